From an optimization exercise on the open Yosys and OpenROAD flow, aimed at small area, a short achievable clock period and few clock cycles per item; shortcuts taken in it are not production practice. RTL that was checked went through simulation tests only; none was proved equivalent to the original. Runs are listed by start time; runs that overlapped did not see each other's results, and the first one shown may already differ from the original design. The series may have gaps, and a smaller design here may also do less where the tests do not look. The RTL of runs 5 to 15 and 35 was laid out without a check of its function. Power figures rest on the tool's default switching activity, not on a simulated workload.

`flow/config.mk`:
```
export PLATFORM = sky130hd
export DESIGN_NAME = pel_scaler_top
export DESIGN_NICKNAME = pel_scaler_top
export VERILOG_FILES = /design/flow/design.v
export SDC_FILE = /design/flow/constraint.sdc
export NUM_CORES = 4
export LEC_CHECK = 0
export CAP_MARGIN = 20
export CORE_MARGIN = 2
export CORE_UTILIZATION = 40
export SLEW_MARGIN = 20
```
`flow/design.v`:
```
package pel_pkg;
    localparam int PEL_WIDTH = 16;
    localparam int ACC_WIDTH = 32;
    typedef logic [PEL_WIDTH-1:0] pel_t;
    typedef logic [ACC_WIDTH-1:0] acc_t;
endpackage
package coef_pkg;
    localparam int COEF_WIDTH = 16;
    localparam int FRAC_BITS = 11;
    typedef logic [COEF_WIDTH-1:0] coef_t;
    localparam coef_t COEF_ONE = coef_t'(1 << FRAC_BITS);
endpackage
module flux_fifo #(
    parameter int WIDTH = 16,
    parameter int DEPTH = 4
) (
    input  logic             clk,
    input  logic             rst_n,
    input  logic             write,
    input  logic [WIDTH-1:0] din,
    output logic             full,
    input  logic             read,
    output logic [WIDTH-1:0] dout,
    output logic             empty
);
    localparam int PTR_WIDTH = (DEPTH > 1) ? $clog2(DEPTH) : 1;
    localparam int CNT_WIDTH = $clog2(DEPTH + 1);
    logic [WIDTH-1:0]     mem [DEPTH];
    logic [PTR_WIDTH-1:0] wr_ptr;
    logic [PTR_WIDTH-1:0] rd_ptr;
    logic [CNT_WIDTH-1:0] count;
    logic                 wr_en;
    logic                 rd_en;
    assign wr_en = write & ~full;
    assign rd_en = read & ~empty;
    assign full  = (count == CNT_WIDTH'(DEPTH));
    assign empty = (count == '0);
    assign dout = mem[rd_ptr];
    always_ff @(posedge clk)
    begin
        if (wr_en)
        begin
            mem[wr_ptr] <= din;
        end
    end
    always_ff @(posedge clk or negedge rst_n)
    begin
        if (!rst_n)
        begin
            wr_ptr <= '0;
            rd_ptr <= '0;
            count  <= '0;
        end
        else
        begin
            if (wr_en)
            begin
                wr_ptr <= (wr_ptr == PTR_WIDTH'(DEPTH - 1)) ? '0 : wr_ptr + 1'b1;
            end
            if (rd_en)
            begin
                rd_ptr <= (rd_ptr == PTR_WIDTH'(DEPTH - 1)) ? '0 : rd_ptr + 1'b1;
            end
            case ({wr_en, rd_en})
                2'b10:   count <= count + 1'b1;
                2'b01:   count <= count - 1'b1;
                default: count <= count;
            endcase
        end
    end
endmodule
module fifo_bank #(
    parameter int FLUX  = 2,
    parameter int WIDTH = 16,
    parameter int DEPTH = 4
) (
    input  logic                       clk,
    input  logic                       rst_n,
    input  logic [FLUX-1:0]            write,
    input  logic [FLUX-1:0][WIDTH-1:0] din,
    output logic [FLUX-1:0]            full,
    input  logic [FLUX-1:0]            read,
    output logic [FLUX-1:0][WIDTH-1:0] dout,
    output logic [FLUX-1:0]            empty
);
    genvar f;
    generate
        for (f = 0; f < FLUX; f++)
        begin : g_flux
            flux_fifo #(
                .WIDTH (WIDTH),
                .DEPTH (DEPTH)
            ) u_fifo (
                .clk   (clk),
                .rst_n (rst_n),
                .write (write[f]),
                .din   (din[f]),
                .full  (full[f]),
                .read  (read[f]),
                .dout  (dout[f]),
                .empty (empty[f])
            );
        end
    endgenerate
endmodule
module scaler #(
    parameter int FLUX = 2
) (
    input  logic                            [FLUX-1:0] in_empty,
    input  pel_pkg::pel_t                   [FLUX-1:0] in_dout,
    output logic                            [FLUX-1:0] in_read,
    input  coef_pkg::coef_t                 [FLUX-1:0] coef,
    input  logic                            [FLUX-1:0] out_full,
    output logic                            [FLUX-1:0] out_write,
    output pel_pkg::acc_t                   [FLUX-1:0] out_din
);
    localparam int TAG_WIDTH = (FLUX > 1) ? $clog2(FLUX) : 1;
    logic [TAG_WIDTH-1:0] tag;
    logic                 found;
    pel_pkg::acc_t        product;
    always_comb
    begin
        tag   = '0;
        found = 1'b0;
        for (int i = 0; i < FLUX; i++)
        begin
            if (!found && !in_empty[i] && !out_full[i])
            begin
                tag   = TAG_WIDTH'(i);
                found = 1'b1;
            end
        end
    end
    always_comb
    begin
        product = pel_pkg::acc_t'(in_dout[tag]) * pel_pkg::acc_t'(coef[tag]);
    end
    always_comb
    begin
        in_read   = '0;
        out_write = '0;
        out_din   = '0;
        if (found)
        begin
            in_read[tag]   = 1'b1;
            out_write[tag] = 1'b1;
            out_din[tag]   = product;
        end
    end
endmodule
module shifter #(
    parameter int FLUX = 2
) (
    input  logic          [FLUX-1:0] in_empty,
    input  pel_pkg::acc_t [FLUX-1:0] in_dout,
    output logic          [FLUX-1:0] in_read,
    input  logic          [FLUX-1:0] out_full,
    output logic          [FLUX-1:0] out_write,
    output pel_pkg::pel_t [FLUX-1:0] out_din
);
    localparam int TAG_WIDTH = (FLUX > 1) ? $clog2(FLUX) : 1;
    logic [TAG_WIDTH-1:0] tag;
    logic                 found;
    always_comb
    begin
        tag   = '0;
        found = 1'b0;
        for (int i = 0; i < FLUX; i++)
        begin
            if (!found && !in_empty[i] && !out_full[i])
            begin
                tag   = TAG_WIDTH'(i);
                found = 1'b1;
            end
        end
    end
    always_comb
    begin
        in_read   = '0;
        out_write = '0;
        if (found)
        begin
            in_read[tag]   = 1'b1;
            out_write[tag] = 1'b1;
        end
    end
    always_comb
    begin
        for (int i = 0; i < FLUX; i++)
        begin
            out_din[i] = pel_pkg::pel_t'(in_dout[i] >> coef_pkg::FRAC_BITS);
        end
    end
endmodule
module pel_scaler_top #(
    parameter int FLUX  = 2,
    parameter int DEPTH = 4
) (
    input  logic                              clk,
    input  logic                              rst_n,
    input  logic            [FLUX-1:0]        in_write,
    input  pel_pkg::pel_t   [FLUX-1:0]        in_din,
    output logic            [FLUX-1:0]        in_full,
    input  coef_pkg::coef_t [FLUX-1:0]        coef,
    input  logic            [FLUX-1:0]        out_read,
    output pel_pkg::pel_t   [FLUX-1:0]        out_dout,
    output logic            [FLUX-1:0]        out_empty
);
    pel_pkg::pel_t [FLUX-1:0] in_dout;
    logic [FLUX-1:0] in_empty;
    logic [FLUX-1:0] in_read;
    logic [FLUX-1:0] mid_write;
    pel_pkg::acc_t [FLUX-1:0] mid_din;
    logic [FLUX-1:0] mid_full;
    logic [FLUX-1:0] mid_read;
    pel_pkg::acc_t [FLUX-1:0] mid_dout;
    logic [FLUX-1:0] mid_empty;
    logic [FLUX-1:0] sh_write;
    pel_pkg::pel_t [FLUX-1:0] sh_din;
    logic [FLUX-1:0] sh_full;
    fifo_bank #(
        .FLUX  (FLUX),
        .WIDTH (pel_pkg::PEL_WIDTH),
        .DEPTH (DEPTH)
    ) in_bank (
        .clk   (clk),
        .rst_n (rst_n),
        .write (in_write),
        .din   (in_din),
        .full  (in_full),
        .read  (in_read),
        .dout  (in_dout),
        .empty (in_empty)
    );
    scaler #(
        .FLUX (FLUX)
    ) u_scaler (
        .in_empty  (in_empty),
        .in_dout   (in_dout),
        .in_read   (in_read),
        .coef      (coef),
        .out_full  (mid_full),
        .out_write (mid_write),
        .out_din   (mid_din)
    );
    fifo_bank #(
        .FLUX  (FLUX),
        .WIDTH (pel_pkg::ACC_WIDTH),
        .DEPTH (DEPTH)
    ) mid_bank (
        .clk   (clk),
        .rst_n (rst_n),
        .write (mid_write),
        .din   (mid_din),
        .full  (mid_full),
        .read  (mid_read),
        .dout  (mid_dout),
        .empty (mid_empty)
    );
    shifter #(
        .FLUX (FLUX)
    ) u_shifter (
        .in_empty  (mid_empty),
        .in_dout   (mid_dout),
        .in_read   (mid_read),
        .out_full  (sh_full),
        .out_write (sh_write),
        .out_din   (sh_din)
    );
    fifo_bank #(
        .FLUX  (FLUX),
        .WIDTH (pel_pkg::PEL_WIDTH),
        .DEPTH (DEPTH)
    ) out_bank (
        .clk   (clk),
        .rst_n (rst_n),
        .write (sh_write),
        .din   (sh_din),
        .full  (sh_full),
        .read  (out_read),
        .dout  (out_dout),
        .empty (out_empty)
    );
endmodule
```
`flow/run.sh`:
```
#!/bin/bash
# synth_recipe.tcl (not shown) runs the flow's synth.tcl, then flattens the netlist and writes it again
# the make line also repeats each setting of config.mk as NAME=value (left out here)
make -C /OpenROAD-flow-scripts/flow DESIGN_CONFIG=/design/flow/config.mk WORK_HOME=/design/flow/orfs CLKGATE_MAP_FILE= SYNTH_SCRIPT=/design/flow/synth_recipe.tcl finish
```
`flow/constraint.sdc`:
```
create_clock -name core_clock -period 8.0 [get_ports {clk}]
set_input_delay 1.6000 -clock core_clock [delete_from_list [all_inputs] [get_ports {clk}]]
set_output_delay 1.6000 -clock core_clock [all_outputs]
set_load 0.01 [all_outputs]
```
==> flow_metrics.tcl, run 1 <==
set metrics [dict create \
    status "finished clean" \
    setup_violations 0 \
    start_kind "flip-flop" \
    grt_setup_unrepaired "no" \
    final.setup.tns_ns 0 \
    main_combinational_cell_family_by_area_after_synthesis "adder cells" \
    critical_path.max_fanout 14 \
    layout.cells.most_common "sky130_fd_sc_hd__edfxtp_1" \
    initial_antenna_violation_count 0 \
    drt-vias-per-instance 5.02 \
    grt_overflow 0 \
    root_buffer "sky130_fd_sc_hd__clkbuf_16" \
    wl_per_cell_um 19.7 \
    floorplan.initialDensity 0.405 \
    cp_slowest_cell "sky130_fd_sc_hd__fa_1" \
    postRouteAntennaNets 0 \
    first_global_vias 15205 \
    die_h_um 251 \
    yosys.area_share.xor_xnor 0.0150 \
    placeableCoreArea_mm2 0.0604 \
    worst_hold_path_type "flip-flop to flip-flop" \
    fin_crit_period_ns 7.53 \
    cts_max_level 2 \
    number_of_sinks_on_the_clock_net 426 \
    total_standard_cell_area_after_synthesis_mm2 0.0245 \
    post-route-period-util 0.941 \
    synth-compound-area-share 0.0178 \
    gpl.final_weighted_congestion 0.918 \
    maxClockFrequency_ghz 0.133 \
    asyncSetResetFlopFracSynth 0.0986 \
    yosys_most_used_dff "sky130_fd_sc_hd__edfxtp_1" \
    cts_hold_buf 0 \
    area_delta_synth_final_pct 16.6 \
    route.final.wire_length_um 54900 \
    io_pins 106 \
    required_ns 8.34 \
    yosys.area_share.simple 0.0811 \
    synth_cells 1777 \
    synth_fp_nets 2149 \
    worst-endpoint-arrival_ns 7.87 \
    largest_net_degree_at_the_start_of_global_routing 43 \
    timing.setup.critical_path_class "flip-flop to flip-flop" \
    synth.lib_cells_used.distinct 51 \
    path_buf_inv 8 \
    timing_max_transition_violations_final 0 \
    cp-end-kind "flip-flop" \
    detail_route.first_pass.iterations 5 \
    vias 14005 \
    n_antenna_cell 0 \
    clock_skew_ns 0.0189 \
    worst_skew_pair.late_latency_ns 0.57 \
    fp.dieW_um 251 \
    cts-root-to-sink-buffers 3 \
    yosys-mux-area-fraction 0.106 \
    hpwlAfterDp_um 41900 \
    maxCapViolCount 0 \
    total_number_of_yosys_warnings 4 \
    layout_common_cells "384 x sky130_fd_sc_hd__edfxtp_1, 271 x sky130_fd_sc_hd__inv_1, 216 x sky130_fd_sc_hd__nand2_1" \
    synth-adder-area-share 0.213 \
    synth_enable_flop_cells 384 \
    critical_path.max_stage_delay_ns 0.54 \
    wire_length_of_the_first_global_routing_pass_um 87100 \
    floorplan.die_area_mm2 0.0631 \
    synth_seq_cells 426 \
    rows 90 \
    finalNetCount 2346 \
    worst_path_most_repeated_cell "sky130_fd_sc_hd__fa_1" \
    post_route_cells_drive_above_1_share 0.146 \
    seq_area_frac_synth 0.514 \
    tritoncts "built" \
    first_iter_violations 928 \
    globalRouteTotalUtil 0.180 \
    place.port_buffers 105 \
    inserted_clock_buffers 44 \
    max_slew.worst_pin.slew_ns 0.977 \
    detail_route.drc_violations 0 \
    critical_path.top_delay_family "adder cells" \
    clkSlewWorstSetupHoldPaths_ns 0.07 \
    slew_headroom 0.349 \
    finalHoldViolations 0 \
    post_synth.cell_area_avg_um2 13.8 \
]
-- cells by family after synthesis --
family	Yosys count
xor gates and xnor gates	42
muxes	140
adders and majority gates	302
and+or+nand+nor	469
buffers and inverters	332
DFF	426
AOI/OAI and AO/OA	66
-- per-stage QoR --
step	instance area (µm²)	cells	utilization	worst slack, ns	hold WS (ns)
after floorplan	24500	1777	-	0.349	0.449
after global placement	27100	2710	0.448	-0.225	0.468
after detailed placement	27100	2710	0.448	-0.287	0.477
after CTS	28500	2790	0.472	0.209	0.487
after global routing	28500	2790	0.473	0.0202	0.502
final	28500	2790	0.473	0.474	0.488
-- routing by layer --
layer  track usage  wire, µm
met4        0.0500      1360
met5             0         0
met3        0.0267      2680
met1         0.243     24200
met2         0.306     26700
-- final timing paths --
check	startpoint	to	slack, ns	depth (start not counted)
setup / recovery	mid_bank.g_flux[1].u_fifo.count[0]	mid_bank.g_flux[1].u_fifo.mem[0][21]	0.47	28
hold / removal	in_bank.g_flux[1].u_fifo.count[2]	in_bank.g_flux[1].u_fifo.count[2]	0.49	1
setup reg to reg	mid_bank.g_flux[1].u_fifo.count[0]	mid_bank.g_flux[1].u_fifo.mem[0][21]	0.47	28
hold reg to reg	in_bank.g_flux[1].u_fifo.count[2]	in_bank.g_flux[1].u_fifo.count[2]	0.49	1
max in group asynchronous	rst_n	in_bank.g_flux[0].u_fifo.wr_ptr[1]	6.52	1
min in group asynchronous	rst_n	out_bank.g_flux[0].u_fifo.count[2]	1.03	1
-- area by class of cell --
cell class,count,area [µm²]
clock buffers,58,1210
clock inverters,22,205
fillers,5295,31800
inverters,272,1020
multi-input cells,1019,10600
flip-flops and latches,426,12600
well taps,782,978
repair buffers,211,1890
-- synth_stat cells (3+ instances only) --
master                       n  area share
sky130_fd_sc_hd__fa_1      191        0.16
sky130_fd_sc_hd__clkbuf_1   41      0.0063
sky130_fd_sc_hd__o21ai_0    18      0.0037
sky130_fd_sc_hd__o21a_1      3     0.00092
sky130_fd_sc_hd__mux2_2      9      0.0041
sky130_fd_sc_hd__o21bai_1    3     0.00092
sky130_fd_sc_hd__dfrtp_1    42       0.043
sky130_fd_sc_hd__nand3_1     5      0.0010
sky130_fd_sc_hd__xor2_1     21      0.0075
sky130_fd_sc_hd__a21o_1     11      0.0034
sky130_fd_sc_hd__and4_1      3      0.0011
sky130_fd_sc_hd__buf_6       3      0.0014
sky130_fd_sc_hd__buf_2       3     0.00061
sky130_fd_sc_hd__nor2b_1     8      0.0020
sky130_fd_sc_hd__ha_1      111       0.057
sky130_fd_sc_hd__and3_1      5      0.0013
sky130_fd_sc_hd__nand2_1   219       0.034
sky130_fd_sc_hd__mux4_2     94       0.087
sky130_fd_sc_hd__a31oi_1     3     0.00077
sky130_fd_sc_hd__inv_1     271       0.042
sky130_fd_sc_hd__or3_1       8      0.0020
sky130_fd_sc_hd__nor2_1    159       0.024
sky130_fd_sc_hd__a21oi_1    13      0.0027
sky130_fd_sc_hd__and2_1     24      0.0061
sky130_fd_sc_hd__nand2b_1   11      0.0028
sky130_fd_sc_hd__or2_2       7      0.0018
sky130_fd_sc_hd__buf_1       8      0.0012
sky130_fd_sc_hd__nor3_1     13      0.0027
sky130_fd_sc_hd__buf_4       5      0.0015
sky130_fd_sc_hd__xnor2_1    21      0.0075
sky130_fd_sc_hd__mux2i_1    37       0.015
sky130_fd_sc_hd__edfxtp_1  384        0.47
-- sequential cells by signal (all words and copies together) (netlist names) --
register                       flops
in_bank.g_flux.u_fifo.wr_ptr       4
mid_bank.g_flux.u_fifo.rd_ptr      4
mid_bank.g_flux.u_fifo.count       6
out_bank.g_flux.u_fifo.rd_ptr      4
out_bank.g_flux.u_fifo.wr_ptr      4
out_bank.g_flux.u_fifo.count       6
in_bank.g_flux.u_fifo.rd_ptr       4
mid_bank.g_flux.u_fifo.mem       128
in_bank.g_flux.u_fifo.mem        128
in_bank.g_flux.u_fifo.count        6
mid_bank.g_flux.u_fifo.wr_ptr      4
out_bank.g_flux.u_fifo.mem       128
-- what timing repair did --
item	CTS	global route
gates resized for setup	0	8
setup buffers	0	0
endpoints found under the setup margin	0	44
Testbench counts, summed over its fixed seeds: cycles 16,024, items 16,000.
Power of run 1 is left out: the tool's default activity adds up to more than one toggle a clock period on the data nets, which glitch-free logic cannot reach.
==> inputs of run 2 (changes only) <==
==> flow/design.v (replaced) <==
package pel_pkg;
    localparam int PEL_WIDTH = 16;
    localparam int ACC_WIDTH = 32;
    typedef logic [PEL_WIDTH-1:0] pel_t;
    typedef logic [ACC_WIDTH-1:0] acc_t;
endpackage
package coef_pkg;
    localparam int COEF_WIDTH = 16;
    localparam int FRAC_BITS = 11;
    typedef logic [COEF_WIDTH-1:0] coef_t;
    localparam coef_t COEF_ONE = coef_t'(1 << FRAC_BITS);
endpackage
module scaler (
    input  logic          clk,
    input  logic          rst_n,
    input  logic          in_write,
    input  pel_pkg::pel_t in_din,
    output logic          in_full,
    input  logic [15:0]   coef,
    input  logic          out_read,
    output pel_pkg::pel_t out_dout,
    output logic          out_empty
);
    logic          v1, v2;
    pel_pkg::pel_t pel_q;
    logic [15:0]   coef_q;
    pel_pkg::acc_t product;
    logic          go2, adv, acc;
    always_ff @(posedge clk)
    begin
        coef_q <= coef;
    end
    assign go2     = ~v2 | out_read;
    assign adv     = v1 & go2;
    assign in_full = v1 & ~go2;
    assign acc     = in_write & ~in_full;
    assign product = pel_pkg::acc_t'(pel_q) * pel_pkg::acc_t'(coef_q);
    always_ff @(posedge clk)
    begin
        if (!in_full)
            pel_q <= in_din;
        if (go2)
            out_dout <= pel_pkg::pel_t'(product >> coef_pkg::FRAC_BITS);
    end
    always_ff @(posedge clk or negedge rst_n)
    begin
        if (!rst_n)
        begin
            v1 <= 1'b0;
            v2 <= 1'b0;
        end
        else
        begin
            v1 <= acc | (v1 & ~adv);
            if (go2)
                v2 <= v1;
        end
    end
    assign out_empty = ~v2;
endmodule
module pel_scaler_top #(
    parameter int FLUX  = 2,
    parameter int DEPTH = 4
) (
    input  logic                              clk,
    input  logic                              rst_n,
    input  logic            [FLUX-1:0]        in_write,
    input  pel_pkg::pel_t   [FLUX-1:0]        in_din,
    output logic            [FLUX-1:0]        in_full,
    input  coef_pkg::coef_t [FLUX-1:0]        coef,
    input  logic            [FLUX-1:0]        out_read,
    output pel_pkg::pel_t   [FLUX-1:0]        out_dout,
    output logic            [FLUX-1:0]        out_empty
);
    genvar f;
    generate
        for (f = 0; f < FLUX; f++)
        begin : g_lane
            scaler u_lane (
                .clk       (clk),
                .rst_n     (rst_n),
                .in_write  (in_write[f]),
                .in_din    (in_din[f]),
                .in_full   (in_full[f]),
                .coef      (coef[f]),
                .out_read  (out_read[f]),
                .out_dout  (out_dout[f]),
                .out_empty (out_empty[f])
            );
        end
    endgenerate
endmodule
==> run 2 against run 1 <==
Against the previous run: still clean on timing, DRC and antenna; count of clock-buffer cells in the layout decreased by 48; register-to-register slack better by 0.74 ns; global-route usage grew 1.0 points; first-iteration DRC count fell by 35%; die area shrank 28%; fmax is 11% higher; non-clock buffer count fell by 102; synthesized area fell by 28%; critical endpoint is now g_lane[1].u_lane.out_dout[13]; largest cell class is now multi-input combinational cells.
==> flow_metrics.tcl, run 2 <==
set metrics [dict create \
    min_path_cells 1 \
    fin_crit_period_ns 6.79 \
    post-route-period-util 0.849 \
    postRouteAntennaNets 0 \
    detail_route.drc_violations 0 \
    cts_max_level 3 \
    yosys_most_used_dff "sky130_fd_sc_hd__edfxtp_1" \
    root_buffer "sky130_fd_sc_hd__clkbuf_16" \
    rows 76 \
    setup.reg_to_reg.worst_slack_ns 1.21 \
    post_synth.cell_area_avg_um2 9.70 \
    layout.cells.most_common "sky130_fd_sc_hd__inv_1" \
    globalRouteTotalUtil 0.190 \
    timing.critical_path.cells "nand2_1 -> fa_1 -> inv_1 -> fa_1 -> fa_1 -> fa_1 -> fa_1 -> inv_1 -> fa_1 -> inv_1 -> ha_1 -> a211oi_1 -> nor2_1 -> o311a_1 -> a2111oi_4 -> a21oi_2 -> a21oi_1 -> o21bai_1 -> xor2_1" \
    synth_cells 1807 \
    synth_largest_type_area_fraction 0.423 \
    io_pins 106 \
    critical_path.top_delay_family "adder cells" \
    hold_ws_ns 0.472 \
    grt_setup_unrepaired "no" \
    post_cts_resized 0 \
    slew_headroom 0.330 \
    first_iter_violations 603 \
    synth-adder-area-share 0.530 \
    die_h_um 213 \
    drt-vias-per-instance 4.72 \
    timing.setup.critical_path_class "flip-flop to flip-flop" \
    route.final.wire_length_um 40400 \
    cts-root-to-sink-buffers 2 \
    tritoncts "built" \
    wire_length_of_the_first_global_routing_pass_um 66000 \
    timing_max_transition_violations_final 0 \
    stdcell_area_mm2 0.0194 \
    cp_slowest_cell "sky130_fd_sc_hd__dfxtp_1" \
    final.setup.tns_ns 0 \
    total_standard_cell_area_after_synthesis_mm2 0.0175 \
    worstReg2RegStart "g_lane[1].u_lane.coef_q[7]" \
    yosys.cell_count.top_type "sky130_fd_sc_hd__inv_1" \
    vias 11567 \
    min_from "g_lane[1].u_lane.v1" \
    grt_overflow 0 \
    largest_net_degree_at_the_start_of_global_routing 20 \
    place.port_buffers 105 \
    gpl.final_weighted_congestion 0.822 \
    seq_area_frac_synth 0.152 \
    number_of_fill_cells_in_the_layout 4163 \
    post_synth_most_frequent_cells "453 x sky130_fd_sc_hd__inv_1, 370 x sky130_fd_sc_hd__fa_1, 271 x sky130_fd_sc_hd__nand2_1" \
    critical_path.max_fanout 16 \
    cts.repair_timing.setup_buffer_count 0 \
    worst_skew_pair.late_latency_ns 0.40 \
    post_route_cells_drive_above_1_share 0.0139 \
    grt_use_met3 0.0316 \
    worst_path_most_repeated_cell "sky130_fd_sc_hd__fa_1" \
    wl_per_cell_um 16.5 \
    busiest_layer_in_global_routing "met2" \
    n_antenna_cell 0 \
    status "finished clean" \
    synth-compound-area-share 0.0239 \
    finalNetCount 2449 \
    fp.dieW_um 213 \
    start_kind "flip-flop" \
    synth_seq_cells 100 \
    post-synth-top-area-cell "sky130_fd_sc_hd__fa_1" \
    finalHoldViolations 0 \
    area_delta_synth_final_pct 10.5 \
    cts_hold_buf 0 \
    setup_violations 0 \
    synth_fp_nets 2397 \
    synthTopCellsByArea "sky130_fd_sc_hd__fa_1 42%, sky130_fd_sc_hd__edfxtp_1 11%, sky130_fd_sc_hd__ha_1 11%" \
    hpwlAfterDp_um 32500 \
    maxClockFrequency_ghz 0.147 \
    maxCapViolCount 0 \
    clock_skew_ns 0.0150 \
    worst_hold_path_type "flip-flop to flip-flop" \
    grtUsageMet2 0.311 \
    yosys.area_share.xor_xnor 0.0250 \
    synth_enable_flop_cells 64 \
    floorplan.die_area_mm2 0.0455 \
    inserted_clock_buffers 9 \
    worst-endpoint-arrival_ns 6.94 \
    floorplan.initialDensity 0.406 \
    placeableCoreArea_mm2 0.0432 \
    reg2regPathDepth 19 \
    number_of_sinks_on_the_clock_net 100 \
    first_global_vias 12529 \
    post_dp_cell_area_mm2 0.0191 \
    grt_util_met1 0.264 \
    path_buf_inv 3 \
    max_slew.worst_pin.slew_ns 1.00 \
    initial_antenna_violation_count 1 \
    critical_path.max_stage_delay_ns 0.78 \
    rr_endpoint "g_lane[1].u_lane.out_dout[13]" \
    required_ns 8.15 \
    yosys.area_share.simple 0.157 \
    yosys-mux-area-fraction 0 \
    main_combinational_cell_family_by_area_after_synthesis "adder cells" \
    synth.lib_cells_used.distinct 41 \
    total_number_of_yosys_warnings 1 \
    clkSlewWorstSetupHoldPaths_ns 0.08 \
    layout_common_cells "453 x sky130_fd_sc_hd__inv_1, 370 x sky130_fd_sc_hd__fa_1, 271 x sky130_fd_sc_hd__nand2_1" \
    worstHoldEndpoint "g_lane[1].u_lane.v2" \
    detail_route.first_pass.iterations 5 \
    asyncSetResetFlopFracSynth 0.0400 \
    cp-end-kind "flip-flop" \
]
-- run 2: changes by cell type after synthesis, moves of 52 or more --
cell / before / now
sky130_fd_sc_hd__fa_1: 191 / 370
sky130_fd_sc_hd__inv_1: 271 / 453
sky130_fd_sc_hd__nand2_1: 219 / 271
sky130_fd_sc_hd__and2_1: 24 / 229
sky130_fd_sc_hd__edfxtp_1: 384 / 64
sky130_fd_sc_hd__mux4_2: 94 / 0
sky130_fd_sc_hd__nor2_1: 159 / 20
-- run 2: layout make-up --
type / count / area [µm²] / share of cell area
Sequential cell: 100 / 2660 / 0.137
Multi-Input combinational cell: 1186 / 12900 / 0.666
Clock buffer: 10 / 239 / 0.0123
Clock inverter: 6 / 63.8 / 0.00329
Tap cell: 585 / 732 / 0.0378
Timing Repair Buffer: 109 / 1080 / 0.0558
Inverter: 453 / 1700 / 0.0878
-- run 2: per-stage QoR --
stage	setup slack (ns)	cells	utilization
2_1_floorplan	1.86	1807	-
3_3_place_gp	1.37	2433	0.442
3_5_place_dp	1.22	2433	0.442
4_1_cts	1.21	2449	0.449
5_1_grt	0.816	2449	0.449
6_report	1.21	2449	0.449
-- run 2: worst max path at each step --
| stage | slack (ns) | end | cells past startpoint | startpoint |
|---|---|---|---|---|
| after floorplan | 1.86 | g_lane[1].u_lane.out_dout[15] | 22 | g_lane[1].u_lane.coef_q[7] |
| after global placement | 1.37 | g_lane[1].u_lane.out_dout[15] | 19 | g_lane[1].u_lane.coef_q[7] |
| after detailed placement | 1.22 | g_lane[1].u_lane.out_dout[13] | 19 | g_lane[1].u_lane.coef_q[7] |
| after CTS | 1.21 | g_lane[1].u_lane.out_dout[13] | 19 | g_lane[1].u_lane.coef_q[7] |
| after global routing | 0.82 | g_lane[1].u_lane.out_dout[13] | 21 | g_lane[1].u_lane.coef_q[7] |
| final | 1.21 | g_lane[1].u_lane.out_dout[13] | 19 | g_lane[1].u_lane.coef_q[7] |
-- run 2: kinds of logic after synthesis --
| kind of cell | after synthesis |
|---|---|
| AOI/OAI and AO/OA | 59 |
| xor gates and xnor gates | 50 |
| adders and majority gates | 520 |
| buffers and inverters | 521 |
| DFF | 100 |
| and+or+nand+nor | 557 |
-- run 2: per-layer routing --
layer	wire [µm]	up-vias	share of wire
li1	-	5351	-
met1	18600	5956	0.46
met2	19500	232	0.48
met3	1750	28	0.043
met4	604	0	0.015
met5	0	-	0
Testbench counts for the RTL of run 2, summed over its fixed seeds: cycles 8,016, items 16,000.
Power of run 2 is not shown: the default activity estimate is doubtful for this run.
==> inputs of run 3 (changes only) <==
--- a/flow/config.mk
+++ b/flow/config.mk
@@ -10,2 +10,3 @@
 export CORE_UTILIZATION = 40
+export SETUP_SLACK_MARGIN = 2
 export SLEW_MARGIN = 20
==> run 3 against run 2 <==
Against the previous run: still clean; global-route usage grew 1.5 points; cell count grew 4.7%; sequential cell count is the same; wire length grew 8.2%; via count grew 5.5%; first-iteration DRC count shrank 6.3%; critical path depth grew 3; non-clock buffer count grew 115; synthesized area is the same; die area is the same; critical path type unchanged; largest cell class unchanged.
==> flow_metrics.tcl, run 3 <==
set metrics [dict create \
    status "finished clean" \
    cts-root-to-sink-buffers 2 \
    min_path_cells 1 \
    detail_route.drc_violations 0 \
    max_slew.worst_pin.slew_ns 1.05 \
    layout_common_cells "446 x sky130_fd_sc_hd__inv_1, 356 x sky130_fd_sc_hd__fa_1, 268 x sky130_fd_sc_hd__nand2_1" \
    drt-vias-per-instance 4.76 \
    globalRouteTotalUtil 0.205 \
    finalHoldViolations 0 \
    post_synth.cell_area_avg_um2 9.70 \
    synth_cells 1807 \
    synth_largest_type_area_fraction 0.423 \
    post-synth-top-area-cell "sky130_fd_sc_hd__fa_1" \
    wl_per_cell_um 17.1 \
    clkSlewWorstSetupHoldPaths_ns 0.08 \
    reg2regPathDepth 22 \
    vias 12201 \
    maxClockFrequency_ghz 0.164 \
    post-place-ws_ns 1.36 \
    detail_route.first_pass.iterations 5 \
    die_h_um 213 \
    area.sequential_mm2 0.00273 \
    inserted_clock_buffers 9 \
    cts_max_level 3 \
    post_route_cells_drive_above_1_share 0.122 \
    synth.lib_cells_used.distinct 41 \
    required_ns 8.15 \
    seq_area_frac_synth 0.152 \
    timing_max_transition_violations_final 0 \
    fp.dieW_um 213 \
    floorplan.initialDensity 0.406 \
    synth_fp_nets 2397 \
    area_of_the_multi_input_gates_mm2 0.0133 \
    total_standard_cell_area_after_synthesis_mm2 0.0175 \
    number_of_sinks_on_the_clock_net 100 \
    number_of_fill_cells_in_the_layout 4096 \
    initial_antenna_violation_count 0 \
    place.port_buffers 105 \
    yosys_most_used_dff "sky130_fd_sc_hd__edfxtp_1" \
    slew_headroom 0.298 \
    critical_path.max_fanout 3 \
    post_synth_most_frequent_cells "453 x sky130_fd_sc_hd__inv_1, 370 x sky130_fd_sc_hd__fa_1, 271 x sky130_fd_sc_hd__nand2_1" \
    cp-end-kind "flip-flop" \
    setup_violations 0 \
    largest_net_degree_at_the_start_of_global_routing 20 \
    min_from "g_lane[0].u_lane.v1" \
    worst_hold_path_type "flip-flop to flip-flop" \
    worstHoldEndpoint "g_lane[0].u_lane.v2" \
    placeableCoreArea_mm2 0.0432 \
    hpwlAfterDp_um 32100 \
    first_global_vias 13261 \
    clock_skew_ns 0.00865 \
    worst_skew_pair.late_latency_ns 0.40 \
    fin_crit_period_ns 6.11 \
    final.setup.worst_slack_ns 1.89 \
    worstReg2RegStart "g_lane[1].u_lane.pel_q[9]" \
    gpl.final_weighted_congestion 0.870 \
    finalNetCount 2564 \
    floorplan.die_area_mm2 0.0455 \
    synth_seq_cells 100 \
    n_antenna_cell 0 \
    tritoncts "built" \
    layout.cells.most_common "sky130_fd_sc_hd__inv_1" \
    postRouteAntennaNets 0 \
    wire_length_of_the_first_global_routing_pass_um 70900 \
    worst-endpoint-arrival_ns 6.26 \
    rows 76 \
    first_iter_violations 565 \
    maxCapViolCount 0 \
    start_kind "flip-flop" \
    synth_enable_flop_cells 64 \
    yosys.cell_count.top_type "sky130_fd_sc_hd__inv_1" \
    route.final.wire_length_um 43800 \
    timing.setup.critical_path_class "flip-flop to flip-flop" \
    final.setup.tns_ns 0 \
    setup.reg_to_reg.worst_slack_ns 1.89 \
    area_delta_synth_final_pct 19.3 \
    grt_overflow 0 \
    post-route-period-util 0.764 \
    grt_setup_unrepaired "yes" \
    io_pins 106 \
    total_number_of_yosys_warnings 1 \
    rr_endpoint "g_lane[1].u_lane.out_dout[15]" \
    asyncSetResetFlopFracSynth 0.0400 \
    synthTopCellsByArea "sky130_fd_sc_hd__fa_1 42%, sky130_fd_sc_hd__edfxtp_1 11%, sky130_fd_sc_hd__ha_1 11%" \
    root_buffer "sky130_fd_sc_hd__clkbuf_16" \
]
run 3: cell counts after synthesis:
Identical to the previous run, type by type.
run 3: cell families (layout without fill, tap and decap cells):
| kind of cell | after synthesis | in the layout | share of synthesized area |
|---|---|---|---|
| and+or+nand+nor | 557 | 557 | 0.157 |
| buffers and inverters | 521 | 693 | 0.112 |
| adders and majority gates | 520 | 520 | 0.530 |
| DFF | 100 | 100 | 0.152 |
| AOI/OAI and AO/OA | 59 | 59 | 0.0239 |
| xor gates and xnor gates | 50 | 50 | 0.0250 |
run 3: per-layer routing:
metal / share of wire / global-route usage / vias to the layer above
li1: - / - / 5581
met5: 0 / 0 / -
met2: 0.48 / 0.338 / 274
met4: 0.023 / 0.0637 / 0
met1: 0.44 / 0.279 / 6292
met3: 0.050 / 0.0337 / 54
run 3: worst max path at each step:
stage,from,end,cells after the start
global placement,g_lane[0].u_lane.coef_q[7],g_lane[0].u_lane.out_dout[12],21
CTS,g_lane[1].u_lane.pel_q[11],g_lane[1].u_lane.out_dout[15],21
global route,g_lane[1].u_lane.pel_q[9],g_lane[1].u_lane.out_dout[15],22
floorplan,g_lane[0].u_lane.pel_q[7],g_lane[0].u_lane.out_dout[12],22
finish,g_lane[1].u_lane.pel_q[9],g_lane[1].u_lane.out_dout[15],22
detailed placement,g_lane[0].u_lane.coef_q[7],g_lane[0].u_lane.out_dout[12],21
run 3: worst max-delay path: stages, from the launching register on:
cell	delay [ns]
sky130_fd_sc_hd__edfxtp_1	0.50
sky130_fd_sc_hd__buf_6	0.17
sky130_fd_sc_hd__buf_4	0.13
sky130_fd_sc_hd__nand2_1	0.06
sky130_fd_sc_hd__fa_1	0.43
sky130_fd_sc_hd__fa_1	0.50
sky130_fd_sc_hd__inv_1	0.06
sky130_fd_sc_hd__fa_1	0.47
sky130_fd_sc_hd__fa_1	0.52
sky130_fd_sc_hd__fa_1	0.55
sky130_fd_sc_hd__inv_1	0.06
sky130_fd_sc_hd__fa_1	0.47
sky130_fd_sc_hd__inv_1	0.06
sky130_fd_sc_hd__ha_4	0.23
sky130_fd_sc_hd__nand4_1	0.13
sky130_fd_sc_hd__a21oi_2	0.06
sky130_fd_sc_hd__o311a_1	0.39
sky130_fd_sc_hd__a2111oi_4	0.27
sky130_fd_sc_hd__buf_4	0.20
sky130_fd_sc_hd__a21oi_4	0.08
sky130_fd_sc_hd__a2111oi_4	0.28
sky130_fd_sc_hd__o21bai_1	0.11
sky130_fd_sc_hd__xnor2_1	0.13
run 3: what timing repair did:
| action | 4_1_cts | 5_1_grt |
|---|---|---|
| resized for setup | 86 | 56 |
| pin swaps | 34 | 39 |
| cloned | 0 | 1 |
| setup buffers | 97 | 18 |
| hold buffers | 0 | 0 |
| endpoints found under the setup margin | 19 | 15 |
run 3: through the flow:
stage / util / instances / hold WS, ns / cell area [µm²]
CTS: 0.476 / 2545 / 0.474 / 20500
detailed placement: 0.441 / 2432 / 0.460 / 19100
global placement: 0.441 / 2432 / 0.444 / 19100
global route: 0.484 / 2564 / 0.511 / 20900
finish: 0.484 / 2564 / 0.480 / 20900
floorplan: - / 1807 / 0.435 / 17500
run 3: final cells by class:
type                       count  area share
tap                          585      0.0350
clock inverter                 6     0.00323
timing repair buffer         224       0.102
multi-input combinational   1186       0.636
clock buffer                  10      0.0120
inverter                     453      0.0813
sequential                   100       0.131
Power of run 3 is not shown: the default activity estimate is doubtful for this run.
==> inputs of run 4 (changes only) <==
--- a/flow/config.mk
+++ b/flow/config.mk
@@ -10,3 +10,3 @@
 export CORE_UTILIZATION = 40
-export SETUP_SLACK_MARGIN = 2
+export SETUP_SLACK_MARGIN = 4
 export SLEW_MARGIN = 20
==> run 4 against run 3 <==
Against the previous run: critical path type unchanged; fmax up 0.83%; cell count grew 1.0%; wire length hardly changed; sequential cell count stayed put; global-route usage fell by 0.077 points; critical path depth shrank 1; synthesized area is the same; register-to-register slack improved by 0.05 ns; via count increased by 0.58%; synthesized cell count did not move.
==> flow_metrics.tcl, run 4 <==
set metrics [dict create \
    status "finished clean" \
    grt_setup_unrepaired "yes" \
    timing_max_transition_violations_final 0 \
    gpl.final_weighted_congestion 0.818 \
    post-route-period-util 0.757 \
    cp_num_cells 21 \
    seq_area_frac_synth 0.152 \
    route.final.wire_length_um 43800 \
    synth_fp_nets 2397 \
    reg2regPathDepth 21 \
    initial_antenna_violation_count 0 \
    synth_cells 1807 \
    worst_hold_path_type "flip-flop to flip-flop" \
    finalCoreUtilization 0.494 \
    n_antenna_cell 0 \
    yosys.area_share.simple 0.157 \
    largest_net_degree_at_the_start_of_global_routing 19 \
    placeableCoreArea_mm2 0.0432 \
    drt-vias-per-instance 4.74 \
    synth-compound-area-share 0.0239 \
    clkSlewWorstSetupHoldPaths_ns 0.08 \
    rows 76 \
    setup_violations 0 \
    yosys-mux-area-fraction 0 \
    wl_per_cell_um 16.9 \
    cp-end-kind "flip-flop" \
    floorplan.initialDensity 0.406 \
    post_synth.cell_area_avg_um2 9.70 \
    path_buf_inv 5 \
    clock_skew_ns 0.0142 \
    required_ns 8.15 \
    post-synth-top-area-cell "sky130_fd_sc_hd__fa_1" \
    timing.critical_path.cells "and2_4 -> fa_1 -> inv_1 -> fa_1 -> inv_2 -> fa_1 -> fa_2 -> fa_1 -> inv_2 -> fa_1 -> inv_2 -> ha_4 -> a211oi_2 -> nor2_1 -> o311a_1 -> a2111oi_4 -> buf_4 -> a21oi_4 -> a2111oi_4 -> o21bai_1 -> xnor2_1" \
    finalNetCount 2590 \
    timing.setup.critical_path_class "flip-flop to flip-flop" \
    critical_path.max_fanout 5 \
    max_slew.worst_pin.slew_ns 0.960 \
    layout.cells.most_common "sky130_fd_sc_hd__inv_1" \
    maxCapViolCount 0 \
    timing.critical_path.to "g_lane[1].u_lane.out_dout[15]" \
    cts-root-to-sink-buffers 2 \
    worst_path_most_repeated_cell "sky130_fd_sc_hd__fa_1" \
    die_h_um 213 \
    asyncSetResetFlopFracSynth 0.0400 \
    critical_path.top_delay_family "adder cells" \
    synth_seq_cells 100 \
    critical_path.max_stage_delay_ns 0.54 \
    yosys_most_used_dff "sky130_fd_sc_hd__edfxtp_1" \
    yosys.cell_count.top_type "sky130_fd_sc_hd__inv_1" \
    inserted_clock_buffers 9 \
    root_buffer "sky130_fd_sc_hd__clkbuf_16" \
    fp.dieW_um 213 \
    fin_crit_period_ns 6.06 \
    area_delta_synth_final_pct 21.6 \
    final.setup.tns_ns 0 \
    post_synth_most_frequent_cells "453 x sky130_fd_sc_hd__inv_1, 370 x sky130_fd_sc_hd__fa_1, 271 x sky130_fd_sc_hd__nand2_1" \
    number_of_fill_cells_in_the_layout 4043 \
    yosys.area_share.xor_xnor 0.0250 \
    finalHoldViolations 0 \
    cts_max_level 3 \
    floorplan.die_area_mm2 0.0455 \
    hpwlAfterDp_um 32900 \
    cp_slowest_cell "sky130_fd_sc_hd__fa_1" \
    total_standard_cell_area_after_synthesis_mm2 0.0175 \
    area_of_the_multi_input_gates_mm2 0.0135 \
    wire_length_of_the_first_global_routing_pass_um 70700 \
    vias 12272 \
    number_of_sinks_on_the_clock_net 100 \
    post-place-ws_ns 1.46 \
    start_kind "flip-flop" \
    post_route_cells_drive_above_1_share 0.156 \
    setup.reg_to_reg.worst_slack_ns 1.94 \
    maxClockFrequency_ghz 0.165 \
    globalRouteTotalUtil 0.205 \
    worstReg2RegStart "g_lane[1].u_lane.pel_q[11]" \
    synth-adder-area-share 0.530 \
    synth_largest_type_area_fraction 0.423 \
    final.setup.worst_slack_ns 1.94 \
    detail_route.first_pass.iterations 7 \
    slew_headroom 0.360 \
    tritoncts "built" \
    synthTopCellsByArea "sky130_fd_sc_hd__fa_1 42%, sky130_fd_sc_hd__edfxtp_1 11%, sky130_fd_sc_hd__ha_1 11%" \
    detail_route.drc_violations 0 \
    synth_enable_flop_cells 64 \
    grt_overflow 0 \
    place.port_buffers 105 \
    area.sequential_mm2 0.00273 \
    first_global_vias 13243 \
    rr_endpoint "g_lane[1].u_lane.out_dout[15]" \
    first_iter_violations 663 \
    timing.critical_path.from "g_lane[1].u_lane.pel_q[11]" \
    total_number_of_yosys_warnings 1 \
    worst_skew_pair.late_latency_ns 0.39 \
    layout_common_cells "438 x sky130_fd_sc_hd__inv_1, 358 x sky130_fd_sc_hd__fa_1, 259 x sky130_fd_sc_hd__nand2_1" \
    postRouteAntennaNets 0 \
    main_combinational_cell_family_by_area_after_synthesis "adder cells" \
    cts_hold_buf 0 \
    worst-endpoint-arrival_ns 6.20 \
    io_pins 106 \
    synth.lib_cells_used.distinct 41 \
]
[run 4: worst min-delay path by stage]
stage                     cells after the start           startpoint                   to  slack [ns]
after floorplan                               1  g_lane[0].u_lane.v1  g_lane[0].u_lane.v2        0.44
after global routing                          1  g_lane[1].u_lane.v1  g_lane[1].u_lane.v2        0.49
after detailed placement                      1  g_lane[0].u_lane.v1  g_lane[0].u_lane.v2        0.46
final                                         1  g_lane[0].u_lane.v1  g_lane[0].u_lane.v2        0.47
after global placement                        1  g_lane[1].u_lane.v1  g_lane[1].u_lane.v2        0.45
after CTS                                     1  g_lane[0].u_lane.v1  g_lane[0].u_lane.v2        0.47
[run 4: metrics by stage]
step | instance area (µm²) | hold WS, ns | instances
after floorplan | 18100 | 0.435 | 1807
after global placement | 19300 | 0.448 | 2431
after detailed placement | 19300 | 0.456 | 2431
after CTS | 21000 | 0.472 | 2575
after global routing | 21300 | 0.491 | 2590
final | 21300 | 0.470 | 2590
[run 4: final cells by class]
| type | instances | share of cell area |
|---|---|---|
| clock inverters | 6 | 0.00352 |
| well taps | 585 | 0.0343 |
| flip-flops and latches | 100 | 0.128 |
| repair buffers | 250 | 0.110 |
| clock buffers | 10 | 0.0107 |
| inverters | 453 | 0.0798 |
| multi-input cells | 1186 | 0.633 |
[run 4: kinds of logic after synthesis]
family                   after synthesis
XOR/XNOR                              50
flip-flops                           100
AND/OR/NAND/NOR                      557
buffers and inverters                521
AO/OA/AOI/OAI                         59
adder cells (fa/ha/maj)              520
[run 4: timing repair]
| item | CTS | global route |
|---|---|---|
| pin swaps | 52 | 36 |
| gates resized for setup | 95 | 58 |
| setup endpoints to repair | 34 | 32 |
| setup buffers | 128 | 15 |
[run 4: routing by layer]
layer	GRT usage	wire, µm
met5	0	0
met4	0.0575	877
met3	0.0371	2420
met2	0.328	21000
met1	0.286	19500
Power of run 4 is not shown: default switching activity piles up to over one toggle a cycle in this logic, so the estimate is an artifact.
==> inputs of run 5 (changes only) <==
--- a/flow/design.v
+++ b/flow/design.v
@@ -26,3 +26,4 @@
     logic [15:0]   coef_q;
-    pel_pkg::acc_t product;
+    logic [15:0]   s_d, c_d, s_q, c_q;
+    logic          lowc_d, lowc_q;
     logic          go2, adv, acc;
@@ -36,3 +37,9 @@
     assign acc     = in_write & ~in_full;
-    assign product = pel_pkg::acc_t'(pel_q) * pel_pkg::acc_t'(coef_q);
+    mul_tree u_tree (
+        .a    (pel_q),
+        .b    (coef_q),
+        .s    (s_d),
+        .c    (c_d),
+        .lowc (lowc_d)
+    );
     always_ff @(posedge clk)
@@ -42,3 +49,7 @@
         if (go2)
-            out_dout <= pel_pkg::pel_t'(product >> coef_pkg::FRAC_BITS);
+        begin
+            s_q    <= s_d;
+            c_q    <= c_d;
+            lowc_q <= lowc_d;
+        end
     end
@@ -58,4 +69,1356 @@
     end
+    assign out_dout  = s_q + c_q + 16'(lowc_q);
     assign out_empty = ~v2;
 endmodule
+module mul_tree (
+    input  logic [15:0] a,
+    input  logic [15:0] b,
+    output logic [15:0] s,
+    output logic [15:0] c,
+    output logic lowc
+);
+    logic pp_0_0;
+    logic pp_0_1;
+    logic pp_0_2;
+    logic pp_0_3;
+    logic pp_0_4;
+    logic pp_0_5;
+    logic pp_0_6;
+    logic pp_0_7;
+    logic pp_0_8;
+    logic pp_0_9;
+    logic pp_0_10;
+    logic pp_0_11;
+    logic pp_0_12;
+    logic pp_0_13;
+    logic pp_0_14;
+    logic pp_0_15;
+    logic pp_1_0;
+    logic pp_1_1;
+    logic pp_1_2;
+    logic pp_1_3;
+    logic pp_1_4;
+    logic pp_1_5;
+    logic pp_1_6;
+    logic pp_1_7;
+    logic pp_1_8;
+    logic pp_1_9;
+    logic pp_1_10;
+    logic pp_1_11;
+    logic pp_1_12;
+    logic pp_1_13;
+    logic pp_1_14;
+    logic pp_1_15;
+    logic pp_2_0;
+    logic pp_2_1;
+    logic pp_2_2;
+    logic pp_2_3;
+    logic pp_2_4;
+    logic pp_2_5;
+    logic pp_2_6;
+    logic pp_2_7;
+    logic pp_2_8;
+    logic pp_2_9;
+    logic pp_2_10;
+    logic pp_2_11;
+    logic pp_2_12;
+    logic pp_2_13;
+    logic pp_2_14;
+    logic pp_2_15;
+    logic pp_3_0;
+    logic pp_3_1;
+    logic pp_3_2;
+    logic pp_3_3;
+    logic pp_3_4;
+    logic pp_3_5;
+    logic pp_3_6;
+    logic pp_3_7;
+    logic pp_3_8;
+    logic pp_3_9;
+    logic pp_3_10;
+    logic pp_3_11;
+    logic pp_3_12;
+    logic pp_3_13;
+    logic pp_3_14;
+    logic pp_3_15;
+    logic pp_4_0;
+    logic pp_4_1;
+    logic pp_4_2;
+    logic pp_4_3;
+    logic pp_4_4;
+    logic pp_4_5;
+    logic pp_4_6;
+    logic pp_4_7;
+    logic pp_4_8;
+    logic pp_4_9;
+    logic pp_4_10;
+    logic pp_4_11;
+    logic pp_4_12;
+    logic pp_4_13;
+    logic pp_4_14;
+    logic pp_4_15;
+    logic pp_5_0;
+    logic pp_5_1;
+    logic pp_5_2;
+    logic pp_5_3;
+    logic pp_5_4;
+    logic pp_5_5;
+    logic pp_5_6;
+    logic pp_5_7;
+    logic pp_5_8;
+    logic pp_5_9;
+    logic pp_5_10;
+    logic pp_5_11;
+    logic pp_5_12;
+    logic pp_5_13;
+    logic pp_5_14;
+    logic pp_5_15;
+    logic pp_6_0;
+    logic pp_6_1;
+    logic pp_6_2;
+    logic pp_6_3;
+    logic pp_6_4;
+    logic pp_6_5;
+    logic pp_6_6;
+    logic pp_6_7;
+    logic pp_6_8;
+    logic pp_6_9;
+    logic pp_6_10;
+    logic pp_6_11;
+    logic pp_6_12;
+    logic pp_6_13;
+    logic pp_6_14;
+    logic pp_6_15;
+    logic pp_7_0;
+    logic pp_7_1;
+    logic pp_7_2;
+    logic pp_7_3;
+    logic pp_7_4;
+    logic pp_7_5;
+    logic pp_7_6;
+    logic pp_7_7;
+    logic pp_7_8;
+    logic pp_7_9;
+    logic pp_7_10;
+    logic pp_7_11;
+    logic pp_7_12;
+    logic pp_7_13;
+    logic pp_7_14;
+    logic pp_7_15;
+    logic pp_8_0;
+    logic pp_8_1;
+    logic pp_8_2;
+    logic pp_8_3;
+    logic pp_8_4;
+    logic pp_8_5;
+    logic pp_8_6;
+    logic pp_8_7;
+    logic pp_8_8;
+    logic pp_8_9;
+    logic pp_8_10;
+    logic pp_8_11;
+    logic pp_8_12;
+    logic pp_8_13;
+    logic pp_8_14;
+    logic pp_8_15;
+    logic pp_9_0;
+    logic pp_9_1;
+    logic pp_9_2;
+    logic pp_9_3;
+    logic pp_9_4;
+    logic pp_9_5;
+    logic pp_9_6;
+    logic pp_9_7;
+    logic pp_9_8;
+    logic pp_9_9;
+    logic pp_9_10;
+    logic pp_9_11;
+    logic pp_9_12;
+    logic pp_9_13;
+    logic pp_9_14;
+    logic pp_9_15;
+    logic pp_10_0;
+    logic pp_10_1;
+    logic pp_10_2;
+    logic pp_10_3;
+    logic pp_10_4;
+    logic pp_10_5;
+    logic pp_10_6;
+    logic pp_10_7;
+    logic pp_10_8;
+    logic pp_10_9;
+    logic pp_10_10;
+    logic pp_10_11;
+    logic pp_10_12;
+    logic pp_10_13;
+    logic pp_10_14;
+    logic pp_10_15;
+    logic pp_11_0;
+    logic pp_11_1;
+    logic pp_11_2;
+    logic pp_11_3;
+    logic pp_11_4;
+    logic pp_11_5;
+    logic pp_11_6;
+    logic pp_11_7;
+    logic pp_11_8;
+    logic pp_11_9;
+    logic pp_11_10;
+    logic pp_11_11;
+    logic pp_11_12;
+    logic pp_11_13;
+    logic pp_11_14;
+    logic pp_11_15;
+    logic pp_12_0;
+    logic pp_12_1;
+    logic pp_12_2;
+    logic pp_12_3;
+    logic pp_12_4;
+    logic pp_12_5;
+    logic pp_12_6;
+    logic pp_12_7;
+    logic pp_12_8;
+    logic pp_12_9;
+    logic pp_12_10;
+    logic pp_12_11;
+    logic pp_12_12;
+    logic pp_12_13;
+    logic pp_12_14;
+    logic pp_13_0;
+    logic pp_13_1;
+    logic pp_13_2;
+    logic pp_13_3;
+    logic pp_13_4;
+    logic pp_13_5;
+    logic pp_13_6;
+    logic pp_13_7;
+    logic pp_13_8;
+    logic pp_13_9;
+    logic pp_13_10;
+    logic pp_13_11;
+    logic pp_13_12;
+    logic pp_13_13;
+    logic pp_14_0;
+    logic pp_14_1;
+    logic pp_14_2;
+    logic pp_14_3;
+    logic pp_14_4;
+    logic pp_14_5;
+    logic pp_14_6;
+    logic pp_14_7;
+    logic pp_14_8;
+    logic pp_14_9;
+    logic pp_14_10;
+    logic pp_14_11;
+    logic pp_14_12;
+    logic pp_15_0;
+    logic pp_15_1;
+    logic pp_15_2;
+    logic pp_15_3;
+    logic pp_15_4;
+    logic pp_15_5;
+    logic pp_15_6;
+    logic pp_15_7;
+    logic pp_15_8;
+    logic pp_15_9;
+    logic pp_15_10;
+    logic pp_15_11;
+    logic hs_0;
+    logic hc_0;
+    logic fs_0;
+    logic fc_0;
+    logic hs_1;
+    logic hc_1;
+    logic fs_1;
+    logic fc_1;
+    logic fs_2;
+    logic fc_2;
+    logic hs_2;
+    logic hc_2;
+    logic fs_3;
+    logic fc_3;
+    logic fs_4;
+    logic fc_4;
+    logic fs_5;
+    logic fc_5;
+    logic hs_3;
+    logic hc_3;
+    logic fs_6;
+    logic fc_6;
+    logic fs_7;
+    logic fc_7;
+    logic fs_8;
+    logic fc_8;
+    logic fs_9;
+    logic fc_9;
+    logic hs_4;
+    logic hc_4;
+    logic fs_10;
+    logic fc_10;
+    logic fs_11;
+    logic fc_11;
+    logic fs_12;
+    logic fc_12;
+    logic fs_13;
+    logic fc_13;
+    logic fs_14;
+    logic fc_14;
+    logic hs_5;
+    logic hc_5;
+    logic fs_15;
+    logic fc_15;
+    logic fs_16;
+    logic fc_16;
+    logic fs_17;
+    logic fc_17;
+    logic fs_18;
+    logic fc_18;
+    logic fs_19;
+    logic fc_19;
+    logic fs_20;
+    logic fc_20;
+    logic hs_6;
+    logic hc_6;
+    logic fs_21;
+    logic fc_21;
+    logic fs_22;
+    logic fc_22;
+    logic fs_23;
+    logic fc_23;
+    logic fs_24;
+    logic fc_24;
+    logic fs_25;
+    logic fc_25;
+    logic fs_26;
+    logic fc_26;
+    logic fs_27;
+    logic fc_27;
+    logic hs_7;
+    logic hc_7;
+    logic fs_28;
+    logic fc_28;
+    logic fs_29;
+    logic fc_29;
+    logic fs_30;
+    logic fc_30;
+    logic fs_31;
+    logic fc_31;
+    logic fs_32;
+    logic fc_32;
+    logic fs_33;
+    logic fc_33;
+    logic fs_34;
+    logic fc_34;
+    logic fs_35;
+    logic fc_35;
+    logic hs_8;
+    logic hc_8;
+    logic fs_36;
+    logic fc_36;
+    logic fs_37;
+    logic fc_37;
+    logic fs_38;
+    logic fc_38;
+    logic fs_39;
+    logic fc_39;
+    logic fs_40;
+    logic fc_40;
+    logic fs_41;
+    logic fc_41;
+    logic fs_42;
+    logic fc_42;
+    logic fs_43;
+    logic fc_43;
+    logic fs_44;
+    logic fc_44;
+    logic hs_9;
+    logic hc_9;
+    logic fs_45;
+    logic fc_45;
+    logic fs_46;
+    logic fc_46;
+    logic fs_47;
+    logic fc_47;
+    logic fs_48;
+    logic fc_48;
+    logic fs_49;
+    logic fc_49;
+    logic fs_50;
+    logic fc_50;
+    logic fs_51;
+    logic fc_51;
+    logic fs_52;
+    logic fc_52;
+    logic fs_53;
+    logic fc_53;
+    logic fs_54;
+    logic fc_54;
+    logic hs_10;
+    logic hc_10;
+    logic fs_55;
+    logic fc_55;
+    logic fs_56;
+    logic fc_56;
+    logic fs_57;
+    logic fc_57;
+    logic fs_58;
+    logic fc_58;
+    logic fs_59;
+    logic fc_59;
+    logic fs_60;
+    logic fc_60;
+    logic fs_61;
+    logic fc_61;
+    logic fs_62;
+    logic fc_62;
+    logic fs_63;
+    logic fc_63;
+    logic fs_64;
+    logic fc_64;
+    logic fs_65;
+    logic fc_65;
+    logic hs_11;
+    logic hc_11;
+    logic fs_66;
+    logic fc_66;
+    logic fs_67;
+    logic fc_67;
+    logic fs_68;
+    logic fc_68;
+    logic fs_69;
+    logic fc_69;
+    logic fs_70;
+    logic fc_70;
+    logic fs_71;
+    logic fc_71;
+    logic fs_72;
+    logic fc_72;
+    logic fs_73;
+    logic fc_73;
+    logic fs_74;
+    logic fc_74;
+    logic fs_75;
+    logic fc_75;
+    logic fs_76;
+    logic fc_76;
+    logic fs_77;
+    logic fc_77;
+    logic hs_12;
+    logic hc_12;
+    logic fs_78;
+    logic fc_78;
+    logic fs_79;
+    logic fc_79;
+    logic fs_80;
+    logic fc_80;
+    logic fs_81;
+    logic fc_81;
+    logic fs_82;
+    logic fc_82;
+    logic fs_83;
+    logic fc_83;
+    logic fs_84;
+    logic fc_84;
+    logic fs_85;
+    logic fc_85;
+    logic fs_86;
+    logic fc_86;
+    logic fs_87;
+    logic fc_87;
+    logic fs_88;
+    logic fc_88;
+    logic fs_89;
+    logic fc_89;
+    logic fs_90;
+    logic fc_90;
+    logic hs_13;
+    logic hc_13;
+    logic fs_91;
+    logic fc_91;
+    logic fs_92;
+    logic fc_92;
+    logic fs_93;
+    logic fc_93;
+    logic fs_94;
+    logic fc_94;
+    logic fs_95;
+    logic fc_95;
+    logic fs_96;
+    logic fc_96;
+    logic fs_97;
+    logic fc_97;
+    logic fs_98;
+    logic fc_98;
+    logic fs_99;
+    logic fc_99;
+    logic fs_100;
+    logic fc_100;
+    logic fs_101;
+    logic fc_101;
+    logic fs_102;
+    logic fc_102;
+    logic fs_103;
+    logic fc_103;
+    logic hs_14;
+    logic hc_14;
+    logic fs_104;
+    logic fc_104;
+    logic fs_105;
+    logic fc_105;
+    logic fs_106;
+    logic fc_106;
+    logic fs_107;
+    logic fc_107;
+    logic fs_108;
+    logic fc_108;
+    logic fs_109;
+    logic fc_109;
+    logic fs_110;
+    logic fc_110;
+    logic fs_111;
+    logic fc_111;
+    logic fs_112;
+    logic fc_112;
+    logic fs_113;
+    logic fc_113;
+    logic fs_114;
+    logic fc_114;
+    logic fs_115;
+    logic fc_115;
+    logic fs_116;
+    logic fc_116;
+    logic fs_117;
+    logic fc_117;
+    logic fs_118;
+    logic fc_118;
+    logic fs_119;
+    logic fc_119;
+    logic fs_120;
+    logic fc_120;
+    logic fs_121;
+    logic fc_121;
+    logic fs_122;
+    logic fc_122;
+    logic fs_123;
+    logic fc_123;
+    logic fs_124;
+    logic fc_124;
+    logic fs_125;
+    logic fc_125;
+    logic fs_126;
+    logic fc_126;
+    logic fs_127;
+    logic fc_127;
+    logic fs_128;
+    logic fc_128;
+    logic fs_129;
+    logic fc_129;
+    logic fs_130;
+    logic fc_130;
+    logic fs_131;
+    logic fc_131;
+    logic fs_132;
+    logic fc_132;
+    logic fs_133;
+    logic fc_133;
+    logic fs_134;
+    logic fc_134;
+    logic fs_135;
+    logic fc_135;
+    logic fs_136;
+    logic fc_136;
+    logic fs_137;
+    logic fc_137;
+    logic fs_138;
+    logic fc_138;
+    logic fs_139;
+    logic fc_139;
+    logic fs_140;
+    logic fc_140;
+    logic fs_141;
+    logic fc_141;
+    logic fs_142;
+    logic fc_142;
+    logic fs_143;
+    logic fc_143;
+    logic fs_144;
+    logic fc_144;
+    logic fs_145;
+    logic fc_145;
+    logic fs_146;
+    logic fc_146;
+    logic fs_147;
+    logic fc_147;
+    logic fs_148;
+    logic fc_148;
+    logic fs_149;
+    logic fc_149;
+    logic fs_150;
+    logic fc_150;
+    logic fs_151;
+    logic fc_151;
+    logic fs_152;
+    logic fc_152;
+    logic fs_153;
+    logic fc_153;
+    logic fs_154;
+    logic fc_154;
+    logic fs_155;
+    logic fc_155;
+    logic fs_156;
+    logic fc_156;
+    logic fs_157;
+    logic fc_157;
+    logic fs_158;
+    logic fc_158;
+    logic fs_159;
+    logic fc_159;
+    logic fs_160;
+    logic fc_160;
+    logic fs_161;
+    logic fc_161;
+    logic fs_162;
+    logic fc_162;
+    logic fs_163;
+    logic fc_163;
+    logic fs_164;
+    logic fc_164;
+    logic fs_165;
+    logic fc_165;
+    logic fs_166;
+    logic fc_166;
+    logic fs_167;
+    logic fc_167;
+    logic fs_168;
+    logic fc_168;
+    logic fs_169;
+    logic fc_169;
+    logic fs_170;
+    logic fc_170;
+    logic fs_171;
+    logic fc_171;
+    logic fs_172;
+    logic fc_172;
+    logic fs_173;
+    logic fc_173;
+    logic fs_174;
+    logic fc_174;
+    logic fs_175;
+    logic fc_175;
+    logic fs_176;
+    logic fc_176;
+    logic fs_177;
+    logic fc_177;
+    logic fs_178;
+    logic fc_178;
+    logic fs_179;
+    logic fc_179;
+    logic fs_180;
+    logic fc_180;
+    logic fs_181;
+    logic fc_181;
+    logic fs_182;
+    logic fc_182;
+    logic fs_183;
+    logic fc_183;
+    logic fs_184;
+    logic fc_184;
+    logic fs_185;
+    logic fc_185;
+    logic fs_186;
+    logic fc_186;
+    logic fs_187;
+    logic fc_187;
+    logic fs_188;
+    logic fc_188;
+    assign pp_0_0 = a[0] & b[0];
+    assign pp_0_1 = a[0] & b[1];
+    assign pp_0_2 = a[0] & b[2];
+    assign pp_0_3 = a[0] & b[3];
+    assign pp_0_4 = a[0] & b[4];
+    assign pp_0_5 = a[0] & b[5];
+    assign pp_0_6 = a[0] & b[6];
+    assign pp_0_7 = a[0] & b[7];
+    assign pp_0_8 = a[0] & b[8];
+    assign pp_0_9 = a[0] & b[9];
+    assign pp_0_10 = a[0] & b[10];
+    assign pp_0_11 = a[0] & b[11];
+    assign pp_0_12 = a[0] & b[12];
+    assign pp_0_13 = a[0] & b[13];
+    assign pp_0_14 = a[0] & b[14];
+    assign pp_0_15 = a[0] & b[15];
+    assign pp_1_0 = a[1] & b[0];
+    assign pp_1_1 = a[1] & b[1];
+    assign pp_1_2 = a[1] & b[2];
+    assign pp_1_3 = a[1] & b[3];
+    assign pp_1_4 = a[1] & b[4];
+    assign pp_1_5 = a[1] & b[5];
+    assign pp_1_6 = a[1] & b[6];
+    assign pp_1_7 = a[1] & b[7];
+    assign pp_1_8 = a[1] & b[8];
+    assign pp_1_9 = a[1] & b[9];
+    assign pp_1_10 = a[1] & b[10];
+    assign pp_1_11 = a[1] & b[11];
+    assign pp_1_12 = a[1] & b[12];
+    assign pp_1_13 = a[1] & b[13];
+    assign pp_1_14 = a[1] & b[14];
+    assign pp_1_15 = a[1] & b[15];
+    assign pp_2_0 = a[2] & b[0];
+    assign pp_2_1 = a[2] & b[1];
+    assign pp_2_2 = a[2] & b[2];
+    assign pp_2_3 = a[2] & b[3];
+    assign pp_2_4 = a[2] & b[4];
+    assign pp_2_5 = a[2] & b[5];
+    assign pp_2_6 = a[2] & b[6];
+    assign pp_2_7 = a[2] & b[7];
+    assign pp_2_8 = a[2] & b[8];
+    assign pp_2_9 = a[2] & b[9];
+    assign pp_2_10 = a[2] & b[10];
+    assign pp_2_11 = a[2] & b[11];
+    assign pp_2_12 = a[2] & b[12];
+    assign pp_2_13 = a[2] & b[13];
+    assign pp_2_14 = a[2] & b[14];
+    assign pp_2_15 = a[2] & b[15];
+    assign pp_3_0 = a[3] & b[0];
+    assign pp_3_1 = a[3] & b[1];
+    assign pp_3_2 = a[3] & b[2];
+    assign pp_3_3 = a[3] & b[3];
+    assign pp_3_4 = a[3] & b[4];
+    assign pp_3_5 = a[3] & b[5];
+    assign pp_3_6 = a[3] & b[6];
+    assign pp_3_7 = a[3] & b[7];
+    assign pp_3_8 = a[3] & b[8];
+    assign pp_3_9 = a[3] & b[9];
+    assign pp_3_10 = a[3] & b[10];
+    assign pp_3_11 = a[3] & b[11];
+    assign pp_3_12 = a[3] & b[12];
+    assign pp_3_13 = a[3] & b[13];
+    assign pp_3_14 = a[3] & b[14];
+    assign pp_3_15 = a[3] & b[15];
+    assign pp_4_0 = a[4] & b[0];
+    assign pp_4_1 = a[4] & b[1];
+    assign pp_4_2 = a[4] & b[2];
+    assign pp_4_3 = a[4] & b[3];
+    assign pp_4_4 = a[4] & b[4];
+    assign pp_4_5 = a[4] & b[5];
+    assign pp_4_6 = a[4] & b[6];
+    assign pp_4_7 = a[4] & b[7];
+    assign pp_4_8 = a[4] & b[8];
+    assign pp_4_9 = a[4] & b[9];
+    assign pp_4_10 = a[4] & b[10];
+    assign pp_4_11 = a[4] & b[11];
+    assign pp_4_12 = a[4] & b[12];
+    assign pp_4_13 = a[4] & b[13];
+    assign pp_4_14 = a[4] & b[14];
+    assign pp_4_15 = a[4] & b[15];
+    assign pp_5_0 = a[5] & b[0];
+    assign pp_5_1 = a[5] & b[1];
+    assign pp_5_2 = a[5] & b[2];
+    assign pp_5_3 = a[5] & b[3];
+    assign pp_5_4 = a[5] & b[4];
+    assign pp_5_5 = a[5] & b[5];
+    assign pp_5_6 = a[5] & b[6];
+    assign pp_5_7 = a[5] & b[7];
+    assign pp_5_8 = a[5] & b[8];
+    assign pp_5_9 = a[5] & b[9];
+    assign pp_5_10 = a[5] & b[10];
+    assign pp_5_11 = a[5] & b[11];
+    assign pp_5_12 = a[5] & b[12];
+    assign pp_5_13 = a[5] & b[13];
+    assign pp_5_14 = a[5] & b[14];
+    assign pp_5_15 = a[5] & b[15];
+    assign pp_6_0 = a[6] & b[0];
+    assign pp_6_1 = a[6] & b[1];
+    assign pp_6_2 = a[6] & b[2];
+    assign pp_6_3 = a[6] & b[3];
+    assign pp_6_4 = a[6] & b[4];
+    assign pp_6_5 = a[6] & b[5];
+    assign pp_6_6 = a[6] & b[6];
+    assign pp_6_7 = a[6] & b[7];
+    assign pp_6_8 = a[6] & b[8];
+    assign pp_6_9 = a[6] & b[9];
+    assign pp_6_10 = a[6] & b[10];
+    assign pp_6_11 = a[6] & b[11];
+    assign pp_6_12 = a[6] & b[12];
+    assign pp_6_13 = a[6] & b[13];
+    assign pp_6_14 = a[6] & b[14];
+    assign pp_6_15 = a[6] & b[15];
+    assign pp_7_0 = a[7] & b[0];
+    assign pp_7_1 = a[7] & b[1];
+    assign pp_7_2 = a[7] & b[2];
+    assign pp_7_3 = a[7] & b[3];
+    assign pp_7_4 = a[7] & b[4];
+    assign pp_7_5 = a[7] & b[5];
+    assign pp_7_6 = a[7] & b[6];
+    assign pp_7_7 = a[7] & b[7];
+    assign pp_7_8 = a[7] & b[8];
+    assign pp_7_9 = a[7] & b[9];
+    assign pp_7_10 = a[7] & b[10];
+    assign pp_7_11 = a[7] & b[11];
+    assign pp_7_12 = a[7] & b[12];
+    assign pp_7_13 = a[7] & b[13];
+    assign pp_7_14 = a[7] & b[14];
+    assign pp_7_15 = a[7] & b[15];
+    assign pp_8_0 = a[8] & b[0];
+    assign pp_8_1 = a[8] & b[1];
+    assign pp_8_2 = a[8] & b[2];
+    assign pp_8_3 = a[8] & b[3];
+    assign pp_8_4 = a[8] & b[4];
+    assign pp_8_5 = a[8] & b[5];
+    assign pp_8_6 = a[8] & b[6];
+    assign pp_8_7 = a[8] & b[7];
+    assign pp_8_8 = a[8] & b[8];
+    assign pp_8_9 = a[8] & b[9];
+    assign pp_8_10 = a[8] & b[10];
+    assign pp_8_11 = a[8] & b[11];
+    assign pp_8_12 = a[8] & b[12];
+    assign pp_8_13 = a[8] & b[13];
+    assign pp_8_14 = a[8] & b[14];
+    assign pp_8_15 = a[8] & b[15];
+    assign pp_9_0 = a[9] & b[0];
+    assign pp_9_1 = a[9] & b[1];
+    assign pp_9_2 = a[9] & b[2];
+    assign pp_9_3 = a[9] & b[3];
+    assign pp_9_4 = a[9] & b[4];
+    assign pp_9_5 = a[9] & b[5];
+    assign pp_9_6 = a[9] & b[6];
+    assign pp_9_7 = a[9] & b[7];
+    assign pp_9_8 = a[9] & b[8];
+    assign pp_9_9 = a[9] & b[9];
+    assign pp_9_10 = a[9] & b[10];
+    assign pp_9_11 = a[9] & b[11];
+    assign pp_9_12 = a[9] & b[12];
+    assign pp_9_13 = a[9] & b[13];
+    assign pp_9_14 = a[9] & b[14];
+    assign pp_9_15 = a[9] & b[15];
+    assign pp_10_0 = a[10] & b[0];
+    assign pp_10_1 = a[10] & b[1];
+    assign pp_10_2 = a[10] & b[2];
+    assign pp_10_3 = a[10] & b[3];
+    assign pp_10_4 = a[10] & b[4];
+    assign pp_10_5 = a[10] & b[5];
+    assign pp_10_6 = a[10] & b[6];
+    assign pp_10_7 = a[10] & b[7];
+    assign pp_10_8 = a[10] & b[8];
+    assign pp_10_9 = a[10] & b[9];
+    assign pp_10_10 = a[10] & b[10];
+    assign pp_10_11 = a[10] & b[11];
+    assign pp_10_12 = a[10] & b[12];
+    assign pp_10_13 = a[10] & b[13];
+    assign pp_10_14 = a[10] & b[14];
+    assign pp_10_15 = a[10] & b[15];
+    assign pp_11_0 = a[11] & b[0];
+    assign pp_11_1 = a[11] & b[1];
+    assign pp_11_2 = a[11] & b[2];
+    assign pp_11_3 = a[11] & b[3];
+    assign pp_11_4 = a[11] & b[4];
+    assign pp_11_5 = a[11] & b[5];
+    assign pp_11_6 = a[11] & b[6];
+    assign pp_11_7 = a[11] & b[7];
+    assign pp_11_8 = a[11] & b[8];
+    assign pp_11_9 = a[11] & b[9];
+    assign pp_11_10 = a[11] & b[10];
+    assign pp_11_11 = a[11] & b[11];
+    assign pp_11_12 = a[11] & b[12];
+    assign pp_11_13 = a[11] & b[13];
+    assign pp_11_14 = a[11] & b[14];
+    assign pp_11_15 = a[11] & b[15];
+    assign pp_12_0 = a[12] & b[0];
+    assign pp_12_1 = a[12] & b[1];
+    assign pp_12_2 = a[12] & b[2];
+    assign pp_12_3 = a[12] & b[3];
+    assign pp_12_4 = a[12] & b[4];
+    assign pp_12_5 = a[12] & b[5];
+    assign pp_12_6 = a[12] & b[6];
+    assign pp_12_7 = a[12] & b[7];
+    assign pp_12_8 = a[12] & b[8];
+    assign pp_12_9 = a[12] & b[9];
+    assign pp_12_10 = a[12] & b[10];
+    assign pp_12_11 = a[12] & b[11];
+    assign pp_12_12 = a[12] & b[12];
+    assign pp_12_13 = a[12] & b[13];
+    assign pp_12_14 = a[12] & b[14];
+    assign pp_13_0 = a[13] & b[0];
+    assign pp_13_1 = a[13] & b[1];
+    assign pp_13_2 = a[13] & b[2];
+    assign pp_13_3 = a[13] & b[3];
+    assign pp_13_4 = a[13] & b[4];
+    assign pp_13_5 = a[13] & b[5];
+    assign pp_13_6 = a[13] & b[6];
+    assign pp_13_7 = a[13] & b[7];
+    assign pp_13_8 = a[13] & b[8];
+    assign pp_13_9 = a[13] & b[9];
+    assign pp_13_10 = a[13] & b[10];
+    assign pp_13_11 = a[13] & b[11];
+    assign pp_13_12 = a[13] & b[12];
+    assign pp_13_13 = a[13] & b[13];
+    assign pp_14_0 = a[14] & b[0];
+    assign pp_14_1 = a[14] & b[1];
+    assign pp_14_2 = a[14] & b[2];
+    assign pp_14_3 = a[14] & b[3];
+    assign pp_14_4 = a[14] & b[4];
+    assign pp_14_5 = a[14] & b[5];
+    assign pp_14_6 = a[14] & b[6];
+    assign pp_14_7 = a[14] & b[7];
+    assign pp_14_8 = a[14] & b[8];
+    assign pp_14_9 = a[14] & b[9];
+    assign pp_14_10 = a[14] & b[10];
+    assign pp_14_11 = a[14] & b[11];
+    assign pp_14_12 = a[14] & b[12];
+    assign pp_15_0 = a[15] & b[0];
+    assign pp_15_1 = a[15] & b[1];
+    assign pp_15_2 = a[15] & b[2];
+    assign pp_15_3 = a[15] & b[3];
+    assign pp_15_4 = a[15] & b[4];
+    assign pp_15_5 = a[15] & b[5];
+    assign pp_15_6 = a[15] & b[6];
+    assign pp_15_7 = a[15] & b[7];
+    assign pp_15_8 = a[15] & b[8];
+    assign pp_15_9 = a[15] & b[9];
+    assign pp_15_10 = a[15] & b[10];
+    assign pp_15_11 = a[15] & b[11];
+    assign hs_0 = pp_0_2 ^ pp_1_1;
+    assign hc_0 = pp_0_2 & pp_1_1;
+    assign fs_0 = pp_0_3 ^ pp_1_2 ^ pp_2_1;
+    assign fc_0 = (pp_0_3 & pp_1_2) | (pp_2_1 & (pp_0_3 ^ pp_1_2));
+    assign hs_1 = pp_3_0 ^ hc_0;
+    assign hc_1 = pp_3_0 & hc_0;
+    assign fs_1 = pp_0_4 ^ pp_1_3 ^ pp_2_2;
+    assign fc_1 = (pp_0_4 & pp_1_3) | (pp_2_2 & (pp_0_4 ^ pp_1_3));
+    assign fs_2 = pp_3_1 ^ pp_4_0 ^ fc_0;
+    assign fc_2 = (pp_3_1 & pp_4_0) | (fc_0 & (pp_3_1 ^ pp_4_0));
+    assign hs_2 = hc_1 ^ fs_1;
+    assign hc_2 = hc_1 & fs_1;
+    assign fs_3 = pp_0_5 ^ pp_1_4 ^ pp_2_3;
+    assign fc_3 = (pp_0_5 & pp_1_4) | (pp_2_3 & (pp_0_5 ^ pp_1_4));
+    assign fs_4 = pp_3_2 ^ pp_4_1 ^ pp_5_0;
+    assign fc_4 = (pp_3_2 & pp_4_1) | (pp_5_0 & (pp_3_2 ^ pp_4_1));
+    assign fs_5 = fc_1 ^ fs_3 ^ fs_4;
+    assign fc_5 = (fc_1 & fs_3) | (fs_4 & (fc_1 ^ fs_3));
+    assign hs_3 = hc_2 ^ fc_2;
+    assign hc_3 = hc_2 & fc_2;
+    assign fs_6 = pp_0_6 ^ pp_1_5 ^ pp_2_4;
+    assign fc_6 = (pp_0_6 & pp_1_5) | (pp_2_4 & (pp_0_6 ^ pp_1_5));
+    assign fs_7 = pp_3_3 ^ pp_4_2 ^ pp_5_1;
+    assign fc_7 = (pp_3_3 & pp_4_2) | (pp_5_1 & (pp_3_3 ^ pp_4_2));
+    assign fs_8 = pp_6_0 ^ fc_3 ^ fc_4;
+    assign fc_8 = (pp_6_0 & fc_3) | (fc_4 & (pp_6_0 ^ fc_3));
+    assign fs_9 = fs_6 ^ fs_7 ^ fc_5;
+    assign fc_9 = (fs_6 & fs_7) | (fc_5 & (fs_6 ^ fs_7));
+    assign hs_4 = fs_8 ^ hc_3;
+    assign hc_4 = fs_8 & hc_3;
+    assign fs_10 = pp_0_7 ^ pp_1_6 ^ pp_2_5;
+    assign fc_10 = (pp_0_7 & pp_1_6) | (pp_2_5 & (pp_0_7 ^ pp_1_6));
+    assign fs_11 = pp_3_4 ^ pp_4_3 ^ pp_5_2;
+    assign fc_11 = (pp_3_4 & pp_4_3) | (pp_5_2 & (pp_3_4 ^ pp_4_3));
+    assign fs_12 = pp_6_1 ^ pp_7_0 ^ fc_6;
+    assign fc_12 = (pp_6_1 & pp_7_0) | (fc_6 & (pp_6_1 ^ pp_7_0));
+    assign fs_13 = fc_7 ^ fs_10 ^ fs_11;
+    assign fc_13 = (fc_7 & fs_10) | (fs_11 & (fc_7 ^ fs_10));
+    assign fs_14 = fc_8 ^ fs_12 ^ fs_13;
+    assign fc_14 = (fc_8 & fs_12) | (fs_13 & (fc_8 ^ fs_12));
+    assign hs_5 = hc_4 ^ fc_9;
+    assign hc_5 = hc_4 & fc_9;
+    assign fs_15 = pp_0_8 ^ pp_1_7 ^ pp_2_6;
+    assign fc_15 = (pp_0_8 & pp_1_7) | (pp_2_6 & (pp_0_8 ^ pp_1_7));
+    assign fs_16 = pp_3_5 ^ pp_4_4 ^ pp_5_3;
+    assign fc_16 = (pp_3_5 & pp_4_4) | (pp_5_3 & (pp_3_5 ^ pp_4_4));
+    assign fs_17 = pp_6_2 ^ pp_7_1 ^ pp_8_0;
+    assign fc_17 = (pp_6_2 & pp_7_1) | (pp_8_0 & (pp_6_2 ^ pp_7_1));
+    assign fs_18 = fc_10 ^ fc_11 ^ fs_15;
+    assign fc_18 = (fc_10 & fc_11) | (fs_15 & (fc_10 ^ fc_11));
+    assign fs_19 = fs_16 ^ fs_17 ^ fc_12;
+    assign fc_19 = (fs_16 & fs_17) | (fc_12 & (fs_16 ^ fs_17));
+    assign fs_20 = fc_13 ^ fs_18 ^ fs_19;
+    assign fc_20 = (fc_13 & fs_18) | (fs_19 & (fc_13 ^ fs_18));
+    assign hs_6 = fc_14 ^ hc_5;
+    assign hc_6 = fc_14 & hc_5;
+    assign fs_21 = pp_0_9 ^ pp_1_8 ^ pp_2_7;
+    assign fc_21 = (pp_0_9 & pp_1_8) | (pp_2_7 & (pp_0_9 ^ pp_1_8));
+    assign fs_22 = pp_3_6 ^ pp_4_5 ^ pp_5_4;
+    assign fc_22 = (pp_3_6 & pp_4_5) | (pp_5_4 & (pp_3_6 ^ pp_4_5));
+    assign fs_23 = pp_6_3 ^ pp_7_2 ^ pp_8_1;
+    assign fc_23 = (pp_6_3 & pp_7_2) | (pp_8_1 & (pp_6_3 ^ pp_7_2));
+    assign fs_24 = pp_9_0 ^ fc_15 ^ fc_16;
+    assign fc_24 = (pp_9_0 & fc_15) | (fc_16 & (pp_9_0 ^ fc_15));
+    assign fs_25 = fc_17 ^ fs_21 ^ fs_22;
+    assign fc_25 = (fc_17 & fs_21) | (fs_22 & (fc_17 ^ fs_21));
+    assign fs_26 = fs_23 ^ fc_18 ^ fs_24;
+    assign fc_26 = (fs_23 & fc_18) | (fs_24 & (fs_23 ^ fc_18));
+    assign fs_27 = fs_25 ^ fc_19 ^ fs_26;
+    assign fc_27 = (fs_25 & fc_19) | (fs_26 & (fs_25 ^ fc_19));
+    assign hs_7 = hc_6 ^ fc_20;
+    assign hc_7 = hc_6 & fc_20;
+    assign fs_28 = pp_0_10 ^ pp_1_9 ^ pp_2_8;
+    assign fc_28 = (pp_0_10 & pp_1_9) | (pp_2_8 & (pp_0_10 ^ pp_1_9));
+    assign fs_29 = pp_3_7 ^ pp_4_6 ^ pp_5_5;
+    assign fc_29 = (pp_3_7 & pp_4_6) | (pp_5_5 & (pp_3_7 ^ pp_4_6));
+    assign fs_30 = pp_6_4 ^ pp_7_3 ^ pp_8_2;
+    assign fc_30 = (pp_6_4 & pp_7_3) | (pp_8_2 & (pp_6_4 ^ pp_7_3));
+    assign fs_31 = pp_9_1 ^ pp_10_0 ^ fc_21;
+    assign fc_31 = (pp_9_1 & pp_10_0) | (fc_21 & (pp_9_1 ^ pp_10_0));
+    assign fs_32 = fc_22 ^ fc_23 ^ fs_28;
+    assign fc_32 = (fc_22 & fc_23) | (fs_28 & (fc_22 ^ fc_23));
+    assign fs_33 = fs_29 ^ fs_30 ^ fc_24;
+    assign fc_33 = (fs_29 & fs_30) | (fc_24 & (fs_29 ^ fs_30));
+    assign fs_34 = fc_25 ^ fs_31 ^ fs_32;
+    assign fc_34 = (fc_25 & fs_31) | (fs_32 & (fc_25 ^ fs_31));
+    assign fs_35 = fc_26 ^ fs_33 ^ fs_34;
+    assign fc_35 = (fc_26 & fs_33) | (fs_34 & (fc_26 ^ fs_33));
+    assign hs_8 = fc_27 ^ hc_7;
+    assign hc_8 = fc_27 & hc_7;
+    assign fs_36 = pp_0_11 ^ pp_1_10 ^ pp_2_9;
+    assign fc_36 = (pp_0_11 & pp_1_10) | (pp_2_9 & (pp_0_11 ^ pp_1_10));
+    assign fs_37 = pp_3_8 ^ pp_4_7 ^ pp_5_6;
+    assign fc_37 = (pp_3_8 & pp_4_7) | (pp_5_6 & (pp_3_8 ^ pp_4_7));
+    assign fs_38 = pp_6_5 ^ pp_7_4 ^ pp_8_3;
+    assign fc_38 = (pp_6_5 & pp_7_4) | (pp_8_3 & (pp_6_5 ^ pp_7_4));
+    assign fs_39 = pp_9_2 ^ pp_10_1 ^ pp_11_0;
+    assign fc_39 = (pp_9_2 & pp_10_1) | (pp_11_0 & (pp_9_2 ^ pp_10_1));
+    assign fs_40 = fc_28 ^ fc_29 ^ fc_30;
+    assign fc_40 = (fc_28 & fc_29) | (fc_30 & (fc_28 ^ fc_29));
+    assign fs_41 = fs_36 ^ fs_37 ^ fs_38;
+    assign fc_41 = (fs_36 & fs_37) | (fs_38 & (fs_36 ^ fs_37));
+    assign fs_42 = fs_39 ^ fc_31 ^ fc_32;
+    assign fc_42 = (fs_39 & fc_31) | (fc_32 & (fs_39 ^ fc_31));
+    assign fs_43 = fs_40 ^ fs_41 ^ fc_33;
+    assign fc_43 = (fs_40 & fs_41) | (fc_33 & (fs_40 ^ fs_41));
+    assign fs_44 = fc_34 ^ fs_42 ^ fs_43;
+    assign fc_44 = (fc_34 & fs_42) | (fs_43 & (fc_34 ^ fs_42));
+    assign hs_9 = fc_35 ^ hc_8;
+    assign hc_9 = fc_35 & hc_8;
+    assign fs_45 = pp_0_12 ^ pp_1_11 ^ pp_2_10;
+    assign fc_45 = (pp_0_12 & pp_1_11) | (pp_2_10 & (pp_0_12 ^ pp_1_11));
+    assign fs_46 = pp_3_9 ^ pp_4_8 ^ pp_5_7;
+    assign fc_46 = (pp_3_9 & pp_4_8) | (pp_5_7 & (pp_3_9 ^ pp_4_8));
+    assign fs_47 = pp_6_6 ^ pp_7_5 ^ pp_8_4;
+    assign fc_47 = (pp_6_6 & pp_7_5) | (pp_8_4 & (pp_6_6 ^ pp_7_5));
+    assign fs_48 = pp_9_3 ^ pp_10_2 ^ pp_11_1;
+    assign fc_48 = (pp_9_3 & pp_10_2) | (pp_11_1 & (pp_9_3 ^ pp_10_2));
+    assign fs_49 = pp_12_0 ^ fc_36 ^ fc_37;
+    assign fc_49 = (pp_12_0 & fc_36) | (fc_37 & (pp_12_0 ^ fc_36));
+    assign fs_50 = fc_38 ^ fc_39 ^ fs_45;
+    assign fc_50 = (fc_38 & fc_39) | (fs_45 & (fc_38 ^ fc_39));
+    assign fs_51 = fs_46 ^ fs_47 ^ fs_48;
+    assign fc_51 = (fs_46 & fs_47) | (fs_48 & (fs_46 ^ fs_47));
+    assign fs_52 = fc_40 ^ fc_41 ^ fs_49;
+    assign fc_52 = (fc_40 & fc_41) | (fs_49 & (fc_40 ^ fc_41));
+    assign fs_53 = fs_50 ^ fs_51 ^ fc_42;
+    assign fc_53 = (fs_50 & fs_51) | (fc_42 & (fs_50 ^ fs_51));
+    assign fs_54 = fs_52 ^ fc_43 ^ fs_53;
+    assign fc_54 = (fs_52 & fc_43) | (fs_53 & (fs_52 ^ fc_43));
+    assign hs_10 = fc_44 ^ fs_54;
+    assign hc_10 = fc_44 & fs_54;
+    assign fs_55 = pp_0_13 ^ pp_1_12 ^ pp_2_11;
+    assign fc_55 = (pp_0_13 & pp_1_12) | (pp_2_11 & (pp_0_13 ^ pp_1_12));
+    assign fs_56 = pp_3_10 ^ pp_4_9 ^ pp_5_8;
+    assign fc_56 = (pp_3_10 & pp_4_9) | (pp_5_8 & (pp_3_10 ^ pp_4_9));
+    assign fs_57 = pp_6_7 ^ pp_7_6 ^ pp_8_5;
+    assign fc_57 = (pp_6_7 & pp_7_6) | (pp_8_5 & (pp_6_7 ^ pp_7_6));
+    assign fs_58 = pp_9_4 ^ pp_10_3 ^ pp_11_2;
+    assign fc_58 = (pp_9_4 & pp_10_3) | (pp_11_2 & (pp_9_4 ^ pp_10_3));
+    assign fs_59 = pp_12_1 ^ pp_13_0 ^ fc_45;
+    assign fc_59 = (pp_12_1 & pp_13_0) | (fc_45 & (pp_12_1 ^ pp_13_0));
+    assign fs_60 = fc_46 ^ fc_47 ^ fc_48;
+    assign fc_60 = (fc_46 & fc_47) | (fc_48 & (fc_46 ^ fc_47));
+    assign fs_61 = fs_55 ^ fs_56 ^ fs_57;
+    assign fc_61 = (fs_55 & fs_56) | (fs_57 & (fs_55 ^ fs_56));
+    assign fs_62 = fs_58 ^ fc_49 ^ fc_50;
+    assign fc_62 = (fs_58 & fc_49) | (fc_50 & (fs_58 ^ fc_49));
+    assign fs_63 = fc_51 ^ fs_59 ^ fs_60;
+    assign fc_63 = (fc_51 & fs_59) | (fs_60 & (fc_51 ^ fs_59));
+    assign fs_64 = fs_61 ^ fc_52 ^ fs_62;
+    assign fc_64 = (fs_61 & fc_52) | (fs_62 & (fs_61 ^ fc_52));
+    assign fs_65 = fs_63 ^ fc_53 ^ fs_64;
+    assign fc_65 = (fs_63 & fc_53) | (fs_64 & (fs_63 ^ fc_53));
+    assign hs_11 = fc_54 ^ fs_65;
+    assign hc_11 = fc_54 & fs_65;
+    assign fs_66 = pp_0_14 ^ pp_1_13 ^ pp_2_12;
+    assign fc_66 = (pp_0_14 & pp_1_13) | (pp_2_12 & (pp_0_14 ^ pp_1_13));
+    assign fs_67 = pp_3_11 ^ pp_4_10 ^ pp_5_9;
+    assign fc_67 = (pp_3_11 & pp_4_10) | (pp_5_9 & (pp_3_11 ^ pp_4_10));
+    assign fs_68 = pp_6_8 ^ pp_7_7 ^ pp_8_6;
+    assign fc_68 = (pp_6_8 & pp_7_7) | (pp_8_6 & (pp_6_8 ^ pp_7_7));
+    assign fs_69 = pp_9_5 ^ pp_10_4 ^ pp_11_3;
+    assign fc_69 = (pp_9_5 & pp_10_4) | (pp_11_3 & (pp_9_5 ^ pp_10_4));
+    assign fs_70 = pp_12_2 ^ pp_13_1 ^ pp_14_0;
+    assign fc_70 = (pp_12_2 & pp_13_1) | (pp_14_0 & (pp_12_2 ^ pp_13_1));
+    assign fs_71 = fc_55 ^ fc_56 ^ fc_57;
+    assign fc_71 = (fc_55 & fc_56) | (fc_57 & (fc_55 ^ fc_56));
+    assign fs_72 = fc_58 ^ fs_66 ^ fs_67;
+    assign fc_72 = (fc_58 & fs_66) | (fs_67 & (fc_58 ^ fs_66));
+    assign fs_73 = fs_68 ^ fs_69 ^ fs_70;
+    assign fc_73 = (fs_68 & fs_69) | (fs_70 & (fs_68 ^ fs_69));
+    assign fs_74 = fc_59 ^ fc_60 ^ fc_61;
+    assign fc_74 = (fc_59 & fc_60) | (fc_61 & (fc_59 ^ fc_60));
+    assign fs_75 = fs_71 ^ fs_72 ^ fs_73;
+    assign fc_75 = (fs_71 & fs_72) | (fs_73 & (fs_71 ^ fs_72));
+    assign fs_76 = fc_62 ^ fc_63 ^ fs_74;
+    assign fc_76 = (fc_62 & fc_63) | (fs_74 & (fc_62 ^ fc_63));
+    assign fs_77 = fs_75 ^ fc_64 ^ fs_76;
+    assign fc_77 = (fs_75 & fc_64) | (fs_76 & (fs_75 ^ fc_64));
+    assign hs_12 = fc_65 ^ fs_77;
+    assign hc_12 = fc_65 & fs_77;
+    assign fs_78 = pp_0_15 ^ pp_1_14 ^ pp_2_13;
+    assign fc_78 = (pp_0_15 & pp_1_14) | (pp_2_13 & (pp_0_15 ^ pp_1_14));
+    assign fs_79 = pp_3_12 ^ pp_4_11 ^ pp_5_10;
+    assign fc_79 = (pp_3_12 & pp_4_11) | (pp_5_10 & (pp_3_12 ^ pp_4_11));
+    assign fs_80 = pp_6_9 ^ pp_7_8 ^ pp_8_7;
+    assign fc_80 = (pp_6_9 & pp_7_8) | (pp_8_7 & (pp_6_9 ^ pp_7_8));
+    assign fs_81 = pp_9_6 ^ pp_10_5 ^ pp_11_4;
+    assign fc_81 = (pp_9_6 & pp_10_5) | (pp_11_4 & (pp_9_6 ^ pp_10_5));
+    assign fs_82 = pp_12_3 ^ pp_13_2 ^ pp_14_1;
+    assign fc_82 = (pp_12_3 & pp_13_2) | (pp_14_1 & (pp_12_3 ^ pp_13_2));
+    assign fs_83 = pp_15_0 ^ fc_66 ^ fc_67;
+    assign fc_83 = (pp_15_0 & fc_66) | (fc_67 & (pp_15_0 ^ fc_66));
+    assign fs_84 = fc_68 ^ fc_69 ^ fc_70;
+    assign fc_84 = (fc_68 & fc_69) | (fc_70 & (fc_68 ^ fc_69));
+    assign fs_85 = fs_78 ^ fs_79 ^ fs_80;
+    assign fc_85 = (fs_78 & fs_79) | (fs_80 & (fs_78 ^ fs_79));
+    assign fs_86 = fs_81 ^ fs_82 ^ fc_71;
+    assign fc_86 = (fs_81 & fs_82) | (fc_71 & (fs_81 ^ fs_82));
+    assign fs_87 = fc_72 ^ fc_73 ^ fs_83;
+    assign fc_87 = (fc_72 & fc_73) | (fs_83 & (fc_72 ^ fc_73));
+    assign fs_88 = fs_84 ^ fs_85 ^ fc_74;
+    assign fc_88 = (fs_84 & fs_85) | (fc_74 & (fs_84 ^ fs_85));
+    assign fs_89 = fs_86 ^ fc_75 ^ fs_87;
+    assign fc_89 = (fs_86 & fc_75) | (fs_87 & (fs_86 ^ fc_75));
+    assign fs_90 = fc_76 ^ fs_88 ^ fs_89;
+    assign fc_90 = (fc_76 & fs_88) | (fs_89 & (fc_76 ^ fs_88));
+    assign hs_13 = fc_77 ^ fs_90;
+    assign hc_13 = fc_77 & fs_90;
+    assign fs_91 = pp_1_15 ^ pp_2_14 ^ pp_3_13;
+    assign fc_91 = (pp_1_15 & pp_2_14) | (pp_3_13 & (pp_1_15 ^ pp_2_14));
+    assign fs_92 = pp_4_12 ^ pp_5_11 ^ pp_6_10;
+    assign fc_92 = (pp_4_12 & pp_5_11) | (pp_6_10 & (pp_4_12 ^ pp_5_11));
+    assign fs_93 = pp_7_9 ^ pp_8_8 ^ pp_9_7;
+    assign fc_93 = (pp_7_9 & pp_8_8) | (pp_9_7 & (pp_7_9 ^ pp_8_8));
+    assign fs_94 = pp_10_6 ^ pp_11_5 ^ pp_12_4;
+    assign fc_94 = (pp_10_6 & pp_11_5) | (pp_12_4 & (pp_10_6 ^ pp_11_5));
+    assign fs_95 = pp_13_3 ^ pp_14_2 ^ pp_15_1;
+    assign fc_95 = (pp_13_3 & pp_14_2) | (pp_15_1 & (pp_13_3 ^ pp_14_2));
+    assign fs_96 = fc_78 ^ fc_79 ^ fc_80;
+    assign fc_96 = (fc_78 & fc_79) | (fc_80 & (fc_78 ^ fc_79));
+    assign fs_97 = fc_81 ^ fc_82 ^ fs_91;
+    assign fc_97 = (fc_81 & fc_82) | (fs_91 & (fc_81 ^ fc_82));
+    assign fs_98 = fs_92 ^ fs_93 ^ fs_94;
+    assign fc_98 = (fs_92 & fs_93) | (fs_94 & (fs_92 ^ fs_93));
+    assign fs_99 = fs_95 ^ fc_83 ^ fc_84;
+    assign fc_99 = (fs_95 & fc_83) | (fc_84 & (fs_95 ^ fc_83));
+    assign fs_100 = fc_85 ^ fs_96 ^ fs_97;
+    assign fc_100 = (fc_85 & fs_96) | (fs_97 & (fc_85 ^ fs_96));
+    assign fs_101 = fs_98 ^ fc_86 ^ fc_87;
+    assign fc_101 = (fs_98 & fc_86) | (fc_87 & (fs_98 ^ fc_86));
+    assign fs_102 = fs_99 ^ fs_100 ^ fc_88;
+    assign fc_102 = (fs_99 & fs_100) | (fc_88 & (fs_99 ^ fs_100));
+    assign fs_103 = fc_89 ^ fs_101 ^ fs_102;
+    assign fc_103 = (fc_89 & fs_101) | (fs_102 & (fc_89 ^ fs_101));
+    assign hs_14 = fc_90 ^ hc_13;
+    assign hc_14 = fc_90 & hc_13;
+    assign fs_104 = pp_2_15 ^ pp_3_14 ^ pp_4_13;
+    assign fc_104 = (pp_2_15 & pp_3_14) | (pp_4_13 & (pp_2_15 ^ pp_3_14));
+    assign fs_105 = pp_5_12 ^ pp_6_11 ^ pp_7_10;
+    assign fc_105 = (pp_5_12 & pp_6_11) | (pp_7_10 & (pp_5_12 ^ pp_6_11));
+    assign fs_106 = pp_8_9 ^ pp_9_8 ^ pp_10_7;
+    assign fc_106 = (pp_8_9 & pp_9_8) | (pp_10_7 & (pp_8_9 ^ pp_9_8));
+    assign fs_107 = pp_11_6 ^ pp_12_5 ^ pp_13_4;
+    assign fc_107 = (pp_11_6 & pp_12_5) | (pp_13_4 & (pp_11_6 ^ pp_12_5));
+    assign fs_108 = pp_14_3 ^ pp_15_2 ^ fc_91;
+    assign fc_108 = (pp_14_3 & pp_15_2) | (fc_91 & (pp_14_3 ^ pp_15_2));
+    assign fs_109 = fc_92 ^ fc_93 ^ fc_94;
+    assign fc_109 = (fc_92 & fc_93) | (fc_94 & (fc_92 ^ fc_93));
+    assign fs_110 = fc_95 ^ fs_104 ^ fs_105;
+    assign fc_110 = (fc_95 & fs_104) | (fs_105 & (fc_95 ^ fs_104));
+    assign fs_111 = fs_106 ^ fs_107 ^ fc_96;
+    assign fc_111 = (fs_106 & fs_107) | (fc_96 & (fs_106 ^ fs_107));
+    assign fs_112 = fc_97 ^ fc_98 ^ fs_108;
+    assign fc_112 = (fc_97 & fc_98) | (fs_108 & (fc_97 ^ fc_98));
+    assign fs_113 = fs_109 ^ fs_110 ^ fc_99;
+    assign fc_113 = (fs_109 & fs_110) | (fc_99 & (fs_109 ^ fs_110));
+    assign fs_114 = fs_111 ^ fc_100 ^ fs_112;
+    assign fc_114 = (fs_111 & fc_100) | (fs_112 & (fs_111 ^ fc_100));
+    assign fs_115 = fc_101 ^ fs_113 ^ fs_114;
+    assign fc_115 = (fc_101 & fs_113) | (fs_114 & (fc_101 ^ fs_113));
+    assign fs_116 = fc_102 ^ fs_115 ^ fc_103;
+    assign fc_116 = (fc_102 & fs_115) | (fc_103 & (fc_102 ^ fs_115));
+    assign fs_117 = pp_3_15 ^ pp_4_14 ^ pp_5_13;
+    assign fc_117 = (pp_3_15 & pp_4_14) | (pp_5_13 & (pp_3_15 ^ pp_4_14));
+    assign fs_118 = pp_6_12 ^ pp_7_11 ^ pp_8_10;
+    assign fc_118 = (pp_6_12 & pp_7_11) | (pp_8_10 & (pp_6_12 ^ pp_7_11));
+    assign fs_119 = pp_9_9 ^ pp_10_8 ^ pp_11_7;
+    assign fc_119 = (pp_9_9 & pp_10_8) | (pp_11_7 & (pp_9_9 ^ pp_10_8));
+    assign fs_120 = pp_12_6 ^ pp_13_5 ^ pp_14_4;
+    assign fc_120 = (pp_12_6 & pp_13_5) | (pp_14_4 & (pp_12_6 ^ pp_13_5));
+    assign fs_121 = pp_15_3 ^ fc_104 ^ fc_105;
+    assign fc_121 = (pp_15_3 & fc_104) | (fc_105 & (pp_15_3 ^ fc_104));
+    assign fs_122 = fc_106 ^ fc_107 ^ fs_117;
+    assign fc_122 = (fc_106 & fc_107) | (fs_117 & (fc_106 ^ fc_107));
+    assign fs_123 = fs_118 ^ fs_119 ^ fs_120;
+    assign fc_123 = (fs_118 & fs_119) | (fs_120 & (fs_118 ^ fs_119));
+    assign fs_124 = fc_108 ^ fc_109 ^ fc_110;
+    assign fc_124 = (fc_108 & fc_109) | (fc_110 & (fc_108 ^ fc_109));
+    assign fs_125 = fs_121 ^ fs_122 ^ fs_123;
+    assign fc_125 = (fs_121 & fs_122) | (fs_123 & (fs_121 ^ fs_122));
+    assign fs_126 = fc_111 ^ fc_112 ^ fs_124;
+    assign fc_126 = (fc_111 & fc_112) | (fs_124 & (fc_111 ^ fc_112));
+    assign fs_127 = fs_125 ^ fc_113 ^ fc_114;
+    assign fc_127 = (fs_125 & fc_113) | (fc_114 & (fs_125 ^ fc_113));
+    assign fs_128 = fs_126 ^ fc_115 ^ fs_127;
+    assign fc_128 = (fs_126 & fc_115) | (fs_127 & (fs_126 ^ fc_115));
+    assign fs_129 = pp_4_15 ^ pp_5_14 ^ pp_6_13;
+    assign fc_129 = (pp_4_15 & pp_5_14) | (pp_6_13 & (pp_4_15 ^ pp_5_14));
+    assign fs_130 = pp_7_12 ^ pp_8_11 ^ pp_9_10;
+    assign fc_130 = (pp_7_12 & pp_8_11) | (pp_9_10 & (pp_7_12 ^ pp_8_11));
+    assign fs_131 = pp_10_9 ^ pp_11_8 ^ pp_12_7;
+    assign fc_131 = (pp_10_9 & pp_11_8) | (pp_12_7 & (pp_10_9 ^ pp_11_8));
+    assign fs_132 = pp_13_6 ^ pp_14_5 ^ pp_15_4;
+    assign fc_132 = (pp_13_6 & pp_14_5) | (pp_15_4 & (pp_13_6 ^ pp_14_5));
+    assign fs_133 = fc_117 ^ fc_118 ^ fc_119;
+    assign fc_133 = (fc_117 & fc_118) | (fc_119 & (fc_117 ^ fc_118));
+    assign fs_134 = fc_120 ^ fs_129 ^ fs_130;
+    assign fc_134 = (fc_120 & fs_129) | (fs_130 & (fc_120 ^ fs_129));
+    assign fs_135 = fs_131 ^ fs_132 ^ fc_121;
+    assign fc_135 = (fs_131 & fs_132) | (fc_121 & (fs_131 ^ fs_132));
+    assign fs_136 = fc_122 ^ fc_123 ^ fs_133;
+    assign fc_136 = (fc_122 & fc_123) | (fs_133 & (fc_122 ^ fc_123));
+    assign fs_137 = fs_134 ^ fc_124 ^ fs_135;
+    assign fc_137 = (fs_134 & fc_124) | (fs_135 & (fs_134 ^ fc_124));
+    assign fs_138 = fc_125 ^ fs_136 ^ fc_126;
+    assign fc_138 = (fc_125 & fs_136) | (fc_126 & (fc_125 ^ fs_136));
+    assign fs_139 = fs_137 ^ fc_127 ^ fs_138;
+    assign fc_139 = (fs_137 & fc_127) | (fs_138 & (fs_137 ^ fc_127));
+    assign fs_140 = pp_5_15 ^ pp_6_14 ^ pp_7_13;
+    assign fc_140 = (pp_5_15 & pp_6_14) | (pp_7_13 & (pp_5_15 ^ pp_6_14));
+    assign fs_141 = pp_8_12 ^ pp_9_11 ^ pp_10_10;
+    assign fc_141 = (pp_8_12 & pp_9_11) | (pp_10_10 & (pp_8_12 ^ pp_9_11));
+    assign fs_142 = pp_11_9 ^ pp_12_8 ^ pp_13_7;
+    assign fc_142 = (pp_11_9 & pp_12_8) | (pp_13_7 & (pp_11_9 ^ pp_12_8));
+    assign fs_143 = pp_14_6 ^ pp_15_5 ^ fc_129;
+    assign fc_143 = (pp_14_6 & pp_15_5) | (fc_129 & (pp_14_6 ^ pp_15_5));
+    assign fs_144 = fc_130 ^ fc_131 ^ fc_132;
+    assign fc_144 = (fc_130 & fc_131) | (fc_132 & (fc_130 ^ fc_131));
+    assign fs_145 = fs_140 ^ fs_141 ^ fs_142;
+    assign fc_145 = (fs_140 & fs_141) | (fs_142 & (fs_140 ^ fs_141));
+    assign fs_146 = fc_133 ^ fc_134 ^ fs_143;
+    assign fc_146 = (fc_133 & fc_134) | (fs_143 & (fc_133 ^ fc_134));
+    assign fs_147 = fs_144 ^ fs_145 ^ fc_135;
+    assign fc_147 = (fs_144 & fs_145) | (fc_135 & (fs_144 ^ fs_145));
+    assign fs_148 = fc_136 ^ fs_146 ^ fc_137;
+    assign fc_148 = (fc_136 & fs_146) | (fc_137 & (fc_136 ^ fs_146));
+    assign fs_149 = fs_147 ^ fc_138 ^ fs_148;
+    assign fc_149 = (fs_147 & fc_138) | (fs_148 & (fs_147 ^ fc_138));
+    assign fs_150 = pp_6_15 ^ pp_7_14 ^ pp_8_13;
+    assign fc_150 = (pp_6_15 & pp_7_14) | (pp_8_13 & (pp_6_15 ^ pp_7_14));
+    assign fs_151 = pp_9_12 ^ pp_10_11 ^ pp_11_10;
+    assign fc_151 = (pp_9_12 & pp_10_11) | (pp_11_10 & (pp_9_12 ^ pp_10_11));
+    assign fs_152 = pp_12_9 ^ pp_13_8 ^ pp_14_7;
+    assign fc_152 = (pp_12_9 & pp_13_8) | (pp_14_7 & (pp_12_9 ^ pp_13_8));
+    assign fs_153 = pp_15_6 ^ fc_140 ^ fc_141;
+    assign fc_153 = (pp_15_6 & fc_140) | (fc_141 & (pp_15_6 ^ fc_140));
+    assign fs_154 = fc_142 ^ fs_150 ^ fs_151;
+    assign fc_154 = (fc_142 & fs_150) | (fs_151 & (fc_142 ^ fs_150));
+    assign fs_155 = fs_152 ^ fc_143 ^ fc_144;
+    assign fc_155 = (fs_152 & fc_143) | (fc_144 & (fs_152 ^ fc_143));
+    assign fs_156 = fc_145 ^ fs_153 ^ fs_154;
+    assign fc_156 = (fc_145 & fs_153) | (fs_154 & (fc_145 ^ fs_153));
+    assign fs_157 = fc_146 ^ fs_155 ^ fs_156;
+    assign fc_157 = (fc_146 & fs_155) | (fs_156 & (fc_146 ^ fs_155));
+    assign fs_158 = fc_147 ^ fs_157 ^ fc_148;
+    assign fc_158 = (fc_147 & fs_157) | (fc_148 & (fc_147 ^ fs_157));
+    assign fs_159 = pp_7_15 ^ pp_8_14 ^ pp_9_13;
+    assign fc_159 = (pp_7_15 & pp_8_14) | (pp_9_13 & (pp_7_15 ^ pp_8_14));
+    assign fs_160 = pp_10_12 ^ pp_11_11 ^ pp_12_10;
+    assign fc_160 = (pp_10_12 & pp_11_11) | (pp_12_10 & (pp_10_12 ^ pp_11_11));
+    assign fs_161 = pp_13_9 ^ pp_14_8 ^ pp_15_7;
+    assign fc_161 = (pp_13_9 & pp_14_8) | (pp_15_7 & (pp_13_9 ^ pp_14_8));
+    assign fs_162 = fc_150 ^ fc_151 ^ fc_152;
+    assign fc_162 = (fc_150 & fc_151) | (fc_152 & (fc_150 ^ fc_151));
+    assign fs_163 = fs_159 ^ fs_160 ^ fs_161;
+    assign fc_163 = (fs_159 & fs_160) | (fs_161 & (fs_159 ^ fs_160));
+    assign fs_164 = fc_153 ^ fc_154 ^ fs_162;
+    assign fc_164 = (fc_153 & fc_154) | (fs_162 & (fc_153 ^ fc_154));
+    assign fs_165 = fs_163 ^ fc_155 ^ fc_156;
+    assign fc_165 = (fs_163 & fc_155) | (fc_156 & (fs_163 ^ fc_155));
+    assign fs_166 = fs_164 ^ fc_157 ^ fs_165;
+    assign fc_166 = (fs_164 & fc_157) | (fs_165 & (fs_164 ^ fc_157));
+    assign fs_167 = pp_8_15 ^ pp_9_14 ^ pp_10_13;
+    assign fc_167 = (pp_8_15 & pp_9_14) | (pp_10_13 & (pp_8_15 ^ pp_9_14));
+    assign fs_168 = pp_11_12 ^ pp_12_11 ^ pp_13_10;
+    assign fc_168 = (pp_11_12 & pp_12_11) | (pp_13_10 & (pp_11_12 ^ pp_12_11));
+    assign fs_169 = pp_14_9 ^ pp_15_8 ^ fc_159;
+    assign fc_169 = (pp_14_9 & pp_15_8) | (fc_159 & (pp_14_9 ^ pp_15_8));
+    assign fs_170 = fc_160 ^ fc_161 ^ fs_167;
+    assign fc_170 = (fc_160 & fc_161) | (fs_167 & (fc_160 ^ fc_161));
+    assign fs_171 = fs_168 ^ fc_162 ^ fc_163;
+    assign fc_171 = (fs_168 & fc_162) | (fc_163 & (fs_168 ^ fc_162));
+    assign fs_172 = fs_169 ^ fs_170 ^ fc_164;
+    assign fc_172 = (fs_169 & fs_170) | (fc_164 & (fs_169 ^ fs_170));
+    assign fs_173 = fs_171 ^ fc_165 ^ fs_172;
+    assign fc_173 = (fs_171 & fc_165) | (fs_172 & (fs_171 ^ fc_165));
+    assign fs_174 = pp_9_15 ^ pp_10_14 ^ pp_11_13;
+    assign fc_174 = (pp_9_15 & pp_10_14) | (pp_11_13 & (pp_9_15 ^ pp_10_14));
+    assign fs_175 = pp_12_12 ^ pp_13_11 ^ pp_14_10;
+    assign fc_175 = (pp_12_12 & pp_13_11) | (pp_14_10 & (pp_12_12 ^ pp_13_11));
+    assign fs_176 = pp_15_9 ^ fc_167 ^ fc_168;
+    assign fc_176 = (pp_15_9 & fc_167) | (fc_168 & (pp_15_9 ^ fc_167));
+    assign fs_177 = fs_174 ^ fs_175 ^ fc_169;
+    assign fc_177 = (fs_174 & fs_175) | (fc_169 & (fs_174 ^ fs_175));
+    assign fs_178 = fc_170 ^ fs_176 ^ fc_171;
+    assign fc_178 = (fc_170 & fs_176) | (fc_171 & (fc_170 ^ fs_176));
+    assign fs_179 = fs_177 ^ fc_172 ^ fs_178;
+    assign fc_179 = (fs_177 & fc_172) | (fs_178 & (fs_177 ^ fc_172));
+    assign fs_180 = pp_10_15 ^ pp_11_14 ^ pp_12_13;
+    assign fc_180 = (pp_10_15 & pp_11_14) | (pp_12_13 & (pp_10_15 ^ pp_11_14));
+    assign fs_181 = pp_13_12 ^ pp_14_11 ^ pp_15_10;
+    assign fc_181 = (pp_13_12 & pp_14_11) | (pp_15_10 & (pp_13_12 ^ pp_14_11));
+    assign fs_182 = fc_174 ^ fc_175 ^ fs_180;
+    assign fc_182 = (fc_174 & fc_175) | (fs_180 & (fc_174 ^ fc_175));
+    assign fs_183 = fs_181 ^ fc_176 ^ fs_182;
+    assign fc_183 = (fs_181 & fc_176) | (fs_182 & (fs_181 ^ fc_176));
+    assign fs_184 = fc_177 ^ fs_183 ^ fc_178;
+    assign fc_184 = (fc_177 & fs_183) | (fc_178 & (fc_177 ^ fs_183));
+    assign fs_185 = pp_11_15 ^ pp_12_14 ^ pp_13_13;
+    assign fc_185 = (pp_11_15 & pp_12_14) | (pp_13_13 & (pp_11_15 ^ pp_12_14));
+    assign fs_186 = pp_14_12 ^ pp_15_11 ^ fc_180;
+    assign fc_186 = (pp_14_12 & pp_15_11) | (fc_180 & (pp_14_12 ^ pp_15_11));
+    assign fs_187 = fc_181 ^ fs_185 ^ fc_182;
+    assign fc_187 = (fc_181 & fs_185) | (fc_182 & (fc_181 ^ fs_185));
+    assign fs_188 = fs_186 ^ fc_183 ^ fs_187;
+    assign fc_188 = (fs_186 & fc_183) | (fs_187 & (fs_186 ^ fc_183));
+    logic [11:0] lowsum;
+    assign lowsum = {1'b0, fs_35, fs_27, fs_20, fs_14, hs_4, fs_5, hs_2, fs_0, pp_2_0, pp_0_1, pp_0_0} + {1'b0, hs_8, hs_7, hs_6, hs_5, fs_9, hs_3, fs_2, hs_1, hs_0, pp_1_0, 1'b0};
+    assign lowc = lowsum[11];
+    assign s[0] = fs_44;
+    assign c[0] = hs_9;
+    assign s[1] = hc_9;
+    assign c[1] = hs_10;
+    assign s[2] = hc_10;
+    assign c[2] = hs_11;
+    assign s[3] = hc_11;
+    assign c[3] = hs_12;
+    assign s[4] = hc_12;
+    assign c[4] = hs_13;
+    assign s[5] = fs_103;
+    assign c[5] = hs_14;
+    assign s[6] = hc_14;
+    assign c[6] = fs_116;
+    assign s[7] = fs_128;
+    assign c[7] = fc_116;
+    assign s[8] = fc_128;
+    assign c[8] = fs_139;
+    assign s[9] = fc_139;
+    assign c[9] = fs_149;
+    assign s[10] = fc_149;
+    assign c[10] = fs_158;
+    assign s[11] = fs_166;
+    assign c[11] = fc_158;
+    assign s[12] = fc_166;
+    assign c[12] = fs_173;
+    assign s[13] = fc_173;
+    assign c[13] = fs_179;
+    assign s[14] = fc_179;
+    assign c[14] = fs_184;
+    assign s[15] = fs_188;
+    assign c[15] = fc_184;
+endmodule
 module pel_scaler_top #(
--- a/flow/config.mk
+++ b/flow/config.mk
@@ -10,3 +10,2 @@
 export CORE_UTILIZATION = 40
-export SETUP_SLACK_MARGIN = 4
 export SLEW_MARGIN = 20
==> run 5 against run 4 <==
Against the previous run: sequential share of layout area up 6.3 points; non-clock buffer count down 142; cell area down 9.5%.
==> flow_metrics.tcl, run 5 <==
set metrics [dict create \
    place.port_buffers 105 \
    floorplan.initialDensity 0.402 \
    cp-end-kind "output pin" \
    finalNetCount 2230 \
    required_ns 6.40 \
    hold_ws_ns 0.476 \
    n_antenna_cell 0 \
    finish.cell_count_without_fillers 2269 \
    wl_per_cell_um 18.1 \
    fin_crit_period_ns 5.49 \
    p_sw_frac 0.429 \
    number_of_sinks_on_the_clock_net 134 \
    timing.setup.critical_path_class "flip-flop to output pin" \
    first_global_vias 13006 \
    gpl.final_weighted_congestion 0.839 \
    hpwlAfterDp_um 30500 \
    drt-vias-per-instance 5.03 \
    rows 76 \
    ir_drop_v 0.000313 \
    dp_cells 2237 \
    vias 11407 \
    finalCoreUtilization 0.451 \
    status "finished clean" \
    grt_overflow 0 \
    netSwitchingPower_w 0.00273 \
    part_of_the_power_in_the_clock_network 0.125 \
    min_path_cells 1 \
    floorplan.die_area_mm2 0.0447 \
    setup_violations 0 \
    post_dp_cell_area_mm2 0.0187 \
    synth_enable_flop_cells 98 \
    wire_length_of_the_first_global_routing_pass_um 68200 \
    first_iter_violations 651 \
    final.setup.tns_ns 0 \
    timing_max_transition_violations_final 0 \
    cts.repair_timing.setup_buffer_count 0 \
    start_kind "flip-flop" \
    postRouteAntennaNets 0 \
    synthTopCellsByArea "sky130_fd_sc_hd__fa_1 43%, sky130_fd_sc_hd__edfxtp_1 17%, sky130_fd_sc_hd__and2_1 7.0%" \
    inserted_clock_buffers 17 \
    yosys_most_used_dff "sky130_fd_sc_hd__edfxtp_1" \
    leakage_nw 8.43 \
    total_number_of_yosys_warnings 1 \
    area_delta_synth_final_pct 12.1 \
    met1Wirelength_um 18500 \
    die_h_um 211 \
    wl_met3_um 2660 \
    synth_cells 1653 \
    worst_hold_path_type "flip-flop to flip-flop" \
    stdcell_area_mm2 0.0193 \
    total_standard_cell_area_after_synthesis_mm2 0.0172 \
    worst_skew_pair.late_latency_ns 0.47 \
    worstReg2RegStart "g_lane[0].u_lane.pel_q[6]" \
    critical_path.max_fanout 4 \
    rr_endpoint "g_lane[0].u_lane.c_q[5]" \
    power_density_mw_per_mm2 329 \
    max_slew.worst_pin.slew_ns 0.973 \
    synth_fp_nets 2173 \
    dr_wl_met2_um 19100 \
    post_synth_most_frequent_cells "374 x sky130_fd_sc_hd__fa_1, 317 x sky130_fd_sc_hd__inv_1, 311 x sky130_fd_sc_hd__nand2_1" \
    synth_largest_type_area_fraction 0.435 \
    grt_setup_unrepaired "no" \
    min_from "g_lane[0].u_lane.v1" \
    root_buffer "sky130_fd_sc_hd__clkbuf_16" \
    largest_net_degree_at_the_start_of_global_routing 35 \
    post-route-period-util 0.687 \
    post_synth.cell_area_avg_um2 10.4 \
    synth_seq_cells 134 \
    layout_common_cells "374 x sky130_fd_sc_hd__fa_1, 317 x sky130_fd_sc_hd__inv_1, 311 x sky130_fd_sc_hd__nand2_1" \
    clock_skew_ns 0.0110 \
    synth.lib_cells_used.distinct 54 \
    seq_area_frac_synth 0.214 \
    tritoncts "built" \
    clkSlewWorstSetupHoldPaths_ns 0.06 \
    maxCapViolCount 0 \
    setup.reg_to_reg.worst_slack_ns 3.66 \
    post_route_cells_drive_above_1_share 0.0255 \
    worstHoldEndpoint "g_lane[0].u_lane.v2" \
    worst-endpoint-arrival_ns 3.89 \
    finalHoldViolations 0 \
    slew_headroom 0.349 \
    post-synth-top-area-cell "sky130_fd_sc_hd__fa_1" \
    reg2regPathDepth 9 \
    cts-root-to-sink-buffers 2 \
    post_cts_resized 0 \
    fp.dieW_um 211 \
    maxClockFrequency_ghz 0.182 \
    asyncSetResetFlopFracSynth 0.0299 \
    power.sequential.fraction 0.212 \
    detail_route.drc_violations 0 \
    yosys.cell_count.top_type "sky130_fd_sc_hd__fa_1" \
    detail_route.first_pass.iterations 5 \
    globalRouteTotalUtil 0.201 \
    route.final.wire_length_um 41000 \
    initial_antenna_violation_count 1 \
    io_pins 106 \
    internal_power_w 0.00363 \
    cts_hold_buf 0 \
    cts_max_level 4 \
    layout.cells.most_common "sky130_fd_sc_hd__fa_1" \
    highest_layer "met5" \
    placeableCoreArea_mm2 0.0428 \
    power_frac_comb 0.662 \
]
[run 5: cell families (layout without fill, tap and decap cells)]
kind of cell	count (synthesis)	after routing	share of synthesized area
mux	1	1	0.000581
flops	134	134	0.214
xor+xnor	40	40	0.0204
simple gates	552	552	0.153
compound gates	89	89	0.0366
buf+inv	387	457	0.0853
fa+ha+maj	450	450	0.490
[run 5: how the worst max path moves through the flow]
stage               slack (ns)                    start            to
CTS                       2.43  g_lane[1].u_lane.lowc_q  out_dout[28]
detailed placement        2.87              out_read[0]    in_full[0]
global placement          2.92              out_read[0]    in_full[0]
finish                    2.51  g_lane[1].u_lane.lowc_q  out_dout[28]
floorplan                 3.90  g_lane[0].u_lane.lowc_q  out_dout[14]
global route              2.23  g_lane[1].u_lane.lowc_q  out_dout[28]
[run 5: critical path, stage by stage (launching register included)]
cell and delay [ns]:
sky130_fd_sc_hd__edfxtp_1 0.37, sky130_fd_sc_hd__inv_1 0.09, sky130_fd_sc_hd__fa_1 0.19, sky130_fd_sc_hd__inv_1 0.06, sky130_fd_sc_hd__fa_1 0.46, sky130_fd_sc_hd__a21o_1 0.21
sky130_fd_sc_hd__a311o_1 0.35, sky130_fd_sc_hd__a21o_1 0.21, sky130_fd_sc_hd__a31oi_1 0.58, sky130_fd_sc_hd__o21bai_1 0.17, sky130_fd_sc_hd__xor2_1 0.17, sky130_fd_sc_hd__clkdlybuf4s50_1 0.56
[run 5: layer usage]
metal  up-vias  track usage
li1       5046            -
met1      5956        0.278
met2       355        0.323
met3        48       0.0427
met4         2       0.0576
met5         -            0
[run 5: metrics by stage]
step | power, W | worst slack [ns]
after global routing | 0.00711 | 2.23
after floorplan | 0.00407 | 3.90
final | 0.00635 | 2.51
after CTS | 0.00647 | 2.43
after detailed placement | 0.00563 | 2.87
after global placement | 0.00556 | 2.92
[run 5: power groups by stage]
stage,clock (W),sequential (W),combinational (W)
3_3_place_gp,0,0.00135,0.00420
3_5_place_dp,0,0.00136,0.00427
5_1_grt,0.000851,0.00137,0.00489
4_1_cts,0.000822,0.00135,0.00430
2_1_floorplan,0,0.00124,0.00283
6_report,0.000797,0.00135,0.00421
[run 5: area by class of cell]
| cell class | instances | area, µm² |
|---|---|---|
| fill | 4065 | 23500 |
| sequential | 134 | 3680 |
| clock buffer | 21 | 504 |
| inverter | 317 | 1190 |
| multi-input combinational | 1132 | 12100 |
| timing repair buffer | 108 | 1070 |
| clock inverter | 11 | 97.6 |
| tap | 546 | 683 |
## Run 6: large edit since run 5, in outline
flow/design.v: 1455 -> 1259 lines; modules unchanged: 2
  mul_tree: edited, 1351 -> 1147 lines, shown in part
  mul_fa: new, 4 lines
  mul_ha: new, 4 lines
==> module mul_tree as of run 6, first 96 of 1147 lines <==
module mul_tree (
    input  logic [15:0] a,
    input  logic [15:0] b,
    output logic [15:0] s,
    output logic [15:0] c,
    output logic lowc
);
    logic pp_0_0;
    logic pp_0_1;
    logic pp_0_2;
    logic pp_0_3;
    logic pp_0_4;
    logic pp_0_5;
    logic pp_0_6;
    logic pp_0_7;
    logic pp_0_8;
    logic pp_0_9;
    logic pp_0_10;
    logic pp_0_11;
    logic pp_0_12;
    logic pp_0_13;
    logic pp_0_14;
    logic pp_0_15;
    logic pp_1_0;
    logic pp_1_1;
    logic pp_1_2;
    logic pp_1_3;
    logic pp_1_4;
    logic pp_1_5;
    logic pp_1_6;
    logic pp_1_7;
    logic pp_1_8;
    logic pp_1_9;
    logic pp_1_10;
    logic pp_1_11;
    logic pp_1_12;
    logic pp_1_13;
    logic pp_1_14;
    logic pp_1_15;
    logic pp_2_0;
    logic pp_2_1;
    logic pp_2_2;
    logic pp_2_3;
    logic pp_2_4;
    logic pp_2_5;
    logic pp_2_6;
    logic pp_2_7;
    logic pp_2_8;
    logic pp_2_9;
    logic pp_2_10;
    logic pp_2_11;
    logic pp_2_12;
    logic pp_2_13;
    logic pp_2_14;
    logic pp_2_15;
    logic pp_3_0;
    logic pp_3_1;
    logic pp_3_2;
    logic pp_3_3;
    logic pp_3_4;
    logic pp_3_5;
    logic pp_3_6;
    logic pp_3_7;
    logic pp_3_8;
    logic pp_3_9;
    logic pp_3_10;
    logic pp_3_11;
    logic pp_3_12;
    logic pp_3_13;
    logic pp_3_14;
    logic pp_3_15;
    logic pp_4_0;
    logic pp_4_1;
    logic pp_4_2;
    logic pp_4_3;
    logic pp_4_4;
    logic pp_4_5;
    logic pp_4_6;
    logic pp_4_7;
    logic pp_4_8;
    logic pp_4_9;
    logic pp_4_10;
    logic pp_4_11;
    logic pp_4_12;
    logic pp_4_13;
    logic pp_4_14;
    logic pp_4_15;
    logic pp_5_0;
    logic pp_5_1;
    logic pp_5_2;
    logic pp_5_3;
    logic pp_5_4;
    logic pp_5_5;
    logic pp_5_6;
    logic pp_5_7;
    logic pp_5_8;
==> module mul_fa as of run 6 <==
module mul_fa (input logic a, input logic b, input logic ci, output logic s, output logic co);
    assign s  = a ^ b ^ ci;
    assign co = (a & b) | (ci & (a ^ b));
endmodule
==> module mul_ha as of run 6 <==
module mul_ha (input logic a, input logic b, output logic s, output logic c);
    assign s = a ^ b;
    assign c = a & b;
endmodule
--- a/flow/config.mk
+++ b/flow/config.mk
@@ -11 +11,2 @@
 export SLEW_MARGIN = 20
+export SYNTH_HIERARCHICAL = 1
==> run 6 against run 5 <==
Against the previous run: still clean; cell area fell by 2.4%; via count shrank 12%; cell count is 15% lower; global-route usage is 0.20 points lower; clock power grew 2%; sequential cell count is the same; sequential power barely moved; worst setup slack improved by 0.23 ns; combinational power hardly changed; count of clock-buffer cells in the layout shrank 2; critical path type unchanged; largest power group unchanged.
==> flow_metrics.tcl, run 6 <==
set metrics [dict create \
    synth_fp_nets 1900 \
    grt_setup_unrepaired "no" \
    finalHoldViolations 0 \
    maxClockFrequency_ghz 0.190 \
    drt-vias-per-instance 5.21 \
    n_antenna_cell 0 \
    worst_skew_pair.late_latency_ns 0.47 \
    post-route-period-util 0.658 \
    stdcell_area_mm2 0.0188 \
    seq_area_frac_synth 0.214 \
    synth_seq_cells 134 \
    post_synth.cell_area_avg_um2 12.5 \
    min_from "g_lane[1].u_lane.v1" \
    layout_common_cells "478 x sky130_fd_sc_hd__and2_1, 382 x sky130_fd_sc_hd__fa_1, 105 x sky130_fd_sc_hd__clkdlybuf4s50_1" \
    first_global_vias 11773 \
    report.power.total_w 0.00636 \
    worst-endpoint-arrival_ns 3.66 \
    route.final.wire_length_um 40900 \
    power_frac_comb 0.662 \
    gpl.final_weighted_congestion 0.799 \
    p_sw_frac 0.420 \
    synthTopCellsByArea "sky130_fd_sc_hd__fa_1 44%, sky130_fd_sc_hd__and2_1 17%, sky130_fd_sc_hd__edfxtp_1 17%" \
    first_iter_violations 447 \
    root_buffer "sky130_fd_sc_hd__clkbuf_16" \
    fin_crit_period_ns 5.26 \
    initial_antenna_violation_count 0 \
    post_cts_resized 0 \
    inserted_clock_buffers 17 \
    largest_net_degree_at_the_start_of_global_routing 35 \
    layout.cells.most_common "sky130_fd_sc_hd__and2_1" \
    vias 10023 \
    post_synth_most_frequent_cells "478 x sky130_fd_sc_hd__and2_1, 382 x sky130_fd_sc_hd__fa_1, 98 x sky130_fd_sc_hd__edfxtp_1" \
    slew_headroom 0.405 \
    rows 75 \
    cts_max_level 4 \
    synth_enable_flop_cells 98 \
    status "finished clean" \
    grt_overflow 0 \
    hold_ws_ns 0.467 \
    yosys_most_used_dff "sky130_fd_sc_hd__edfxtp_1" \
    synth_cells 1372 \
    reg2regPathDepth 8 \
    hpwlAfterDp_um 29900 \
    synth.lib_cells_used.distinct 42 \
    cts_hold_buf 0 \
    worstHoldEndpoint "g_lane[1].u_lane.v2" \
    required_ns 6.40 \
    leakage_nw 7.90 \
    internal_power_w 0.00369 \
    clkSlewWorstSetupHoldPaths_ns 0.06 \
    part_of_the_power_in_the_clock_network 0.128 \
    area.sequential_mm2 0.00368 \
    cp-end-kind "output pin" \
    power_density_mw_per_mm2 338 \
    detail_route.first_pass.iterations 4 \
    post_route_cells_drive_above_1_share 0.0470 \
    wire_length_of_the_first_global_routing_pass_um 66200 \
    setup.reg_to_reg.worst_slack_ns 3.67 \
    min_path_cells 1 \
    final.setup.tns_ns 0 \
    die_h_um 211 \
    timing_max_transition_violations_final 0 \
    cts.repair_timing.setup_buffer_count 0 \
    clock_skew_ns 0.0168 \
    tritoncts "built" \
    worstReg2RegStart "g_lane[0].u_lane.pel_q[7]" \
    floorplan.initialDensity 0.407 \
    maxCapViolCount 0 \
    cts-root-to-sink-buffers 2 \
    finalCoreUtilization 0.446 \
    yosys.cell_count.top_type "sky130_fd_sc_hd__and2_1" \
    post_dp_cell_area_mm2 0.0182 \
    io_pins 106 \
    wl_per_cell_um 21.3 \
    number_of_sinks_on_the_clock_net 134 \
    post-synth-top-area-cell "sky130_fd_sc_hd__fa_1" \
    globalRouteTotalUtil 0.199 \
    max_slew.worst_pin.slew_ns 0.890 \
    timing.setup.critical_path_class "flip-flop to output pin" \
    start_kind "flip-flop" \
    critical_path.max_fanout 3 \
    ir_drop_v 0.000572 \
    floorplan.die_area_mm2 0.0447 \
    fp.dieW_um 211 \
    netSwitchingPower_w 0.00267 \
    place.port_buffers 105 \
    power.sequential.fraction 0.210 \
    area_delta_synth_final_pct 9.49 \
    postRouteAntennaNets 0 \
    area_of_the_multi_input_gates_mm2 0.0127 \
    asyncSetResetFlopFracSynth 0.0299 \
    rr_endpoint "g_lane[0].u_lane.c_q[6]" \
    total_number_of_yosys_warnings 7 \
    placeableCoreArea_mm2 0.0422 \
    synth_largest_type_area_fraction 0.445 \
    setup_violations 0 \
    detail_route.drc_violations 0 \
    worst_hold_path_type "flip-flop to flip-flop" \
    total_standard_cell_area_after_synthesis_mm2 0.0172 \
    number_of_fill_cells_in_the_layout 3876 \
    finalNetCount 1899 \
]
## run 6: power by group through the flow
stage,Combinational [W],Sequential (W),Clock (W)
after global placement,0.00418,0.00135,0
after detailed placement,0.00426,0.00135,0
final,0.00421,0.00134,0.000812
after CTS,0.00430,0.00134,0.000842
after global routing,0.00477,0.00137,0.000863
after floorplan,0.00361,0.00125,0
## run 6: metal layers
layer	vias up	GRT usage	wire length [µm]
met5	-	0	0
met4	0	0.0605	811
met3	45	0.0500	2550
met2	301	0.325	19900
met1	5371	0.263	17600
li1	4306	-	-
## run 6: logic make-up after synthesis
group / Yosys count / share of synthesized area
AND/OR/NAND/NOR: 536 / 0.193
adder cells (fa/ha/maj): 458 / 0.500
buffers and inverters: 140 / 0.0447
flip-flops: 134 / 0.214
AO/OA/AOI/OAI: 74 / 0.0329
XOR/XNOR: 30 / 0.0153
## run 6: how the worst max path moves through the flow
stage                         startpoint                 endpoint  slack, ns  cells past startpoint
2_1_floorplan  g_lane[0].u_lane.pel_q[3]  g_lane[0].u_lane.c_q[6]       3.93                     10
3_5_place_dp                 out_read[1]               in_full[1]       2.90                      4
3_3_place_gp                 out_read[1]               in_full[1]       2.89                      4
5_1_grt          g_lane[0].u_lane.s_q[0]             out_dout[14]       2.54                     10
6_report         g_lane[0].u_lane.s_q[0]             out_dout[14]       2.74                     10
4_1_cts          g_lane[0].u_lane.s_q[0]             out_dout[14]       2.70                     10
## run 6: critical path: stages, from the launching register on
cell                              delay [ns]
sky130_fd_sc_hd__edfxtp_1               0.40
sky130_fd_sc_hd__fa_1                   0.49
sky130_fd_sc_hd__inv_1                  0.09
sky130_fd_sc_hd__fa_1                   0.20
sky130_fd_sc_hd__nor2b_1                0.06
sky130_fd_sc_hd__o21a_1                 0.18
sky130_fd_sc_hd__a31o_2                 0.29
sky130_fd_sc_hd__a31oi_2                0.30
sky130_fd_sc_hd__o221ai_1               0.22
sky130_fd_sc_hd__xor2_1                 0.36
sky130_fd_sc_hd__clkdlybuf4s50_1        0.61
## run 6: per-module statistics from Yosys, one instance, submodules excluded, a selection
module	cell area [µm²]	copies in the design	cells	flops+latches
scaler	2550	2	154	67
mul_tree	2080	2	328	0
mul_fa	20.0	378	1	0
mul_ha	12.5	30	1	0
## run 6: area by class of cell
class                   count  area share
clock inverters            13     0.00704
flip-flops and latches    134       0.196
repair buffers            108      0.0570
multi-input cells        1098       0.677
well taps                 539      0.0358
clock buffers              19      0.0252
inverters                  12     0.00239
## run 6: metrics by stage
stage / cells / worst slack (ns)
2_1_floorplan: 1372 / 3.93
3_3_place_gp: 1891 / 2.89
3_5_place_dp: 1891 / 2.90
4_1_cts: 1923 / 2.70
5_1_grt: 1923 / 2.54
6_report: 1923 / 2.74
==> inputs of run 7 (changes only) <==
--- a/flow/config.mk
+++ b/flow/config.mk
@@ -10,2 +10,3 @@
 export CORE_UTILIZATION = 40
+export SETUP_SLACK_MARGIN = 3
 export SLEW_MARGIN = 20
==> run 7 against run 6 <==
Against the previous run: die area unchanged; still clean on timing, DRC and antenna; clock skew up 0.0015 ns; cell area increased by 0.43%; count of clock-buffer cells in the layout unchanged; via count increased by 0.27%.
==> flow_metrics.tcl, run 7 <==
set metrics [dict create \
    reg2regPathDepth 8 \
    start_kind "flip-flop" \
    cts_hold_buf 0 \
    timing_max_transition_violations_final 0 \
    finalNetCount 1905 \
    leakage_nw 7.97 \
    final.setup.tns_ns 0 \
    layout_common_cells "478 x sky130_fd_sc_hd__and2_1, 382 x sky130_fd_sc_hd__fa_1, 98 x sky130_fd_sc_hd__edfxtp_1" \
    cp-end-kind "output pin" \
    area_delta_synth_final_pct 9.97 \
    maxCapViolCount 0 \
    synth_largest_type_area_fraction 0.445 \
    die_h_um 211 \
    setup_violations 0 \
    synth.lib_cells_used.distinct 42 \
    grt_use_met3 0.0494 \
    slew_headroom 0.415 \
    busiest_layer_in_global_routing "met2" \
    grt_util_met1 0.264 \
    detail_route.drc_violations 0 \
    final.setup.worst_slack_ns 3.11 \
    seq_area_frac_synth 0.214 \
    layout.cells.most_common "sky130_fd_sc_hd__and2_1" \
    min_path_cells 1 \
    post_synth.cell_area_avg_um2 12.5 \
    worstReg2RegStart "g_lane[0].u_lane.pel_q[7]" \
    timing.setup.critical_path_class "flip-flop to output pin" \
    post-place-ws_ns 2.90 \
    grt_setup_unrepaired "yes" \
    synth_fp_nets 1900 \
    worstHoldEndpoint "g_lane[1].u_lane.v2" \
    n_antenna_cell 0 \
    hpwlAfterDp_um 29900 \
    fin_crit_period_ns 4.89 \
    total_number_of_yosys_warnings 7 \
    initial_antenna_violation_count 1 \
    synthTopCellsByArea "sky130_fd_sc_hd__fa_1 44%, sky130_fd_sc_hd__and2_1 17%, sky130_fd_sc_hd__edfxtp_1 17%" \
    place.port_buffers 105 \
    route.final.wire_length_um 40900 \
    max_slew.worst_pin.slew_ns 0.878 \
    rows 75 \
    ir_drop_v 0.000545 \
    gpl.final_weighted_congestion 0.799 \
    maxClockFrequency_ghz 0.204 \
    placeableCoreArea_mm2 0.0422 \
    total_standard_cell_area_after_synthesis_mm2 0.0172 \
    fp.dieW_um 211 \
    globalRouteTotalUtil 0.200 \
    vias 10050 \
    min_from "g_lane[1].u_lane.v1" \
    detail_route.first_pass.iterations 5 \
    timing.critical_path.cells "fa_1 -> a211oi_2 -> nor3_2 -> a211oi_4 -> buf_4 -> o41ai_2 -> xor2_1 -> clkdlybuf4s50_1" \
    cp_slowest_cell "sky130_fd_sc_hd__clkdlybuf4s50_1" \
    grt_overflow 0 \
    finalCoreUtilization 0.448 \
    io_pins 106 \
    root_buffer "sky130_fd_sc_hd__clkbuf_16" \
    post_route_cells_drive_above_1_share 0.0525 \
    floorplan.die_area_mm2 0.0447 \
    largest_net_degree_at_the_start_of_global_routing 35 \
    setup.reg_to_reg.worst_slack_ns 3.63 \
    critical_path.max_stage_delay_ns 0.62 \
    grtUsageMet2 0.326 \
    power_density_mw_per_mm2 338 \
    cts_max_level 4 \
    worst_hold_path_type "flip-flop to flip-flop" \
    finalHoldViolations 0 \
    worst-endpoint-arrival_ns 3.29 \
    yosys.cell_count.top_type "sky130_fd_sc_hd__and2_1" \
    required_ns 6.40 \
    synth_seq_cells 134 \
    wire_length_of_the_first_global_routing_pass_um 66300 \
    clkSlewWorstSetupHoldPaths_ns 0.06 \
    critical_path.max_fanout 4 \
    tritoncts "built" \
    rr_endpoint "g_lane[0].u_lane.c_q[6]" \
    synth_cells 1372 \
    inserted_clock_buffers 17 \
    first_iter_violations 517 \
    cts-root-to-sink-buffers 2 \
    first_global_vias 11786 \
    yosys_most_used_dff "sky130_fd_sc_hd__edfxtp_1" \
    post-route-period-util 0.612 \
    status "finished clean" \
    report.power.total_w 0.00639 \
    post-synth-top-area-cell "sky130_fd_sc_hd__fa_1" \
    synth_enable_flop_cells 98 \
    drt-vias-per-instance 5.21 \
    worst_skew_pair.late_latency_ns 0.47 \
    postRouteAntennaNets 0 \
    clock_skew_ns 0.0183 \
    wl_per_cell_um 21.2 \
    number_of_sinks_on_the_clock_net 134 \
    timing.critical_path.from "g_lane[0].u_lane.s_q[0]" \
    asyncSetResetFlopFracSynth 0.0299 \
    floorplan.initialDensity 0.407 \
    post_synth_most_frequent_cells "478 x sky130_fd_sc_hd__and2_1, 382 x sky130_fd_sc_hd__fa_1, 98 x sky130_fd_sc_hd__edfxtp_1" \
]
run 7: cell counts after synthesis:
No cell type changed its count.
run 7: metrics by stage:
stage	std cells	hold slack (ns)	cell area, µm²
after detailed placement	1891	0.468	18200
after floorplan	1372	0.435	17200
after CTS	1924	0.474	18900
after global placement	1891	0.450	18200
after global routing	1929	0.495	18900
final	1929	0.467	18900
run 7: repair_timing:
item,in CTS,in global routing
pin swaps,3,3
setup buffers,1,5
gates resized for setup,8,4
setup endpoints to repair,6,6
run 7: modules after synthesis, one instance, submodules excluded, a selection:
module / copies in the design / cells inside / flops+latches
scaler: 2 / 154 / 67
mul_tree: 2 / 328 / 0
mul_fa: 378 / 1 / 0
mul_ha: 30 / 1 / 0
run 7: worst max path at each step:
| stage | end | cells after the start | slack, ns |
|---|---|---|---|
| 4_1_cts | out_dout[15] | 8 | 3.02 |
| 3_5_place_dp | in_full[1] | 4 | 2.90 |
| 2_1_floorplan | g_lane[0].u_lane.c_q[6] | 10 | 3.93 |
| 6_report | out_dout[13] | 8 | 3.11 |
| 5_1_grt | out_dout[13] | 8 | 2.96 |
| 3_3_place_gp | in_full[1] | 4 | 2.89 |
run 7: critical path, delay by kind of cell (launching register included):
kind                     cells  cell delay (ns)
AO/OA/AOI/OAI                3             0.73
adder cells (fa/ha/maj)      1             0.49
flip-flops                   1             0.40
XOR/XNOR                     1             0.29
AND/OR/NAND/NOR              1             0.11
buffers and inverters        2             0.80
run 7: area by class of cell:
cell class	instances	area [µm²]
clock buffer	19	475
inverter	12	45.0
multi-input combinational	1098	12800
clock inverter	13	133
timing repair buffer	114	1120
fill	3867	23300
tap	539	674
sequential	134	3680
run 7: layer usage:
| metal | vias up | part of all wire |
|---|---|---|
| met5 | - | 0.00032 |
| met1 | 5379 | 0.43 |
| li1 | 4319 | - |
| met3 | 51 | 0.060 |
| met4 | 2 | 0.021 |
| met2 | 299 | 0.49 |
run 7: kinds of logic after synthesis:
family | count (synthesis) | share of synthesized area
simple gates | 536 | 0.193
fa+ha+maj | 458 | 0.500
buf+inv | 140 | 0.0447
flops | 134 | 0.214
compound gates | 74 | 0.0329
xor+xnor | 30 | 0.0153
run 7: report_power, final:
| part | total [W] | switching (W) | internal, W |
|---|---|---|---|
| clock network | 0.000814 | 0.000341 | 0.000472 |
| registers | 0.00134 | 0.000170 | 0.00117 |
| logic | 0.00424 | 0.00218 | 0.00205 |
==> inputs of run 8 (changes only) <==
--- a/flow/config.mk
+++ b/flow/config.mk
@@ -10,3 +10,3 @@
 export CORE_UTILIZATION = 40
-export SETUP_SLACK_MARGIN = 3
+export SETUP_SLACK_MARGIN = 4.5
 export SLEW_MARGIN = 20
==> run 8 against run 7 <==
Against the previous run: critical path type unchanged; clock power down 2%; largest cell class unchanged; hold slack worse by 0.0042 ns; still clean on timing, DRC and antenna; fmax up 12%; sequential share of layout area down 1.9 points; utilization up 5.8 points.
==> flow_metrics.tcl, run 8 <==
set metrics [dict create \
    tritoncts "built" \
    timing.critical_path.to "out_dout[24]" \
    netSwitchingPower_w 0.00298 \
    cts-root-to-sink-buffers 2 \
    worst_hold_path_type "flip-flop to flip-flop" \
    power.sequential.fraction 0.183 \
    synth_cells 1372 \
    place.port_buffers 105 \
    wl_per_cell_um 21.3 \
    synth-adder-area-share 0.500 \
    postRouteAntennaNets 0 \
    root_buffer "sky130_fd_sc_hd__clkbuf_16" \
    fp.dieW_um 211 \
    post_dp_cell_area_mm2 0.0187 \
    die_h_um 211 \
    area_delta_synth_final_pct 24.3 \
    largest_net_degree_at_the_start_of_global_routing 35 \
    maxClockFrequency_ghz 0.228 \
    clkSlewWorstSetupHoldPaths_ns 0.06 \
    wire_length_of_the_first_global_routing_pass_um 68600 \
    reg2regPathDepth 7 \
    main_combinational_cell_family_by_area_after_synthesis "adder cells" \
    timing.critical_path.cells "fa_2 -> inv_2 -> fa_2 -> nor2b_1 -> o21a_1 -> a31o_4 -> a21o_1 -> a21oi_2 -> xnor2_2 -> buf_2" \
    internal_power_w 0.00420 \
    layout.cells.most_common "sky130_fd_sc_hd__and2_1" \
    required_ns 6.40 \
    finalNetCount 2030 \
    vias 10495 \
    inserted_clock_buffers 17 \
    io_pins 106 \
    finalHoldViolations 0 \
    worst_path_most_repeated_cell "sky130_fd_sc_hd__fa_2" \
    leakage_nw 8.66 \
    post_route_cells_drive_above_1_share 0.385 \
    synth-compound-area-share 0.0329 \
    rows 75 \
    globalRouteTotalUtil 0.209 \
    hpwlAfterDp_um 30400 \
    part_of_the_power_in_the_clock_network 0.111 \
    initial_antenna_violation_count 0 \
    cp_slowest_cell "sky130_fd_sc_hd__fa_2" \
    timing.critical_path.from "g_lane[1].u_lane.lowc_q" \
    drt-vias-per-instance 5.11 \
    post_synth.cell_area_avg_um2 12.5 \
    final.setup.tns_ns 0 \
    timing_max_transition_violations_final 0 \
    timing.setup.critical_path_class "flip-flop to output pin" \
    total_number_of_yosys_warnings 7 \
    synth_largest_type_area_fraction 0.445 \
    total_standard_cell_area_after_synthesis_mm2 0.0172 \
    start_kind "flip-flop" \
    worstReg2RegStart "g_lane[0].u_lane.coef_q[7]" \
    critical_path.max_fanout 3 \
    post-synth-top-area-cell "sky130_fd_sc_hd__fa_1" \
    n_antenna_cell 0 \
    seq_area_frac_synth 0.214 \
    worst_skew_pair.late_latency_ns 0.48 \
    cts_hold_buf 0 \
    post_synth_most_frequent_cells "478 x sky130_fd_sc_hd__and2_1, 382 x sky130_fd_sc_hd__fa_1, 98 x sky130_fd_sc_hd__edfxtp_1" \
    yosys.area_share.xor_xnor 0.0153 \
    setup.reg_to_reg.worst_slack_ns 4.10 \
    post-route-period-util 0.548 \
    maxCapViolCount 0 \
    placeableCoreArea_mm2 0.0422 \
    first_global_vias 12276 \
    clock_skew_ns 0.0242 \
    synth.lib_cells_used.distinct 42 \
    first_iter_violations 416 \
    rr_endpoint "g_lane[0].u_lane.c_q[6]" \
    detail_route.first_pass.iterations 4 \
    floorplan.initialDensity 0.407 \
    asyncSetResetFlopFracSynth 0.0299 \
    ir_drop_v 0.000200 \
    finish.cell_count_without_fillers 2054 \
    cts_max_level 4 \
    worst-endpoint-arrival_ns 2.78 \
    gpl.final_weighted_congestion 0.822 \
    yosys.area_share.simple 0.193 \
    detail_route.drc_violations 0 \
    p_sw_frac 0.415 \
    fin_crit_period_ns 4.38 \
    status "finished clean" \
    yosys-mux-area-fraction 0 \
    layout_common_cells "419 x sky130_fd_sc_hd__and2_1, 193 x sky130_fd_sc_hd__fa_2, 189 x sky130_fd_sc_hd__fa_1" \
    yosys.cell_count.top_type "sky130_fd_sc_hd__and2_1" \
    synthTopCellsByArea "sky130_fd_sc_hd__fa_1 44%, sky130_fd_sc_hd__and2_1 17%, sky130_fd_sc_hd__edfxtp_1 17%" \
    grt_setup_unrepaired "yes" \
    synth_fp_nets 1900 \
    cp-end-kind "output pin" \
    route.final.wire_length_um 43800 \
    max_slew.worst_pin.slew_ns 0.482 \
    stdcell_area_mm2 0.0214 \
    critical_path.max_stage_delay_ns 0.45 \
    power_frac_comb 0.705 \
    setup_violations 0 \
    floorplan.die_area_mm2 0.0447 \
    synth_seq_cells 134 \
    power_density_mw_per_mm2 336 \
    yosys_most_used_dff "sky130_fd_sc_hd__edfxtp_1" \
    synth_enable_flop_cells 98 \
    number_of_sinks_on_the_clock_net 134 \
    slew_headroom 0.679 \
    dp_cells 1891 \
    grt_overflow 0 \
]
[run 8: area by class of cell]
cell class	count	area [µm²]
clock buffers	20	489
clock inverters	12	110
fillers	3654	20800
inverters	12	50.0
multi-input cells	1098	14000
flip-flops and latches	134	3750
well taps	539	674
repair buffers	239	2340
[run 8: cells by family after synthesis]
kind of cell	count (synthesis)
AO/OA/AOI/OAI	74
XOR/XNOR	30
buffers and inverters	140
adder cells (fa/ha/maj)	458
AND/OR/NAND/NOR	536
flip-flops	134
[run 8: layer usage]
layer,up-vias,wire length [µm],global-route usage,share of wire
met3,69,1530,0.0412,0.035
met1,5640,17200,0.240,0.39
met2,222,23800,0.385,0.54
met5,-,0,0,0
met4,0,1270,0.0750,0.029
li1,4564,-,-,-
[run 8: how the worst min path moves through the flow]
stage	start	endpoint	slack, ns	depth (start not counted)
detailed placement	g_lane[1].u_lane.v1	g_lane[1].u_lane.v2	0.45	1
CTS	g_lane[1].u_lane.v1	g_lane[1].u_lane.v2	0.47	1
finish	g_lane[1].u_lane.v1	g_lane[1].u_lane.v2	0.46	1
global route	g_lane[1].u_lane.v1	g_lane[1].u_lane.v2	0.49	1
global placement	g_lane[1].u_lane.v1	g_lane[1].u_lane.v2	0.44	1
floorplan	g_lane[0].u_lane.v1	g_lane[0].u_lane.v2	0.44	1
[run 8: stage by stage]
stage	hold slack [ns]	util	setup WS, ns	total power [W]
after detailed placement	0.451	0.443	2.96	0.00592
after CTS	0.466	0.491	3.55	0.00692
after global placement	0.445	0.443	3.00	0.00581
after global routing	0.495	0.506	3.45	0.00791
after floorplan	0.435	-	4.08	0.00532
final	0.463	0.506	3.62	0.00718
[run 8: timing repair]
| item | 4_1_cts | 5_1_grt |
|---|---|---|
| pin swaps | 132 | 104 |
| endpoints found under the hold margin | 0 | 0 |
| setup buffers | 101 | 26 |
| resized for setup | 329 | 118 |
| cloned | 1 | 3 |
| setup endpoints to repair | 92 | 85 |
[run 8: power groups by stage]
| stage | Sequential (W) | Clock (W) | Combinational [W] |
|---|---|---|---|
| after CTS | 0.00131 | 0.000826 | 0.00479 |
| after detailed placement | 0.00136 | 0 | 0.00456 |
| after floorplan | 0.00125 | 0 | 0.00407 |
| after global placement | 0.00135 | 0 | 0.00446 |
| after global routing | 0.00134 | 0.000859 | 0.00572 |
| final | 0.00132 | 0.000799 | 0.00506 |
[run 8: per-module statistics from Yosys (local to each module, per instance), excerpt]
module | cells inside | flops+latches | cell area (µm²) | times used
mul_tree | 328 | 0 | 2080 | 2
mul_fa | 1 | 0 | 20.0 | 378
scaler | 154 | 67 | 2550 | 2
mul_ha | 1 | 0 | 12.5 | 30
[run 8: critical path: cells and delay by family, from the launching register on]
| kind | cells | cell delay (ns) |
|---|---|---|
| DFF | 1 | 0.40 |
| and+or+nand+nor | 1 | 0.05 |
| adders and majority gates | 2 | 0.65 |
| AOI/OAI and AO/OA | 4 | 0.78 |
| buffers and inverters | 2 | 0.27 |
| xor gates and xnor gates | 1 | 0.17 |
--- run 9: outline of the changes from run 8 ---
flow/design.v: 1259 -> 987 lines; modules unchanged: 1
  scaler: edited, 60 -> 83 lines
  mul_tree: edited, 1147 -> 701 lines, shown in part
  mul_fa: edited, 4 -> 10 lines
  mul_ha: edited, 4 -> 9 lines
  mul_enc: new, 20 lines
  mul_cpa: new, 120 lines
==> module scaler as of run 9 <==
module scaler (
    input  logic          clk,
    input  logic          rst_n,
    input  logic          in_write,
    input  pel_pkg::pel_t in_din,
    output logic          in_full,
    input  logic [15:0]   coef,
    input  logic          out_read,
    output pel_pkg::pel_t out_dout,
    output logic          out_empty
);
    logic          v1, v2;
    pel_pkg::pel_t pel_q;
    logic [7:0]    one_d, two_d, neg_d, one_q, two_q, neg_q;
    logic          b15_d, b15_q;
    logic [15:0]   s_d, c_d, p_d, g_d, p_q, g_q;
    logic          lowc_d;
    logic          go2, adv, acc;
    mul_enc u_enc (
        .b   (coef),
        .one (one_d),
        .two (two_d),
        .neg (neg_d),
        .b15 (b15_d)
    );
    always_ff @(posedge clk)
    begin
        one_q <= one_d;
        two_q <= two_d;
        neg_q <= neg_d;
        b15_q <= b15_d;
    end
    assign go2     = ~v2 | out_read;
    assign adv     = v1 & go2;
    assign in_full = v1 & ~go2;
    assign acc     = in_write & ~in_full;
    mul_tree u_tree (
        .a    (pel_q),
        .one  (one_q),
        .two  (two_q),
        .neg  (neg_q),
        .b15  (b15_q),
        .s    (s_d),
        .c    (c_d),
        .lowc (lowc_d)
    );
    assign p_d[15:1] = s_d[15:1] ^ c_d[15:1];
    assign g_d[15:1] = s_d[15:1] & c_d[15:1];
    assign p_d[0]    = s_d[0] ^ c_d[0] ^ lowc_d;
    assign g_d[0]    = (s_d[0] & c_d[0]) | (lowc_d & (s_d[0] ^ c_d[0]));
    always_ff @(posedge clk)
    begin
        if (!in_full)
            pel_q <= in_din;
        if (go2)
        begin
            p_q <= p_d;
            g_q <= g_d;
        end
    end
    always_ff @(posedge clk or negedge rst_n)
    begin
        if (!rst_n)
        begin
            v1 <= 1'b0;
            v2 <= 1'b0;
        end
        else
        begin
            v1 <= acc | (v1 & ~adv);
            if (go2)
                v2 <= v1;
        end
    end
    mul_cpa u_cpa (
        .p  (p_q[15:1]),
        .g  (g_q[15:1]),
        .ci (g_q[0]),
        .y  (out_dout[15:1])
    );
    assign out_dout[0] = p_q[0];
    assign out_empty   = ~v2;
endmodule
==> module mul_tree, changes in run 9, first 88 of 1234 lines <==
@@ -2,6 +2,9 @@
     input  logic [15:0] a,
-    input  logic [15:0] b,
+    input  logic [7:0]  one,
+    input  logic [7:0]  two,
+    input  logic [7:0]  neg,
+    input  logic        b15,
     output logic [15:0] s,
     output logic [15:0] c,
-    output logic lowc
+    output logic        lowc
 );
@@ -23,2 +26,4 @@
     logic pp_0_15;
+    logic pp_0_16;
+    logic ns_0;
     logic pp_1_0;
@@ -39,2 +44,4 @@
     logic pp_1_15;
+    logic pp_1_16;
+    logic ns_1;
     logic pp_2_0;
@@ -55,2 +62,4 @@
     logic pp_2_15;
+    logic pp_2_16;
+    logic ns_2;
     logic pp_3_0;
@@ -71,2 +80,4 @@
     logic pp_3_15;
+    logic pp_3_16;
+    logic ns_3;
     logic pp_4_0;
@@ -87,2 +98,4 @@
     logic pp_4_15;
+    logic pp_4_16;
+    logic ns_4;
     logic pp_5_0;
@@ -103,2 +116,3 @@
     logic pp_5_15;
+    logic pp_5_16;
     logic pp_6_0;
@@ -118,3 +132,2 @@
     logic pp_6_14;
-    logic pp_6_15;
     logic pp_7_0;
@@ -132,5 +145,2 @@
     logic pp_7_12;
-    logic pp_7_13;
-    logic pp_7_14;
-    logic pp_7_15;
     logic pp_8_0;
@@ -146,123 +156,26 @@
     logic pp_8_10;
-    logic pp_8_11;
-    logic pp_8_12;
-    logic pp_8_13;
-    logic pp_8_14;
-    logic pp_8_15;
-    logic pp_9_0;
-    logic pp_9_1;
-    logic pp_9_2;
-    logic pp_9_3;
-    logic pp_9_4;
-    logic pp_9_5;
-    logic pp_9_6;
-    logic pp_9_7;
-    logic pp_9_8;
-    logic pp_9_9;
-    logic pp_9_10;
-    logic pp_9_11;
-    logic pp_9_12;
-    logic pp_9_13;
-    logic pp_9_14;
-    logic pp_9_15;
-    logic pp_10_0;
-    logic pp_10_1;
-    logic pp_10_2;
-    logic pp_10_3;
-    logic pp_10_4;
-    logic pp_10_5;
-    logic pp_10_6;
-    logic pp_10_7;
-    logic pp_10_8;
-    logic pp_10_9;
-    logic pp_10_10;
-    logic pp_10_11;
-    logic pp_10_12;
-    logic pp_10_13;
==> module mul_fa as of run 9 <==
module mul_fa (
    input  logic a,
    input  logic b,
    input  logic ci,
    output logic s,
    output logic co
);
    assign s  = a ^ b ^ ci;
    assign co = (a & b) | (ci & (a ^ b));
endmodule
==> module mul_ha as of run 9 <==
module mul_ha (
    input  logic a,
    input  logic b,
    output logic s,
    output logic c
);
    assign s = a ^ b;
    assign c = a & b;
endmodule
==> module mul_enc as of run 9 <==
module mul_enc (
    input  logic [15:0] b,
    output logic [7:0]  one,
    output logic [7:0]  two,
    output logic [7:0]  neg,
    output logic        b15
);
    logic [16:0] bx;
    assign bx = {b, 1'b0};
    always_comb
    begin
        for (int j = 0; j < 8; j++)
        begin
            one[j] = bx[2*j+1] ^ bx[2*j];
            two[j] = (bx[2*j+2] & ~bx[2*j+1] & ~bx[2*j]) | (~bx[2*j+2] & bx[2*j+1] & bx[2*j]);
            neg[j] = bx[2*j+2];
        end
    end
    assign b15 = b[15];
endmodule
==> module mul_cpa as of run 9 <==
module mul_cpa (
    input  logic [14:0] p,
    input  logic [14:0] g,
    input  logic        ci,
    output logic [14:0] y
);
    logic g0_1;
    assign g0_1 = g[0] | (p[0] & ci);
    logic g0_3;
    assign g0_3 = g[2] | (p[2] & g[1]);
    logic p0_3;
    assign p0_3 = p[2] & p[1];
    logic g0_5;
    assign g0_5 = g[4] | (p[4] & g[3]);
    logic p0_5;
    assign p0_5 = p[4] & p[3];
    logic g0_7;
    assign g0_7 = g[6] | (p[6] & g[5]);
    logic p0_7;
    assign p0_7 = p[6] & p[5];
    logic g0_9;
    assign g0_9 = g[8] | (p[8] & g[7]);
    logic p0_9;
    assign p0_9 = p[8] & p[7];
    logic g0_11;
    assign g0_11 = g[10] | (p[10] & g[9]);
    logic p0_11;
    assign p0_11 = p[10] & p[9];
    logic g0_13;
    assign g0_13 = g[12] | (p[12] & g[11]);
    logic p0_13;
    assign p0_13 = p[12] & p[11];
    logic g0_15;
    assign g0_15 = g[14] | (p[14] & g[13]);
    logic p0_15;
    assign p0_15 = p[14] & p[13];
    logic g1_2;
    assign g1_2 = g[1] | (p[1] & g0_1);
    logic g1_3;
    assign g1_3 = g0_3 | (p0_3 & g0_1);
    logic g1_6;
    assign g1_6 = g[5] | (p[5] & g0_5);
    logic p1_6;
    assign p1_6 = p[5] & p0_5;
    logic g1_7;
    assign g1_7 = g0_7 | (p0_7 & g0_5);
    logic p1_7;
    assign p1_7 = p0_7 & p0_5;
    logic g1_10;
    assign g1_10 = g[9] | (p[9] & g0_9);
    logic p1_10;
    assign p1_10 = p[9] & p0_9;
    logic g1_11;
    assign g1_11 = g0_11 | (p0_11 & g0_9);
    logic p1_11;
    assign p1_11 = p0_11 & p0_9;
    logic g1_14;
    assign g1_14 = g[13] | (p[13] & g0_13);
    logic p1_14;
    assign p1_14 = p[13] & p0_13;
    logic g1_15;
    assign g1_15 = g0_15 | (p0_15 & g0_13);
    logic p1_15;
    assign p1_15 = p0_15 & p0_13;
    logic g2_4;
    assign g2_4 = g[3] | (p[3] & g1_3);
    logic g2_5;
    assign g2_5 = g0_5 | (p0_5 & g1_3);
    logic g2_6;
    assign g2_6 = g1_6 | (p1_6 & g1_3);
    logic g2_7;
    assign g2_7 = g1_7 | (p1_7 & g1_3);
    logic g2_12;
    assign g2_12 = g[11] | (p[11] & g1_11);
    logic p2_12;
    assign p2_12 = p[11] & p1_11;
    logic g2_13;
    assign g2_13 = g0_13 | (p0_13 & g1_11);
    logic p2_13;
    assign p2_13 = p0_13 & p1_11;
    logic g2_14;
    assign g2_14 = g1_14 | (p1_14 & g1_11);
    logic p2_14;
    assign p2_14 = p1_14 & p1_11;
    logic g2_15;
    assign g2_15 = g1_15 | (p1_15 & g1_11);
    logic p2_15;
    assign p2_15 = p1_15 & p1_11;
    logic g3_8;
    assign g3_8 = g[7] | (p[7] & g2_7);
    logic g3_9;
    assign g3_9 = g0_9 | (p0_9 & g2_7);
    logic g3_10;
    assign g3_10 = g1_10 | (p1_10 & g2_7);
    logic g3_11;
    assign g3_11 = g1_11 | (p1_11 & g2_7);
    logic g3_12;
    assign g3_12 = g2_12 | (p2_12 & g2_7);
    logic g3_13;
    assign g3_13 = g2_13 | (p2_13 & g2_7);
    logic g3_14;
    assign g3_14 = g2_14 | (p2_14 & g2_7);
    logic g3_15;
    assign g3_15 = g2_15 | (p2_15 & g2_7);
    assign y[0] = p[0] ^ ci;
    assign y[1] = p[1] ^ g0_1;
    assign y[2] = p[2] ^ g1_2;
    assign y[3] = p[3] ^ g1_3;
    assign y[4] = p[4] ^ g2_4;
    assign y[5] = p[5] ^ g2_5;
    assign y[6] = p[6] ^ g2_6;
    assign y[7] = p[7] ^ g2_7;
    assign y[8] = p[8] ^ g3_8;
    assign y[9] = p[9] ^ g3_9;
    assign y[10] = p[10] ^ g3_10;
    assign y[11] = p[11] ^ g3_11;
    assign y[12] = p[12] ^ g3_12;
    assign y[13] = p[13] ^ g3_13;
    assign y[14] = p[14] ^ g3_14;
endmodule
--- a/flow/config.mk
+++ b/flow/config.mk
@@ -10,3 +10,2 @@
 export CORE_UTILIZATION = 40
-export SETUP_SLACK_MARGIN = 4.5
 export SLEW_MARGIN = 20
==> run 9 against run 8 <==
Against the previous run: cell count fell by 8.7%; clock skew is 0.015 ns lower; clock power increased by 2%; synthesized cell count up 3.2%; first-iteration DRC count grew 110%; worst setup slack worse by 0.63 ns; count of clock-buffer cells in the layout grew 4; utilization decreased by 7.4 points; global-route usage decreased by 1.9 points; sequential power up 25%; via count fell by 1.8%; register-to-register slack got worse by 0.49 ns; critical path type is now input port to output pin; highest routed layer unchanged.
==> flow_metrics.tcl, run 9 <==
set metrics [dict create \
    grt_use_met3 0.0328 \
    finish.cell_count_without_fillers 1876 \
    fp.dieW_um 206 \
    post_synth.cell_area_avg_um2 11.5 \
    grt_overflow 0 \
    critical_path.max_stage_delay_ns 0.65 \
    first_iter_violations 854 \
    floorplan.die_area_mm2 0.0424 \
    status "finished clean" \
    wl_per_cell_um 20.4 \
    required_ns 6.40 \
    worst_path_most_repeated_cell "sky130_fd_sc_hd__clkdlybuf4s50_1" \
    worst_skew_pair.late_latency_ns 0.44 \
    layout_common_cells "272 x sky130_fd_sc_hd__xnor2_1, 212 x sky130_fd_sc_hd__a22oi_1, 208 x sky130_fd_sc_hd__fa_1" \
    report.power.total_w 0.00645 \
    post-route-period-util 0.626 \
    grtUsageMet2 0.311 \
    worst_hold_path_type "flip-flop to flip-flop" \
    timing.setup.critical_path_class "input port to output pin" \
    setup.reg_to_reg.worst_slack_ns 3.61 \
    globalRouteTotalUtil 0.190 \
    postRouteAntennaNets 0 \
    grt_util_met1 0.256 \
    initial_antenna_violation_count 0 \
    critical_path.max_fanout 18 \
    first_global_vias 11039 \
    ir_drop_v 0.000213 \
    reg2regPathDepth 12 \
    min_from "g_lane[1].u_lane.v1" \
    timing.critical_path.cells "clkdlybuf4s50_1 -> nand3b_1 -> inv_1 -> clkdlybuf4s50_1" \
    number_of_sinks_on_the_clock_net 148 \
    cts_max_level 4 \
    fin_crit_period_ns 5.01 \
    gpl.final_weighted_congestion 0.807 \
    path_buf_inv 3 \
    post_route_cells_drive_above_1_share 0.0666 \
    post_cts_resized 0 \
    synth_fp_nets 1778 \
    total_standard_cell_area_after_synthesis_mm2 0.0163 \
    clkSlewWorstSetupHoldPaths_ns 0.06 \
    cts.repair_timing.setup_buffer_count 0 \
    hpwlAfterDp_um 27400 \
    clock_skew_ns 0.00928 \
    maxClockFrequency_ghz 0.200 \
    io_pins 106 \
    wire_length_of_the_first_global_routing_pass_um 61800 \
    setup_violations 0 \
    timing.critical_path.from "out_read[1]" \
    worst-endpoint-arrival_ns 3.41 \
    place.port_buffers 105 \
    grt_setup_unrepaired "no" \
    cts-root-to-sink-buffers 2 \
    finalNetCount 1700 \
    placeableCoreArea_mm2 0.0400 \
    total_number_of_yosys_warnings 8 \
    die_h_um 206 \
    detail_route.drc_violations 0 \
    cp-end-kind "output pin" \
    largest_net_degree_at_the_start_of_global_routing 33 \
    rr_endpoint "g_lane[0].u_lane.p_q[0]" \
    vias 10308 \
    route.final.wire_length_um 38200 \
    timing_max_transition_violations_final 0 \
    inserted_clock_buffers 17 \
    detail_route.first_pass.iterations 6 \
    area_delta_synth_final_pct 6.08 \
    rows 73 \
    tritoncts "built" \
    critical_path.top_delay_family "buffers and inverters" \
    min_path_cells 1 \
    n_antenna_cell 0 \
    cp_slowest_cell "sky130_fd_sc_hd__nand3b_1" \
    dp_cells 1844 \
    root_buffer "sky130_fd_sc_hd__clkbuf_16" \
    start_kind "input port" \
    busiest_layer_in_global_routing "met2" \
    max_slew.worst_pin.slew_ns 1.06 \
    slew_headroom 0.295 \
    maxCapViolCount 0 \
    synth_cells 1416 \
    cts_hold_buf 0 \
    worstHoldEndpoint "g_lane[1].u_lane.v2" \
    power_density_mw_per_mm2 373 \
    worstReg2RegStart "g_lane[0].u_lane.pel_q[4]" \
    floorplan.initialDensity 0.407 \
    layout.cells.most_common "sky130_fd_sc_hd__xnor2_1" \
    drt-vias-per-instance 5.49 \
    finalHoldViolations 0 \
    leakage_nw 6.27 \
    final.setup.tns_ns 0 \
]
## run 9: layer usage
layer | wire length, µm | part of all wire
met5 | 0 | 0
met4 | 740 | 0.019
met3 | 2280 | 0.060
met2 | 18300 | 0.48
met1 | 16900 | 0.44
## run 9: worst reg2reg max path, stage by stage (launching register included)
cell and delay (ns):
sky130_fd_sc_hd__edfxtp_1 0.94, sky130_fd_sc_hd__a22oi_1 0.26, sky130_fd_sc_hd__xnor2_1 0.21, sky130_fd_sc_hd__fa_1 0.45, sky130_fd_sc_hd__fa_1 0.44, sky130_fd_sc_hd__ha_1 0.23
sky130_fd_sc_hd__ha_1 0.18, sky130_fd_sc_hd__ha_1 0.18, sky130_fd_sc_hd__ha_1 0.27, sky130_fd_sc_hd__ha_1 0.29, sky130_fd_sc_hd__nand4_1 0.09, sky130_fd_sc_hd__o21ai_1 0.17
sky130_fd_sc_hd__fa_1 0.43
## run 9: final cells by class
| class | instances | area [µm²] |
|---|---|---|
| Fill cell | 3781 | 22700 |
| Multi-Input combinational cell | 1022 | 10800 |
| Sequential cell | 148 | 3930 |
| Timing Repair Buffer | 129 | 1230 |
| Tap cell | 525 | 657 |
| Clock buffer | 24 | 526 |
| Clock inverter | 8 | 82.6 |
| Inverter | 20 | 75.1 |
## run 9: worst max-delay path by stage
stage	endpoint	slack [ns]	cells after the start
2_1_floorplan	in_full[0]	4.05	2
3_3_place_gp	in_full[0]	2.99	4
3_5_place_dp	in_full[1]	2.98	4
4_1_cts	in_full[1]	2.96	4
5_1_grt	in_full[1]	2.86	4
6_report	in_full[1]	2.99	4
## run 9: report_power, final
part	internal, W	switching, W	total, W
logic	0.00201	0.00197	0.00398
registers	0.00137	0.000280	0.00165
clock network	0.000494	0.000318	0.000813
total	0.00388	0.00257	0.00645
## run 9: per-stage QoR
| stage | setup WS, ns | utilization | hold WS, ns | cell area (µm²) |
|---|---|---|---|---|
| 2_1_floorplan | 4.05 | - | 0.435 | 16300 |
| 3_3_place_gp | 2.99 | 0.417 | 0.461 | 16700 |
| 3_5_place_dp | 2.98 | 0.417 | 0.466 | 16700 |
| 4_1_cts | 2.96 | 0.432 | 0.480 | 17300 |
| 5_1_grt | 2.86 | 0.432 | 0.509 | 17300 |
| 6_report | 2.99 | 0.432 | 0.479 | 17300 |
==> inputs of run 10 (changes only) <==
--- a/flow/config.mk
+++ b/flow/config.mk
@@ -10,2 +10,3 @@
 export CORE_UTILIZATION = 40
+export SETUP_SLACK_MARGIN = 3
 export SLEW_MARGIN = 20
==> run 10 against run 9 <==
Against the previous run: clock power about the same; synthesized area unchanged; sequential cell count unchanged; wire length increased by 0.20%; first-iteration DRC count increased by 6.4%; register-to-register slack about the same; highest routed layer unchanged; non-clock buffer count increased by 2.
==> flow_metrics.tcl, run 10 <==
set metrics [dict create \
    status "finished clean" \
    die_h_um 206 \
    worst_skew_pair.late_latency_ns 0.44 \
    io_pins 106 \
    cp_slowest_cell "sky130_fd_sc_hd__clkdlybuf4s50_1" \
    clock_skew_ns 0.00935 \
    grt_overflow 0 \
    detail_route.first_pass.iterations 6 \
    cts_hold_buf 0 \
    initial_antenna_violation_count 0 \
    finalHoldViolations 0 \
    fp.dieW_um 206 \
    final.setup.tns_ns 0 \
    path_buf_inv 1 \
    critical_path.max_stage_delay_ns 0.58 \
    placeableCoreArea_mm2 0.0400 \
    first_iter_violations 909 \
    floorplan.initialDensity 0.407 \
    power.sequential.fraction 0.257 \
    part_of_the_power_in_the_clock_network 0.126 \
    grt_setup_unrepaired "no" \
    area_delta_synth_final_pct 6.18 \
    maxCapViolCount 0 \
    timing.critical_path.cells "ha_1 -> o211ai_1 -> a21oi_1 -> or2_2 -> o21ai_0 -> nand2b_1 -> ha_1 -> nor2_1 -> xnor2_1 -> clkdlybuf4s50_1" \
    report.power.total_w 0.00645 \
    setup_violations 0 \
    maxClockFrequency_ghz 0.217 \
    power_frac_comb 0.617 \
    total_standard_cell_area_after_synthesis_mm2 0.0163 \
    layout.cells.most_common "sky130_fd_sc_hd__xnor2_1" \
    route.final.wire_length_um 38300 \
    inserted_clock_buffers 17 \
    p_sw_frac 0.398 \
    globalRouteTotalUtil 0.190 \
    netSwitchingPower_w 0.00257 \
    worst_hold_path_type "flip-flop to flip-flop" \
    layout_common_cells "272 x sky130_fd_sc_hd__xnor2_1, 212 x sky130_fd_sc_hd__a22oi_1, 208 x sky130_fd_sc_hd__fa_1" \
    n_antenna_cell 0 \
    worst-endpoint-arrival_ns 3.00 \
    floorplan.die_area_mm2 0.0424 \
    post-route-period-util 0.576 \
    number_of_sinks_on_the_clock_net 148 \
    synth_cells 1416 \
    largest_net_degree_at_the_start_of_global_routing 33 \
    post_synth.cell_area_avg_um2 11.5 \
    cts_max_level 4 \
    place.port_buffers 105 \
    power_density_mw_per_mm2 373 \
    timing_max_transition_violations_final 0 \
    synth_fp_nets 1778 \
    tritoncts "built" \
    leakage_nw 6.28 \
    clkSlewWorstSetupHoldPaths_ns 0.06 \
    critical_path.top_delay_family "buffers and inverters" \
    total_number_of_yosys_warnings 8 \
    timing.setup.critical_path_class "flip-flop to output pin" \
    first_global_vias 11045 \
    hpwlAfterDp_um 27400 \
    stdcell_area_mm2 0.0173 \
    rows 73 \
    root_buffer "sky130_fd_sc_hd__clkbuf_16" \
    drt-vias-per-instance 5.52 \
    ir_drop_v 0.000213 \
    cp-end-kind "output pin" \
    max_slew.worst_pin.slew_ns 1.05 \
    slew_headroom 0.298 \
    worst_path_most_repeated_cell "sky130_fd_sc_hd__ha_1" \
    postRouteAntennaNets 0 \
    wire_length_of_the_first_global_routing_pass_um 61900 \
    wl_per_cell_um 20.4 \
    required_ns 6.40 \
    cts-root-to-sink-buffers 2 \
    finalNetCount 1702 \
    internal_power_w 0.00388 \
    critical_path.max_fanout 3 \
    start_kind "flip-flop" \
    post_dp_cell_area_mm2 0.0167 \
    detail_route.drc_violations 0 \
    fin_crit_period_ns 4.60 \
    gpl.final_weighted_congestion 0.807 \
    post_route_cells_drive_above_1_share 0.0680 \
    vias 10365 \
]
==> run 10: cell types whose count changed in the layout (fill, tap and decap cells not counted), sizes merged <==
cell,before,now
buf,24,26
==> run 10: repair_timing <==
item / CTS / global route
resized for setup: 0 / 0
setup endpoints to repair: 2 / 0
setup buffers: 2 / 0
==> run 10: path summary, 6_finish.rpt <==
| check | from | endpoint | slack (ns) | depth (start not counted) |
|---|---|---|---|---|
| worst max-delay path | g_lane[1].u_lane.p_q[1] | out_dout[25] | 3.40 | 10 |
| worst min-delay path | g_lane[1].u_lane.v1 | g_lane[1].u_lane.v2 | 0.47 | 1 |
| worst max register to register | g_lane[1].u_lane.pel_q[4] | g_lane[1].u_lane.p_q[0] | 3.62 | 12 |
| worst min register to register | g_lane[1].u_lane.v1 | g_lane[1].u_lane.v2 | 0.47 | 1 |
| max in group asynchronous | rst_n | g_lane[1].u_lane.v1 | 6.42 | 1 |
| min in group asynchronous | rst_n | g_lane[0].u_lane.v1 | 1.38 | 1 |
==> run 10: area by class of cell <==
cell class	instances	area (µm²)
multi-input combinational	1022	10800
timing repair buffer	131	1250
inverter	20	75.1
clock buffer	24	526
tap	525	657
clock inverter	8	82.6
sequential	148	3930
fill	3781	22700
==> run 10: routing by layer <==
metal / global-route usage / vias to the layer above / wire length [µm] / share of wire
met4: 0.0635 / 0 / 656 / 0.017
met2: 0.311 / 386 / 18300 / 0.48
li1: - / 4628 / - / -
met5: 0 / - / 0 / 0
met1: 0.256 / 5310 / 17000 / 0.44
met3: 0.0328 / 41 / 2330 / 0.061
==> run 10: through the flow <==
step           instances   util  hold WS [ns]  worst slack (ns)
2_1_floorplan       1416      -         0.435              4.05
3_3_place_gp        1844  0.417         0.461              2.99
3_5_place_dp        1844  0.417         0.466              2.98
4_1_cts             1878  0.432         0.480              3.33
5_1_grt             1878  0.432         0.509              3.17
6_report            1878  0.432         0.474              3.40
==> run 10: power groups by stage <==
stage	Clock (W)	Sequential, W	Combinational (W)
6_report	0.000813	0.00165	0.00398
5_1_grt	0.000864	0.00169	0.00464
3_3_place_gp	0	0.00166	0.00394
4_1_cts	0.000833	0.00165	0.00408
3_5_place_dp	0	0.00167	0.00405
2_1_floorplan	0	0.00150	0.00375
==> run 10: worst reg2reg max path: stages, from the launching register on <==
cell	delay, ns
sky130_fd_sc_hd__edfxtp_1	0.90
sky130_fd_sc_hd__a22oi_1	0.23
sky130_fd_sc_hd__xnor2_1	0.20
sky130_fd_sc_hd__fa_1	0.49
sky130_fd_sc_hd__fa_1	0.39
sky130_fd_sc_hd__ha_1	0.21
sky130_fd_sc_hd__ha_1	0.20
sky130_fd_sc_hd__ha_1	0.19
sky130_fd_sc_hd__ha_1	0.27
sky130_fd_sc_hd__ha_1	0.30
sky130_fd_sc_hd__nand4_1	0.08
sky130_fd_sc_hd__o21ai_1	0.21
sky130_fd_sc_hd__fa_1	0.45
==> inputs of run 11 (changes only) <==
--- a/flow/design.v
+++ b/flow/design.v
@@ -24,6 +24,8 @@
     logic          v1, v2;
-    pel_pkg::pel_t pel_q;
+    pel_pkg::pel_t pel_d, pel_q;
     logic [7:0]    one_d, two_d, neg_d, one_q, two_q, neg_q;
     logic          b15_d, b15_q;
-    logic [15:0]   s_d, c_d, p_d, g_d, p_q, g_q;
+    logic [15:0]   s_d, c_d;
+    logic [15:1]   t_d, g_d, t_q, g_q;
+    logic          y0_d, y0_q, ci_d, ci_q;
     logic          lowc_d;
@@ -48,2 +50,10 @@
     assign acc     = in_write & ~in_full;
+    lane_hold u_hold (
+        .d   (in_din),
+        .q   (pel_q),
+        .v1  (v1),
+        .v2  (v2),
+        .rd  (out_read),
+        .y   (pel_d)
+    );
     mul_tree u_tree (
@@ -58,14 +68,15 @@
     );
-    assign p_d[15:1] = s_d[15:1] ^ c_d[15:1];
-    assign g_d[15:1] = s_d[15:1] & c_d[15:1];
-    assign p_d[0]    = s_d[0] ^ c_d[0] ^ lowc_d;
-    assign g_d[0]    = (s_d[0] & c_d[0]) | (lowc_d & (s_d[0] ^ c_d[0]));
+    assign t_d  = s_d[15:1] | c_d[15:1];
+    assign g_d  = s_d[15:1] & c_d[15:1];
+    assign y0_d = s_d[0] ^ c_d[0] ^ lowc_d;
+    assign ci_d = (s_d[0] & c_d[0]) | (lowc_d & (s_d[0] | c_d[0]));
     always_ff @(posedge clk)
     begin
-        if (!in_full)
-            pel_q <= in_din;
+        pel_q <= pel_d;
         if (go2)
         begin
-            p_q <= p_d;
-            g_q <= g_d;
+            t_q  <= t_d;
+            g_q  <= g_d;
+            y0_q <= y0_d;
+            ci_q <= ci_d;
         end
@@ -87,10 +98,20 @@
     mul_cpa u_cpa (
-        .p  (p_q[15:1]),
-        .g  (g_q[15:1]),
-        .ci (g_q[0]),
+        .t  (t_q),
+        .g  (g_q),
+        .ci (ci_q),
         .y  (out_dout[15:1])
     );
-    assign out_dout[0] = p_q[0];
+    assign out_dout[0] = y0_q;
     assign out_empty   = ~v2;
 endmodule
+module lane_hold (
+    input  logic [15:0] d,
+    input  logic [15:0] q,
+    input  logic        v1,
+    input  logic        v2,
+    input  logic        rd,
+    output logic [15:0] y
+);
+    assign y = (v1 & v2 & ~rd) ? q : d;
+endmodule
 module mul_tree (
@@ -760,5 +781,65 @@
     mul_fa u_fs_102 (.a(fs_100), .b(fc_98), .ci(fs_101), .s(fs_102), .co(fc_102));
-    logic [11:0] lowsum;
-    assign lowsum = {1'b0, fs_15, fs_11, fs_8, fs_5, fs_3, fs_1, fs_0, hc_0, pp_1_0, pp_0_1, neg[0]} + {1'b0, hs_8, hs_7, hs_6, hs_5, hs_4, hs_3, hs_2, hs_1, hs_0, 1'b0, pp_0_0};
-    assign lowc = lowsum[11];
+    logic lg_0, lt_0;
+    assign lg_0 = neg[0] & pp_0_0;
+    assign lt_0 = neg[0] | pp_0_0;
+    logic lg_2, lt_2;
+    assign lg_2 = pp_1_0 & hs_0;
+    assign lt_2 = pp_1_0 | hs_0;
+    logic lg_3, lt_3;
+    assign lg_3 = hc_0 & hs_1;
+    assign lt_3 = hc_0 | hs_1;
+    logic lg_4, lt_4;
+    assign lg_4 = fs_0 & hs_2;
+    assign lt_4 = fs_0 | hs_2;
+    logic lg_5, lt_5;
+    assign lg_5 = fs_1 & hs_3;
+    assign lt_5 = fs_1 | hs_3;
+    logic lg_6, lt_6;
+    assign lg_6 = fs_3 & hs_4;
+    assign lt_6 = fs_3 | hs_4;
+    logic lg_7, lt_7;
+    assign lg_7 = fs_5 & hs_5;
+    assign lt_7 = fs_5 | hs_5;
+    logic lg_8, lt_8;
+    assign lg_8 = fs_8 & hs_6;
+    assign lt_8 = fs_8 | hs_6;
+    logic lg_9, lt_9;
+    assign lg_9 = fs_11 & hs_7;
+    assign lt_9 = fs_11 | hs_7;
+    logic lg_10, lt_10;
+    assign lg_10 = fs_15 & hs_8;
+    assign lt_10 = fs_15 | hs_8;
+    logic lcg0, lct0;
+    assign lcg0 = 1'b0 | (pp_0_1 & lg_0);
+    assign lct0 = pp_0_1 & lt_0;
+    logic lcg1, lct1;
+    assign lcg1 = lg_4 | (lt_4 & lg_3);
+    assign lct1 = lt_4 & lt_3;
+    logic lcg2, lct2;
+    assign lcg2 = lcg1 | (lct1 & lg_2);
+    assign lct2 = lct1 & lt_2;
+    logic lcg3, lct3;
+    assign lcg3 = lcg2 | (lct2 & lcg0);
+    assign lct3 = lct2 & lct0;
+    logic lcg4, lct4;
+    assign lcg4 = lg_7 | (lt_7 & lg_6);
+    assign lct4 = lt_7 & lt_6;
+    logic lcg5, lct5;
+    assign lcg5 = lcg4 | (lct4 & lg_5);
+    assign lct5 = lct4 & lt_5;
+    logic lcg6, lct6;
+    assign lcg6 = lg_10 | (lt_10 & lg_9);
+    assign lct6 = lt_10 & lt_9;
+    logic lcg7, lct7;
+    assign lcg7 = lcg6 | (lct6 & lg_8);
+    assign lct7 = lct6 & lt_8;
+    logic lcg8, lct8;
+    assign lcg8 = lcg7 | (lct7 & lcg5);
+    assign lct8 = lct7 & lct5;
+    logic lcg9, lct9;
+    assign lcg9 = lcg8 | (lct8 & lcg3);
+    assign lct9 = lct8 & lct3;
+    logic lc_g;
+    assign lc_g = lcg9;
+    assign lowc = lc_g;
     assign s[0] = hc_8;
@@ -836,3 +917,3 @@
 module mul_cpa (
-    input  logic [14:0] p,
+    input  logic [14:0] t,
     input  logic [14:0] g,
@@ -842,114 +923,114 @@
     logic g0_1;
-    assign g0_1 = g[0] | (p[0] & ci);
+    assign g0_1 = g[0] | (t[0] & ci);
     logic g0_3;
-    assign g0_3 = g[2] | (p[2] & g[1]);
-    logic p0_3;
-    assign p0_3 = p[2] & p[1];
+    assign g0_3 = g[2] | (t[2] & g[1]);
+    logic t0_3;
+    assign t0_3 = t[2] & t[1];
     logic g0_5;
-    assign g0_5 = g[4] | (p[4] & g[3]);
-    logic p0_5;
-    assign p0_5 = p[4] & p[3];
+    assign g0_5 = g[4] | (t[4] & g[3]);
+    logic t0_5;
+    assign t0_5 = t[4] & t[3];
     logic g0_7;
-    assign g0_7 = g[6] | (p[6] & g[5]);
-    logic p0_7;
-    assign p0_7 = p[6] & p[5];
+    assign g0_7 = g[6] | (t[6] & g[5]);
+    logic t0_7;
+    assign t0_7 = t[6] & t[5];
     logic g0_9;
-    assign g0_9 = g[8] | (p[8] & g[7]);
-    logic p0_9;
-    assign p0_9 = p[8] & p[7];
+    assign g0_9 = g[8] | (t[8] & g[7]);
+    logic t0_9;
+    assign t0_9 = t[8] & t[7];
     logic g0_11;
-    assign g0_11 = g[10] | (p[10] & g[9]);
-    logic p0_11;
-    assign p0_11 = p[10] & p[9];
+    assign g0_11 = g[10] | (t[10] & g[9]);
+    logic t0_11;
+    assign t0_11 = t[10] & t[9];
     logic g0_13;
-    assign g0_13 = g[12] | (p[12] & g[11]);
-    logic p0_13;
-    assign p0_13 = p[12] & p[11];
+    assign g0_13 = g[12] | (t[12] & g[11]);
+    logic t0_13;
+    assign t0_13 = t[12] & t[11];
     logic g0_15;
-    assign g0_15 = g[14] | (p[14] & g[13]);
-    logic p0_15;
-    assign p0_15 = p[14] & p[13];
+    assign g0_15 = g[14] | (t[14] & g[13]);
+    logic t0_15;
+    assign t0_15 = t[14] & t[13];
     logic g1_2;
-    assign g1_2 = g[1] | (p[1] & g0_1);
+    assign g1_2 = g[1] | (t[1] & g0_1);
     logic g1_3;
-    assign g1_3 = g0_3 | (p0_3 & g0_1);
+    assign g1_3 = g0_3 | (t0_3 & g0_1);
     logic g1_6;
-    assign g1_6 = g[5] | (p[5] & g0_5);
-    logic p1_6;
-    assign p1_6 = p[5] & p0_5;
+    assign g1_6 = g[5] | (t[5] & g0_5);
+    logic t1_6;
+    assign t1_6 = t[5] & t0_5;
     logic g1_7;
-    assign g1_7 = g0_7 | (p0_7 & g0_5);
-    logic p1_7;
-    assign p1_7 = p0_7 & p0_5;
+    assign g1_7 = g0_7 | (t0_7 & g0_5);
+    logic t1_7;
+    assign t1_7 = t0_7 & t0_5;
     logic g1_10;
-    assign g1_10 = g[9] | (p[9] & g0_9);
-    logic p1_10;
-    assign p1_10 = p[9] & p0_9;
+    assign g1_10 = g[9] | (t[9] & g0_9);
+    logic t1_10;
+    assign t1_10 = t[9] & t0_9;
     logic g1_11;
-    assign g1_11 = g0_11 | (p0_11 & g0_9);
-    logic p1_11;
-    assign p1_11 = p0_11 & p0_9;
+    assign g1_11 = g0_11 | (t0_11 & g0_9);
+    logic t1_11;
+    assign t1_11 = t0_11 & t0_9;
     logic g1_14;
-    assign g1_14 = g[13] | (p[13] & g0_13);
-    logic p1_14;
-    assign p1_14 = p[13] & p0_13;
+    assign g1_14 = g[13] | (t[13] & g0_13);
+    logic t1_14;
+    assign t1_14 = t[13] & t0_13;
     logic g1_15;
-    assign g1_15 = g0_15 | (p0_15 & g0_13);
-    logic p1_15;
-    assign p1_15 = p0_15 & p0_13;
+    assign g1_15 = g0_15 | (t0_15 & g0_13);
+    logic t1_15;
+    assign t1_15 = t0_15 & t0_13;
     logic g2_4;
-    assign g2_4 = g[3] | (p[3] & g1_3);
+    assign g2_4 = g[3] | (t[3] & g1_3);
     logic g2_5;
-    assign g2_5 = g0_5 | (p0_5 & g1_3);
+    assign g2_5 = g0_5 | (t0_5 & g1_3);
     logic g2_6;
-    assign g2_6 = g1_6 | (p1_6 & g1_3);
+    assign g2_6 = g1_6 | (t1_6 & g1_3);
     logic g2_7;
-    assign g2_7 = g1_7 | (p1_7 & g1_3);
+    assign g2_7 = g1_7 | (t1_7 & g1_3);
     logic g2_12;
-    assign g2_12 = g[11] | (p[11] & g1_11);
-    logic p2_12;
-    assign p2_12 = p[11] & p1_11;
+    assign g2_12 = g[11] | (t[11] & g1_11);
+    logic t2_12;
+    assign t2_12 = t[11] & t1_11;
     logic g2_13;
-    assign g2_13 = g0_13 | (p0_13 & g1_11);
-    logic p2_13;
-    assign p2_13 = p0_13 & p1_11;
+    assign g2_13 = g0_13 | (t0_13 & g1_11);
+    logic t2_13;
+    assign t2_13 = t0_13 & t1_11;
     logic g2_14;
-    assign g2_14 = g1_14 | (p1_14 & g1_11);
-    logic p2_14;
-    assign p2_14 = p1_14 & p1_11;
+    assign g2_14 = g1_14 | (t1_14 & g1_11);
+    logic t2_14;
+    assign t2_14 = t1_14 & t1_11;
     logic g2_15;
-    assign g2_15 = g1_15 | (p1_15 & g1_11);
-    logic p2_15;
-    assign p2_15 = p1_15 & p1_11;
+    assign g2_15 = g1_15 | (t1_15 & g1_11);
+    logic t2_15;
+    assign t2_15 = t1_15 & t1_11;
     logic g3_8;
-    assign g3_8 = g[7] | (p[7] & g2_7);
+    assign g3_8 = g[7] | (t[7] & g2_7);
     logic g3_9;
-    assign g3_9 = g0_9 | (p0_9 & g2_7);
+    assign g3_9 = g0_9 | (t0_9 & g2_7);
     logic g3_10;
-    assign g3_10 = g1_10 | (p1_10 & g2_7);
+    assign g3_10 = g1_10 | (t1_10 & g2_7);
     logic g3_11;
-    assign g3_11 = g1_11 | (p1_11 & g2_7);
+    assign g3_11 = g1_11 | (t1_11 & g2_7);
     logic g3_12;
-    assign g3_12 = g2_12 | (p2_12 & g2_7);
+    assign g3_12 = g2_12 | (t2_12 & g2_7);
     logic g3_13;
-    assign g3_13 = g2_13 | (p2_13 & g2_7);
+    assign g3_13 = g2_13 | (t2_13 & g2_7);
     logic g3_14;
-    assign g3_14 = g2_14 | (p2_14 & g2_7);
+    assign g3_14 = g2_14 | (t2_14 & g2_7);
     logic g3_15;
-    assign g3_15 = g2_15 | (p2_15 & g2_7);
-    assign y[0] = p[0] ^ ci;
-    assign y[1] = p[1] ^ g0_1;
-    assign y[2] = p[2] ^ g1_2;
-    assign y[3] = p[3] ^ g1_3;
-    assign y[4] = p[4] ^ g2_4;
-    assign y[5] = p[5] ^ g2_5;
-    assign y[6] = p[6] ^ g2_6;
-    assign y[7] = p[7] ^ g2_7;
-    assign y[8] = p[8] ^ g3_8;
-    assign y[9] = p[9] ^ g3_9;
-    assign y[10] = p[10] ^ g3_10;
-    assign y[11] = p[11] ^ g3_11;
-    assign y[12] = p[12] ^ g3_12;
-    assign y[13] = p[13] ^ g3_13;
-    assign y[14] = p[14] ^ g3_14;
+    assign g3_15 = g2_15 | (t2_15 & g2_7);
+    assign y[0] = (t[0] & ~g[0]) ^ ci;
+    assign y[1] = (t[1] & ~g[1]) ^ g0_1;
+    assign y[2] = (t[2] & ~g[2]) ^ g1_2;
+    assign y[3] = (t[3] & ~g[3]) ^ g1_3;
+    assign y[4] = (t[4] & ~g[4]) ^ g2_4;
+    assign y[5] = (t[5] & ~g[5]) ^ g2_5;
+    assign y[6] = (t[6] & ~g[6]) ^ g2_6;
+    assign y[7] = (t[7] & ~g[7]) ^ g2_7;
+    assign y[8] = (t[8] & ~g[8]) ^ g3_8;
+    assign y[9] = (t[9] & ~g[9]) ^ g3_9;
+    assign y[10] = (t[10] & ~g[10]) ^ g3_10;
+    assign y[11] = (t[11] & ~g[11]) ^ g3_11;
+    assign y[12] = (t[12] & ~g[12]) ^ g3_12;
+    assign y[13] = (t[13] & ~g[13]) ^ g3_13;
+    assign y[14] = (t[14] & ~g[14]) ^ g3_14;
 endmodule
--- a/flow/config.mk
+++ b/flow/config.mk
@@ -10,3 +10,3 @@
 export CORE_UTILIZATION = 40
-export SETUP_SLACK_MARGIN = 3
+export SETUP_SLACK_MARGIN = 4
 export SLEW_MARGIN = 20
==> run 11 against run 10 <==
Against the previous run: die area up 1.5%; global-route usage down 0.44 points; worst setup slack gained 0.70 ns; highest routed layer unchanged; sequential power is 4% lower; sequential share of layout area down 1.5 points; clock power grew 3.8%; total power is 8.7% higher; largest cell class unchanged; synthesized area grew 1.5%; via count increased by 7.1%; first-iteration DRC count increased by 0.11%; wire length grew 3.6%; register-to-register slack gained 0.51 ns.
==> flow_metrics.tcl, run 11 <==
set metrics [dict create \
    vias 11106 \
    yosys_most_used_dff "sky130_fd_sc_hd__dfxtp_1" \
    worstReg2RegStart "g_lane[0].u_lane.two_q[5]" \
    post-synth-top-area-cell "sky130_fd_sc_hd__fa_1" \
    timing.setup.critical_path_class "flip-flop to output pin" \
    die_h_um 207 \
    cts-root-to-sink-buffers 2 \
    globalRouteTotalUtil 0.186 \
    maxCapViolCount 0 \
    hpwlAfterDp_um 28100 \
    clkSlewWorstSetupHoldPaths_ns 0.07 \
    setup_violations 0 \
    highest_layer "met4" \
    post_synth_most_frequent_cells "282 x sky130_fd_sc_hd__xnor2_1, 230 x sky130_fd_sc_hd__a22oi_1, 208 x sky130_fd_sc_hd__fa_1" \
    seq_area_frac_synth 0.222 \
    largest_register_ff_count 32 \
    synth_seq_cells 150 \
    fin_crit_period_ns 3.90 \
    yosys.cell_count.top_type "sky130_fd_sc_hd__xnor2_1" \
    clock_skew_ns 0.0109 \
    finalCoreUtilization 0.438 \
    detail_route.drc_violations 0 \
    post_synth.cell_area_avg_um2 10.8 \
    reg2regPathDepth 8 \
    finalNetCount 1772 \
    ir_drop_v 0.000190 \
    largest_net_degree_at_the_start_of_global_routing 34 \
    number_of_sinks_on_the_clock_net 150 \
    placeableCoreArea_mm2 0.0408 \
    post_dp_cell_area_mm2 0.0170 \
    critical_path.max_fanout 5 \
    floorplan.die_area_mm2 0.0430 \
    floorplan.initialDensity 0.405 \
    grt_setup_unrepaired "yes" \
    area_of_the_multi_input_gates_mm2 0.0114 \
    root_buffer "sky130_fd_sc_hd__clkbuf_16" \
    dr_wl_met2_um 20300 \
    maxClockFrequency_ghz 0.256 \
    detail_route.first_pass.iterations 6 \
    fp.dieW_um 207 \
    slew_headroom 0.261 \
    gpl.final_weighted_congestion 0.860 \
    largest-register "g_lane.u_lane.pel_q" \
    first_global_vias 11671 \
    area_delta_synth_final_pct 8.13 \
    layout.cells.most_common "sky130_fd_sc_hd__xnor2_1" \
    cts_max_level 4 \
    total_number_of_yosys_warnings 8 \
    wire_length_of_the_first_global_routing_pass_um 63100 \
    postRouteAntennaNets 0 \
    leakage_nw 6.42 \
    stdcell_area_mm2 0.0179 \
    post_route_cells_drive_above_1_share 0.127 \
    worst_skew_pair.late_latency_ns 0.44 \
    synth_largest_type_area_fraction 0.252 \
    min_from "g_lane[0].u_lane.v1" \
    synth.lib_cells_used.distinct 52 \
    worst_hold_path_type "flip-flop to flip-flop" \
    drt-vias-per-instance 5.52 \
    number_of_fill_cells_in_the_layout 3856 \
    min_path_cells 1 \
    synth_cells 1532 \
    initial_antenna_violation_count 1 \
    synth_enable_flop_cells 64 \
    cp-end-kind "output pin" \
    total_standard_cell_area_after_synthesis_mm2 0.0165 \
    area.sequential_mm2 0.00379 \
    io_pins 106 \
    timing_max_transition_violations_final 0 \
    wl_per_cell_um 19.7 \
    final.setup.tns_ns 0 \
    setup.reg_to_reg.worst_slack_ns 4.13 \
    tritoncts "built" \
    synth_fp_nets 1838 \
    met1Wirelength_um 16200 \
    power_density_mw_per_mm2 392 \
    post-route-period-util 0.488 \
    route.final.wire_length_um 39700 \
    status "finished clean" \
    worst-endpoint-arrival_ns 2.30 \
    required_ns 6.40 \
    layout_common_cells "282 x sky130_fd_sc_hd__xnor2_1, 230 x sky130_fd_sc_hd__a22oi_1, 208 x sky130_fd_sc_hd__fa_1" \
    rr_endpoint "g_lane[0].u_lane.t_q[5]" \
    place.port_buffers 105 \
    synthTopCellsByArea "sky130_fd_sc_hd__fa_1 25%, sky130_fd_sc_hd__xnor2_1 15%, sky130_fd_sc_hd__edfxtp_1 12%" \
    rows 74 \
    max_slew.worst_pin.slew_ns 1.11 \
    wl_met3_um 2220 \
    inserted_clock_buffers 17 \
    finalHoldViolations 0 \
    start_kind "flip-flop" \
    worstHoldEndpoint "g_lane[0].u_lane.v2" \
    asyncSetResetFlopFracSynth 0.0267 \
    grt_overflow 0 \
    first_iter_violations 910 \
]
## run 11: how the worst max path moves through the flow
stage                              startpoint                    end  slack (ns)  depth (start not counted)
floorplan           g_lane[0].u_lane.neg_q[0]  g_lane[0].u_lane.y0_q        4.15                         14
global placement                  out_read[0]             in_full[0]        3.61                          3
global route        g_lane[0].u_lane.pel_q[1]  g_lane[0].u_lane.y0_q        3.93                         13
finish                g_lane[0].u_lane.t_q[3]            out_dout[9]        4.10                          6
CTS                               out_read[1]             in_full[1]        3.82                          3
detailed placement                out_read[1]             in_full[1]        3.57                          3
## run 11: per-module statistics from Yosys, one instance, submodules excluded, excerpt
module     copies in the design  flops+latches  cells inside
mul_ha                       28              0             1
scaler                        2             75           112
mul_cpa                       2              0            74
mul_fa                      206              0             1
lane_hold                     2              0            18
mul_enc                       2              0            39
## run 11: power by group
group	total [W]	leakage (nW)	internal [W]	switching (W)
sequential	0.00159	1.38	0.00129	0.000305
combinational	0.00457	4.74	0.00238	0.00219
clock	0.000844	0.302	0.000470	0.000374
## run 11: layout make-up
class,instances,share of cell area
diodes,1,0.000140
clock buffers,19,0.0260
clock inverters,13,0.00812
inverters,24,0.00504
multi-input cells,1128,0.638
flip-flops and latches,150,0.212
well taps,532,0.0372
repair buffers,145,0.0741
## run 11: cells by family (layout without fill, tap and decap cells)
logic type	after synthesis	count (layout)	synth area share
other	0	1	0
AND/OR/NAND/NOR	230	230	0.0801
flip-flops	150	150	0.222
XOR/XNOR	296	296	0.157
adder cells (fa/ha/maj)	236	236	0.273
AO/OA/AOI/OAI	334	334	0.152
multiplexers	32	32	0.0263
buffers and inverters	254	201	0.0905
## run 11: worst max-delay path, stage by stage (launching register included)
cell	delay, ns
sky130_fd_sc_hd__edfxtp_1	0.42
sky130_fd_sc_hd__a21oi_2	0.21
sky130_fd_sc_hd__o21ai_4	0.12
sky130_fd_sc_hd__a32oi_4	0.26
sky130_fd_sc_hd__nor2b_4	0.20
sky130_fd_sc_hd__xnor2_1	0.11
sky130_fd_sc_hd__clkdlybuf4s50_1	0.55
## run 11: repair_timing
action,in CTS,in global routing
endpoints found under the hold margin,0,0
resized for setup,64,54
pin swaps,9,12
hold buffers,0,0
setup endpoints to repair,30,20
setup buffers,6,13
## run 11: metal layers
| metal | vias up | global-route usage |
|---|---|---|
| li1 | 5012 | - |
| met1 | 5609 | 0.225 |
| met2 | 414 | 0.324 |
| met3 | 71 | 0.0342 |
| met4 | 0 | 0.0786 |
| met5 | - | 0 |
## run 11: per-stage QoR
step | total power, W | std cells | hold slack [ns] | worst slack (ns)
global route | 0.00776 | 2012 | 0.583 | 3.93
floorplan | 0.00583 | 1532 | 0.452 | 4.15
detailed placement | 0.00621 | 1960 | 0.534 | 3.57
finish | 0.00701 | 2012 | 0.546 | 4.10
global placement | 0.00607 | 1960 | 0.525 | 3.61
CTS | 0.00703 | 1998 | 0.555 | 3.82
==> inputs of run 12 (changes only) <==
--- a/flow/config.mk
+++ b/flow/config.mk
@@ -10,3 +10,3 @@
 export CORE_UTILIZATION = 40
-export SETUP_SLACK_MARGIN = 4
+export SETUP_SLACK_MARGIN = 3
 export SLEW_MARGIN = 20
==> run 12 against run 11 <==
Against the previous run: worst setup slack worse by 0.53 ns; total power fell by 0.40%; combinational power barely moved; non-clock buffer count is 19 lower; highest routed layer unchanged; still clean.
==> flow_metrics.tcl, run 12 <==
set metrics [dict create \
    status "finished clean" \
    place.port_buffers 105 \
    min_from "g_lane[0].u_lane.v1" \
    clock_skew_ns 0.0130 \
    layout_common_cells "282 x sky130_fd_sc_hd__xnor2_1, 230 x sky130_fd_sc_hd__a22oi_1, 208 x sky130_fd_sc_hd__fa_1" \
    slew_headroom 0.278 \
    maxClockFrequency_ghz 0.226 \
    initial_antenna_violation_count 1 \
    number_of_sinks_on_the_clock_net 150 \
    asyncSetResetFlopFracSynth 0.0267 \
    layout.cells.most_common "sky130_fd_sc_hd__xnor2_1" \
    route.final.wire_length_um 39200 \
    leakage_nw 6.27 \
    gpl.final_weighted_congestion 0.860 \
    worst-endpoint-arrival_ns 2.83 \
    hpwlAfterDp_um 28100 \
    rr_endpoint "g_lane[1].u_lane.y0_q" \
    cts_max_level 4 \
    met1Wirelength_um 15900 \
    setup_violations 0 \
    largest_register_ff_count 32 \
    post_route_cells_drive_above_1_share 0.0781 \
    grt_overflow 0 \
    detail_route.first_pass.iterations 6 \
    floorplan.die_area_mm2 0.0430 \
    reg2regPathDepth 13 \
    first_iter_violations 928 \
    synth.lib_cells_used.distinct 52 \
    wire_length_of_the_first_global_routing_pass_um 63000 \
    worstReg2RegStart "g_lane[1].u_lane.pel_q[5]" \
    cts.repair_timing.setup_buffer_count 0 \
    total_number_of_yosys_warnings 8 \
    yosys.cell_count.top_type "sky130_fd_sc_hd__xnor2_1" \
    maxCapViolCount 0 \
    max_slew.worst_pin.slew_ns 1.08 \
    timing.setup.critical_path_class "input port to output pin" \
    wl_met3_um 2430 \
    postRouteAntennaNets 0 \
    clkSlewWorstSetupHoldPaths_ns 0.07 \
    final.setup.tns_ns 0 \
    post_synth_most_frequent_cells "282 x sky130_fd_sc_hd__xnor2_1, 230 x sky130_fd_sc_hd__a22oi_1, 208 x sky130_fd_sc_hd__fa_1" \
    detail_route.drc_violations 0 \
    seq_area_frac_synth 0.222 \
    synth_seq_cells 150 \
    finalNetCount 1753 \
    cts_hold_buf 0 \
    wl_per_cell_um 19.7 \
    io_pins 106 \
    post-synth-top-area-cell "sky130_fd_sc_hd__fa_1" \
    hold_ws_ns 0.548 \
    post_synth.cell_area_avg_um2 10.8 \
    finalHoldViolations 0 \
    synth_cells 1532 \
    grt_setup_unrepaired "no" \
    drt-vias-per-instance 5.53 \
    power_density_mw_per_mm2 396 \
    inserted_clock_buffers 17 \
    first_global_vias 11647 \
    largest-register "g_lane.u_lane.pel_q" \
    critical_path.max_fanout 3 \
    cts-root-to-sink-buffers 2 \
    dr_wl_met2_um 19800 \
    worst_hold_path_type "flip-flop to flip-flop" \
    placeableCoreArea_mm2 0.0408 \
    synth_fp_nets 1838 \
    synthTopCellsByArea "sky130_fd_sc_hd__fa_1 25%, sky130_fd_sc_hd__xnor2_1 15%, sky130_fd_sc_hd__edfxtp_1 12%" \
    synth_enable_flop_cells 64 \
    worst_skew_pair.late_latency_ns 0.45 \
    synth_largest_type_area_fraction 0.252 \
    post_cts_resized 0 \
    rows 74 \
    area_delta_synth_final_pct 6.54 \
    tritoncts "built" \
    fin_crit_period_ns 4.43 \
    floorplan.initialDensity 0.405 \
    setup.reg_to_reg.worst_slack_ns 3.67 \
    timing_max_transition_violations_final 0 \
    min_path_cells 1 \
    fp.dieW_um 207 \
    ir_drop_v 0.000189 \
    yosys_most_used_dff "sky130_fd_sc_hd__dfxtp_1" \
    vias 11018 \
    die_h_um 207 \
    highest_layer "met4" \
    start_kind "input port" \
    globalRouteTotalUtil 0.186 \
    worstHoldEndpoint "g_lane[0].u_lane.v2" \
    root_buffer "sky130_fd_sc_hd__clkbuf_16" \
    largest_net_degree_at_the_start_of_global_routing 34 \
    total_standard_cell_area_after_synthesis_mm2 0.0165 \
    cp-end-kind "output pin" \
    required_ns 6.40 \
    post-route-period-util 0.554 \
]
==> run 12: worst max-delay path, stage by stage <==
cell and delay, ns:
sky130_fd_sc_hd__clkdlybuf4s50_1 0.44, sky130_fd_sc_hd__and3b_1 0.24, sky130_fd_sc_hd__clkdlybuf4s50_1 0.55
==> run 12: metal layers <==
metal | GRT usage | vias to the layer above
met5 | 0 | -
met4 | 0.0788 | 0
met3 | 0.0349 | 68
met2 | 0.321 | 426
met1 | 0.226 | 5550
li1 | - | 4974
==> run 12: worst max-delay path by stage <==
stage	slack, ns	depth (start not counted)	end	from
global placement	3.61	3	in_full[0]	out_read[0]
finish	3.57	3	in_full[1]	out_read[1]
CTS	3.57	3	in_full[1]	out_read[1]
detailed placement	3.57	3	in_full[1]	out_read[1]
floorplan	4.15	14	g_lane[0].u_lane.y0_q	g_lane[0].u_lane.neg_q[0]
global route	3.44	12	g_lane[1].u_lane.y0_q	g_lane[1].u_lane.neg_q[0]
==> run 12: layout make-up <==
cell class              instances  area (µm²)
clock buffers                  19         464
clock inverters                13         145
well taps                     532         666
diodes                          1        2.50
inverters                      24        90.1
repair buffers                126        1210
fillers                      3879       23200
flip-flops and latches        150        3660
multi-input cells            1128       11400
==> run 12: kinds of logic after synthesis <==
family | Yosys count | synth area share
AND/OR/NAND/NOR | 230 | 0.0801
XOR/XNOR | 296 | 0.157
flip-flops | 150 | 0.222
multiplexers | 32 | 0.0263
adder cells (fa/ha/maj) | 236 | 0.273
buffers and inverters | 254 | 0.0905
AO/OA/AOI/OAI | 334 | 0.152
==> run 12: metrics by stage <==
stage                     power [W]  instance area, µm²  cells   util  setup slack [ns]
final                       0.00698               17600   1993  0.431              3.57
after global routing        0.00773               17600   1993  0.431              3.44
after CTS                   0.00706               17600   1992  0.431              3.57
after detailed placement    0.00621               17000   1960  0.416              3.57
after global placement      0.00607               17000   1960  0.416              3.61
after floorplan             0.00583               16500   1532      -              4.15
==> run 12: report_power, final <==
group          internal, W  total [W]  switching [W]
clock network     0.000470   0.000844       0.000374
logic              0.00239    0.00455        0.00216
registers          0.00128    0.00159       0.000303
total              0.00414    0.00698        0.00284
==> run 12: per-module statistics from Yosys (local to each module, per instance), a selection <==
module | flip-flops and latches | cells inside | times used | area [µm²]
mul_tree | 0 | 406 | 2 | 2910
scaler | 75 | 112 | 2 | 2080
mul_cpa | 0 | 74 | 2 | 524
mul_enc | 0 | 39 | 2 | 272
mul_fa | 0 | 1 | 206 | 20.0
mul_ha | 0 | 1 | 28 | 12.5
==> inputs of run 13 (changes only) <==
--- a/flow/config.mk
+++ b/flow/config.mk
@@ -10,3 +10,3 @@
 export CORE_UTILIZATION = 40
-export SETUP_SLACK_MARGIN = 3
+export SETUP_SLACK_MARGIN = 4.5
 export SLEW_MARGIN = 20
==> run 13 against run 12 <==
Against the previous run: non-clock buffer count rose by 127; global-route usage rose by 1.1 points; clock power fell by 8.8%; cell area rose by 12%; synthesized cell count did not move; die area did not move; fmax rose by 15%; register-to-register slack improved by 0.61 ns; total power rose by 7.1%; via count rose by 4.5%; largest power group unchanged.
==> flow_metrics.tcl, run 13 <==
set metrics [dict create \
    tritoncts "built" \
    worst-endpoint-arrival_ns 2.24 \
    worst_hold_path_type "flip-flop to flip-flop" \
    total_standard_cell_area_after_synthesis_mm2 0.0165 \
    post-route-period-util 0.480 \
    max_slew.worst_pin.slew_ns 0.573 \
    synth_largest_type_area_fraction 0.252 \
    synth-adder-area-share 0.273 \
    maxCapViolCount 0 \
    route.final.wire_length_um 42000 \
    yosys_most_used_dff "sky130_fd_sc_hd__dfxtp_1" \
    floorplan.die_area_mm2 0.0430 \
    fin_crit_period_ns 3.84 \
    clock_skew_ns 0.0174 \
    place.port_buffers 105 \
    post_dp_cell_area_mm2 0.0172 \
    largest_net_degree_at_the_start_of_global_routing 34 \
    worst_skew_pair.late_latency_ns 0.46 \
    area.sequential_mm2 0.00388 \
    synth_cells 1532 \
    synthTopCellsByArea "sky130_fd_sc_hd__fa_1 25%, sky130_fd_sc_hd__xnor2_1 15%, sky130_fd_sc_hd__edfxtp_1 12%" \
    maxClockFrequency_ghz 0.260 \
    number_of_fill_cells_in_the_layout 3621 \
    slew_headroom 0.618 \
    timing.setup.critical_path_class "flip-flop to output pin" \
    io_pins 106 \
    yosys.cell_count.top_type "sky130_fd_sc_hd__xnor2_1" \
    final.setup.worst_slack_ns 4.16 \
    critical_path.max_fanout 4 \
    timing_max_transition_violations_final 0 \
    grt_overflow 0 \
    setup.reg_to_reg.worst_slack_ns 4.28 \
    yosys.area_share.simple 0.0801 \
    largest-register "g_lane.u_lane.pel_q" \
    worstHoldEndpoint "g_lane[0].u_lane.v2" \
    area_delta_synth_final_pct 18.8 \
    report.power.total_w 0.00747 \
    synth_enable_flop_cells 64 \
    reg2regPathDepth 10 \
    post_route_cells_drive_above_1_share 0.319 \
    hpwlAfterDp_um 28000 \
    start_kind "flip-flop" \
    fp.dieW_um 207 \
    status "finished clean" \
    drt-vias-per-instance 5.43 \
    cp-end-kind "output pin" \
    first_global_vias 11709 \
    finalHoldViolations 0 \
    seq_area_frac_synth 0.222 \
    initial_antenna_violation_count 0 \
    setup_violations 0 \
    yosys.area_share.xor_xnor 0.157 \
    min_from "g_lane[0].u_lane.v1" \
    total_number_of_yosys_warnings 8 \
    cts_hold_buf 0 \
    detail_route.drc_violations 0 \
    vias 11512 \
    postRouteAntennaNets 0 \
    inserted_clock_buffers 17 \
    layout.cells.most_common "sky130_fd_sc_hd__xnor2_1" \
    synth.lib_cells_used.distinct 52 \
    synth_fp_nets 1838 \
    placeableCoreArea_mm2 0.0408 \
    finalCoreUtilization 0.481 \
    cts-root-to-sink-buffers 2 \
    detail_route.first_pass.iterations 5 \
    n_antenna_cell 0 \
    main_combinational_cell_family_by_area_after_synthesis "adder cells" \
    first_iter_violations 1007 \
    min_path_cells 1 \
    power_density_mw_per_mm2 380 \
    wire_length_of_the_first_global_routing_pass_um 66400 \
    final.setup.tns_ns 0 \
    cts_max_level 4 \
    finalNetCount 1880 \
    leakage_nw 7.12 \
    post_synth_most_frequent_cells "282 x sky130_fd_sc_hd__xnor2_1, 230 x sky130_fd_sc_hd__a22oi_1, 208 x sky130_fd_sc_hd__fa_1" \
    largest_register_ff_count 32 \
    globalRouteTotalUtil 0.196 \
    synth-compound-area-share 0.152 \
    yosys-mux-area-fraction 0.0263 \
    required_ns 6.40 \
    layout_common_cells "258 x sky130_fd_sc_hd__xnor2_1, 174 x sky130_fd_sc_hd__a22oi_1, 148 x sky130_fd_sc_hd__fa_1" \
    wl_per_cell_um 19.8 \
    grt_setup_unrepaired "yes" \
    worstReg2RegStart "g_lane[0].u_lane.two_q[1]" \
    rows 74 \
    post_synth.cell_area_avg_um2 10.8 \
    post-place-ws_ns 3.60 \
    ir_drop_v 0.000191 \
    die_h_um 207 \
    floorplan.initialDensity 0.405 \
    rr_endpoint "g_lane[0].u_lane.t_q[5]" \
    clkSlewWorstSetupHoldPaths_ns 0.06 \
    synth_seq_cells 150 \
    number_of_sinks_on_the_clock_net 150 \
    asyncSetResetFlopFracSynth 0.0267 \
    gpl.final_weighted_congestion 0.855 \
    post-synth-top-area-cell "sky130_fd_sc_hd__fa_1" \
    stdcell_area_mm2 0.0196 \
    area_of_the_multi_input_gates_mm2 0.0122 \
    root_buffer "sky130_fd_sc_hd__clkbuf_16" \
]
[run 13: cell counts after synthesis]
Identical to the previous run, type by type.
[run 13: area by class of cell]
cell class	count	area share
Clock inverter	12	0.00452
Timing Repair Buffer	253	0.116
Tap cell	532	0.0339
Sequential cell	150	0.197
Inverter	24	0.00459
Clock buffer	20	0.0238
Multi-Input combinational cell	1128	0.620
[run 13: per-stage QoR]
step,hold slack [ns],std cells
floorplan,0.452,1532
global placement,0.528,1954
detailed placement,0.537,1954
CTS,0.549,2103
global route,0.583,2119
finish,0.544,2119
[run 13: modules after synthesis, one instance, submodules excluded, excerpt]
module	cell area (µm²)	times used	flip-flops and latches
lane_hold	249	2	0
mul_cpa	524	2	0
mul_enc	272	2	0
mul_fa	20.0	206	0
mul_ha	12.5	28	0
mul_tree	2910	2	0
scaler	2080	2	75
[run 13: routing by layer]
metal,wire [µm],GRT usage,vias up
met4,946,0.0773,0
met3,3050,0.0416,61
met5,0,0,-
met1,19300,0.279,5775
li1,-,-,5231
met2,18700,0.293,445
[run 13: logic make-up after synthesis]
| family | count (synthesis) |
|---|---|
| AND/OR/NAND/NOR | 230 |
| AO/OA/AOI/OAI | 334 |
| multiplexers | 32 |
| XOR/XNOR | 296 |
| flip-flops | 150 |
| adder cells (fa/ha/maj) | 236 |
| buffers and inverters | 254 |
[run 13: how the worst max path moves through the flow]
stage / slack [ns] / end / startpoint / depth (start not counted)
after detailed placement: 3.60 / in_full[1] / out_read[1] / 3
final: 4.16 / out_dout[30] / g_lane[1].u_lane.ci_q / 9
after global routing: 4.04 / out_dout[30] / g_lane[1].u_lane.ci_q / 9
after global placement: 3.61 / in_full[1] / out_read[1] / 3
after CTS: 4.08 / out_dout[31] / g_lane[1].u_lane.ci_q / 8
after floorplan: 4.43 / g_lane[0].u_lane.y0_q / g_lane[0].u_lane.pel_q[3] / 16
[run 13: critical path, stage by stage, from the launching register on]
cell                       delay (ns)
sky130_fd_sc_hd__edfxtp_1        0.42
sky130_fd_sc_hd__a21oi_4         0.09
sky130_fd_sc_hd__o21ai_4         0.24
sky130_fd_sc_hd__a32oi_4         0.17
sky130_fd_sc_hd__buf_6           0.15
sky130_fd_sc_hd__o31ai_4         0.23
sky130_fd_sc_hd__buf_4           0.16
sky130_fd_sc_hd__a21oi_2         0.04
sky130_fd_sc_hd__xnor2_1         0.13
sky130_fd_sc_hd__buf_2           0.14
[run 13: power breakdown]
group | internal (W) | switching, W | total [W]
Clock | 0.000426 | 0.000343 | 0.000770
Sequential | 0.00129 | 0.000274 | 0.00156
Combinational | 0.00270 | 0.00244 | 0.00514
Total | 0.00441 | 0.00306 | 0.00747
[run 13: repair_timing]
item,CTS,global route
setup endpoints to repair,80,59
resized for setup,296,132
pin swaps,60,93
setup buffers,117,16
==> inputs of run 14 (changes only) <==
--- a/flow/config.mk
+++ b/flow/config.mk
@@ -10,3 +10,3 @@
 export CORE_UTILIZATION = 40
-export SETUP_SLACK_MARGIN = 4.5
+export SETUP_SLACK_MARGIN = 5
 export SLEW_MARGIN = 20
==> run 14 against run 13 <==
Against the previous run: clock power increased by 0.5%; clock skew decreased by 0.0027 ns; largest power group unchanged; total power increased by 8.6%; global-route usage increased by 0.35 points; still clean on timing, DRC and antenna; cell count increased by 2.2%; first-iteration DRC count decreased by 23%; count of clock-buffer cells in the layout decreased by 3.
==> flow_metrics.tcl, run 14 <==
set metrics [dict create \
    status "finished clean" \
    largest_register_ff_count 32 \
    asyncSetResetFlopFracSynth 0.0267 \
    clock_skew_ns 0.0148 \
    cts_max_level 4 \
    synthTopCellsByArea "sky130_fd_sc_hd__fa_1 25%, sky130_fd_sc_hd__xnor2_1 15%, sky130_fd_sc_hd__edfxtp_1 12%" \
    total_number_of_yosys_warnings 8 \
    initial_antenna_violation_count 0 \
    critical_path.top_delay_family "compound AO/OA/AOI/OAI gates" \
    layout_common_cells "232 x sky130_fd_sc_hd__xnor2_1, 143 x sky130_fd_sc_hd__a22oi_1, 115 x sky130_fd_sc_hd__buf_4" \
    cp_slowest_cell "sky130_fd_sc_hd__edfxtp_1" \
    floorplan.initialDensity 0.405 \
    setup_violations 0 \
    floorplan.die_area_mm2 0.0430 \
    timing_max_transition_violations_final 0 \
    cts-root-to-sink-buffers 2 \
    setup.reg_to_reg.worst_slack_ns 4.28 \
    worst_path_most_repeated_cell "sky130_fd_sc_hd__buf_6" \
    yosys_most_used_dff "sky130_fd_sc_hd__dfxtp_1" \
    reg2regPathDepth 11 \
    maxClockFrequency_ghz 0.259 \
    yosys.cell_count.top_type "sky130_fd_sc_hd__xnor2_1" \
    min_path_cells 1 \
    dp_cells 1956 \
    place.port_buffers 105 \
    post_synth.cell_area_avg_um2 10.8 \
    leakage_nw 7.55 \
    grt_overflow 0 \
    fin_crit_period_ns 3.86 \
    max_slew.worst_pin.slew_ns 0.567 \
    synth.lib_cells_used.distinct 52 \
    detail_route.drc_violations 0 \
    cp-end-kind "output pin" \
    detail_route.first_pass.iterations 7 \
    die_h_um 207 \
    postRouteAntennaNets 0 \
    post_dp_cell_area_mm2 0.0177 \
    largest-register "g_lane.u_lane.pel_q" \
    ir_drop_v 0.000207 \
    vias 11720 \
    synth_cells 1532 \
    post-route-period-util 0.482 \
    area_delta_synth_final_pct 26.3 \
    inserted_clock_buffers 17 \
    finalHoldViolations 0 \
    final.setup.tns_ns 0 \
    finish.cell_count_without_fillers 2165 \
    report.power.total_w 0.00812 \
    fp.dieW_um 207 \
    synth_enable_flop_cells 64 \
    slew_headroom 0.622 \
    globalRouteTotalUtil 0.200 \
    tritoncts "built" \
    route.final.wire_length_um 43100 \
    seq_area_frac_synth 0.222 \
    power_density_mw_per_mm2 389 \
    number_of_sinks_on_the_clock_net 150 \
    gpl.final_weighted_congestion 0.847 \
    synth_fp_nets 1838 \
    required_ns 6.40 \
    finalNetCount 1926 \
    critical_path.max_fanout 3 \
    rows 74 \
    post_route_cells_drive_above_1_share 0.434 \
    wl_per_cell_um 19.9 \
    hpwlAfterDp_um 28700 \
    first_iter_violations 771 \
    post_synth_most_frequent_cells "282 x sky130_fd_sc_hd__xnor2_1, 230 x sky130_fd_sc_hd__a22oi_1, 208 x sky130_fd_sc_hd__fa_1" \
    wire_length_of_the_first_global_routing_pass_um 67700 \
    root_buffer "sky130_fd_sc_hd__clkbuf_16" \
    n_antenna_cell 0 \
    path_buf_inv 6 \
    largest_net_degree_at_the_start_of_global_routing 34 \
    synth_largest_type_area_fraction 0.252 \
    maxCapViolCount 0 \
    io_pins 106 \
    placeableCoreArea_mm2 0.0408 \
    total_standard_cell_area_after_synthesis_mm2 0.0165 \
    critical_path.max_stage_delay_ns 0.43 \
    timing.critical_path.cells "a21oi_4 -> o21ai_4 -> buf_6 -> buf_6 -> a21oi_4 -> buf_6 -> buf_6 -> inv_4 -> a21oi_4 -> xnor2_2 -> buf_2" \
    clkSlewWorstSetupHoldPaths_ns 0.06 \
    drt-vias-per-instance 5.41 \
    worst_skew_pair.late_latency_ns 0.46 \
    worst_hold_path_type "flip-flop to flip-flop" \
    rr_endpoint "g_lane[0].u_lane.y0_q" \
    post-synth-top-area-cell "sky130_fd_sc_hd__fa_1" \
    min_from "g_lane[0].u_lane.pel_q[0]" \
    stdcell_area_mm2 0.0209 \
    start_kind "flip-flop" \
    worstReg2RegStart "g_lane[0].u_lane.one_q[1]" \
    synth_seq_cells 150 \
    worst-endpoint-arrival_ns 2.26 \
    timing.setup.critical_path_class "flip-flop to output pin" \
    grt_setup_unrepaired "yes" \
    worstHoldEndpoint "g_lane[0].u_lane.pel_q[0]" \
    layout.cells.most_common "sky130_fd_sc_hd__xnor2_1" \
    first_global_vias 11963 \
]
-- run 14: what timing repair did --
item,4_1_cts,5_1_grt
hold buffers,0,0
resized for setup,415,125
setup buffers,114,63
pin swaps,180,138
hold endpoints to repair,0,0
endpoints found under the setup margin,99,91
-- run 14: where the power goes --
part	switching [W]	internal, W
combinational	0.00264	0.00313
clock	0.000342	0.000432
sequential	0.000283	0.00129
-- run 14: routing by layer --
layer  track usage  vias to the layer above  part of all wire
met4        0.0670                        0             0.021
met3        0.0380                       66             0.058
li1              -                     5331                 -
met2         0.296                      406              0.44
met5             0                        -                 0
met1         0.293                     5917              0.48
-- run 14: cell families (layout without fill, tap and decap cells) --
| kind of cell | after synthesis | after routing | share of synthesized area |
|---|---|---|---|
| compound gates | 334 | 334 | 0.152 |
| xor+xnor | 296 | 296 | 0.157 |
| buf+inv | 254 | 355 | 0.0905 |
| fa+ha+maj | 236 | 236 | 0.273 |
| simple gates | 230 | 230 | 0.0801 |
| flops | 150 | 150 | 0.222 |
| mux | 32 | 32 | 0.0263 |
-- run 14: cell type report --
type | instances | area, µm²
multi-input combinational | 1128 | 12900
clock buffer | 17 | 425
inverter | 24 | 97.6
clock inverter | 15 | 145
timing repair buffer | 299 | 2780
fill | 3558 | 19900
sequential | 150 | 3900
tap | 532 | 666
-- run 14: worst reg2reg max path, stage by stage, from the launching register on --
cell	delay, ns
sky130_fd_sc_hd__dfxtp_4	0.35
sky130_fd_sc_hd__buf_12	0.13
sky130_fd_sc_hd__a22oi_2	0.24
sky130_fd_sc_hd__xnor2_2	0.15
sky130_fd_sc_hd__fa_1	0.45
sky130_fd_sc_hd__fa_1	0.50
sky130_fd_sc_hd__fa_2	0.61
sky130_fd_sc_hd__o21ai_1	0.08
sky130_fd_sc_hd__o211ai_1	0.22
sky130_fd_sc_hd__nor2_1	0.08
sky130_fd_sc_hd__a21oi_2	0.20
sky130_fd_sc_hd__fa_2	0.46
-- run 14: per-module statistics from Yosys, one instance, submodules excluded, excerpt --
module | cell area, µm² | flops+latches | cells inside
mul_tree | 2910 | 0 | 406
mul_fa | 20.0 | 0 | 1
mul_cpa | 524 | 0 | 74
mul_ha | 12.5 | 0 | 1
lane_hold | 249 | 0 | 18
scaler | 2080 | 75 | 112
mul_enc | 272 | 0 | 39
-- run 14: worst max path at each step --
stage	from	endpoint	slack, ns	cells after the start
2_1_floorplan	g_lane[1].u_lane.one_q[1]	g_lane[1].u_lane.t_q[5]	4.44	11
3_3_place_gp	out_read[1]	in_full[1]	3.60	3
3_5_place_dp	out_read[1]	in_full[1]	3.59	3
4_1_cts	g_lane[0].u_lane.ci_q	out_dout[15]	4.06	7
5_1_grt	g_lane[0].u_lane.t_q[1]	out_dout[6]	4.03	11
6_report	g_lane[0].u_lane.t_q[1]	out_dout[6]	4.14	11
-- run 14: per-stage QoR --
stage / hold slack [ns] / worst slack (ns) / util
detailed placement: 0.533 / 3.59 / 0.433
finish: 0.557 / 4.14 / 0.512
floorplan: 0.452 / 4.44 / -
global route: 0.569 / 4.03 / 0.512
global placement: 0.529 / 3.60 / 0.433
CTS: 0.553 / 4.06 / 0.487
==> inputs of run 15 (changes only) <==
==> flow/flow/run.sh (new file) <==
#!/bin/bash
# standard layout, logged
bash standard.sh > standard.log 2>&1
==> flow/standard.sh (new file) <==
#!/bin/bash
# synth_recipe.tcl (not shown) runs the flow's synth.tcl, then flattens the netlist and writes it again
# the make line also repeats each setting of config.mk as NAME=value (left out here)
make -C /OpenROAD-flow-scripts/flow DESIGN_CONFIG=/design/flow/config.mk WORK_HOME=/design/flow/orfs CLKGATE_MAP_FILE= SYNTH_SCRIPT=/design/flow/synth_recipe.tcl "${@:-finish}"
--- a/flow/config.mk
+++ b/flow/config.mk
@@ -10,3 +10,3 @@
 export CORE_UTILIZATION = 40
-export SETUP_SLACK_MARGIN = 5
+export SETUP_SLACK_MARGIN = 4
 export SLEW_MARGIN = 20
removed: flow/run.sh
==> run 15 against run 14 <==
Against the previous run: still clean on timing, DRC and antenna; synthesized area stayed put; sequential cell count stayed put; clock skew is 0.0039 ns lower; register-to-register slack worse by 0.15 ns; sequential share of layout area is 2.5 points higher; synthesized cell count stayed put; fmax is 1.2% lower; first-iteration DRC count is 18% higher; count of clock-buffer cells in the layout is 2 higher; wire length is 8.0% lower; utilization is 7.4 points lower; cell area is 14% lower; critical path type unchanged.
==> flow_metrics.tcl, run 15 <==
set metrics [dict create \
    finalHoldViolations 0 \
    wl_per_cell_um 19.7 \
    synth_largest_type_area_fraction 0.252 \
    finalNetCount 1772 \
    cts_max_level 4 \
    total_number_of_yosys_warnings 8 \
    post_dp_cell_area_mm2 0.0170 \
    slew_headroom 0.261 \
    post_synth_most_frequent_cells "282 x sky130_fd_sc_hd__xnor2_1, 230 x sky130_fd_sc_hd__a22oi_1, 208 x sky130_fd_sc_hd__fa_1" \
    critical_path.max_fanout 5 \
    globalRouteTotalUtil 0.186 \
    fin_crit_period_ns 3.90 \
    floorplan.die_area_mm2 0.0430 \
    asyncSetResetFlopFracSynth 0.0267 \
    floorplan.initialDensity 0.405 \
    maxClockFrequency_ghz 0.256 \
    worst_hold_path_type "flip-flop to flip-flop" \
    power_density_mw_per_mm2 392 \
    synth.lib_cells_used.distinct 52 \
    clkSlewWorstSetupHoldPaths_ns 0.07 \
    cts-root-to-sink-buffers 2 \
    grt_setup_unrepaired "yes" \
    dp_cells 1960 \
    drt-vias-per-instance 5.52 \
    gpl.final_weighted_congestion 0.860 \
    place.port_buffers 105 \
    tritoncts "built" \
    detail_route.first_pass.iterations 6 \
    synth_enable_flop_cells 64 \
    maxCapViolCount 0 \
    final.setup.tns_ns 0 \
    io_pins 106 \
    post_synth.cell_area_avg_um2 10.8 \
    post-synth-top-area-cell "sky130_fd_sc_hd__fa_1" \
    wire_length_of_the_first_global_routing_pass_um 63100 \
    rows 74 \
    grt_overflow 0 \
    yosys.cell_count.top_type "sky130_fd_sc_hd__xnor2_1" \
    post_route_cells_drive_above_1_share 0.127 \
    initial_antenna_violation_count 1 \
    yosys_most_used_dff "sky130_fd_sc_hd__dfxtp_1" \
    hpwlAfterDp_um 28100 \
    layout_common_cells "282 x sky130_fd_sc_hd__xnor2_1, 230 x sky130_fd_sc_hd__a22oi_1, 208 x sky130_fd_sc_hd__fa_1" \
    number_of_sinks_on_the_clock_net 150 \
    vias 11106 \
    detail_route.drc_violations 0 \
    status "finished clean" \
    area_delta_synth_final_pct 8.13 \
    timing.setup.critical_path_class "flip-flop to output pin" \
    worst_skew_pair.late_latency_ns 0.44 \
    post-route-period-util 0.488 \
    first_iter_violations 910 \
    synthTopCellsByArea "sky130_fd_sc_hd__fa_1 25%, sky130_fd_sc_hd__xnor2_1 15%, sky130_fd_sc_hd__edfxtp_1 12%" \
    inserted_clock_buffers 17 \
    synth_fp_nets 1838 \
    cts_hold_buf 0 \
    seq_area_frac_synth 0.222 \
    start_kind "flip-flop" \
    worst-endpoint-arrival_ns 2.30 \
    route.final.wire_length_um 39700 \
    fp.dieW_um 207 \
    largest_net_degree_at_the_start_of_global_routing 34 \
    die_h_um 207 \
    placeableCoreArea_mm2 0.0408 \
    synth_seq_cells 150 \
    ir_drop_v 0.000190 \
    root_buffer "sky130_fd_sc_hd__clkbuf_16" \
    largest_register_ff_count 32 \
    layout.cells.most_common "sky130_fd_sc_hd__xnor2_1" \
    max_slew.worst_pin.slew_ns 1.11 \
    stdcell_area_mm2 0.0179 \
    first_global_vias 11671 \
    setup_violations 0 \
    required_ns 6.40 \
    finalCoreUtilization 0.438 \
    largest-register "g_lane.u_lane.pel_q" \
    synth_cells 1532 \
    finish.cell_count_without_fillers 2012 \
    postRouteAntennaNets 0 \
    leakage_nw 6.42 \
    timing_max_transition_violations_final 0 \
    clock_skew_ns 0.0109 \
    cp-end-kind "output pin" \
    total_standard_cell_area_after_synthesis_mm2 0.0165 \
    number_of_fill_cells_in_the_layout 3856 \
]
==> run 15: modules after synthesis, one instance, submodules excluded, excerpt <==
module     flip-flops and latches  area, µm²
mul_enc                         0        272
scaler                         75       2080
mul_fa                          0       20.0
lane_hold                       0        249
mul_cpa                         0        524
mul_ha                          0       12.5
mul_tree                        0       2910
==> run 15: final cells by class <==
cell class | instances | area (µm²) | area share
diodes | 1 | 2.50 | 0.000140
clock buffers | 19 | 464 | 0.0260
clock inverters | 13 | 145 | 0.00812
inverters | 24 | 90.1 | 0.00504
multi-input cells | 1128 | 11400 | 0.638
flip-flops and latches | 150 | 3790 | 0.212
well taps | 532 | 666 | 0.0372
repair buffers | 145 | 1330 | 0.0741
==> run 15: path summary, 6_finish.rpt <==
kind                                           startpoint                      end  slack (ns)  depth (start not counted)
worst max-delay path              g_lane[0].u_lane.t_q[3]              out_dout[9]        4.10                          6
worst min-delay path                  g_lane[0].u_lane.v1      g_lane[0].u_lane.v2        0.55                          1
worst max register to register  g_lane[0].u_lane.two_q[5]  g_lane[0].u_lane.t_q[5]        4.13                          8
worst min register to register        g_lane[0].u_lane.v1      g_lane[0].u_lane.v2        0.55                          1
max in group asynchronous                           rst_n      g_lane[0].u_lane.v2        6.48                          1
min in group asynchronous                           rst_n      g_lane[1].u_lane.v1        1.36                          1
==> run 15: what timing repair did <==
| item | CTS | global route |
|---|---|---|
| setup buffers | 6 | 13 |
| setup endpoints to repair | 30 | 20 |
| gates resized for setup | 64 | 54 |
| pin swaps | 9 | 12 |
==> run 15: critical path, stage by stage, from the launching register on <==
cell and delay [ns]:
sky130_fd_sc_hd__edfxtp_1 0.42, sky130_fd_sc_hd__a21oi_2 0.21, sky130_fd_sc_hd__o21ai_4 0.12, sky130_fd_sc_hd__a32oi_4 0.26
sky130_fd_sc_hd__nor2b_4 0.20, sky130_fd_sc_hd__xnor2_1 0.11, sky130_fd_sc_hd__clkdlybuf4s50_1 0.55
==> run 15: through the flow <==
stage	power, W	hold slack [ns]	worst slack [ns]
2_1_floorplan	0.00583	0.452	4.15
3_3_place_gp	0.00607	0.525	3.61
3_5_place_dp	0.00621	0.534	3.57
4_1_cts	0.00703	0.555	3.82
5_1_grt	0.00776	0.583	3.93
6_report	0.00701	0.546	4.10
==> run 15: power breakdown <==
| group | switching (W) | total, W | internal, W | leakage, nW |
|---|---|---|---|---|
| Sequential | 0.000305 | 0.00159 | 0.00129 | 1.38 |
| Clock | 0.000374 | 0.000844 | 0.000470 | 0.302 |
| Combinational | 0.00219 | 0.00457 | 0.00238 | 4.74 |
| Total | 0.00287 | 0.00701 | 0.00414 | 6.42 |
==> run 15: logic make-up after synthesis <==
family / synth area share
compound gates: 0.152
buf+inv: 0.0905
flops: 0.222
mux: 0.0263
fa+ha+maj: 0.273
xor+xnor: 0.157
simple gates: 0.0801
==> run 15: per-layer routing <==
| layer | GRT usage | wire length [µm] | vias up |
|---|---|---|---|
| met5 | 0 | 0 | - |
| met4 | 0.0786 | 971 | 0 |
| met3 | 0.0342 | 2220 | 71 |
| met2 | 0.324 | 20300 | 414 |
| met1 | 0.225 | 16200 | 5609 |
| li1 | - | - | 5012 |
==> inputs of run 16 (changes only) <==
--- a/flow/design.v
+++ b/flow/design.v
@@ -25,4 +25,4 @@
     pel_pkg::pel_t pel_d, pel_q;
-    logic [7:0]    one_d, two_d, neg_d, one_q, two_q, neg_q;
-    logic          b15_d, b15_q;
+    logic [7:0]    one_q, two_q, neg_q;
+    logic          b15_q;
     logic [15:0]   s_d, c_d;
@@ -32,15 +32,14 @@
     logic          go2, adv, acc;
-    mul_enc u_enc (
-        .b   (coef),
-        .one (one_d),
-        .two (two_d),
-        .neg (neg_d),
-        .b15 (b15_d)
-    );
+    logic [16:0] cx;
+    assign cx = {coef, 1'b0};
     always_ff @(posedge clk)
     begin
-        one_q <= one_d;
-        two_q <= two_d;
-        neg_q <= neg_d;
-        b15_q <= b15_d;
+        for (int j = 0; j < 8; j++)
+        begin
+            one_q[j] <= cx[2*j+1] ^ cx[2*j];
+            two_q[j] <= (cx[2*j+2] & ~cx[2*j+1] & ~cx[2*j])
+                      | (~cx[2*j+2] & cx[2*j+1] & cx[2*j]);
+            neg_q[j] <= cx[2*j+2];
+        end
+        b15_q <= coef[15];
     end
@@ -327,3 +326,2 @@
     logic hs_8;
-    logic hc_8;
     logic fs_16;
@@ -336,4 +334,2 @@
     logic fc_19;
-    logic hs_9;
-    logic hc_9;
     logic fs_20;
@@ -348,3 +344,2 @@
     logic fc_24;
-    logic hs_10;
     logic hc_10;
@@ -358,6 +353,3 @@
     logic fc_28;
-    logic fs_29;
     logic fc_29;
-    logic hs_11;
-    logic hc_11;
     logic fs_30;
@@ -374,4 +366,2 @@
     logic fc_35;
-    logic hs_12;
-    logic hc_12;
     logic fs_36;
@@ -388,4 +378,2 @@
     logic fc_41;
-    logic hs_13;
-    logic hc_13;
     logic fs_42;
@@ -402,4 +390,2 @@
     logic fc_47;
-    logic fs_48;
-    logic fc_48;
     logic fs_49;
@@ -416,4 +402,2 @@
     logic fc_54;
-    logic fs_55;
-    logic fc_55;
     logic fs_56;
@@ -430,4 +414,2 @@
     logic fc_61;
-    logic fs_62;
-    logic fc_62;
     logic fs_63;
@@ -444,4 +426,2 @@
     logic fc_68;
-    logic fs_69;
-    logic fc_69;
     logic fs_70;
@@ -456,4 +436,2 @@
     logic fc_74;
-    logic fs_75;
-    logic fc_75;
     logic fs_76;
@@ -468,4 +446,2 @@
     logic fc_80;
-    logic fs_81;
-    logic fc_81;
     logic fs_82;
@@ -478,4 +454,2 @@
     logic fc_85;
-    logic fs_86;
-    logic fc_86;
     logic fs_87;
@@ -488,4 +462,2 @@
     logic fc_90;
-    logic fs_91;
-    logic fc_91;
     logic fs_92;
@@ -496,4 +468,2 @@
     logic fc_94;
-    logic fs_95;
-    logic fc_95;
     logic fs_96;
@@ -504,4 +474,2 @@
     logic fc_98;
-    logic fs_99;
-    logic fc_99;
     logic fs_100;
@@ -510,3 +478,2 @@
     logic fc_101;
-    logic fs_102;
     logic fc_102;
@@ -688,3 +655,3 @@
     mul_fa u_fs_15 (.a(fs_13), .b(fc_10), .ci(fs_14), .s(fs_15), .co(fc_15));
-    mul_ha u_hs_8 (.a(fc_11), .b(hc_7), .s(hs_8), .c(hc_8));
+    mul_ha u_hs_8 (.a(fc_11), .b(hc_7), .s(hs_8), .c(s[0]));
     mul_fa u_fs_16 (.a(pp_0_11), .b(pp_1_9), .ci(pp_2_7), .s(fs_16), .co(fc_16));
@@ -693,3 +660,3 @@
     mul_fa u_fs_19 (.a(fs_17), .b(fc_14), .ci(fs_18), .s(fs_19), .co(fc_19));
-    mul_ha u_hs_9 (.a(fc_15), .b(fs_19), .s(hs_9), .c(hc_9));
+    mul_ha u_hs_9 (.a(fc_15), .b(fs_19), .s(c[0]), .c(s[1]));
     mul_fa u_fs_20 (.a(neg[6]), .b(pp_0_12), .ci(pp_1_10), .s(fs_20), .co(fc_20));
@@ -699,3 +666,3 @@
     mul_fa u_fs_24 (.a(fc_18), .b(fs_22), .ci(fs_23), .s(fs_24), .co(fc_24));
-    mul_ha u_hs_10 (.a(fc_19), .b(fs_24), .s(hs_10), .c(hc_10));
+    mul_ha u_hs_10 (.a(fc_19), .b(fs_24), .s(c[1]), .c(hc_10));
     mul_fa u_fs_25 (.a(pp_0_13), .b(pp_1_11), .ci(pp_2_9), .s(fs_25), .co(fc_25));
@@ -704,4 +671,4 @@
     mul_fa u_fs_28 (.a(fs_25), .b(fs_26), .ci(fc_22), .s(fs_28), .co(fc_28));
-    mul_fa u_fs_29 (.a(fc_23), .b(fs_27), .ci(fs_28), .s(fs_29), .co(fc_29));
-    mul_ha u_hs_11 (.a(fc_24), .b(hc_10), .s(hs_11), .c(hc_11));
+    mul_fa u_fs_29 (.a(fc_23), .b(fs_27), .ci(fs_28), .s(s[2]), .co(fc_29));
+    mul_ha u_hs_11 (.a(fc_24), .b(hc_10), .s(c[2]), .c(s[3]));
     mul_fa u_fs_30 (.a(neg[7]), .b(pp_0_14), .ci(pp_1_12), .s(fs_30), .co(fc_30));
@@ -712,3 +679,3 @@
     mul_fa u_fs_35 (.a(fs_33), .b(fc_28), .ci(fs_34), .s(fs_35), .co(fc_35));
-    mul_ha u_hs_12 (.a(fc_29), .b(fs_35), .s(hs_12), .c(hc_12));
+    mul_ha u_hs_12 (.a(fc_29), .b(fs_35), .s(c[3]), .c(s[4]));
     mul_fa u_fs_36 (.a(pp_0_15), .b(pp_1_13), .ci(pp_2_11), .s(fs_36), .co(fc_36));
@@ -719,3 +686,3 @@
     mul_fa u_fs_41 (.a(fs_39), .b(fc_34), .ci(fs_40), .s(fs_41), .co(fc_41));
-    mul_ha u_hs_13 (.a(fc_35), .b(fs_41), .s(hs_13), .c(hc_13));
+    mul_ha u_hs_13 (.a(fc_35), .b(fs_41), .s(c[4]), .c(s[5]));
     mul_fa u_fs_42 (.a(pp_8_0), .b(pp_0_16), .ci(pp_1_14), .s(fs_42), .co(fc_42));
@@ -726,3 +693,3 @@
     mul_fa u_fs_47 (.a(fc_39), .b(fs_45), .ci(fc_40), .s(fs_47), .co(fc_47));
-    mul_fa u_fs_48 (.a(fs_46), .b(fc_41), .ci(fs_47), .s(fs_48), .co(fc_48));
+    mul_fa u_fs_48 (.a(fs_46), .b(fc_41), .ci(fs_47), .s(c[5]), .co(s[6]));
     mul_fa u_fs_49 (.a(nc_17), .b(pp_8_1), .ci(pp_1_15), .s(fs_49), .co(fc_49));
@@ -733,3 +700,3 @@
     mul_fa u_fs_54 (.a(fc_45), .b(fs_52), .ci(fs_53), .s(fs_54), .co(fc_54));
-    mul_fa u_fs_55 (.a(fc_46), .b(fs_54), .ci(fc_47), .s(fs_55), .co(fc_55));
+    mul_fa u_fs_55 (.a(fc_46), .b(fs_54), .ci(fc_47), .s(c[6]), .co(c[7]));
     mul_fa u_fs_56 (.a(nc_18), .b(pp_8_2), .ci(pp_1_16), .s(fs_56), .co(fc_56));
@@ -740,3 +707,3 @@
     mul_fa u_fs_61 (.a(fc_52), .b(fc_53), .ci(fs_59), .s(fs_61), .co(fc_61));
-    mul_fa u_fs_62 (.a(fs_60), .b(fc_54), .ci(fs_61), .s(fs_62), .co(fc_62));
+    mul_fa u_fs_62 (.a(fs_60), .b(fc_54), .ci(fs_61), .s(s[7]), .co(s[8]));
     mul_fa u_fs_63 (.a(ns_1), .b(ns_0), .ci(pp_8_3), .s(fs_63), .co(fc_63));
@@ -747,3 +714,3 @@
     mul_fa u_fs_68 (.a(fc_59), .b(fc_60), .ci(fs_66), .s(fs_68), .co(fc_68));
-    mul_fa u_fs_69 (.a(fs_67), .b(fc_61), .ci(fs_68), .s(fs_69), .co(fc_69));
+    mul_fa u_fs_69 (.a(fs_67), .b(fc_61), .ci(fs_68), .s(c[8]), .co(s[9]));
     mul_fa u_fs_70 (.a(nc_20), .b(pp_2_16), .ci(pp_3_14), .s(fs_70), .co(fc_70));
@@ -753,3 +720,3 @@
     mul_fa u_fs_74 (.a(fc_66), .b(fc_67), .ci(fs_72), .s(fs_74), .co(fc_74));
-    mul_fa u_fs_75 (.a(fs_73), .b(fc_68), .ci(fs_74), .s(fs_75), .co(fc_75));
+    mul_fa u_fs_75 (.a(fs_73), .b(fc_68), .ci(fs_74), .s(c[9]), .co(s[10]));
     mul_fa u_fs_76 (.a(ns_2), .b(pp_8_5), .ci(pp_8_4), .s(fs_76), .co(fc_76));
@@ -759,3 +726,3 @@
     mul_fa u_fs_80 (.a(fs_78), .b(fc_72), .ci(fc_73), .s(fs_80), .co(fc_80));
-    mul_fa u_fs_81 (.a(fs_79), .b(fc_74), .ci(fs_80), .s(fs_81), .co(fc_81));
+    mul_fa u_fs_81 (.a(fs_79), .b(fc_74), .ci(fs_80), .s(c[10]), .co(s[11]));
     mul_fa u_fs_82 (.a(nc_22), .b(pp_3_16), .ci(pp_4_14), .s(fs_82), .co(fc_82));
@@ -764,3 +731,3 @@
     mul_fa u_fs_85 (.a(fs_83), .b(fc_78), .ci(fc_79), .s(fs_85), .co(fc_85));
-    mul_fa u_fs_86 (.a(fs_84), .b(fc_80), .ci(fs_85), .s(fs_86), .co(fc_86));
+    mul_fa u_fs_86 (.a(fs_84), .b(fc_80), .ci(fs_85), .s(c[11]), .co(s[12]));
     mul_fa u_fs_87 (.a(ns_3), .b(pp_8_7), .ci(pp_8_6), .s(fs_87), .co(fc_87));
@@ -769,3 +736,3 @@
     mul_fa u_fs_90 (.a(fc_83), .b(fs_88), .ci(fc_84), .s(fs_90), .co(fc_90));
-    mul_fa u_fs_91 (.a(fs_89), .b(fc_85), .ci(fs_90), .s(fs_91), .co(fc_91));
+    mul_fa u_fs_91 (.a(fs_89), .b(fc_85), .ci(fs_90), .s(c[12]), .co(s[13]));
     mul_fa u_fs_92 (.a(nc_24), .b(pp_4_16), .ci(pp_5_14), .s(fs_92), .co(fc_92));
@@ -773,3 +740,3 @@
     mul_fa u_fs_94 (.a(fc_88), .b(fs_92), .ci(fs_93), .s(fs_94), .co(fc_94));
-    mul_fa u_fs_95 (.a(fc_89), .b(fs_94), .ci(fc_90), .s(fs_95), .co(fc_95));
+    mul_fa u_fs_95 (.a(fc_89), .b(fs_94), .ci(fc_90), .s(c[13]), .co(c[14]));
     mul_fa u_fs_96 (.a(ns_4), .b(pp_8_9), .ci(pp_8_8), .s(fs_96), .co(fc_96));
@@ -777,6 +744,6 @@
     mul_fa u_fs_98 (.a(fs_96), .b(fc_92), .ci(fs_97), .s(fs_98), .co(fc_98));
-    mul_fa u_fs_99 (.a(fc_93), .b(fs_98), .ci(fc_94), .s(fs_99), .co(fc_99));
+    mul_fa u_fs_99 (.a(fc_93), .b(fs_98), .ci(fc_94), .s(s[14]), .co(c[15]));
     mul_fa u_fs_100 (.a(nc_26), .b(pp_5_16), .ci(pp_6_14), .s(fs_100), .co(fc_100));
     mul_fa u_fs_101 (.a(pp_7_12), .b(fc_96), .ci(fc_97), .s(fs_101), .co(fc_101));
-    mul_fa u_fs_102 (.a(fs_100), .b(fc_98), .ci(fs_101), .s(fs_102), .co(fc_102));
+    mul_fa u_fs_102 (.a(fs_100), .b(fc_98), .ci(fs_101), .s(s[15]), .co(fc_102));
     logic lg_0, lt_0;
@@ -844,34 +811,2 @@
     assign lowc = lc_g;
-    assign s[0] = hc_8;
-    assign c[0] = hs_9;
-    assign s[1] = hc_9;
-    assign c[1] = hs_10;
-    assign s[2] = fs_29;
-    assign c[2] = hs_11;
-    assign s[3] = hc_11;
-    assign c[3] = hs_12;
-    assign s[4] = hc_12;
-    assign c[4] = hs_13;
-    assign s[5] = hc_13;
-    assign c[5] = fs_48;
-    assign s[6] = fc_48;
-    assign c[6] = fs_55;
-    assign s[7] = fs_62;
-    assign c[7] = fc_55;
-    assign s[8] = fc_62;
-    assign c[8] = fs_69;
-    assign s[9] = fc_69;
-    assign c[9] = fs_75;
-    assign s[10] = fc_75;
-    assign c[10] = fs_81;
-    assign s[11] = fc_81;
-    assign c[11] = fs_86;
-    assign s[12] = fc_86;
-    assign c[12] = fs_91;
-    assign s[13] = fc_91;
-    assign c[13] = fs_95;
-    assign s[14] = fs_99;
-    assign c[14] = fc_95;
-    assign s[15] = fs_102;
-    assign c[15] = fc_99;
 endmodule
@@ -896,22 +831,2 @@
 endmodule
-module mul_enc (
-    input  logic [15:0] b,
-    output logic [7:0]  one,
-    output logic [7:0]  two,
-    output logic [7:0]  neg,
-    output logic        b15
-);
-    logic [16:0] bx;
-    assign bx = {b, 1'b0};
-    always_comb
-    begin
-        for (int j = 0; j < 8; j++)
-        begin
-            one[j] = bx[2*j+1] ^ bx[2*j];
-            two[j] = (bx[2*j+2] & ~bx[2*j+1] & ~bx[2*j]) | (~bx[2*j+2] & bx[2*j+1] & bx[2*j]);
-            neg[j] = bx[2*j+2];
-        end
-    end
-    assign b15 = b[15];
-endmodule
 module mul_cpa (
==> flow/flow/run.sh (replaced) <==
#!/bin/bash
# the standard layout, with plain buffers (not delay cells) on the ports
bash standard.sh "BUFFER_PORTS_ARGS=-buffer_cell sky130_fd_sc_hd__buf_2" finish > standard.log 2>&1
==> run 16 against run 15 <==
Against the previous run: still clean on timing, DRC and antenna; register-to-register slack gained 0.03 ns; sequential cell count down 2; total power is 6.2% lower; wire length is 5.2% lower; hold slack got worse by 0.054 ns; sequential power about the same; critical endpoint is now g_lane[1].u_lane.t_q[5]; largest power group unchanged; highest routed layer unchanged.
==> flow_metrics.tcl, run 16 <==
set metrics [dict create \
    floorplan.initialDensity 0.408 \
    finalHoldViolations 0 \
    tritoncts "built" \
    globalRouteTotalUtil 0.188 \
    synth_seq_cells 148 \
    final.setup.tns_ns 0 \
    cts.repair_timing.setup_buffer_count 0 \
    reg2regPathDepth 8 \
    gpl.final_weighted_congestion 0.851 \
    seq_area_frac_synth 0.228 \
    n_antenna_cell 0 \
    cp-end-kind "flip-flop" \
    critical_path.max_fanout 16 \
    post_route_cells_drive_above_1_share 0.181 \
    cp_slowest_cell "sky130_fd_sc_hd__dfxtp_1" \
    synth_fp_nets 1752 \
    worst_hold_path_type "flip-flop to flip-flop" \
    postRouteAntennaNets 0 \
    yosys.cell_count.top_type "sky130_fd_sc_hd__xnor2_1" \
    rr_endpoint "g_lane[1].u_lane.t_q[5]" \
    finalCoreUtilization 0.440 \
    hpwlAfterDp_um 28400 \
    finalNetCount 1757 \
    grt_setup_unrepaired "yes" \
    ir_drop_v 0.000219 \
    number_of_fill_cells_in_the_layout 3750 \
    post-route-period-util 0.481 \
    start_kind "flip-flop" \
    root_buffer "sky130_fd_sc_hd__clkbuf_16" \
    vias 10906 \
    critical_path.max_stage_delay_ns 0.78 \
    status "finished clean" \
    io_pins 106 \
    placeableCoreArea_mm2 0.0389 \
    max_slew.worst_pin.slew_ns 1.02 \
    die_h_um 203 \
    stdcell_area_mm2 0.0171 \
    total_standard_cell_area_after_synthesis_mm2 0.0159 \
    clock_skew_ns 0.0153 \
    yosys_most_used_dff "sky130_fd_sc_hd__dfxtp_1" \
    synth.lib_cells_used.distinct 52 \
    number_of_sinks_on_the_clock_net 148 \
    layout_common_cells "282 x sky130_fd_sc_hd__xnor2_1, 230 x sky130_fd_sc_hd__a22oi_1, 208 x sky130_fd_sc_hd__fa_1" \
    clkSlewWorstSetupHoldPaths_ns 0.06 \
    initial_antenna_violation_count 0 \
    detail_route.drc_violations 0 \
    worst_path_most_repeated_cell "sky130_fd_sc_hd__fa_1" \
    cts_max_level 4 \
    area_delta_synth_final_pct 7.98 \
    wl_per_cell_um 19.0 \
    required_ns 8.20 \
    floorplan.die_area_mm2 0.0413 \
    maxClockFrequency_ghz 0.260 \
    wire_length_of_the_first_global_routing_pass_um 61000 \
    setup.reg_to_reg.worst_slack_ns 4.16 \
    grt_overflow 0 \
    worst-endpoint-arrival_ns 4.04 \
    largest-register "g_lane.u_lane.pel_q" \
    synthTopCellsByArea "sky130_fd_sc_hd__fa_1 26%, sky130_fd_sc_hd__xnor2_1 16%, sky130_fd_sc_hd__edfxtp_1 12%" \
    cts-root-to-sink-buffers 2 \
    slew_headroom 0.320 \
    worstReg2RegStart "g_lane[1].u_lane.two_q[4]" \
    post_synth_most_frequent_cells "282 x sky130_fd_sc_hd__xnor2_1, 230 x sky130_fd_sc_hd__a22oi_1, 208 x sky130_fd_sc_hd__fa_1" \
    first_global_vias 11032 \
    post_synth.cell_area_avg_um2 11.0 \
    power_density_mw_per_mm2 384 \
    post_dp_cell_area_mm2 0.0165 \
    fin_crit_period_ns 3.84 \
    synth_cells 1446 \
    inserted_clock_buffers 17 \
    largest_register_ff_count 32 \
    leakage_nw 6.27 \
    setup_violations 0 \
    timing.critical_path.cells "a22oi_1 -> xnor2_1 -> fa_1 -> fa_1 -> fa_1 -> fa_1 -> fa_1 -> or2_1" \
    timing.setup.critical_path_class "flip-flop to flip-flop" \
    synth_largest_type_area_fraction 0.262 \
    largest_net_degree_at_the_start_of_global_routing 34 \
    drt-vias-per-instance 5.51 \
    route.final.wire_length_um 37600 \
    worst_skew_pair.late_latency_ns 0.44 \
    rows 72 \
    fp.dieW_um 203 \
    detail_route.first_pass.iterations 5 \
    post-synth-top-area-cell "sky130_fd_sc_hd__fa_1" \
    layout.cells.most_common "sky130_fd_sc_hd__xnor2_1" \
    maxCapViolCount 0 \
    total_number_of_yosys_warnings 7 \
    min_path_cells 1 \
    worstHoldEndpoint "g_lane[0].u_lane.pel_q[9]" \
    hold_ws_ns 0.493 \
    place.port_buffers 105 \
    first_iter_violations 736 \
    asyncSetResetFlopFracSynth 0.0270 \
    timing_max_transition_violations_final 0 \
    synth_enable_flop_cells 64 \
    min_from "g_lane[0].u_lane.pel_q[9]" \
]
==> run 16: cell types whose count changed in the layout (fill, tap and decap cells not counted), moves of 9 or more <==
cell,delta
sky130_fd_sc_hd__dlygate4sd2_1,-11
sky130_fd_sc_hd__clkdlybuf4s50_1,-87
sky130_fd_sc_hd__buf_2,+100
sky130_fd_sc_hd__buf_4,-9
==> run 16: worst max-delay path by stage <==
stage	from	endpoint	slack, ns
2_1_floorplan	g_lane[0].u_lane.neg_q[0]	g_lane[0].u_lane.y0_q	4.15
3_3_place_gp	g_lane[1].u_lane.neg_q[0]	g_lane[1].u_lane.y0_q	3.78
3_5_place_dp	g_lane[1].u_lane.neg_q[0]	g_lane[1].u_lane.y0_q	3.70
4_1_cts	g_lane[1].u_lane.two_q[0]	g_lane[1].u_lane.y0_q	3.97
5_1_grt	g_lane[1].u_lane.two_q[3]	g_lane[1].u_lane.y0_q	3.96
6_report	g_lane[1].u_lane.two_q[4]	g_lane[1].u_lane.t_q[5]	4.16
==> run 16: metrics by stage <==
stage          total power (W)  setup slack, ns  cells
2_1_floorplan          0.00479             4.15   1446
3_3_place_gp           0.00579             3.78   1950
3_5_place_dp           0.00590             3.70   1950
4_1_cts                0.00669             3.97   1981
5_1_grt                0.00735             3.96   1981
6_report               0.00657             4.16   1981
==> run 16: modules after synthesis, one instance, submodules excluded, excerpt <==
| module | cell area, µm² | copies in the design |
|---|---|---|
| scaler | 2260 | 2 |
| mul_cpa | 524 | 2 |
| mul_tree | 2670 | 2 |
| mul_ha | 12.5 | 28 |
| mul_fa | 20.0 | 206 |
| lane_hold | 249 | 2 |
==> run 16: logic make-up after synthesis <==
| group | synth area share |
|---|---|
| AOI/OAI and AO/OA | 0.158 |
| DFF | 0.228 |
| and+or+nand+nor | 0.0839 |
| xor gates and xnor gates | 0.163 |
| muxes | 0.0274 |
| adders and majority gates | 0.284 |
| buffers and inverters | 0.0546 |
==> run 16: what timing repair did <==
action | CTS | global route
hold buffers | 0 | 0
gates resized for setup | 34 | 37
endpoints found under the setup margin | 13 | 9
==> run 16: routing by layer <==
layer  up-vias  share of wire  global-route usage
met5         -              0                   0
met4         0          0.016              0.0487
met3        45          0.063              0.0385
met2       388           0.51               0.330
met1      5499           0.41               0.234
li1       4974              -                   -
==> run 16: critical path, delay by kind of cell (launching register included) <==
family | cells | cell delay, ns
compound gates | 1 | 0.17
flops | 1 | 0.78
simple gates | 1 | 0.23
xor+xnor | 1 | 0.19
fa+ha+maj | 5 | 2.23
==> run 16: area by class of cell <==
cell class	count	area, µm²	area share
clock buffers	21	472	0.0275
clock inverters	10	71.3	0.00416
flip-flops and latches	148	3750	0.219
inverters	24	90.1	0.00526
multi-input cells	1128	11400	0.664
well taps	518	648	0.0378
repair buffers	132	728	0.0425
==> run 16: report_power, final <==
| part | switching, W | internal (W) | total (W) |
|---|---|---|---|
| Sequential | 0.000281 | 0.00128 | 0.00156 |
| Combinational | 0.00212 | 0.00214 | 0.00426 |
| Clock | 0.000329 | 0.000423 | 0.000752 |
| Total | 0.00273 | 0.00384 | 0.00657 |
Testbench counts for the RTL of run 16, summed over its fixed seeds: cycles 8,016, items 16,000.
==> inputs of run 17 (changes only) <==
==> flow/run.sh (new file) <==
#!/bin/bash
# synth_recipe.tcl (not shown) runs the flow's synth.tcl, then flattens the netlist and writes it again
# the make line also repeats each setting of config.mk as NAME=value (left out here)
make -C /OpenROAD-flow-scripts/flow DESIGN_CONFIG=/design/flow/config.mk WORK_HOME=/design/flow/orfs CLKGATE_MAP_FILE= SYNTH_SCRIPT=/design/flow/synth_recipe.tcl finish
removed: flow/flow/run.sh
removed: flow/standard.sh
==> run 17 against run 16 <==
Against the previous run: still clean on timing, DRC and antenna; clock skew down 0.0070 ns; synthesized area unchanged; first-iteration DRC count up 26%; synthesized cell count unchanged; cell area up 4.0%; cell count up 0.66%; die area unchanged; utilization up 1.8 points; wire length up 2.3%; non-clock buffer count up 12; register-to-register slack worse by 0.05 ns; largest cell class unchanged.
==> flow_metrics.tcl, run 17 <==
set metrics [dict create \
    status "finished clean" \
    rr_endpoint "g_lane[1].u_lane.y0_q" \
    worst_skew_pair.late_latency_ns 0.44 \
    slew_headroom 0.270 \
    n_antenna_cell 0 \
    post-synth-top-area-cell "sky130_fd_sc_hd__fa_1" \
    start_kind "flip-flop" \
    first_iter_violations 929 \
    stdcell_area_mm2 0.0178 \
    finish.cell_count_without_fillers 1994 \
    seq_area_frac_synth 0.228 \
    drt-vias-per-instance 5.57 \
    layout_common_cells "281 x sky130_fd_sc_hd__xnor2_1, 230 x sky130_fd_sc_hd__a22oi_1, 208 x sky130_fd_sc_hd__fa_1" \
    cp-end-kind "flip-flop" \
    critical_path.max_fanout 16 \
    maxCapViolCount 0 \
    critical_path.max_stage_delay_ns 0.58 \
    wire_length_of_the_first_global_routing_pass_um 62500 \
    vias 11111 \
    post_synth.cell_area_avg_um2 11.0 \
    yosys.cell_count.top_type "sky130_fd_sc_hd__xnor2_1" \
    total_number_of_yosys_warnings 7 \
    area_delta_synth_final_pct 12.3 \
    root_buffer "sky130_fd_sc_hd__clkbuf_16" \
    placeableCoreArea_mm2 0.0389 \
    power_density_mw_per_mm2 390 \
    dp_cells 1951 \
    detail_route.drc_violations 0 \
    setup_violations 0 \
    io_pins 106 \
    min_from "g_lane[1].u_lane.pel_q[6]" \
    inserted_clock_buffers 17 \
    worst_path_most_repeated_cell "sky130_fd_sc_hd__ha_1" \
    cts_hold_buf 0 \
    worstHoldEndpoint "g_lane[1].u_lane.pel_q[6]" \
    route.final.wire_length_um 38500 \
    reg2regPathDepth 13 \
    asyncSetResetFlopFracSynth 0.0270 \
    cts-root-to-sink-buffers 2 \
    timing.critical_path.cells "a22oi_1 -> xnor2_1 -> fa_1 -> fa_1 -> ha_1 -> ha_1 -> ha_1 -> ha_1 -> o2111ai_1 -> o211ai_1 -> nor2_1 -> a21oi_2 -> fa_1" \
    cts_max_level 4 \
    max_slew.worst_pin.slew_ns 1.09 \
    place.port_buffers 105 \
    post_dp_cell_area_mm2 0.0170 \
    globalRouteTotalUtil 0.193 \
    largest-register "g_lane.u_lane.pel_q" \
    timing.setup.critical_path_class "flip-flop to flip-flop" \
    rows 72 \
    post_synth_most_frequent_cells "282 x sky130_fd_sc_hd__xnor2_1, 230 x sky130_fd_sc_hd__a22oi_1, 208 x sky130_fd_sc_hd__fa_1" \
    synth_seq_cells 148 \
    total_standard_cell_area_after_synthesis_mm2 0.0159 \
    maxClockFrequency_ghz 0.256 \
    floorplan.initialDensity 0.408 \
    min_path_cells 1 \
    fin_crit_period_ns 3.90 \
    worst_hold_path_type "flip-flop to flip-flop" \
    gpl.final_weighted_congestion 0.877 \
    clkSlewWorstSetupHoldPaths_ns 0.07 \
    required_ns 8.18 \
    timing_max_transition_violations_final 0 \
    synth.lib_cells_used.distinct 52 \
    layout.cells.most_common "sky130_fd_sc_hd__xnor2_1" \
    floorplan.die_area_mm2 0.0413 \
    post-route-period-util 0.487 \
    yosys_most_used_dff "sky130_fd_sc_hd__dfxtp_1" \
    die_h_um 203 \
    synth_enable_flop_cells 64 \
    first_global_vias 11351 \
    initial_antenna_violation_count 0 \
    postRouteAntennaNets 0 \
    synth_fp_nets 1752 \
    hold_ws_ns 0.496 \
    grt_setup_unrepaired "yes" \
    leakage_nw 6.44 \
    setup.reg_to_reg.worst_slack_ns 4.10 \
    synth_cells 1446 \
    finalNetCount 1769 \
    number_of_sinks_on_the_clock_net 148 \
    largest_register_ff_count 32 \
    worstReg2RegStart "g_lane[1].u_lane.one_q[2]" \
    worst-endpoint-arrival_ns 4.08 \
    wl_per_cell_um 19.3 \
    tritoncts "built" \
    hpwlAfterDp_um 28000 \
    post_route_cells_drive_above_1_share 0.125 \
    clock_skew_ns 0.00825 \
    finalHoldViolations 0 \
    detail_route.first_pass.iterations 5 \
    synthTopCellsByArea "sky130_fd_sc_hd__fa_1 26%, sky130_fd_sc_hd__xnor2_1 16%, sky130_fd_sc_hd__edfxtp_1 12%" \
    finalCoreUtilization 0.458 \
    final.setup.tns_ns 0 \
    synth_largest_type_area_fraction 0.262 \
    grt_overflow 0 \
    cp_slowest_cell "sky130_fd_sc_hd__dfxtp_2" \
    fp.dieW_um 203 \
    largest_net_degree_at_the_start_of_global_routing 34 \
    ir_drop_v 0.000230 \
    number_of_fill_cells_in_the_layout 3713 \
]
-- run 17: cell types whose count changed in the layout (fill, tap and decap cells not counted), moves of 6 or more --
cell                              previous run  this run
sky130_fd_sc_hd__dlymetal6s2s_1              0         6
sky130_fd_sc_hd__clkdlybuf4s50_1             0        81
sky130_fd_sc_hd__buf_2                     105         2
sky130_fd_sc_hd__buf_4                      27        35
sky130_fd_sc_hd__dlygate4sd2_1               0        11
-- run 17: power by group --
part | internal (W) | leakage, nW | switching [W]
clock network | 0.000488 | 0.302 | 0.000359
logic | 0.00236 | 4.78 | 0.00218
registers | 0.00128 | 1.36 | 0.000283
-- run 17: kinds of logic after synthesis --
| family | share of synthesized area |
|---|---|
| xor gates and xnor gates | 0.163 |
| muxes | 0.0274 |
| and+or+nand+nor | 0.0839 |
| AOI/OAI and AO/OA | 0.158 |
| adders and majority gates | 0.284 |
| buffers and inverters | 0.0546 |
| DFF | 0.228 |
-- run 17: critical path, delay by kind of cell (launching register included) --
kind                     cells  cell delay [ns]
adder cells (fa/ha/maj)      7             2.10
AO/OA/AOI/OAI                4             0.59
flip-flops                   1             0.58
XOR/XNOR                     1             0.18
AND/OR/NAND/NOR              1             0.17
-- run 17: area by class of cell --
| type | instances | area (µm²) | share of cell area |
|---|---|---|---|
| Clock buffer | 18 | 450 | 0.0253 |
| Clock inverter | 14 | 165 | 0.00927 |
| Inverter | 24 | 90.1 | 0.00505 |
| Multi-Input combinational cell | 1128 | 11400 | 0.640 |
| Sequential cell | 148 | 3740 | 0.210 |
| Tap cell | 518 | 648 | 0.0364 |
| Timing Repair Buffer | 144 | 1330 | 0.0747 |
-- run 17: worst max-delay path by stage --
stage | start | to | slack (ns) | cells after the start
global placement | out_read[0] | in_full[0] | 3.61 | 3
detailed placement | out_read[1] | in_full[1] | 3.59 | 3
CTS | out_read[1] | in_full[1] | 3.83 | 3
floorplan | g_lane[0].u_lane.neg_q[0] | g_lane[0].u_lane.y0_q | 4.15 | 14
finish | g_lane[1].u_lane.one_q[2] | g_lane[1].u_lane.y0_q | 4.10 | 13
global route | g_lane[0].u_lane.one_q[0] | g_lane[0].u_lane.y0_q | 3.93 | 11
-- run 17: routing by layer --
layer	track usage	share of wire
met5	0	0
met4	0.0605	0.017
met3	0.0321	0.059
met2	0.338	0.52
met1	0.243	0.40
-- run 17: per-module statistics from Yosys (local to each module, per instance), excerpt --
module / times used / cells / area (µm²)
mul_ha: 28 / 1 / 12.5
mul_tree: 2 / 374 / 2670
mul_fa: 206 / 1 / 20.0
mul_cpa: 2 / 74 / 524
lane_hold: 2 / 18 / 249
scaler: 2 / 140 / 2260
-- run 17: timing repair --
item,4_1_cts,5_1_grt
pin swaps,8,11
resized for setup,68,48
setup buffers,8,3
endpoints found under the setup margin,32,27
-- run 17: metrics by stage --
| stage | power, W | setup WS (ns) |
|---|---|---|
| 6_report | 0.00695 | 4.10 |
| 5_1_grt | 0.00773 | 3.93 |
| 4_1_cts | 0.00706 | 3.83 |
| 3_5_place_dp | 0.00619 | 3.59 |
| 3_3_place_gp | 0.00605 | 3.61 |
| 2_1_floorplan | 0.00479 | 4.15 |
==> inputs of run 18 (changes only) <==
==> flow/flow/run.sh (new file) <==
#!/bin/bash
# the standard layout, with plain buffers (not delay cells) on the ports
bash standard.sh "BUFFER_PORTS_ARGS=-buffer_cell sky130_fd_sc_hd__buf_2" finish > standard.log 2>&1
==> flow/standard.sh (new file) <==
#!/bin/bash
# synth_recipe.tcl (not shown) runs the flow's synth.tcl, then flattens the netlist and writes it again
# the make line also repeats each setting of config.mk as NAME=value (left out here)
make -C /OpenROAD-flow-scripts/flow DESIGN_CONFIG=/design/flow/config.mk WORK_HOME=/design/flow/orfs CLKGATE_MAP_FILE= SYNTH_SCRIPT=/design/flow/synth_recipe.tcl "${@:-finish}"
--- a/flow/config.mk
+++ b/flow/config.mk
@@ -10,2 +10,5 @@
 export CORE_UTILIZATION = 40
+export CTS_BUF_LIST = sky130_fd_sc_hd__clkbuf_4 sky130_fd_sc_hd__clkbuf_8
+export CTS_CLUSTER_DIAMETER = 100
+export CTS_CLUSTER_SIZE = 30
 export SETUP_SLACK_MARGIN = 4
removed: flow/run.sh
==> run 18 against run 17 <==
Against the previous run: die area is the same; sequential power barely moved; total power fell by 8.1%; synthesized cell count stayed put; sequential share of layout area rose by 1.1 points.
==> flow_metrics.tcl, run 18 <==
set metrics [dict create \
    layout_common_cells "282 x sky130_fd_sc_hd__xnor2_1, 230 x sky130_fd_sc_hd__a22oi_1, 208 x sky130_fd_sc_hd__fa_1" \
    critical_path.max_fanout 4 \
    synth_cells 1446 \
    io_pins 106 \
    first_global_vias 11014 \
    place.port_buffers 105 \
    wire_length_of_the_first_global_routing_pass_um 60700 \
    drt-vias-per-instance 5.48 \
    largest_net_degree_at_the_start_of_global_routing 34 \
    asyncSetResetFlopFracSynth 0.0270 \
    timing.setup.critical_path_class "flip-flop to output pin" \
    worst_skew_pair.late_latency_ns 0.49 \
    yosys_most_used_dff "sky130_fd_sc_hd__dfxtp_1" \
    min_path_cells 1 \
    cts_max_level 4 \
    maxCapViolCount 0 \
    n_antenna_cell 0 \
    die_h_um 203 \
    ir_drop_v 0.000158 \
    synth_largest_type_area_fraction 0.262 \
    post_synth_most_frequent_cells "282 x sky130_fd_sc_hd__xnor2_1, 230 x sky130_fd_sc_hd__a22oi_1, 208 x sky130_fd_sc_hd__fa_1" \
    synth_enable_flop_cells 64 \
    yosys.cell_count.top_type "sky130_fd_sc_hd__xnor2_1" \
    synthTopCellsByArea "sky130_fd_sc_hd__fa_1 26%, sky130_fd_sc_hd__xnor2_1 16%, sky130_fd_sc_hd__edfxtp_1 12%" \
    post_synth.cell_area_avg_um2 11.0 \
    finish.cell_count_without_fillers 1983 \
    maxClockFrequency_ghz 0.258 \
    setup.reg_to_reg.worst_slack_ns 4.15 \
    post-synth-top-area-cell "sky130_fd_sc_hd__fa_1" \
    floorplan.initialDensity 0.408 \
    largest_register_ff_count 32 \
    fp.dieW_um 203 \
    inserted_clock_buffers 17 \
    rows 72 \
    grt_overflow 0 \
    post_route_cells_drive_above_1_share 0.184 \
    initial_antenna_violation_count 0 \
    total_number_of_yosys_warnings 7 \
    grt_setup_unrepaired "yes" \
    hpwlAfterDp_um 28400 \
    cp-end-kind "output pin" \
    number_of_sinks_on_the_clock_net 148 \
    globalRouteTotalUtil 0.187 \
    floorplan.die_area_mm2 0.0413 \
    hold_ws_ns 0.496 \
    setup_violations 0 \
    clock_skew_ns 0.0224 \
    total_standard_cell_area_after_synthesis_mm2 0.0159 \
    max_slew.worst_pin.slew_ns 1.00 \
    gpl.final_weighted_congestion 0.851 \
    wl_per_cell_um 18.9 \
    finalNetCount 1759 \
    area_delta_synth_final_pct 6.95 \
    root_buffer "sky130_fd_sc_hd__clkbuf_8" \
    synth.lib_cells_used.distinct 52 \
    postRouteAntennaNets 0 \
    worst_hold_path_type "flip-flop to flip-flop" \
    status "finished clean" \
    detail_route.drc_violations 0 \
    timing_max_transition_violations_final 0 \
    number_of_fill_cells_in_the_layout 3773 \
    detail_route.first_pass.iterations 6 \
    required_ns 6.40 \
    power_density_mw_per_mm2 376 \
    cts-root-to-sink-buffers 2 \
    clkSlewWorstSetupHoldPaths_ns 0.09 \
    largest-register "g_lane.u_lane.pel_q" \
    reg2regPathDepth 8 \
    route.final.wire_length_um 37600 \
    synth_seq_cells 148 \
    first_iter_violations 696 \
    leakage_nw 6.20 \
    slew_headroom 0.332 \
    seq_area_frac_synth 0.228 \
    finalHoldViolations 0 \
    vias 10876 \
    layout.cells.most_common "sky130_fd_sc_hd__xnor2_1" \
    synth_fp_nets 1752 \
    start_kind "flip-flop" \
    placeableCoreArea_mm2 0.0389 \
    final.setup.tns_ns 0 \
    fin_crit_period_ns 3.87 \
    worst-endpoint-arrival_ns 2.27 \
    tritoncts "built" \
    dp_cells 1950 \
    post-route-period-util 0.484 \
]
run 18: worst max-delay path, stage by stage, from the launching register on:
cell and delay [ns]:
sky130_fd_sc_hd__edfxtp_1 0.46, sky130_fd_sc_hd__a21oi_4 0.22, sky130_fd_sc_hd__o21ai_4 0.13, sky130_fd_sc_hd__a32oi_4 0.33, sky130_fd_sc_hd__nor2_1 0.11, sky130_fd_sc_hd__nor4_1 0.29
sky130_fd_sc_hd__a211o_2 0.14, sky130_fd_sc_hd__buf_2 0.12
run 18: logic make-up after synthesis:
group,Yosys count,share of synthesized area
flops,148,0.228
xor+xnor,296,0.163
simple gates,230,0.0839
mux,32,0.0274
buf+inv,170,0.0546
compound gates,334,0.158
fa+ha+maj,236,0.284
run 18: routing by layer:
| metal | up-vias | routed length (µm) | GRT usage | share of wire |
|---|---|---|---|---|
| li1 | 4978 | - | - | - |
| met1 | 5483 | 15200 | 0.233 | 0.40 |
| met2 | 365 | 19200 | 0.324 | 0.51 |
| met3 | 50 | 2340 | 0.0376 | 0.062 |
| met4 | 0 | 815 | 0.0581 | 0.022 |
| met5 | - | 0 | 0 | 0 |
run 18: final timing paths:
kind,from,end
worst max-delay path,g_lane[1].u_lane.ci_q,out_dout[29]
worst min-delay path,g_lane[0].u_lane.pel_q[9],g_lane[0].u_lane.pel_q[9]
worst max register to register,g_lane[0].u_lane.two_q[4],g_lane[0].u_lane.t_q[5]
worst min register to register,g_lane[0].u_lane.pel_q[9],g_lane[0].u_lane.pel_q[9]
max in group asynchronous,rst_n,g_lane[0].u_lane.v1
min in group asynchronous,rst_n,g_lane[1].u_lane.v1
run 18: final cells by class:
type                            instances  area (µm²)  area share
Tap cell                              518         648      0.0382
Multi-Input combinational cell       1128       11400       0.671
Inverter                               24        90.1     0.00531
Clock buffer                           20         263      0.0155
Clock inverter                         11         101     0.00597
Timing Repair Buffer                  134         743      0.0438
Sequential cell                       148        3740       0.220
run 18: report_power, final:
group | internal, W | leakage (nW) | switching (W)
clock | 0.000261 | 0.191 | 0.000302
sequential | 0.00127 | 1.36 | 0.000282
combinational | 0.00215 | 4.65 | 0.00212
run 18: per-stage QoR:
stage	setup slack [ns]	utilization	cell area, µm²	total power, W
6_report	4.13	0.436	17000	0.00639
5_1_grt	3.94	0.436	17000	0.00717
4_1_cts	3.97	0.434	16900	0.00649
3_5_place_dp	3.70	0.423	16500	0.00590
3_3_place_gp	3.78	0.423	16500	0.00579
2_1_floorplan	4.15	-	15900	0.00479
run 18: modules after synthesis (local to each module, per instance), a selection:
| module | copies in the design | cell area, µm² |
|---|---|---|
| scaler | 2 | 2260 |
| lane_hold | 2 | 249 |
| mul_tree | 2 | 2670 |
| mul_fa | 206 | 20.0 |
| mul_ha | 28 | 12.5 |
| mul_cpa | 2 | 524 |
run 18: repair_timing:
action | 4_1_cts | 5_1_grt
setup buffers | 0 | 2
hold buffers | 0 | 0
gates cloned | 0 | 0
pin swaps | 0 | 2
setup endpoints to repair | 16 | 14
resized for setup | 35 | 35
==> inputs of run 19 (changes only) <==
--- a/flow/config.mk
+++ b/flow/config.mk
@@ -10,6 +10,3 @@
 export CORE_UTILIZATION = 40
-export CTS_BUF_LIST = sky130_fd_sc_hd__clkbuf_4 sky130_fd_sc_hd__clkbuf_8
-export CTS_CLUSTER_DIAMETER = 100
-export CTS_CLUSTER_SIZE = 30
-export SETUP_SLACK_MARGIN = 4
+export SETUP_SLACK_MARGIN = 4.3
 export SLEW_MARGIN = 20
==> run 19 against run 18 <==
Against the previous run: still clean; worst setup slack improved by 0.040 ns; hold slack better by 0.011 ns; critical path depth grew 2; critical endpoint is now out_dout[22]; largest cell class unchanged; highest routed layer unchanged.
==> flow_metrics.tcl, run 19 <==
set metrics [dict create \
    post_synth.cell_area_avg_um2 11.0 \
    leakage_nw 6.78 \
    gpl.final_weighted_congestion 0.846 \
    seq_area_frac_synth 0.228 \
    floorplan.initialDensity 0.408 \
    status "finished clean" \
    synth_fp_nets 1752 \
    cts_max_level 4 \
    largest_net_degree_at_the_start_of_global_routing 34 \
    detail_route.first_pass.iterations 6 \
    slew_headroom 0.560 \
    layout_common_cells "275 x sky130_fd_sc_hd__xnor2_1, 209 x sky130_fd_sc_hd__a22oi_1, 194 x sky130_fd_sc_hd__fa_1" \
    root_buffer "sky130_fd_sc_hd__clkbuf_16" \
    area_delta_synth_final_pct 15.1 \
    rows 72 \
    grt_overflow 0 \
    wire_length_of_the_first_global_routing_pass_um 62400 \
    cts_hold_buf 0 \
    drt-vias-per-instance 5.52 \
    finish.cell_count_without_fillers 2069 \
    hpwlAfterDp_um 28100 \
    critical_path.max_stage_delay_ns 0.44 \
    synth_largest_type_area_fraction 0.262 \
    power_density_mw_per_mm2 384 \
    placeableCoreArea_mm2 0.0389 \
    number_of_sinks_on_the_clock_net 148 \
    total_number_of_yosys_warnings 7 \
    total_standard_cell_area_after_synthesis_mm2 0.0159 \
    cp_slowest_cell "sky130_fd_sc_hd__edfxtp_1" \
    critical_path.max_fanout 3 \
    ir_drop_v 0.000192 \
    largest-register "g_lane.u_lane.pel_q" \
    largest_register_ff_count 32 \
    synthTopCellsByArea "sky130_fd_sc_hd__fa_1 26%, sky130_fd_sc_hd__xnor2_1 16%, sky130_fd_sc_hd__edfxtp_1 12%" \
    yosys_most_used_dff "sky130_fd_sc_hd__dfxtp_1" \
    grt_setup_unrepaired "yes" \
    post_synth_most_frequent_cells "282 x sky130_fd_sc_hd__xnor2_1, 230 x sky130_fd_sc_hd__a22oi_1, 208 x sky130_fd_sc_hd__fa_1" \
    worst_hold_path_type "flip-flop to flip-flop" \
    postRouteAntennaNets 0 \
    area_of_the_multi_input_gates_mm2 0.0117 \
    worst-endpoint-arrival_ns 2.23 \
    required_ns 6.40 \
    main_combinational_cell_family_by_area_after_synthesis "adder cells" \
    max_slew.worst_pin.slew_ns 0.659 \
    synth_cells 1446 \
    first_iter_violations 867 \
    start_kind "flip-flop" \
    yosys.area_share.xor_xnor 0.163 \
    yosys.cell_count.top_type "sky130_fd_sc_hd__xnor2_1" \
    synth.lib_cells_used.distinct 52 \
    tritoncts "built" \
    finalNetCount 1844 \
    synth-compound-area-share 0.158 \
    clock_skew_ns 0.0170 \
    post_route_cells_drive_above_1_share 0.275 \
    synth_seq_cells 148 \
    yosys.area_share.simple 0.0839 \
    globalRouteTotalUtil 0.193 \
    dp_cells 1946 \
    maxCapViolCount 0 \
    timing.critical_path.cells "a21oi_4 -> o21ai_4 -> buf_4 -> buf_6 -> a21oi_4 -> inv_2 -> a21oi_4 -> xnor2_2 -> buf_2" \
    first_global_vias 11525 \
    final.setup.tns_ns 0 \
    n_antenna_cell 0 \
    route.final.wire_length_um 39800 \
    wl_per_cell_um 19.3 \
    layout.cells.most_common "sky130_fd_sc_hd__xnor2_1" \
    finalHoldViolations 0 \
    setup_violations 0 \
    timing_max_transition_violations_final 0 \
    cts-root-to-sink-buffers 2 \
    clkSlewWorstSetupHoldPaths_ns 0.07 \
    asyncSetResetFlopFracSynth 0.0270 \
    initial_antenna_violation_count 0 \
    inserted_clock_buffers 17 \
    worst_skew_pair.late_latency_ns 0.46 \
    floorplan.die_area_mm2 0.0413 \
    vias 11420 \
    die_h_um 203 \
    synth-adder-area-share 0.284 \
    post-synth-top-area-cell "sky130_fd_sc_hd__fa_1" \
    detail_route.drc_violations 0 \
    cp-end-kind "output pin" \
    fin_crit_period_ns 3.83 \
    post-route-period-util 0.479 \
    yosys-mux-area-fraction 0.0274 \
    timing.setup.critical_path_class "flip-flop to output pin" \
    fp.dieW_um 203 \
    synth_enable_flop_cells 64 \
    area.sequential_mm2 0.00379 \
    worst_path_most_repeated_cell "sky130_fd_sc_hd__a21oi_4" \
    io_pins 106 \
    place.port_buffers 105 \
    maxClockFrequency_ghz 0.261 \
    number_of_fill_cells_in_the_layout 3615 \
]
## run 19: cell counts after synthesis
Identical to the previous run, type by type.
## run 19: logic make-up (layout without fill, tap and decap cells)
family                     Yosys count  in the layout
muxes                               32             32
AOI/OAI and AO/OA                  334            334
DFF                                148            148
xor gates and xnor gates           296            296
and+or+nand+nor                    230            230
adders and majority gates          236            236
buffers and inverters              170            275
## run 19: worst max-delay path, delay by kind of cell (launching register included)
kind,cells,cell delay [ns]
xor gates and xnor gates,1,0.16
AOI/OAI and AO/OA,4,0.68
buffers and inverters,4,0.49
DFF,1,0.44
## run 19: per-layer routing
layer  GRT usage  share of wire
met5           0              0
met4      0.0704          0.027
met3      0.0380          0.056
met2       0.339           0.52
met1       0.234           0.40
## run 19: per-stage QoR
step | setup slack [ns] | total power (W) | utilization | hold slack (ns) | instance area, µm²
6_report | 4.17 | 0.00701 | 0.469 | 0.507 | 18300
5_1_grt | 4.04 | 0.00779 | 0.469 | 0.530 | 18300
4_1_cts | 4.14 | 0.00685 | 0.450 | 0.498 | 17500
3_5_place_dp | 3.71 | 0.00592 | 0.423 | 0.475 | 16500
3_3_place_gp | 3.81 | 0.00579 | 0.423 | 0.473 | 16500
2_1_floorplan | 4.31 | 0.00479 | - | 0.452 | 15900
## run 19: timing repair
item,CTS,global route
pin swaps,26,46
endpoints found under the hold margin,0,0
resized for setup,103,85
setup buffers,34,57
cloned,0,0
endpoints found under the setup margin,47,28
## run 19: final cells by class
type,count,area share
timing repair buffer,219,0.0799
clock inverter,13,0.00671
sequential,148,0.208
inverter,24,0.00493
tap,518,0.0355
clock buffer,19,0.0242
multi-input combinational,1128,0.641
## run 19: final timing paths
check | start | endpoint | slack (ns) | depth (start not counted)
hold reg to reg | g_lane[1].u_lane.pel_q[5] | g_lane[1].u_lane.pel_q[5] | 0.51 | 1
hold / removal | g_lane[1].u_lane.pel_q[5] | g_lane[1].u_lane.pel_q[5] | 0.51 | 1
min in group asynchronous | rst_n | g_lane[0].u_lane.v2 | 0.93 | 1
setup / recovery | g_lane[1].u_lane.ci_q | out_dout[22] | 4.17 | 9
max in group asynchronous | rst_n | g_lane[1].u_lane.v2 | 6.94 | 1
setup reg to reg | g_lane[1].u_lane.one_q[0] | g_lane[1].u_lane.y0_q | 4.23 | 13
## run 19: report_power, final
group | internal, W | switching (W) | total, W
clock | 0.000440 | 0.000356 | 0.000795
combinational | 0.00238 | 0.00228 | 0.00466
sequential | 0.00128 | 0.000274 | 0.00155
## run 19: modules after synthesis, one instance, submodules excluded, excerpt
module | cells | flops+latches | times used | cell area, µm²
mul_tree | 374 | 0 | 2 | 2670
scaler | 140 | 74 | 2 | 2260
mul_cpa | 74 | 0 | 2 | 524
lane_hold | 18 | 0 | 2 | 249
mul_fa | 1 | 0 | 206 | 20.0
mul_ha | 1 | 0 | 28 | 12.5
==> inputs of run 20 (changes only) <==
--- a/flow/config.mk
+++ b/flow/config.mk
@@ -7,2 +7,3 @@
 export LEC_CHECK = 0
+export ABC_AREA = 1
 export CAP_MARGIN = 20
@@ -10,3 +11,6 @@
 export CORE_UTILIZATION = 40
-export SETUP_SLACK_MARGIN = 4.3
+export CTS_BUF_LIST = sky130_fd_sc_hd__clkbuf_4 sky130_fd_sc_hd__clkbuf_8
+export CTS_CLUSTER_DIAMETER = 100
+export CTS_CLUSTER_SIZE = 30
+export SETUP_SLACK_MARGIN = 4
 export SLEW_MARGIN = 20
==> run 20 against run 19 <==
Against the previous run: still clean on timing, DRC and antenna; clock power shrank 28%; worst setup slack lost 0.075 ns; count of clock-buffer cells in the layout grew 1; critical path depth is the same; utilization shrank 2.5 points; non-clock buffer count shrank 15; clock skew shrank 0.0025 ns; sequential power shrank 6%; critical path type is now flip-flop to flip-flop; largest power group unchanged.
==> flow_metrics.tcl, run 20 <==
set metrics [dict create \
    status "finished clean" \
    p_sw_frac 0.456 \
    yosys_most_used_dff "sky130_fd_sc_hd__dfxtp_1" \
    cp-end-kind "flip-flop" \
    setup_violations 0 \
    required_ns 8.26 \
    initial_antenna_violation_count 0 \
    fin_crit_period_ns 3.91 \
    yosys.cell_count.top_type "sky130_fd_sc_hd__nand2_1" \
    final.setup.worst_slack_ns 4.09 \
    maxCapViolCount 0 \
    place.port_buffers 105 \
    clkSlewWorstSetupHoldPaths_ns 0.10 \
    globalRouteTotalUtil 0.196 \
    clock_skew_ns 0.0145 \
    vias 12866 \
    synth_largest_type_area_fraction 0.247 \
    layout.cells.most_common "sky130_fd_sc_hd__nand2_1" \
    critical_path.max_fanout 15 \
    wire_length_of_the_first_global_routing_pass_um 67600 \
    ir_drop_v 0.000137 \
    hpwlAfterDp_um 31500 \
    timing_max_transition_violations_final 0 \
    io_pins 106 \
    post_route_cells_drive_above_1_share 0.247 \
    number_of_fill_cells_in_the_layout 3974 \
    area.sequential_mm2 0.00368 \
    timing.setup.critical_path_class "flip-flop to flip-flop" \
    synth.lib_cells_used.distinct 35 \
    fp.dieW_um 209 \
    power_frac_comb 0.701 \
    total_number_of_yosys_warnings 7 \
    largest_register_ff_count 32 \
    post-place-ws_ns 3.72 \
    route.final.wire_length_um 43800 \
    reg2regPathDepth 9 \
    rr_endpoint "g_lane[1].u_lane.t_q[5]" \
    postRouteAntennaNets 0 \
    dp_cells 2343 \
    synth_fp_nets 2104 \
    grt_setup_unrepaired "yes" \
    inserted_clock_buffers 17 \
    area_of_the_multi_input_gates_mm2 0.0114 \
    cts-root-to-sink-buffers 2 \
    first_iter_violations 1055 \
    synth_cells 1798 \
    total_standard_cell_area_after_synthesis_mm2 0.0169 \
    worst_hold_path_type "flip-flop to flip-flop" \
    timing.critical_path.from "g_lane[1].u_lane.two_q[5]" \
    n_antenna_cell 0 \
    seq_area_frac_synth 0.215 \
    layout_common_cells "306 x sky130_fd_sc_hd__nand2_1, 266 x sky130_fd_sc_hd__xor2_1, 208 x sky130_fd_sc_hd__fa_1" \
    rows 75 \
    root_buffer "sky130_fd_sc_hd__clkbuf_8" \
    drt-vias-per-instance 5.22 \
    internal_power_w 0.00368 \
    detail_route.first_pass.iterations 5 \
    gpl.final_weighted_congestion 0.894 \
    final.setup.tns_ns 0 \
    finish.cell_count_without_fillers 2467 \
    asyncSetResetFlopFracSynth 0.0270 \
    floorplan.die_area_mm2 0.0439 \
    netSwitchingPower_w 0.00308 \
    largest_net_degree_at_the_start_of_global_routing 34 \
    synth_seq_cells 148 \
    timing.critical_path.to "g_lane[1].u_lane.t_q[5]" \
    floorplan.initialDensity 0.404 \
    worst-endpoint-arrival_ns 4.17 \
    start_kind "flip-flop" \
    placeableCoreArea_mm2 0.0418 \
    grt_overflow 0 \
    part_of_the_power_in_the_clock_network 0.085 \
    finalNetCount 2221 \
    tritoncts "built" \
    power_density_mw_per_mm2 365 \
    synth_enable_flop_cells 64 \
    maxClockFrequency_ghz 0.256 \
    synthTopCellsByArea "sky130_fd_sc_hd__fa_1 25%, sky130_fd_sc_hd__xor2_1 14%, sky130_fd_sc_hd__edfxtp_1 11%" \
    detail_route.drc_violations 0 \
    post_synth.cell_area_avg_um2 9.39 \
    power.sequential.fraction 0.214 \
    post-route-period-util 0.488 \
    finalHoldViolations 0 \
    largest-register "g_lane.u_lane.pel_q" \
    wl_per_cell_um 17.8 \
    die_h_um 209 \
    max_slew.worst_pin.slew_ns 1.04 \
    area_delta_synth_final_pct 9.91 \
    post_synth_most_frequent_cells "306 x sky130_fd_sc_hd__nand2_1, 268 x sky130_fd_sc_hd__xor2_1, 208 x sky130_fd_sc_hd__fa_1, 208 x sky130_fd_sc_hd__inv_1, 162 x sky130_fd_sc_hd__o22ai_1" \
    leakage_nw 8.67 \
    worstReg2RegStart "g_lane[1].u_lane.two_q[5]" \
    setup.reg_to_reg.worst_slack_ns 4.09 \
    cts_max_level 4 \
    post-synth-top-area-cell "sky130_fd_sc_hd__fa_1" \
    worst_skew_pair.late_latency_ns 0.50 \
    first_global_vias 12481 \
    slew_headroom 0.305 \
    number_of_sinks_on_the_clock_net 148 \
]
==> run 20: critical path: stages (launching register included) <==
cell,delay (ns)
sky130_fd_sc_hd__dfxtp_1,0.33
sky130_fd_sc_hd__inv_1,0.45
sky130_fd_sc_hd__o22ai_1,0.17
sky130_fd_sc_hd__xor2_1,0.19
sky130_fd_sc_hd__fa_1,0.42
sky130_fd_sc_hd__fa_1,0.45
sky130_fd_sc_hd__fa_1,0.49
sky130_fd_sc_hd__fa_1,0.40
sky130_fd_sc_hd__fa_1,0.48
sky130_fd_sc_hd__or2_2,0.30
==> run 20: metrics by stage <==
stage | area (µm²) | hold WS, ns | utilization | power (W)
2_1_floorplan | 16900 | 0.455 | - | 0.00502
3_3_place_gp | 17200 | 0.470 | 0.413 | 0.00602
3_5_place_dp | 17200 | 0.475 | 0.413 | 0.00615
4_1_cts | 17600 | 0.491 | 0.422 | 0.00676
5_1_grt | 18600 | 0.538 | 0.444 | 0.00760
6_report | 18600 | 0.485 | 0.444 | 0.00677
==> run 20: per-module statistics from Yosys (local to each module, per instance), a selection <==
module     cells  copies in the design  flip-flops and latches
mul_fa         1                   206                       0
mul_cpa      140                     2                       0
mul_tree     412                     2                       0
lane_hold     56                     2                       0
scaler       174                     2                      74
mul_ha         1                    28                       0
==> run 20: kinds of logic after synthesis <==
kind of cell	Yosys count	share of synthesized area
adders and majority gates	236	0.267
xor gates and xnor gates	280	0.145
and+or+nand+nor	506	0.138
DFF	148	0.215
buffers and inverters	366	0.112
AOI/OAI and AO/OA	262	0.123
==> run 20: timing repair <==
item | in CTS | in global routing
gates resized for setup | 10 | 105
hold buffers | 0 | 0
setup buffers | 0 | 88
gates cloned | 0 | 4
endpoints found under the setup margin | 11 | 10
==> run 20: worst min-delay path by stage <==
stage	cells past startpoint	endpoint	startpoint	slack [ns]
final	2	g_lane[1].u_lane.pel_q[14]	g_lane[1].u_lane.pel_q[14]	0.49
after global routing	2	g_lane[1].u_lane.pel_q[5]	g_lane[1].u_lane.pel_q[5]	0.54
after CTS	2	g_lane[1].u_lane.pel_q[14]	g_lane[1].u_lane.pel_q[14]	0.49
after detailed placement	2	g_lane[1].u_lane.pel_q[14]	g_lane[1].u_lane.pel_q[14]	0.48
after global placement	2	g_lane[1].u_lane.pel_q[14]	g_lane[1].u_lane.pel_q[14]	0.47
after floorplan	2	g_lane[0].u_lane.pel_q[11]	g_lane[0].u_lane.pel_q[11]	0.45
==> run 20: power by group through the flow <==
stage	sequential [W]	clock [W]	combinational, W
after global placement	0.00145	0	0.00458
final	0.00145	0.000572	0.00475
after floorplan	0.00138	0	0.00364
after detailed placement	0.00145	0	0.00470
after global routing	0.00148	0.000620	0.00551
after CTS	0.00144	0.000591	0.00473
==> run 20: cell type report <==
cell class / count / share of cell area
clock inverters: 12 / 0.00567
inverters: 256 / 0.0610
clock buffers: 20 / 0.0142
flip-flops and latches: 148 / 0.198
repair inverters: 4 / 0.00108
multi-input cells: 1284 / 0.614
repair buffers: 204 / 0.0697
well taps: 539 / 0.0364
==> run 20: metal layers <==
metal,track usage,up-vias,routed length [µm]
li1,-,6024,-
met1,0.288,6213,20300
met2,0.290,563,19000
met3,0.0382,66,3690
met4,0.0626,0,834
met5,0,-,0
==> inputs of run 21 (changes only) <==
--- a/flow/config.mk
+++ b/flow/config.mk
@@ -7,3 +7,2 @@
 export LEC_CHECK = 0
-export ABC_AREA = 1
 export CAP_MARGIN = 20
@@ -11,5 +10,5 @@
 export CORE_UTILIZATION = 40
-export CTS_BUF_LIST = sky130_fd_sc_hd__clkbuf_4 sky130_fd_sc_hd__clkbuf_8
-export CTS_CLUSTER_DIAMETER = 100
-export CTS_CLUSTER_SIZE = 30
+export CTS_BUF_LIST = sky130_fd_sc_hd__clkbuf_8
+export CTS_CLUSTER_DIAMETER = 400
+export CTS_CLUSTER_SIZE = 60
 export SETUP_SLACK_MARGIN = 4
==> run 21 against run 20 <==
Against the previous run: still clean; clock skew grew 0.0085 ns; via count is 15% lower; synthesized area fell by 6.0%; critical path depth down 2; fmax is 0.91% higher; combinational power fell by about 10%; sequential cell count unchanged; total power shrank 5.7%; critical path type is now flip-flop to output pin; largest cell class unchanged.
==> flow_metrics.tcl, run 21 <==
set metrics [dict create \
    leakage_nw 6.20 \
    synth_enable_flop_cells 64 \
    timing_max_transition_violations_final 0 \
    worst_skew_pair.late_latency_ns 0.49 \
    synth_cells 1446 \
    finalCoreUtilization 0.436 \
    floorplan.initialDensity 0.408 \
    layout_common_cells "282 x sky130_fd_sc_hd__xnor2_1, 230 x sky130_fd_sc_hd__a22oi_1, 208 x sky130_fd_sc_hd__fa_1" \
    critical_path.max_stage_delay_ns 0.46 \
    required_ns 6.40 \
    max_slew.worst_pin.slew_ns 1.00 \
    wire_length_of_the_first_global_routing_pass_um 60800 \
    io_pins 106 \
    layout.cells.most_common "sky130_fd_sc_hd__xnor2_1" \
    largest_net_degree_at_the_start_of_global_routing 34 \
    final.setup.tns_ns 0 \
    root_buffer "sky130_fd_sc_hd__clkbuf_8" \
    clock_skew_ns 0.0230 \
    post_synth.cell_area_avg_um2 11.0 \
    globalRouteTotalUtil 0.187 \
    synth.lib_cells_used.distinct 52 \
    critical_path.max_fanout 4 \
    total_standard_cell_area_after_synthesis_mm2 0.0159 \
    post-synth-top-area-cell "sky130_fd_sc_hd__fa_1" \
    floorplan.die_area_mm2 0.0413 \
    inserted_clock_buffers 17 \
    largest-register "g_lane.u_lane.pel_q" \
    maxCapViolCount 0 \
    placeableCoreArea_mm2 0.0389 \
    worstReg2RegStart "g_lane[1].u_lane.two_q[3]" \
    number_of_sinks_on_the_clock_net 148 \
    first_iter_violations 659 \
    maxClockFrequency_ghz 0.258 \
    initial_antenna_violation_count 0 \
    vias 10920 \
    postRouteAntennaNets 0 \
    cts_hold_buf 0 \
    power_density_mw_per_mm2 376 \
    worst-endpoint-arrival_ns 2.27 \
    tritoncts "built" \
    fp.dieW_um 203 \
    asyncSetResetFlopFracSynth 0.0270 \
    yosys_most_used_dff "sky130_fd_sc_hd__dfxtp_1" \
    die_h_um 203 \
    finish.cell_count_without_fillers 1983 \
    seq_area_frac_synth 0.228 \
    synthTopCellsByArea "sky130_fd_sc_hd__fa_1 26%, sky130_fd_sc_hd__xnor2_1 16%, sky130_fd_sc_hd__edfxtp_1 12%" \
    detail_route.drc_violations 0 \
    min_from "g_lane[0].u_lane.pel_q[9]" \
    grt_overflow 0 \
    hpwlAfterDp_um 28400 \
    slew_headroom 0.332 \
    post_route_cells_drive_above_1_share 0.183 \
    clkSlewWorstSetupHoldPaths_ns 0.09 \
    drt-vias-per-instance 5.51 \
    synth_seq_cells 148 \
    place.port_buffers 105 \
    cp-end-kind "output pin" \
    hold_ws_ns 0.497 \
    setup_violations 0 \
    dp_cells 1950 \
    detail_route.first_pass.iterations 6 \
    synth_largest_type_area_fraction 0.262 \
    finalHoldViolations 0 \
    n_antenna_cell 0 \
    final.setup.worst_slack_ns 4.13 \
    yosys.cell_count.top_type "sky130_fd_sc_hd__xnor2_1" \
    finalNetCount 1759 \
    post-route-period-util 0.484 \
    status "finished clean" \
    first_global_vias 10981 \
    largest_register_ff_count 32 \
    wl_per_cell_um 19.0 \
    timing.critical_path.cells "a21oi_4 -> o21ai_4 -> a32oi_4 -> nor2_1 -> nor4_1 -> a211o_2 -> buf_2" \
    fin_crit_period_ns 3.87 \
    post-place-ws_ns 3.70 \
    area_delta_synth_final_pct 6.92 \
    rows 72 \
    start_kind "flip-flop" \
    post_synth_most_frequent_cells "282 x sky130_fd_sc_hd__xnor2_1, 230 x sky130_fd_sc_hd__a22oi_1, 208 x sky130_fd_sc_hd__fa_1" \
    worst_hold_path_type "flip-flop to flip-flop" \
    timing.setup.critical_path_class "flip-flop to output pin" \
    cts-root-to-sink-buffers 2 \
    cts_max_level 4 \
    cp_slowest_cell "sky130_fd_sc_hd__edfxtp_1" \
    timing.critical_path.from "g_lane[1].u_lane.ci_q" \
    synth_fp_nets 1752 \
    grt_setup_unrepaired "yes" \
    ir_drop_v 0.000158 \
    total_number_of_yosys_warnings 7 \
    route.final.wire_length_um 37700 \
    gpl.final_weighted_congestion 0.851 \
]
## run 21: cell types whose count changed after synthesis, sizes merged, moves of 26 or more
cell	change
and2	+44
a22oi	+230
nand2	-286
buf	+26
nor2	-28
nand3	-52
o22ai	-226
o21ai	+26
xor2	-254
inv	-232
nand4	-32
nand2b	+30
xnor2	+270
mux2	+32
## run 21: cell families after synthesis
kind of cell / share of synthesized area
XOR/XNOR: 0.163
AND/OR/NAND/NOR: 0.0839
flip-flops: 0.228
multiplexers: 0.0274
buffers and inverters: 0.0546
AO/OA/AOI/OAI: 0.158
adder cells (fa/ha/maj): 0.284
## run 21: per-stage QoR
step / instance area (µm²) / total power, W
after floorplan: 15900 / 0.00479
after global placement: 16500 / 0.00579
after detailed placement: 16500 / 0.00590
after CTS: 16900 / 0.00648
after global routing: 17000 / 0.00716
final: 17000 / 0.00638
## run 21: path summary, 6_finish.rpt
| check | endpoint | slack [ns] | cells past startpoint |
|---|---|---|---|
| min in group asynchronous | g_lane[1].u_lane.v1 | 0.90 | 1 |
| hold reg to reg | g_lane[0].u_lane.pel_q[9] | 0.50 | 1 |
| hold / removal | g_lane[0].u_lane.pel_q[9] | 0.50 | 1 |
| max in group asynchronous | g_lane[0].u_lane.v1 | 6.98 | 1 |
| setup reg to reg | g_lane[1].u_lane.y0_q | 4.15 | 11 |
| setup / recovery | out_dout[29] | 4.13 | 7 |
## run 21: final cells by class
type | instances | area, µm²
Tap cell | 518 | 648
Fill cell | 3769 | 21900
Timing Repair Buffer | 134 | 743
Clock inverter | 13 | 109
Clock buffer | 18 | 248
Sequential cell | 148 | 3750
Inverter | 24 | 90.1
Multi-Input combinational cell | 1128 | 11400
## run 21: critical path: cells and delay by family (launching register included)
kind | cells | cell delay (ns)
compound gates | 4 | 0.82
flops | 1 | 0.46
simple gates | 2 | 0.40
buf+inv | 1 | 0.12
## run 21: Yosys stat by module, one instance, submodules excluded, a selection
module | copies in the design | area [µm²] | flops+latches
mul_tree | 2 | 2670 | 0
scaler | 2 | 2260 | 74
mul_cpa | 2 | 524 | 0
lane_hold | 2 | 249 | 0
mul_fa | 206 | 20.0 | 0
mul_ha | 28 | 12.5 | 0
## run 21: per-layer routing
| metal | vias up | part of all wire | GRT usage |
|---|---|---|---|
| li1 | 4976 | - | - |
| met1 | 5506 | 0.40 | 0.233 |
| met2 | 396 | 0.51 | 0.326 |
| met3 | 42 | 0.064 | 0.0376 |
| met4 | 0 | 0.019 | 0.0550 |
| met5 | - | 0 | 0 |
## run 21: power by group
part	internal [W]	switching, W	leakage, nW	total (W)
registers	0.00127	0.000283	1.36	0.00156
logic	0.00215	0.00212	4.65	0.00427
clock network	0.000251	0.000304	0.193	0.000555
## run 21: timing repair
action,in CTS,in global routing
resized for setup,35,37
setup buffers,0,2
endpoints found under the setup margin,16,14
hold endpoints to repair,0,0
pin swaps,0,2
cloned,0,0
==> inputs of run 22 (changes only) <==
--- a/flow/config.mk
+++ b/flow/config.mk
@@ -7,2 +7,3 @@
 export LEC_CHECK = 0
+export ABC_CLOCK_PERIOD_IN_PS = 3000
 export CAP_MARGIN = 20
@@ -10,5 +11,5 @@
 export CORE_UTILIZATION = 40
-export CTS_BUF_LIST = sky130_fd_sc_hd__clkbuf_8
-export CTS_CLUSTER_DIAMETER = 400
-export CTS_CLUSTER_SIZE = 60
+export CTS_BUF_LIST = sky130_fd_sc_hd__clkbuf_4 sky130_fd_sc_hd__clkbuf_8
+export CTS_CLUSTER_DIAMETER = 100
+export CTS_CLUSTER_SIZE = 30
 export SETUP_SLACK_MARGIN = 4
==> run 22 against run 21 <==
Against the previous run: sequential share of layout area about the same; critical path depth unchanged; sequential power hardly changed; cell area is essentially flat; clock skew decreased by 0.00069 ns; count of clock-buffer cells in the layout is 2 higher; synthesized area unchanged; worst setup slack worse by 0.00055 ns; utilization hardly changed; clock power up 1%; combinational power is essentially flat.
==> flow_metrics.tcl, run 22 <==
set metrics [dict create \
    critical_path.max_fanout 4 \
    detail_route.first_pass.iterations 6 \
    worst_skew_pair.late_latency_ns 0.49 \
    worst_hold_path_type "flip-flop to flip-flop" \
    drt-vias-per-instance 5.48 \
    die_h_um 203 \
    final.setup.tns_ns 0 \
    timing.setup.critical_path_class "flip-flop to output pin" \
    max_slew.worst_pin.slew_ns 1.00 \
    worst-endpoint-arrival_ns 2.27 \
    power_density_mw_per_mm2 376 \
    post_route_cells_drive_above_1_share 0.184 \
    root_buffer "sky130_fd_sc_hd__clkbuf_8" \
    layout.cells.most_common "sky130_fd_sc_hd__xnor2_1" \
    grt_setup_unrepaired "yes" \
    setup.reg_to_reg.worst_slack_ns 4.15 \
    yosys.cell_count.top_type "sky130_fd_sc_hd__xnor2_1" \
    clkSlewWorstSetupHoldPaths_ns 0.09 \
    worstReg2RegStart "g_lane[0].u_lane.two_q[4]" \
    number_of_fill_cells_in_the_layout 3773 \
    cts-root-to-sink-buffers 2 \
    fin_crit_period_ns 3.87 \
    synth-compound-area-share 0.158 \
    first_global_vias 11014 \
    grt_overflow 0 \
    vias 10876 \
    layout_common_cells "282 x sky130_fd_sc_hd__xnor2_1, 230 x sky130_fd_sc_hd__a22oi_1, 208 x sky130_fd_sc_hd__fa_1" \
    globalRouteTotalUtil 0.187 \
    start_kind "flip-flop" \
    critical_path.top_delay_family "compound AO/OA/AOI/OAI gates" \
    slew_headroom 0.332 \
    cts_hold_buf 0 \
    reg2regPathDepth 8 \
    post-route-period-util 0.484 \
    placeableCoreArea_mm2 0.0389 \
    area.sequential_mm2 0.00374 \
    synth-adder-area-share 0.284 \
    leakage_nw 6.20 \
    gpl.final_weighted_congestion 0.851 \
    largest_register_ff_count 32 \
    timing.critical_path.to "out_dout[29]" \
    cp_slowest_cell "sky130_fd_sc_hd__edfxtp_1" \
    critical_path.max_stage_delay_ns 0.46 \
    hpwlAfterDp_um 28400 \
    synth.lib_cells_used.distinct 52 \
    total_number_of_yosys_warnings 7 \
    main_combinational_cell_family_by_area_after_synthesis "adder cells" \
    initial_antenna_violation_count 0 \
    postRouteAntennaNets 0 \
    tritoncts "built" \
    synth_largest_type_area_fraction 0.262 \
    number_of_sinks_on_the_clock_net 148 \
    fp.dieW_um 203 \
    route.final.wire_length_um 37600 \
    timing.critical_path.cells "a21oi_4 -> o21ai_4 -> a32oi_4 -> nor2_1 -> nor4_1 -> a211o_2 -> buf_2" \
    inserted_clock_buffers 17 \
    yosys.area_share.simple 0.0839 \
    io_pins 106 \
    finalHoldViolations 0 \
    synth_seq_cells 148 \
    ir_drop_v 0.000158 \
    wl_per_cell_um 18.9 \
    status "finished clean" \
    floorplan.initialDensity 0.408 \
    place.port_buffers 105 \
    cp-end-kind "output pin" \
    total_standard_cell_area_after_synthesis_mm2 0.0159 \
    rr_endpoint "g_lane[0].u_lane.t_q[5]" \
    area_delta_synth_final_pct 6.95 \
    synth_fp_nets 1752 \
    post-synth-top-area-cell "sky130_fd_sc_hd__fa_1" \
    cts_max_level 4 \
    post_synth.cell_area_avg_um2 11.0 \
    area_of_the_multi_input_gates_mm2 0.0114 \
    post_synth_most_frequent_cells "282 x sky130_fd_sc_hd__xnor2_1, 230 x sky130_fd_sc_hd__a22oi_1, 208 x sky130_fd_sc_hd__fa_1" \
    synth_cells 1446 \
    synth_enable_flop_cells 64 \
    asyncSetResetFlopFracSynth 0.0270 \
    maxClockFrequency_ghz 0.258 \
    yosys.area_share.xor_xnor 0.163 \
    largest-register "g_lane.u_lane.pel_q" \
    final.setup.worst_slack_ns 4.13 \
    timing_max_transition_violations_final 0 \
    yosys_most_used_dff "sky130_fd_sc_hd__dfxtp_1" \
    finalNetCount 1759 \
    detail_route.drc_violations 0 \
    path_buf_inv 1 \
    cp_num_cells 7 \
    report.power.total_w 0.00639 \
    floorplan.die_area_mm2 0.0413 \
    setup_violations 0 \
    seq_area_frac_synth 0.228 \
    clock_skew_ns 0.0224 \
    required_ns 6.40 \
    maxCapViolCount 0 \
    wire_length_of_the_first_global_routing_pass_um 60700 \
    first_iter_violations 696 \
    yosys-mux-area-fraction 0.0274 \
    largest_net_degree_at_the_start_of_global_routing 34 \
    n_antenna_cell 0 \
    rows 72 \
    synthTopCellsByArea "sky130_fd_sc_hd__fa_1 26%, sky130_fd_sc_hd__xnor2_1 16%, sky130_fd_sc_hd__edfxtp_1 12%" \
    post-place-ws_ns 3.70 \
    timing.critical_path.from "g_lane[1].u_lane.ci_q" \
]
==> run 22: cell count changes in the layout (fill, tap and decap cells not counted), sizes merged <==
cell	previous run	this run
clkbuf	18	20
inv	31	29
==> run 22: worst min path at each step <==
stage,startpoint,depth (start not counted),endpoint
finish,g_lane[0].u_lane.pel_q[9],1,g_lane[0].u_lane.pel_q[9]
CTS,g_lane[0].u_lane.pel_q[9],1,g_lane[0].u_lane.pel_q[9]
detailed placement,g_lane[0].u_lane.pel_q[9],1,g_lane[0].u_lane.pel_q[9]
global placement,g_lane[0].u_lane.pel_q[11],1,g_lane[0].u_lane.pel_q[11]
floorplan,g_lane[0].u_lane.pel_q[0],1,g_lane[0].u_lane.pel_q[0]
global route,g_lane[0].u_lane.pel_q[11],1,g_lane[0].u_lane.pel_q[11]
==> run 22: cell type report <==
type	instances	area share
Clock inverter	11	0.00597
Tap cell	518	0.0382
Inverter	24	0.00531
Clock buffer	20	0.0155
Timing Repair Buffer	134	0.0438
Multi-Input combinational cell	1128	0.671
Sequential cell	148	0.220
==> run 22: repair_timing <==
item | in CTS | in global routing
gates resized for setup | 35 | 35
pin swaps | 0 | 2
endpoints found under the setup margin | 16 | 14
cloned | 0 | 0
setup buffers | 0 | 2
==> run 22: Yosys stat by module (local to each module, per instance), excerpt <==
module     area, µm²  copies in the design  cells inside  flip-flops and latches
lane_hold        249                     2            18                       0
mul_cpa          524                     2            74                       0
mul_ha          12.5                    28             1                       0
mul_tree        2670                     2           374                       0
mul_fa          20.0                   206             1                       0
scaler          2260                     2           140                      74
==> run 22: stage by stage <==
stage | utilization | hold slack [ns] | cell area [µm²] | cells
4_1_cts | 0.434 | 0.501 | 16900 | 1981
3_5_place_dp | 0.423 | 0.475 | 16500 | 1950
2_1_floorplan | - | 0.452 | 15900 | 1446
6_report | 0.436 | 0.496 | 17000 | 1983
3_3_place_gp | 0.423 | 0.474 | 16500 | 1950
5_1_grt | 0.436 | 0.528 | 17000 | 1983
==> run 22: routing by layer <==
metal,vias to the layer above,global-route usage,routed length [µm]
li1,4978,-,-
met1,5483,0.233,15200
met2,365,0.324,19200
met3,50,0.0376,2340
met4,0,0.0581,815
met5,-,0,0
==> run 22: report_power, final <==
part	leakage [nW]	switching, W	total [W]	internal [W]
sequential	1.36	0.000282	0.00156	0.00127
clock	0.191	0.000302	0.000562	0.000261
combinational	4.65	0.00212	0.00427	0.00215
total	6.20	0.00270	0.00639	0.00368
==> run 22: kinds of logic after synthesis <==
family / Yosys count
muxes: 32
DFF: 148
xor gates and xnor gates: 296
adders and majority gates: 236
and+or+nand+nor: 230
buffers and inverters: 170
AOI/OAI and AO/OA: 334
==> inputs of run 23 (changes only) <==
--- a/flow/config.mk
+++ b/flow/config.mk
@@ -7,3 +7,3 @@
 export LEC_CHECK = 0
-export ABC_CLOCK_PERIOD_IN_PS = 3000
+export ABC_CLOCK_PERIOD_IN_PS = 5000
 export CAP_MARGIN = 20
==> run 23 against run 22 <==
Against the previous run: clock power hardly changed; non-clock buffer count is the same; clock skew did not move; sequential share of layout area stayed put; first-iteration DRC count unchanged; total power did not move; cell area did not move; critical path type unchanged; critical endpoint unchanged; largest power group unchanged.
==> flow_metrics.tcl, run 23 <==
set metrics [dict create \
    worst-endpoint-arrival_ns 2.27 \
    first_global_vias 11014 \
    critical_path.top_delay_family "compound AO/OA/AOI/OAI gates" \
    timing.setup.critical_path_class "flip-flop to output pin" \
    rows 72 \
    worstReg2RegStart "g_lane[0].u_lane.two_q[4]" \
    placeableCoreArea_mm2 0.0389 \
    critical_path.max_fanout 4 \
    wire_length_of_the_first_global_routing_pass_um 60700 \
    cp_num_cells 7 \
    area_of_the_multi_input_gates_mm2 0.0114 \
    post_route_cells_drive_above_1_share 0.184 \
    synth_seq_cells 148 \
    post_dp_cell_area_mm2 0.0165 \
    worstHoldEndpoint "g_lane[0].u_lane.pel_q[9]" \
    drt-vias-per-instance 5.48 \
    synthTopCellsByArea "sky130_fd_sc_hd__fa_1 26%, sky130_fd_sc_hd__xnor2_1 16%, sky130_fd_sc_hd__edfxtp_1 12%" \
    finalHoldViolations 0 \
    seq_area_frac_synth 0.228 \
    required_ns 6.40 \
    layout.cells.most_common "sky130_fd_sc_hd__xnor2_1" \
    clock_skew_ns 0.0224 \
    largest-register "g_lane.u_lane.pel_q" \
    root_buffer "sky130_fd_sc_hd__clkbuf_8" \
    cp_slowest_cell "sky130_fd_sc_hd__edfxtp_1" \
    first_iter_violations 696 \
    timing.critical_path.cells "a21oi_4 -> o21ai_4 -> a32oi_4 -> nor2_1 -> nor4_1 -> a211o_2 -> buf_2" \
    maxClockFrequency_ghz 0.258 \
    tritoncts "built" \
    finalNetCount 1759 \
    floorplan.initialDensity 0.408 \
    synth.lib_cells_used.distinct 52 \
    vias 10876 \
    final.setup.tns_ns 0 \
    min_path_cells 1 \
    inserted_clock_buffers 17 \
    leakage_nw 6.20 \
    io_pins 106 \
    post_synth_most_frequent_cells "282 x sky130_fd_sc_hd__xnor2_1, 230 x sky130_fd_sc_hd__a22oi_1, 208 x sky130_fd_sc_hd__fa_1" \
    postRouteAntennaNets 0 \
    number_of_fill_cells_in_the_layout 3773 \
    hpwlAfterDp_um 28400 \
    synth_enable_flop_cells 64 \
    min_from "g_lane[0].u_lane.pel_q[9]" \
    layout_common_cells "282 x sky130_fd_sc_hd__xnor2_1, 230 x sky130_fd_sc_hd__a22oi_1, 208 x sky130_fd_sc_hd__fa_1" \
    gpl.final_weighted_congestion 0.851 \
    clkSlewWorstSetupHoldPaths_ns 0.09 \
    cts_max_level 4 \
    synth_cells 1446 \
    reg2regPathDepth 8 \
    fp.dieW_um 203 \
    asyncSetResetFlopFracSynth 0.0270 \
    grt_setup_unrepaired "yes" \
    detail_route.drc_violations 0 \
    area_delta_synth_final_pct 6.95 \
    synth_largest_type_area_fraction 0.262 \
    stdcell_area_mm2 0.0170 \
    worst_hold_path_type "flip-flop to flip-flop" \
    setup.reg_to_reg.worst_slack_ns 4.15 \
    largest_net_degree_at_the_start_of_global_routing 34 \
    area.sequential_mm2 0.00374 \
    path_buf_inv 1 \
    rr_endpoint "g_lane[0].u_lane.t_q[5]" \
    max_slew.worst_pin.slew_ns 1.00 \
    yosys.cell_count.top_type "sky130_fd_sc_hd__xnor2_1" \
    die_h_um 203 \
    slew_headroom 0.332 \
    total_number_of_yosys_warnings 7 \
    place.port_buffers 105 \
    post-route-period-util 0.484 \
    setup_violations 0 \
    timing_max_transition_violations_final 0 \
    cts-root-to-sink-buffers 2 \
    largest_register_ff_count 32 \
    power_density_mw_per_mm2 376 \
    n_antenna_cell 0 \
    fin_crit_period_ns 3.87 \
    initial_antenna_violation_count 0 \
    floorplan.die_area_mm2 0.0413 \
    grt_overflow 0 \
    yosys_most_used_dff "sky130_fd_sc_hd__dfxtp_1" \
    critical_path.max_stage_delay_ns 0.46 \
    cp-end-kind "output pin" \
    maxCapViolCount 0 \
    synth_fp_nets 1752 \
    start_kind "flip-flop" \
    post-synth-top-area-cell "sky130_fd_sc_hd__fa_1" \
    globalRouteTotalUtil 0.187 \
    route.final.wire_length_um 37600 \
    post_synth.cell_area_avg_um2 11.0 \
    number_of_sinks_on_the_clock_net 148 \
    total_standard_cell_area_after_synthesis_mm2 0.0159 \
    status "finished clean" \
    detail_route.first_pass.iterations 6 \
    ir_drop_v 0.000158 \
    worst_skew_pair.late_latency_ns 0.49 \
    wl_per_cell_um 18.9 \
]
[run 23: cell counts after synthesis]
No cell type changed its count.
[run 23: through the flow]
| stage | total power [W] | hold WS [ns] | instances | utilization | setup slack [ns] |
|---|---|---|---|---|---|
| 6_report | 0.00639 | 0.496 | 1983 | 0.436 | 4.13 |
| 3_5_place_dp | 0.00590 | 0.475 | 1950 | 0.423 | 3.70 |
| 3_3_place_gp | 0.00579 | 0.474 | 1950 | 0.423 | 3.78 |
| 5_1_grt | 0.00717 | 0.528 | 1983 | 0.436 | 3.94 |
| 2_1_floorplan | 0.00479 | 0.452 | 1446 | - | 4.15 |
| 4_1_cts | 0.00649 | 0.501 | 1981 | 0.434 | 3.97 |
[run 23: kinds of logic after synthesis]
group	Yosys count	share of synthesized area
AOI/OAI and AO/OA	334	0.158
xor gates and xnor gates	296	0.163
adders and majority gates	236	0.284
and+or+nand+nor	230	0.0839
buffers and inverters	170	0.0546
DFF	148	0.228
muxes	32	0.0274
[run 23: layout make-up]
| cell class | count | area share |
|---|---|---|
| Inverter | 24 | 0.00531 |
| Sequential cell | 148 | 0.220 |
| Clock buffer | 20 | 0.0155 |
| Tap cell | 518 | 0.0382 |
| Multi-Input combinational cell | 1128 | 0.671 |
| Timing Repair Buffer | 134 | 0.0438 |
| Clock inverter | 11 | 0.00597 |
[run 23: report_power, final]
group,internal [W],switching (W)
logic,0.00215,0.00212
registers,0.00127,0.000282
clock network,0.000261,0.000302
total,0.00368,0.00270
[run 23: worst max-delay path by stage]
stage | startpoint | endpoint | slack, ns
floorplan | g_lane[0].u_lane.neg_q[0] | g_lane[0].u_lane.y0_q | 4.15
global placement | g_lane[1].u_lane.neg_q[0] | g_lane[1].u_lane.y0_q | 3.78
detailed placement | g_lane[1].u_lane.neg_q[0] | g_lane[1].u_lane.y0_q | 3.70
CTS | g_lane[1].u_lane.two_q[0] | g_lane[1].u_lane.y0_q | 3.97
global route | g_lane[1].u_lane.two_q[0] | g_lane[1].u_lane.y0_q | 3.94
finish | g_lane[1].u_lane.ci_q | out_dout[29] | 4.13
[run 23: timing repair]
item,4_1_cts,5_1_grt
pin swaps,0,2
setup buffers,0,2
resized for setup,35,35
endpoints found under the setup margin,16,14
hold buffers,0,0
[run 23: worst reg2reg max path: stages (launching register included)]
cell	delay (ns)
sky130_fd_sc_hd__dfxtp_1	0.74
sky130_fd_sc_hd__a22oi_1	0.17
sky130_fd_sc_hd__xnor2_1	0.20
sky130_fd_sc_hd__fa_1	0.47
sky130_fd_sc_hd__fa_1	0.43
sky130_fd_sc_hd__fa_1	0.48
sky130_fd_sc_hd__fa_1	0.40
sky130_fd_sc_hd__fa_1	0.47
sky130_fd_sc_hd__or2_1	0.23
[run 23: per-layer routing]
metal	vias up	wire length, µm	GRT usage
li1	4978	-	-
met1	5483	15200	0.233
met2	365	19200	0.324
met3	50	2340	0.0376
met4	0	815	0.0581
met5	-	0	0
[run 23: modules after synthesis (local to each module, per instance), excerpt]
module | copies in the design | cells | flip-flops and latches | area, µm²
mul_tree | 2 | 374 | 0 | 2670
scaler | 2 | 140 | 74 | 2260
mul_cpa | 2 | 74 | 0 | 524
lane_hold | 2 | 18 | 0 | 249
mul_fa | 206 | 1 | 0 | 20.0
mul_ha | 28 | 1 | 0 | 12.5
==> inputs of run 24 (changes only) <==
--- a/flow/design.v
+++ b/flow/design.v
@@ -30,3 +30,2 @@
     logic          y0_d, y0_q, ci_d, ci_q;
-    logic          lowc_d;
     logic          go2, adv, acc;
@@ -64,4 +63,3 @@
         .s    (s_d),
-        .c    (c_d),
-        .lowc (lowc_d)
+        .c    (c_d)
     );
@@ -69,4 +67,4 @@
     assign g_d  = s_d[15:1] & c_d[15:1];
-    assign y0_d = s_d[0] ^ c_d[0] ^ lowc_d;
-    assign ci_d = (s_d[0] & c_d[0]) | (lowc_d & (s_d[0] | c_d[0]));
+    assign y0_d = s_d[0] ^ c_d[0];
+    assign ci_d = s_d[0] & c_d[0];
     always_ff @(posedge clk)
@@ -122,4 +120,3 @@
     output logic [15:0] s,
-    output logic [15:0] c,
-    output logic        lowc
+    output logic [15:0] c
 );
@@ -326,2 +323,36 @@
     logic hs_8;
+    logic hc_8;
+    logic lg_0;
+    logic lt_0;
+    logic lg_2;
+    logic lt_2;
+    logic lg_3;
+    logic lt_3;
+    logic lg_4;
+    logic lt_4;
+    logic lg_5;
+    logic lt_5;
+    logic lg_6;
+    logic lt_6;
+    logic lg_7;
+    logic lt_7;
+    logic lg_8;
+    logic lt_8;
+    logic lg_9;
+    logic lt_9;
+    logic lg_10;
+    logic lt_10;
+    logic lcg0;
+    logic lcg1;
+    logic lcg2;
+    logic lct2;
+    logic lcg3;
+    logic lcg4;
+    logic lct4;
+    logic lcg5;
+    logic lcg6;
+    logic lct6;
+    logic lcg7;
+    logic lcg8;
+    logic lct8;
     logic fs_16;
@@ -334,4 +365,2 @@
     logic fc_19;
-    logic fs_20;
-    logic fc_20;
     logic fs_21;
@@ -344,5 +373,5 @@
     logic fc_24;
-    logic hc_10;
     logic fs_25;
     logic fc_25;
+    logic hc_9;
     logic fs_26;
@@ -353,4 +382,4 @@
     logic fc_28;
+    logic fs_29;
     logic fc_29;
-    logic fs_30;
     logic fc_30;
@@ -390,4 +419,4 @@
     logic fc_47;
-    logic fs_49;
-    logic fc_49;
+    logic fs_48;
+    logic fc_48;
     logic fs_50;
@@ -402,4 +431,4 @@
     logic fc_54;
-    logic fs_56;
-    logic fc_56;
+    logic fs_55;
+    logic fc_55;
     logic fs_57;
@@ -414,4 +443,4 @@
     logic fc_61;
-    logic fs_63;
-    logic fc_63;
+    logic fs_62;
+    logic fc_62;
     logic fs_64;
@@ -426,4 +455,4 @@
     logic fc_68;
-    logic fs_70;
-    logic fc_70;
+    logic fs_69;
+    logic fc_69;
     logic fs_71;
@@ -436,4 +465,4 @@
     logic fc_74;
-    logic fs_76;
-    logic fc_76;
+    logic fs_75;
+    logic fc_75;
     logic fs_77;
@@ -446,4 +475,4 @@
     logic fc_80;
-    logic fs_82;
-    logic fc_82;
+    logic fs_81;
+    logic fc_81;
     logic fs_83;
@@ -454,4 +483,4 @@
     logic fc_85;
-    logic fs_87;
-    logic fc_87;
+    logic fs_86;
+    logic fc_86;
     logic fs_88;
@@ -462,4 +491,4 @@
     logic fc_90;
-    logic fs_92;
-    logic fc_92;
+    logic fs_91;
+    logic fc_91;
     logic fs_93;
@@ -468,4 +497,4 @@
     logic fc_94;
-    logic fs_96;
-    logic fc_96;
+    logic fs_95;
+    logic fc_95;
     logic fs_97;
@@ -474,7 +503,9 @@
     logic fc_98;
-    logic fs_100;
-    logic fc_100;
+    logic fs_99;
+    logic fc_99;
     logic fs_101;
     logic fc_101;
+    logic fs_102;
     logic fc_102;
+    logic fc_103;
     assign pp_0_0 = ((one[0] & a[0])) ^ neg[0];
@@ -655,158 +686,129 @@
     mul_fa u_fs_15 (.a(fs_13), .b(fc_10), .ci(fs_14), .s(fs_15), .co(fc_15));
-    mul_ha u_hs_8 (.a(fc_11), .b(hc_7), .s(hs_8), .c(s[0]));
-    mul_fa u_fs_16 (.a(pp_0_11), .b(pp_1_9), .ci(pp_2_7), .s(fs_16), .co(fc_16));
-    mul_fa u_fs_17 (.a(pp_3_5), .b(pp_4_3), .ci(pp_5_1), .s(fs_17), .co(fc_17));
-    mul_fa u_fs_18 (.a(fc_12), .b(fc_13), .ci(fs_16), .s(fs_18), .co(fc_18));
-    mul_fa u_fs_19 (.a(fs_17), .b(fc_14), .ci(fs_18), .s(fs_19), .co(fc_19));
-    mul_ha u_hs_9 (.a(fc_15), .b(fs_19), .s(c[0]), .c(s[1]));
-    mul_fa u_fs_20 (.a(neg[6]), .b(pp_0_12), .ci(pp_1_10), .s(fs_20), .co(fc_20));
-    mul_fa u_fs_21 (.a(pp_2_8), .b(pp_3_6), .ci(pp_4_4), .s(fs_21), .co(fc_21));
-    mul_fa u_fs_22 (.a(pp_5_2), .b(pp_6_0), .ci(fc_16), .s(fs_22), .co(fc_22));
-    mul_fa u_fs_23 (.a(fc_17), .b(fs_20), .ci(fs_21), .s(fs_23), .co(fc_23));
-    mul_fa u_fs_24 (.a(fc_18), .b(fs_22), .ci(fs_23), .s(fs_24), .co(fc_24));
-    mul_ha u_hs_10 (.a(fc_19), .b(fs_24), .s(c[1]), .c(hc_10));
-    mul_fa u_fs_25 (.a(pp_0_13), .b(pp_1_11), .ci(pp_2_9), .s(fs_25), .co(fc_25));
-    mul_fa u_fs_26 (.a(pp_3_7), .b(pp_4_5), .ci(pp_5_3), .s(fs_26), .co(fc_26));
-    mul_fa u_fs_27 (.a(pp_6_1), .b(fc_20), .ci(fc_21), .s(fs_27), .co(fc_27));
-    mul_fa u_fs_28 (.a(fs_25), .b(fs_26), .ci(fc_22), .s(fs_28), .co(fc_28));
-    mul_fa u_fs_29 (.a(fc_23), .b(fs_27), .ci(fs_28), .s(s[2]), .co(fc_29));
-    mul_ha u_hs_11 (.a(fc_24), .b(hc_10), .s(c[2]), .c(s[3]));
-    mul_fa u_fs_30 (.a(neg[7]), .b(pp_0_14), .ci(pp_1_12), .s(fs_30), .co(fc_30));
-    mul_fa u_fs_31 (.a(pp_2_10), .b(pp_3_8), .ci(pp_4_6), .s(fs_31), .co(fc_31));
-    mul_fa u_fs_32 (.a(pp_5_4), .b(pp_6_2), .ci(pp_7_0), .s(fs_32), .co(fc_32));
-    mul_fa u_fs_33 (.a(fc_25), .b(fc_26), .ci(fs_30), .s(fs_33), .co(fc_33));
-    mul_fa u_fs_34 (.a(fs_31), .b(fs_32), .ci(fc_27), .s(fs_34), .co(fc_34));
-    mul_fa u_fs_35 (.a(fs_33), .b(fc_28), .ci(fs_34), .s(fs_35), .co(fc_35));
-    mul_ha u_hs_12 (.a(fc_29), .b(fs_35), .s(c[3]), .c(s[4]));
-    mul_fa u_fs_36 (.a(pp_0_15), .b(pp_1_13), .ci(pp_2_11), .s(fs_36), .co(fc_36));
-    mul_fa u_fs_37 (.a(pp_3_9), .b(pp_4_7), .ci(pp_5_5), .s(fs_37), .co(fc_37));
-    mul_fa u_fs_38 (.a(pp_6_3), .b(pp_7_1), .ci(fc_30), .s(fs_38), .co(fc_38));
-    mul_fa u_fs_39 (.a(fc_31), .b(fc_32), .ci(fs_36), .s(fs_39), .co(fc_39));
-    mul_fa u_fs_40 (.a(fs_37), .b(fc_33), .ci(fs_38), .s(fs_40), .co(fc_40));
-    mul_fa u_fs_41 (.a(fs_39), .b(fc_34), .ci(fs_40), .s(fs_41), .co(fc_41));
-    mul_ha u_hs_13 (.a(fc_35), .b(fs_41), .s(c[4]), .c(s[5]));
-    mul_fa u_fs_42 (.a(pp_8_0), .b(pp_0_16), .ci(pp_1_14), .s(fs_42), .co(fc_42));
-    mul_fa u_fs_43 (.a(pp_2_12), .b(pp_3_10), .ci(pp_4_8), .s(fs_43), .co(fc_43));
-    mul_fa u_fs_44 (.a(pp_5_6), .b(pp_6_4), .ci(pp_7_2), .s(fs_44), .co(fc_44));
-    mul_fa u_fs_45 (.a(fc_36), .b(fc_37), .ci(fs_42), .s(fs_45), .co(fc_45));
-    mul_fa u_fs_46 (.a(fs_43), .b(fs_44), .ci(fc_38), .s(fs_46), .co(fc_46));
-    mul_fa u_fs_47 (.a(fc_39), .b(fs_45), .ci(fc_40), .s(fs_47), .co(fc_47));
-    mul_fa u_fs_48 (.a(fs_46), .b(fc_41), .ci(fs_47), .s(c[5]), .co(s[6]));
-    mul_fa u_fs_49 (.a(nc_17), .b(pp_8_1), .ci(pp_1_15), .s(fs_49), .co(fc_49));
-    mul_fa u_fs_50 (.a(pp_2_13), .b(pp_3_11), .ci(pp_4_9), .s(fs_50), .co(fc_50));
-    mul_fa u_fs_51 (.a(pp_5_7), .b(pp_6_5), .ci(pp_7_3), .s(fs_51), .co(fc_51));
-    mul_fa u_fs_52 (.a(fc_42), .b(fc_43), .ci(fc_44), .s(fs_52), .co(fc_52));
-    mul_fa u_fs_53 (.a(fs_49), .b(fs_50), .ci(fs_51), .s(fs_53), .co(fc_53));
-    mul_fa u_fs_54 (.a(fc_45), .b(fs_52), .ci(fs_53), .s(fs_54), .co(fc_54));
-    mul_fa u_fs_55 (.a(fc_46), .b(fs_54), .ci(fc_47), .s(c[6]), .co(c[7]));
-    mul_fa u_fs_56 (.a(nc_18), .b(pp_8_2), .ci(pp_1_16), .s(fs_56), .co(fc_56));
-    mul_fa u_fs_57 (.a(pp_2_14), .b(pp_3_12), .ci(pp_4_10), .s(fs_57), .co(fc_57));
-    mul_fa u_fs_58 (.a(pp_5_8), .b(pp_6_6), .ci(pp_7_4), .s(fs_58), .co(fc_58));
-    mul_fa u_fs_59 (.a(fc_49), .b(fc_50), .ci(fc_51), .s(fs_59), .co(fc_59));
-    mul_fa u_fs_60 (.a(fs_56), .b(fs_57), .ci(fs_58), .s(fs_60), .co(fc_60));
-    mul_fa u_fs_61 (.a(fc_52), .b(fc_53), .ci(fs_59), .s(fs_61), .co(fc_61));
-    mul_fa u_fs_62 (.a(fs_60), .b(fc_54), .ci(fs_61), .s(s[7]), .co(s[8]));
-    mul_fa u_fs_63 (.a(ns_1), .b(ns_0), .ci(pp_8_3), .s(fs_63), .co(fc_63));
-    mul_fa u_fs_64 (.a(pp_2_15), .b(pp_3_13), .ci(pp_4_11), .s(fs_64), .co(fc_64));
-    mul_fa u_fs_65 (.a(pp_5_9), .b(pp_6_7), .ci(pp_7_5), .s(fs_65), .co(fc_65));
-    mul_fa u_fs_66 (.a(fs_63), .b(fc_56), .ci(fc_57), .s(fs_66), .co(fc_66));
-    mul_fa u_fs_67 (.a(fc_58), .b(fs_64), .ci(fs_65), .s(fs_67), .co(fc_67));
-    mul_fa u_fs_68 (.a(fc_59), .b(fc_60), .ci(fs_66), .s(fs_68), .co(fc_68));
-    mul_fa u_fs_69 (.a(fs_67), .b(fc_61), .ci(fs_68), .s(c[8]), .co(s[9]));
-    mul_fa u_fs_70 (.a(nc_20), .b(pp_2_16), .ci(pp_3_14), .s(fs_70), .co(fc_70));
-    mul_fa u_fs_71 (.a(pp_4_12), .b(pp_5_10), .ci(pp_6_8), .s(fs_71), .co(fc_71));
-    mul_fa u_fs_72 (.a(pp_7_6), .b(fc_63), .ci(fc_64), .s(fs_72), .co(fc_72));
-    mul_fa u_fs_73 (.a(fc_65), .b(fs_70), .ci(fs_71), .s(fs_73), .co(fc_73));
-    mul_fa u_fs_74 (.a(fc_66), .b(fc_67), .ci(fs_72), .s(fs_74), .co(fc_74));
-    mul_fa u_fs_75 (.a(fs_73), .b(fc_68), .ci(fs_74), .s(c[9]), .co(s[10]));
-    mul_fa u_fs_76 (.a(ns_2), .b(pp_8_5), .ci(pp_8_4), .s(fs_76), .co(fc_76));
-    mul_fa u_fs_77 (.a(pp_3_15), .b(pp_4_13), .ci(pp_5_11), .s(fs_77), .co(fc_77));
-    mul_fa u_fs_78 (.a(pp_6_9), .b(pp_7_7), .ci(fs_76), .s(fs_78), .co(fc_78));
-    mul_fa u_fs_79 (.a(fc_70), .b(fc_71), .ci(fs_77), .s(fs_79), .co(fc_79));
-    mul_fa u_fs_80 (.a(fs_78), .b(fc_72), .ci(fc_73), .s(fs_80), .co(fc_80));
-    mul_fa u_fs_81 (.a(fs_79), .b(fc_74), .ci(fs_80), .s(c[10]), .co(s[11]));
-    mul_fa u_fs_82 (.a(nc_22), .b(pp_3_16), .ci(pp_4_14), .s(fs_82), .co(fc_82));
-    mul_fa u_fs_83 (.a(pp_5_12), .b(pp_6_10), .ci(pp_7_8), .s(fs_83), .co(fc_83));
-    mul_fa u_fs_84 (.a(fc_76), .b(fc_77), .ci(fs_82), .s(fs_84), .co(fc_84));
-    mul_fa u_fs_85 (.a(fs_83), .b(fc_78), .ci(fc_79), .s(fs_85), .co(fc_85));
-    mul_fa u_fs_86 (.a(fs_84), .b(fc_80), .ci(fs_85), .s(c[11]), .co(s[12]));
-    mul_fa u_fs_87 (.a(ns_3), .b(pp_8_7), .ci(pp_8_6), .s(fs_87), .co(fc_87));
-    mul_fa u_fs_88 (.a(pp_4_15), .b(pp_5_13), .ci(pp_6_11), .s(fs_88), .co(fc_88));
-    mul_fa u_fs_89 (.a(pp_7_9), .b(fs_87), .ci(fc_82), .s(fs_89), .co(fc_89));
-    mul_fa u_fs_90 (.a(fc_83), .b(fs_88), .ci(fc_84), .s(fs_90), .co(fc_90));
-    mul_fa u_fs_91 (.a(fs_89), .b(fc_85), .ci(fs_90), .s(c[12]), .co(s[13]));
-    mul_fa u_fs_92 (.a(nc_24), .b(pp_4_16), .ci(pp_5_14), .s(fs_92), .co(fc_92));
-    mul_fa u_fs_93 (.a(pp_6_12), .b(pp_7_10), .ci(fc_87), .s(fs_93), .co(fc_93));
-    mul_fa u_fs_94 (.a(fc_88), .b(fs_92), .ci(fs_93), .s(fs_94), .co(fc_94));
-    mul_fa u_fs_95 (.a(fc_89), .b(fs_94), .ci(fc_90), .s(c[13]), .co(c[14]));
-    mul_fa u_fs_96 (.a(ns_4), .b(pp_8_9), .ci(pp_8_8), .s(fs_96), .co(fc_96));
-    mul_fa u_fs_97 (.a(pp_5_15), .b(pp_6_13), .ci(pp_7_11), .s(fs_97), .co(fc_97));
-    mul_fa u_fs_98 (.a(fs_96), .b(fc_92), .ci(fs_97), .s(fs_98), .co(fc_98));
-    mul_fa u_fs_99 (.a(fc_93), .b(fs_98), .ci(fc_94), .s(s[14]), .co(c[15]));
-    mul_fa u_fs_100 (.a(nc_26), .b(pp_5_16), .ci(pp_6_14), .s(fs_100), .co(fc_100));
-    mul_fa u_fs_101 (.a(pp_7_12), .b(fc_96), .ci(fc_97), .s(fs_101), .co(fc_101));
-    mul_fa u_fs_102 (.a(fs_100), .b(fc_98), .ci(fs_101), .s(s[15]), .co(fc_102));
-    logic lg_0, lt_0;
+    mul_ha u_hs_8 (.a(fc_11), .b(hc_7), .s(hs_8), .c(hc_8));
     assign lg_0 = neg[0] & pp_0_0;
     assign lt_0 = neg[0] | pp_0_0;
-    logic lg_2, lt_2;
     assign lg_2 = pp_1_0 & hs_0;
     assign lt_2 = pp_1_0 | hs_0;
-    logic lg_3, lt_3;
     assign lg_3 = hc_0 & hs_1;
     assign lt_3 = hc_0 | hs_1;
-    logic lg_4, lt_4;
     assign lg_4 = fs_0 & hs_2;
     assign lt_4 = fs_0 | hs_2;
-    logic lg_5, lt_5;
     assign lg_5 = fs_1 & hs_3;
     assign lt_5 = fs_1 | hs_3;
-    logic lg_6, lt_6;
     assign lg_6 = fs_3 & hs_4;
     assign lt_6 = fs_3 | hs_4;
-    logic lg_7, lt_7;
     assign lg_7 = fs_5 & hs_5;
     assign lt_7 = fs_5 | hs_5;
-    logic lg_8, lt_8;
     assign lg_8 = fs_8 & hs_6;
     assign lt_8 = fs_8 | hs_6;
-    logic lg_9, lt_9;
     assign lg_9 = fs_11 & hs_7;
     assign lt_9 = fs_11 | hs_7;
-    logic lg_10, lt_10;
     assign lg_10 = fs_15 & hs_8;
     assign lt_10 = fs_15 | hs_8;
-    logic lcg0, lct0;
     assign lcg0 = 1'b0 | (pp_0_1 & lg_0);
-    assign lct0 = pp_0_1 & lt_0;
-    logic lcg1, lct1;
-    assign lcg1 = lg_4 | (lt_4 & lg_3);
-    assign lct1 = lt_4 & lt_3;
-    logic lcg2, lct2;
-    assign lcg2 = lcg1 | (lct1 & lg_2);
-    assign lct2 = lct1 & lt_2;
-    logic lcg3, lct3;
-    assign lcg3 = lcg2 | (lct2 & lcg0);
-    assign lct3 = lct2 & lct0;
-    logic lcg4, lct4;
-    assign lcg4 = lg_7 | (lt_7 & lg_6);
-    assign lct4 = lt_7 & lt_6;
-    logic lcg5, lct5;
-    assign lcg5 = lcg4 | (lct4 & lg_5);
-    assign lct5 = lct4 & lt_5;
-    logic lcg6, lct6;
-    assign lcg6 = lg_10 | (lt_10 & lg_9);
-    assign lct6 = lt_10 & lt_9;
-    logic lcg7, lct7;
-    assign lcg7 = lcg6 | (lct6 & lg_8);
-    assign lct7 = lct6 & lt_8;
-    logic lcg8, lct8;
-    assign lcg8 = lcg7 | (lct7 & lcg5);
-    assign lct8 = lct7 & lct5;
-    logic lcg9, lct9;
-    assign lcg9 = lcg8 | (lct8 & lcg3);
-    assign lct9 = lct8 & lct3;
-    logic lc_g;
-    assign lc_g = lcg9;
-    assign lowc = lc_g;
+    assign lcg1 = lg_2 | (lt_2 & lcg0);
+    assign lcg2 = lg_4 | (lt_4 & lg_3);
+    assign lct2 = lt_4 & lt_3;
+    assign lcg3 = lcg2 | (lct2 & lcg1);
+    assign lcg4 = lg_6 | (lt_6 & lg_5);
+    assign lct4 = lt_6 & lt_5;
+    assign lcg5 = lcg4 | (lct4 & lcg3);
+    assign lcg6 = lg_8 | (lt_8 & lg_7);
+    assign lct6 = lt_8 & lt_7;
+    assign lcg7 = lcg6 | (lct6 & lcg5);
+    assign lcg8 = lg_10 | (lt_10 & lg_9);
+    assign lct8 = lt_10 & lt_9;
+    assign c[0] = lcg8 | (lct8 & lcg7);
+    mul_fa u_fs_16 (.a(pp_0_11), .b(pp_1_9), .ci(pp_2_7), .s(fs_16), .co(fc_16));
+    mul_fa u_fs_17 (.a(pp_3_5), .b(pp_4_3), .ci(pp_5_1), .s(fs_17), .co(fc_17));
+    mul_fa u_fs_18 (.a(fc_12), .b(fc_13), .ci(fs_16), .s(fs_18), .co(fc_18));
+    mul_fa u_fs_19 (.a(fs_17), .b(fc_14), .ci(fs_18), .s(fs_19), .co(fc_19));
+    mul_fa u_fs_20 (.a(fc_15), .b(fs_19), .ci(hc_8), .s(s[0]), .co(c[1]));
+    mul_fa u_fs_21 (.a(neg[6]), .b(pp_0_12), .ci(pp_1_10), .s(fs_21), .co(fc_21));
+    mul_fa u_fs_22 (.a(pp_2_8), .b(pp_3_6), .ci(pp_4_4), .s(fs_22), .co(fc_22));
+    mul_fa u_fs_23 (.a(pp_5_2), .b(pp_6_0), .ci(fc_16), .s(fs_23), .co(fc_23));
+    mul_fa u_fs_24 (.a(fc_17), .b(fs_21), .ci(fs_22), .s(fs_24), .co(fc_24));
+    mul_fa u_fs_25 (.a(fc_18), .b(fs_23), .ci(fs_24), .s(fs_25), .co(fc_25));
+    mul_ha u_hs_9 (.a(fc_19), .b(fs_25), .s(s[1]), .c(hc_9));
+    mul_fa u_fs_26 (.a(pp_0_13), .b(pp_1_11), .ci(pp_2_9), .s(fs_26), .co(fc_26));
+    mul_fa u_fs_27 (.a(pp_3_7), .b(pp_4_5), .ci(pp_5_3), .s(fs_27), .co(fc_27));
+    mul_fa u_fs_28 (.a(pp_6_1), .b(fc_21), .ci(fc_22), .s(fs_28), .co(fc_28));
+    mul_fa u_fs_29 (.a(fs_26), .b(fs_27), .ci(fc_23), .s(fs_29), .co(fc_29));
+    mul_fa u_fs_30 (.a(fc_24), .b(fs_28), .ci(fs_29), .s(s[2]), .co(fc_30));
+    mul_ha u_hs_10 (.a(fc_25), .b(hc_9), .s(c[2]), .c(s[3]));
+    mul_fa u_fs_31 (.a(neg[7]), .b(pp_0_14), .ci(pp_1_12), .s(fs_31), .co(fc_31));
+    mul_fa u_fs_32 (.a(pp_2_10), .b(pp_3_8), .ci(pp_4_6), .s(fs_32), .co(fc_32));
+    mul_fa u_fs_33 (.a(pp_5_4), .b(pp_6_2), .ci(pp_7_0), .s(fs_33), .co(fc_33));
+    mul_fa u_fs_34 (.a(fc_26), .b(fc_27), .ci(fs_31), .s(fs_34), .co(fc_34));
+    mul_fa u_fs_35 (.a(fs_32), .b(fs_33), .ci(fc_28), .s(fs_35), .co(fc_35));
+    mul_fa u_fs_36 (.a(fs_34), .b(fc_29), .ci(fs_35), .s(fs_36), .co(fc_36));
+    mul_ha u_hs_11 (.a(fc_30), .b(fs_36), .s(c[3]), .c(s[4]));
+    mul_fa u_fs_37 (.a(pp_0_15), .b(pp_1_13), .ci(pp_2_11), .s(fs_37), .co(fc_37));
+    mul_fa u_fs_38 (.a(pp_3_9), .b(pp_4_7), .ci(pp_5_5), .s(fs_38), .co(fc_38));
+    mul_fa u_fs_39 (.a(pp_6_3), .b(pp_7_1), .ci(fc_31), .s(fs_39), .co(fc_39));
+    mul_fa u_fs_40 (.a(fc_32), .b(fc_33), .ci(fs_37), .s(fs_40), .co(fc_40));
+    mul_fa u_fs_41 (.a(fs_38), .b(fc_34), .ci(fs_39), .s(fs_41), .co(fc_41));
+    mul_fa u_fs_42 (.a(fs_40), .b(fc_35), .ci(fs_41), .s(fs_42), .co(fc_42));
+    mul_ha u_hs_12 (.a(fc_36), .b(fs_42), .s(c[4]), .c(s[5]));
+    mul_fa u_fs_43 (.a(pp_8_0), .b(pp_0_16), .ci(pp_1_14), .s(fs_43), .co(fc_43));
+    mul_fa u_fs_44 (.a(pp_2_12), .b(pp_3_10), .ci(pp_4_8), .s(fs_44), .co(fc_44));
+    mul_fa u_fs_45 (.a(pp_5_6), .b(pp_6_4), .ci(pp_7_2), .s(fs_45), .co(fc_45));
+    mul_fa u_fs_46 (.a(fc_37), .b(fc_38), .ci(fs_43), .s(fs_46), .co(fc_46));
+    mul_fa u_fs_47 (.a(fs_44), .b(fs_45), .ci(fc_39), .s(fs_47), .co(fc_47));
+    mul_fa u_fs_48 (.a(fc_40), .b(fs_46), .ci(fc_41), .s(fs_48), .co(fc_48));
+    mul_fa u_fs_49 (.a(fs_47), .b(fc_42), .ci(fs_48), .s(c[5]), .co(s[6]));
+    mul_fa u_fs_50 (.a(nc_17), .b(pp_8_1), .ci(pp_1_15), .s(fs_50), .co(fc_50));
+    mul_fa u_fs_51 (.a(pp_2_13), .b(pp_3_11), .ci(pp_4_9), .s(fs_51), .co(fc_51));
+    mul_fa u_fs_52 (.a(pp_5_7), .b(pp_6_5), .ci(pp_7_3), .s(fs_52), .co(fc_52));
+    mul_fa u_fs_53 (.a(fc_43), .b(fc_44), .ci(fc_45), .s(fs_53), .co(fc_53));
+    mul_fa u_fs_54 (.a(fs_50), .b(fs_51), .ci(fs_52), .s(fs_54), .co(fc_54));
+    mul_fa u_fs_55 (.a(fc_46), .b(fs_53), .ci(fs_54), .s(fs_55), .co(fc_55));
+    mul_fa u_fs_56 (.a(fc_47), .b(fs_55), .ci(fc_48), .s(c[6]), .co(c[7]));
+    mul_fa u_fs_57 (.a(nc_18), .b(pp_8_2), .ci(pp_1_16), .s(fs_57), .co(fc_57));
+    mul_fa u_fs_58 (.a(pp_2_14), .b(pp_3_12), .ci(pp_4_10), .s(fs_58), .co(fc_58));
+    mul_fa u_fs_59 (.a(pp_5_8), .b(pp_6_6), .ci(pp_7_4), .s(fs_59), .co(fc_59));
+    mul_fa u_fs_60 (.a(fc_50), .b(fc_51), .ci(fc_52), .s(fs_60), .co(fc_60));
+    mul_fa u_fs_61 (.a(fs_57), .b(fs_58), .ci(fs_59), .s(fs_61), .co(fc_61));
+    mul_fa u_fs_62 (.a(fc_53), .b(fc_54), .ci(fs_60), .s(fs_62), .co(fc_62));
+    mul_fa u_fs_63 (.a(fs_61), .b(fc_55), .ci(fs_62), .s(s[7]), .co(s[8]));
+    mul_fa u_fs_64 (.a(ns_1), .b(ns_0), .ci(pp_8_3), .s(fs_64), .co(fc_64));
+    mul_fa u_fs_65 (.a(pp_2_15), .b(pp_3_13), .ci(pp_4_11), .s(fs_65), .co(fc_65));
+    mul_fa u_fs_66 (.a(pp_5_9), .b(pp_6_7), .ci(pp_7_5), .s(fs_66), .co(fc_66));
+    mul_fa u_fs_67 (.a(fs_64), .b(fc_57), .ci(fc_58), .s(fs_67), .co(fc_67));
+    mul_fa u_fs_68 (.a(fc_59), .b(fs_65), .ci(fs_66), .s(fs_68), .co(fc_68));
+    mul_fa u_fs_69 (.a(fc_60), .b(fc_61), .ci(fs_67), .s(fs_69), .co(fc_69));
+    mul_fa u_fs_70 (.a(fs_68), .b(fc_62), .ci(fs_69), .s(c[8]), .co(s[9]));
+    mul_fa u_fs_71 (.a(nc_20), .b(pp_2_16), .ci(pp_3_14), .s(fs_71), .co(fc_71));
+    mul_fa u_fs_72 (.a(pp_4_12), .b(pp_5_10), .ci(pp_6_8), .s(fs_72), .co(fc_72));
+    mul_fa u_fs_73 (.a(pp_7_6), .b(fc_64), .ci(fc_65), .s(fs_73), .co(fc_73));
+    mul_fa u_fs_74 (.a(fc_66), .b(fs_71), .ci(fs_72), .s(fs_74), .co(fc_74));
+    mul_fa u_fs_75 (.a(fc_67), .b(fc_68), .ci(fs_73), .s(fs_75), .co(fc_75));
+    mul_fa u_fs_76 (.a(fs_74), .b(fc_69), .ci(fs_75), .s(c[9]), .co(s[10]));
+    mul_fa u_fs_77 (.a(ns_2), .b(pp_8_5), .ci(pp_8_4), .s(fs_77), .co(fc_77));
+    mul_fa u_fs_78 (.a(pp_3_15), .b(pp_4_13), .ci(pp_5_11), .s(fs_78), .co(fc_78));
+    mul_fa u_fs_79 (.a(pp_6_9), .b(pp_7_7), .ci(fs_77), .s(fs_79), .co(fc_79));
+    mul_fa u_fs_80 (.a(fc_71), .b(fc_72), .ci(fs_78), .s(fs_80), .co(fc_80));
+    mul_fa u_fs_81 (.a(fs_79), .b(fc_73), .ci(fc_74), .s(fs_81), .co(fc_81));
+    mul_fa u_fs_82 (.a(fs_80), .b(fc_75), .ci(fs_81), .s(c[10]), .co(s[11]));
+    mul_fa u_fs_83 (.a(nc_22), .b(pp_3_16), .ci(pp_4_14), .s(fs_83), .co(fc_83));
+    mul_fa u_fs_84 (.a(pp_5_12), .b(pp_6_10), .ci(pp_7_8), .s(fs_84), .co(fc_84));
+    mul_fa u_fs_85 (.a(fc_77), .b(fc_78), .ci(fs_83), .s(fs_85), .co(fc_85));
+    mul_fa u_fs_86 (.a(fs_84), .b(fc_79), .ci(fc_80), .s(fs_86), .co(fc_86));
+    mul_fa u_fs_87 (.a(fs_85), .b(fc_81), .ci(fs_86), .s(c[11]), .co(s[12]));
+    mul_fa u_fs_88 (.a(ns_3), .b(pp_8_7), .ci(pp_8_6), .s(fs_88), .co(fc_88));
+    mul_fa u_fs_89 (.a(pp_4_15), .b(pp_5_13), .ci(pp_6_11), .s(fs_89), .co(fc_89));
+    mul_fa u_fs_90 (.a(pp_7_9), .b(fs_88), .ci(fc_83), .s(fs_90), .co(fc_90));
+    mul_fa u_fs_91 (.a(fc_84), .b(fs_89), .ci(fc_85), .s(fs_91), .co(fc_91));
+    mul_fa u_fs_92 (.a(fs_90), .b(fc_86), .ci(fs_91), .s(c[12]), .co(s[13]));
+    mul_fa u_fs_93 (.a(nc_24), .b(pp_4_16), .ci(pp_5_14), .s(fs_93), .co(fc_93));
+    mul_fa u_fs_94 (.a(pp_6_12), .b(pp_7_10), .ci(fc_88), .s(fs_94), .co(fc_94));
+    mul_fa u_fs_95 (.a(fc_89), .b(fs_93), .ci(fs_94), .s(fs_95), .co(fc_95));
+    mul_fa u_fs_96 (.a(fc_90), .b(fs_95), .ci(fc_91), .s(c[13]), .co(c[14]));
+    mul_fa u_fs_97 (.a(ns_4), .b(pp_8_9), .ci(pp_8_8), .s(fs_97), .co(fc_97));
+    mul_fa u_fs_98 (.a(pp_5_15), .b(pp_6_13), .ci(pp_7_11), .s(fs_98), .co(fc_98));
+    mul_fa u_fs_99 (.a(fs_97), .b(fc_93), .ci(fs_98), .s(fs_99), .co(fc_99));
+    mul_fa u_fs_100 (.a(fc_94), .b(fs_99), .ci(fc_95), .s(s[14]), .co(c[15]));
+    mul_fa u_fs_101 (.a(nc_26), .b(pp_5_16), .ci(pp_6_14), .s(fs_101), .co(fc_101));
+    mul_fa u_fs_102 (.a(pp_7_12), .b(fc_97), .ci(fc_98), .s(fs_102), .co(fc_102));
+    mul_fa u_fs_103 (.a(fs_101), .b(fc_99), .ci(fs_102), .s(s[15]), .co(fc_103));
 endmodule
==> flow/flow/run.sh (replaced) <==
#!/bin/bash
# the standard layout, with plain buffers (not delay cells) on the ports
bash standard.sh "BUFFER_PORTS_ARGS=-buffer_cell sky130_fd_sc_hd__buf_1" finish > standard.log 2>&1
--- a/flow/config.mk
+++ b/flow/config.mk
@@ -7,3 +7,2 @@
 export LEC_CHECK = 0
-export ABC_CLOCK_PERIOD_IN_PS = 5000
 export CAP_MARGIN = 20
==> run 24 against run 23 <==
Against the previous run: still clean; sequential power barely moved; count of clock-buffer cells in the layout down 2; cell count fell by 0.10%; first-iteration DRC count rose by 40%; cell area shrank 1.2%; sequential cell count stayed put; fmax down 1.0%.
==> flow_metrics.tcl, run 24 <==
set metrics [dict create \
    status "finished clean" \
    drt-vias-per-instance 5.57 \
    rows 72 \
    timing.setup.critical_path_class "flip-flop to flip-flop" \
    power_density_mw_per_mm2 379 \
    total_standard_cell_area_after_synthesis_mm2 0.0158 \
    yosys.cell_count.top_type "sky130_fd_sc_hd__xnor2_1" \
    max_slew.worst_pin.slew_ns 1.05 \
    hpwlAfterDp_um 28000 \
    placeableCoreArea_mm2 0.0388 \
    post_synth_most_frequent_cells "282 x sky130_fd_sc_hd__xnor2_1, 236 x sky130_fd_sc_hd__a22oi_1, 208 x sky130_fd_sc_hd__fa_1" \
    path_buf_inv 0 \
    slew_headroom 0.297 \
    cts-root-to-sink-buffers 2 \
    synth_cells 1446 \
    cp_slowest_cell "sky130_fd_sc_hd__dfxtp_1" \
    gpl.final_weighted_congestion 0.889 \
    first_iter_violations 973 \
    total_number_of_yosys_warnings 7 \
    setup.reg_to_reg.worst_slack_ns 4.09 \
    synth_enable_flop_cells 64 \
    worstHoldEndpoint "g_lane[0].u_lane.pel_q[10]" \
    synth_largest_type_area_fraction 0.264 \
    asyncSetResetFlopFracSynth 0.0270 \
    synth_seq_cells 148 \
    start_kind "flip-flop" \
    worst_path_most_repeated_cell "sky130_fd_sc_hd__fa_1" \
    inserted_clock_buffers 17 \
    area_delta_synth_final_pct 6.28 \
    largest_register_ff_count 32 \
    worst-endpoint-arrival_ns 4.17 \
    synth_fp_nets 1752 \
    first_global_vias 11171 \
    timing.critical_path.from "g_lane[1].u_lane.two_q[4]" \
    floorplan.die_area_mm2 0.0410 \
    number_of_sinks_on_the_clock_net 148 \
    worst_hold_path_type "flip-flop to flip-flop" \
    finish.cell_count_without_fillers 1981 \
    postRouteAntennaNets 0 \
    n_antenna_cell 0 \
    detail_route.first_pass.iterations 6 \
    worst_skew_pair.late_latency_ns 0.49 \
    synth.lib_cells_used.distinct 49 \
    clock_skew_ns 0.0203 \
    grt_overflow 0 \
    clkSlewWorstSetupHoldPaths_ns 0.09 \
    critical_path.top_delay_family "adder cells" \
    post-route-period-util 0.489 \
    min_path_cells 1 \
    finalNetCount 1756 \
    tritoncts "built" \
    timing.critical_path.cells "a22oi_1 -> xnor2_1 -> fa_1 -> fa_1 -> fa_1 -> fa_1 -> fa_1 -> or2_1" \
    post_route_cells_drive_above_1_share 0.113 \
    globalRouteTotalUtil 0.190 \
    timing_max_transition_violations_final 0 \
    vias 11038 \
    detail_route.drc_violations 0 \
    critical_path.max_stage_delay_ns 0.82 \
    post_synth.cell_area_avg_um2 10.9 \
    reg2regPathDepth 8 \
    largest-register "g_lane.u_lane.pel_q" \
    wire_length_of_the_first_global_routing_pass_um 61400 \
    maxClockFrequency_ghz 0.256 \
    min_from "g_lane[0].u_lane.pel_q[10]" \
    route.final.wire_length_um 38700 \
    maxCapViolCount 0 \
    root_buffer "sky130_fd_sc_hd__clkbuf_8" \
    setup_violations 0 \
    die_h_um 203 \
    seq_area_frac_synth 0.230 \
    floorplan.initialDensity 0.406 \
    dp_cells 1943 \
    final.setup.tns_ns 0 \
    required_ns 8.25 \
    place.port_buffers 105 \
    rr_endpoint "g_lane[1].u_lane.t_q[5]" \
    initial_antenna_violation_count 0 \
    fin_crit_period_ns 3.91 \
    finalCoreUtilization 0.432 \
    grt_setup_unrepaired "yes" \
    fp.dieW_um 203 \
    hold_ws_ns 0.497 \
    critical_path.max_fanout 16 \
    yosys_most_used_dff "sky130_fd_sc_hd__dfxtp_1" \
    cts_hold_buf 0 \
    cp-end-kind "flip-flop" \
    finalHoldViolations 0 \
    post-synth-top-area-cell "sky130_fd_sc_hd__fa_1" \
    leakage_nw 5.88 \
    layout_common_cells "282 x sky130_fd_sc_hd__xnor2_1, 236 x sky130_fd_sc_hd__a22oi_1, 208 x sky130_fd_sc_hd__fa_1" \
    final.setup.worst_slack_ns 4.09 \
    synthTopCellsByArea "sky130_fd_sc_hd__fa_1 26%, sky130_fd_sc_hd__xnor2_1 16%, sky130_fd_sc_hd__edfxtp_1 12%" \
    wl_per_cell_um 19.5 \
    layout.cells.most_common "sky130_fd_sc_hd__xnor2_1" \
    io_pins 106 \
    worstReg2RegStart "g_lane[1].u_lane.two_q[4]" \
    cts_max_level 4 \
    ir_drop_v 0.000179 \
    post-place-ws_ns 4.03 \
    largest_net_degree_at_the_start_of_global_routing 34 \
]
## run 24: cell families (layout without fill, tap and decap cells)
| group | Yosys count | after routing | synth area share |
|---|---|---|---|
| AOI/OAI and AO/OA | 334 | 334 | 0.157 |
| xor gates and xnor gates | 296 | 296 | 0.164 |
| adders and majority gates | 236 | 236 | 0.286 |
| and+or+nand+nor | 226 | 226 | 0.0838 |
| buffers and inverters | 174 | 191 | 0.0513 |
| DFF | 148 | 148 | 0.230 |
| muxes | 32 | 32 | 0.0276 |
## run 24: what timing repair did
item	in CTS	in global routing
setup buffers	0	6
endpoints found under the setup margin	1	15
gates resized for setup	1	48
gates cloned	0	0
pin swaps	0	9
## run 24: final cells by class
cell class	count	area, µm²
tap	518	648
fill	3748	22100
inverter	24	90.1
sequential	148	3680
multi-input combinational	1124	11300
timing repair buffer	135	623
clock inverter	14	126
clock buffer	18	248
## run 24: routing by layer
layer	track usage	part of all wire
met2	0.330	0.51
met3	0.0363	0.067
met4	0.0537	0.016
met5	0	0
met1	0.242	0.41
## run 24: power by group
part	switching, W	internal, W
logic	0.00212	0.00209
registers	0.000289	0.00127
clock network	0.000323	0.000256
## run 24: worst max path at each step
stage / cells after the start / endpoint / slack [ns]
2_1_floorplan: 10 / g_lane[0].u_lane.t_q[5] / 4.35
5_1_grt: 7 / out_dout[13] / 3.98
3_3_place_gp: 8 / g_lane[0].u_lane.t_q[5] / 4.05
3_5_place_dp: 8 / g_lane[0].u_lane.t_q[5] / 4.03
6_report: 8 / g_lane[1].u_lane.t_q[5] / 4.09
4_1_cts: 11 / g_lane[1].u_lane.y0_q / 4.01
## run 24: metrics by stage
step           area (µm²)  power (W)
2_1_floorplan       15800    0.00474
3_3_place_gp        16300    0.00571
3_5_place_dp        16300    0.00581
4_1_cts             16600    0.00641
5_1_grt             16800    0.00706
6_report            16800    0.00635
## run 24: Yosys stat by module, one instance, submodules excluded, excerpt
module     cell area (µm²)  cells inside
lane_hold              249            18
mul_cpa                524            74
mul_fa                20.0             1
mul_ha                12.5             1
mul_tree              2620           374
scaler                2250           140
## run 24: worst reg2reg max path, cell delays in order (launching register included)
cell and delay [ns]:
sky130_fd_sc_hd__dfxtp_1 0.82, sky130_fd_sc_hd__a22oi_1 0.18, sky130_fd_sc_hd__xnor2_1 0.21, sky130_fd_sc_hd__fa_1 0.44, sky130_fd_sc_hd__fa_1 0.45, sky130_fd_sc_hd__fa_1 0.49, sky130_fd_sc_hd__fa_1 0.40, sky130_fd_sc_hd__fa_1 0.47
sky130_fd_sc_hd__or2_1 0.23
Testbench counts for the RTL of run 24, summed over its fixed seeds: cycles 8,016, items 16,000.
==> inputs of run 25 (changes only) <==
==> flow/flow/run.sh (replaced) <==
#!/bin/bash
# the standard layout, with plain buffers (not delay cells) on the ports
bash standard.sh "BUFFER_PORTS_ARGS=-buffer_cell sky130_fd_sc_hd__buf_2" finish > standard.log 2>&1
==> run 25 against run 24 <==
Against the previous run: still clean on timing, DRC and antenna; cell count down 0.45%; count of clock-buffer cells in the layout is 2 higher; synthesized area unchanged; sequential share of layout area fell by 0.12 points; synthesized cell count stayed put; wire length down 2.9%; clock power increased by 6.2%; first-iteration DRC count rose by 11%; largest power group unchanged.
==> flow_metrics.tcl, run 25 <==
set metrics [dict create \
    first_iter_violations 1077 \
    leakage_nw 6.15 \
    grt_overflow 0 \
    critical_path.max_stage_delay_ns 0.76 \
    start_kind "flip-flop" \
    cts-root-to-sink-buffers 2 \
    critical_path.max_fanout 16 \
    synth_fp_nets 1752 \
    max_slew.worst_pin.slew_ns 1.03 \
    maxCapViolCount 0 \
    area_delta_synth_final_pct 6.93 \
    cts_max_level 4 \
    finalNetCount 1747 \
    detail_route.drc_violations 0 \
    cts_hold_buf 0 \
    synth_enable_flop_cells 64 \
    worst-endpoint-arrival_ns 4.10 \
    clock_skew_ns 0.0225 \
    p_sw_frac 0.422 \
    netSwitchingPower_w 0.00269 \
    floorplan.die_area_mm2 0.0410 \
    power.sequential.fraction 0.245 \
    timing.critical_path.cells "a22oi_1 -> xnor2_1 -> fa_1 -> fa_1 -> fa_1 -> fa_1 -> fa_1 -> or2_1" \
    yosys.cell_count.top_type "sky130_fd_sc_hd__xnor2_1" \
    cts.repair_timing.setup_buffer_count 0 \
    largest_net_degree_at_the_start_of_global_routing 34 \
    place.port_buffers 105 \
    finalCoreUtilization 0.434 \
    rr_endpoint "g_lane[1].u_lane.t_q[5]" \
    initial_antenna_violation_count 0 \
    status "finished clean" \
    hpwlAfterDp_um 27700 \
    rows 72 \
    cp-end-kind "flip-flop" \
    power_density_mw_per_mm2 379 \
    worstReg2RegStart "g_lane[1].u_lane.one_q[5]" \
    root_buffer "sky130_fd_sc_hd__clkbuf_8" \
    post-route-period-util 0.483 \
    total_number_of_yosys_warnings 7 \
    worst_skew_pair.late_latency_ns 0.48 \
    largest_register_ff_count 32 \
    n_antenna_cell 0 \
    detail_route.first_pass.iterations 7 \
    placeableCoreArea_mm2 0.0388 \
    min_from "g_lane[0].u_lane.pel_q[10]" \
    gpl.final_weighted_congestion 0.892 \
    vias 10901 \
    total_standard_cell_area_after_synthesis_mm2 0.0158 \
    maxClockFrequency_ghz 0.259 \
    timing.setup.critical_path_class "flip-flop to flip-flop" \
    critical_path.top_delay_family "adder cells" \
    post-synth-top-area-cell "sky130_fd_sc_hd__fa_1" \
    globalRouteTotalUtil 0.188 \
    reg2regPathDepth 8 \
    synth_cells 1446 \
    tritoncts "built" \
    synth.lib_cells_used.distinct 49 \
    final.setup.worst_slack_ns 4.14 \
    inserted_clock_buffers 17 \
    first_global_vias 11217 \
    synth_seq_cells 148 \
    timing_max_transition_violations_final 0 \
    ir_drop_v 0.000163 \
    internal_power_w 0.00370 \
    drt-vias-per-instance 5.53 \
    post_synth.cell_area_avg_um2 10.9 \
    grt_setup_unrepaired "yes" \
    setup_violations 0 \
    fp.dieW_um 203 \
    setup.reg_to_reg.worst_slack_ns 4.14 \
    slew_headroom 0.312 \
    postRouteAntennaNets 0 \
    number_of_sinks_on_the_clock_net 148 \
    worst_hold_path_type "flip-flop to flip-flop" \
    die_h_um 203 \
    floorplan.initialDensity 0.406 \
    clkSlewWorstSetupHoldPaths_ns 0.09 \
    cp_slowest_cell "sky130_fd_sc_hd__dfxtp_1" \
    power_frac_comb 0.658 \
    part_of_the_power_in_the_clock_network 0.096 \
    synthTopCellsByArea "sky130_fd_sc_hd__fa_1 26%, sky130_fd_sc_hd__xnor2_1 16%, sky130_fd_sc_hd__edfxtp_1 12%" \
    finalHoldViolations 0 \
    post_synth_most_frequent_cells "282 x sky130_fd_sc_hd__xnor2_1, 236 x sky130_fd_sc_hd__a22oi_1, 208 x sky130_fd_sc_hd__fa_1" \
    yosys_most_used_dff "sky130_fd_sc_hd__dfxtp_1" \
    layout_common_cells "282 x sky130_fd_sc_hd__xnor2_1, 236 x sky130_fd_sc_hd__a22oi_1, 208 x sky130_fd_sc_hd__fa_1" \
    route.final.wire_length_um 37600 \
    post-place-ws_ns 3.84 \
    seq_area_frac_synth 0.230 \
    layout.cells.most_common "sky130_fd_sc_hd__xnor2_1" \
    post_dp_cell_area_mm2 0.0164 \
    final.setup.tns_ns 0 \
    io_pins 106 \
    largest-register "g_lane.u_lane.pel_q" \
    hold_ws_ns 0.499 \
    stdcell_area_mm2 0.0169 \
    worstHoldEndpoint "g_lane[0].u_lane.pel_q[10]" \
    min_path_cells 1 \
    fin_crit_period_ns 3.86 \
    worst_path_most_repeated_cell "sky130_fd_sc_hd__fa_1" \
    required_ns 8.24 \
    wl_per_cell_um 19.1 \
    path_buf_inv 0 \
    wire_length_of_the_first_global_routing_pass_um 61300 \
    synth_largest_type_area_fraction 0.264 \
    post_route_cells_drive_above_1_share 0.180 \
    asyncSetResetFlopFracSynth 0.0270 \
]
==> run 25: changes by cell type in the layout (fill, tap and decap cells not counted), moves of 3 or more <==
cell,delta
sky130_fd_sc_hd__clkinv_4,+3
sky130_fd_sc_hd__buf_1,-102
sky130_fd_sc_hd__clkinvlp_4,-4
sky130_fd_sc_hd__buf_4,-9
sky130_fd_sc_hd__buf_2,+104
==> run 25: how the worst max path moves through the flow <==
stage | from | to | slack, ns | cells after the start
CTS | g_lane[1].u_lane.pel_q[11] | g_lane[1].u_lane.t_q[5] | 4.03 | 8
global placement | g_lane[0].u_lane.neg_q[0] | g_lane[0].u_lane.t_q[5] | 3.88 | 7
floorplan | g_lane[0].u_lane.pel_q[6] | g_lane[0].u_lane.t_q[5] | 4.35 | 10
global route | g_lane[0].u_lane.two_q[2] | g_lane[0].u_lane.y0_q | 3.97 | 13
detailed placement | g_lane[0].u_lane.neg_q[0] | g_lane[0].u_lane.t_q[5] | 3.84 | 7
finish | g_lane[1].u_lane.one_q[5] | g_lane[1].u_lane.t_q[5] | 4.14 | 8
==> run 25: modules after synthesis (local to each module, per instance), a selection <==
module,flip-flops and latches,times used,cells inside
mul_cpa,0,2,74
mul_fa,0,208,1
mul_ha,0,26,1
scaler,74,2,140
lane_hold,0,2,18
mul_tree,0,2,374
==> run 25: power by group through the flow <==
stage	registers [W]	clock network (W)	logic, W
after floorplan	0.00140	0	0.00334
after global placement	0.00157	0	0.00418
after detailed placement	0.00158	0	0.00428
after CTS	0.00156	0.000640	0.00429
after global routing	0.00160	0.000668	0.00487
final	0.00157	0.000615	0.00421
==> run 25: final cells by class <==
class                   count  area [µm²]
well taps                 518         648
clock buffers              20         269
inverters                  24        90.1
flip-flops and latches    148        3680
multi-input cells        1124       11400
clock inverters            12         141
repair buffers            126         683
fillers                  3662       22000
==> run 25: metal layers <==
| metal | up-vias | part of all wire | GRT usage |
|---|---|---|---|
| li1 | 4949 | - | - |
| met1 | 5484 | 0.41 | 0.238 |
| met2 | 410 | 0.50 | 0.322 |
| met3 | 58 | 0.072 | 0.0441 |
| met4 | 0 | 0.018 | 0.0560 |
| met5 | - | 0 | 0 |
==> run 25: cells by family (layout without fill, tap and decap cells) <==
logic type               after synthesis  count (layout)  share of synthesized area
AO/OA/AOI/OAI                        334             334                      0.157
adder cells (fa/ha/maj)              236             236                      0.286
multiplexers                          32              32                     0.0276
flip-flops                           148             148                      0.230
buffers and inverters                174             182                     0.0513
AND/OR/NAND/NOR                      226             226                     0.0838
XOR/XNOR                             296             296                      0.164
==> run 25: metrics by stage <==
stage	std cells	power [W]
after floorplan	1446	0.00474
after global placement	1940	0.00575
after detailed placement	1940	0.00586
after CTS	1972	0.00649
after global routing	1972	0.00714
final	1972	0.00639
==> run 25: repair_timing <==
| action | 4_1_cts | 5_1_grt |
|---|---|---|
| endpoints found under the setup margin | 8 | 15 |
| resized for setup | 4 | 43 |
| cloned | 0 | 0 |
==> run 25: worst reg2reg max path: cells and delay by family, from the launching register on <==
kind                     cells  cell delay (ns)
adder cells (fa/ha/maj)      5             2.23
flip-flops                   1             0.76
AND/OR/NAND/NOR              1             0.24
AO/OA/AOI/OAI                1             0.22
XOR/XNOR                     1             0.18
==> inputs of run 26 (changes only) <==
--- a/flow/config.mk
+++ b/flow/config.mk
@@ -13,3 +13,3 @@
 export CTS_CLUSTER_SIZE = 30
-export SETUP_SLACK_MARGIN = 4
+export SETUP_SLACK_MARGIN = 4.3
 export SLEW_MARGIN = 20
==> run 26 against run 25 <==
Against the previous run: worst setup slack improved by 0.12 ns; register-to-register slack improved by 0.25 ns; sequential cell count did not move; die area did not move; cell count rose by 1.3%; still clean; utilization rose by 1.5 points; first-iteration DRC count fell by 17%; sequential share of layout area barely moved; combinational power rose by 5.0%; clock skew fell by 0.00061 ns; largest power group unchanged.
==> flow_metrics.tcl, run 26 <==
set metrics [dict create \
    layout.cells.most_common "sky130_fd_sc_hd__xnor2_1" \
    cts_hold_buf 0 \
    root_buffer "sky130_fd_sc_hd__clkbuf_8" \
    rows 72 \
    tritoncts "built" \
    drt-vias-per-instance 5.53 \
    slew_headroom 0.599 \
    cts_max_level 4 \
    grt_overflow 0 \
    power_density_mw_per_mm2 380 \
    post_dp_cell_area_mm2 0.0164 \
    first_global_vias 11227 \
    worst_hold_path_type "flip-flop to flip-flop" \
    largest-register "g_lane.u_lane.pel_q" \
    globalRouteTotalUtil 0.188 \
    finalNetCount 1773 \
    required_ns 6.40 \
    asyncSetResetFlopFracSynth 0.0270 \
    vias 11052 \
    detail_route.drc_violations 0 \
    post_synth_most_frequent_cells "282 x sky130_fd_sc_hd__xnor2_1, 236 x sky130_fd_sc_hd__a22oi_1, 208 x sky130_fd_sc_hd__fa_1" \
    start_kind "flip-flop" \
    largest_register_ff_count 32 \
    post-synth-top-area-cell "sky130_fd_sc_hd__fa_1" \
    finalCoreUtilization 0.449 \
    area_delta_synth_final_pct 10.5 \
    timing_max_transition_violations_final 0 \
    stdcell_area_mm2 0.0174 \
    route.final.wire_length_um 38000 \
    ir_drop_v 0.000170 \
    place.port_buffers 105 \
    worst-endpoint-arrival_ns 2.14 \
    report.power.total_w 0.00662 \
    wire_length_of_the_first_global_routing_pass_um 61200 \
    postRouteAntennaNets 0 \
    timing.critical_path.from "g_lane[0].u_lane.ci_q" \
    synth_largest_type_area_fraction 0.264 \
    fin_crit_period_ns 3.74 \
    cts-root-to-sink-buffers 2 \
    seq_area_frac_synth 0.230 \
    worst_skew_pair.late_latency_ns 0.49 \
    min_from "g_lane[0].u_lane.pel_q[8]" \
    critical_path.max_fanout 4 \
    synth_fp_nets 1752 \
    io_pins 106 \
    leakage_nw 6.35 \
    yosys-mux-area-fraction 0.0276 \
    first_iter_violations 896 \
    placeableCoreArea_mm2 0.0388 \
    synth_cells 1446 \
    hold_ws_ns 0.526 \
    post-route-period-util 0.467 \
    grt_setup_unrepaired "yes" \
    number_of_sinks_on_the_clock_net 148 \
    main_combinational_cell_family_by_area_after_synthesis "adder cells" \
    yosys.area_share.simple 0.0838 \
    cp_slowest_cell "sky130_fd_sc_hd__edfxtp_1" \
    yosys.cell_count.top_type "sky130_fd_sc_hd__xnor2_1" \
    final.setup.tns_ns 0 \
    wl_per_cell_um 19.0 \
    initial_antenna_violation_count 0 \
    status "finished clean" \
    timing.setup.critical_path_class "flip-flop to output pin" \
    maxCapViolCount 0 \
    post_route_cells_drive_above_1_share 0.221 \
    die_h_um 203 \
    n_antenna_cell 0 \
    post_synth.cell_area_avg_um2 10.9 \
    max_slew.worst_pin.slew_ns 0.601 \
    gpl.final_weighted_congestion 0.892 \
    setup.reg_to_reg.worst_slack_ns 4.39 \
    critical_path.max_stage_delay_ns 0.44 \
    synth-compound-area-share 0.157 \
    synthTopCellsByArea "sky130_fd_sc_hd__fa_1 26%, sky130_fd_sc_hd__xnor2_1 16%, sky130_fd_sc_hd__edfxtp_1 12%" \
    yosys.area_share.xor_xnor 0.164 \
    floorplan.initialDensity 0.406 \
    layout_common_cells "279 x sky130_fd_sc_hd__xnor2_1, 230 x sky130_fd_sc_hd__a22oi_1, 207 x sky130_fd_sc_hd__fa_1" \
    total_standard_cell_area_after_synthesis_mm2 0.0158 \
    clkSlewWorstSetupHoldPaths_ns 0.08 \
    yosys_most_used_dff "sky130_fd_sc_hd__dfxtp_1" \
    fp.dieW_um 203 \
    finalHoldViolations 0 \
    setup_violations 0 \
    worstReg2RegStart "g_lane[1].u_lane.pel_q[9]" \
    maxClockFrequency_ghz 0.267 \
    synth_enable_flop_cells 64 \
    synth_seq_cells 148 \
    largest_net_degree_at_the_start_of_global_routing 34 \
    total_number_of_yosys_warnings 7 \
    detail_route.first_pass.iterations 7 \
    inserted_clock_buffers 17 \
    clock_skew_ns 0.0219 \
    cp-end-kind "output pin" \
    synth.lib_cells_used.distinct 49 \
    timing.critical_path.cells "a21oi_4 -> o21ai_4 -> a32oi_4 -> o31ai_4 -> o31ai_2 -> xnor2_1 -> buf_2" \
    hpwlAfterDp_um 27700 \
    synth-adder-area-share 0.286 \
    floorplan.die_area_mm2 0.0410 \
]
[run 26: metrics by stage]
stage	setup slack (ns)	cells
4_1_cts	4.14	1976
2_1_floorplan	4.35	1446
6_report	4.26	1998
3_3_place_gp	3.88	1940
3_5_place_dp	3.84	1940
5_1_grt	4.09	1998
[run 26: path summary, 6_finish.rpt]
check	end	cells after the start
worst max-delay path	out_dout[15]	7
worst min-delay path	g_lane[0].u_lane.pel_q[8]	1
worst max register to register	g_lane[1].u_lane.t_q[5]	8
worst min register to register	g_lane[0].u_lane.pel_q[8]	1
max in group asynchronous	g_lane[0].u_lane.v2	1
min in group asynchronous	g_lane[0].u_lane.v1	1
[run 26: where the power goes]
| group | switching, W | internal (W) |
|---|---|---|
| sequential | 0.000303 | 0.00127 |
| clock | 0.000314 | 0.000302 |
| combinational | 0.00216 | 0.00226 |
| total | 0.00278 | 0.00384 |
[run 26: logic make-up after synthesis]
logic type | Yosys count
AOI/OAI and AO/OA | 334
xor gates and xnor gates | 296
adders and majority gates | 236
buffers and inverters | 174
DFF | 148
muxes | 32
and+or+nand+nor | 226
[run 26: cell type report]
cell class,count,area (µm²)
Fill cell,3624,21400
Multi-Input combinational cell,1124,11500
Sequential cell,148,3810
Timing Repair Buffer,152,957
Tap cell,518,648
Clock buffer,20,269
Clock inverter,12,141
Inverter,24,90.1
[run 26: worst max-delay path: cells and delay by family, from the launching register on]
family	cells	cell delay, ns
AO/OA/AOI/OAI	5	0.92
XOR/XNOR	1	0.15
buffers and inverters	1	0.15
flip-flops	1	0.44
[run 26: modules after synthesis, one instance, submodules excluded, excerpt]
module,cell area [µm²],flops+latches
mul_fa,20.0,0
lane_hold,249,0
mul_cpa,524,0
scaler,2250,74
mul_tree,2620,0
mul_ha,12.5,0
[run 26: what timing repair did]
item,in CTS,in global routing
resized for setup,57,106
endpoints found under the hold margin,0,0
pin swaps,12,26
endpoints found under the setup margin,49,37
setup buffers,4,22
[run 26: per-layer routing]
layer	global-route usage	wire length (µm)	up-vias
met3	0.0445	2720	48
met2	0.322	19100	406
met1	0.237	15500	5587
met5	0	0	-
met4	0.0550	590	0
li1	-	-	5011
==> inputs of run 27 (changes only) <==
--- a/flow/config.mk
+++ b/flow/config.mk
@@ -13,3 +13,3 @@
 export CTS_CLUSTER_SIZE = 30
-export SETUP_SLACK_MARGIN = 4.3
+export SETUP_SLACK_MARGIN = 3.7
 export SLEW_MARGIN = 20
==> run 27 against run 26 <==
Against the previous run: sequential share of layout area fell by 0.28 points; die area did not move; cell count fell by 1.3%; synthesized cell count did not move; count of clock-buffer cells in the layout did not move; critical path depth did not move; sequential power barely moved; synthesized area did not move; worst setup slack got worse by 0.32 ns; fmax fell by 7.8%; hold slack got worse by 0.027 ns; sequential cell count did not move; critical path type is now flip-flop to flip-flop; largest cell class unchanged.
==> flow_metrics.tcl, run 27 <==
set metrics [dict create \
    post_synth_most_frequent_cells "282 x sky130_fd_sc_hd__xnor2_1, 236 x sky130_fd_sc_hd__a22oi_1, 208 x sky130_fd_sc_hd__fa_1" \
    io_pins 106 \
    post-route-period-util 0.507 \
    post_route_cells_drive_above_1_share 0.149 \
    max_slew.worst_pin.slew_ns 1.09 \
    cts.repair_timing.setup_buffer_count 0 \
    critical_path.max_fanout 20 \
    reg2regPathDepth 7 \
    status "finished clean" \
    min_from "g_lane[0].u_lane.pel_q[10]" \
    worst_skew_pair.late_latency_ns 0.48 \
    fin_crit_period_ns 4.06 \
    hold_ws_ns 0.499 \
    worstHoldEndpoint "g_lane[0].u_lane.pel_q[10]" \
    post-synth-top-area-cell "sky130_fd_sc_hd__fa_1" \
    setup_violations 0 \
    first_global_vias 11217 \
    setup.reg_to_reg.worst_slack_ns 3.94 \
    post-place-ws_ns 3.84 \
    vias 10910 \
    required_ns 8.21 \
    largest-register "g_lane.u_lane.pel_q" \
    worst-endpoint-arrival_ns 4.27 \
    fp.dieW_um 203 \
    postRouteAntennaNets 0 \
    maxClockFrequency_ghz 0.247 \
    clkSlewWorstSetupHoldPaths_ns 0.08 \
    worstReg2RegStart "g_lane[0].u_lane.neg_q[1]" \
    yosys.area_share.simple 0.0838 \
    layout_common_cells "282 x sky130_fd_sc_hd__xnor2_1, 236 x sky130_fd_sc_hd__a22oi_1, 208 x sky130_fd_sc_hd__fa_1" \
    die_h_um 203 \
    cp-end-kind "flip-flop" \
    main_combinational_cell_family_by_area_after_synthesis "adder cells" \
    min_path_cells 1 \
    cts-root-to-sink-buffers 2 \
    largest_net_degree_at_the_start_of_global_routing 34 \
    start_kind "flip-flop" \
    tritoncts "built" \
    hpwlAfterDp_um 27700 \
    largest_register_ff_count 32 \
    seq_area_frac_synth 0.230 \
    cts_hold_buf 0 \
    finalHoldViolations 0 \
    final.setup.tns_ns 0 \
    layout.cells.most_common "sky130_fd_sc_hd__xnor2_1" \
    synth_enable_flop_cells 64 \
    initial_antenna_violation_count 0 \
    synth.lib_cells_used.distinct 49 \
    globalRouteTotalUtil 0.188 \
    root_buffer "sky130_fd_sc_hd__clkbuf_8" \
    synth_seq_cells 148 \
    ir_drop_v 0.000162 \
    synth_fp_nets 1752 \
    asyncSetResetFlopFracSynth 0.0270 \
    detail_route.drc_violations 0 \
    grt_overflow 0 \
    wl_per_cell_um 19.0 \
    number_of_sinks_on_the_clock_net 148 \
    drt-vias-per-instance 5.53 \
    rows 72 \
    leakage_nw 6.14 \
    synth_cells 1446 \
    synth_largest_type_area_fraction 0.264 \
    power_density_mw_per_mm2 380 \
    yosys-mux-area-fraction 0.0276 \
    post_synth.cell_area_avg_um2 10.9 \
    placeableCoreArea_mm2 0.0388 \
    wire_length_of_the_first_global_routing_pass_um 61300 \
    floorplan.initialDensity 0.406 \
    timing_max_transition_violations_final 0 \
    floorplan.die_area_mm2 0.0410 \
    cts_max_level 4 \
    timing.setup.critical_path_class "flip-flop to flip-flop" \
    clock_skew_ns 0.0202 \
    finalNetCount 1747 \
    rr_endpoint "g_lane[0].u_lane.t_q[5]" \
    post_cts_resized 0 \
    first_iter_violations 1054 \
    report.power.total_w 0.00638 \
    synthTopCellsByArea "sky130_fd_sc_hd__fa_1 26%, sky130_fd_sc_hd__xnor2_1 16%, sky130_fd_sc_hd__edfxtp_1 12%" \
    route.final.wire_length_um 37600 \
    inserted_clock_buffers 17 \
    detail_route.first_pass.iterations 7 \
    gpl.final_weighted_congestion 0.892 \
    total_number_of_yosys_warnings 7 \
    maxCapViolCount 0 \
    slew_headroom 0.274 \
    yosys.area_share.xor_xnor 0.164 \
    yosys.cell_count.top_type "sky130_fd_sc_hd__xnor2_1" \
    grt_setup_unrepaired "no" \
    area_delta_synth_final_pct 6.51 \
    synth-compound-area-share 0.157 \
    total_standard_cell_area_after_synthesis_mm2 0.0158 \
    yosys_most_used_dff "sky130_fd_sc_hd__dfxtp_1" \
    n_antenna_cell 0 \
    place.port_buffers 105 \
    worst_hold_path_type "flip-flop to flip-flop" \
    final.setup.worst_slack_ns 3.94 \
    synth-adder-area-share 0.286 \
]
run 27: cell counts after synthesis:
Identical to the previous run, type by type.
run 27: how the worst max path moves through the flow:
stage                              startpoint                 endpoint  slack [ns]  depth (start not counted)
floorplan           g_lane[0].u_lane.pel_q[6]  g_lane[0].u_lane.t_q[5]        4.35                         10
global placement    g_lane[0].u_lane.neg_q[0]  g_lane[0].u_lane.t_q[5]        3.88                          7
detailed placement  g_lane[0].u_lane.neg_q[0]  g_lane[0].u_lane.t_q[5]        3.84                          7
CTS                 g_lane[0].u_lane.neg_q[0]  g_lane[0].u_lane.t_q[5]        3.81                          7
global route        g_lane[0].u_lane.pel_q[2]    g_lane[0].u_lane.y0_q        3.73                         13
finish              g_lane[0].u_lane.neg_q[1]  g_lane[0].u_lane.t_q[5]        3.94                          7
run 27: logic make-up (layout without fill, tap and decap cells):
logic type	after synthesis	count (layout)
flops	148	148
fa+ha+maj	236	236
buf+inv	174	182
mux	32	32
compound gates	334	334
simple gates	226	226
xor+xnor	296	296
run 27: area by class of cell:
| cell class | count | area (µm²) |
|---|---|---|
| timing repair buffer | 126 | 683 |
| tap | 518 | 648 |
| clock inverter | 12 | 141 |
| multi-input combinational | 1124 | 11300 |
| clock buffer | 20 | 269 |
| sequential | 148 | 3630 |
| fill | 3676 | 22000 |
| inverter | 24 | 90.1 |
run 27: power breakdown:
| group | switching (W) | internal, W | total (W) |
|---|---|---|---|
| Combinational | 0.00209 | 0.00212 | 0.00420 |
| Sequential | 0.000292 | 0.00127 | 0.00156 |
| Clock | 0.000311 | 0.000303 | 0.000613 |
| Total | 0.00269 | 0.00369 | 0.00638 |
run 27: metal layers:
metal | GRT usage | vias up | wire, µm | part of all wire
met1 | 0.238 | 5520 | 15500 | 0.41
met4 | 0.0560 | 0 | 527 | 0.014
met5 | 0 | - | 0 | 0
met3 | 0.0441 | 38 | 2780 | 0.074
met2 | 0.322 | 399 | 18800 | 0.50
li1 | - | 4953 | - | -
run 27: metrics by stage:
stage | util | cells | cell area, µm²
global placement | 0.422 | 1940 | 16400
finish | 0.433 | 1972 | 16800
CTS | 0.433 | 1972 | 16800
global route | 0.433 | 1972 | 16800
floorplan | - | 1446 | 15800
detailed placement | 0.422 | 1940 | 16400
run 27: per-module statistics from Yosys, one instance, submodules excluded, excerpt:
module	cell area, µm²	cells
mul_tree	2620	374
lane_hold	249	18
mul_ha	12.5	1
scaler	2250	140
mul_fa	20.0	1
mul_cpa	524	74
run 27: critical path: stages, from the launching register on:
cell and delay, ns:
sky130_fd_sc_hd__dfxtp_1 1.05, sky130_fd_sc_hd__xnor2_1 0.22, sky130_fd_sc_hd__fa_1 0.47, sky130_fd_sc_hd__fa_1 0.45, sky130_fd_sc_hd__fa_1 0.49, sky130_fd_sc_hd__fa_1 0.41
sky130_fd_sc_hd__fa_1 0.47, sky130_fd_sc_hd__or2_1 0.23
==> inputs of run 28 (changes only) <==
--- a/flow/config.mk
+++ b/flow/config.mk
@@ -13,3 +13,3 @@
 export CTS_CLUSTER_SIZE = 30
-export SETUP_SLACK_MARGIN = 3.7
+export SETUP_SLACK_MARGIN = 4.5
 export SLEW_MARGIN = 20
==> run 28 against run 27 <==
Against the previous run: still clean; non-clock buffer count is 107 higher; via count increased by 5.5%; critical path depth is the same; fmax grew 7.1%; register-to-register slack better by 0.56 ns; synthesized area unchanged; sequential cell count is the same; clock skew decreased by 0.0013 ns; count of clock-buffer cells in the layout down 2; worst setup slack better by 0.27 ns; largest cell class unchanged; largest power group unchanged; highest routed layer unchanged.
==> flow_metrics.tcl, run 28 <==
set metrics [dict create \
    status "finished clean" \
    yosys.cell_count.top_type "sky130_fd_sc_hd__xnor2_1" \
    number_of_sinks_on_the_clock_net 148 \
    largest_net_degree_at_the_start_of_global_routing 34 \
    post-synth-top-area-cell "sky130_fd_sc_hd__fa_1" \
    largest-register "g_lane.u_lane.pel_q" \
    power_density_mw_per_mm2 369 \
    gpl.final_weighted_congestion 0.847 \
    path_buf_inv 1 \
    cts-root-to-sink-buffers 2 \
    timing.setup.critical_path_class "flip-flop to output pin" \
    timing_max_transition_violations_final 0 \
    route.final.wire_length_um 40200 \
    place.port_buffers 105 \
    post_route_cells_drive_above_1_share 0.312 \
    synth_fp_nets 1752 \
    critical_path.top_delay_family "compound AO/OA/AOI/OAI gates" \
    synth_largest_type_area_fraction 0.264 \
    fin_crit_period_ns 3.79 \
    clock_skew_ns 0.0189 \
    asyncSetResetFlopFracSynth 0.0270 \
    synth_enable_flop_cells 64 \
    cp_slowest_cell "sky130_fd_sc_hd__edfxtp_1" \
    synth_cells 1446 \
    total_number_of_yosys_warnings 7 \
    area_of_the_multi_input_gates_mm2 0.0118 \
    fp.dieW_um 203 \
    total_standard_cell_area_after_synthesis_mm2 0.0158 \
    maxCapViolCount 0 \
    synth_seq_cells 148 \
    layout.cells.most_common "sky130_fd_sc_hd__xnor2_1" \
    grt_setup_unrepaired "yes" \
    post-route-period-util 0.473 \
    ir_drop_v 0.000160 \
    final.setup.tns_ns 0 \
    yosys_most_used_dff "sky130_fd_sc_hd__dfxtp_1" \
    worst-endpoint-arrival_ns 2.19 \
    seq_area_frac_synth 0.230 \
    grt_overflow 0 \
    post_synth.cell_area_avg_um2 10.9 \
    worst_skew_pair.late_latency_ns 0.50 \
    critical_path.max_fanout 4 \
    wire_length_of_the_first_global_routing_pass_um 61400 \
    floorplan.initialDensity 0.406 \
    tritoncts "built" \
    root_buffer "sky130_fd_sc_hd__clkbuf_8" \
    setup_violations 0 \
    postRouteAntennaNets 0 \
    detail_route.first_pass.iterations 7 \
    area_delta_synth_final_pct 17.0 \
    placeableCoreArea_mm2 0.0388 \
    start_kind "flip-flop" \
    drt-vias-per-instance 5.54 \
    finalNetCount 1854 \
    finalHoldViolations 0 \
    cts_max_level 4 \
    die_h_um 203 \
    timing.critical_path.cells "a21oi_4 -> o21ai_4 -> a32oi_4 -> o31ai_4 -> o31ai_2 -> xnor2_1 -> buf_2" \
    io_pins 106 \
    worst_hold_path_type "flip-flop to flip-flop" \
    post-place-ws_ns 3.87 \
    inserted_clock_buffers 17 \
    first_iter_violations 896 \
    synth.lib_cells_used.distinct 49 \
    detail_route.drc_violations 0 \
    globalRouteTotalUtil 0.189 \
    hpwlAfterDp_um 27300 \
    wl_per_cell_um 19.4 \
    floorplan.die_area_mm2 0.0410 \
    final.setup.worst_slack_ns 4.21 \
    slew_headroom 0.630 \
    rows 72 \
    required_ns 6.40 \
    post_synth_most_frequent_cells "282 x sky130_fd_sc_hd__xnor2_1, 236 x sky130_fd_sc_hd__a22oi_1, 208 x sky130_fd_sc_hd__fa_1" \
    maxClockFrequency_ghz 0.264 \
    n_antenna_cell 0 \
    critical_path.max_stage_delay_ns 0.45 \
    area.sequential_mm2 0.00386 \
    max_slew.worst_pin.slew_ns 0.555 \
    cp-end-kind "output pin" \
    clkSlewWorstSetupHoldPaths_ns 0.08 \
    synthTopCellsByArea "sky130_fd_sc_hd__fa_1 26%, sky130_fd_sc_hd__xnor2_1 16%, sky130_fd_sc_hd__edfxtp_1 12%" \
    number_of_fill_cells_in_the_layout 3531 \
    initial_antenna_violation_count 0 \
    leakage_nw 6.81 \
    first_global_vias 11337 \
    largest_register_ff_count 32 \
    layout_common_cells "268 x sky130_fd_sc_hd__xnor2_1, 203 x sky130_fd_sc_hd__a22oi_1, 183 x sky130_fd_sc_hd__fa_1" \
    vias 11515 \
]
run 28: cell count changes in the layout (fill, tap and decap cells not counted), moves of 9 or more:
| cell | before | now |
|---|---|---|
| sky130_fd_sc_hd__dfxtp_1 | 78 | 9 |
| sky130_fd_sc_hd__a21oi_1 | 26 | 17 |
| sky130_fd_sc_hd__a22oi_1 | 236 | 203 |
| sky130_fd_sc_hd__fa_1 | 208 | 183 |
| sky130_fd_sc_hd__buf_6 | 0 | 19 |
| sky130_fd_sc_hd__a22oi_2 | 0 | 33 |
| sky130_fd_sc_hd__dfxtp_2 | 2 | 13 |
| sky130_fd_sc_hd__fa_2 | 0 | 25 |
| sky130_fd_sc_hd__xnor2_1 | 282 | 268 |
| sky130_fd_sc_hd__buf_4 | 21 | 105 |
| sky130_fd_sc_hd__dfxtp_4 | 0 | 58 |
| sky130_fd_sc_hd__xnor2_2 | 0 | 13 |
run 28: metal layers:
layer / share of wire / vias up / global-route usage
li1: - / 5174 / -
met5: 0 / - / 0
met3: 0.068 / 58 / 0.0377
met4: 0.016 / 0 / 0.0487
met2: 0.51 / 454 / 0.332
met1: 0.40 / 5829 / 0.239
run 28: repair_timing:
action / CTS / global route
pin swaps: 22 / 73
hold buffers: 0 / 0
setup buffers: 12 / 104
setup endpoints to repair: 82 / 48
gates resized for setup: 146 / 114
run 28: power breakdown:
group | internal (W) | switching, W | total (W)
Sequential | 0.00127 | 0.000301 | 0.00157
Clock | 0.000285 | 0.000333 | 0.000619
Combinational | 0.00238 | 0.00223 | 0.00461
Total | 0.00394 | 0.00286 | 0.00680
run 28: final timing paths:
kind	end	cells past startpoint	start	slack [ns]
max reg2reg	g_lane[0].u_lane.t_q[2]	10	g_lane[0].u_lane.pel_q[5]	4.50
max in group asynchronous	g_lane[1].u_lane.v1	1	rst_n	6.98
max	out_dout[31]	7	g_lane[1].u_lane.ci_q	4.21
min in group asynchronous	g_lane[0].u_lane.v1	1	rst_n	0.91
min reg2reg	g_lane[0].u_lane.pel_q[8]	1	g_lane[0].u_lane.pel_q[8]	0.52
min	g_lane[0].u_lane.pel_q[8]	1	g_lane[0].u_lane.pel_q[8]	0.52
run 28: cell families (layout without fill, tap and decap cells):
family,after synthesis,in the layout,synth area share
AO/OA/AOI/OAI,334,334,0.157
XOR/XNOR,296,296,0.164
adder cells (fa/ha/maj),236,236,0.286
AND/OR/NAND/NOR,226,226,0.0838
buffers and inverters,174,288,0.0513
flip-flops,148,148,0.230
multiplexers,32,32,0.0276
run 28: area by class of cell:
cell class                      instances  area share
Timing Repair Buffer                  233      0.0891
Multi-Input combinational cell       1124       0.641
Sequential cell                       148       0.209
Clock buffer                           18      0.0131
Clock inverter                         13     0.00800
Inverter                               24     0.00488
Tap cell                              518      0.0351
run 28: stage by stage:
step,std cells,area [µm²],hold WS (ns),total power (W),util
after detailed placement,1931,16300,0.482,0.00588,0.421
after global placement,1931,16300,0.479,0.00577,0.421
after CTS,1974,17200,0.525,0.00663,0.442
after floorplan,1446,15900,0.452,0.00476,-
final,2078,18400,0.524,0.00680,0.475
after global routing,2078,18400,0.536,0.00757,0.475
run 28: modules after synthesis, one instance, submodules excluded, excerpt:
module	cell area, µm²	cells inside	times used
lane_hold	249	18	2
mul_tree	2620	374	2
mul_ha	12.5	1	26
mul_fa	20.0	1	208
scaler	2250	140	2
mul_cpa	524	74	2
==> inputs of run 29 (changes only) <==
--- a/flow/config.mk
+++ b/flow/config.mk
@@ -9,3 +9,3 @@
 export CORE_MARGIN = 2
-export CORE_UTILIZATION = 40
+export CORE_UTILIZATION = 65
 export CTS_BUF_LIST = sky130_fd_sc_hd__clkbuf_4 sky130_fd_sc_hd__clkbuf_8
@@ -13,3 +13,4 @@
 export CTS_CLUSTER_SIZE = 30
-export SETUP_SLACK_MARGIN = 4.5
+export PLACE_DENSITY = 0.75
+export SETUP_SLACK_MARGIN = 4.3
 export SLEW_MARGIN = 20
==> run 29 against run 28 <==
Against the previous run: still clean; critical path depth unchanged; worst setup slack better by 0.080 ns; fmax increased by 2.2%; register-to-register slack got worse by 0.15 ns; wire length fell by 9.0%; non-clock buffer count fell by 95; synthesized cell count unchanged; first-iteration DRC count grew 32%; sequential share of layout area increased by 1.6 points; cell area is 7.9% lower; combinational power decreased by 3%; largest cell class unchanged.
==> flow_metrics.tcl, run 29 <==
set metrics [dict create \
    first_global_vias 11353 \
    asyncSetResetFlopFracSynth 0.0270 \
    floorplan.initialDensity 0.656 \
    layout.cells.most_common "sky130_fd_sc_hd__xnor2_1" \
    inserted_clock_buffers 17 \
    cp_num_cells 7 \
    grt_overflow 0 \
    route.final.wire_length_um 36600 \
    yosys.area_share.simple 0.0838 \
    post-route-period-util 0.463 \
    synth_seq_cells 148 \
    setup_violations 0 \
    p_sw_frac 0.423 \
    synth-adder-area-share 0.286 \
    final.setup.tns_ns 0 \
    floorplan.die_area_mm2 0.0255 \
    part_of_the_power_in_the_clock_network 0.097 \
    number_of_sinks_on_the_clock_net 148 \
    grt_setup_unrepaired "yes" \
    setup.reg_to_reg.worst_slack_ns 4.35 \
    io_pins 106 \
    met1Wirelength_um 16400 \
    layout_common_cells "282 x sky130_fd_sc_hd__xnor2_1, 232 x sky130_fd_sc_hd__a22oi_1, 207 x sky130_fd_sc_hd__fa_1" \
    post_synth.cell_area_avg_um2 10.9 \
    worst_hold_path_type "flip-flop to flip-flop" \
    synth_cells 1446 \
    largest-register "g_lane.u_lane.pel_q" \
    die_h_um 160 \
    reg2regPathDepth 14 \
    worstReg2RegStart "g_lane[1].u_lane.pel_q[5]" \
    finalHoldViolations 0 \
    place.port_buffers 105 \
    fin_crit_period_ns 3.71 \
    synth.lib_cells_used.distinct 49 \
    post_synth_most_frequent_cells "282 x sky130_fd_sc_hd__xnor2_1, 236 x sky130_fd_sc_hd__a22oi_1, 208 x sky130_fd_sc_hd__fa_1" \
    status "finished clean" \
    netSwitchingPower_w 0.00283 \
    critical_path.top_delay_family "compound AO/OA/AOI/OAI gates" \
    wl_met3_um 4260 \
    post-synth-top-area-cell "sky130_fd_sc_hd__fa_1" \
    critical_path.max_fanout 4 \
    main_combinational_cell_family_by_area_after_synthesis "adder cells" \
    synth_largest_type_area_fraction 0.264 \
    total_standard_cell_area_after_synthesis_mm2 0.0158 \
    worst_skew_pair.late_latency_ns 0.45 \
    drt-vias-per-instance 6.24 \
    vias 11169 \
    total_number_of_yosys_warnings 7 \
    wl_per_cell_um 20.5 \
    first_iter_violations 1183 \
    dr_wl_met2_um 15500 \
    finalNetCount 1759 \
    finish.cell_count_without_fillers 1789 \
    postRouteAntennaNets 0 \
    path_buf_inv 1 \
    synth_fp_nets 1752 \
    worst-endpoint-arrival_ns 2.11 \
    hpwlAfterDp_um 26300 \
    cts_hold_buf 0 \
    timing.critical_path.from "g_lane[0].u_lane.ci_q" \
    n_antenna_cell 0 \
    largest_net_degree_at_the_start_of_global_routing 34 \
    post_route_cells_drive_above_1_share 0.205 \
    detail_route.drc_violations 0 \
    cts-root-to-sink-buffers 2 \
    power.sequential.fraction 0.237 \
    root_buffer "sky130_fd_sc_hd__clkbuf_8" \
    globalRouteTotalUtil 0.294 \
    fp.dieW_um 160 \
    ir_drop_v 0.000204 \
    wire_length_of_the_first_global_routing_pass_um 60200 \
    cp-end-kind "output pin" \
    synth_enable_flop_cells 64 \
    cts_max_level 4 \
    timing.setup.critical_path_class "flip-flop to output pin" \
    clkSlewWorstSetupHoldPaths_ns 0.09 \
    maxClockFrequency_ghz 0.270 \
    timing.critical_path.cells "a21oi_4 -> o21ai_4 -> a32oi_4 -> o31ai_4 -> a21oi_2 -> xnor2_1 -> buf_2" \
    dp_cells 1745 \
    yosys-mux-area-fraction 0.0276 \
    largest_register_ff_count 32 \
    clock_skew_ns 0.0227 \
    tritoncts "built" \
    placeableCoreArea_mm2 0.0240 \
    start_kind "flip-flop" \
    power_frac_comb 0.666 \
    seq_area_frac_synth 0.230 \
    slew_headroom 0.579 \
    yosys.area_share.xor_xnor 0.164 \
    area_delta_synth_final_pct 7.67 \
    timing.critical_path.to "out_dout[14]" \
    yosys.cell_count.top_type "sky130_fd_sc_hd__xnor2_1" \
    report.power.total_w 0.00670 \
    detail_route.first_pass.iterations 8 \
    power_density_mw_per_mm2 394 \
    cp_slowest_cell "sky130_fd_sc_hd__edfxtp_1" \
    initial_antenna_violation_count 0 \
    timing_max_transition_violations_final 0 \
    max_slew.worst_pin.slew_ns 0.630 \
    internal_power_w 0.00386 \
    critical_path.max_stage_delay_ns 0.44 \
    hold_ws_ns 0.553 \
    highest_layer "met4" \
    gpl.final_weighted_congestion 0.917 \
    rr_endpoint "g_lane[1].u_lane.y0_q" \
    rows 57 \
    synthTopCellsByArea "sky130_fd_sc_hd__fa_1 26%, sky130_fd_sc_hd__xnor2_1 16%, sky130_fd_sc_hd__edfxtp_1 12%" \
    leakage_nw 6.25 \
    synth-compound-area-share 0.157 \
    maxCapViolCount 0 \
    required_ns 6.40 \
    yosys_most_used_dff "sky130_fd_sc_hd__dfxtp_1" \
]
==> run 29: changes by cell type in the layout (fill, tap and decap cells not counted), sizes merged <==
cell      delta
buf         -93
bufinv       +2
clkbuf       -1
clkinv       +1
clkinvlp     +1
inv          -5
==> run 29: logic make-up after synthesis <==
logic type      after synthesis
compound gates              334
xor+xnor                    296
fa+ha+maj                   236
simple gates                226
buf+inv                     174
flops                       148
mux                          32
==> run 29: repair_timing <==
item / in CTS / in global routing
setup buffers: 6 / 7
pin swaps: 10 / 12
gates resized for setup: 71 / 64
setup endpoints to repair: 40 / 31
==> run 29: power by group through the flow <==
stage	registers [W]	clock network [W]	logic [W]
2_1_floorplan	0.00140	0	0.00334
3_3_place_gp	0.00157	0	0.00414
3_5_place_dp	0.00158	0	0.00434
4_1_cts	0.00157	0.000666	0.00440
5_1_grt	0.00161	0.000701	0.00509
6_report	0.00158	0.000652	0.00446
==> run 29: per-stage QoR <==
stage / setup slack, ns / util / cell area, µm²
final: 4.29 / 0.706 / 17000
after global routing: 4.18 / 0.706 / 17000
after CTS: 4.24 / 0.696 / 16700
after detailed placement: 3.82 / 0.671 / 16100
after global placement: 3.92 / 0.671 / 16100
after floorplan: 4.35 / - / 15800
==> run 29: routing by layer <==
metal  GRT usage  vias up
li1            -     4969
met1       0.450     5493
met2       0.415      659
met3      0.0836       48
met4      0.0707        0
met5           0        -
==> run 29: cell type report <==
cell class	count	area (µm²)
multi-input combinational	1124	11400
fill	1801	7050
sequential	148	3820
timing repair buffer	138	795
tap	324	405
clock buffer	19	255
clock inverter	12	176
inverter	24	90.1
==> run 29: worst reg2reg max path, cell delays in order, from the launching register on <==
cell	delay (ns)
sky130_fd_sc_hd__dfxtp_4	0.38
sky130_fd_sc_hd__buf_4	0.18
sky130_fd_sc_hd__a22oi_1	0.20
sky130_fd_sc_hd__xnor2_1	0.19
sky130_fd_sc_hd__fa_1	0.51
sky130_fd_sc_hd__ha_1	0.23
sky130_fd_sc_hd__ha_1	0.18
sky130_fd_sc_hd__ha_1	0.18
sky130_fd_sc_hd__ha_1	0.18
sky130_fd_sc_hd__ha_1	0.30
sky130_fd_sc_hd__a31oi_1	0.14
sky130_fd_sc_hd__o21ai_0	0.10
sky130_fd_sc_hd__o21ai_1	0.22
sky130_fd_sc_hd__o21ai_4	0.12
sky130_fd_sc_hd__ha_1	0.31
==> run 29: how the worst min path moves through the flow <==
stage	start	end	slack (ns)	cells after the start
final	g_lane[0].u_lane.v1	g_lane[0].u_lane.v2	0.55	1
after global routing	g_lane[1].u_lane.pel_q[5]	g_lane[1].u_lane.pel_q[5]	0.57	1
after CTS	g_lane[0].u_lane.v1	g_lane[0].u_lane.v2	0.55	1
after detailed placement	g_lane[1].u_lane.v1	g_lane[1].u_lane.v2	0.54	1
after global placement	g_lane[0].u_lane.v1	g_lane[0].u_lane.v2	0.53	1
after floorplan	g_lane[0].u_lane.pel_q[0]	g_lane[0].u_lane.pel_q[0]	0.45	1
==> run 29: Yosys stat by module, one instance, submodules excluded, excerpt <==
module,cells inside,flops+latches
mul_tree,374,0
mul_cpa,74,0
scaler,140,74
mul_ha,1,0
mul_fa,1,0
lane_hold,18,0
==> inputs of run 30 (changes only) <==
--- a/flow/config.mk
+++ b/flow/config.mk
@@ -9,3 +9,3 @@
 export CORE_MARGIN = 2
-export CORE_UTILIZATION = 65
+export CORE_UTILIZATION = 75
 export CTS_BUF_LIST = sky130_fd_sc_hd__clkbuf_4 sky130_fd_sc_hd__clkbuf_8
@@ -13,3 +13,3 @@
 export CTS_CLUSTER_SIZE = 30
-export PLACE_DENSITY = 0.75
+export PLACE_DENSITY = 0.85
 export SETUP_SLACK_MARGIN = 4.3
==> run 30 against run 29 <==
Against the previous run: sequential power barely moved; still clean; sequential share of layout area fell by 0.35 points; die area fell by 13%; sequential cell count did not move; global-route usage rose by 6.1 points; wire length rose by 7.3%; largest power group unchanged; hold slack improved by 0.0086 ns; first-iteration DRC count rose by 36%; clock skew fell by 0.0057 ns.
==> flow_metrics.tcl, run 30 <==
set metrics [dict create \
    fin_crit_period_ns 3.77 \
    cts_hold_buf 0 \
    route.final.wire_length_um 39300 \
    postRouteAntennaNets 0 \
    area_delta_synth_final_pct 9.25 \
    post-synth-top-area-cell "sky130_fd_sc_hd__fa_1" \
    wl_met3_um 5010 \
    largest_register_ff_count 32 \
    synthTopCellsByArea "sky130_fd_sc_hd__fa_1 26%, sky130_fd_sc_hd__xnor2_1 16%, sky130_fd_sc_hd__edfxtp_1 12%" \
    grt_overflow 0 \
    setup.reg_to_reg.worst_slack_ns 4.31 \
    root_buffer "sky130_fd_sc_hd__clkbuf_8" \
    wl_per_cell_um 22.1 \
    total_number_of_yosys_warnings 7 \
    cts-root-to-sink-buffers 2 \
    detail_route.drc_violations 0 \
    post_synth_most_frequent_cells "282 x sky130_fd_sc_hd__xnor2_1, 236 x sky130_fd_sc_hd__a22oi_1, 208 x sky130_fd_sc_hd__fa_1" \
    critical_path.max_fanout 5 \
    setup_violations 0 \
    grt_setup_unrepaired "yes" \
    post_route_cells_drive_above_1_share 0.231 \
    leakage_nw 6.42 \
    clkSlewWorstSetupHoldPaths_ns 0.09 \
    worst_skew_pair.late_latency_ns 0.45 \
    worstHoldEndpoint "g_lane[0].u_lane.pel_q[8]" \
    maxClockFrequency_ghz 0.265 \
    worst-endpoint-arrival_ns 2.17 \
    placeableCoreArea_mm2 0.0208 \
    finalNetCount 1793 \
    met1Wirelength_um 15700 \
    reg2regPathDepth 10 \
    rr_endpoint "g_lane[0].u_lane.y0_q" \
    asyncSetResetFlopFracSynth 0.0270 \
    die_h_um 149 \
    vias 11865 \
    io_pins 106 \
    hold_ws_ns 0.562 \
    total_standard_cell_area_after_synthesis_mm2 0.0158 \
    globalRouteTotalUtil 0.356 \
    first_iter_violations 1606 \
    area.sequential_mm2 0.00382 \
    required_ns 6.40 \
    synth_seq_cells 148 \
    synth_enable_flop_cells 64 \
    ir_drop_v 0.000199 \
    internal_power_w 0.00391 \
    post_synth.cell_area_avg_um2 10.9 \
    worst_hold_path_type "flip-flop to flip-flop" \
    seq_area_frac_synth 0.230 \
    dr_wl_met2_um 17800 \
    status "finished clean" \
    wire_length_of_the_first_global_routing_pass_um 61400 \
    floorplan.initialDensity 0.757 \
    layout.cells.most_common "sky130_fd_sc_hd__xnor2_1" \
    cts_max_level 4 \
    hpwlAfterDp_um 27400 \
    power_frac_comb 0.686 \
    min_from "g_lane[0].u_lane.pel_q[8]" \
    initial_antenna_violation_count 0 \
    synth.lib_cells_used.distinct 49 \
    highest_layer "met4" \
    min_path_cells 1 \
    worstReg2RegStart "g_lane[0].u_lane.pel_q[10]" \
    part_of_the_power_in_the_clock_network 0.087 \
    layout_common_cells "280 x sky130_fd_sc_hd__xnor2_1, 225 x sky130_fd_sc_hd__a22oi_1, 206 x sky130_fd_sc_hd__fa_1" \
    post-route-period-util 0.471 \
    number_of_fill_cells_in_the_layout 1166 \
    synth_fp_nets 1752 \
    power.sequential.fraction 0.227 \
    start_kind "flip-flop" \
    synth_cells 1446 \
    max_slew.worst_pin.slew_ns 0.638 \
    yosys_most_used_dff "sky130_fd_sc_hd__dfxtp_1" \
    p_sw_frac 0.435 \
    finalHoldViolations 0 \
    detail_route.first_pass.iterations 7 \
    final.setup.tns_ns 0 \
    yosys.cell_count.top_type "sky130_fd_sc_hd__xnor2_1" \
    slew_headroom 0.574 \
    gpl.final_weighted_congestion 0.936 \
    netSwitchingPower_w 0.00301 \
    n_antenna_cell 0 \
    tritoncts "built" \
    area_of_the_multi_input_gates_mm2 0.0115 \
    drt-vias-per-instance 6.68 \
    rows 53 \
    power_density_mw_per_mm2 402 \
    largest-register "g_lane.u_lane.pel_q" \
    fp.dieW_um 149 \
    synth_largest_type_area_fraction 0.264 \
    inserted_clock_buffers 17 \
    number_of_sinks_on_the_clock_net 148 \
    largest_net_degree_at_the_start_of_global_routing 34 \
    first_global_vias 11474 \
    maxCapViolCount 0 \
    clock_skew_ns 0.0170 \
    timing.setup.critical_path_class "flip-flop to output pin" \
    timing_max_transition_violations_final 0 \
    place.port_buffers 105 \
    cp-end-kind "output pin" \
    floorplan.die_area_mm2 0.0222 \
]
-- run 30: cell families (layout without fill, tap and decap cells) --
kind of cell    after synthesis  in the layout  share of synthesized area
compound gates              334            334                      0.157
xor+xnor                    296            296                      0.164
fa+ha+maj                   236            236                      0.286
buf+inv                     174            228                     0.0513
flops                       148            148                      0.230
mux                          32             32                     0.0276
simple gates                226            226                     0.0838
-- run 30: area by class of cell --
cell class	instances	area share
Sequential cell	148	0.222
Clock buffer	18	0.0144
Clock inverter	14	0.00893
Multi-Input combinational cell	1124	0.667
Tap cell	275	0.0200
Timing Repair Buffer	172	0.0634
Inverter	24	0.00523
-- run 30: timing repair --
item | 4_1_cts | 5_1_grt
endpoints found under the setup margin | 37 | 41
setup buffers | 8 | 41
pin swaps | 11 | 14
gates resized for setup | 77 | 73
gates cloned | 0 | 0
-- run 30: worst max-delay path by stage --
stage | end | from | cells past startpoint
6_report | out_dout[15] | g_lane[0].u_lane.t_q[1] | 7
5_1_grt | out_dout[6] | g_lane[0].u_lane.t_q[1] | 8
4_1_cts | g_lane[0].u_lane.y0_q | g_lane[0].u_lane.pel_q[4] | 13
3_5_place_dp | g_lane[0].u_lane.y0_q | g_lane[0].u_lane.neg_q[1] | 12
3_3_place_gp | g_lane[1].u_lane.y0_q | g_lane[1].u_lane.pel_q[3] | 13
2_1_floorplan | g_lane[0].u_lane.t_q[5] | g_lane[0].u_lane.pel_q[6] | 10
-- run 30: modules after synthesis (local to each module, per instance), excerpt --
| module | flops+latches | times used |
|---|---|---|
| lane_hold | 0 | 2 |
| mul_ha | 0 | 26 |
| mul_fa | 0 | 208 |
| scaler | 74 | 2 |
| mul_tree | 0 | 2 |
| mul_cpa | 0 | 2 |
-- run 30: power by group through the flow --
stage	clock network [W]	registers, W	logic (W)
after floorplan	0	0.00140	0.00334
after global placement	0	0.00156	0.00407
after detailed placement	0	0.00158	0.00440
after CTS	0.000613	0.00157	0.00456
after global routing	0.000642	0.00160	0.00529
final	0.000605	0.00157	0.00475
-- run 30: critical path, stage by stage, from the launching register on --
cell	delay, ns
sky130_fd_sc_hd__edfxtp_1	0.46
sky130_fd_sc_hd__a21oi_4	0.22
sky130_fd_sc_hd__o21ai_4	0.09
sky130_fd_sc_hd__a32oi_4	0.28
sky130_fd_sc_hd__o31ai_4	0.11
sky130_fd_sc_hd__o31ai_2	0.21
sky130_fd_sc_hd__xnor2_1	0.18
sky130_fd_sc_hd__buf_2	0.17
-- run 30: layer usage --
metal  vias to the layer above  global-route usage
met4                         0              0.0786
met3                       112              0.0936
met1                      5827               0.520
met2                       885               0.541
met5                         -                   0
li1                       5041                   -
-- run 30: through the flow --
stage / utilization / power, W / cell area, µm² / std cells / worst slack (ns)
after global routing: 0.827 / 0.00753 / 17200 / 1775 / 4.12
after detailed placement: 0.771 / 0.00599 / 16100 / 1694 / 3.84
after CTS: 0.800 / 0.00674 / 16700 / 1734 / 4.16
after floorplan: - / 0.00474 / 15800 / 1446 / 4.35
after global placement: 0.771 / 0.00563 / 16100 / 1694 / 4.02
final: 0.827 / 0.00692 / 17200 / 1775 / 4.23
==> inputs of run 31 (changes only) <==
--- a/flow/config.mk
+++ b/flow/config.mk
@@ -9,3 +9,3 @@
 export CORE_MARGIN = 2
-export CORE_UTILIZATION = 75
+export CORE_UTILIZATION = 55
 export CTS_BUF_LIST = sky130_fd_sc_hd__clkbuf_4 sky130_fd_sc_hd__clkbuf_8
@@ -13,3 +13,3 @@
 export CTS_CLUSTER_SIZE = 30
-export PLACE_DENSITY = 0.85
+export PLACE_DENSITY = 0.65
 export SETUP_SLACK_MARGIN = 4.3
==> run 31 against run 30 <==
Against the previous run: still clean on timing, DRC and antenna; non-clock buffer count decreased by 18; count of clock-buffer cells in the layout stayed put; sequential power hardly changed; total power shrank 4.3%; fmax decreased by 0.41%; hold slack worse by 0.0034 ns; register-to-register slack improved by 0.02 ns; largest power group unchanged.
==> flow_metrics.tcl, run 31 <==
set metrics [dict create \
    asyncSetResetFlopFracSynth 0.0270 \
    root_buffer "sky130_fd_sc_hd__clkbuf_8" \
    io_pins 106 \
    timing.setup.critical_path_class "flip-flop to output pin" \
    report.power.total_w 0.00663 \
    area_delta_synth_final_pct 8.57 \
    fp.dieW_um 173 \
    worst_skew_pair.late_latency_ns 0.46 \
    synth-adder-area-share 0.286 \
    ir_drop_v 0.000149 \
    start_kind "flip-flop" \
    grt_overflow 0 \
    yosys.area_share.simple 0.0838 \
    final.setup.tns_ns 0 \
    yosys.cell_count.top_type "sky130_fd_sc_hd__xnor2_1" \
    route.final.wire_length_um 37300 \
    die_h_um 173 \
    tritoncts "built" \
    area.sequential_mm2 0.00380 \
    seq_area_frac_synth 0.230 \
    synthTopCellsByArea "sky130_fd_sc_hd__fa_1 26%, sky130_fd_sc_hd__xnor2_1 16%, sky130_fd_sc_hd__edfxtp_1 12%" \
    drt-vias-per-instance 5.98 \
    clkSlewWorstSetupHoldPaths_ns 0.10 \
    post_synth.cell_area_avg_um2 10.9 \
    slew_headroom 0.569 \
    post-synth-top-area-cell "sky130_fd_sc_hd__fa_1" \
    synth_enable_flop_cells 64 \
    globalRouteTotalUtil 0.253 \
    finalNetCount 1775 \
    reg2regPathDepth 13 \
    post_route_cells_drive_above_1_share 0.217 \
    number_of_sinks_on_the_clock_net 148 \
    synth_largest_type_area_fraction 0.264 \
    leakage_nw 6.29 \
    worst_hold_path_type "flip-flop to flip-flop" \
    clock_skew_ns 0.0212 \
    detail_route.drc_violations 0 \
    cp-end-kind "output pin" \
    first_global_vias 10913 \
    worstReg2RegStart "g_lane[1].u_lane.pel_q[3]" \
    postRouteAntennaNets 0 \
    synth_seq_cells 148 \
    rr_endpoint "g_lane[1].u_lane.y0_q" \
    layout_common_cells "282 x sky130_fd_sc_hd__xnor2_1, 231 x sky130_fd_sc_hd__a22oi_1, 204 x sky130_fd_sc_hd__fa_1" \
    grt_setup_unrepaired "yes" \
    timing_max_transition_violations_final 0 \
    layout.cells.most_common "sky130_fd_sc_hd__xnor2_1" \
    critical_path.max_fanout 5 \
    yosys.area_share.xor_xnor 0.164 \
    synth_fp_nets 1752 \
    wl_per_cell_um 20.0 \
    detail_route.first_pass.iterations 6 \
    inserted_clock_buffers 17 \
    cts_hold_buf 0 \
    cts_max_level 4 \
    place.port_buffers 105 \
    worst-endpoint-arrival_ns 2.19 \
    yosys_most_used_dff "sky130_fd_sc_hd__dfxtp_1" \
    largest_register_ff_count 32 \
    main_combinational_cell_family_by_area_after_synthesis "adder cells" \
    hpwlAfterDp_um 26900 \
    area_of_the_multi_input_gates_mm2 0.0115 \
    synth-compound-area-share 0.157 \
    number_of_fill_cells_in_the_layout 2364 \
    synth.lib_cells_used.distinct 49 \
    yosys-mux-area-fraction 0.0276 \
    largest_net_degree_at_the_start_of_global_routing 34 \
    first_iter_violations 1105 \
    max_slew.worst_pin.slew_ns 0.646 \
    post-route-period-util 0.473 \
    initial_antenna_violation_count 0 \
    finalHoldViolations 0 \
    floorplan.die_area_mm2 0.0300 \
    maxCapViolCount 0 \
    maxClockFrequency_ghz 0.264 \
    required_ns 6.40 \
    hold_ws_ns 0.558 \
    min_from "g_lane[1].u_lane.pel_q[9]" \
    min_path_cells 1 \
    rows 61 \
    floorplan.initialDensity 0.563 \
    n_antenna_cell 0 \
    total_standard_cell_area_after_synthesis_mm2 0.0158 \
    largest-register "g_lane.u_lane.pel_q" \
    post_synth_most_frequent_cells "282 x sky130_fd_sc_hd__xnor2_1, 236 x sky130_fd_sc_hd__a22oi_1, 208 x sky130_fd_sc_hd__fa_1" \
    gpl.final_weighted_congestion 0.868 \
    wire_length_of_the_first_global_routing_pass_um 60500 \
    vias 11115 \
    power_density_mw_per_mm2 387 \
    synth_cells 1446 \
    placeableCoreArea_mm2 0.0280 \
    setup.reg_to_reg.worst_slack_ns 4.33 \
    total_number_of_yosys_warnings 7 \
    status "finished clean" \
    fin_crit_period_ns 3.79 \
    cts-root-to-sink-buffers 2 \
    setup_violations 0 \
    worstHoldEndpoint "g_lane[1].u_lane.pel_q[9]" \
]
## run 31: cell counts after synthesis
Identical to the previous run, type by type.
## run 31: report_power, final
part           internal (W)  switching, W
clock network      0.000231      0.000332
logic               0.00228       0.00223
registers           0.00127      0.000291
## run 31: per-layer routing
layer | global-route usage | vias up | part of all wire
met3 | 0.0537 | 30 | 0.089
met2 | 0.339 | 514 | 0.41
li1 | - | 5003 | -
met4 | 0.0664 | 0 | 0.012
met5 | 0 | - | 0
met1 | 0.409 | 5568 | 0.49
## run 31: cell type report
| cell class | instances | area share |
|---|---|---|
| repair buffers | 154 | 0.0541 |
| inverters | 24 | 0.00526 |
| clock buffers | 18 | 0.0145 |
| clock inverters | 14 | 0.00665 |
| flip-flops and latches | 148 | 0.222 |
| well taps | 378 | 0.0276 |
| multi-input cells | 1124 | 0.670 |
## run 31: kinds of logic (layout without fill, tap and decap cells)
family	after synthesis	count (layout)
AOI/OAI and AO/OA	334	334
xor gates and xnor gates	296	296
adders and majority gates	236	236
buffers and inverters	174	210
DFF	148	148
muxes	32	32
and+or+nand+nor	226	226
## run 31: worst max-delay path by stage
stage	start	end	slack, ns	cells after the start
2_1_floorplan	g_lane[0].u_lane.pel_q[6]	g_lane[0].u_lane.t_q[5]	4.35	10
5_1_grt	g_lane[0].u_lane.ci_q	out_dout[15]	4.08	7
4_1_cts	g_lane[0].u_lane.ci_q	out_dout[15]	4.18	7
3_3_place_gp	g_lane[1].u_lane.pel_q[3]	g_lane[1].u_lane.y0_q	3.92	13
3_5_place_dp	g_lane[1].u_lane.pel_q[4]	g_lane[1].u_lane.y0_q	3.89	14
6_report	g_lane[0].u_lane.ci_q	out_dout[15]	4.21	7
## run 31: metrics by stage
stage,worst slack (ns),util,std cells,cell area [µm²]
floorplan,4.35,-,1446,15800
global placement,3.92,0.580,1805,16200
detailed placement,3.89,0.580,1805,16200
CTS,4.18,0.599,1847,16800
global route,4.08,0.611,1860,17100
finish,4.21,0.611,1860,17100
## run 31: worst max-delay path, cell delays in order (launching register included)
cell and delay (ns):
sky130_fd_sc_hd__edfxtp_1 0.47, sky130_fd_sc_hd__a21oi_4 0.19, sky130_fd_sc_hd__o21ai_4 0.10, sky130_fd_sc_hd__a32oi_4 0.27
sky130_fd_sc_hd__o31ai_4 0.13, sky130_fd_sc_hd__o31ai_2 0.22, sky130_fd_sc_hd__xnor2_1 0.17, sky130_fd_sc_hd__buf_2 0.17
## run 31: per-module statistics from Yosys (local to each module, per instance), excerpt
module	area (µm²)	cells	copies in the design
lane_hold	249	18	2
mul_fa	20.0	1	208
scaler	2250	140	2
mul_tree	2620	374	2
mul_cpa	524	74	2
mul_ha	12.5	1	26
## run 31: timing repair
| action | in CTS | in global routing |
|---|---|---|
| setup endpoints to repair | 47 | 34 |
| resized for setup | 60 | 81 |
| pin swaps | 12 | 17 |
| setup buffers | 10 | 13 |
==> inputs of run 32 (changes only) <==
--- a/flow/config.mk
+++ b/flow/config.mk
@@ -9,3 +9,3 @@
 export CORE_MARGIN = 2
-export CORE_UTILIZATION = 55
+export CORE_UTILIZATION = 65
 export CTS_BUF_LIST = sky130_fd_sc_hd__clkbuf_4 sky130_fd_sc_hd__clkbuf_8
@@ -13,3 +13,4 @@
 export CTS_CLUSTER_SIZE = 30
-export PLACE_DENSITY = 0.65
+export GPL_TIMING_DRIVEN = 1
+export PLACE_DENSITY = 0.75
 export SETUP_SLACK_MARGIN = 4.3
==> run 32 against run 31 <==
Against the previous run: still clean on timing, DRC and antenna; die area shrank 15%; combinational power shrank 0.9%; utilization grew 9.5 points; fmax grew 2.1%; largest cell class unchanged.
==> flow_metrics.tcl, run 32 <==
set metrics [dict create \
    hold_ws_ns 0.553 \
    synth_cells 1446 \
    fp.dieW_um 160 \
    stdcell_area_mm2 0.0170 \
    seq_area_frac_synth 0.230 \
    total_standard_cell_area_after_synthesis_mm2 0.0158 \
    hpwlAfterDp_um 26300 \
    clkSlewWorstSetupHoldPaths_ns 0.09 \
    critical_path.top_delay_family "compound AO/OA/AOI/OAI gates" \
    largest_register_ff_count 32 \
    first_iter_violations 1183 \
    layout_common_cells "282 x sky130_fd_sc_hd__xnor2_1, 232 x sky130_fd_sc_hd__a22oi_1, 207 x sky130_fd_sc_hd__fa_1" \
    largest_net_degree_at_the_start_of_global_routing 34 \
    synth_seq_cells 148 \
    clock_skew_ns 0.0227 \
    maxClockFrequency_ghz 0.270 \
    finalNetCount 1759 \
    post_route_cells_drive_above_1_share 0.205 \
    tritoncts "built" \
    detail_route.first_pass.iterations 8 \
    timing.setup.critical_path_class "flip-flop to output pin" \
    die_h_um 160 \
    yosys.cell_count.top_type "sky130_fd_sc_hd__xnor2_1" \
    detail_route.drc_violations 0 \
    placeableCoreArea_mm2 0.0240 \
    grt_setup_unrepaired "yes" \
    post_synth_most_frequent_cells "282 x sky130_fd_sc_hd__xnor2_1, 236 x sky130_fd_sc_hd__a22oi_1, 208 x sky130_fd_sc_hd__fa_1" \
    timing.critical_path.cells "a21oi_4 -> o21ai_4 -> a32oi_4 -> o31ai_4 -> a21oi_2 -> xnor2_1 -> buf_2" \
    power_density_mw_per_mm2 394 \
    worst_skew_pair.late_latency_ns 0.45 \
    synth_enable_flop_cells 64 \
    start_kind "flip-flop" \
    wl_per_cell_um 20.5 \
    n_antenna_cell 0 \
    initial_antenna_violation_count 0 \
    asyncSetResetFlopFracSynth 0.0270 \
    vias 11169 \
    synth.lib_cells_used.distinct 49 \
    max_slew.worst_pin.slew_ns 0.630 \
    cp_slowest_cell "sky130_fd_sc_hd__edfxtp_1" \
    postRouteAntennaNets 0 \
    yosys_most_used_dff "sky130_fd_sc_hd__dfxtp_1" \
    number_of_sinks_on_the_clock_net 148 \
    root_buffer "sky130_fd_sc_hd__clkbuf_8" \
    finalCoreUtilization 0.706 \
    cts_max_level 4 \
    ir_drop_v 0.000204 \
    total_number_of_yosys_warnings 7 \
    inserted_clock_buffers 17 \
    io_pins 106 \
    status "finished clean" \
    worst-endpoint-arrival_ns 2.11 \
    critical_path.max_stage_delay_ns 0.44 \
    slew_headroom 0.579 \
    maxCapViolCount 0 \
    synth_largest_type_area_fraction 0.264 \
    required_ns 6.40 \
    post-synth-top-area-cell "sky130_fd_sc_hd__fa_1" \
    post_dp_cell_area_mm2 0.0161 \
    floorplan.die_area_mm2 0.0255 \
    critical_path.max_fanout 4 \
    place.port_buffers 105 \
    grt_overflow 0 \
    first_global_vias 11353 \
    cp-end-kind "output pin" \
    route.final.wire_length_um 36600 \
    path_buf_inv 1 \
    final.setup.tns_ns 0 \
    wire_length_of_the_first_global_routing_pass_um 60200 \
    leakage_nw 6.25 \
    timing_max_transition_violations_final 0 \
    setup_violations 0 \
    globalRouteTotalUtil 0.294 \
    layout.cells.most_common "sky130_fd_sc_hd__xnor2_1" \
    gpl.final_weighted_congestion 0.917 \
    report.power.total_w 0.00670 \
    synthTopCellsByArea "sky130_fd_sc_hd__fa_1 26%, sky130_fd_sc_hd__xnor2_1 16%, sky130_fd_sc_hd__edfxtp_1 12%" \
    area_delta_synth_final_pct 7.67 \
    post-route-period-util 0.463 \
    worst_hold_path_type "flip-flop to flip-flop" \
    fin_crit_period_ns 3.71 \
    rows 57 \
    cts-root-to-sink-buffers 2 \
    finalHoldViolations 0 \
    drt-vias-per-instance 6.24 \
    synth_fp_nets 1752 \
    largest-register "g_lane.u_lane.pel_q" \
    floorplan.initialDensity 0.656 \
    post_synth.cell_area_avg_um2 10.9 \
]
## run 32: cells by family (layout without fill, tap and decap cells)
kind of cell | after synthesis | in the layout | share of synthesized area
AO/OA/AOI/OAI | 334 | 334 | 0.157
buffers and inverters | 174 | 193 | 0.0513
multiplexers | 32 | 32 | 0.0276
AND/OR/NAND/NOR | 226 | 226 | 0.0838
adder cells (fa/ha/maj) | 236 | 236 | 0.286
XOR/XNOR | 296 | 296 | 0.164
flip-flops | 148 | 148 | 0.230
## run 32: cell type report
cell class,instances,area (µm²)
Sequential cell,148,3820
Inverter,24,90.1
Clock buffer,19,255
Multi-Input combinational cell,1124,11400
Tap cell,324,405
Clock inverter,12,176
Timing Repair Buffer,138,795
Fill cell,1801,7050
## run 32: worst paths after layout
path                                    endpoint  cells past startpoint  slack [ns]                      start
max in group asynchronous    g_lane[0].u_lane.v1                      1        6.94                      rst_n
hold reg to reg              g_lane[0].u_lane.v2                      1        0.55        g_lane[0].u_lane.v1
hold / removal               g_lane[0].u_lane.v2                      1        0.55        g_lane[0].u_lane.v1
setup / recovery                    out_dout[14]                      7        4.29      g_lane[0].u_lane.ci_q
min in group asynchronous    g_lane[1].u_lane.v2                      1        0.94                      rst_n
setup reg to reg           g_lane[1].u_lane.y0_q                     14        4.35  g_lane[1].u_lane.pel_q[5]
## run 32: routing by layer
layer / vias up / GRT usage / part of all wire
met4: 0 / 0.0707 / 0.013
met1: 5493 / 0.450 / 0.45
met5: - / 0 / 0
li1: 4969 / - / -
met3: 48 / 0.0836 / 0.12
met2: 659 / 0.415 / 0.42
## run 32: Yosys stat by module (local to each module, per instance), excerpt
module	flip-flops and latches	times used	area (µm²)	cells
scaler	74	2	2250	140
mul_cpa	0	2	524	74
mul_ha	0	26	12.5	1
mul_tree	0	2	2620	374
lane_hold	0	2	249	18
mul_fa	0	208	20.0	1
## run 32: per-stage QoR
stage | setup slack [ns] | instances
2_1_floorplan | 4.35 | 1446
3_3_place_gp | 3.92 | 1745
3_5_place_dp | 3.82 | 1745
4_1_cts | 4.24 | 1782
5_1_grt | 4.18 | 1789
6_report | 4.29 | 1789
## run 32: report_power, final
group | internal [W] | switching [W]
logic | 0.00224 | 0.00222
registers | 0.00127 | 0.000310
clock network | 0.000351 | 0.000300
## run 32: timing repair
| item | in CTS | in global routing |
|---|---|---|
| pin swaps | 10 | 12 |
| setup buffers | 6 | 7 |
| gates resized for setup | 71 | 64 |
| setup endpoints to repair | 40 | 31 |
| hold buffers | 0 | 0 |
==> inputs of run 33 (changes only) <==
--- a/flow/config.mk
+++ b/flow/config.mk
@@ -13,5 +13,4 @@
 export CTS_CLUSTER_SIZE = 30
-export GPL_TIMING_DRIVEN = 1
 export PLACE_DENSITY = 0.75
-export SETUP_SLACK_MARGIN = 4.3
+export SETUP_SLACK_MARGIN = 4.0
 export SLEW_MARGIN = 20
==> run 33 against run 32 <==
Against the previous run: non-clock buffer count down 13; total power down 1.9%; critical path depth up 1; highest routed layer unchanged.
==> flow_metrics.tcl, run 33 <==
set metrics [dict create \
    clkSlewWorstSetupHoldPaths_ns 0.09 \
    drt-vias-per-instance 6.27 \
    critical_path.top_delay_family "adder cells" \
    postRouteAntennaNets 0 \
    synthTopCellsByArea "sky130_fd_sc_hd__fa_1 26%, sky130_fd_sc_hd__xnor2_1 16%, sky130_fd_sc_hd__edfxtp_1 12%" \
    fp.dieW_um 160 \
    ir_drop_v 0.000201 \
    synth_enable_flop_cells 64 \
    yosys.cell_count.top_type "sky130_fd_sc_hd__xnor2_1" \
    globalRouteTotalUtil 0.293 \
    worstReg2RegStart "g_lane[0].u_lane.pel_q[14]" \
    leakage_nw 6.15 \
    detail_route.drc_violations 0 \
    area_of_the_multi_input_gates_mm2 0.0113 \
    largest_register_ff_count 32 \
    post-synth-top-area-cell "sky130_fd_sc_hd__fa_1" \
    layout.cells.most_common "sky130_fd_sc_hd__xnor2_1" \
    critical_path.max_stage_delay_ns 0.72 \
    rows 57 \
    reg2regPathDepth 8 \
    grt_setup_unrepaired "yes" \
    hpwlAfterDp_um 26300 \
    rr_endpoint "g_lane[0].u_lane.t_q[5]" \
    number_of_fill_cells_in_the_layout 1842 \
    initial_antenna_violation_count 0 \
    post_synth_most_frequent_cells "282 x sky130_fd_sc_hd__xnor2_1, 236 x sky130_fd_sc_hd__a22oi_1, 208 x sky130_fd_sc_hd__fa_1" \
    final.setup.worst_slack_ns 4.14 \
    grt_overflow 0 \
    setup_violations 0 \
    seq_area_frac_synth 0.230 \
    cp_slowest_cell "sky130_fd_sc_hd__dfxtp_1" \
    start_kind "flip-flop" \
    cp-end-kind "flip-flop" \
    asyncSetResetFlopFracSynth 0.0270 \
    number_of_sinks_on_the_clock_net 148 \
    worst_skew_pair.late_latency_ns 0.45 \
    floorplan.initialDensity 0.656 \
    io_pins 106 \
    worstHoldEndpoint "g_lane[1].u_lane.v2" \
    wire_length_of_the_first_global_routing_pass_um 60000 \
    grt_util_met1 0.450 \
    place.port_buffers 105 \
    finalHoldViolations 0 \
    cts_max_level 4 \
    min_from "g_lane[1].u_lane.v1" \
    post-route-period-util 0.483 \
    n_antenna_cell 0 \
    maxClockFrequency_ghz 0.259 \
    area.sequential_mm2 0.00370 \
    largest_net_degree_at_the_start_of_global_routing 34 \
    setup.reg_to_reg.worst_slack_ns 4.14 \
    busiest_layer_in_global_routing "met1" \
    largest-register "g_lane.u_lane.pel_q" \
    floorplan.die_area_mm2 0.0255 \
    first_iter_violations 1219 \
    fin_crit_period_ns 3.86 \
    min_path_cells 1 \
    area_delta_synth_final_pct 5.54 \
    total_standard_cell_area_after_synthesis_mm2 0.0158 \
    synth_seq_cells 148 \
    worst-endpoint-arrival_ns 4.07 \
    timing.setup.critical_path_class "flip-flop to flip-flop" \
    required_ns 8.21 \
    root_buffer "sky130_fd_sc_hd__clkbuf_8" \
    route.final.wire_length_um 36300 \
    maxCapViolCount 0 \
    grtUsageMet2 0.411 \
    path_buf_inv 0 \
    finalNetCount 1746 \
    slew_headroom 0.297 \
    max_slew.worst_pin.slew_ns 1.05 \
    first_global_vias 11253 \
    finalCoreUtilization 0.692 \
    detail_route.first_pass.iterations 7 \
    inserted_clock_buffers 17 \
    gpl.final_weighted_congestion 0.917 \
    yosys_most_used_dff "sky130_fd_sc_hd__dfxtp_1" \
    clock_skew_ns 0.0261 \
    status "finished clean" \
    synth.lib_cells_used.distinct 49 \
    grt_use_met3 0.0839 \
    tritoncts "built" \
    synth_largest_type_area_fraction 0.264 \
    vias 11134 \
    power_density_mw_per_mm2 395 \
    total_number_of_yosys_warnings 7 \
    die_h_um 160 \
    layout_common_cells "282 x sky130_fd_sc_hd__xnor2_1, 236 x sky130_fd_sc_hd__a22oi_1, 208 x sky130_fd_sc_hd__fa_1" \
    post_route_cells_drive_above_1_share 0.181 \
    critical_path.max_fanout 14 \
    post-place-ws_ns 3.82 \
    placeableCoreArea_mm2 0.0240 \
    wl_per_cell_um 20.4 \
    cts-root-to-sink-buffers 2 \
    synth_fp_nets 1752 \
    timing_max_transition_violations_final 0 \
    final.setup.tns_ns 0 \
    synth_cells 1446 \
    worst_path_most_repeated_cell "sky130_fd_sc_hd__fa_1" \
    timing.critical_path.cells "a22oi_1 -> xnor2_1 -> fa_1 -> fa_1 -> fa_1 -> fa_1 -> fa_1 -> or2_1" \
    worst_hold_path_type "flip-flop to flip-flop" \
    post_synth.cell_area_avg_um2 10.9 \
]
run 33: what timing repair did:
action,4_1_cts,5_1_grt
hold buffers,0,0
setup buffers,0,0
resized for setup,17,39
endpoints found under the setup margin,10,14
run 33: worst reg2reg max path: stages (launching register included):
cell and delay, ns:
sky130_fd_sc_hd__dfxtp_1 0.72, sky130_fd_sc_hd__a22oi_1 0.18, sky130_fd_sc_hd__xnor2_1 0.24, sky130_fd_sc_hd__fa_1 0.46, sky130_fd_sc_hd__fa_1 0.43, sky130_fd_sc_hd__fa_1 0.43
sky130_fd_sc_hd__fa_1 0.52, sky130_fd_sc_hd__fa_1 0.42, sky130_fd_sc_hd__or2_1 0.24
run 33: layer usage:
metal  vias to the layer above  wire, µm  part of all wire
met3                        42      4080              0.11
met1                      5529     16400              0.45
li1                       4942         -                 -
met4                         0       501             0.014
met5                         -         0                 0
met2                       621     15300              0.42
run 33: power by group:
group	total [W]	switching [W]	leakage (nW)	internal, W
clock network	0.000654	0.000303	0.220	0.000351
logic	0.00433	0.00217	4.58	0.00216
registers	0.00158	0.000305	1.35	0.00128
total	0.00657	0.00278	6.15	0.00379
run 33: modules after synthesis, one instance, submodules excluded, a selection:
module	cells inside	area [µm²]
mul_tree	374	2620
scaler	140	2250
mul_cpa	74	524
lane_hold	18	249
mul_fa	1	20.0
mul_ha	1	12.5
run 33: kinds of logic (layout without fill, tap and decap cells):
kind of cell | after synthesis | after routing | share of synthesized area
simple gates | 226 | 226 | 0.0838
fa+ha+maj | 236 | 236 | 0.286
buf+inv | 174 | 180 | 0.0513
xor+xnor | 296 | 296 | 0.164
compound gates | 334 | 334 | 0.157
mux | 32 | 32 | 0.0276
flops | 148 | 148 | 0.230
run 33: area by class of cell:
class | instances | share of cell area
inverter | 24 | 0.00541
sequential | 148 | 0.222
tap | 324 | 0.0244
clock buffer | 19 | 0.0153
multi-input combinational | 1124 | 0.681
timing repair buffer | 125 | 0.0406
clock inverter | 12 | 0.0106
run 33: stage by stage:
stage	hold WS (ns)	total power (W)	instance area, µm²	cells
after global placement	0.529	0.00570	16100	1745
final	0.553	0.00657	16600	1776
after detailed placement	0.535	0.00592	16100	1745
after global routing	0.575	0.00728	16600	1776
after floorplan	0.452	0.00474	15800	1446
after CTS	0.553	0.00659	16600	1776
run 33: worst max-delay path by stage:
stage	startpoint	end	slack (ns)	cells past startpoint
2_1_floorplan	g_lane[0].u_lane.pel_q[6]	g_lane[0].u_lane.t_q[5]	4.35	10
3_3_place_gp	g_lane[0].u_lane.neg_q[0]	g_lane[0].u_lane.y0_q	3.92	12
3_5_place_dp	g_lane[0].u_lane.neg_q[0]	g_lane[0].u_lane.y0_q	3.82	12
4_1_cts	g_lane[0].u_lane.pel_q[5]	g_lane[0].u_lane.y0_q	3.98	13
5_1_grt	g_lane[0].u_lane.neg_q[0]	g_lane[0].u_lane.y0_q	3.97	12
6_report	g_lane[0].u_lane.pel_q[14]	g_lane[0].u_lane.t_q[5]	4.14	8
==> inputs of run 34 (changes only) <==
--- a/flow/config.mk
+++ b/flow/config.mk
@@ -14,3 +14,3 @@
 export PLACE_DENSITY = 0.75
-export SETUP_SLACK_MARGIN = 4.0
+export SETUP_SLACK_MARGIN = 4.5
 export SLEW_MARGIN = 20
==> run 34 against run 33 <==
Against the previous run: synthesized cell count unchanged; still clean on timing, DRC and antenna; combinational power up 12%; wire length up 13%; cell area up 9.6%; register-to-register slack better by 0.19 ns; count of clock-buffer cells in the layout down 2; synthesized area unchanged; first-iteration DRC count up 27%; sequential power about the same; sequential cell count unchanged; sequential share of layout area down 1.0 points; largest power group unchanged; clock power down 15%.
==> flow_metrics.tcl, run 34 <==
set metrics [dict create \
    rows 57 \
    first_global_vias 11465 \
    layout.cells.most_common "sky130_fd_sc_hd__xnor2_1" \
    n_antenna_cell 0 \
    leakage_nw 6.79 \
    fp.dieW_um 160 \
    max_slew.worst_pin.slew_ns 0.559 \
    floorplan.initialDensity 0.656 \
    synth_enable_flop_cells 64 \
    cts-root-to-sink-buffers 2 \
    worst_skew_pair.late_latency_ns 0.49 \
    first_iter_violations 1550 \
    grt_overflow 0 \
    clkSlewWorstSetupHoldPaths_ns 0.10 \
    io_pins 106 \
    total_standard_cell_area_after_synthesis_mm2 0.0158 \
    highest_layer "met4" \
    finalHoldViolations 0 \
    post-route-period-util 0.479 \
    synth_largest_type_area_fraction 0.264 \
    maxClockFrequency_ghz 0.261 \
    start_kind "flip-flop" \
    initial_antenna_violation_count 0 \
    inserted_clock_buffers 17 \
    layout_common_cells "273 x sky130_fd_sc_hd__xnor2_1, 196 x sky130_fd_sc_hd__a22oi_1, 175 x sky130_fd_sc_hd__fa_1" \
    dr_wl_met2_um 17700 \
    clock_skew_ns 0.0185 \
    timing.critical_path.cells "a21oi_1 -> o21ai_2 -> a32oi_4 -> o31ai_4 -> o31ai_2 -> xnor2_1 -> buf_2" \
    post_dp_cell_area_mm2 0.0161 \
    worst-endpoint-arrival_ns 2.23 \
    ir_drop_v 0.000218 \
    largest_net_degree_at_the_start_of_global_routing 34 \
    seq_area_frac_synth 0.230 \
    wl_met3_um 5090 \
    wire_length_of_the_first_global_routing_pass_um 61100 \
    globalRouteTotalUtil 0.300 \
    placeableCoreArea_mm2 0.0240 \
    synth_fp_nets 1752 \
    number_of_sinks_on_the_clock_net 148 \
    largest-register "g_lane.u_lane.pel_q" \
    status "finished clean" \
    yosys.cell_count.top_type "sky130_fd_sc_hd__xnor2_1" \
    asyncSetResetFlopFracSynth 0.0270 \
    synth_cells 1446 \
    timing_max_transition_violations_final 0 \
    grt_setup_unrepaired "yes" \
    wl_per_cell_um 21.8 \
    critical_path.max_stage_delay_ns 0.44 \
    cts_max_level 4 \
    synth.lib_cells_used.distinct 49 \
    gpl.final_weighted_congestion 0.917 \
    synth_seq_cells 148 \
    critical_path.max_fanout 4 \
    post_synth_most_frequent_cells "282 x sky130_fd_sc_hd__xnor2_1, 236 x sky130_fd_sc_hd__a22oi_1, 208 x sky130_fd_sc_hd__fa_1" \
    timing.setup.critical_path_class "flip-flop to output pin" \
    fin_crit_period_ns 3.83 \
    detail_route.first_pass.iterations 6 \
    stdcell_area_mm2 0.0182 \
    setup_violations 0 \
    die_h_um 160 \
    detail_route.drc_violations 0 \
    maxCapViolCount 0 \
    post_route_cells_drive_above_1_share 0.324 \
    finalNetCount 1859 \
    tritoncts "built" \
    root_buffer "sky130_fd_sc_hd__clkbuf_8" \
    postRouteAntennaNets 0 \
    place.port_buffers 105 \
    route.final.wire_length_um 41200 \
    total_number_of_yosys_warnings 7 \
    drt-vias-per-instance 6.35 \
    required_ns 6.40 \
    floorplan.die_area_mm2 0.0255 \
    vias 12003 \
    largest_register_ff_count 32 \
    post_synth.cell_area_avg_um2 10.9 \
    area_delta_synth_final_pct 15.7 \
    hpwlAfterDp_um 25700 \
    slew_headroom 0.627 \
    post-synth-top-area-cell "sky130_fd_sc_hd__fa_1" \
    report.power.total_w 0.00700 \
    cp-end-kind "output pin" \
    cp_slowest_cell "sky130_fd_sc_hd__edfxtp_1" \
    synthTopCellsByArea "sky130_fd_sc_hd__fa_1 26%, sky130_fd_sc_hd__xnor2_1 16%, sky130_fd_sc_hd__edfxtp_1 12%" \
    yosys_most_used_dff "sky130_fd_sc_hd__dfxtp_1" \
    power_density_mw_per_mm2 384 \
    worst_hold_path_type "flip-flop to flip-flop" \
    final.setup.tns_ns 0 \
    met1Wirelength_um 17200 \
    cts_hold_buf 0 \
]
-- run 34: cell counts after synthesis --
No cell type changed its count.
-- run 34: cell families (layout without fill, tap and decap cells) --
logic type                 after synthesis  in the layout  synth area share
DFF                                    148            148             0.230
muxes                                   32             32            0.0276
adders and majority gates              236            236             0.286
and+or+nand+nor                        226            226            0.0838
xor gates and xnor gates               296            296             0.164
buffers and inverters                  174            294            0.0513
AOI/OAI and AO/OA                      334            334             0.157
-- run 34: what timing repair did --
action,in CTS,in global routing
setup buffers,33,90
endpoints found under the setup margin,80,57
pin swaps,12,62
resized for setup,149,126
-- run 34: Yosys stat by module (local to each module, per instance), a selection --
module | cells inside | flip-flops and latches
mul_tree | 374 | 0
scaler | 140 | 74
mul_ha | 1 | 0
mul_fa | 1 | 0
lane_hold | 18 | 0
mul_cpa | 74 | 0
-- run 34: final cells by class --
type                            instances  area, µm²
Clock buffer                           17        234
Clock inverter                         15        119
Timing Repair Buffer                  238       1690
Sequential cell                       148       3870
Multi-Input combinational cell       1124      11800
Fill cell                            1572       5800
Tap cell                              324        405
Inverter                               24       90.1
-- run 34: power breakdown --
part	switching [W]	internal [W]	leakage (nW)
sequential	0.000309	0.00127	1.37
combinational	0.00236	0.00249	5.23
clock	0.000335	0.000223	0.186
total	0.00301	0.00399	6.79
-- run 34: worst paths after layout --
kind                                      startpoint                         to  slack [ns]  cells after the start
max                          g_lane[0].u_lane.g_q[4]               out_dout[15]        4.17                      7
min                        g_lane[1].u_lane.pel_q[4]  g_lane[1].u_lane.pel_q[4]        0.55                      1
max reg2reg                g_lane[1].u_lane.one_q[0]      g_lane[1].u_lane.y0_q        4.33                     15
min reg2reg                g_lane[1].u_lane.pel_q[4]  g_lane[1].u_lane.pel_q[4]        0.55                      1
max in group asynchronous                      rst_n        g_lane[1].u_lane.v2        6.98                      1
min in group asynchronous                      rst_n        g_lane[0].u_lane.v1        0.90                      1
-- run 34: critical path: cells and delay by family (launching register included) --
kind / cells / cell delay (ns)
flops: 1 / 0.44
buf+inv: 1 / 0.15
xor+xnor: 1 / 0.15
compound gates: 5 / 1.00
-- run 34: metrics by stage --
stage	instances	hold slack [ns]	worst slack, ns	util
detailed placement	1735	0.535	3.82	0.669
floorplan	1446	0.452	4.49	-
global placement	1735	0.525	3.96	0.669
global route	1890	0.558	4.04	0.759
finish	1890	0.545	4.17	0.759
CTS	1800	0.555	4.15	0.708
-- run 34: layer usage --
layer	vias up	GRT usage
met5	-	0
met4	0	0.0913
met3	141	0.0701
met2	827	0.434
met1	5852	0.452
li1	5183	-
==> inputs of run 35 (changes only) <==
--- a/flow/design.v
+++ b/flow/design.v
@@ -69,12 +69,14 @@
     assign ci_d = s_d[0] & c_d[0];
+    logic [31:0] r_d;
+    lane_keep u_keep (
+        .d    ({t_d, g_d, y0_d, ci_d}),
+        .q    ({t_q, g_q, y0_q, ci_q}),
+        .v2   (v2),
+        .rd   (out_read),
+        .y    (r_d)
+    );
     always_ff @(posedge clk)
     begin
-        pel_q <= pel_d;
-        if (go2)
-        begin
-            t_q  <= t_d;
-            g_q  <= g_d;
-            y0_q <= y0_d;
-            ci_q <= ci_d;
-        end
+        pel_q                  <= pel_d;
+        {t_q, g_q, y0_q, ci_q} <= r_d;
     end
@@ -113,2 +115,11 @@
 endmodule
+module lane_keep (
+    input  logic [31:0] d,
+    input  logic [31:0] q,
+    input  logic        v2,
+    input  logic        rd,
+    output logic [31:0] y
+);
+    assign y = (v2 & ~rd) ? q : d;
+endmodule
 module mul_tree (
--- a/flow/config.mk
+++ b/flow/config.mk
@@ -14,3 +14,3 @@
 export PLACE_DENSITY = 0.75
-export SETUP_SLACK_MARGIN = 4.5
+export SETUP_SLACK_MARGIN = 4.3
 export SLEW_MARGIN = 20
==> run 35 against run 34 <==
Against the previous run: first-iteration DRC count rose by 0.71%; largest power group unchanged; fmax grew 2.9%; hold slack worse by 0.057 ns; sequential power is 19% lower; combinational power increased by 12%; via count shrank 2.6%; global-route usage shrank 0.72 points; sequential share of layout area decreased by 3.1 points; count of clock-buffer cells in the layout increased by 2; synthesized cell count is 5.0% higher; worst setup slack better by 0.11 ns; clock power increased by 9.9%; still clean.
==> flow_metrics.tcl, run 35 <==
set metrics [dict create \
    io_pins 106 \
    critical_path.top_delay_family "adder cells" \
    root_buffer "sky130_fd_sc_hd__clkbuf_8" \
    number_of_sinks_on_the_clock_net 148 \
    post-synth-top-area-cell "sky130_fd_sc_hd__fa_1" \
    worst_skew_pair.late_latency_ns 0.46 \
    grt_util_met1 0.459 \
    rows 57 \
    finalHoldViolations 0 \
    die_h_um 162 \
    start_kind "flip-flop" \
    grt_setup_unrepaired "yes" \
    synth_seq_cells 148 \
    clkSlewWorstSetupHoldPaths_ns 0.10 \
    hold_ws_ns 0.488 \
    power.sequential.fraction 0.174 \
    synth_enable_flop_cells 0 \
    place.port_buffers 105 \
    cp_slowest_cell "sky130_fd_sc_hd__fa_1" \
    globalRouteTotalUtil 0.293 \
    busiest_layer_in_global_routing "met1" \
    layout_common_cells "274 x sky130_fd_sc_hd__xnor2_1, 209 x sky130_fd_sc_hd__a22oi_1, 181 x sky130_fd_sc_hd__fa_1" \
    layout.cells.most_common "sky130_fd_sc_hd__xnor2_1" \
    area_delta_synth_final_pct 9.73 \
    ir_drop_v 0.000220 \
    worst-endpoint-arrival_ns 4.08 \
    route.final.wire_length_um 38300 \
    detail_route.drc_violations 0 \
    area.sequential_mm2 0.00322 \
    timing.critical_path.from "g_lane[0].u_lane.two_q[0]" \
    netSwitchingPower_w 0.00299 \
    number_of_fill_cells_in_the_layout 1774 \
    path_buf_inv 1 \
    power_frac_comb 0.742 \
    final.setup.tns_ns 0 \
    yosys_most_used_dff "sky130_fd_sc_hd__dfxtp_1" \
    wl_per_cell_um 20.3 \
    timing.critical_path.cells "buf_4 -> a22oi_1 -> xnor2_1 -> fa_1 -> fa_1 -> fa_1 -> ha_1 -> a31oi_1 -> o21ai_0 -> o21ai_1 -> o21ai_1 -> ha_1 -> mux2_4" \
    setup_violations 0 \
    inserted_clock_buffers 17 \
    wire_length_of_the_first_global_routing_pass_um 61300 \
    grtUsageMet2 0.410 \
    detail_route.first_pass.iterations 6 \
    finalNetCount 1854 \
    total_standard_cell_area_after_synthesis_mm2 0.0162 \
    cts-root-to-sink-buffers 2 \
    internal_power_w 0.00434 \
    first_iter_violations 1561 \
    drt-vias-per-instance 6.20 \
    cts_max_level 4 \
    status "finished clean" \
    post_route_cells_drive_above_1_share 0.322 \
    clock_skew_ns 0.0209 \
    largest_register_ff_count 32 \
    post-route-period-util 0.466 \
    fin_crit_period_ns 3.72 \
    seq_area_frac_synth 0.184 \
    grt_overflow 0 \
    floorplan.initialDensity 0.666 \
    p_sw_frac 0.407 \
    synth_cells 1518 \
    largest_net_degree_at_the_start_of_global_routing 33 \
    area_of_the_multi_input_gates_mm2 0.0126 \
    synth_fp_nets 1824 \
    post_synth.cell_area_avg_um2 10.7 \
    floorplan.die_area_mm2 0.0263 \
    part_of_the_power_in_the_clock_network 0.084 \
    power_density_mw_per_mm2 411 \
    min_from "g_lane[1].u_lane.t_q[15]" \
    asyncSetResetFlopFracSynth 0.0270 \
    post_synth_most_frequent_cells "282 x sky130_fd_sc_hd__xnor2_1, 236 x sky130_fd_sc_hd__a22oi_1, 208 x sky130_fd_sc_hd__fa_1" \
    placeableCoreArea_mm2 0.0244 \
    tritoncts "built" \
    critical_path.max_stage_delay_ns 0.47 \
    timing_max_transition_violations_final 0 \
    fp.dieW_um 162 \
    worst_path_most_repeated_cell "sky130_fd_sc_hd__fa_1" \
    finalCoreUtilization 0.730 \
    max_slew.worst_pin.slew_ns 0.661 \
    largest-register "g_lane.u_lane.pel_q" \
    synth.lib_cells_used.distinct 52 \
    maxClockFrequency_ghz 0.269 \
    critical_path.max_fanout 9 \
    vias 11685 \
    cp-end-kind "flip-flop" \
    synth_largest_type_area_fraction 0.256 \
    slew_headroom 0.559 \
    hpwlAfterDp_um 27000 \
    grt_use_met3 0.0700 \
    total_number_of_yosys_warnings 7 \
    first_global_vias 11444 \
    leakage_nw 6.91 \
    synthTopCellsByArea "sky130_fd_sc_hd__fa_1 26%, sky130_fd_sc_hd__dfxtp_1 18%, sky130_fd_sc_hd__xnor2_1 15%" \
    maxCapViolCount 0 \
    timing.setup.critical_path_class "flip-flop to flip-flop" \
    cts_hold_buf 0 \
    report.power.total_w 0.00733 \
    worstReg2RegStart "g_lane[0].u_lane.two_q[0]" \
    worst_hold_path_type "flip-flop to flip-flop" \
    yosys.cell_count.top_type "sky130_fd_sc_hd__xnor2_1" \
    initial_antenna_violation_count 1 \
    gpl.final_weighted_congestion 0.891 \
    postRouteAntennaNets 0 \
    required_ns 8.36 \
]
[run 35: cell type report]
cell class | count | share of cell area
diodes | 1 | 0.000140
repair buffers | 169 | 0.0599
clock inverters | 13 | 0.00829
flip-flops and latches | 148 | 0.181
inverters | 24 | 0.00506
clock buffers | 19 | 0.0143
well taps | 324 | 0.0228
multi-input cells | 1188 | 0.709
[run 35: power groups by stage]
stage | registers, W | logic, W | clock network [W]
global route | 0.00131 | 0.00611 | 0.000663
floorplan | 0.00110 | 0.00426 | 0
CTS | 0.00127 | 0.00530 | 0.000633
detailed placement | 0.00129 | 0.00525 | 0
finish | 0.00128 | 0.00544 | 0.000613
global placement | 0.00128 | 0.00503 | 0
[run 35: per-module statistics from Yosys (local to each module, per instance), excerpt]
| module | copies in the design | cell area [µm²] | flops+latches | cells |
|---|---|---|---|---|
| lane_keep | 2 | 558 | 0 | 37 |
| mul_tree | 2 | 2620 | 0 | 374 |
| scaler | 2 | 1920 | 74 | 139 |
| mul_cpa | 2 | 524 | 0 | 74 |
| lane_hold | 2 | 249 | 0 | 18 |
| mul_ha | 26 | 12.5 | 0 | 1 |
| mul_fa | 208 | 20.0 | 0 | 1 |
[run 35: layer usage]
layer	routed length [µm]	vias to the layer above
met5	0	-
met4	628	0
met3	4220	60
met2	15800	624
met1	17700	5754
li1	-	5247
[run 35: metrics by stage]
step / area (µm²) / setup slack [ns] / instances
after floorplan: 16400 / 4.31 / 1518
after global placement: 16500 / 3.86 / 1807
after detailed placement: 16500 / 3.84 / 1807
after CTS: 17200 / 4.26 / 1848
after global routing: 17800 / 4.13 / 1885
final: 17800 / 4.28 / 1886
[run 35: worst reg2reg max path: cells and delay by family, from the launching register on]
| kind | cells | cell delay [ns] |
|---|---|---|
| buf+inv | 1 | 0.16 |
| mux | 1 | 0.25 |
| xor+xnor | 1 | 0.17 |
| fa+ha+maj | 5 | 1.91 |
| flops | 1 | 0.40 |
| compound gates | 5 | 0.73 |
[run 35: final timing paths]
path                       slack (ns)                       end  depth (start not counted)
max reg2reg                      4.28     g_lane[0].u_lane.y0_q                         13
min in group asynchronous        0.94       g_lane[0].u_lane.v1                          1
max in group asynchronous        6.94       g_lane[1].u_lane.v1                          1
min reg2reg                      0.49  g_lane[1].u_lane.t_q[15]                          1
min                              0.49  g_lane[1].u_lane.t_q[15]                          1
max                              4.28     g_lane[0].u_lane.y0_q                         13
[run 35: kinds of logic after synthesis]
group / after synthesis / synth area share
and+or+nand+nor: 224 / 0.0815
AOI/OAI and AO/OA: 336 / 0.153
muxes: 96 / 0.0851
buffers and inverters: 182 / 0.0586
xor gates and xnor gates: 296 / 0.160
DFF: 148 / 0.184
adders and majority gates: 236 / 0.278
[run 35: repair_timing]
item	4_1_cts	5_1_grt
setup endpoints to repair	54	36
pin swaps	6	38
setup buffers	9	37
resized for setup	112	102
==> inputs of run 36 (changes only) <==
--- a/flow/design.v
+++ b/flow/design.v
@@ -69,14 +69,12 @@
     assign ci_d = s_d[0] & c_d[0];
-    logic [31:0] r_d;
-    lane_keep u_keep (
-        .d    ({t_d, g_d, y0_d, ci_d}),
-        .q    ({t_q, g_q, y0_q, ci_q}),
-        .v2   (v2),
-        .rd   (out_read),
-        .y    (r_d)
-    );
     always_ff @(posedge clk)
     begin
-        pel_q                  <= pel_d;
-        {t_q, g_q, y0_q, ci_q} <= r_d;
+        pel_q <= pel_d;
+        if (go2)
+        begin
+            t_q  <= t_d;
+            g_q  <= g_d;
+            y0_q <= y0_d;
+            ci_q <= ci_d;
+        end
     end
@@ -115,11 +113,2 @@
 endmodule
-module lane_keep (
-    input  logic [31:0] d,
-    input  logic [31:0] q,
-    input  logic        v2,
-    input  logic        rd,
-    output logic [31:0] y
-);
-    assign y = (v2 & ~rd) ? q : d;
-endmodule
 module mul_tree (
--- a/flow/config.mk
+++ b/flow/config.mk
@@ -9,3 +9,3 @@
 export CORE_MARGIN = 2
-export CORE_UTILIZATION = 65
+export CORE_UTILIZATION = 60
 export CTS_BUF_LIST = sky130_fd_sc_hd__clkbuf_4 sky130_fd_sc_hd__clkbuf_8
@@ -13,3 +13,3 @@
 export CTS_CLUSTER_SIZE = 30
-export PLACE_DENSITY = 0.75
+export PLACE_DENSITY = 0.7
 export SETUP_SLACK_MARGIN = 4.3
==> run 36 against run 35 <==
Against the previous run: cell count decreased by 3.6%; combinational power shrank 17%; largest power group unchanged; largest cell class unchanged; via count decreased by 4.9%; first-iteration DRC count is 30% lower.
==> flow_metrics.tcl, run 36 <==
set metrics [dict create \
    status "finished clean" \
    fin_crit_period_ns 3.82 \
    io_pins 106 \
    timing.setup.critical_path_class "flip-flop to output pin" \
    finalHoldViolations 0 \
    max_slew.worst_pin.slew_ns 0.653 \
    synth_fp_nets 1752 \
    grtUsageMet2 0.377 \
    post_route_cells_drive_above_1_share 0.216 \
    rows 59 \
    wire_length_of_the_first_global_routing_pass_um 60100 \
    place.port_buffers 105 \
    asyncSetResetFlopFracSynth 0.0270 \
    route.final.wire_length_um 37200 \
    report.power.total_w 0.00667 \
    critical_path.top_delay_family "compound AO/OA/AOI/OAI gates" \
    largest-register "g_lane.u_lane.pel_q" \
    post_synth.cell_area_avg_um2 10.9 \
    setup_violations 0 \
    part_of_the_power_in_the_clock_network 0.090 \
    power.sequential.fraction 0.235 \
    post-route-period-util 0.477 \
    largest_net_degree_at_the_start_of_global_routing 34 \
    finish.cell_count_without_fillers 1818 \
    power_density_mw_per_mm2 390 \
    yosys.cell_count.top_type "sky130_fd_sc_hd__xnor2_1" \
    n_antenna_cell 0 \
    grt_overflow 0 \
    timing.critical_path.cells "a21oi_1 -> o21ai_2 -> a32oi_4 -> o31ai_4 -> buf_4 -> a21oi_2 -> xnor2_1 -> buf_2" \
    detail_route.drc_violations 0 \
    post-synth-top-area-cell "sky130_fd_sc_hd__fa_1" \
    first_global_vias 11223 \
    maxCapViolCount 0 \
    globalRouteTotalUtil 0.271 \
    ir_drop_v 0.000255 \
    power_frac_comb 0.675 \
    die_h_um 166 \
    slew_headroom 0.564 \
    leakage_nw 6.32 \
    post_synth_most_frequent_cells "282 x sky130_fd_sc_hd__xnor2_1, 236 x sky130_fd_sc_hd__a22oi_1, 208 x sky130_fd_sc_hd__fa_1" \
    floorplan.initialDensity 0.609 \
    largest_register_ff_count 32 \
    synthTopCellsByArea "sky130_fd_sc_hd__fa_1 26%, sky130_fd_sc_hd__xnor2_1 16%, sky130_fd_sc_hd__edfxtp_1 12%" \
    cp-end-kind "output pin" \
    synth.lib_cells_used.distinct 49 \
    tritoncts "built" \
    synth_enable_flop_cells 64 \
    busiest_layer_in_global_routing "met1" \
    netSwitchingPower_w 0.00283 \
    wl_per_cell_um 20.4 \
    required_ns 6.40 \
    path_buf_inv 2 \
    synth_seq_cells 148 \
    grt_util_met1 0.418 \
    worst-endpoint-arrival_ns 2.22 \
    gpl.final_weighted_congestion 0.909 \
    inserted_clock_buffers 17 \
    grt_setup_unrepaired "yes" \
    layout_common_cells "282 x sky130_fd_sc_hd__xnor2_1, 233 x sky130_fd_sc_hd__a22oi_1, 206 x sky130_fd_sc_hd__fa_1" \
    final.setup.tns_ns 0 \
    maxClockFrequency_ghz 0.262 \
    postRouteAntennaNets 0 \
    critical_path.max_fanout 5 \
    fp.dieW_um 166 \
    worst_hold_path_type "flip-flop to flip-flop" \
    initial_antenna_violation_count 0 \
    critical_path.max_stage_delay_ns 0.47 \
    worst_skew_pair.late_latency_ns 0.46 \
    cts-root-to-sink-buffers 2 \
    dp_cells 1759 \
    seq_area_frac_synth 0.230 \
    internal_power_w 0.00384 \
    placeableCoreArea_mm2 0.0259 \
    yosys_most_used_dff "sky130_fd_sc_hd__dfxtp_1" \
    finalNetCount 1777 \
    cts_max_level 4 \
    cp_slowest_cell "sky130_fd_sc_hd__edfxtp_1" \
    timing_max_transition_violations_final 0 \
    hpwlAfterDp_um 27100 \
    clock_skew_ns 0.0195 \
    total_number_of_yosys_warnings 7 \
    drt-vias-per-instance 6.11 \
    first_iter_violations 1095 \
    total_standard_cell_area_after_synthesis_mm2 0.0158 \
    number_of_sinks_on_the_clock_net 148 \
    start_kind "flip-flop" \
    area_delta_synth_final_pct 8.46 \
    root_buffer "sky130_fd_sc_hd__clkbuf_8" \
    cts_hold_buf 0 \
    layout.cells.most_common "sky130_fd_sc_hd__xnor2_1" \
    synth_cells 1446 \
    synth_largest_type_area_fraction 0.264 \
    floorplan.die_area_mm2 0.0276 \
    p_sw_frac 0.424 \
    vias 11108 \
    grt_use_met3 0.0772 \
    finalCoreUtilization 0.660 \
    clkSlewWorstSetupHoldPaths_ns 0.09 \
    detail_route.first_pass.iterations 6 \
]
[run 36: cell types whose count changed in the layout (fill, tap and decap cells not counted), moves of 12 or more]
cell | before | now
sky130_fd_sc_hd__edfxtp_1 | 0 | 64
sky130_fd_sc_hd__mux2_4 | 80 | 20
sky130_fd_sc_hd__dfxtp_1 | 66 | 23
sky130_fd_sc_hd__or2_1 | 2 | 32
sky130_fd_sc_hd__or2_2 | 29 | 0
sky130_fd_sc_hd__fa_1 | 181 | 206
sky130_fd_sc_hd__fa_2 | 27 | 2
sky130_fd_sc_hd__a22oi_1 | 209 | 233
sky130_fd_sc_hd__a22oi_2 | 27 | 3
sky130_fd_sc_hd__dfxtp_2 | 23 | 9
sky130_fd_sc_hd__o21ai_0 | 23 | 10
sky130_fd_sc_hd__o21ai_1 | 4 | 16
[run 36: layout make-up]
cell class	count	area [µm²]
Clock buffer	19	262
Clock inverter	12	126
Fill cell	2016	8810
Inverter	24	90.1
Multi-Input combinational cell	1124	11400
Sequential cell	148	3810
Tap cell	335	419
Timing Repair Buffer	156	948
[run 36: final timing paths]
kind,depth (start not counted),endpoint,from,slack (ns)
worst min-delay path,1,g_lane[0].u_lane.v2,g_lane[0].u_lane.v1,0.57
worst max register to register,11,g_lane[1].u_lane.y0_q,g_lane[1].u_lane.pel_q[8],4.31
max in group asynchronous,1,g_lane[0].u_lane.v1,rst_n,6.93
worst min register to register,1,g_lane[0].u_lane.v2,g_lane[0].u_lane.v1,0.57
min in group asynchronous,1,g_lane[1].u_lane.v1,rst_n,0.93
worst max-delay path,8,out_dout[14],g_lane[0].u_lane.t_q[5],4.18
[run 36: per-layer routing]
layer | vias to the layer above | wire (µm)
met4 | 0 | 406
met1 | 5521 | 17100
met3 | 40 | 3740
li1 | 5010 | -
met2 | 537 | 15900
met5 | - | 0
[run 36: what timing repair did]
| item | in CTS | in global routing |
|---|---|---|
| setup buffers | 8 | 20 |
| endpoints found under the hold margin | 0 | 0 |
| pin swaps | 18 | 13 |
| setup endpoints to repair | 34 | 38 |
| gates resized for setup | 64 | 71 |
[run 36: kinds of logic (layout without fill, tap and decap cells)]
kind of cell | Yosys count | count (layout) | share of synthesized area
buffers and inverters | 174 | 211 | 0.0513
adders and majority gates | 236 | 236 | 0.286
xor gates and xnor gates | 296 | 296 | 0.164
AOI/OAI and AO/OA | 334 | 334 | 0.157
DFF | 148 | 148 | 0.230
muxes | 32 | 32 | 0.0276
and+or+nand+nor | 226 | 226 | 0.0838
[run 36: modules after synthesis (local to each module, per instance), a selection]
module / cells / flops+latches / times used / area, µm²
mul_tree: 374 / 0 / 2 / 2620
scaler: 140 / 74 / 2 / 2250
mul_cpa: 74 / 0 / 2 / 524
lane_hold: 18 / 0 / 2 / 249
mul_fa: 1 / 0 / 208 / 20.0
mul_ha: 1 / 0 / 26 / 12.5
[run 36: power by group through the flow]
stage	Clock, W	Sequential [W]	Combinational, W
after floorplan	0	0.00140	0.00334
after global placement	0	0.00156	0.00419
after detailed placement	0	0.00157	0.00435
after CTS	0.000613	0.00156	0.00443
after global routing	0.000646	0.00160	0.00516
final	0.000598	0.00157	0.00451
[run 36: stage by stage]
step	hold WS, ns	setup slack, ns	area [µm²]
finish	0.570	4.18	17100
global route	0.590	4.06	17100
CTS	0.572	4.15	16700
detailed placement	0.543	3.84	16200
global placement	0.529	3.91	16200
floorplan	0.452	4.35	15800
Testbench counts for the RTL of run 36, summed over its fixed seeds: cycles 8,016, items 16,000.
==> inputs of run 37 (changes only) <==
==> flow/flow/run.sh (replaced) <==
#!/bin/bash
# the standard layout, with plain buffers (not delay cells) on the ports
bash standard.sh "BUFFER_PORTS_ARGS=-buffer_cell sky130_fd_sc_hd__buf_1" finish > standard.log 2>&1
--- a/flow/config.mk
+++ b/flow/config.mk
@@ -9,3 +9,3 @@
 export CORE_MARGIN = 2
-export CORE_UTILIZATION = 60
+export CORE_UTILIZATION = 65
 export CTS_BUF_LIST = sky130_fd_sc_hd__clkbuf_4 sky130_fd_sc_hd__clkbuf_8
@@ -13,3 +13,3 @@
 export CTS_CLUSTER_SIZE = 30
-export PLACE_DENSITY = 0.7
+export PLACE_DENSITY = 0.75
 export SETUP_SLACK_MARGIN = 4.3
==> run 37 against run 36 <==
Against the previous run: still clean; total power shrank 0.34%; register-to-register slack is essentially flat; worst setup slack gained 0.036 ns; cell count shrank 0.55%; highest routed layer unchanged.
==> flow_metrics.tcl, run 37 <==
set metrics [dict create \
    timing_max_transition_violations_final 0 \
    die_h_um 160 \
    total_standard_cell_area_after_synthesis_mm2 0.0158 \
    maxCapViolCount 0 \
    critical_path.max_fanout 4 \
    finish.cell_count_without_fillers 1808 \
    final.setup.tns_ns 0 \
    area_of_the_multi_input_gates_mm2 0.0115 \
    number_of_fill_cells_in_the_layout 1813 \
    root_buffer "sky130_fd_sc_hd__clkbuf_8" \
    timing.critical_path.from "g_lane[0].u_lane.ci_q" \
    clkSlewWorstSetupHoldPaths_ns 0.09 \
    layout_common_cells "281 x sky130_fd_sc_hd__xnor2_1, 228 x sky130_fd_sc_hd__a22oi_1, 205 x sky130_fd_sc_hd__fa_1" \
    worst_skew_pair.late_latency_ns 0.44 \
    largest_register_ff_count 32 \
    place.port_buffers 105 \
    final.setup.worst_slack_ns 4.22 \
    power_density_mw_per_mm2 391 \
    yosys.area_share.simple 0.0838 \
    dr_wl_met2_um 15900 \
    synthTopCellsByArea "sky130_fd_sc_hd__fa_1 26%, sky130_fd_sc_hd__xnor2_1 16%, sky130_fd_sc_hd__edfxtp_1 12%" \
    detail_route.drc_violations 0 \
    finalNetCount 1778 \
    part_of_the_power_in_the_clock_network 0.085 \
    total_number_of_yosys_warnings 7 \
    first_global_vias 10986 \
    post_synth.cell_area_avg_um2 10.9 \
    main_combinational_cell_family_by_area_after_synthesis "adder cells" \
    max_slew.worst_pin.slew_ns 0.574 \
    finalHoldViolations 0 \
    cts-root-to-sink-buffers 2 \
    dp_cells 1744 \
    met1Wirelength_um 16700 \
    highest_layer "met4" \
    post-route-period-util 0.472 \
    synth-adder-area-share 0.286 \
    timing.setup.critical_path_class "flip-flop to output pin" \
    layout.cells.most_common "sky130_fd_sc_hd__xnor2_1" \
    route.final.wire_length_um 37200 \
    ir_drop_v 0.000192 \
    drt-vias-per-instance 6.27 \
    synth_seq_cells 148 \
    cts_max_level 4 \
    tritoncts "built" \
    synth_enable_flop_cells 64 \
    yosys.area_share.xor_xnor 0.164 \
    rows 57 \
    grt_setup_unrepaired "yes" \
    asyncSetResetFlopFracSynth 0.0270 \
    area.sequential_mm2 0.00383 \
    inserted_clock_buffers 17 \
    postRouteAntennaNets 0 \
    synth_cells 1446 \
    initial_antenna_violation_count 0 \
    yosys.cell_count.top_type "sky130_fd_sc_hd__xnor2_1" \
    clock_skew_ns 0.0217 \
    n_antenna_cell 0 \
    yosys-mux-area-fraction 0.0276 \
    placeableCoreArea_mm2 0.0240 \
    fp.dieW_um 160 \
    finalCoreUtilization 0.707 \
    first_iter_violations 1554 \
    synth-compound-area-share 0.157 \
    worst_hold_path_type "flip-flop to flip-flop" \
    hpwlAfterDp_um 26200 \
    vias 11328 \
    post_route_cells_drive_above_1_share 0.160 \
    timing.critical_path.to "out_dout[15]" \
    detail_route.first_pass.iterations 9 \
    seq_area_frac_synth 0.230 \
    post-synth-top-area-cell "sky130_fd_sc_hd__fa_1" \
    synth_largest_type_area_fraction 0.264 \
    fin_crit_period_ns 3.78 \
    wire_length_of_the_first_global_routing_pass_um 59500 \
    globalRouteTotalUtil 0.293 \
    worstReg2RegStart "g_lane[0].u_lane.pel_q[5]" \
    io_pins 106 \
    setup.reg_to_reg.worst_slack_ns 4.31 \
    required_ns 6.40 \
    wl_met3_um 4050 \
    area_delta_synth_final_pct 7.74 \
    slew_headroom 0.617 \
    largest-register "g_lane.u_lane.pel_q" \
    post_synth_most_frequent_cells "282 x sky130_fd_sc_hd__xnor2_1, 236 x sky130_fd_sc_hd__a22oi_1, 208 x sky130_fd_sc_hd__fa_1" \
    power.sequential.fraction 0.236 \
    start_kind "flip-flop" \
    worst-endpoint-arrival_ns 2.18 \
    wl_per_cell_um 20.5 \
    rr_endpoint "g_lane[0].u_lane.y0_q" \
    largest_net_degree_at_the_start_of_global_routing 34 \
    setup_violations 0 \
    hold_ws_ns 0.554 \
    synth.lib_cells_used.distinct 49 \
    leakage_nw 6.06 \
    internal_power_w 0.00379 \
    yosys_most_used_dff "sky130_fd_sc_hd__dfxtp_1" \
    reg2regPathDepth 13 \
    post-place-ws_ns 3.82 \
    cp-end-kind "output pin" \
    status "finished clean" \
    maxClockFrequency_ghz 0.265 \
    floorplan.initialDensity 0.656 \
    gpl.final_weighted_congestion 0.903 \
    netSwitchingPower_w 0.00286 \
    synth_fp_nets 1752 \
    grt_overflow 0 \
    number_of_sinks_on_the_clock_net 148 \
    power_frac_comb 0.679 \
    p_sw_frac 0.430 \
    floorplan.die_area_mm2 0.0255 \
]
==> run 37: changes by cell type in the layout (fill, tap and decap cells not counted), moves of 2 or more <==
cell	before	now
sky130_fd_sc_hd__dfxtp_4	48	54
sky130_fd_sc_hd__a22oi_2	3	8
sky130_fd_sc_hd__buf_1	0	90
sky130_fd_sc_hd__a22oi_1	233	228
sky130_fd_sc_hd__clkbuf_2	0	5
sky130_fd_sc_hd__dfxtp_2	9	5
sky130_fd_sc_hd__buf_6	4	6
sky130_fd_sc_hd__buf_2	105	9
sky130_fd_sc_hd__dfxtp_1	23	21
sky130_fd_sc_hd__o21ai_2	3	1
==> run 37: per-module statistics from Yosys, one instance, submodules excluded, a selection <==
| module | cell area, µm² | cells inside | flops+latches | copies in the design |
|---|---|---|---|---|
| lane_hold | 249 | 18 | 0 | 2 |
| mul_tree | 2620 | 374 | 0 | 2 |
| mul_ha | 12.5 | 1 | 0 | 26 |
| scaler | 2250 | 140 | 74 | 2 |
| mul_fa | 20.0 | 1 | 0 | 208 |
| mul_cpa | 524 | 74 | 0 | 2 |
==> run 37: layout make-up <==
type,count,area share
multi-input combinational,1124,0.674
timing repair buffer,157,0.0495
clock inverter,12,0.00611
inverter,24,0.00530
tap,324,0.0239
sequential,148,0.226
clock buffer,19,0.0154
==> run 37: worst max-delay path: stages, from the launching register on <==
cell and delay, ns:
sky130_fd_sc_hd__edfxtp_1 0.43, sky130_fd_sc_hd__a21oi_4 0.09, sky130_fd_sc_hd__o21ai_4 0.23, sky130_fd_sc_hd__a32oi_4 0.16, sky130_fd_sc_hd__o31ai_4 0.28, sky130_fd_sc_hd__o31ai_2 0.10, sky130_fd_sc_hd__xnor2_1 0.26, sky130_fd_sc_hd__buf_2 0.19
==> run 37: worst min-delay path by stage <==
stage	startpoint	to	slack (ns)	depth (start not counted)
2_1_floorplan	g_lane[0].u_lane.pel_q[0]	g_lane[0].u_lane.pel_q[0]	0.45	1
3_3_place_gp	g_lane[0].u_lane.v1	g_lane[0].u_lane.v2	0.53	1
3_5_place_dp	g_lane[1].u_lane.v1	g_lane[1].u_lane.v2	0.53	1
4_1_cts	g_lane[1].u_lane.v1	g_lane[1].u_lane.v2	0.56	1
5_1_grt	g_lane[1].u_lane.pel_q[7]	g_lane[1].u_lane.pel_q[7]	0.56	1
6_report	g_lane[1].u_lane.pel_q[7]	g_lane[1].u_lane.pel_q[7]	0.55	1
==> run 37: power by group through the flow <==
stage / Clock (W) / Sequential, W / Combinational (W)
finish: 0.000566 / 0.00157 / 0.00451
global placement: 0 / 0.00157 / 0.00409
global route: 0.000613 / 0.00161 / 0.00513
floorplan: 0 / 0.00140 / 0.00334
detailed placement: 0 / 0.00158 / 0.00428
CTS: 0.000582 / 0.00157 / 0.00435
==> run 37: cells by family after synthesis <==
family / after synthesis
AOI/OAI and AO/OA: 334
xor gates and xnor gates: 296
adders and majority gates: 236
and+or+nand+nor: 226
buffers and inverters: 174
DFF: 148
muxes: 32
==> run 37: repair_timing <==
item                       CTS  global route
pin swaps                   12            13
gates cloned                 0             0
setup buffers                5            28
resized for setup           82            84
setup endpoints to repair   41            38
hold buffers                 0             0
==> run 37: per-layer routing <==
metal | vias up | GRT usage
met5 | - | 0
met4 | 0 | 0.0653
met2 | 657 | 0.415
li1 | 5022 | -
met3 | 47 | 0.0696
met1 | 5602 | 0.456
==> run 37: through the flow <==
stage / cell area [µm²] / power, W
CTS: 16500 / 0.00650
detailed placement: 16000 / 0.00586
global placement: 16000 / 0.00566
global route: 17000 / 0.00734
finish: 17000 / 0.00665
floorplan: 15800 / 0.00474
==> inputs of run 38 (changes only) <==
==> flow/flow/run.sh (replaced) <==
#!/bin/bash
# the standard layout, with plain buffers (not delay cells) on the ports
bash standard.sh "BUFFER_PORTS_ARGS=-buffer_cell sky130_fd_sc_hd__buf_2" finish > standard.log 2>&1
--- a/flow/config.mk
+++ b/flow/config.mk
@@ -17 +17,2 @@
 export SYNTH_HIERARCHICAL = 1
+export TNS_END_PERCENT = 100
==> run 38 against run 37 <==
Against the previous run: synthesized area is the same; register-to-register slack gained 0.04 ns; still clean; fmax grew 2.0%; sequential power is essentially flat; largest power group unchanged; critical endpoint is now out_dout[14]; synthesized cell count is the same; sequential cell count is the same.
==> flow_metrics.tcl, run 38 <==
set metrics [dict create \
    status "finished clean" \
    critical_path.max_stage_delay_ns 0.44 \
    report.power.total_w 0.00670 \
    clock_skew_ns 0.0227 \
    synth_seq_cells 148 \
    wire_length_of_the_first_global_routing_pass_um 60200 \
    finalHoldViolations 0 \
    synth_enable_flop_cells 64 \
    asyncSetResetFlopFracSynth 0.0270 \
    worst-endpoint-arrival_ns 2.11 \
    synthTopCellsByArea "sky130_fd_sc_hd__fa_1 26%, sky130_fd_sc_hd__xnor2_1 16%, sky130_fd_sc_hd__edfxtp_1 12%" \
    drt-vias-per-instance 6.24 \
    seq_area_frac_synth 0.230 \
    place.port_buffers 105 \
    max_slew.worst_pin.slew_ns 0.630 \
    hpwlAfterDp_um 26300 \
    fin_crit_period_ns 3.71 \
    detail_route.first_pass.iterations 8 \
    layout_common_cells "282 x sky130_fd_sc_hd__xnor2_1, 232 x sky130_fd_sc_hd__a22oi_1, 207 x sky130_fd_sc_hd__fa_1" \
    first_iter_violations 1183 \
    critical_path.max_fanout 4 \
    first_global_vias 11353 \
    number_of_sinks_on_the_clock_net 148 \
    layout.cells.most_common "sky130_fd_sc_hd__xnor2_1" \
    largest_register_ff_count 32 \
    cp_slowest_cell "sky130_fd_sc_hd__edfxtp_1" \
    post_synth.cell_area_avg_um2 10.9 \
    timing.setup.critical_path_class "flip-flop to output pin" \
    total_number_of_yosys_warnings 7 \
    post_route_cells_drive_above_1_share 0.205 \
    cts_max_level 4 \
    route.final.wire_length_um 36600 \
    post-route-period-util 0.463 \
    tritoncts "built" \
    maxCapViolCount 0 \
    number_of_fill_cells_in_the_layout 1801 \
    finalNetCount 1759 \
    fp.dieW_um 160 \
    n_antenna_cell 0 \
    power_frac_comb 0.666 \
    rows 57 \
    maxClockFrequency_ghz 0.270 \
    worst_skew_pair.late_latency_ns 0.45 \
    io_pins 106 \
    yosys_most_used_dff "sky130_fd_sc_hd__dfxtp_1" \
    synth_cells 1446 \
    power_density_mw_per_mm2 394 \
    inserted_clock_buffers 17 \
    placeableCoreArea_mm2 0.0240 \
    largest_net_degree_at_the_start_of_global_routing 34 \
    gpl.final_weighted_congestion 0.917 \
    cp-end-kind "output pin" \
    grt_setup_unrepaired "yes" \
    cts-root-to-sink-buffers 2 \
    path_buf_inv 1 \
    synth.lib_cells_used.distinct 49 \
    root_buffer "sky130_fd_sc_hd__clkbuf_8" \
    vias 11169 \
    timing_max_transition_violations_final 0 \
    ir_drop_v 0.000204 \
    required_ns 6.40 \
    power.sequential.fraction 0.237 \
    floorplan.die_area_mm2 0.0255 \
    worst_hold_path_type "flip-flop to flip-flop" \
    final.setup.tns_ns 0 \
    p_sw_frac 0.423 \
    setup_violations 0 \
    slew_headroom 0.579 \
    netSwitchingPower_w 0.00283 \
    start_kind "flip-flop" \
    synth_fp_nets 1752 \
    leakage_nw 6.25 \
    total_standard_cell_area_after_synthesis_mm2 0.0158 \
    postRouteAntennaNets 0 \
    initial_antenna_violation_count 0 \
    floorplan.initialDensity 0.656 \
    globalRouteTotalUtil 0.294 \
    post-synth-top-area-cell "sky130_fd_sc_hd__fa_1" \
    largest-register "g_lane.u_lane.pel_q" \
    part_of_the_power_in_the_clock_network 0.097 \
    die_h_um 160 \
    grt_overflow 0 \
    timing.critical_path.cells "a21oi_4 -> o21ai_4 -> a32oi_4 -> o31ai_4 -> a21oi_2 -> xnor2_1 -> buf_2" \
    yosys.cell_count.top_type "sky130_fd_sc_hd__xnor2_1" \
    critical_path.top_delay_family "compound AO/OA/AOI/OAI gates" \
    area_delta_synth_final_pct 7.67 \
    clkSlewWorstSetupHoldPaths_ns 0.09 \
    wl_per_cell_um 20.5 \
    synth_largest_type_area_fraction 0.264 \
    detail_route.drc_violations 0 \
    internal_power_w 0.00386 \
    post_synth_most_frequent_cells "282 x sky130_fd_sc_hd__xnor2_1, 236 x sky130_fd_sc_hd__a22oi_1, 208 x sky130_fd_sc_hd__fa_1" \
]
run 38: cell counts after synthesis:
Identical to the previous run, type by type.
run 38: final timing paths:
check	cells past startpoint	end	slack, ns	from
max	7	out_dout[14]	4.29	g_lane[0].u_lane.ci_q
min	1	g_lane[0].u_lane.v2	0.55	g_lane[0].u_lane.v1
max reg2reg	14	g_lane[1].u_lane.y0_q	4.35	g_lane[1].u_lane.pel_q[5]
min reg2reg	1	g_lane[0].u_lane.v2	0.55	g_lane[0].u_lane.v1
max in group asynchronous	1	g_lane[0].u_lane.v1	6.94	rst_n
min in group asynchronous	1	g_lane[1].u_lane.v2	0.94	rst_n
run 38: area by class of cell:
type                            count  area (µm²)  share of cell area
Timing Repair Buffer              138         795              0.0468
Inverter                           24        90.1             0.00531
Sequential cell                   148        3820               0.225
Clock inverter                     12         176              0.0104
Multi-Input combinational cell   1124       11400               0.674
Clock buffer                       19         255              0.0150
Tap cell                          324         405              0.0239
run 38: modules after synthesis, one instance, submodules excluded, a selection:
| module | flops+latches | cell area (µm²) |
|---|---|---|
| mul_fa | 0 | 20.0 |
| mul_ha | 0 | 12.5 |
| scaler | 74 | 2250 |
| mul_cpa | 0 | 524 |
| lane_hold | 0 | 249 |
| mul_tree | 0 | 2620 |
run 38: cells by family (layout without fill, tap and decap cells):
group	after synthesis	after routing	share of synthesized area
xor gates and xnor gates	296	296	0.164
adders and majority gates	236	236	0.286
AOI/OAI and AO/OA	334	334	0.157
and+or+nand+nor	226	226	0.0838
muxes	32	32	0.0276
DFF	148	148	0.230
buffers and inverters	174	193	0.0513
run 38: per-layer routing:
layer,global-route usage,vias to the layer above,wire [µm]
met4,0.0707,0,486
met1,0.450,5493,16400
met3,0.0836,48,4260
met2,0.415,659,15500
li1,-,4969,-
met5,0,-,0
run 38: power groups by stage:
stage                     logic [W]  registers, W  clock network, W
after CTS                   0.00440       0.00157          0.000666
after global routing        0.00509       0.00161          0.000701
after global placement      0.00414       0.00157                 0
final                       0.00446       0.00158          0.000652
after floorplan             0.00334       0.00140                 0
after detailed placement    0.00434       0.00158                 0
run 38: repair_timing:
action                                  in CTS  in global routing
setup buffers                                6                  7
resized for setup                           71                 64
hold buffers                                 0                  0
pin swaps                                   10                 12
endpoints found under the setup margin      40                 31
run 38: per-stage QoR:
stage	hold slack (ns)	util	instances	setup WS [ns]	area, µm²
2_1_floorplan	0.452	-	1446	4.35	15800
3_3_place_gp	0.529	0.671	1745	3.92	16100
3_5_place_dp	0.535	0.671	1745	3.82	16100
4_1_cts	0.553	0.696	1782	4.24	16700
5_1_grt	0.566	0.706	1789	4.18	17000
6_report	0.553	0.706	1789	4.29	17000
==> inputs of run 39 (changes only) <==
--- a/flow/config.mk
+++ b/flow/config.mk
@@ -14,3 +14,3 @@
 export PLACE_DENSITY = 0.75
-export SETUP_SLACK_MARGIN = 4.3
+export SETUP_SLACK_MARGIN = 4.0
 export SLEW_MARGIN = 20
==> run 39 against run 38 <==
Against the previous run: count of clock-buffer cells in the layout is the same; global-route usage shrank 0.099 points; wire length shrank 0.86%; hold slack is essentially flat; synthesized cell count is the same; sequential cell count is the same; register-to-register slack lost 0.21 ns; synthesized area is the same.
==> flow_metrics.tcl, run 39 <==
set metrics [dict create \
    status "finished clean" \
    synth.lib_cells_used.distinct 49 \
    cts_max_level 4 \
    initial_antenna_violation_count 0 \
    largest_register_ff_count 32 \
    total_standard_cell_area_after_synthesis_mm2 0.0158 \
    required_ns 8.21 \
    detail_route.first_pass.iterations 7 \
    hpwlAfterDp_um 26300 \
    route.final.wire_length_um 36300 \
    yosys_most_used_dff "sky130_fd_sc_hd__dfxtp_1" \
    floorplan.initialDensity 0.656 \
    post_synth.cell_area_avg_um2 10.9 \
    postRouteAntennaNets 0 \
    asyncSetResetFlopFracSynth 0.0270 \
    synth_enable_flop_cells 64 \
    drt-vias-per-instance 6.27 \
    synth_fp_nets 1752 \
    fp.dieW_um 160 \
    first_iter_violations 1219 \
    leakage_nw 6.15 \
    gpl.final_weighted_congestion 0.917 \
    start_kind "flip-flop" \
    placeableCoreArea_mm2 0.0240 \
    synth_largest_type_area_fraction 0.264 \
    vias 11134 \
    grt_setup_unrepaired "yes" \
    inserted_clock_buffers 17 \
    root_buffer "sky130_fd_sc_hd__clkbuf_8" \
    timing.setup.critical_path_class "flip-flop to flip-flop" \
    first_global_vias 11253 \
    worst-endpoint-arrival_ns 4.07 \
    max_slew.worst_pin.slew_ns 1.05 \
    post_synth_most_frequent_cells "282 x sky130_fd_sc_hd__xnor2_1, 236 x sky130_fd_sc_hd__a22oi_1, 208 x sky130_fd_sc_hd__fa_1" \
    clock_skew_ns 0.0261 \
    finalHoldViolations 0 \
    grt_overflow 0 \
    setup_violations 0 \
    layout_common_cells "282 x sky130_fd_sc_hd__xnor2_1, 236 x sky130_fd_sc_hd__a22oi_1, 208 x sky130_fd_sc_hd__fa_1" \
    finalNetCount 1746 \
    floorplan.die_area_mm2 0.0255 \
    seq_area_frac_synth 0.230 \
    setup.reg_to_reg.worst_slack_ns 4.14 \
    ir_drop_v 0.000201 \
    worst_hold_path_type "flip-flop to flip-flop" \
    io_pins 106 \
    globalRouteTotalUtil 0.293 \
    largest-register "g_lane.u_lane.pel_q" \
    rows 57 \
    total_number_of_yosys_warnings 7 \
    layout.cells.most_common "sky130_fd_sc_hd__xnor2_1" \
    worst_skew_pair.late_latency_ns 0.45 \
    die_h_um 160 \
    final.setup.tns_ns 0 \
    power_density_mw_per_mm2 395 \
    slew_headroom 0.297 \
    maxClockFrequency_ghz 0.259 \
    tritoncts "built" \
    finalCoreUtilization 0.692 \
    synthTopCellsByArea "sky130_fd_sc_hd__fa_1 26%, sky130_fd_sc_hd__xnor2_1 16%, sky130_fd_sc_hd__edfxtp_1 12%" \
    wire_length_of_the_first_global_routing_pass_um 60000 \
    synth_seq_cells 148 \
    cts-root-to-sink-buffers 2 \
    timing_max_transition_violations_final 0 \
    wl_per_cell_um 20.4 \
    number_of_sinks_on_the_clock_net 148 \
    post_route_cells_drive_above_1_share 0.181 \
    yosys.cell_count.top_type "sky130_fd_sc_hd__xnor2_1" \
    post-synth-top-area-cell "sky130_fd_sc_hd__fa_1" \
    post-route-period-util 0.483 \
    fin_crit_period_ns 3.86 \
    area_delta_synth_final_pct 5.54 \
    synth_cells 1446 \
    detail_route.drc_violations 0 \
    critical_path.max_fanout 14 \
    number_of_fill_cells_in_the_layout 1842 \
    place.port_buffers 105 \
    largest_net_degree_at_the_start_of_global_routing 34 \
    maxCapViolCount 0 \
    clkSlewWorstSetupHoldPaths_ns 0.09 \
    cp-end-kind "flip-flop" \
    n_antenna_cell 0 \
]
-- run 39: modules after synthesis (local to each module, per instance), excerpt --
module | cells inside | times used | area, µm² | flip-flops and latches
lane_hold | 18 | 2 | 249 | 0
mul_cpa | 74 | 2 | 524 | 0
mul_tree | 374 | 2 | 2620 | 0
mul_fa | 1 | 208 | 20.0 | 0
mul_ha | 1 | 26 | 12.5 | 0
scaler | 140 | 2 | 2250 | 74
-- run 39: cells by family after synthesis --
logic type                 after synthesis  share of synthesized area
and+or+nand+nor                        226                     0.0838
AOI/OAI and AO/OA                      334                      0.157
buffers and inverters                  174                     0.0513
xor gates and xnor gates               296                      0.164
adders and majority gates              236                      0.286
muxes                                   32                     0.0276
DFF                                    148                      0.230
-- run 39: cell type report --
cell class / instances / area [µm²] / area share
multi-input cells: 1124 / 11300 / 0.681
flip-flops and latches: 148 / 3700 / 0.222
repair buffers: 125 / 676 / 0.0406
well taps: 324 / 405 / 0.0244
clock buffers: 19 / 255 / 0.0153
clock inverters: 12 / 176 / 0.0106
inverters: 24 / 90.1 / 0.00541
-- run 39: worst paths after layout --
| kind | from | cells past startpoint | to |
|---|---|---|---|
| worst max-delay path | g_lane[0].u_lane.pel_q[14] | 8 | g_lane[0].u_lane.t_q[5] |
| worst min-delay path | g_lane[1].u_lane.v1 | 1 | g_lane[1].u_lane.v2 |
| worst max register to register | g_lane[0].u_lane.pel_q[14] | 8 | g_lane[0].u_lane.t_q[5] |
| worst min register to register | g_lane[1].u_lane.v1 | 1 | g_lane[1].u_lane.v2 |
| max in group asynchronous | rst_n | 1 | g_lane[0].u_lane.v1 |
| min in group asynchronous | rst_n | 1 | g_lane[1].u_lane.v2 |
-- run 39: timing repair --
| item | 4_1_cts | 5_1_grt |
|---|---|---|
| resized for setup | 17 | 39 |
| hold buffers | 0 | 0 |
| setup buffers | 0 | 0 |
| setup endpoints to repair | 10 | 14 |
-- run 39: per-layer routing --
layer  share of wire  track usage  vias up  wire length (µm)
met5               0            0        -                 0
met4           0.014       0.0702        0               501
met3            0.11       0.0839       42              4080
met2            0.42        0.411      621             15300
met1            0.45        0.450     5529             16400
li1                -            -     4942                 -
-- run 39: power breakdown --
group          switching [W]  internal, W  total, W  leakage, nW
Sequential          0.000305      0.00128   0.00158         1.35
Clock               0.000303     0.000351  0.000654        0.220
Combinational        0.00217      0.00216   0.00433         4.58
Total                0.00278      0.00379   0.00657         6.15
-- run 39: metrics by stage --
stage | cells | area [µm²] | worst slack (ns) | power, W | hold slack, ns
finish | 1776 | 16600 | 4.14 | 0.00657 | 0.553
detailed placement | 1745 | 16100 | 3.82 | 0.00592 | 0.535
CTS | 1776 | 16600 | 3.98 | 0.00659 | 0.553
global route | 1776 | 16600 | 3.97 | 0.00728 | 0.575
floorplan | 1446 | 15800 | 4.35 | 0.00474 | 0.452
global placement | 1745 | 16100 | 3.92 | 0.00570 | 0.529
-- run 39: worst max-delay path, stage by stage (launching register included) --
cell                      delay (ns)
sky130_fd_sc_hd__dfxtp_1        0.72
sky130_fd_sc_hd__a22oi_1        0.17
sky130_fd_sc_hd__xnor2_1        0.24
sky130_fd_sc_hd__fa_1           0.46
sky130_fd_sc_hd__fa_1           0.43
sky130_fd_sc_hd__fa_1           0.43
sky130_fd_sc_hd__fa_1           0.52
sky130_fd_sc_hd__fa_1           0.42
sky130_fd_sc_hd__or2_1          0.24

[separate check: timing with driven ports]
No port has a modelled driver above. Below, the same layouts with a new extraction and two added sets of constraints. Step 1, drivers: a clkbuf_16 drives clk and a buf_2 each remaining input, both assumed. Step 2 adds t to the input delays and takes it off the output delays; t is the mean of the earliest and latest rising clock arrival at the registers after step 1. Input paths then give back, and output paths get back, about the clock's delay inside the block. Three values: ideal, step 1, step 2; two values: the first two.
| run | t (ns) | setup WS [ns] | slew at the worst register clock pin (ns) | pins driven straight from the clock port |
|---|---|---|---|---|
| run 1 | 0.617 | 0.474 / 0.474 / -0.088 | 0.07 / 0.07 | 1 |
| run 2 | 0.447 | 1.211 / 1.211 / 1.211 | 0.08 / 0.08 | 1 |
| run 3 | 0.454 | 1.890 / 1.890 / 1.890 | 0.08 / 0.08 | 1 |
| run 4 | 0.442 | 1.940 / 1.940 / 1.940 | 0.08 / 0.08 | 1 |
| run 5 | 0.518 | 2.508 / 2.456 / 2.857 | 0.07 / 0.07 | 1 |
| run 6 | 0.518 | 2.735 / 2.680 / 2.947 | 0.07 / 0.07 | 1 |
| run 7 | 0.516 | 3.107 / 3.052 / 3.397 | 0.07 / 0.07 | 1 |
| run 8 | 0.519 | 3.616 / 3.566 / 4.085 | 0.07 / 0.07 | 1 |
| run 9 | 0.490 | 2.991 / 2.966 / 2.966 | 0.06 / 0.06 | 1 |
| run 10 | 0.490 | 3.395 / 3.341 / 3.592 | 0.06 / 0.06 | 1 |
| run 11 | 0.492 | 4.097 / 4.042 / 4.127 | 0.07 / 0.07 | 1 |
| run 12 | 0.494 | 3.571 / 3.539 / 3.539 | 0.07 / 0.07 | 1 |
| run 13 | 0.507 | 4.159 / 4.102 / 4.281 | 0.07 / 0.07 | 1 |
| run 14 | 0.506 | 4.142 / 4.087 / 4.279 | 0.07 / 0.07 | 1 |
| run 15 | 0.492 | 4.097 / 4.042 / 4.127 | 0.07 / 0.07 | 1 |
| run 16 | 0.490 | 4.155 / 4.132 / 4.155 | 0.07 / 0.07 | 1 |
| run 17 | 0.489 | 4.101 / 4.081 / 4.101 | 0.07 / 0.07 | 1 |
| run 18 | 0.522 | 4.129 / 4.082 / 4.152 | 0.09 / 0.09 | 1 |
| run 19 | 0.502 | 4.169 / 4.120 / 4.230 | 0.07 / 0.07 | 1 |
| run 20 | 0.538 | 4.094 / 4.094 / 4.094 | 0.10 / 0.10 | 1 |
| run 21 | 0.522 | 4.130 / 4.083 / 4.154 | 0.09 / 0.09 | 1 |
| run 22 | 0.522 | 4.129 / 4.082 / 4.152 | 0.09 / 0.09 | 1 |
| run 23 | 0.522 | 4.129 / 4.082 / 4.152 | 0.09 / 0.09 | 1 |
| run 24 | 0.534 | 4.088 / 4.088 / 4.088 | 0.10 / 0.10 | 1 |
| run 25 | 0.516 | 4.140 / 4.140 / 4.140 | 0.10 / 0.10 | 1 |
| run 26 | 0.521 | 4.261 / 4.215 / 4.321 | 0.09 / 0.09 | 1 |
| run 27 | 0.514 | 3.943 / 3.943 / 3.943 | 0.09 / 0.09 | 1 |
| run 28 | 0.536 | 4.213 / 4.167 / 4.317 | 0.10 / 0.10 | 1 |
| run 29 | 0.481 | 4.293 / 4.248 / 4.324 | 0.10 / 0.10 | 1 |
| run 30 | 0.489 | 4.231 / 4.186 / 4.305 | 0.09 / 0.09 | 1 |
| run 31 | 0.500 | 4.215 / 4.167 / 4.315 | 0.11 / 0.11 | 1 |
| run 32 | 0.481 | 4.293 / 4.248 / 4.324 | 0.10 / 0.10 | 1 |
| run 33 | 0.487 | 4.137 / 4.130 / 4.137 | 0.10 / 0.10 | 1 |
| run 34 | 0.522 | 4.168 / 4.124 / 4.316 | 0.10 / 0.10 | 1 |
| run 35 | 0.489 | 4.276 / 4.276 / 4.276 | 0.10 / 0.10 | 1 |
| run 36 | 0.494 | 4.184 / 4.138 / 4.315 | 0.09 / 0.09 | 1 |
| run 37 | 0.480 | 4.221 / 4.174 / 4.311 | 0.10 / 0.10 | 1 |
| run 38 | 0.481 | 4.293 / 4.248 / 4.324 | 0.10 / 0.10 | 1 |
| run 39 | 0.487 | 4.137 / 4.130 / 4.137 | 0.10 / 0.10 | 1 |
Met with ideal ports but missed after step 2: setup timing in run 1. The setup slack of run 1, which loses most, moves by 0.000 ns with the drivers and by -0.562 ns with both steps.
